This is an optimization exercise on Yosys and OpenROAD, whose aim is small area, not a production implementation.
RTL that was checked went through simulation tests only; none was proved equivalent to the original.
Runs are listed by start time; runs that overlapped did not see each other's results, and the first one shown may already differ from the original design.
The series may have gaps, and a smaller design here may also do less where the tests do not look.
Only the layout flow was run in runs 10, 11, 14 to 16, 20 and 27; the RTL was not checked for function there.
Power is estimated from default activity; no workload was simulated. No driver is modelled on the clock port, so clocking that relies on it looks cheaper here than on a real chip.

`flow/run.sh`:
```
#!/bin/bash
# synth_recipe.tcl (not shown) runs the flow's synth.tcl, then flattens the netlist and writes it again
# the make line also repeats each setting of config.mk as NAME=value (left out here)
make -C /OpenROAD-flow-scripts/flow DESIGN_CONFIG=/design/flow/config.mk WORK_HOME=/design/flow/orfs CLKGATE_MAP_FILE= SYNTH_SCRIPT=/design/flow/synth_recipe.tcl finish
```
`flow/config.mk`:
```
export PLATFORM = sky130hd
export DESIGN_NAME = isp_demosaic
export DESIGN_NICKNAME = isp_demosaic
export VERILOG_FILES = /design/flow/design.v
export SDC_FILE = /design/flow/constraint.sdc
export NUM_CORES = 4
export LEC_CHECK = 0
export CAP_MARGIN = 20
export CORE_MARGIN = 2
export CORE_UTILIZATION = 40
export SLEW_MARGIN = 20
```
`flow/constraint.sdc`:
```
create_clock -name core_clock -period 8.0 [get_ports {pclk}]
set_input_delay 1.6000 -clock core_clock [delete_from_list [all_inputs] [get_ports {pclk}]]
set_output_delay 1.6000 -clock core_clock [all_outputs]
set_load 0.01 [all_outputs]
```
`flow/design.v`:
```
package demosaic_frame_pkg;
    localparam int FRAME_WIDTH      = 16;    
    localparam int FRAME_HEIGHT     = 10;    
    localparam int MIN_HBLANK       = 4;     
    localparam int MIN_VBLANK_LINES = 3;     
    typedef enum logic [1:0] {
        RGGB = 2'd0,
        GRBG = 2'd1,
        GBRG = 2'd2,
        BGGR = 2'd3
    } bayer_pattern_e;
    localparam bayer_pattern_e BAYER_PATTERN = RGGB;
    localparam int WINDOW_LATENCY = 1;   
    localparam int PIPE_LATENCY   = 5;   
    typedef logic [$clog2(FRAME_HEIGHT + 2)-1:0] row_cnt_t;   
    typedef logic [$clog2(FRAME_WIDTH + 2)-1:0]  col_cnt_t;   
    typedef logic [$clog2(FRAME_WIDTH)-1:0]      col_addr_t;  
endpackage
package demosaic_pixel_pkg;
    localparam int PIX_BITS = 8;
    typedef logic [PIX_BITS-1:0]    pix_t;
    typedef logic [PIX_BITS+1:0]    pix_sum_t;    
    typedef logic [4*PIX_BITS-1:0]  quad_pix_t;   
    typedef logic [25*PIX_BITS-1:0] window_t;     
    typedef enum logic [1:0] {
        SITE_R  = 2'd0,
        SITE_GR = 2'd1,    
        SITE_GB = 2'd2,    
        SITE_B  = 2'd3
    } site_e;
    function automatic logic [PIX_BITS-1:0] quad_pix(input quad_pix_t q, input integer k);
        quad_pix = q[k*PIX_BITS +: PIX_BITS];
    endfunction
    function automatic logic [PIX_BITS-1:0] avg2(input pix_t a, input pix_t b);
        pix_sum_t s;
        s = pix_sum_t'(a) + pix_sum_t'(b);
        avg2 = s[PIX_BITS:1];               
    endfunction
    function automatic logic [PIX_BITS-1:0] avg4(input quad_pix_t q);
        pix_sum_t s;
        s = pix_sum_t'(quad_pix(q, 0)) + pix_sum_t'(quad_pix(q, 1))
          + pix_sum_t'(quad_pix(q, 2)) + pix_sum_t'(quad_pix(q, 3));
        avg4 = s[PIX_BITS+1:2];             
    endfunction
endpackage
`timescale 1ns/1ps
module bayer_window (
    input  logic    pclk,
    input  logic    rst_n,
    input  logic    in_vsync,
    input  logic    in_href,
    input  demosaic_pixel_pkg::pix_t    in_raw,
    output demosaic_pixel_pkg::window_t win,
    output demosaic_pixel_pkg::site_e   win_site,
    output logic    win_valid,
    output logic    win_vsync,
    output logic    win_border,
    output demosaic_pixel_pkg::pix_t    win_raw
);
typedef enum logic [1:0] {ST_WAIT, ST_LINES, ST_FLUSH} state_e;
state_e    state;
demosaic_frame_pkg::row_cnt_t  row_cnt;               
demosaic_frame_pkg::col_cnt_t  col_cnt;               
logic      slot;                  
logic      col_in_line;
logic      line_end;
demosaic_pixel_pkg::pix_t      in_pix;
demosaic_pixel_pkg::pix_t      tap [4];               
demosaic_pixel_pkg::pix_t      new_col [5];
demosaic_pixel_pkg::pix_t      line_mem [4][demosaic_frame_pkg::FRAME_WIDTH];
assign col_in_line = (col_cnt < demosaic_frame_pkg::col_cnt_t'(demosaic_frame_pkg::FRAME_WIDTH));
assign line_end    = (col_cnt == demosaic_frame_pkg::col_cnt_t'(demosaic_frame_pkg::FRAME_WIDTH + 1));
assign in_pix      = in_href ? in_raw : '0;    
assign win_raw     = win[12*demosaic_pixel_pkg::PIX_BITS +: demosaic_pixel_pkg::PIX_BITS];
always_comb begin
    case (state)
        ST_LINES: slot = in_href || !col_in_line;    
        ST_FLUSH: slot = 1'b1;                       
        default:  slot = 1'b0;
    endcase
end
always_ff @(posedge pclk or negedge rst_n) begin
    if (!rst_n) begin
        state   <= ST_WAIT;
        row_cnt <= '0;
        col_cnt <= '0;
    end else if (in_vsync) begin
        state   <= ST_LINES;
        row_cnt <= '0;
        col_cnt <= '0;
    end else if (slot) begin
        if (line_end) begin
            col_cnt <= '0;
            if (row_cnt == demosaic_frame_pkg::row_cnt_t'(demosaic_frame_pkg::FRAME_HEIGHT + 1)) begin
                row_cnt <= '0;
                state   <= ST_WAIT;              
            end else begin
                row_cnt <= row_cnt + 1'b1;
                if (row_cnt == demosaic_frame_pkg::row_cnt_t'(demosaic_frame_pkg::FRAME_HEIGHT - 1))
                    state <= ST_FLUSH;
            end
        end else begin
            col_cnt <= col_cnt + 1'b1;
        end
    end
end
always_comb begin
    for (int i = 0; i < 4; i++)
        tap[i] = col_in_line ? line_mem[i][demosaic_frame_pkg::col_addr_t'(col_cnt)] : '0;
    new_col[0] = tap[3];    
    new_col[1] = tap[2];
    new_col[2] = tap[1];
    new_col[3] = tap[0];
    new_col[4] = in_pix;
end
always_ff @(posedge pclk) begin
    if (slot && col_in_line) begin
        line_mem[0][demosaic_frame_pkg::col_addr_t'(col_cnt)] <= in_pix;
        for (int i = 1; i < 4; i++)
            line_mem[i][demosaic_frame_pkg::col_addr_t'(col_cnt)] <= tap[i-1];    
    end
end
always_ff @(posedge pclk) begin
    if (slot) begin
        for (int r = 0; r < 5; r++) begin
            for (int c = 0; c < 4; c++)
                win[(r*5+c)*demosaic_pixel_pkg::PIX_BITS +: demosaic_pixel_pkg::PIX_BITS] <= win[(r*5+c+1)*demosaic_pixel_pkg::PIX_BITS +: demosaic_pixel_pkg::PIX_BITS];
            win[(r*5+4)*demosaic_pixel_pkg::PIX_BITS +: demosaic_pixel_pkg::PIX_BITS] <= new_col[r];
        end
    end
end
always_ff @(posedge pclk or negedge rst_n) begin
    if (!rst_n) begin
        win_vsync  <= 1'b0;
        win_valid  <= 1'b0;
        win_border <= 1'b0;
        win_site   <= demosaic_pixel_pkg::SITE_R;
    end else begin
        win_vsync <= in_vsync;
        win_valid <= slot && (row_cnt >= 2) && (col_cnt >= 2);
        if (slot) begin
            win_site   <= demosaic_pixel_pkg::site_e'({row_cnt[0], col_cnt[0]} ^ demosaic_frame_pkg::BAYER_PATTERN);
            win_border <= (row_cnt < 4) || (row_cnt >= demosaic_frame_pkg::row_cnt_t'(demosaic_frame_pkg::FRAME_HEIGHT))
                       || (col_cnt < 4) || (col_cnt >= demosaic_frame_pkg::col_cnt_t'(demosaic_frame_pkg::FRAME_WIDTH));
        end
    end
end
endmodule
`timescale 1ns/1ps
module green_interp (
    input  logic      pclk,
    input  logic      rst_n,
    input  demosaic_pixel_pkg::window_t   win,
    input  demosaic_pixel_pkg::site_e     win_site,
    output demosaic_pixel_pkg::pix_t      g_center,
    output demosaic_pixel_pkg::quad_pix_t g_near,
    output demosaic_pixel_pkg::pix_t      rb_center,
    output demosaic_pixel_pkg::quad_pix_t rb_near,
    output demosaic_pixel_pkg::site_e     g_site
);
demosaic_pixel_pkg::pix_t       wp [25];          
logic [4:0] pos [5];          
logic       is_green;
demosaic_pixel_pkg::site_e      s1_site;
demosaic_pixel_pkg::pix_t       s1_dh [5];        
demosaic_pixel_pkg::pix_t       s1_dv [5];        
demosaic_pixel_pkg::pix_t       s1_ah [5];
demosaic_pixel_pkg::pix_t       s1_av [5];
demosaic_pixel_pkg::pix_t       s1_a4 [5];
demosaic_pixel_pkg::pix_t       s1_raw_c;
demosaic_pixel_pkg::quad_pix_t  s1_raw_q;
demosaic_pixel_pkg::pix_t       g_sel [5];
function automatic logic [demosaic_pixel_pkg::PIX_BITS-1:0] abs_diff(input demosaic_pixel_pkg::pix_t a, input demosaic_pixel_pkg::pix_t b);
    abs_diff = (a > b) ? a - b : b - a;
endfunction
assign is_green = (win_site == demosaic_pixel_pkg::SITE_GR) || (win_site == demosaic_pixel_pkg::SITE_GB);
always_comb begin
    for (int i = 0; i < 25; i++)
        wp[i] = win[i*demosaic_pixel_pkg::PIX_BITS +: demosaic_pixel_pkg::PIX_BITS];
    pos[0] = 5'd12;
    if (is_green) begin
        pos[1] = 5'd11;       
        pos[2] = 5'd13;
        pos[3] = 5'd7;
        pos[4] = 5'd17;
    end else begin
        pos[1] = 5'd6;        
        pos[2] = 5'd8;
        pos[3] = 5'd16;
        pos[4] = 5'd18;
    end
end
always_ff @(posedge pclk) begin
    for (int k = 0; k < 5; k++) begin
        s1_dh[k] <= abs_diff(wp[pos[k] - 5'd1], wp[pos[k] + 5'd1]);
        s1_dv[k] <= abs_diff(wp[pos[k] - 5'd5], wp[pos[k] + 5'd5]);
        s1_ah[k] <= demosaic_pixel_pkg::avg2(wp[pos[k] - 5'd1], wp[pos[k] + 5'd1]);
        s1_av[k] <= demosaic_pixel_pkg::avg2(wp[pos[k] - 5'd5], wp[pos[k] + 5'd5]);
        s1_a4[k] <= demosaic_pixel_pkg::avg4({wp[pos[k] + 5'd5], wp[pos[k] - 5'd5],
                          wp[pos[k] + 5'd1], wp[pos[k] - 5'd1]});
    end
    s1_raw_c <= wp[12];
    for (int k = 0; k < 4; k++)
        s1_raw_q[k*demosaic_pixel_pkg::PIX_BITS +: demosaic_pixel_pkg::PIX_BITS] <= wp[pos[k+1]];
end
always_comb begin
    for (int k = 0; k < 5; k++) begin
        if (s1_dh[k] < s1_dv[k])
            g_sel[k] = s1_ah[k];
        else if (s1_dv[k] < s1_dh[k])
            g_sel[k] = s1_av[k];
        else
            g_sel[k] = s1_a4[k];    
    end
end
always_ff @(posedge pclk) begin
    if ((s1_site == demosaic_pixel_pkg::SITE_GR) || (s1_site == demosaic_pixel_pkg::SITE_GB))
        g_center <= s1_raw_c;
    else
        g_center <= g_sel[0];
    for (int k = 0; k < 4; k++)
        g_near[k*demosaic_pixel_pkg::PIX_BITS +: demosaic_pixel_pkg::PIX_BITS] <= g_sel[k+1];
    rb_center <= s1_raw_c;
    rb_near   <= s1_raw_q;
end
always_ff @(posedge pclk or negedge rst_n) begin
    if (!rst_n) begin
        s1_site <= demosaic_pixel_pkg::SITE_R;
        g_site  <= demosaic_pixel_pkg::SITE_R;
    end else begin
        s1_site <= win_site;
        g_site  <= s1_site;
    end
end
endmodule
`timescale 1ns/1ps
module chroma_interp (
    input  logic      pclk,
    input  logic      rst_n,
    input  demosaic_pixel_pkg::pix_t      g_center,
    input  demosaic_pixel_pkg::quad_pix_t g_near,
    input  demosaic_pixel_pkg::pix_t      rb_center,
    input  demosaic_pixel_pkg::quad_pix_t rb_near,
    input  demosaic_pixel_pkg::site_e     g_site,
    output demosaic_pixel_pkg::pix_t      rgb_r,
    output demosaic_pixel_pkg::pix_t      rgb_g,
    output demosaic_pixel_pkg::pix_t      rgb_b
);
demosaic_pixel_pkg::pix_t     c_lr, c_ud, c_q;        
demosaic_pixel_pkg::pix_t     g_lr, g_ud, g_q;        
demosaic_pixel_pkg::pix_sum_t g_ext;
demosaic_pixel_pkg::pix_t     s1_g;
demosaic_pixel_pkg::pix_sum_t s1_r_plus;              
demosaic_pixel_pkg::pix_t     s1_r_minus;             
demosaic_pixel_pkg::pix_sum_t s1_b_plus;
demosaic_pixel_pkg::pix_t     s1_b_minus;
function automatic logic [demosaic_pixel_pkg::PIX_BITS-1:0] clamp_diff(input demosaic_pixel_pkg::pix_sum_t plus, input demosaic_pixel_pkg::pix_t minus);
    demosaic_pixel_pkg::pix_sum_t d;
    d = plus - demosaic_pixel_pkg::pix_sum_t'(minus);
    if (plus < demosaic_pixel_pkg::pix_sum_t'(minus))
        clamp_diff = '0;
    else
        clamp_diff = (|d[demosaic_pixel_pkg::PIX_BITS+1:demosaic_pixel_pkg::PIX_BITS]) ? '1 : d[demosaic_pixel_pkg::PIX_BITS-1:0];
endfunction
always_comb begin
    c_lr  = demosaic_pixel_pkg::avg2(demosaic_pixel_pkg::quad_pix(rb_near, 0), demosaic_pixel_pkg::quad_pix(rb_near, 1));
    c_ud  = demosaic_pixel_pkg::avg2(demosaic_pixel_pkg::quad_pix(rb_near, 2), demosaic_pixel_pkg::quad_pix(rb_near, 3));
    c_q   = demosaic_pixel_pkg::avg4(rb_near);
    g_lr  = demosaic_pixel_pkg::avg2(demosaic_pixel_pkg::quad_pix(g_near, 0), demosaic_pixel_pkg::quad_pix(g_near, 1));
    g_ud  = demosaic_pixel_pkg::avg2(demosaic_pixel_pkg::quad_pix(g_near, 2), demosaic_pixel_pkg::quad_pix(g_near, 3));
    g_q   = demosaic_pixel_pkg::avg4(g_near);
    g_ext = demosaic_pixel_pkg::pix_sum_t'(g_center);
end
always_ff @(posedge pclk) begin
    s1_g <= g_center;
    case (g_site)
        demosaic_pixel_pkg::SITE_R: begin
            s1_r_plus  <= demosaic_pixel_pkg::pix_sum_t'(rb_center);
            s1_r_minus <= '0;
            s1_b_plus  <= g_ext + demosaic_pixel_pkg::pix_sum_t'(c_q);     
            s1_b_minus <= g_q;
        end
        demosaic_pixel_pkg::SITE_B: begin
            s1_r_plus  <= g_ext + demosaic_pixel_pkg::pix_sum_t'(c_q);     
            s1_r_minus <= g_q;
            s1_b_plus  <= demosaic_pixel_pkg::pix_sum_t'(rb_center);
            s1_b_minus <= '0;
        end
        demosaic_pixel_pkg::SITE_GR: begin
            s1_r_plus  <= g_ext + demosaic_pixel_pkg::pix_sum_t'(c_lr);
            s1_r_minus <= g_lr;
            s1_b_plus  <= g_ext + demosaic_pixel_pkg::pix_sum_t'(c_ud);
            s1_b_minus <= g_ud;
        end
        default: begin                                  
            s1_r_plus  <= g_ext + demosaic_pixel_pkg::pix_sum_t'(c_ud);
            s1_r_minus <= g_ud;
            s1_b_plus  <= g_ext + demosaic_pixel_pkg::pix_sum_t'(c_lr);
            s1_b_minus <= g_lr;
        end
    endcase
end
always_ff @(posedge pclk) begin
    rgb_r <= clamp_diff(s1_r_plus, s1_r_minus);
    rgb_g <= s1_g;
    rgb_b <= clamp_diff(s1_b_plus, s1_b_minus);
end
endmodule
`timescale 1ns/1ps
module border_output (
    input  logic pclk,
    input  logic rst_n,
    input  logic win_valid,
    input  logic win_vsync,
    input  logic win_border,
    input  demosaic_pixel_pkg::pix_t win_raw,
    input  demosaic_pixel_pkg::pix_t rgb_r,
    input  demosaic_pixel_pkg::pix_t rgb_g,
    input  demosaic_pixel_pkg::pix_t rgb_b,
    output logic out_href,
    output logic out_vsync,
    output demosaic_pixel_pkg::pix_t out_r,
    output demosaic_pixel_pkg::pix_t out_g,
    output demosaic_pixel_pkg::pix_t out_b
);
logic [demosaic_frame_pkg::PIPE_LATENCY-2:0] valid_sr;     
logic [demosaic_frame_pkg::PIPE_LATENCY-2:0] vsync_sr;
logic [demosaic_frame_pkg::PIPE_LATENCY-2:0] border_sr;
demosaic_pixel_pkg::pix_t                    raw_sr [demosaic_frame_pkg::PIPE_LATENCY-1];
always_ff @(posedge pclk or negedge rst_n) begin
    if (!rst_n) begin
        valid_sr  <= '0;
        vsync_sr  <= '0;
        border_sr <= '0;
    end else begin
        valid_sr  <= {valid_sr[demosaic_frame_pkg::PIPE_LATENCY-3:0], win_valid};
        vsync_sr  <= {vsync_sr[demosaic_frame_pkg::PIPE_LATENCY-3:0], win_vsync};
        border_sr <= {border_sr[demosaic_frame_pkg::PIPE_LATENCY-3:0], win_border};
    end
end
always_ff @(posedge pclk) begin
    raw_sr[0] <= win_raw;
    for (int i = 1; i < demosaic_frame_pkg::PIPE_LATENCY - 1; i++)
        raw_sr[i] <= raw_sr[i-1];
end
always_ff @(posedge pclk or negedge rst_n) begin
    if (!rst_n) begin
        out_href  <= 1'b0;
        out_vsync <= 1'b0;
        out_r     <= '0;
        out_g     <= '0;
        out_b     <= '0;
    end else begin
        out_href  <= valid_sr[demosaic_frame_pkg::PIPE_LATENCY-2];
        out_vsync <= vsync_sr[demosaic_frame_pkg::PIPE_LATENCY-2];
        if (!valid_sr[demosaic_frame_pkg::PIPE_LATENCY-2]) begin
            out_r <= '0;
            out_g <= '0;
            out_b <= '0;
        end else if (border_sr[demosaic_frame_pkg::PIPE_LATENCY-2]) begin
            out_r <= raw_sr[demosaic_frame_pkg::PIPE_LATENCY-2];         
            out_g <= raw_sr[demosaic_frame_pkg::PIPE_LATENCY-2];
            out_b <= raw_sr[demosaic_frame_pkg::PIPE_LATENCY-2];
        end else begin
            out_r <= rgb_r;
            out_g <= rgb_g;
            out_b <= rgb_b;
        end
    end
end
endmodule
`timescale 1ns/1ps
module isp_demosaic (
    input  logic pclk,
    input  logic rst_n,
    input  logic in_vsync,
    input  logic in_href,
    input  demosaic_pixel_pkg::pix_t in_raw,
    output logic out_href,
    output logic out_vsync,
    output demosaic_pixel_pkg::pix_t out_r,
    output demosaic_pixel_pkg::pix_t out_g,
    output demosaic_pixel_pkg::pix_t out_b
);
demosaic_pixel_pkg::window_t   win;
demosaic_pixel_pkg::site_e     win_site;
logic      win_valid;
logic      win_vsync;
logic      win_border;
demosaic_pixel_pkg::pix_t      win_raw;
demosaic_pixel_pkg::pix_t      g_center;
demosaic_pixel_pkg::quad_pix_t g_near;
demosaic_pixel_pkg::pix_t      rb_center;
demosaic_pixel_pkg::quad_pix_t rb_near;
demosaic_pixel_pkg::site_e     g_site;
demosaic_pixel_pkg::pix_t      rgb_r;
demosaic_pixel_pkg::pix_t      rgb_g;
demosaic_pixel_pkg::pix_t      rgb_b;
bayer_window u_window (
    .pclk       (pclk),
    .rst_n      (rst_n),
    .in_vsync   (in_vsync),
    .in_href    (in_href),
    .in_raw     (in_raw),
    .win        (win),
    .win_site   (win_site),
    .win_valid  (win_valid),
    .win_vsync  (win_vsync),
    .win_border (win_border),
    .win_raw    (win_raw)
);
green_interp u_green (
    .pclk      (pclk),
    .rst_n     (rst_n),
    .win       (win),
    .win_site  (win_site),
    .g_center  (g_center),
    .g_near    (g_near),
    .rb_center (rb_center),
    .rb_near   (rb_near),
    .g_site    (g_site)
);
chroma_interp u_chroma (
    .pclk      (pclk),
    .rst_n     (rst_n),
    .g_center  (g_center),
    .g_near    (g_near),
    .rb_center (rb_center),
    .rb_near   (rb_near),
    .g_site    (g_site),
    .rgb_r     (rgb_r),
    .rgb_g     (rgb_g),
    .rgb_b     (rgb_b)
);
border_output u_output (
    .pclk       (pclk),
    .rst_n      (rst_n),
    .win_valid  (win_valid),
    .win_vsync  (win_vsync),
    .win_border (win_border),
    .win_raw    (win_raw),
    .rgb_r      (rgb_r),
    .rgb_g      (rgb_g),
    .rgb_b      (rgb_b),
    .out_href   (out_href),
    .out_vsync  (out_vsync),
    .out_r      (out_r),
    .out_g      (out_g),
    .out_b      (out_b)
);
endmodule
```
==> impl.org, run 1 <==
** Yosys
- After synthesis, the share of flip-flops with an asynchronous set or reset is 5.017%.
- The most common cell in the synthesized netlist is sky130_fd_sc_hd__edfxtp_1.
- Sorting the synthesized cells by how often they occur yields sky130_fd_sc_hd__edfxtp_1, sky130_fd_sc_hd__inv_1, sky130_fd_sc_hd__ha_1.
- A synthesized cell averages 11.73 um2.
- When the netlist entered floorplanning its net count stood at 5,237.
- Cell type with the largest total area after synthesis :: sky130_fd_sc_hd__edfxtp_1
- Synthesis handed over a netlist of 4,725 instances.
- After synthesis, the cell types taking the most area are sky130_fd_sc_hd__edfxtp_1, sky130_fd_sc_hd__dfxtp_1, sky130_fd_sc_hd__ha_1, sky130_fd_sc_hd__fa_1, sky130_fd_sc_hd__inv_1.
- The mapped netlist covers 55,410 um2.
- Of the synthesized area, sequential elements account for 54.86%.
- For this run, the leading register cell type out of synthesis is sky130_fd_sc_hd__edfxtp_1.
- Counting distinct cell types in the post-synthesis netlist gives 95.
- Synthesis inferred 1,156 register bits.
- Yosys mapped a number of flops with a built-in enable equal to 696.
- Yosys warnings :: 15
- The top cell type by area accounts for 37.72% of the synthesized area.

** Clock network
- The cell sitting at the root of the clock tree is a sky130_fd_sc_hd__clkbuf_16.
- Clk sinks :: 1,156
- The H-tree generated during clock tree synthesis spans 3 levels.
- Clock-pin slew was measured on the worst setup and hold paths at 0.07 ns.
- In this run the deepest clock path goes through 3 buffers.
- The clock reaches the later pin of the worst-skew pair after 0.78 ns.
- Clock tree synthesis inserted a total of 116 buffers.
- After clock tree synthesis, the flow added hold-fix buffers numbering 0.
- The number of gates resized after CTS was 0.
- Setup Buffers After CTS :: 0
- TritonCTS built the clock tree.

** Global route
- Global routing finished with a remaining overflow of 0.
- GRT Total Usage :: 21.13%
- Entering global routing, the biggest net connects 136 pins.
- Number of global-route vias before repair :: 34,979
- The first global-routing pass estimated 224,500 um of wire.
- The initial antenna violation count was 6.

** Critical path
- Top cell family by delay on the critical path :: compound AO/OA/AOI/OAI gates
- The slowest stage of the critical path is the sky130_fd_sc_hd__dfrtp_1 cell.
- The worst setup path is captured at a flip-flop.
- Along the worst path, the maximum fanout reaches 135.
- Traced cell by cell, the critical path runs through xnor2_2 -> buf_12 -> nand2_1 -> nand2_1 -> ha_1 -> a21o_1 -> a21oi_1 -> xnor2_1 -> fa_1 -> ha_1 -> and4b_1 -> a211oi_1 -> o21ai_0 -> a211oi_1 -> o21bai_1 -> a21oi_1 -> xnor2_1.
- For this run, the slowest stage of the critical path takes 0.49 ns.
- Number of logic stages on the critical path including buffering :: 17
- Category of the most critical setup path :: reg -> reg
- Critical path required time :: 8.65 ns
- The worst setup path is launched from a flip-flop.
- Register-to-Register Path Depth :: 17
- Sum of buffers and inverters on the critical path :: 1
- For the worst setup path, the data arrival time is 5.75 ns.
- For flop-to-flop paths, the worst setup slack is 2.90 ns.

** Drt
- The first TritonRoute pass finished after 6 iterations.
- The detailed router finished its first iteration with 2,868 violations.
- Routed WL per cell :: 22.66 um
- Summed over all layers, the routed wires come to 151,300 um.
- Total number of vias :: 35,416
- In this run the remaining antenna-violating nets after routing total 0.
- After detailed routing, the number of vias per cell comes to 5.304.
- Number of remaining DRC errors :: 0

** Finish
- Final layout net count :: 5,293
- Fillers :: 12,582
- Synthesis-to-finish area growth :: 11.96%
- Share of final-layout standard cells stronger than drive strength 1 :: 8.542%
- The finished cells cover 62,040 um2.

** Timing
- The worst path uses 63.73% of the clock period.
- Setup violations remaining at the end of the flow were counted as 0.
- The worst pin sits at a relative slew slack of 21.09%.
- Setup repair after global routing left no endpoint under its margin.
- Setup skew after layout :: 0.06999 ns
- Worst hold-check slack :: 0.3225 ns
- Across all setup checks in the final design, the least slack found is 2.901 ns.
- For this run, the top clock speed supported by timing is 196.1 MHz.
- Summed over all failing endpoints, the final setup total negative slack is 0 ns.
- The number of hold violations in the final report came to 0.
- Shortest clock period the worst path allows after layout :: 5.099 ns
- At the pin with the least slew margin, the transition time is 1.184 ns.
- The number of max-slew violations in the final report was 0.

** Status
- Run status :: complete, no violations

** Place
- The HPWL after detailed placement is 107,500 um.
- Before CTS, the worst setup slack after placement is 2.978 ns.
- Cell Area, Placed :: 58,130 um2
- # port buffers :: 37
- The congestion estimate from routability-driven global placement came to 0.9198.

** Floorplanning
- Core region area :: 137,500 um2
- Chip height :: 376.2 um
- Site row count :: 136
- Area enclosed by the die boundary :: 141,500 um2
- Initial cell density of the core :: 40.30%
- Horiz. Die Dim :: 376.2 um
- 38 I/O pins were placed.

** Hold path
- Worst hold path class :: reg -> reg
- Cell count of the worst hold path :: 0

** Run
- Max-Cap Viols :: 0
cell usage in the layout (no fill, tap or decap), types with 153 or more instances in the layout:
| master | count |
|---|---|
| sky130_fd_sc_hd__a21oi_1 | 349 |
| sky130_fd_sc_hd__ha_1 | 405 |
| sky130_fd_sc_hd__nand2_1 | 377 |
| sky130_fd_sc_hd__dfxtp_1 | 402 |
| sky130_fd_sc_hd__mux2i_1 | 153 |
| sky130_fd_sc_hd__nor2_1 | 239 |
| sky130_fd_sc_hd__o21ai_0 | 203 |
| sky130_fd_sc_hd__edfxtp_1 | 696 |
| sky130_fd_sc_hd__xnor2_1 | 155 |
| sky130_fd_sc_hd__inv_1 | 477 |
per-stage QoR:
stage / instances / util [%]
after CTS: 6675 / 45.06
after global placement: 6455 / 42.24
after global routing: 6676 / 45.12
final: 6677 / 45.13
after floorplan: 4725 / -
after detailed placement: 6456 / 42.28
state kept, by name, summed over array words and instances, names as in the netlist, 16 cells and up:
register / count
u_green.s1_ah: 40
u_window.line_mem: 512
u_green.s1_dv: 40
u_output.raw_sr: 16
u_window.win: 184
u_green.s1_dh: 40
u_green.rb_near: 32
u_green.g_near: 32
u_green.s1_raw_q: 32
u_green.s1_av: 40
u_green.s1_a4: 40
final timing paths:
kind | startpoint | to
max in group asynchronous | rst_n | u_window.col_cnt[1]$_DFFE_PN0P_
min | u_green.s1_raw_q[22]$_DFF_P_ | u_green.rb_near[22]$_DFF_P_
max reg2reg | u_window.win_site[0]$_DFFE_PN0P_ | u_green.s1_a4[3][6]$_DFF_P_
min reg2reg | u_green.s1_raw_q[22]$_DFF_P_ | u_green.rb_near[22]$_DFF_P_
min in group asynchronous | rst_n | u_output.border_sr[1]$_DFF_PN0_
max | u_window.win_site[0]$_DFFE_PN0P_ | u_green.s1_a4[3][6]$_DFF_P_
layout make-up:
class / count / area [um2] / area share [%]
Tap cell: 1794 / 2245 / 3.618
Inverter: 480 / 1809 / 2.916
Multi-Input combinational cell: 2920 / 22830 / 36.79
Sequential cell: 1156 / 30410 / 49.02
Antenna cell: 1 / 2.502 / 0.004033
Clock inverter: 78 / 794.5 / 1.281
Clock buffer: 141 / 3038 / 4.896
Timing Repair Buffer: 107 / 915.9 / 1.476
layer usage:
metal	global-route usage, %	part of all wire [%]
met1	27.85	43
met2	35.68	48
met3	2.953	5.2
met4	7.238	3.3
met5	0	0.013
cell families after synthesis:
logic type	Yosys count	synth area share [%]
AO/OA/AOI/OAI	1043	12.00
AND/OR/NAND/NOR	936	7.709
multiplexers	236	5.006
XOR/XNOR	205	3.240
flip-flops	1156	54.86
buffers and inverters	649	4.613
adder cells (fa/ha/maj)	500	12.58
worst reg2reg max path, cell delays in order, from the launching register on:
cell and delay [ns]:
sky130_fd_sc_hd__dfrtp_1 0.49, sky130_fd_sc_hd__xnor2_2 0.27, sky130_fd_sc_hd__buf_12 0.40, sky130_fd_sc_hd__nand2_1 0.37, sky130_fd_sc_hd__nand2_1 0.30, sky130_fd_sc_hd__ha_1 0.33, sky130_fd_sc_hd__a21o_1 0.19, sky130_fd_sc_hd__a21oi_1 0.27
sky130_fd_sc_hd__xnor2_1 0.21, sky130_fd_sc_hd__fa_1 0.44, sky130_fd_sc_hd__ha_1 0.36, sky130_fd_sc_hd__and4b_1 0.20, sky130_fd_sc_hd__a211oi_1 0.22, sky130_fd_sc_hd__o21ai_0 0.20, sky130_fd_sc_hd__a211oi_1 0.29, sky130_fd_sc_hd__o21bai_1 0.11
sky130_fd_sc_hd__a21oi_1 0.18, sky130_fd_sc_hd__xnor2_1 0.14
Power of run 1 is not shown: default switching activity piles up to over one toggle a cycle in this logic, so the estimate is an artifact.
==> inputs of run 2 (changes only) <==
==> flow/design.v (replaced) <==
package demosaic_frame_pkg;
    localparam int FRAME_WIDTH      = 16;    
    localparam int FRAME_HEIGHT     = 10;    
    localparam int MIN_HBLANK       = 4;     
    localparam int MIN_VBLANK_LINES = 3;     
    typedef enum logic [1:0] {
        RGGB = 2'd0,
        GRBG = 2'd1,
        GBRG = 2'd2,
        BGGR = 2'd3
    } bayer_pattern_e;
    localparam bayer_pattern_e BAYER_PATTERN = RGGB;
    localparam int WINDOW_LATENCY = 1;   
    localparam int PIPE_LATENCY   = 5;   
    typedef logic [$clog2(FRAME_HEIGHT + 2)-1:0] row_cnt_t;   
    typedef logic [$clog2(FRAME_WIDTH + 2)-1:0]  col_cnt_t;   
    typedef logic [$clog2(FRAME_WIDTH)-1:0]      col_addr_t;  
endpackage
package demosaic_pixel_pkg;
    localparam int PIX_BITS = 8;
    typedef logic [PIX_BITS-1:0]    pix_t;
    typedef logic [PIX_BITS+1:0]    pix_sum_t;    
    typedef logic [4*PIX_BITS-1:0]  quad_pix_t;   
    typedef logic [25*PIX_BITS-1:0] window_t;     
    typedef enum logic [1:0] {
        SITE_R  = 2'd0,
        SITE_GR = 2'd1,    
        SITE_GB = 2'd2,    
        SITE_B  = 2'd3
    } site_e;
    function automatic logic [PIX_BITS-1:0] quad_pix(input quad_pix_t q, input integer k);
        quad_pix = q[k*PIX_BITS +: PIX_BITS];
    endfunction
    function automatic logic [PIX_BITS-1:0] avg2(input pix_t a, input pix_t b);
        pix_sum_t s;
        s = pix_sum_t'(a) + pix_sum_t'(b);
        avg2 = s[PIX_BITS:1];               
    endfunction
    function automatic logic [PIX_BITS-1:0] avg4(input quad_pix_t q);
        pix_sum_t s;
        s = pix_sum_t'(quad_pix(q, 0)) + pix_sum_t'(quad_pix(q, 1))
          + pix_sum_t'(quad_pix(q, 2)) + pix_sum_t'(quad_pix(q, 3));
        avg4 = s[PIX_BITS+1:2];             
    endfunction
endpackage
`timescale 1ns/1ps
module isp_demosaic (
    input  logic pclk,
    input  logic rst_n,
    input  logic in_vsync,
    input  logic in_href,
    input  demosaic_pixel_pkg::pix_t in_raw,
    output logic out_href,
    output logic out_vsync,
    output demosaic_pixel_pkg::pix_t out_r,
    output demosaic_pixel_pkg::pix_t out_g,
    output demosaic_pixel_pkg::pix_t out_b
);
localparam int D  = 5;     
localparam int SR = 65;    
function automatic logic [7:0] ginterp(input logic [7:0] l, input logic [7:0] r,
                                       input logic [7:0] u, input logic [7:0] d);
    logic [8:0] sh, sv;
    logic [7:0] dh, dv;
    logic [9:0] s4;
    sh = {1'b0, l} + {1'b0, r};
    sv = {1'b0, u} + {1'b0, d};
    dh = (l > r) ? l - r : r - l;
    dv = (u > d) ? u - d : d - u;
    if (dh < dv)
        ginterp = sh[8:1];
    else if (dv < dh)
        ginterp = sv[8:1];
    else begin
        s4 = {1'b0, sh} + {1'b0, sv};
        ginterp = s4[9:2];
    end
endfunction
function automatic logic [7:0] clamp_diff(input logic [9:0] plus, input logic [7:0] minus);
    logic [9:0] d;
    d = plus - {2'b0, minus};
    if (plus < {2'b0, minus})
        clamp_diff = '0;
    else
        clamp_diff = (|d[9:8]) ? 8'hff : d[7:0];
endfunction
logic [7:0] raw_d [1:D];
logic [D:1] hr_d;
logic [D:1] vs_d;
always_ff @(posedge pclk) begin
    raw_d[1] <= in_raw;
    for (int k = 2; k <= D; k++)
        raw_d[k] <= raw_d[k-1];
    hr_d <= {hr_d[D-1:1], in_href};
end
always_ff @(posedge pclk or negedge rst_n) begin
    if (!rst_n) begin
        vs_d      <= '0;
        out_vsync <= 1'b0;
    end else begin
        vs_d      <= {vs_d[D-1:1], in_vsync};
        out_vsync <= vs_d[D];
    end
end
logic       vs5, hr5;
logic [7:0] raw5;
assign vs5  = vs_d[D];
assign hr5  = hr_d[D];
assign raw5 = raw_d[D];
logic       active;
logic [3:0] row_cnt;     
logic [4:0] col_cnt;     
logic       flush_row, line_end, slot, shift;
assign flush_row = row_cnt[3] & row_cnt[1];           
assign line_end  = col_cnt[4] & col_cnt[0];           
assign slot      = active & (hr5 | col_cnt[4] | flush_row);
assign shift     = slot & ~col_cnt[4];
always_ff @(posedge pclk or negedge rst_n) begin
    if (!rst_n) begin
        active  <= 1'b0;
        row_cnt <= '0;
        col_cnt <= '0;
    end else if (vs5) begin
        active  <= 1'b1;
        row_cnt <= '0;
        col_cnt <= '0;
    end else if (slot) begin
        if (line_end) begin
            col_cnt <= '0;
            if (row_cnt == 4'd11) begin
                row_cnt <= '0;
                active  <= 1'b0;
            end else
                row_cnt <= row_cnt + 1'b1;
        end else
            col_cnt <= col_cnt + 1'b1;
    end
end
logic [7:0] sr [1:SR];
always_ff @(posedge pclk) begin
    if (shift) begin
        sr[1] <= raw5;
        for (int k = 2; k <= SR; k++)
            sr[k] <= sr[k-1];
    end
end
logic [7:0] tap [0:SR];
always_comb begin
    tap[0] = raw5;
    for (int k = 1; k <= SR; k++)
        tap[k] = sr[k];
end
logic       cg;           
logic [7:0] g1, g2;
logic [8:0] v0, v1, v2;   
logic [9:0] w;
assign cg = row_cnt[0] ^ col_cnt[0];
always_comb begin
    if (cg)    
        g1 = ginterp(tap[34], tap[32], tap[49], tap[17]);
    else       
        g1 = ginterp(tap[50], tap[48], tap[65], tap[33]);
    g2 = ginterp(tap[18], tap[16], tap[33], tap[1]);
    v0 = cg ? {1'b0, g1} : {1'b0, g1} + {1'b0, g2};
    w  = {1'b0, v0} + {1'b0, v2};
end
always_ff @(posedge pclk) begin
    v1 <= v0;
    v2 <= v1;
end
logic [7:0] rawc, rawb;
logic [7:0] g_c, c1_avg, c2_avg, m1, m2;
logic [9:0] p1, p2;
logic [7:0] ch1, ch2;
always_comb begin
    logic [9:0] s4;
    logic [8:0] s2;
    rawc = tap[34];
    rawb = line_end ? sr[33] : sr[34];    
    s2   = {1'b0, tap[35]} + {1'b0, tap[33]};
    s4   = {2'b0, tap[51]} + {2'b0, tap[49]} + {2'b0, tap[19]} + {2'b0, tap[17]};
    if (cg) begin
        g_c    = rawc;
        c1_avg = s2[8:1];
        m1     = w[8:1];
    end else begin
        g_c    = v1[7:0];
        c1_avg = s4[9:2];
        m1     = w[9:2];
    end
    s2     = {1'b0, tap[50]} + {1'b0, tap[18]};
    c2_avg = s2[8:1];
    m2     = v1[8:1];
    p1     = {2'b0, g_c} + {2'b0, c1_avg};
    p2     = {2'b0, rawc} + {2'b0, c2_avg};
    ch1    = clamp_diff(p1, m1);
    ch2    = clamp_diff(p2, m2);
end
logic valid, border;
logic [1:0] site;         
assign valid  = slot & (row_cnt >= 4'd2) & (col_cnt >= 5'd2);
assign border = (row_cnt < 4'd4) | flush_row | (col_cnt < 5'd4) | col_cnt[4];
assign site   = {row_cnt[0], col_cnt[0]};
always_ff @(posedge pclk or negedge rst_n) begin
    if (!rst_n) begin
        out_href <= 1'b0;
        out_r    <= '0;
        out_g    <= '0;
        out_b    <= '0;
    end else begin
        out_href <= valid;
        if (!valid) begin
            out_r <= '0;
            out_g <= '0;
            out_b <= '0;
        end else if (border) begin
            out_r <= rawb;
            out_g <= rawb;
            out_b <= rawb;
        end else begin
            case (site)
                2'd0: begin out_r <= rawc; out_g <= g_c;  out_b <= ch1;  end
                2'd1: begin out_r <= ch1;  out_g <= rawc; out_b <= ch2;  end
                2'd2: begin out_r <= ch2;  out_g <= rawc; out_b <= ch1;  end
                default: begin out_r <= ch1; out_g <= g_c; out_b <= rawc; end
            endcase
        end
    end
end
endmodule
==> impl.org, run 2 <==
** Pwr
- The internal power of the cells totals 0.008727 W.
- Clock power frac :: 23.8%
- Power spread over the standard cell area amounts to 367.3 nW/um2.
- Net switching is 35.11% of the power.
- Share of power burned in registers :: 28.2%
- The worst-case IR drop observed on VDD is 0.0005829 V.
- Leakage power :: 14.58 nW
- Fraction of power consumed by combinational cells :: 48.0%
- Net switching power :: 0.004721 W

** Yosys
- After synthesis, flip-flops and latches occupy 60.13% of the total area.
- In the synthesized netlist the async set-or-reset flop fraction comes to 6.571%.
- Yosys mapped a number of flops with a built-in enable equal to 520.
- Among all cell types in the netlist, the one instantiated most often is sky130_fd_sc_hd__edfxtp_1.
- Yosys warnings :: 4
- Most used flip-flop cell after synthesis :: sky130_fd_sc_hd__edfxtp_1
- Area share of the largest cell type after synthesis :: 52.44%
- Sorting the synthesized cells by how often they occur yields sky130_fd_sc_hd__edfxtp_1, sky130_fd_sc_hd__ha_1, sky130_fd_sc_hd__inv_1.
- Of all cell types, the one taking the most synthesized area is sky130_fd_sc_hd__edfxtp_1.
- The number of different library cells used by synthesis comes to 86.
- Net Count, Synth :: 2,529
- Mapped Cells :: 2,209
- After synthesis, the mean cell area works out to 13.48 um2.
- By area the synthesized netlist is led by sky130_fd_sc_hd__edfxtp_1, sky130_fd_sc_hd__ha_1, sky130_fd_sc_hd__dfxtp_1, sky130_fd_sc_hd__dfrtp_1, sky130_fd_sc_hd__xnor2_1.
- Area of the mapped netlist :: 29,770 um2
- Yosys reg bits :: 624

** Finish
- Top register by number of flip-flops :: sr
- Leaving out fill and tap cells, the most frequent cell in the layout is sky130_fd_sc_hd__edfxtp_1.
- Final core utilization :: 49.43%
- Leaving out fill and tap cells, the most frequent cells in the layout are sky130_fd_sc_hd__edfxtp_1, sky130_fd_sc_hd__buf_4, sky130_fd_sc_hd__ha_1.
- In the final layout, the registers with the most flip-flops are sr x520, raw_d x40.
- Share of final-layout standard cells stronger than drive strength 1 :: 21.64%
- Antenna diode count :: 0
- Number of flip-flops in the largest register :: 520
- The area growth from synthesis to layout is 22.96%.
- Final layout net count :: 2,943
- Post-layout instance area :: 36,610 um2

** Global route
- GRT busiest layer :: met2
- The initial antenna violation count came to 2.
- For met2 alone, demand over resource in global routing was 30.17%.
- The first global-routing pass estimated 107,400 um of wire.
- Fraction of met1 tracks used by global routing :: 24.68%
- Summed over all layers, the global routing overflow is 0.
- Number of global-route vias before repair :: 18,901
- GRT Total Usage :: 18.19%
- Pin count of the biggest net entering global routing :: 170
- GR met3 Demand/Resource :: 2.337%

** Clock network
- In this run, CTS created clock tree buffers numbering 69.
- After clock tree synthesis, the clock-pin slew on the worst setup and hold paths is 0.07 ns.
- The later pin in the worst-skew pair is clocked with a latency of 0.61 ns.
- The clock drives 624 sinks.
- Maximum clock insertion buffer count :: 3
- CTS Hold Buffers Added :: 0
- CTS placed an instance of sky130_fd_sc_hd__clkbuf_16 at the clock tree root.
- TritonCTS built the clock tree.
- The clock tree synthesis step divided the H-tree into 3 levels.

** Critical path
- Along the worst path, the maximum fanout reaches 3.
- Data arrival, critical path :: 9.21 ns
- The worst setup path is launched from a flip-flop.
- Max incr delay on CP :: 0.43 ns
- Capturing element type of the critical path :: flip-flop
- CP max stage cell :: sky130_fd_sc_hd__or2_2
- At the worst endpoint, the required time is 8.48 ns.
- Category of the most critical setup path :: reg -> reg
- The number of buffers and inverters on the critical path is 4.
- The cell family contributing the most delay on the critical path is compound AO/OA/AOI/OAI gates.

** Place
- Global placement routability congestion :: 0.9332
- Prior to clock tree synthesis, the placed netlist has a worst setup slack of -0.9759 ns.
- Detail Placement HPWL :: 51,510 um
- # port buffers :: 37
- The placed instances occupy a cell area of 33,920 um2.

** Timing
- In this run the tightest slew margin relative to its limit is 33.72%.
- The number of max-slew violations in the final report came to 0.
- FMAX :: 114.5 MHz
- Worst setup margin :: -0.7314 ns
- Across the routed clock network, the largest skew measured is 0.02792 ns.
- Setup violation total in the final timing report :: 16
- Shortest clock period the worst path allows after layout :: 8.731 ns
- Unrepaired setup endpoints after global routing :: yes
- Worst-Margin Slew :: 0.9665 ns
- Of the available clock period, the critical path in the final layout requires 109.1%.
- The number of hold violations in the final report was 0.

** Floorplanning
- From bottom edge to top edge, the die measures 276.8 um.
- Core region area :: 74,070 um2
- The die covers 76,630 um2.
- 38 I/O pins were placed.
- Site row count :: 100
- Horiz. Die Dim :: 276.8 um
- The initial utilization of the core area, before any placement, comes to 40.20%.

** Drt
- Dividing the detail-routed wire length by the instance count gives 19.14 um.
- Violation count after the first detailed-route iteration :: 1,156
- For this run, design rule violations remaining after detail routing come to 0.
- Dividing the detail-routed via count by the number of cells gives 5.135.
- The first detailed-routing pass took 5 iterations.
- In this run the remaining antenna-violating nets after routing total 0.
- Summing over every cut layer, the via total after detailed routing is 18,713.
- Summed over all layers, the routed wires come to 69,760 um.

** Status
- The run finished, with violations left.
- The violated checks flagged are negative setup slack.

** Run
- Max-Cap Viols :: 0

** Hold path
- The tightest min-delay check is of the reg -> reg type.
==> run 2: cell types whose count changed after synthesis, sizes merged, moves of 108 or more <==
cell | previous run | this run
mux2i | 153 | 45
dfxtp | 402 | 63
edfxtp | 696 | 520
nor2 | 259 | 110
inv | 479 | 207
o21ai | 217 | 106
nand2 | 378 | 84
ha | 405 | 266
a21oi | 350 | 124
==> run 2: kinds of logic (layout without fill, tap and decap cells) <==
family	count (synthesis)	in the layout	share of synthesized area (%)
DFF	624	624	60.13
AOI/OAI and AO/OA	465	465	10.28
and+or+nand+nor	363	363	6.110
adders and majority gates	308	308	14.00
buffers and inverters	246	712	3.168
xor gates and xnor gates	140	140	4.118
muxes	63	63	2.194
==> run 2: final timing paths <==
path                                startpoint                  end  slack, ns  cells past startpoint
max                        sr[49][0]$_DFFE_PP_   out_r[7]$_DFF_PN0_      -0.73                     43
min                        raw_d[4][5]$_DFF_P_  raw_d[5][5]$_DFF_P_       0.32                      0
max reg2reg                sr[49][0]$_DFFE_PP_   out_r[7]$_DFF_PN0_      -0.73                     43
min reg2reg                raw_d[4][5]$_DFF_P_  raw_d[5][5]$_DFF_P_       0.32                      0
max in group asynchronous                rst_n   out_b[6]$_DFF_PN0_       6.33                      1
min in group asynchronous                rst_n  out_vsync$_DFF_PN0_       1.11                      1
==> run 2: metrics by stage <==
| stage | setup TNS, ns | total power, W | instances | hold WS [ns] |
|---|---|---|---|---|
| detailed placement | -14.83 | 0.009673 | 3504 | 0.3143 |
| finish | -10.03 | 0.01345 | 3644 | 0.3196 |
| global route | -15.70 | 0.01430 | 3644 | 0.3318 |
| floorplan | -451.47 | 0.007420 | 2209 | 0.3096 |
| global placement | -13.58 | 0.009549 | 3504 | 0.3107 |
| CTS | -8.561 | 0.01325 | 3640 | 0.3186 |
==> run 2: area by class of cell <==
class / count / area, um2
fillers: 6384 / 37460
flip-flops and latches: 624 / 17900
multi-input cells: 1339 / 11390
repair buffers: 381 / 2997
clock buffers: 90 / 1971
well taps: 969 / 1212
inverters: 208 / 780.7
clock inverters: 33 / 360.3
==> run 2: metal layers <==
| layer | vias to the layer above | part of all wire [%] |
|---|---|---|
| met5 | - | 0 |
| met4 | 0 | 2.9 |
| met3 | 112 | 3.4 |
| met2 | 389 | 48 |
| met1 | 9310 | 46 |
| li1 | 8902 | - |
==> run 2: timing repair <==
action / in CTS / in global routing
setup endpoints to repair: 16 / 16
setup buffers: 13 / 4
pin swaps: 39 / 16
resized for setup: 33 / 25
hold endpoints to repair: 0 / 0
==> run 2: power by group through the flow <==
| stage | sequential, W | clock [W] | combinational (W) |
|---|---|---|---|
| final | 0.00379 | 0.00321 | 0.00645 |
| after global routing | 0.00381 | 0.00343 | 0.00706 |
| after CTS | 0.00379 | 0.00331 | 0.00615 |
| after detailed placement | 0.00386 | 0 | 0.00582 |
| after global placement | 0.00385 | 0 | 0.00569 |
| after floorplan | 0.00386 | 0 | 0.00355 |
==> inputs of run 3 (changes only) <==
==> flow/design.v (replaced) <==
package demosaic_frame_pkg;
    localparam int FRAME_WIDTH      = 16;    
    localparam int FRAME_HEIGHT     = 10;    
    localparam int MIN_HBLANK       = 4;     
    localparam int MIN_VBLANK_LINES = 3;     
    typedef enum logic [1:0] {
        RGGB = 2'd0,
        GRBG = 2'd1,
        GBRG = 2'd2,
        BGGR = 2'd3
    } bayer_pattern_e;
    localparam bayer_pattern_e BAYER_PATTERN = RGGB;
    localparam int WINDOW_LATENCY = 1;   
    localparam int PIPE_LATENCY   = 5;   
    typedef logic [$clog2(FRAME_HEIGHT + 2)-1:0] row_cnt_t;   
    typedef logic [$clog2(FRAME_WIDTH + 2)-1:0]  col_cnt_t;   
    typedef logic [$clog2(FRAME_WIDTH)-1:0]      col_addr_t;  
endpackage
package demosaic_pixel_pkg;
    localparam int PIX_BITS = 8;
    typedef logic [PIX_BITS-1:0]    pix_t;
    typedef logic [PIX_BITS+1:0]    pix_sum_t;    
    typedef logic [4*PIX_BITS-1:0]  quad_pix_t;   
    typedef logic [25*PIX_BITS-1:0] window_t;     
    typedef enum logic [1:0] {
        SITE_R  = 2'd0,
        SITE_GR = 2'd1,    
        SITE_GB = 2'd2,    
        SITE_B  = 2'd3
    } site_e;
    function automatic logic [PIX_BITS-1:0] quad_pix(input quad_pix_t q, input integer k);
        quad_pix = q[k*PIX_BITS +: PIX_BITS];
    endfunction
    function automatic logic [PIX_BITS-1:0] avg2(input pix_t a, input pix_t b);
        pix_sum_t s;
        s = pix_sum_t'(a) + pix_sum_t'(b);
        avg2 = s[PIX_BITS:1];               
    endfunction
    function automatic logic [PIX_BITS-1:0] avg4(input quad_pix_t q);
        pix_sum_t s;
        s = pix_sum_t'(quad_pix(q, 0)) + pix_sum_t'(quad_pix(q, 1))
          + pix_sum_t'(quad_pix(q, 2)) + pix_sum_t'(quad_pix(q, 3));
        avg4 = s[PIX_BITS+1:2];             
    endfunction
endpackage
`timescale 1ns/1ps
module isp_demosaic (
    input  logic pclk,
    input  logic rst_n,
    input  logic in_vsync,
    input  logic in_href,
    input  demosaic_pixel_pkg::pix_t in_raw,
    output logic out_href,
    output logic out_vsync,
    output demosaic_pixel_pkg::pix_t out_r,
    output demosaic_pixel_pkg::pix_t out_g,
    output demosaic_pixel_pkg::pix_t out_b
);
localparam int D  = 4;     
localparam int SR = 52;    
localparam int GF = 9;     
function automatic logic [7:0] ginterp(input logic [7:0] l, input logic [7:0] r,
                                       input logic [7:0] u, input logic [7:0] d);
    logic [8:0] sh, sv, eh, ev, x, y;
    logic [7:0] dh, dv;
    logic [9:0] s4;
    logic       lt, gt;
    sh = {1'b0, l} + {1'b0, r};
    sv = {1'b0, u} + {1'b0, d};
    eh = {1'b0, l} - {1'b0, r};
    ev = {1'b0, u} - {1'b0, d};
    dh = eh[8] ? -eh[7:0] : eh[7:0];
    dv = ev[8] ? -ev[7:0] : ev[7:0];
    lt = dh < dv;
    gt = dv < dh;
    x  = gt ? sv : sh;             
    y  = lt ? sh : sv;
    s4 = {1'b0, x} + {1'b0, y};
    ginterp = s4[9:2];
endfunction
function automatic logic [7:0] clamp_diff(input logic [9:0] plus, input logic [7:0] minus);
    logic [9:0] d;
    d = plus - {2'b0, minus};
    if (plus < {2'b0, minus})
        clamp_diff = '0;
    else
        clamp_diff = (|d[9:8]) ? 8'hff : d[7:0];
endfunction
logic [7:0] raw_d [1:D];
logic [D:1] hr_d;
logic [5:1] vs_d;
always_ff @(posedge pclk) begin
    raw_d[1] <= in_raw;
    for (int k = 2; k <= D; k++)
        raw_d[k] <= raw_d[k-1];
    hr_d <= {hr_d[D-1:1], in_href};
end
always_ff @(posedge pclk or negedge rst_n) begin
    if (!rst_n) begin
        vs_d      <= '0;
        out_vsync <= 1'b0;
    end else begin
        vs_d      <= {vs_d[4:1], in_vsync};
        out_vsync <= vs_d[5];
    end
end
logic       vsi, hri;
logic [7:0] rawi;
assign vsi  = vs_d[D];
assign hri  = hr_d[D];
assign rawi = raw_d[D];
logic       active;
logic [3:0] row_cnt;     
logic [4:0] col_cnt;     
logic       flush_row, line_end, slot, shift;
assign flush_row = row_cnt[3] & row_cnt[1];           
assign line_end  = col_cnt[4] & col_cnt[0];           
assign slot      = active & (hri | col_cnt[4] | flush_row);
assign shift     = slot & ~col_cnt[4];
always_ff @(posedge pclk or negedge rst_n) begin
    if (!rst_n) begin
        active  <= 1'b0;
        row_cnt <= '0;
        col_cnt <= '0;
    end else if (vsi) begin
        active  <= 1'b1;
        row_cnt <= '0;
        col_cnt <= '0;
    end else if (slot) begin
        if (line_end) begin
            col_cnt <= '0;
            if (row_cnt == 4'd11) begin
                row_cnt <= '0;
                active  <= 1'b0;
            end else
                row_cnt <= row_cnt + 1'b1;
        end else
            col_cnt <= col_cnt + 1'b1;
    end
end
logic [7:0] sr [1:SR];
logic [7:0] tap [0:SR];
always_ff @(posedge pclk) begin
    if (shift) begin
        sr[1] <= rawi;
        for (int k = 2; k <= SR; k++)
            sr[k] <= sr[k-1];
    end
end
always_comb begin
    tap[0] = rawi;
    for (int k = 1; k <= SR; k++)
        tap[k] = sr[k];
end
logic       mcol;         
logic [7:0] g_in [4];
logic [7:0] g_new, g_top;
logic [7:0] gf [1:GF];    
logic       gf_shift;
logic [8:0] v0, v1, v2, v3;   
assign mcol = row_cnt[0] ^ col_cnt[0];
always_comb begin
    if (mcol) begin       
        g_in[0] = tap[34]; g_in[1] = tap[32]; g_in[2] = tap[49]; g_in[3] = tap[17];
    end else begin        
        g_in[0] = tap[18]; g_in[1] = tap[16]; g_in[2] = tap[33]; g_in[3] = tap[1];
    end
    g_new = ginterp(g_in[0], g_in[1], g_in[2], g_in[3]);
    g_top = gf[GF];
    v0    = mcol ? {1'b0, g_new} : {1'b0, g_new} + {1'b0, g_top};
end
assign gf_shift = (shift & mcol) | (slot & col_cnt[4] & ~col_cnt[0] & row_cnt[0]);
always_ff @(posedge pclk) begin
    if (gf_shift) begin
        gf[1] <= g_new;
        for (int k = 2; k <= GF; k++)
            gf[k] <= gf[k-1];
    end
end
always_ff @(posedge pclk) begin
    v1 <= v0;
    v2 <= v1;
    v3 <= v2;
end
logic       valid, border;
logic [1:0] site;         
logic       valid1, border1;
logic [1:0] site1;
logic [7:0] rawc1;
assign valid  = slot & (row_cnt >= 4'd2) & (col_cnt >= 5'd2);
assign border = (row_cnt < 4'd4) | flush_row | (col_cnt < 5'd4) | col_cnt[4];
assign site   = {row_cnt[0], col_cnt[0]};
always_ff @(posedge pclk or negedge rst_n) begin
    if (!rst_n)
        valid1 <= 1'b0;
    else
        valid1 <= valid;
end
always_ff @(posedge pclk) begin
    border1 <= border;
    site1   <= site;
    rawc1   <= line_end ? tap[33] : tap[34];    
end
logic       cgreen;
logic [7:0] g_c, c1_avg, c2_avg, m1, m2;
logic [9:0] w, p1, p2;
logic [7:0] ch1, ch2;
assign cgreen = site1[0] ^ site1[1];
always_comb begin
    logic [9:0] s4;
    logic [8:0] s2, s2v;
    w   = {1'b0, v1} + {1'b0, v3};
    s2  = {1'b0, tap[36]} + {1'b0, tap[34]};                                       
    s4  = {2'b0, tap[52]} + {2'b0, tap[50]} + {2'b0, tap[20]} + {2'b0, tap[18]};   
    s2v = {1'b0, tap[51]} + {1'b0, tap[19]};                                       
    if (cgreen) begin
        g_c    = rawc1;
        c1_avg = s2[8:1];
        m1     = w[8:1];
    end else begin
        g_c    = v2[7:0];
        c1_avg = s4[9:2];
        m1     = w[9:2];
    end
    c2_avg = s2v[8:1];
    m2     = v2[8:1];
    p1     = {2'b0, g_c} + {2'b0, c1_avg};
    p2     = {2'b0, rawc1} + {2'b0, c2_avg};
    ch1    = clamp_diff(p1, m1);
    ch2    = clamp_diff(p2, m2);
end
always_ff @(posedge pclk or negedge rst_n) begin
    if (!rst_n) begin
        out_href <= 1'b0;
        out_r    <= '0;
        out_g    <= '0;
        out_b    <= '0;
    end else begin
        out_href <= valid1;
        if (!valid1) begin
            out_r <= '0;
            out_g <= '0;
            out_b <= '0;
        end else if (border1) begin
            out_r <= rawc1;
            out_g <= rawc1;
            out_b <= rawc1;
        end else begin
            case (site1)
                2'd0: begin out_r <= rawc1; out_g <= g_c;   out_b <= ch1;   end
                2'd1: begin out_r <= ch1;   out_g <= rawc1; out_b <= ch2;   end
                2'd2: begin out_r <= ch2;   out_g <= rawc1; out_b <= ch1;   end
                default: begin out_r <= ch1; out_g <= g_c;  out_b <= rawc1; end
            endcase
        end
    end
end
endmodule
==> impl.org, run 3 <==
** Status
- The flow ran to the end and the layout has no timing, DRC or antenna violations.

** Critical path
- For the worst setup path, the data arrival time is 8.22 ns.
- Source of the worst register-to-register timing path :: row_cnt[0]$_DFFE_PN0P_
- Max incr delay on CP :: 0.50 ns
- At the worst endpoint, the required time is 8.48 ns.
- Worst setup slack for register-to-register paths :: 0.26 ns
- Worst Path Max Fanout :: 9
- The worst register-to-register path ends at v1[7]$_DFF_P_.
- Capturing element type of the critical path :: flip-flop
- Register-to-Register Path Depth :: 32
- Most prevalent standard cell on the critical path :: sky130_fd_sc_hd__ha_1
- Category of the most critical setup path :: reg -> reg
- The worst setup path is launched from a flip-flop.
- CP max stage cell :: sky130_fd_sc_hd__dfrtp_2

** Place
- The HPWL after detailed placement is 30,960 um.
- Global placement routability congestion :: 0.9129
- Dpl ws :: 0.1979 ns
- Buffers placed on the I/O ports in this run total 37.
- Cell Area, Placed :: 25,790 um2

** Drt
- Wires add up to 45,390 um.
- Antenna viol nets, final :: 0
- Violation count after the first detailed-route iteration :: 972
- Routed WL per cell :: 17.61 um
- Drt pass-1 iters :: 5
- Vias/cell :: 5.037
- Number of remaining DRC errors :: 0
- Total number of vias :: 12,981

** Clock network
- Clk sinks :: 604
- Count of H-tree levels built during CTS :: 2
- Inserted Clock Buffers :: 60
- The root buffer cell chosen for the clock tree is sky130_fd_sc_hd__clkbuf_16.
- Clock-pin slew was measured on the worst setup and hold paths at 0.06 ns.
- The number of hold buffers added after CTS was 0.
- In this run the deepest clock path goes through 3 buffers.
- TritonCTS built the clock tree.
- Insertion delay to the later sink of the worst-skew pair :: 0.63 ns

** Yosys
- Area of the mapped netlist :: 24,360 um2
- Synth top cells by count :: sky130_fd_sc_hd__edfxtp_1, sky130_fd_sc_hd__ha_1, sky130_fd_sc_hd__inv_1
- Yosys reg bits :: 604
- Yosys mapped a number of flops with a built-in enable equal to 488.
- In the synthesized netlist the dominant register cell turns out to be sky130_fd_sc_hd__edfxtp_1.
- Most used standard cell by instance count after synthesis :: sky130_fd_sc_hd__edfxtp_1
- Yosys warnings :: 6
- Net Count, Synth :: 1,813
- Mapped Cells :: 1,645
- By area the synthesized netlist is led by sky130_fd_sc_hd__edfxtp_1, sky130_fd_sc_hd__ha_1, sky130_fd_sc_hd__dfxtp_1, sky130_fd_sc_hd__dfrtp_1, sky130_fd_sc_hd__xnor2_1.
- Dividing the synthesized area by the synthesized cell count gives 14.81 um2.
- Of the post-synthesis cell area, the dominant cell type holds 60.15%.
- After synthesis, the netlist uses 64 different library cells.
- The biggest area contributor in the post-synthesis netlist is sky130_fd_sc_hd__edfxtp_1.
- Share of synthesized area occupied by flip-flops and latches :: 70.54%
- Asr flop ratio synth :: 6.954%

** Finish
- For this run, the share of the core covered by cells in the final layout is 46.44%.
- Registers take 17,190 um2.
- In the layout the commonest cells are sky130_fd_sc_hd__edfxtp_1, sky130_fd_sc_hd__ha_1, sky130_fd_sc_hd__inv_1.
- Post-layout instance area :: 27,980 um2
- Multi-input gate area in the final layout :: 6684 um2
- Counting the fill cells in the layout gives 5,152.
- Of the cells placed in the final design, the portion with a size suffix greater than 1 is 9.359%.
- The register with the most flip-flops in the layout has 416 of them.
- Synthesis-to-finish area growth :: 14.85%
- The repair_antennas step left the layout with diodes totalling 0.
- Regs by FF count :: sr x416, gf x72, raw_d x32
- Leaving out fill and tap cells, the most frequent cell in the layout is sky130_fd_sc_hd__edfxtp_1.
- More flip-flops sit in one register than any other, and that register is sr.
- The final layout contains 1,912 nets.

** Global route
- Entering global routing, the biggest net connects 213 pins.
- Across every metal layer, demand over resource in global routing totals 14.42%.
- Total grt overflow :: 0
- The first global-routing pass estimated 70,880 um of wire.
- The number of global-route vias before repair is 12,786.
- Antenna violations before repair :: 0

** Timing
- Subtracting the final worst setup slack from the clock period gives 7.736 ns.
- Dividing the final minimum period by the clock period gives 96.70%.
- Setup skew after layout :: 0.02899 ns
- Final hold violation count :: 0
- FMAX :: 129.3 MHz
- Max Slew Vio Count :: 0
- Worst setup margin :: 0.2643 ns
- Adding up every negative setup slack in the final design gives 0 ns.
- The worst pin sits at a relative slew slack of 23.08%.
- At the pin with the least slew margin, the transition time is 1.154 ns.
- Setup violations remaining at the end of the flow were counted as 0.

** Floorplanning
- The floorplan step defined a die boundary enclosing 62,900 um2.
- Horiz. Die Dim :: 250.8 um
- Core region area :: 60,250 um2
- Initial cell density of the core :: 40.44%
- From bottom edge to top edge, the die measures 250.8 um.
- Site row count :: 90
- Top Ports :: 38

** Run
- Max-Cap Viols :: 0

** Hold path
- In this run the worst hold path is classified as reg -> reg.
- The worst hold path begins at raw_d[1][0]$_DFF_P_.
- For hold timing, the worst endpoint is raw_d[2][0]$_DFF_P_.
- The worst hold path was traced through 0 stages.
## run 3: final cells by class
| type | instances | area share (%) |
|---|---|---|
| clock inverter | 36 | 1.632 |
| timing repair buffer | 60 | 2.084 |
| inverter | 129 | 1.731 |
| multi-input combinational | 889 | 23.89 |
| tap | 782 | 3.497 |
| clock buffer | 77 | 5.737 |
| sequential | 604 | 61.43 |
## run 3: cells by family after synthesis
family | Yosys count | share of synthesized area [%]
buffers and inverters | 152 | 2.342
and+or+nand+nor | 315 | 5.819
xor gates and xnor gates | 82 | 3.004
muxes | 34 | 1.525
DFF | 604 | 70.54
adders and majority gates | 156 | 8.813
AOI/OAI and AO/OA | 302 | 7.955
## run 3: routing by layer
| layer | vias to the layer above | track usage (%) | wire (um) |
|---|---|---|---|
| met5 | - | 0 | 0 |
| met4 | 0 | 4.414 | 969 |
| met3 | 63 | 2.330 | 1808 |
| met2 | 250 | 22.86 | 20990 |
| met1 | 6464 | 20.52 | 21630 |
| li1 | 6204 | - | - |
## run 3: how the worst max path moves through the flow
stage	end	from	depth (start not counted)	slack (ns)
floorplan	col_cnt[4]$_DFFE_PN0P_	col_cnt[4]$_DFFE_PN0P_	6	0.18
global placement	v1[7]$_DFF_P_	col_cnt[0]$_DFFE_PN0P_	31	0.39
detailed placement	v1[7]$_DFF_P_	col_cnt[0]$_DFFE_PN0P_	30	0.20
CTS	v1[7]$_DFF_P_	col_cnt[0]$_DFFE_PN0P_	30	0.16
global route	v1[7]$_DFF_P_	row_cnt[0]$_DFFE_PN0P_	32	-0.04
finish	v1[7]$_DFF_P_	row_cnt[0]$_DFFE_PN0P_	32	0.26
## run 3: what timing repair did
item	CTS	global route
endpoints found under the setup margin	0	3
gates resized for setup	0	9
setup buffers	0	7
hold endpoints to repair	0	0
## run 3: metrics by stage
step                cells  hold slack, ns
floorplan            1645          0.3096
global placement     2457          0.3099
detailed placement   2457          0.3132
CTS                  2570          0.3272
global route         2577          0.3284
finish               2577          0.3246
## run 3: worst max-delay path: cells and delay by family, from the launching register on
family / cells / cell delay, ns
xor gates and xnor gates: 3 / 0.46
and+or+nand+nor: 6 / 1.56
adders and majority gates: 5 / 1.60
AOI/OAI and AO/OA: 13 / 2.52
muxes: 1 / 0.35
buffers and inverters: 4 / 0.58
DFF: 1 / 0.50
Power of run 3 is left out: the tool's default activity adds up to more than one toggle a clock period on the data nets, which glitch-free logic cannot reach.
==> inputs of run 4 (changes only) <==
--- a/flow/design.v
+++ b/flow/design.v
@@ -57,7 +57,7 @@
     output demosaic_pixel_pkg::pix_t out_b
 );
 localparam int D  = 4;     
-localparam int SR = 52;    
+localparam int SR = 48;    
 localparam int GF = 9;     
 function automatic logic [7:0] ginterp(input logic [7:0] l, input logic [7:0] r,
                                        input logic [7:0] u, input logic [7:0] d);
@@ -78,13 +78,10 @@
     s4 = {1'b0, x} + {1'b0, y};
     ginterp = s4[9:2];
 endfunction
-function automatic logic [7:0] clamp_diff(input logic [9:0] plus, input logic [7:0] minus);
+function automatic logic [7:0] clamp_diff(input logic [7:0] g, input logic [7:0] c, input logic [7:0] m);
     logic [9:0] d;
-    d = plus - {2'b0, minus};
-    if (plus < {2'b0, minus})
-        clamp_diff = '0;
-    else
-        clamp_diff = (|d[9:8]) ? 8'hff : d[7:0];
+    d = {2'b0, g} + {2'b0, c} - {2'b0, m};
+    clamp_diff = d[9] ? 8'h00 : d[8] ? 8'hff : d[7:0];
 endfunction
 logic [7:0] raw_d [1:D];
 logic [D:1] hr_d;
@@ -117,16 +114,20 @@
 assign line_end  = col_cnt[4] & col_cnt[0];           
 assign slot      = active & (hri | col_cnt[4] | flush_row);
 assign shift     = slot & ~col_cnt[4];
+logic       mcol;        
 always_ff @(posedge pclk or negedge rst_n) begin
     if (!rst_n) begin
         active  <= 1'b0;
         row_cnt <= '0;
         col_cnt <= '0;
+        mcol    <= 1'b0;
     end else if (vsi) begin
         active  <= 1'b1;
         row_cnt <= '0;
         col_cnt <= '0;
+        mcol    <= 1'b0;
     end else if (slot) begin
+        mcol <= mcol ^ ~line_end;
         if (line_end) begin
             col_cnt <= '0;
             if (row_cnt == 4'd11) begin
@@ -152,16 +153,20 @@
     for (int k = 1; k <= SR; k++)
         tap[k] = sr[k];
 end
-logic       mcol;         
+logic [7:0] up [1:4];
+always_ff @(posedge pclk) begin
+    up[1] <= tap[48];
+    for (int k = 2; k <= 4; k++)
+        up[k] <= up[k-1];
+end
 logic [7:0] g_in [4];
 logic [7:0] g_new, g_top;
 logic [7:0] gf [1:GF];    
 logic       gf_shift;
 logic [8:0] v0, v1, v2, v3;   
-assign mcol = row_cnt[0] ^ col_cnt[0];
 always_comb begin
     if (mcol) begin       
-        g_in[0] = tap[34]; g_in[1] = tap[32]; g_in[2] = tap[49]; g_in[3] = tap[17];
+        g_in[0] = tap[34]; g_in[1] = tap[32]; g_in[2] = up[1];   g_in[3] = tap[17];
     end else begin        
         g_in[0] = tap[18]; g_in[1] = tap[16]; g_in[2] = tap[33]; g_in[3] = tap[1];
     end
@@ -203,7 +208,7 @@
 end
 logic       cgreen;
 logic [7:0] g_c, c1_avg, c2_avg, m1, m2;
-logic [9:0] w, p1, p2;
+logic [9:0] w;
 logic [7:0] ch1, ch2;
 assign cgreen = site1[0] ^ site1[1];
 always_comb begin
@@ -211,8 +216,8 @@
     logic [8:0] s2, s2v;
     w   = {1'b0, v1} + {1'b0, v3};
     s2  = {1'b0, tap[36]} + {1'b0, tap[34]};                                       
-    s4  = {2'b0, tap[52]} + {2'b0, tap[50]} + {2'b0, tap[20]} + {2'b0, tap[18]};   
-    s2v = {1'b0, tap[51]} + {1'b0, tap[19]};                                       
+    s4  = {2'b0, up[4]} + {2'b0, up[2]} + {2'b0, tap[20]} + {2'b0, tap[18]};       
+    s2v = {1'b0, up[3]} + {1'b0, tap[19]};                                         
     if (cgreen) begin
         g_c    = rawc1;
         c1_avg = s2[8:1];
@@ -224,10 +229,8 @@
     end
     c2_avg = s2v[8:1];
     m2     = v2[8:1];
-    p1     = {2'b0, g_c} + {2'b0, c1_avg};
-    p2     = {2'b0, rawc1} + {2'b0, c2_avg};
-    ch1    = clamp_diff(p1, m1);
-    ch2    = clamp_diff(p2, m2);
+    ch1    = clamp_diff(g_c, c1_avg, m1);
+    ch2    = clamp_diff(rawc1, c2_avg, m2);
 end
 always_ff @(posedge pclk or negedge rst_n) begin
     if (!rst_n) begin
==> impl.org, run 4 <==
** Global route
- For met1 alone, demand over resource in global routing was 19.48%.
- The first global-routing pass estimated 64,880 um of wire.
- GRT busiest layer :: met2
- Global routing finished with a remaining overflow of 0.
- Global-route met2 utilization :: 21.35%
- Antenna violations before repair :: 2
- Pin count of the biggest net entering global routing :: 201
- Across every metal layer, demand over resource in global routing totals 13.83%.
- GR met3 Demand/Resource :: 3.082%
- The number of global-route vias before repair was 11,645.

** Yosys
- Top area cells in the synthesized netlist :: sky130_fd_sc_hd__edfxtp_1, sky130_fd_sc_hd__dfxtp_1, sky130_fd_sc_hd__ha_1, sky130_fd_sc_hd__dfrtp_1, sky130_fd_sc_hd__fa_1
- Counting every net in the synthesized netlist gives 1,653.
- Yosys reg bits :: 605
- Cell type with the largest total area after synthesis :: sky130_fd_sc_hd__edfxtp_1
- Share of synthesized area occupied by flip-flops and latches :: 71.55%
- Most used standard cell by instance count after synthesis :: sky130_fd_sc_hd__edfxtp_1
- After synthesis, the share of flip-flops with an asynchronous set or reset is 7.107%.
- Area share of the largest cell type after synthesis :: 58.00%
- Sorting the synthesized cells by how often they occur yields sky130_fd_sc_hd__edfxtp_1, sky130_fd_sc_hd__ha_1, sky130_fd_sc_hd__dfxtp_1.
- Number of synthesized flops with an enable pin :: 456
- The netlist uses 61 different library cells.
- The cell count after synthesis came out at 1,487.
- Area of the mapped netlist :: 23,610 um2
- For this run, the number of Yosys warnings is 7.
- Synthesized area divided by synthesized cell count :: 15.88 um2
- Most used flip-flop cell after synthesis :: sky130_fd_sc_hd__edfxtp_1

** Critical path
- STA puts the critical path data arrival time at 8.04 ns.
- Worst Path Max Fanout :: 6
- Capturing element type of the critical path :: flip-flop
- Category of the most critical setup path :: reg -> reg
- The worst setup path is launched from a flip-flop.
- In this design, the stage delay of the slowest critical-path cell is 0.45 ns.
- Data on the critical path is required at its endpoint by 8.50 ns.
- The slowest stage of the critical path is the sky130_fd_sc_hd__dfrtp_2 cell.

** Floorplanning
- The total area inside the core boundary comes to 58,690 um2.
- Chip height :: 246.9 um
- Site row count :: 89
- Pin placement for this block handled 38 I/O pins.
- Horiz. Die Dim :: 246.9 um
- Initial cell density of the core :: 40.23%
- The die covers 60,980 um2.

** Finish
- Regs by FF count :: sr x384, gf x72
- Top register by number of flip-flops :: sr
- Final standard cell count with taps included and fillers excluded :: 2,396
- The repair_antennas step left the layout with diodes totalling 0.
- The register with the most flip-flops in the layout has 384 of them.
- Synthesis-to-finish area growth :: 14.16%
- Final layout net count :: 1,739
- Highest-count cells in the layout ignoring fill and taps :: sky130_fd_sc_hd__edfxtp_1, sky130_fd_sc_hd__ha_1, sky130_fd_sc_hd__dfxtp_1
- Commonest non-fill, non-tap cell in the layout :: sky130_fd_sc_hd__edfxtp_1
- Share of final-layout standard cells stronger than drive strength 1 :: 9.673%

** Drt
- Routed wire length :: 41,560 um
- Antenna viol nets, final :: 0
- Dividing the detail-routed wire length by the instance count gives 17.35 um.
- The first detailed-routing pass took 5 iterations.
- Vias/cell :: 4.854
- Total number of vias :: 11,631
- In the routed design, unresolved DRC markers number 0.
- The first routing iteration left 764 violations.

** Place
- Detailed placement finished with a half-perimeter wire length of 27,860 um.
- Routability-driven placement finished with a final weighted congestion of 0.8548.
- Number of placed cells counting well taps :: 2,279
- During placement, the flow inserted port buffers numbering 37.

** Timing
- Shortest clock period the worst path allows after layout :: 7.533 ns
- Worst-Margin Slew :: 1.153 ns
- In the finished design, the share of the clock period the worst path needs comes to 94.16%.
- Final hold violation count :: 0
- Setup skew after layout :: 0.01870 ns
- Setup violation total in the final timing report :: 0
- Headroom to the max-slew limit :: 23.14%
- For the final routed database, the setup TNS stands at 0 ns.
- Max Slew Vio Count :: 0
- FMAX :: 132.8 MHz

** Clock network
- Clk sinks :: 605
- CTS Hold Buffers Added :: 0
- Count of H-tree levels built during CTS :: 2
- Clock transition at path regs :: 0.06 ns
- CTS placed an instance of sky130_fd_sc_hd__clkbuf_16 at the clock tree root.
- Maximum clock insertion buffer count :: 3
- Inserted Clock Buffers :: 60
- TritonCTS built the clock tree.
- For the worst-skew pair, the clock arrives at the later sink with an insertion delay of 0.63 ns.

** Hold path
- In this run the worst hold path is classified as reg -> reg.

** Run
- Max-Cap Viols :: 0

** Status
- Run status :: complete, no violations
==> run 4: changes by cell type in the layout (fill, tap and decap cells not counted), moves of 8 or more <==
cell	delta
sky130_fd_sc_hd__dfxtp_1	+32
sky130_fd_sc_hd__edfxtp_1	-32
sky130_fd_sc_hd__mux2i_1	+30
sky130_fd_sc_hd__a31oi_1	-13
sky130_fd_sc_hd__o211ai_1	-10
sky130_fd_sc_hd__nand2_1	-76
sky130_fd_sc_hd__nor2_1	-10
sky130_fd_sc_hd__nor2b_1	-8
sky130_fd_sc_hd__inv_1	-44
sky130_fd_sc_hd__ha_1	-16
sky130_fd_sc_hd__fa_1	+14
sky130_fd_sc_hd__a211oi_1	+9
==> run 4: routing by layer <==
layer  share of wire [%]  wire length, um
met1                  49            20360
met2                  44            18480
met3                 3.9             1621
met4                 2.6             1094
met5                   0                0
==> run 4: path summary, 6_finish.rpt <==
check / start / endpoint / slack, ns / cells past startpoint
worst max-delay path: mcol$_DFFE_PN0P_ / v1[6]$_DFF_P_ / 0.47 / 29
worst min-delay path: hr_d[2]$_DFF_P_ / hr_d[3]$_DFF_P_ / 0.32 / 0
worst max register to register: mcol$_DFFE_PN0P_ / v1[6]$_DFF_P_ / 0.47 / 29
worst min register to register: hr_d[2]$_DFF_P_ / hr_d[3]$_DFF_P_ / 0.32 / 0
max in group asynchronous: rst_n / mcol$_DFFE_PN0P_ / 6.60 / 1
min in group asynchronous: rst_n / out_b[1]$_DFF_PN0_ / 0.98 / 1
==> run 4: logic make-up after synthesis <==
logic type	share of synthesized area, %
AO/OA/AOI/OAI	6.943
XOR/XNOR	2.963
adder cells (fa/ha/maj)	9.476
buffers and inverters	1.791
flip-flops	71.55
multiplexers	3.180
AND/OR/NAND/NOR	4.097
==> run 4: what timing repair did <==
item / in CTS / in global routing
resized for setup: 0 / 9
setup buffers: 0 / 5
setup endpoints to repair: 0 / 5
==> run 4: worst max-delay path, delay by kind of cell, from the launching register on <==
family | cells | cell delay, ns
adder cells (fa/ha/maj) | 4 | 1.34
multiplexers | 3 | 1.03
XOR/XNOR | 3 | 0.48
buffers and inverters | 1 | 0.10
flip-flops | 1 | 0.45
AO/OA/AOI/OAI | 13 | 2.97
AND/OR/NAND/NOR | 5 | 1.05
==> run 4: cell type report <==
| cell class | instances | area [um2] |
|---|---|---|
| Clock buffer | 84 | 1693 |
| Clock inverter | 28 | 220.2 |
| Fill cell | 5046 | 31730 |
| Inverter | 83 | 311.5 |
| Multi-Input combinational cell | 772 | 6359 |
| Sequential cell | 605 | 16890 |
| Tap cell | 773 | 967.2 |
| Timing Repair Buffer | 51 | 508.0 |
==> run 4: stage by stage <==
step	hold WS, ns	util, %	instance area (um2)	setup WS [ns]
after floorplan	0.3096	-	23620	0.4448
after global placement	0.3107	42.52	24950	0.3396
after detailed placement	0.3121	42.52	24950	0.1702
after CTS	0.3251	45.78	26870	0.1323
after global routing	0.3315	45.92	26950	-0.004496
final	0.3193	45.92	26950	0.4670
Power of run 4 is not shown: the default activity estimate is doubtful for this run.
==> inputs of run 5 (changes only) <==
--- a/flow/config.mk
+++ b/flow/config.mk
@@ -8,4 +8,5 @@
 export CAP_MARGIN = 20
 export CORE_MARGIN = 2
 export CORE_UTILIZATION = 40
+export CTS_BUF_LIST = sky130_fd_sc_hd__clkbuf_8
 export SLEW_MARGIN = 20
==> impl.org, run 5 <==
** Status
- Run status :: complete, no violations

** Global route
- Total grt overflow :: 0
- Global-route wire length before repair :: 65,780 um
- For this run, the total global-route usage over all layers was measured as 14.12%.
- The number of global-route vias before repair is 11,931.
- Entering global routing, the biggest net connects 201 pins.
- The initial antenna violation count was 2.

** Hold path
- Worst hold path class :: reg -> reg

** Clock network
- For this design, the CTS-stage hold fixing added 0 buffers.
- Clk sinks :: 605
- Inserted Clock Buffers :: 96
- Count of H-tree levels built during CTS :: 3
- The cell sitting at the root of the clock tree is a sky130_fd_sc_hd__clkbuf_8.
- Maximum clock insertion buffer count :: 3
- Insertion delay to the later sink of the worst-skew pair :: 0.68 ns
- TritonCTS clock tree :: done
- Clock transition at path regs :: 0.06 ns

** Timing
- Setup violations remaining at the end of the flow were counted as 0.
- The number of hold violations in the final report was 0.
- Setup skew after layout :: 0.02085 ns
- Headroom to the max-slew limit came out at 24.98%.
- At the pin with the least slew margin, the transition time is 1.125 ns.
- The number of max-slew violations in the final report is 0.
- Ratio of final minimum period to clock period :: 93.80%
- Based on the critical path, the design can be clocked at up to 133.3 MHz.
- Final TNS setup :: 0 ns
- Shortest clock period the worst path allows after layout :: 7.504 ns
- Once routing completed, OpenROAD measured the worst setup slack at 0.4962 ns.

** Yosys
- Mapped Cells :: 1,487
- Cell type with the largest total area after synthesis :: sky130_fd_sc_hd__edfxtp_1
- Top area cells in the synthesized netlist :: sky130_fd_sc_hd__edfxtp_1, sky130_fd_sc_hd__dfxtp_1, sky130_fd_sc_hd__ha_1, sky130_fd_sc_hd__dfrtp_1, sky130_fd_sc_hd__fa_1
- Counting distinct cell types in the post-synthesis netlist gives 61.
- Share of synthesized area occupied by flip-flops and latches :: 71.55%
- Number of synthesized flops with an enable pin :: 456
- Most used flip-flop cell after synthesis :: sky130_fd_sc_hd__edfxtp_1
- Yosys warnings :: 7
- Yosys reg bits :: 605
- After synthesis the cells add up to 23,610 um2.
- The average instance in the mapped netlist occupies 15.88 um2.
- After synthesis, the largest area contributor takes up 58.00% of total cell area.
- Ranked by instance count, the synthesized netlist is headed by sky130_fd_sc_hd__edfxtp_1, sky130_fd_sc_hd__ha_1, sky130_fd_sc_hd__dfxtp_1.
- Net Count, Synth :: 1,653
- By instance count, the leading cell after synthesis is sky130_fd_sc_hd__edfxtp_1.
- Asr flop ratio synth :: 7.107%

** Run
- Max-Cap Viols :: 0

** Place
- The congestion estimate from routability-driven global placement came to 0.8548.
- During placement, the flow inserted port buffers numbering 37.
- Detail Placement HPWL :: 27,860 um
- Timing analysis after detailed placement gives a worst setup slack of 0.1702 ns.
- Number of placed cells counting well taps :: 2,279

** Floorplanning
- After floorplanning, the core was sized to cover 58,690 um2.
- Area enclosed by the die boundary :: 60,980 um2
- For this configuration, the core starts out at a cell density of 40.23%.
- In this run the horizontal extent of the chip is 246.9 um.
- Site row count :: 89
- In this run the vertical extent of the chip is 246.9 um.
- During I/O placement, the number of pins put on the boundary was 38.

** Finish
- Final standard cell count with taps included and fillers excluded :: 2,458
- The largest registers in the layout are sr x384, gf x72.
- Number of flip-flops in the largest register :: 384
- 0 antenna diodes ended up in the layout.
- Leaving out fill and tap cells, the most frequent cell in the layout is sky130_fd_sc_hd__edfxtp_1.
- Final layout net count :: 1,772
- Top register by number of flip-flops :: sr
- The filler cells instantiated in the layout total 5,104.
- Cells with a size suffix above 1 make up 11.16% of the layout.
- The area growth from synthesis to layout is 13.64%.
- Highest-count cells in the layout ignoring fill and taps :: sky130_fd_sc_hd__edfxtp_1, sky130_fd_sc_hd__inv_1, sky130_fd_sc_hd__ha_1

** Drt
- Routed WL per cell :: 17.02 um
- Antenna viol nets, final :: 0
- Total number of vias :: 11,849
- For this run, design rule violations remaining after detail routing come to 0.
- Violation count after the first detailed-route iteration :: 735
- Routed wire length :: 41,820 um
- Vias/cell :: 4.821
- The pre-antenna-repair detailed-routing pass consisted of 5 iterations.

** Critical path
- Counting stages on the worst path, the most repeated cell is sky130_fd_sc_hd__a21o_1.
- STA puts the critical path data required time at 8.56 ns.
- STA classifies the critical path startpoint as a flip-flop.
- Of all nets on the critical path, the largest fanout is 10.
- Data arrival, critical path :: 8.06 ns
- In this design, the stage delay of the slowest critical-path cell is 0.50 ns.
- STA classifies the critical path endpoint as a flip-flop.
- The critical path in this run is classified as reg -> reg.
- CP max stage cell :: sky130_fd_sc_hd__dfrtp_2
run 5: cell count changes in the layout (fill, tap and decap cells not counted), moves of 3 or more:
cell	before	now
sky130_fd_sc_hd__clkbuf_16	61	0
sky130_fd_sc_hd__clkbuf_8	8	109
sky130_fd_sc_hd__clkinvlp_4	2	5
sky130_fd_sc_hd__inv_1	83	124
sky130_fd_sc_hd__clkbuf_1	15	0
sky130_fd_sc_hd__clkinv_2	9	6
run 5: area by class of cell:
type | instances | area, um2 | share of cell area, %
multi-input combinational | 772 | 6339 | 23.63
clock buffer | 109 | 1500 | 5.592
tap | 773 | 967.2 | 3.605
clock inverter | 68 | 330.3 | 1.231
inverter | 83 | 311.5 | 1.161
sequential | 605 | 16890 | 62.97
timing repair buffer | 48 | 488.0 | 1.819
run 5: per-layer routing:
metal	part of all wire, %	track usage, %
met1	48	19.57
met2	45	21.32
met3	4.0	3.571
met4	2.8	5.546
met5	0	0
run 5: worst paths after layout:
| path | from | cells after the start | end | slack [ns] |
|---|---|---|---|---|
| min reg2reg | raw_d[3][1]$_DFF_P_ | 0 | raw_d[4][1]$_DFF_P_ | 0.32 |
| max reg2reg | mcol$_DFFE_PN0P_ | 32 | v1[7]$_DFF_P_ | 0.50 |
| max in group asynchronous | rst_n | 1 | vs_d[1]$_DFF_PN0_ | 6.67 |
| min | raw_d[3][1]$_DFF_P_ | 0 | raw_d[4][1]$_DFF_P_ | 0.32 |
| max | mcol$_DFFE_PN0P_ | 32 | v1[7]$_DFF_P_ | 0.50 |
| min in group asynchronous | rst_n | 1 | out_b[1]$_DFF_PN0_ | 0.92 |
run 5: critical path, delay by kind of cell, from the launching register on:
| kind | cells | cell delay [ns] |
|---|---|---|
| compound gates | 17 | 3.35 |
| fa+ha+maj | 4 | 1.14 |
| simple gates | 1 | 0.35 |
| xor+xnor | 4 | 0.63 |
| flops | 1 | 0.50 |
| buf+inv | 3 | 0.42 |
| mux | 3 | 1.02 |
run 5: per-stage QoR:
step	util, %	area [um2]	hold slack (ns)
global placement	42.52	24950	0.3107
floorplan	-	23620	0.3096
finish	45.72	26830	0.3184
global route	45.72	26830	0.3231
detailed placement	42.52	24950	0.3121
CTS	45.64	26780	0.3213
run 5: kinds of logic after synthesis:
family / count (synthesis) / synth area share, %
multiplexers: 71 / 3.180
XOR/XNOR: 79 / 2.963
adder cells (fa/ha/maj): 155 / 9.476
buffers and inverters: 110 / 1.791
AND/OR/NAND/NOR: 205 / 4.097
flip-flops: 605 / 71.55
AO/OA/AOI/OAI: 262 / 6.943
run 5: what timing repair did:
action                                  4_1_cts  5_1_grt
endpoints found under the setup margin        0        5
setup buffers                                 0        2
gates resized for setup                       0        7
Power of run 5 is not shown: the default activity estimate is doubtful for this run.
==> inputs of run 6 (changes only) <==
--- a/flow/config.mk
+++ b/flow/config.mk
@@ -8,5 +8,5 @@
 export CAP_MARGIN = 20
 export CORE_MARGIN = 2
 export CORE_UTILIZATION = 40
-export CTS_BUF_LIST = sky130_fd_sc_hd__clkbuf_8
+export CTS_BUF_LIST = sky130_fd_sc_hd__clkbuf_4
 export SLEW_MARGIN = 20
==> impl.org, run 6 <==
** Status
- The flow ran to the end and the layout has no timing, DRC or antenna violations.

** Finish
- Commonest non-fill, non-tap cell in the layout :: sky130_fd_sc_hd__edfxtp_1
- The register with the most flip-flops in the final layout is sr.
- Counting the fill cells in the layout gives 5,138.
- After routing the design area is 27,120 um2.
- Highest-count cells in the layout ignoring fill and taps :: sky130_fd_sc_hd__edfxtp_1, sky130_fd_sc_hd__clkbuf_4, sky130_fd_sc_hd__ha_1
- Final layout net count :: 1,831
- The largest registers in the layout are sr x384, gf x72.
- In the final layout, the share of cells above drive strength 1 is 18.03%.
- The register with the most flip-flops in the layout has 384 of them.
- Final standard cell count with taps included and fillers excluded :: 2,566
- Synthesis-to-finish area growth :: 14.86%

** Critical path
- The worst setup path is captured at a flip-flop.
- CP max stage cell :: sky130_fd_sc_hd__dfrtp_2
- Together, buffers and inverters on the worst path number 0.
- For the worst setup path, the data required time is 8.81 ns.
- Data arrives at the worst endpoint at 8.36 ns.
- The startpoint identified for the worst register-to-register timing path is mcol$_DFFE_PN0P_.
- Category of the most critical setup path :: reg -> reg
- Tracing the worst setup path back leads to its startpoint at mcol$_DFFE_PN0P_.
- Element type at the critical path start :: flip-flop
- Worst Path Max Fanout :: 6
- Grouping stages by cell kind, the critical path spends the most delay in compound AO/OA/AOI/OAI gates.
- Max incr delay on CP :: 0.45 ns

** Global route
- The initial antenna violation count was 3.
- Total grt overflow :: 0
- Global routing consumed, over all layers together, 14.43% of the routing resources.
- The first global-routing pass estimated 66,630 um of wire.
- Pin count of the biggest net entering global routing :: 201
- Number of global-route vias before repair :: 12,441

** Floorplanning
- Horiz. Die Dim :: 246.9 um
- Site row count :: 89
- For this design the top-level I/O count stands at 38.
- The die is 246.9 um tall.
- The floorplan step defined a die boundary enclosing 60,980 um2.
- The initial utilization of the core area, before any placement, comes to 40.23%.
- Core region area :: 58,690 um2

** Yosys
- The biggest area contributor in the post-synthesis netlist is sky130_fd_sc_hd__edfxtp_1.
- Most used standard cell by instance count after synthesis :: sky130_fd_sc_hd__edfxtp_1
- Top area cells in the synthesized netlist :: sky130_fd_sc_hd__edfxtp_1, sky130_fd_sc_hd__dfxtp_1, sky130_fd_sc_hd__ha_1, sky130_fd_sc_hd__dfrtp_1, sky130_fd_sc_hd__fa_1
- Area of the mapped netlist :: 23,610 um2
- Synthesis inferred 605 register bits.
- Counting every instance in the synthesized netlist gives 1,487.
- Share of synthesized area occupied by flip-flops and latches :: 71.55%
- Asr flop ratio synth :: 7.107%
- Counting flops with a built-in enable in the synthesized netlist gives 456.
- Synthesis produced a netlist with a net count of 1,653.
- Area share of the largest cell type after synthesis :: 58.00%
- For this run, the number of Yosys warnings is 7.
- Cell variety after synth :: 61
- Most used flip-flop cell after synthesis :: sky130_fd_sc_hd__edfxtp_1
- A synthesized cell averages 15.88 um2.
- Counting instances in the post-synthesis netlist gives the leading cell types as sky130_fd_sc_hd__edfxtp_1, sky130_fd_sc_hd__ha_1, sky130_fd_sc_hd__dfxtp_1.

** Clock network
- The number of clock buffers added by TritonCTS is 152.
- The number of hold buffers added after CTS was 0.
- Maximum clock insertion buffer count :: 3
- Clock root buffer :: sky130_fd_sc_hd__clkbuf_4
- Insertion delay to the later sink of the worst-skew pair :: 0.97 ns
- TritonCTS built the clock tree.
- Clock transition at path regs :: 0.09 ns
- The clock drives 605 sinks.
- In this run the number of H-tree levels came out at 4.

** Timing
- Shortest clock period the worst path allows after layout :: 7.553 ns
- Final hold violation count :: 0
- The number of max-slew violations in the final report was 0.
- Of the available clock period, the critical path in the final layout requires 94.41%.
- Setup violations remaining at the end of the flow were counted as 0.
- On the final layout, the worst hold slack is 0.3169 ns.
- The worst pin sits at a relative slew slack of 24.60%.
- For this run, the top clock speed supported by timing is 132.4 MHz.
- Worst-Margin Slew :: 1.131 ns
- The clock arrives with 0.05873 ns of skew.

** Drt
- Routed WL per cell :: 16.51 um
- Number of remaining DRC errors :: 0
- Total number of vias :: 12,307
- Antenna viol nets, final :: 0
- Drt pass-1 iters :: 5
- For this block, the initial DRC count from the detailed router was 763.
- Routed wire length :: 42,360 um
- Vias/cell :: 4.796

** Place
- Detail Placement HPWL :: 27,860 um
- Cell Area, Placed :: 24,950 um2
- Input and output buffers added on the ports amount to 37.
- Number of placed cells counting well taps :: 2,279
- Global placement routability congestion :: 0.8548

** Hold path
- Worst hold path class :: reg -> reg
- Launch instance of the worst min-delay path :: raw_d[3][7]$_DFF_P_

** Run
- Max-Cap Viols :: 0
run 6: cells by family after synthesis:
family | Yosys count | synth area share [%]
buf+inv | 110 | 1.791
flops | 605 | 71.55
compound gates | 262 | 6.943
xor+xnor | 79 | 2.963
simple gates | 205 | 4.097
fa+ha+maj | 155 | 9.476
mux | 71 | 3.180
run 6: area by class of cell:
type,count,area [um2],area share (%)
Clock buffer,232,1742,6.423
Clock inverter,43,307.8,1.135
Inverter,83,311.5,1.149
Multi-Input combinational cell,772,6370,23.49
Timing Repair Buffer,51,508.0,1.873
Tap cell,773,967.2,3.567
Sequential cell,605,16890,62.30
Antenna cell,7,17.52,0.06460
run 6: final timing paths:
| kind | to | slack, ns | depth (start not counted) |
|---|---|---|---|
| max in group asynchronous | valid1$_DFF_PN0_ | 6.92 | 1 |
| setup reg to reg | v1[7]$_DFF_P_ | 0.45 | 30 |
| min in group asynchronous | mcol$_DFFE_PN0P_ | 0.62 | 1 |
| hold reg to reg | raw_d[4][7]$_DFF_P_ | 0.32 | 0 |
| hold / removal | raw_d[4][7]$_DFF_P_ | 0.32 | 0 |
| setup / recovery | v1[7]$_DFF_P_ | 0.45 | 30 |
run 6: per-stage QoR:
| step | utilization (%) | setup WS [ns] | TNS (ns) |
|---|---|---|---|
| floorplan | - | 0.4448 | 0 |
| global placement | 42.52 | 0.3396 | 0 |
| detailed placement | 42.52 | 0.1702 | 0 |
| CTS | 46.01 | 0.06763 | 0 |
| global route | 46.18 | -0.03982 | -0.03982 |
| finish | 46.21 | 0.4469 | 0 |
run 6: timing repair:
action / 4_1_cts / 5_1_grt
endpoints found under the setup margin: 0 / 5
gates resized for setup: 0 / 13
hold endpoints to repair: 0 / 0
setup buffers: 0 / 5
run 6: routing by layer:
metal | track usage [%] | vias up | share of wire, %
met2 | 21.50 | 252 | 45
li1 | - | 5935 | -
met4 | 7.353 | 0 | 2.8
met1 | 19.24 | 6036 | 48
met3 | 4.124 | 84 | 4.3
met5 | 0 | - | 0
Power of run 6 is not shown: the default activity estimate is doubtful for this run.
==> inputs of run 7 (changes only) <==
--- a/flow/config.mk
+++ b/flow/config.mk
@@ -8,5 +8,7 @@
 export CAP_MARGIN = 20
 export CORE_MARGIN = 2
 export CORE_UTILIZATION = 40
-export CTS_BUF_LIST = sky130_fd_sc_hd__clkbuf_4
+export CTS_BUF_LIST = sky130_fd_sc_hd__clkbuf_16
+export CTS_CLUSTER_DIAMETER = 100
+export CTS_CLUSTER_SIZE = 30
 export SLEW_MARGIN = 20
==> impl.org, run 7 <==
** Status
- The run finished with no timing, DRC or antenna violations.

** Critical path
- Sum of buffers and inverters on the critical path :: 0
- STA classifies the critical path endpoint as a flip-flop.
- At the worst endpoint, the required time is 8.48 ns.
- The slowest stage of the critical path belongs to the cell sky130_fd_sc_hd__edfxtp_1.
- The largest single stage delay on the critical path is 0.50 ns.
- Data arrival, critical path :: 7.96 ns
- Element type at the critical path start :: flip-flop
- The critical path in this run is classified as reg -> reg.
- Along the worst path, the maximum fanout reaches 6.
- Top cell family by delay on the critical path :: compound AO/OA/AOI/OAI gates
- Worst setup slack for register-to-register paths :: 0.52 ns

** Global route
- Number of global-route vias before repair :: 11,254
- Pin count of the biggest net entering global routing :: 201
- The first global-routing pass estimated 62,980 um of wire.
- Total grt overflow :: 0
- GRT Total Usage :: 13.25%
- Antenna violations before repair :: 1

** Timing
- Ratio of final minimum period to clock period :: 93.53%
- Shortest clock period the worst path allows after layout :: 7.482 ns
- Setup violation total in the final timing report :: 0
- Setup skew after layout :: 0.03111 ns
- The number of hold violations in the final report was 0.
- FMAX :: 133.7 MHz
- At the pin with the least slew margin, the transition time is 1.159 ns.
- Worst setup margin :: 0.5178 ns
- The number of max-slew violations in the final report came to 0.
- Headroom to the max-slew limit :: 22.74%

** Clock network
- Clk sinks :: 605
- Clock-pin slew was measured on the worst setup and hold paths at 0.11 ns.
- TritonCTS clock tree :: done
- Maximum clock insertion buffer count :: 3
- Count of H-tree levels built during CTS :: 1
- Clock latency on the worst-skew pair, taken at its later pin, is 0.60 ns.
- In this run the clock root is driven by a sky130_fd_sc_hd__clkbuf_16.
- Clock tree synthesis inserted a total of 25 buffers.

** Yosys
- Area share of the largest cell type after synthesis :: 58.00%
- Yosys reg bits :: 605
- The synthesized design contains 456 enable-type register cells.
- Sorting the synthesized cells by how often they occur yields sky130_fd_sc_hd__edfxtp_1, sky130_fd_sc_hd__ha_1, sky130_fd_sc_hd__dfxtp_1.
- The Yosys step of the flow raised 7 warnings.
- Share of the synthesized area in compound gates (AO/OA/AOI/OAI) :: 6.943%
- Asr flop ratio synth :: 7.107%
- Mux cell area share after synthesis :: 3.180%
- Basic-gate share of the synthesized area counting and, or, nand and nor cells :: 4.097%
- The synthesized netlist devotes 2.963% of its cell area to XOR and XNOR gates.
- The most used flip-flop cell after synthesis is sky130_fd_sc_hd__edfxtp_1.
- Of all cell types, the one taking the most synthesized area is sky130_fd_sc_hd__edfxtp_1.
- Mapped Cells :: 1,487
- Most used standard cell by instance count after synthesis :: sky130_fd_sc_hd__edfxtp_1
- Share of synthesized area occupied by flip-flops and latches :: 71.55%
- Top area cells in the synthesized netlist :: sky130_fd_sc_hd__edfxtp_1, sky130_fd_sc_hd__dfxtp_1, sky130_fd_sc_hd__ha_1, sky130_fd_sc_hd__dfrtp_1, sky130_fd_sc_hd__fa_1
- A synthesized cell averages 15.88 um2.
- Largest family of logic cells by synthesized area :: adder cells
- Adder and majority cell fraction of the synthesized area :: 9.476%
- Summing every instance area after synthesis gives 23,610 um2.
- The netlist uses 61 different library cells.
- When the netlist entered floorplanning its net count stood at 1,653.

** Finish
- Highest-count cells in the layout ignoring fill and taps :: sky130_fd_sc_hd__edfxtp_1, sky130_fd_sc_hd__ha_1, sky130_fd_sc_hd__dfxtp_1
- Regs by FF count :: sr x384, gf x72
- Multi-input gate area in the final layout :: 6354 um2
- In the final layout, flip-flops and latches occupy 16,890 um2.
- Cells with a size suffix above 1 make up 6.487% of the layout.
- Commonest non-fill, non-tap cell in the layout :: sky130_fd_sc_hd__edfxtp_1
- Fillers :: 5,139
- Synthesis-to-finish area growth :: 9.439%
- The register with the most flip-flops in the layout has 384 of them.
- More flip-flops sit in one register than any other, and that register is sr.
- 0 antenna diodes ended up in the layout.
- Final layout net count :: 1,704

** Place
- # port buffers :: 37
- Routability-driven placement finished with a final weighted congestion of 0.8548.
- Detailed placement ended at an HPWL of 27,860 um.
- OpenSTA, run right after detailed placement, puts the worst setup slack at 0.1702 ns.

** Drt
- Routed WL per cell :: 17.24 um
- Using the TritonRoute via totals, the vias-per-cell ratio works out to 4.897.
- Total number of vias :: 11,409
- Violation count after the first detailed-route iteration :: 869
- Number of remaining DRC errors :: 0
- Routed wire length :: 40,160 um
- The count of nets left with antenna violations once routing finished came out at 0.
- Drt pass-1 iters :: 5

** Floorplanning
- From bottom edge to top edge, the die measures 246.9 um.
- Top Ports :: 38
- The floorplan step set the die width to 246.9 um.
- Core region area :: 58,690 um2
- Area enclosed by the die boundary :: 60,980 um2
- The floorplan has 89 rows.
- For this configuration, the core starts out at a cell density of 40.23%.

** Hold path
- Worst hold path class :: reg -> reg

** Run
- Across the run, the number of max-cap violations was 0.
## run 7: cell types whose count changed in the layout (fill, tap and decap cells not counted), moves of 3 or more
cell,previous run,this run
sky130_fd_sc_hd__clkinv_2,3,0
sky130_fd_sc_hd__clkbuf_4,232,0
sky130_fd_sc_hd__bufinv_16,4,1
sky130_fd_sc_hd__mux2i_2,3,0
sky130_fd_sc_hd__mux2i_1,36,39
sky130_fd_sc_hd__clkbuf_16,0,26
sky130_fd_sc_hd__clkinv_4,3,0
sky130_fd_sc_hd__inv_1,83,97
sky130_fd_sc_hd__diode_2,7,0
sky130_fd_sc_hd__clkinv_1,26,0
## run 7: final cells by class
cell class	instances	share of cell area (%)
tap	773	3.744
clock buffer	26	2.518
timing repair buffer	51	1.966
sequential	605	65.38
clock inverter	20	0.5908
inverter	83	1.206
multi-input combinational	772	24.59
## run 7: cells by family (layout without fill, tap and decap cells)
logic type	after synthesis	in the layout
and+or+nand+nor	205	205
buffers and inverters	110	180
AOI/OAI and AO/OA	262	262
adders and majority gates	155	155
DFF	605	605
muxes	71	71
xor gates and xnor gates	79	79
## run 7: final timing paths
check	from	endpoint	depth (start not counted)
max	sr[18][2]$_DFFE_PP_	v1[7]$_DFF_P_	30
min	raw_d[1][5]$_DFF_P_	raw_d[2][5]$_DFF_P_	0
max reg2reg	sr[18][2]$_DFFE_PP_	v1[7]$_DFF_P_	30
min reg2reg	raw_d[1][5]$_DFF_P_	raw_d[2][5]$_DFF_P_	0
max in group asynchronous	rst_n	mcol$_DFFE_PN0P_	1
min in group asynchronous	rst_n	out_g[0]$_DFF_PN0_	1
## run 7: metal layers
layer  global-route usage, %  vias up  routed length, um
met5                       0        -                  0
met3                   1.954       49               1228
met4                   3.207        0                896
met1                   19.19     5714              19780
met2                   21.05      129              18250
li1                        -     5517                  -
## run 7: metrics by stage
| step | hold slack (ns) | instance area, um2 | instances | setup TNS, ns | utilization [%] |
|---|---|---|---|---|---|
| 2_1_floorplan | 0.3096 | 23620 | 1487 | 0 | - |
| 4_1_cts | 0.3308 | 25760 | 2325 | 0 | 43.89 |
| 3_5_place_dp | 0.3121 | 24950 | 2279 | 0 | 42.52 |
| 5_1_grt | 0.3340 | 25840 | 2330 | -0.02042 | 44.02 |
| 3_3_place_gp | 0.3107 | 24950 | 2279 | 0 | 42.52 |
| 6_report | 0.3273 | 25840 | 2330 | 0 | 44.02 |
## run 7: timing repair
item	CTS	global route
hold endpoints to repair	0	0
setup endpoints to repair	0	5
setup buffers	0	5
gates resized for setup	0	9
hold buffers	0	0
Power of run 7 is not shown: the default activity estimate is doubtful for this run.
==> inputs of run 8 (changes only) <==
--- a/flow/config.mk
+++ b/flow/config.mk
@@ -8,7 +8,7 @@
 export CAP_MARGIN = 20
 export CORE_MARGIN = 2
 export CORE_UTILIZATION = 40
-export CTS_BUF_LIST = sky130_fd_sc_hd__clkbuf_16
-export CTS_CLUSTER_DIAMETER = 100
-export CTS_CLUSTER_SIZE = 30
+export CTS_BUF_LIST = sky130_fd_sc_hd__clkbuf_8
+export CTS_CLUSTER_DIAMETER = 80
+export CTS_CLUSTER_SIZE = 18
 export SLEW_MARGIN = 20
==> impl.org, run 8 <==
** Yosys
- sky130_fd_sc_hd__edfxtp_1 is the most common cell in the netlist.
- Yosys mapped a number of flops with a built-in enable equal to 456.
- Xor/xnor cell area share of the yosys netlist :: 2.963%
- Of all flip-flops after synthesis, the portion carrying an async set or reset was 7.107%.
- By area the synthesized netlist is led by sky130_fd_sc_hd__edfxtp_1, sky130_fd_sc_hd__dfxtp_1, sky130_fd_sc_hd__ha_1, sky130_fd_sc_hd__dfrtp_1, sky130_fd_sc_hd__fa_1.
- Cell type with the largest total area after synthesis :: sky130_fd_sc_hd__edfxtp_1
- Mapped Cells :: 1,487
- Mux cell area share after synthesis :: 3.180%
- Counting instances in the post-synthesis netlist gives the leading cell types as sky130_fd_sc_hd__edfxtp_1, sky130_fd_sc_hd__ha_1, sky130_fd_sc_hd__dfxtp_1.
- The average instance in the mapped netlist occupies 15.88 um2.
- The synthesized netlist devotes 9.476% of its cell area to adder and majority cells.
- Cell variety after synth :: 61
- In the synthesized netlist the dominant register cell turns out to be sky130_fd_sc_hd__edfxtp_1.
- Yosys reg bits :: 605
- When the netlist entered floorplanning its net count stood at 1,653.
- Basic-gate share of the synthesized area counting and, or, nand and nor cells :: 4.097%
- Summing the areas of all compound-gate instances in the mapped netlist gives 6.943% of the synthesized area.
- Largest family of logic cells by synthesized area :: adder cells
- Share of synthesized area occupied by flip-flops and latches :: 71.55%
- The mapped netlist covers 23,610 um2.
- The top cell type by area accounts for 58.00% of the synthesized area.
- During synthesis, Yosys emitted a total of 7 warnings.

** Floorplanning
- Initial cell density of the core :: 40.23%
- Horiz. Die Dim :: 246.9 um
- Chip height :: 246.9 um
- Site row count :: 89
- Area enclosed by the die boundary :: 60,980 um2
- Core region area :: 58,690 um2
- Top Ports :: 38

** Global route
- Global routing consumed, over all layers together, 13.60% of the routing resources.
- The first global-routing pass estimated 64,090 um of wire.
- The number of global-route vias before repair is 11,416.
- Pin count of the biggest net entering global routing :: 201
- The initial antenna violation count came to 2.
- Summed over all layers, the global routing overflow is 0.

** Clock network
- The cell sitting at the root of the clock tree is a sky130_fd_sc_hd__clkbuf_8.
- Insertion delay to the later sink of the worst-skew pair :: 0.65 ns
- CTS saw 605 sinks.
- Inserted Clock Buffers :: 41
- After clock tree synthesis, the clock-pin slew on the worst setup and hold paths is 0.12 ns.
- The H-tree generated during clock tree synthesis spans 2 levels.
- The clock passes through at most 3 buffers.
- TritonCTS clock tree :: done

** Finish
- In the layout the commonest cells are sky130_fd_sc_hd__edfxtp_1, sky130_fd_sc_hd__ha_1, sky130_fd_sc_hd__inv_1.
- The register with the most flip-flops in the layout has 384 of them.
- The net count of the finished layout is 1,717.
- The repair_antennas step left the layout with diodes totalling 0.
- Share of final-layout standard cells stronger than drive strength 1 :: 7.260%
- Synthesis-to-finish area growth :: 9.179%
- Multi-input gate area in the final layout :: 6339 um2
- Top register by number of flip-flops :: sr
- Commonest non-fill, non-tap cell in the layout :: sky130_fd_sc_hd__edfxtp_1
- The largest registers in the layout are sr x384, gf x72.
- Area occupied by registers :: 16,890 um2
- After filler insertion, the fill cell instance count of the layout stands at 5,159.

** Hold path
- Launch instance of the worst min-delay path :: hr_d[2]$_DFF_P_
- The worst hold path terminates at hr_d[3]$_DFF_P_.
- Worst hold path class :: reg -> reg
- Counting instances, the worst hold path has a depth of 0.

** Critical path
- Worst Path Max Fanout :: 10
- The worst setup path is of the reg -> reg kind.
- Critical path required time :: 8.54 ns
- Max incr delay on CP :: 0.52 ns
- Source of the worst register-to-register timing path :: mcol$_DFFE_PN0P_
- The worst setup path is captured at a flip-flop.
- The number of cells on the worst reg-to-reg path is 30.
- Critical R2R Capture :: v1[7]$_DFF_P_
- Among all stages on the critical path, the largest delay is contributed by sky130_fd_sc_hd__dfrtp_2.
- STA puts the critical path data arrival time at 7.98 ns.
- Setup slack on the worst reg-to-reg path comes out at 0.56 ns.
- The worst setup path is launched from a flip-flop.

** Timing
- Headroom to the max-slew limit came out at 22.83%.
- Setup violation total in the final timing report :: 0
- Setup repair after global routing left no endpoint under its margin.
- Final TNS setup :: 0 ns
- The worst path uses 92.99% of the clock period.
- Across the routed clock network, the largest skew measured is 0.04486 ns.
- Timing would allow up to 134.4 MHz.
- The number of max-slew violations in the final report is 0.
- The worst path meets setup with 0.5606 ns of slack.
- Shortest clock period the worst path allows after layout :: 7.439 ns
- Final hold violation count :: 0
- At the pin with the least slew margin, the transition time is 1.158 ns.

** Drt
- After detailed routing, the number of remaining DRC violations is 0.
- In this run the remaining antenna-violating nets after routing total 0.
- Dividing the detail-routed wire length by the instance count gives 17.34 um.
- In the routed layout, each cell is associated on average with a via count of 4.882.
- The pre-antenna-repair detailed-routing pass consisted of 7 iterations.
- The routed design has 40,860 um of wire.
- The first routing iteration left 846 violations.
- The routed layout has 11,506 vias.

** Place
- Dpl ws :: 0.1702 ns
- Detail Placement HPWL :: 27,860 um
- The count of buffers added on input and output ports is 37.
- Routability-driven placement finished with a final weighted congestion of 0.8548.

** Status
- Run status :: complete, no violations

** Run
- Max-cap violations in this run came to 0.
[run 8: cell types whose count changed in the layout (fill, tap and decap cells not counted), sizes merged]
cell	previous run	this run
clkinvlp	0	1
clkinv	2	4
clkbuf	26	42
buf	15	12
inv	100	111
[run 8: logic make-up (layout without fill, tap and decap cells)]
logic type,Yosys count,count (layout)
flip-flops,605,605
AO/OA/AOI/OAI,262,262
AND/OR/NAND/NOR,205,205
adder cells (fa/ha/maj),155,155
buffers and inverters,110,207
XOR/XNOR,79,79
multiplexers,71,71
[run 8: final cells by class]
class,instances,area share (%)
inverter,83,1.209
sequential,605,65.54
tap,773,3.752
timing repair buffer,48,1.893
clock inverter,34,0.7718
multi-input combinational,772,24.59
clock buffer,42,2.243
[run 8: per-layer routing]
metal | track usage, % | vias to the layer above | routed length [um]
li1 | - | 5555 | -
met2 | 21.48 | 154 | 18710
met1 | 19.49 | 5752 | 20200
met4 | 3.845 | 0 | 714
met3 | 2.149 | 45 | 1235
met5 | 0 | - | 0
[run 8: worst max-delay path by stage]
stage | slack (ns) | endpoint | cells after the start | start
after detailed placement | 0.17 | v1[6]$_DFF_P_ | 30 | mcol$_DFFE_PN0P_
final | 0.56 | v1[7]$_DFF_P_ | 30 | mcol$_DFFE_PN0P_
after global routing | 0.01 | v1[7]$_DFF_P_ | 31 | mcol$_DFFE_PN0P_
after global placement | 0.34 | v1[7]$_DFF_P_ | 31 | mcol$_DFFE_PN0P_
after floorplan | 0.44 | v1[7]$_DFF_P_ | 36 | mcol$_DFFE_PN0P_
after CTS | 0.18 | v1[6]$_DFF_P_ | 30 | mcol$_DFFE_PN0P_
[run 8: critical path: cells and delay by family (launching register included)]
| family | cells | cell delay [ns] |
|---|---|---|
| AO/OA/AOI/OAI | 16 | 3.19 |
| XOR/XNOR | 3 | 0.51 |
| adder cells (fa/ha/maj) | 4 | 1.16 |
| flip-flops | 1 | 0.52 |
| multiplexers | 3 | 1.05 |
| AND/OR/NAND/NOR | 4 | 0.94 |
[run 8: through the flow]
step	utilization, %	instances	instance area (um2)	hold slack, ns
after detailed placement	42.52	2279	24950	0.3121
final	43.92	2357	25770	0.3287
after global placement	42.52	2279	24950	0.3107
after floorplan	-	1487	23620	0.3096
after CTS	43.85	2355	25730	0.3354
after global routing	43.92	2357	25770	0.3380
[run 8: timing repair]
item / 4_1_cts / 5_1_grt
resized for setup: 0 / 7
setup buffers: 0 / 2
setup endpoints to repair: 0 / 5
hold buffers: 0 / 0
Power of run 8 is not shown: the default activity estimate is doubtful for this run.
==> inputs of run 9 (changes only) <==
--- a/flow/config.mk
+++ b/flow/config.mk
@@ -7,8 +7,8 @@
 export LEC_CHECK = 0
 export CAP_MARGIN = 20
 export CORE_MARGIN = 2
-export CORE_UTILIZATION = 40
-export CTS_BUF_LIST = sky130_fd_sc_hd__clkbuf_8
-export CTS_CLUSTER_DIAMETER = 80
-export CTS_CLUSTER_SIZE = 18
+export CORE_UTILIZATION = 70
+export CTS_BUF_LIST = sky130_fd_sc_hd__clkbuf_16
+export CTS_CLUSTER_DIAMETER = 100
+export CTS_CLUSTER_SIZE = 30
 export SLEW_MARGIN = 20
==> impl.org, run 9 <==
** Floorplanning
- Area enclosed by the die boundary :: 35,210 um2
- The initialized floorplan defines 67 standard-cell rows.
- Top Ports :: 38
- Chip height :: 187.6 um
- Horiz. Die Dim :: 187.6 um
- The region available for standard cell placement spans 33,360 um2.
- The initial utilization of the core area, before any placement, comes to 70.76%.

** Timing
- The number of max-slew violations in the final report came to 0.
- Based on the critical path, the design can be clocked at up to 131.6 MHz.
- The worst path uses 94.97% of the clock period.
- Worst hold-check slack :: 0.3260 ns
- Setup skew after layout :: 0.03435 ns
- At the pin with the least slew margin, the transition time is 1.022 ns.
- Headroom to the max-slew limit :: 31.89%
- Setup violation total in the final timing report :: 0
- Worst setup margin :: 0.4025 ns
- Final hold violation count :: 0
- Shortest clock period the worst path allows after layout :: 7.598 ns

** Drt
- The detail route stage leaves a number of antenna-violating nets equal to 0.
- Routed WL per cell :: 21.46 um
- Number of remaining DRC errors :: 0
- Vias/cell :: 5.871
- Total number of vias :: 11,830
- The pre-antenna-repair detailed-routing pass consisted of 5 iterations.
- Violation count after the first detailed-route iteration :: 1,052
- Routed wire length :: 43,250 um

** Clock network
- The clock drives 605 sinks.
- Maximum clock insertion buffer count :: 3
- Inserted Clock Buffers :: 24
- CTS placed an instance of sky130_fd_sc_hd__clkbuf_16 at the clock tree root.
- Clock transition at path regs :: 0.11 ns
- In this run the number of H-tree levels came out at 1.
- TritonCTS built the clock tree.
- The clock reaches the later pin of the worst-skew pair after 0.60 ns.

** Yosys
- Cell variety after synth :: 61
- The synthesized netlist devotes 9.476% of its cell area to adder and majority cells.
- Synth top cells by count :: sky130_fd_sc_hd__edfxtp_1, sky130_fd_sc_hd__ha_1, sky130_fd_sc_hd__dfxtp_1
- Xor/xnor cell area share of the yosys netlist :: 2.963%
- Number of synthesized flops with an enable pin :: 456
- Net Count, Synth :: 1,653
- Ranked by total cell area, the synthesized netlist is headed by sky130_fd_sc_hd__edfxtp_1, sky130_fd_sc_hd__dfxtp_1, sky130_fd_sc_hd__ha_1, sky130_fd_sc_hd__dfrtp_1, sky130_fd_sc_hd__fa_1.
- Yosys reg bits :: 605
- Of the total synthesized cell area, the portion taken by AND, OR, NAND and NOR gates is 4.097%.
- Most used standard cell by instance count after synthesis :: sky130_fd_sc_hd__edfxtp_1
- After synthesis, the largest family of logic cells by area is adder cells.
- After synthesis the cells add up to 23,610 um2.
- Most used flip-flop cell after synthesis :: sky130_fd_sc_hd__edfxtp_1
- Synthesized area divided by synthesized cell count :: 15.88 um2
- The synthesized netlist devotes 6.943% of its cell area to compound gates.
- The portion of synthesized area spent on multiplexers is 3.180%.
- The cell count after synthesis came out at 1,487.
- After synthesis, flip-flops and latches occupy 71.55% of the total area.
- Asr flop ratio synth :: 7.107%
- Cell type with the largest total area after synthesis :: sky130_fd_sc_hd__edfxtp_1
- Area share of the largest cell type after synthesis :: 58.00%
- During synthesis, Yosys emitted a total of 7 warnings.

** Finish
- The post-route netlist has 6.769% of its cells at a drive strength greater than 1.
- Top register by number of flip-flops :: sr
- The largest registers in the layout are sr x384, gf x72.
- Synthesis-to-finish area growth :: 7.680%
- Number of flip-flops in the largest register :: 384
- The net count of the finished layout is 1,714.
- Leaving out fill and tap cells, the most frequent cell in the layout is sky130_fd_sc_hd__edfxtp_1.
- Leaving out fill and tap cells, the most frequent cells in the layout are sky130_fd_sc_hd__edfxtp_1, sky130_fd_sc_hd__ha_1, sky130_fd_sc_hd__dfxtp_1.
- Final standard cell count with taps included and fillers excluded :: 2,015

** Critical path
- Data arrival, critical path :: 8.07 ns
- The largest single stage delay on the critical path is 0.56 ns.
- Capturing element type of the critical path :: flip-flop
- Most prevalent standard cell on the critical path :: sky130_fd_sc_hd__ha_1
- Category of the most critical setup path :: reg -> reg
- Data on the critical path is required at its endpoint by 8.48 ns.
- STA classifies the critical path startpoint as a flip-flop.
- Worst Path Max Fanout :: 8
- On the critical path, the stage with the largest delay is an instance of sky130_fd_sc_hd__dfrtp_4.

** Run
- Max-Cap Viols :: 0

** Hold path
- Worst hold path class :: reg -> reg

** Global route
- GRT Total Usage :: 25.00%
- The first global-routing pass estimated 67,070 um of wire.
- After global routing the overflow that remains totals 0.
- The number of global-route vias before repair was 11,850.
- Entering global routing, the biggest net connects 210 pins.
- Antenna violations before repair :: 2

** Place
- Port buffering added 37 buffers.
- Global placement routability congestion :: 0.8686
- Detail Placement HPWL :: 28,980 um
- Number of placed cells counting well taps :: 1,960
- Before CTS, the worst setup slack after placement is 0.1363 ns.

** Status
- Run status :: complete, no violations
[run 9: cell counts after synthesis]
Identical to the previous run, type by type.
[run 9: worst max-delay path: cells and delay by family, from the launching register on]
family | cells | cell delay (ns)
AO/OA/AOI/OAI | 15 | 2.95
adder cells (fa/ha/maj) | 5 | 1.42
AND/OR/NAND/NOR | 5 | 1.15
multiplexers | 2 | 0.66
flip-flops | 1 | 0.56
XOR/XNOR | 3 | 0.51
buffers and inverters | 1 | 0.21
[run 9: timing repair]
action,4_1_cts,5_1_grt
endpoints found under the setup margin,0,5
resized for setup,0,9
hold buffers,0,0
setup buffers,0,9
[run 9: path summary, 6_finish.rpt]
path	start	to	slack (ns)	cells after the start
max	mcol$_DFFE_PN0P_	v1[7]$_DFF_P_	0.40	31
min	raw_d[2][0]$_DFF_P_	raw_d[3][0]$_DFF_P_	0.33	0
max reg2reg	mcol$_DFFE_PN0P_	v1[7]$_DFF_P_	0.40	31
min reg2reg	raw_d[2][0]$_DFF_P_	raw_d[3][0]$_DFF_P_	0.33	0
max in group asynchronous	rst_n	row_cnt[3]$_DFFE_PN0P_	6.62	2
min in group asynchronous	rst_n	mcol$_DFFE_PN0P_	0.89	1
[run 9: routing by layer]
metal | global-route usage (%) | part of all wire (%) | vias to the layer above
met1 | 35.64 | 44 | 5923
met4 | 4.482 | 2.0 | 0
met2 | 43.26 | 50 | 310
li1 | - | - | 5546
met3 | 2.358 | 4.4 | 51
met5 | 0 | 0 | -
[run 9: through the flow]
stage	area, um2	utilization [%]	setup TNS, ns
floorplan	23620	-	0
global placement	24570	73.63	0
detailed placement	24570	73.63	0
CTS	25290	75.79	0
global route	25420	76.18	-0.03464
finish	25420	76.19	0
[run 9: final cells by class]
| cell class | instances | area, um2 |
|---|---|---|
| antenna | 1 | 2.502 |
| clock buffer | 24 | 600.6 |
| clock inverter | 20 | 118.9 |
| fill | 1973 | 7944 |
| inverter | 83 | 311.5 |
| multi-input combinational | 772 | 6354 |
| sequential | 605 | 16900 |
| tap | 448 | 560.5 |
| timing repair buffer | 62 | 578.1 |
[run 9: cell families after synthesis]
kind of cell	Yosys count
muxes	71
AOI/OAI and AO/OA	262
adders and majority gates	155
xor gates and xnor gates	79
and+or+nand+nor	205
buffers and inverters	110
DFF	605
Power of run 9 is not shown: the default activity estimate is doubtful for this run.
==> inputs of run 10 (changes only) <==
--- a/flow/design.v
+++ b/flow/design.v
@@ -56,7 +56,7 @@
     output demosaic_pixel_pkg::pix_t out_g,
     output demosaic_pixel_pkg::pix_t out_b
 );
-localparam int D  = 4;     
+localparam int D  = 5;     
 localparam int SR = 48;    
 localparam int GF = 9;     
 function automatic logic [7:0] ginterp(input logic [7:0] l, input logic [7:0] r,
@@ -85,7 +85,7 @@
 endfunction
 logic [7:0] raw_d [1:D];
 logic [D:1] hr_d;
-logic [5:1] vs_d;
+logic [D:1] vs_d;
 always_ff @(posedge pclk) begin
     raw_d[1] <= in_raw;
     for (int k = 2; k <= D; k++)
@@ -97,8 +97,8 @@
         vs_d      <= '0;
         out_vsync <= 1'b0;
     end else begin
-        vs_d      <= {vs_d[4:1], in_vsync};
-        out_vsync <= vs_d[5];
+        vs_d      <= {vs_d[D-1:1], in_vsync};
+        out_vsync <= vs_d[D];
     end
 end
 logic       vsi, hri;
@@ -232,30 +232,23 @@
     ch1    = clamp_diff(g_c, c1_avg, m1);
     ch2    = clamp_diff(rawc1, c2_avg, m2);
 end
-always_ff @(posedge pclk or negedge rst_n) begin
-    if (!rst_n) begin
-        out_href <= 1'b0;
-        out_r    <= '0;
-        out_g    <= '0;
-        out_b    <= '0;
+assign out_href = valid1;
+always_comb begin
+    if (!valid1) begin
+        out_r = '0;
+        out_g = '0;
+        out_b = '0;
+    end else if (border1) begin
+        out_r = rawc1;
+        out_g = rawc1;
+        out_b = rawc1;
     end else begin
-        out_href <= valid1;
-        if (!valid1) begin
-            out_r <= '0;
-            out_g <= '0;
-            out_b <= '0;
-        end else if (border1) begin
-            out_r <= rawc1;
-            out_g <= rawc1;
-            out_b <= rawc1;
-        end else begin
-            case (site1)
-                2'd0: begin out_r <= rawc1; out_g <= g_c;   out_b <= ch1;   end
-                2'd1: begin out_r <= ch1;   out_g <= rawc1; out_b <= ch2;   end
-                2'd2: begin out_r <= ch2;   out_g <= rawc1; out_b <= ch1;   end
-                default: begin out_r <= ch1; out_g <= g_c;  out_b <= rawc1; end
-            endcase
-        end
+        case (site1)
+            2'd0: begin out_r = rawc1; out_g = g_c;   out_b = ch1;   end
+            2'd1: begin out_r = ch1;   out_g = rawc1; out_b = ch2;   end
+            2'd2: begin out_r = ch2;   out_g = rawc1; out_b = ch1;   end
+            default: begin out_r = ch1; out_g = g_c;  out_b = rawc1; end
+        endcase
     end
 end
 endmodule
--- a/flow/config.mk
+++ b/flow/config.mk
@@ -7,7 +7,7 @@
 export LEC_CHECK = 0
 export CAP_MARGIN = 20
 export CORE_MARGIN = 2
-export CORE_UTILIZATION = 70
+export CORE_UTILIZATION = 40
 export CTS_BUF_LIST = sky130_fd_sc_hd__clkbuf_16
 export CTS_CLUSTER_DIAMETER = 100
 export CTS_CLUSTER_SIZE = 30
==> impl.org, run 10 <==
** Status
- Run status :: complete, no violations

** Critical path
- Critical R2R Capture :: v1[6]$_DFF_P_
- Register-to-Register Path Depth :: 31
- Worst setup slack for register-to-register paths :: 0.59 ns
- The worst setup path is of the reg -> out kind.
- At the worst endpoint, the required time is 6.40 ns.
- Of all nets on the critical path, the largest fanout is 7.
- Capturing element type of the critical path :: output port
- The startpoint identified for the worst register-to-register timing path is mcol$_DFFE_PN0P_.
- Element type at the critical path start :: flip-flop
- Data arrives at the worst endpoint at 6.13 ns.
- The critical path starts at sr[18][2]$_DFFE_PP_.
- The most critical setup path has its endpoint at out_r[5].

** Timing
- Counting I/O delays and the setup requirement, the final critical path takes 7.734 ns.
- Setup violations remaining at the end of the flow were counted as 0.
- The number of max-slew violations in the final report is 0.
- Measured against its own limit, the worst slew margin works out to 23.08%.
- Derived from the worst setup path, the maximum achievable clock frequency is 129.3 MHz.
- Unrepaired setup endpoints after global routing :: yes
- In the finished design, the share of the clock period the worst path needs comes to 96.67%.
- Setup skew after layout :: 0.02842 ns
- Final hold violation count :: 0
- Worst-Margin Slew :: 1.154 ns
- Worst hold-check slack :: 0.3354 ns

** Place
- Cell Area, Placed :: 24,440 um2
- Routability-driven placement finished with a final weighted congestion of 0.8823.
- During placement, the flow inserted port buffers numbering 37.
- Detail Placement HPWL :: 27,410 um

** Floorplanning
- Site row count :: 87
- The floorplan step set the die height to 244.1 um.
- Once the floorplan was initialized, standard cells occupied 40.65% of the core.
- 38 I/O pins were placed.
- The die covers 59,570 um2.
- The floorplan step set the die width to 244.1 um.
- Core region area :: 56,710 um2

** Yosys
- Cell variety after synth :: 62
- After synthesis the netlist holds a flip-flop and latch count of 589.
- Cell type with the largest total area after synthesis :: sky130_fd_sc_hd__edfxtp_1
- Top area cells in the synthesized netlist :: sky130_fd_sc_hd__edfxtp_1, sky130_fd_sc_hd__dfxtp_1, sky130_fd_sc_hd__ha_1, sky130_fd_sc_hd__fa_1, sky130_fd_sc_hd__xnor2_1
- Most used standard cell by instance count after synthesis :: sky130_fd_sc_hd__edfxtp_1
- Of the synthesized area, sequential elements account for 71.34%.
- Most used flip-flop cell after synthesis :: sky130_fd_sc_hd__edfxtp_1
- The synthesized design contains 456 enable-type register cells.
- Yosys warnings :: 7
- Net Count, Synth :: 1,614
- Asr flop ratio synth :: 3.056%
- Area share of the largest cell type after synthesis :: 59.40%
- Area of the mapped netlist :: 23,050 um2
- Synth top cells by count :: sky130_fd_sc_hd__edfxtp_1, sky130_fd_sc_hd__dfxtp_1, sky130_fd_sc_hd__ha_1
- In this run the mean area of a mapped cell was 15.92 um2.
- Synthesis produced 1,448 cells.

** Clock network
- Clock root buffer :: sky130_fd_sc_hd__clkbuf_16
- CTS Hold Buffers Added :: 0
- TritonCTS built the clock tree.
- Clk sinks :: 589
- Buffers inserted during clock tree synthesis total 24.
- Clock transition at path regs :: 0.10 ns
- Counting along the longest clock path gives a buffer depth of 3.
- At the later pin of the worst-skew pair, clock insertion delay measures 0.59 ns.
- In this run the number of H-tree levels came out at 1.

** Finish
- Ranked by flip-flop count, first place goes to sr.
- At the end of the flow, the number of nets in the layout was 1,675.
- Share of final-layout standard cells stronger than drive strength 1 :: 7.728%
- Post-layout instance area :: 25,420 um2
- Highest-count cells in the layout ignoring fill and taps :: sky130_fd_sc_hd__edfxtp_1, sky130_fd_sc_hd__dfxtp_1, sky130_fd_sc_hd__ha_1
- Regs by FF count :: sr x384, gf x72, raw_d x40
- Commonest non-fill, non-tap cell in the layout :: sky130_fd_sc_hd__edfxtp_1
- The register with the most flip-flops in the layout has 384 of them.
- Synthesis-to-finish area growth :: 10.27%
- Antenna diode count :: 0

** Run
- The tool flagged a number of max-cap violations equal to 0.

** Drt
- After detailed routing, the average wire length per cell comes to 17.57 um.
- For this block, the initial DRC count from the detailed router was 837.
- Drt pass-1 iters :: 5
- Antenna viol nets, final :: 0
- Using the TritonRoute via totals, the vias-per-cell ratio works out to 4.925.
- For this block, the routed nets add up to 40,110 um of wire.
- Number of remaining DRC errors :: 0
- Detailed routing inserted a total of 11,244 vias.

** Global route
- For this run the aggregate overflow at the end of global routing stands at 0.
- Antenna violations before repair :: 3
- Number of global-route vias before repair :: 11,256
- Pin count of the biggest net entering global routing :: 206
- GRT Total Usage :: 13.24%
- Global-route wire length before repair :: 62,240 um

** Hold path
- The path class of the tightest hold or removal check is reg -> reg.
[run 10: changes by cell type after synthesis, sizes merged, moves of 6 or more]
cell,delta
nand2,+18
o21ai,-13
nand2b,+7
nor2,-22
dfxtp,+9
dfrtp,-25
a211oi,-6
[run 10: final cells by class]
type	instances	area [um2]
Multi-Input combinational cell	756	6409
Timing Repair Buffer	59	588.1
Fill cell	4969	31290
Tap cell	756	945.9
Sequential cell	589	16450
Inverter	79	296.5
Clock buffer	25	625.6
Clock inverter	19	106.4
[run 10: cell families (layout without fill, tap and decap cells)]
family | after synthesis | count (layout) | synth area share, %
DFF | 589 | 589 | 71.34
AOI/OAI and AO/OA | 246 | 246 | 6.779
and+or+nand+nor | 203 | 203 | 4.152
adders and majority gates | 154 | 154 | 9.661
buffers and inverters | 103 | 182 | 1.704
xor gates and xnor gates | 82 | 82 | 3.115
muxes | 71 | 71 | 3.251
[run 10: metal layers]
metal / wire, um / track usage, %
met4: 805 / 2.977
met2: 17970 / 21.00
met5: 0 / 0
met3: 1190 / 1.613
met1: 20150 / 19.56
[run 10: what timing repair did]
item                       in CTS  in global routing
gates resized for setup         7                 42
setup endpoints to repair      15                 18
pin swaps                       1                  6
hold endpoints to repair        0                  0
setup buffers                   3                  3
[run 10: how the worst min path moves through the flow]
| stage | cells after the start | start | end | slack, ns |
|---|---|---|---|---|
| 5_1_grt | 0 | raw_d[4][1]$_DFF_P_ | raw_d[5][1]$_DFF_P_ | 0.35 |
| 3_5_place_dp | 0 | raw_d[2][5]$_DFF_P_ | raw_d[3][5]$_DFF_P_ | 0.31 |
| 4_1_cts | 0 | raw_d[4][1]$_DFF_P_ | raw_d[5][1]$_DFF_P_ | 0.34 |
| 2_1_floorplan | 0 | hr_d[1]$_DFF_P_ | hr_d[2]$_DFF_P_ | 0.31 |
| 3_3_place_gp | 0 | raw_d[4][6]$_DFF_P_ | raw_d[5][6]$_DFF_P_ | 0.31 |
| 6_report | 0 | raw_d[4][1]$_DFF_P_ | raw_d[5][1]$_DFF_P_ | 0.34 |
[run 10: worst max-delay path, stage by stage (launching register included)]
cell,delay [ns]
sky130_fd_sc_hd__edfxtp_1,0.49
sky130_fd_sc_hd__fa_1,0.50
sky130_fd_sc_hd__fa_1,0.55
sky130_fd_sc_hd__ha_1,0.31
sky130_fd_sc_hd__and4b_1,0.18
sky130_fd_sc_hd__o21ai_0,0.14
sky130_fd_sc_hd__nand2_1,0.10
sky130_fd_sc_hd__and2_1,0.19
sky130_fd_sc_hd__o21ai_2,0.14
sky130_fd_sc_hd__a21oi_1,0.10
sky130_fd_sc_hd__xnor2_1,0.13
sky130_fd_sc_hd__o21ai_1,0.20
sky130_fd_sc_hd__fa_1,0.45
sky130_fd_sc_hd__ha_1,0.32
sky130_fd_sc_hd__or2_1,0.25
sky130_fd_sc_hd__a21oi_2,0.19
sky130_fd_sc_hd__o21bai_4,0.17
sky130_fd_sc_hd__xnor2_4,0.18
sky130_fd_sc_hd__nor2_1,0.12
sky130_fd_sc_hd__a21boi_1,0.17
sky130_fd_sc_hd__a32o_1,0.16
sky130_fd_sc_hd__clkdlybuf4s50_1,0.53
[run 10: through the flow]
step / TNS [ns] / setup WS [ns] / std cells / utilization, %
after floorplan: 0 / 0.6901 / 1448 / -
after global placement: 0 / 0.3763 / 2233 / 43.09
after detailed placement: 0 / 0.2948 / 2233 / 43.09
after CTS: 0 / 0.0002656 / 2280 / 44.46
after global routing: -0.03462 / -0.02469 / 2283 / 44.82
final: 0 / 0.2660 / 2283 / 44.82
Power of run 10 is not shown: the default activity estimate is doubtful for this run.
==> inputs of run 11 (changes only) <==
--- a/flow/design.v
+++ b/flow/design.v
@@ -58,7 +58,7 @@
 );
 localparam int D  = 5;     
 localparam int SR = 48;    
-localparam int GF = 9;     
+localparam int GF = 8;     
 function automatic logic [7:0] ginterp(input logic [7:0] l, input logic [7:0] r,
                                        input logic [7:0] u, input logic [7:0] d);
     logic [8:0] sh, sv, eh, ev, x, y;
@@ -174,7 +174,7 @@
     g_top = gf[GF];
     v0    = mcol ? {1'b0, g_new} : {1'b0, g_new} + {1'b0, g_top};
 end
-assign gf_shift = (shift & mcol) | (slot & col_cnt[4] & ~col_cnt[0] & row_cnt[0]);
+assign gf_shift = shift & mcol & (|col_cnt);
 always_ff @(posedge pclk) begin
     if (gf_shift) begin
         gf[1] <= g_new;
==> impl.org, run 11 <==
** Clock network
- TritonCTS clock tree :: done
- CTS built an H-tree with a depth of 1.
- TritonCTS created 24 clock buffers.
- The longest clock path from root to sink contains 3 buffers.
- For the worst-skew pair, the clock arrives at the later sink with an insertion delay of 0.59 ns.
- Clock root buffer :: sky130_fd_sc_hd__clkbuf_16
- Clock-pin slew was measured on the worst setup and hold paths at 0.11 ns.
- Clock tree synthesis found a total of 581 sinks.

** Yosys
- In the synthesized netlist the async set-or-reset flop fraction comes to 3.098%.
- Synthesis produced a netlist with a net count of 1,619.
- The cell count after synthesis came out at 1,452.
- Most used standard cell by instance count after synthesis :: sky130_fd_sc_hd__edfxtp_1
- Yosys mapped a number of flops with a built-in enable equal to 448.
- Top area cells in the synthesized netlist :: sky130_fd_sc_hd__edfxtp_1, sky130_fd_sc_hd__dfxtp_1, sky130_fd_sc_hd__ha_1, sky130_fd_sc_hd__fa_1, sky130_fd_sc_hd__xnor2_1
- The number of different library cells used by synthesis comes to 59.
- Cell type with the largest total area after synthesis :: sky130_fd_sc_hd__edfxtp_1
- Yosys printed 7 warnings.
- After synthesis, the largest area contributor takes up 58.78% of total cell area.
- Area of the mapped netlist :: 22,890 um2
- After synthesis the netlist holds a flip-flop and latch count of 581.
- Synthesized area divided by synthesized cell count :: 15.76 um2
- For this run, the leading register cell type out of synthesis is sky130_fd_sc_hd__edfxtp_1.
- By count the netlist is led by sky130_fd_sc_hd__edfxtp_1, sky130_fd_sc_hd__dfxtp_1, sky130_fd_sc_hd__ha_1.
- Share of synthesized area occupied by flip-flops and latches :: 70.81%

** Drt
- After detailed routing, the total wire length is 41,280 um.
- Number of remaining DRC errors :: 0
- Antenna viol nets, final :: 0
- Violation count after the first detailed-route iteration :: 832
- Vias/cell :: 4.884
- Total number of vias :: 11,219
- Routed WL per cell :: 17.97 um
- Drt pass-1 iters :: 4

** Timing
- The number of max-slew violations in the final report is 0.
- For the final database, setup skew stands at 0.02489 ns.
- The number of hold violations in the final report is 0.
- Worst setup margin :: 0.2581 ns
- Static timing analysis puts the maximum clock frequency at 129.2 MHz.
- Setup violation total in the final timing report :: 0
- Dividing the final minimum period by the clock period gives 96.77%.
- Worst-Margin Slew :: 1.190 ns
- Shortest clock period the worst path allows after layout :: 7.742 ns
- Unrepaired setup endpoints after global routing :: yes
- Final TNS setup :: 0 ns
- Measured against its own limit, the worst slew margin works out to 20.65%.

** Floorplanning
- After floorplanning, the core was sized to cover 56,500 um2.
- Row generation in the floorplan step produced 87 rows.
- In this run the count of I/O pins placed on the die edge is 38.
- Area enclosed by the die boundary :: 59,150 um2
- The floorplan step set the die width to 243.2 um.
- Chip height :: 243.2 um
- Once the floorplan was initialized, standard cells occupied 40.51% of the core.

** Finish
- In the layout the commonest cells are sky130_fd_sc_hd__edfxtp_1, sky130_fd_sc_hd__dfxtp_1, sky130_fd_sc_hd__ha_1.
- Final layout net count :: 1,690
- Counting the fill cells in the layout gives 5,004.
- The register with the most flip-flops in the layout has 384 of them.
- Leaving out fill and tap cells, the most frequent cell in the layout is sky130_fd_sc_hd__edfxtp_1.
- Synthesis-to-finish area growth :: 10.32%
- Top register by number of flip-flops :: sr
- Share of final-layout standard cells stronger than drive strength 1 :: 8.377%
- Final core utilization :: 44.69%
- Post-layout instance area :: 25,250 um2
- Regs by FF count :: sr x384, gf x64, raw_d x40

** Critical path
- Critical path required time :: 6.40 ns
- Element type at the critical path start :: flip-flop
- By startpoint and endpoint, the worst setup path is classified as reg -> out.
- Top cell family by delay on the critical path :: adder cells
- Together, buffers and inverters on the worst path number 1.
- On the worst path, the slowest cell contributes a delay of 0.61 ns.
- Worst-path cell chain :: fa_1 -> fa_1 -> ha_1 -> and4b_1 -> o21ai_0 -> nand2_1 -> and2_1 -> o21ai_2 -> nand2b_1 -> xnor2_1 -> o21ai_2 -> fa_1 -> ha_4 -> nand2_1 -> o21ai_2 -> o211ai_1 -> a21oi_2 -> nand3_2 -> o22ai_2 -> clkdlybuf4s50_1
- Data on the critical path arrives at its endpoint at 6.14 ns.
- For this design, the slowest cell found on the critical path is sky130_fd_sc_hd__fa_1.
- Capturing element type of the critical path :: output port
- Worst Path Max Fanout :: 4

** Global route
- Antenna violations before repair :: 4
- Total grt overflow :: 0
- The number of global-route vias before repair was 11,317.
- Pin count of the biggest net entering global routing :: 202
- Global routing consumed, over all layers together, 13.75% of the routing resources.
- The first global-routing pass estimated 64,050 um of wire.

** Place
- Routability-driven placement finished with a final weighted congestion of 0.8301.
- Dpl ws :: 0.02352 ns
- Detail Placement HPWL :: 28,910 um
- # port buffers :: 37
- Summing all placed instances gives a cell area of 24,310 um2.

** Run
- The tool flagged a number of max-cap violations equal to 0.

** Status
- Run status :: complete, no violations

** Hold path
- Worst hold path class :: reg -> reg
[run 11: cell types whose count changed after synthesis, sizes merged, moves of 6 or more]
cell | previous run | this run
o21ai | 61 | 67
nand2b | 17 | 9
o221ai | 6 | 0
nand2 | 64 | 58
edfxtp | 456 | 448
a21oi | 74 | 83
o22ai | 0 | 6
[run 11: stage by stage]
step                hold slack (ns)  cells
global placement             0.3103   2244
CTS                          0.3383   2289
detailed placement           0.3121   2244
finish                       0.3334   2297
global route                 0.3415   2296
floorplan                    0.3096   1452
[run 11: metal layers]
layer / wire, um / vias up / GRT usage (%)
met4: 745 / 0 / 2.869
met1: 20480 / 5591 / 20.36
met3: 1329 / 39 / 1.692
li1: - / 5446 / -
met5: 0 / - / 0
met2: 18720 / 143 / 21.80
[run 11: kinds of logic after synthesis]
| group | after synthesis | share of synthesized area [%] |
|---|---|---|
| fa+ha+maj | 156 | 9.829 |
| compound gates | 265 | 7.200 |
| buf+inv | 104 | 1.755 |
| simple gates | 188 | 3.778 |
| mux | 74 | 3.417 |
| xor+xnor | 84 | 3.214 |
| flops | 581 | 70.81 |
[run 11: repair_timing]
action | in CTS | in global routing
cloned | 0 | 0
setup endpoints to repair | 16 | 16
resized for setup | 23 | 21
setup buffers | 2 | 7
hold buffers | 0 | 0
pin swaps | 3 | 7
[run 11: layout make-up]
class                           count  area (um2)  area share [%]
Clock inverter                     18       105.1          0.4163
Timing Repair Buffer               70       640.6           2.537
Clock buffer                       25       625.6           2.478
Multi-Input combinational cell    767        6425           25.45
Inverter                           79       296.5           1.174
Tap cell                          756       945.9           3.746
Sequential cell                   581       16210           64.19
Antenna cell                        1       2.502        0.009911
[run 11: path summary, 6_finish.rpt]
check | start | to | slack [ns] | cells past startpoint
setup reg to reg | mcol$_DFFE_PN0P_ | v1[7]$_DFF_P_ | 0.74 | 31
min in group asynchronous | rst_n | mcol$_DFFE_PN0P_ | 1.56 | 1
hold reg to reg | raw_d[3][3]$_DFF_P_ | raw_d[4][3]$_DFF_P_ | 0.33 | 0
setup / recovery | sr[18][2]$_DFFE_PP_ | out_b[2] | 0.26 | 20
hold / removal | raw_d[3][3]$_DFF_P_ | raw_d[4][3]$_DFF_P_ | 0.33 | 0
max in group asynchronous | rst_n | col_cnt[4]$_DFFE_PN0P_ | 5.77 | 1
Power of run 11 is not shown: the default activity estimate is doubtful for this run.
==> inputs of run 12 (changes only) <==
--- a/flow/design.v
+++ b/flow/design.v
@@ -153,20 +153,18 @@
     for (int k = 1; k <= SR; k++)
         tap[k] = sr[k];
 end
-logic [7:0] up [1:4];
-always_ff @(posedge pclk) begin
-    up[1] <= tap[48];
-    for (int k = 2; k <= 4; k++)
-        up[k] <= up[k-1];
-end
+logic [7:0] up1;
+always_ff @(posedge pclk)
+    up1 <= tap[48];
 logic [7:0] g_in [4];
 logic [7:0] g_new, g_top;
 logic [7:0] gf [1:GF];    
 logic       gf_shift;
 logic [8:0] v0, v1, v2, v3;   
+logic [8:0] k0, k1, k2, k3;   
 always_comb begin
     if (mcol) begin       
-        g_in[0] = tap[34]; g_in[1] = tap[32]; g_in[2] = up[1];   g_in[3] = tap[17];
+        g_in[0] = tap[34]; g_in[1] = tap[32]; g_in[2] = up1;     g_in[3] = tap[17];
     end else begin        
         g_in[0] = tap[18]; g_in[1] = tap[16]; g_in[2] = tap[33]; g_in[3] = tap[1];
     end
@@ -182,10 +180,14 @@
             gf[k] <= gf[k-1];
     end
 end
+assign k0 = mcol ? {1'b0, tap[33]} : {1'b0, up1} + {1'b0, tap[17]};
 always_ff @(posedge pclk) begin
     v1 <= v0;
     v2 <= v1;
     v3 <= v2;
+    k1 <= k0;
+    k2 <= k1;
+    k3 <= k2;
 end
 logic       valid, border;
 logic [1:0] site;         
@@ -212,22 +214,19 @@
 logic [7:0] ch1, ch2;
 assign cgreen = site1[0] ^ site1[1];
 always_comb begin
-    logic [9:0] s4;
-    logic [8:0] s2, s2v;
-    w   = {1'b0, v1} + {1'b0, v3};
-    s2  = {1'b0, tap[36]} + {1'b0, tap[34]};                                       
-    s4  = {2'b0, up[4]} + {2'b0, up[2]} + {2'b0, tap[20]} + {2'b0, tap[18]};       
-    s2v = {1'b0, up[3]} + {1'b0, tap[19]};                                         
-    if (cgreen) begin
+    logic [9:0] a;
+    a = {1'b0, k1} + {1'b0, k3};      
+    w = {1'b0, v1} + {1'b0, v3};      
+    if (cgreen) begin                 
         g_c    = rawc1;
-        c1_avg = s2[8:1];
+        c1_avg = a[8:1];
         m1     = w[8:1];
-    end else begin
+    end else begin                    
         g_c    = v2[7:0];
-        c1_avg = s4[9:2];
+        c1_avg = a[9:2];
         m1     = w[9:2];
     end
-    c2_avg = s2v[8:1];
+    c2_avg = k2[8:1];                 
     m2     = v2[8:1];
     ch1    = clamp_diff(g_c, c1_avg, m1);
     ch2    = clamp_diff(rawc1, c2_avg, m2);
==> impl.org, run 12 <==
** Drt
- Drt pass-1 iters :: 5
- In the routed layout, each cell is associated on average with a via count of 4.885.
- The final route contains 11,119 vias.
- Routed wire length :: 38,780 um
- Violation count after the first detailed-route iteration :: 755
- Dividing the detail-routed wire length by the instance count gives 17.04 um.
- After detailed routing, the number of remaining DRC violations is 0.
- Once detail routing completed, the nets flagged for antenna violations numbered 0.

** Yosys
- The netlist uses 60 different library cells.
- Synth top cells by count :: sky130_fd_sc_hd__edfxtp_1, sky130_fd_sc_hd__dfxtp_1, sky130_fd_sc_hd__ha_1
- Area share of the largest cell type after synthesis :: 59.45%
- After synthesis, flip-flops and latches occupy 71.88% of the total area.
- The cell area that synthesis handed to floorplanning was 22,630 um2.
- Top area cells in the synthesized netlist :: sky130_fd_sc_hd__edfxtp_1, sky130_fd_sc_hd__dfxtp_1, sky130_fd_sc_hd__ha_1, sky130_fd_sc_hd__xnor2_1, sky130_fd_sc_hd__fa_1
- Synthesis produced a netlist with a net count of 1,595.
- Yosys warnings :: 6
- Of all cell types, the one taking the most synthesized area is sky130_fd_sc_hd__edfxtp_1.
- Synthesized area divided by synthesized cell count :: 15.62 um2
- Synthesis handed over a netlist of 1,449 instances.
- The most used flip-flop cell after synthesis is sky130_fd_sc_hd__edfxtp_1.
- Most used standard cell by instance count after synthesis :: sky130_fd_sc_hd__edfxtp_1
- Asr flop ratio synth :: 3.082%
- After synthesis the netlist holds a flip-flop and latch count of 584.
- Number of synthesized flops with an enable pin :: 448

** Clock network
- The clock drives 584 sinks.
- Insertion delay to the later sink of the worst-skew pair :: 0.60 ns
- TritonCTS built the clock tree.
- Clock tree synthesis inserted a total of 24 buffers.
- Setup Buffers After CTS :: 0
- CTS built an H-tree with a depth of 1.
- The clock passes through at most 3 buffers.
- Clock root buffer :: sky130_fd_sc_hd__clkbuf_16
- Clock transition at path regs :: 0.11 ns

** Place
- Detail Placement HPWL :: 26,920 um
- Once placement completed, the tool counted placed cells totaling 2,231.
- In this run the cell area measured after placement is 23,980 um2.
- Input and output buffers added on the ports amount to 37.
- Global placement routability congestion :: 0.8410

** Finish
- The library cell used most frequently in the layout, excluding fill and tap cells, is sky130_fd_sc_hd__edfxtp_1.
- Top register by number of flip-flops :: sr
- The number of antenna diodes in the final layout is 0.
- For this run, the number of standard cells in the final layout without fillers is 2,276.
- Post-layout instance area :: 24,790 um2
- In the final design database the tool counted 1,648 nets.
- Synthesis-to-finish area growth :: 9.555%
- The top cell types in the final layout, fill and taps aside, are sky130_fd_sc_hd__edfxtp_1, sky130_fd_sc_hd__inv_1, sky130_fd_sc_hd__dfxtp_1.
- The register with the most flip-flops in the layout has 384 of them.
- Share of final-layout standard cells stronger than drive strength 1 :: 6.118%
- Regs by FF count :: sr x384, gf x64, raw_d x40

** Critical path
- Sum of buffers and inverters on the critical path :: 2
- The worst register-to-register path has a setup slack of 0.61 ns.
- CP max stage cell :: sky130_fd_sc_hd__clkdlybuf4s50_1
- The critical path goes through and2_1 -> fa_1 -> a21o_1 -> a21oi_1 -> o21bai_1 -> a21oi_1 -> xnor2_1 -> mux2_2 -> fa_1 -> inv_1 -> ha_1 -> o21ai_0 -> o21ai_0 -> nand3_1 -> a21oi_1 -> o21ai_0 -> a311oi_1 -> clkdlybuf4s50_1.
- The setup path with the least slack is of type reg -> out.
- The largest single stage delay on the critical path is 0.60 ns.
- Element type at the critical path start :: flip-flop
- Critical path required time :: 6.40 ns
- Capturing element type of the critical path :: output port
- On the critical path the largest part of the delay comes from compound AO/OA/AOI/OAI gates.
- Data arrival, critical path :: 5.91 ns
- Worst Path Max Fanout :: 6

** Timing
- The number of max-slew violations in the final report is 0.
- On the final layout, the worst clock skew is 0.04082 ns.
- Shortest clock period the worst path allows after layout :: 7.509 ns
- Worst-Margin Slew :: 1.043 ns
- The final critical path takes up 93.87% of the cycle.
- The worst pin sits at a relative slew slack of 29.96%.
- FMAX :: 133.2 MHz
- Setup repair after global routing left no endpoint under its margin.
- Final hold violation count :: 0
- Setup violations remaining at the end of the flow were counted as 0.
- Final TNS setup :: 0 ns

** Floorplanning
- The initial utilization of the core area, before any placement, comes to 40.29%.
- Horiz. Die Dim :: 241.8 um
- Core region area :: 56,170 um2
- Site row count :: 87
- Chip height :: 241.8 um
- The floorplan step defined a die boundary enclosing 58,490 um2.
- In this run the count of I/O pins placed on the die edge is 38.

** Run
- The tool flagged a number of max-cap violations equal to 0.

** Hold path
- Worst hold path class :: reg -> reg

** Global route
- Antenna violations before repair :: 1
- Global-route wire length before repair :: 61,110 um
- GRT Total Usage :: 13.07%
- Summed over all layers, the global routing overflow is 0.
- Pin count of the biggest net entering global routing :: 218
- Number of global-route vias before repair :: 10,978

** Status
- The run finished with no timing, DRC or antenna violations.
==> run 12: area by class of cell <==
type	instances	area, um2
Clock buffer	24	600.6
Clock inverter	20	163.9
Fill cell	5023	31380
Timing Repair Buffer	47	490.5
Sequential cell	584	16270
Tap cell	756	945.9
Multi-Input combinational cell	738	5921
Inverter	107	401.6
==> run 12: per-layer routing <==
metal | vias up | GRT usage (%) | routed length, um
li1 | 5381 | - | -
met1 | 5530 | 19.39 | 19300
met2 | 161 | 20.58 | 17440
met3 | 47 | 1.598 | 1150
met4 | 0 | 3.086 | 877
met5 | - | 0 | 0
==> run 12: worst paths after layout <==
check,startpoint,to,cells past startpoint
worst min-delay path,raw_d[2][4]$_DFF_P_,raw_d[3][4]$_DFF_P_,0
max in group asynchronous,rst_n,mcol$_DFFE_PN0P_,1
worst min register to register,raw_d[2][4]$_DFF_P_,raw_d[3][4]$_DFF_P_,0
min in group asynchronous,rst_n,row_cnt[0]$_DFFE_PN0P_,1
worst max-delay path,v1[0]$_DFF_P_,out_b[0],18
worst max register to register,mcol$_DFFE_PN0P_,v1[7]$_DFF_P_,30
==> run 12: what timing repair did <==
item,CTS,global route
setup endpoints to repair,0,9
gates resized for setup,0,3
hold buffers,0,0
==> run 12: cells by family (layout without fill, tap and decap cells) <==
family,Yosys count,count (layout),synth area share [%]
xor+xnor,74,74,2.864
flops,584,584,71.88
compound gates,270,270,7.481
mux,81,81,3.788
fa+ha+maj,134,134,8.206
buf+inv,127,198,2.107
simple gates,179,179,3.672
==> run 12: per-stage QoR <==
step / utilization (%) / setup slack, ns / hold slack, ns
4_1_cts: 44.06 / 0.2492 / 0.3329
6_report: 44.13 / 0.4908 / 0.3289
5_1_grt: 44.13 / 0.04963 / 0.3415
2_1_floorplan: - / -0.2155 / 0.3096
3_3_place_gp: 42.70 / 0.7008 / 0.3102
3_5_place_dp: 42.70 / 0.5585 / 0.3121
==> run 12: worst register-to-register path: cells and delay by family (launching register included) <==
kind,cells,cell delay [ns]
AO/OA/AOI/OAI,14,2.70
adder cells (fa/ha/maj),5,1.58
AND/OR/NAND/NOR,5,0.87
multiplexers,2,0.78
flip-flops,1,0.71
XOR/XNOR,4,0.64
Power of run 12 is not shown: the default activity estimate is doubtful for this run.
==> inputs of run 13 (changes only) <==
==> flow/flow/run.sh (new file) <==
#!/bin/bash
# Own flow: the standard layout (standard synthesis unchanged), with plain
# buf_1 cells as the port buffers and no dummy loads in the clock tree.
set -euo pipefail
bash standard.sh \
  "BUFFER_PORTS_ARGS=-buffer_cell sky130_fd_sc_hd__buf_1" \
  "CTS_ARGS=-sink_clustering_enable -repair_clock_nets -buf_list sky130_fd_sc_hd__clkbuf_16 -sink_clustering_size 30 -sink_clustering_max_diameter 100 -dont_use_dummy_load" \
  finish > standard.log 2>&1
==> flow/standard.sh (new file) <==
#!/bin/bash
# synth_recipe.tcl (not shown) runs the flow's synth.tcl, then flattens the netlist and writes it again
# the make line also repeats each setting of config.mk as NAME=value (left out here)
make -C /OpenROAD-flow-scripts/flow DESIGN_CONFIG=/design/flow/config.mk WORK_HOME=/design/flow/orfs CLKGATE_MAP_FILE= SYNTH_SCRIPT=/design/flow/synth_recipe.tcl "${@:-finish}"
removed: flow/run.sh
==> impl.org, run 13 <==
** Finish
- Fillers :: 5,037
- Regs by FF count :: sr x384, gf x64, raw_d x40
- Final layout net count :: 1,650
- Antenna diode count :: 0
- Top register by number of flip-flops :: sr
- Number of flip-flops in the largest register :: 384
- Commonest non-fill, non-tap cell in the layout :: sky130_fd_sc_hd__edfxtp_1
- The top cell types in the final layout, fill and taps aside, are sky130_fd_sc_hd__edfxtp_1, sky130_fd_sc_hd__dfxtp_1, sky130_fd_sc_hd__ha_1.
- The post-route netlist has 5.992% of its cells at a drive strength greater than 1.
- Final standard cell count with taps included and fillers excluded :: 2,258
- Compared with the post-synthesis result, the final layout area differs by 7.890%.
- Cells fill 43.46% of the core in the end.

** Place
- Global placement routability congestion :: 0.8111
- Number of placed cells counting well taps :: 2,233
- Once detailed placement completed, the half-perimeter wirelength came to 26,970 um.
- # port buffers :: 37

** Global route
- The number of global-route vias before repair came to 10,925.
- Pin count of the biggest net entering global routing :: 199
- The initial antenna violation count came to 0.
- For this run the aggregate overflow at the end of global routing stands at 0.
- GRT busiest layer :: met2
- Global-route wire length before repair :: 61,160 um
- In the global route stage, met1 resource usage came out at 19.44%.
- GR met3 Demand/Resource :: 1.776%
- In the global route stage, overall resource usage came out at 13.17%.
- Global routing consumed, on the met2 layer, 20.74% of the routing resources.

** Hold path
- For hold timing, the worst endpoint is raw_d[2][0]$_DFF_P_.
- Cell count of the worst hold path :: 0
- Launch instance of the worst min-delay path :: raw_d[1][0]$_DFF_P_
- Worst hold path class :: reg -> reg

** Timing
- Final hold violation count :: 0
- Headroom to the max-slew limit came out at 28.72%.
- The clock period could shrink to 7.330 ns.
- For the pin with the worst max-slew slack, the measured transition is 1.062 ns.
- Across the routed clock network, the largest skew measured is 0.08693 ns.
- FMAX :: 136.4 MHz
- Setup violation total in the final timing report :: 0
- Setup repair after global routing left no endpoint under its margin.
- Ratio of final minimum period to clock period :: 91.62%
- The number of max-slew violations in the final report came to 0.
- Adding up every negative setup slack in the final design gives 0 ns.

** Drt
- The first detailed-routing pass took 5 iterations.
- Detailed routing inserted a total of 11,036 vias.
- The count of nets left with antenna violations once routing finished came out at 0.
- After detailed routing, the number of remaining DRC violations is 0.
- After detailed routing, the total wire length is 38,780 um.
- Violation count after the first detailed-route iteration :: 883
- After detailed routing, the number of vias per cell comes to 4.888.
- Routed WL per cell :: 17.17 um

** Yosys
- Synthesis produced 1,449 cells.
- For this run, the number of Yosys warnings is 6.
- Most used flip-flop cell after synthesis :: sky130_fd_sc_hd__edfxtp_1
- Top area cells in the synthesized netlist :: sky130_fd_sc_hd__edfxtp_1, sky130_fd_sc_hd__dfxtp_1, sky130_fd_sc_hd__ha_1, sky130_fd_sc_hd__xnor2_1, sky130_fd_sc_hd__fa_1
- After synthesis the cells add up to 22,630 um2.
- Net Count, Synth :: 1,595
- Share of synthesized area occupied by flip-flops and latches :: 71.88%
- Synthesis inferred 584 register bits.
- Synthesized area divided by synthesized cell count :: 15.62 um2
- The netlist uses 60 different library cells.
- Asr flop ratio synth :: 3.082%
- Yosys mapped a number of flops with a built-in enable equal to 448.
- Yosys instantiated no cell more often than sky130_fd_sc_hd__edfxtp_1.
- Synth top cells by count :: sky130_fd_sc_hd__edfxtp_1, sky130_fd_sc_hd__dfxtp_1, sky130_fd_sc_hd__ha_1
- Cell type with the largest total area after synthesis :: sky130_fd_sc_hd__edfxtp_1
- After synthesis, the largest area contributor takes up 59.45% of total cell area.

** Clock network
- CTS Hold Buffers Added :: 0
- Clock transition at path regs :: 0.10 ns
- In this run the deepest clock path goes through 3 buffers.
- Clock root buffer :: sky130_fd_sc_hd__clkbuf_16
- Inserted Clock Buffers :: 25
- The clock drives 584 sinks.
- TritonCTS clock tree :: done
- Post-CTS timing repair inserted 0 buffers for setup.
- The clock reaches the later pin of the worst-skew pair after 0.60 ns.
- In this run the number of H-tree levels came out at 1.

** Critical path
- Category of the most critical setup path :: reg -> reg
- STA classifies the critical path endpoint as a flip-flop.
- Critical R2R Capture :: v1[7]$_DFF_P_
- Source of the worst register-to-register timing path :: mcol$_DFFE_PN0P_
- At the worst endpoint, the required time is 8.46 ns.
- For this design, the slowest cell found on the critical path is sky130_fd_sc_hd__dfrtp_2.
- Worst Path Max Fanout :: 21
- Measured in cells, the most critical reg-to-reg path has a length of 30.
- The worst setup path is launched from a flip-flop.
- In this design, the stage delay of the slowest critical-path cell is 0.73 ns.
- Data arrives at the worst endpoint at 7.79 ns.
- Worst setup slack for register-to-register paths :: 0.67 ns

** Floorplanning
- From left edge to right edge, the die measures 241.8 um.
- Chip height :: 241.8 um
- After floorplanning, the core was sized to cover 56,170 um2.
- During I/O placement, the number of pins put on the boundary was 38.
- The floorplan has 87 rows.
- The initial utilization of the core area, before any placement, comes to 40.29%.
- Area enclosed by the die boundary :: 58,490 um2

** Status
- Run status :: complete, no violations

** Run
- Max-Cap Viols :: 0
==> run 13: worst max path at each step <==
stage | startpoint | end | slack [ns] | depth (start not counted)
after floorplan | row_cnt[3]$_DFFE_PN0P_ | gf[1][0]$_DFFE_PP_ | -0.22 | 4
after global placement | mcol$_DFFE_PN0P_ | v1[7]$_DFF_P_ | 0.66 | 30
after detailed placement | mcol$_DFFE_PN0P_ | v1[7]$_DFF_P_ | 0.49 | 30
after CTS | mcol$_DFFE_PN0P_ | v1[7]$_DFF_P_ | 0.48 | 30
after global routing | mcol$_DFFE_PN0P_ | v1[7]$_DFF_P_ | 0.13 | 30
final | mcol$_DFFE_PN0P_ | v1[7]$_DFF_P_ | 0.67 | 30
==> run 13: kinds of logic after synthesis <==
kind of cell / count (synthesis) / synth area share, %
AND/OR/NAND/NOR: 179 / 3.672
buffers and inverters: 127 / 2.107
adder cells (fa/ha/maj): 134 / 8.206
XOR/XNOR: 74 / 2.864
flip-flops: 584 / 71.88
AO/OA/AOI/OAI: 270 / 7.481
multiplexers: 81 / 3.788
==> run 13: final cells by class <==
type | instances | area [um2] | area share (%)
Tap cell | 756 | 945.9 | 3.875
Timing Repair Buffer | 48 | 260.3 | 1.066
Sequential cell | 584 | 16270 | 66.63
Multi-Input combinational cell | 738 | 5913 | 24.22
Clock buffer | 25 | 625.6 | 2.563
Inverter | 107 | 401.6 | 1.645
==> run 13: timing repair <==
| action | CTS | global route |
|---|---|---|
| endpoints found under the setup margin | 0 | 2 |
| gates resized for setup | 0 | 2 |
| endpoints found under the hold margin | 0 | 0 |
==> run 13: through the flow <==
step           instance area (um2)  hold WS (ns)  setup WS, ns
3_5_place_dp                 23780        0.3121        0.4886
5_1_grt                      24410        0.3313        0.1329
4_1_cts                      24410        0.3281        0.4771
6_report                     24410        0.3248        0.6700
3_3_place_gp                 23780        0.3102        0.6570
2_1_floorplan                22660        0.3096       -0.2155
==> run 13: routing by layer <==
metal  part of all wire [%]  routed length (um)
met5                      0                   0
met4                    2.3                 886
met3                    3.1                1189
met2                     45               17300
met1                     50               19400
==> run 13: worst max-delay path, delay by kind of cell, from the launching register on <==
family / cells / cell delay (ns)
simple gates: 5 / 0.83
fa+ha+maj: 5 / 1.52
flops: 1 / 0.73
xor+xnor: 4 / 0.73
compound gates: 14 / 2.67
mux: 2 / 0.78
Power of run 13 is not shown: the default activity estimate is doubtful for this run.
==> inputs of run 14 (changes only) <==
--- a/flow/design.v
+++ b/flow/design.v
@@ -59,28 +59,57 @@
 localparam int D  = 5;     
 localparam int SR = 48;    
 localparam int GF = 8;     
+function automatic logic [8:0] add8(input logic [7:0] a, input logic [7:0] b, input logic cin);
+    logic c;
+    c = cin;
+    for (int i = 0; i < 8; i++) begin
+        add8[i] = a[i] ^ b[i] ^ c;
+        c = (a[i] & b[i]) | (a[i] & c) | (b[i] & c);
+    end
+    add8[8] = c;
+endfunction
+function automatic logic [9:0] add9(input logic [8:0] a, input logic [8:0] b, input logic cin);
+    logic c;
+    c = cin;
+    for (int i = 0; i < 9; i++) begin
+        add9[i] = a[i] ^ b[i] ^ c;
+        c = (a[i] & b[i]) | (a[i] & c) | (b[i] & c);
+    end
+    add9[9] = c;
+endfunction
+function automatic logic [10:0] add10(input logic [9:0] a, input logic [9:0] b, input logic cin);
+    logic c;
+    c = cin;
+    for (int i = 0; i < 10; i++) begin
+        add10[i] = a[i] ^ b[i] ^ c;
+        c = (a[i] & b[i]) | (a[i] & c) | (b[i] & c);
+    end
+    add10[10] = c;
+endfunction
 function automatic logic [7:0] ginterp(input logic [7:0] l, input logic [7:0] r,
                                        input logic [7:0] u, input logic [7:0] d);
     logic [8:0] sh, sv, eh, ev, x, y;
     logic [7:0] dh, dv;
     logic [9:0] s4;
     logic       lt, gt;
-    sh = {1'b0, l} + {1'b0, r};
-    sv = {1'b0, u} + {1'b0, d};
-    eh = {1'b0, l} - {1'b0, r};
-    ev = {1'b0, u} - {1'b0, d};
-    dh = eh[8] ? -eh[7:0] : eh[7:0];
-    dv = ev[8] ? -ev[7:0] : ev[7:0];
+    sh = add8(l, r, 1'b0);
+    sv = add8(u, d, 1'b0);
+    eh = add8(l, ~r, 1'b1);        
+    ev = add8(u, ~d, 1'b1);
+    dh = eh[8] ? eh[7:0] : -eh[7:0];
+    dv = ev[8] ? ev[7:0] : -ev[7:0];
     lt = dh < dv;
     gt = dv < dh;
     x  = gt ? sv : sh;             
     y  = lt ? sh : sv;
-    s4 = {1'b0, x} + {1'b0, y};
+    s4 = add9(x, y, 1'b0);
     ginterp = s4[9:2];
 endfunction
 function automatic logic [7:0] clamp_diff(input logic [7:0] g, input logic [7:0] c, input logic [7:0] m);
-    logic [9:0] d;
-    d = {2'b0, g} + {2'b0, c} - {2'b0, m};
+    logic [8:0] p;
+    logic [10:0] d;
+    p = add8(g, c, 1'b0);
+    d = add10({1'b0, p}, {2'b11, ~m}, 1'b1);    
     clamp_diff = d[9] ? 8'h00 : d[8] ? 8'hff : d[7:0];
 endfunction
 logic [7:0] raw_d [1:D];
@@ -170,7 +199,7 @@
     end
     g_new = ginterp(g_in[0], g_in[1], g_in[2], g_in[3]);
     g_top = gf[GF];
-    v0    = mcol ? {1'b0, g_new} : {1'b0, g_new} + {1'b0, g_top};
+    v0    = mcol ? {1'b0, g_new} : add8(g_new, g_top, 1'b0);
 end
 assign gf_shift = shift & mcol & (|col_cnt);
 always_ff @(posedge pclk) begin
@@ -180,7 +209,7 @@
             gf[k] <= gf[k-1];
     end
 end
-assign k0 = mcol ? {1'b0, tap[33]} : {1'b0, up1} + {1'b0, tap[17]};
+assign k0 = mcol ? {1'b0, tap[33]} : add8(up1, tap[17], 1'b0);
 always_ff @(posedge pclk) begin
     v1 <= v0;
     v2 <= v1;
@@ -215,8 +244,8 @@
 assign cgreen = site1[0] ^ site1[1];
 always_comb begin
     logic [9:0] a;
-    a = {1'b0, k1} + {1'b0, k3};      
-    w = {1'b0, v1} + {1'b0, v3};      
+    a = add9(k1, k3, 1'b0);           
+    w = add9(v1, v3, 1'b0);           
     if (cgreen) begin                 
         g_c    = rawc1;
         c1_avg = a[8:1];
==> flow/run.sh (new file) <==
#!/bin/bash
# synth_recipe.tcl (not shown) runs the flow's synth.tcl, then flattens the netlist and writes it again
# the make line also repeats each setting of config.mk as NAME=value (left out here)
make -C /OpenROAD-flow-scripts/flow DESIGN_CONFIG=/design/flow/config.mk WORK_HOME=/design/flow/orfs CLKGATE_MAP_FILE= SYNTH_SCRIPT=/design/flow/synth_recipe.tcl finish
removed: flow/flow/run.sh
removed: flow/standard.sh
==> impl.org, run 14 <==
** Status
- The flow ran to the end, but the layout failed its checks.
- The violated checks flagged are negative setup slack.

** Finish
- Share of final-layout standard cells stronger than drive strength 1 :: 21.32%
- Highest-count cells in the layout ignoring fill and taps :: sky130_fd_sc_hd__edfxtp_1, sky130_fd_sc_hd__inv_1, sky130_fd_sc_hd__dfxtp_1
- At the end of the flow, the number of nets in the layout was 1,403.
- The repair_antennas step left the layout with diodes totalling 0.
- Leaving out fill and tap cells, the most frequent cell in the layout is sky130_fd_sc_hd__edfxtp_1.
- Synthesis-to-finish area growth :: 14.07%
- The largest registers in the layout are sr x384, gf x64, raw_d x40.
- The register with the most flip-flops in the layout has 384 of them.
- Final core utilization :: 46.09%
- Top register by number of flip-flops :: sr

** Floorplanning
- The die is 234.2 um tall.
- The floorplan step defined a die boundary enclosing 54,840 um2.
- For this configuration, the core starts out at a cell density of 40.41%.
- Site row count :: 84
- 38 I/O pins were placed.
- Horiz. Die Dim :: 234.2 um
- The floorplan step defined a core boundary enclosing 52,450 um2.

** Place
- After legalization and detailed placement, the total HPWL measured 22,770 um.
- # port buffers :: 37
- Global placement routability congestion :: 0.8665

** Timing
- Across all hold checks on the routed design, the worst slack comes to 0.3250 ns.
- FMAX :: 114.1 MHz
- Setup skew after layout :: 0.03588 ns
- Headroom to the max-slew limit came out at 19.55%.
- Once routing completed, OpenROAD measured the worst setup slack at -0.7616 ns.
- Worst-Margin Slew :: 1.207 ns
- The number of hold violations in the final report was 0.
- Setup repair after global routing could not meet its margin everywhere.
- The worst path uses 109.5% of the clock period.
- The number of max-slew violations in the final report was 0.
- After layout, the minimum clock period comes to 8.762 ns.
- Setup violations remaining at the end of the flow were counted as 20.

** Clock network
- Maximum clock insertion buffer count :: 3
- Clk sinks :: 584
- After clock tree synthesis, the clock-pin slew on the worst setup and hold paths is 0.11 ns.
- TritonCTS built the clock tree.
- Insertion delay to the later sink of the worst-skew pair :: 0.59 ns
- The number of hold buffers added after CTS was 0.
- Count of H-tree levels built during CTS :: 1
- In this run, CTS created clock tree buffers numbering 24.
- Clock root buffer :: sky130_fd_sc_hd__clkbuf_16

** Drt
- Routed wire length :: 34,290 um
- Number of remaining DRC errors :: 0
- Once detail routing completed, the nets flagged for antenna violations numbered 0.
- Total number of vias :: 9,150
- Vias/cell :: 4.638
- Violation count after the first detailed-route iteration :: 633
- Drt pass-1 iters :: 5
- Routed WL per cell :: 17.38 um

** Yosys
- Yosys warnings :: 6
- Mapped Cells :: 1,134
- Share of synthesized area occupied by flip-flops and latches :: 76.76%
- Area of the mapped netlist :: 21,190 um2
- Asr flop ratio synth :: 3.082%
- In this run, synthesis produced a sequential element count of 584.
- Summed over all instances, the cell type with the most area after synthesis is sky130_fd_sc_hd__edfxtp_1.
- Synth top cells by count :: sky130_fd_sc_hd__edfxtp_1, sky130_fd_sc_hd__dfxtp_1, sky130_fd_sc_hd__inv_1
- Top area cells in the synthesized netlist :: sky130_fd_sc_hd__edfxtp_1, sky130_fd_sc_hd__dfxtp_1, sky130_fd_sc_hd__fa_1, sky130_fd_sc_hd__mux2i_1, sky130_fd_sc_hd__dfrtp_1
- The number of nets handed over by synthesis was 1,270.
- Synthesis instantiated 52 different standard cells from the library.
- Synthesized area divided by synthesized cell count :: 18.69 um2
- Among all cell types in the netlist, the one instantiated most often is sky130_fd_sc_hd__edfxtp_1.
- The synthesized design devotes to its leading area cell type 63.48% of total area.
- The most used flip-flop cell after synthesis is sky130_fd_sc_hd__edfxtp_1.
- Counting flops with a built-in enable in the synthesized netlist gives 448.

** Global route
- GRT Total Usage :: 12.60%
- The initial antenna violation count was 1.
- Summed over all layers, the global routing overflow is 0.
- Entering global routing, the biggest net connects 189 pins.
- The first global-routing pass estimated 52,850 um of wire.
- Number of global-route vias before repair :: 9,246

** Critical path
- Element type at the critical path start :: flip-flop
- Capturing element type of the critical path :: flip-flop
- Most prevalent standard cell on the critical path :: sky130_fd_sc_hd__fa_2
- Max incr delay on CP :: 0.54 ns
- For the worst setup path, the data required time is 8.52 ns.
- Data arrival, critical path :: 9.28 ns
- The critical path in this run is classified as reg -> reg.
- CP max stage cell :: sky130_fd_sc_hd__dfrtp_2
- Worst Path Max Fanout :: 8

** Run
- Max-cap violations in this run came to 0.

** Hold path
- Worst hold path class :: reg -> reg
## run 14: changes by cell type after synthesis, sizes merged, moves of 39 or more
cell | before | now
o21ai | 75 | 23
a21oi | 74 | 35
ha | 110 | 31
fa | 24 | 93
nor2 | 68 | 25
xnor2 | 56 | 9
## run 14: per-stage QoR
step / cells / area [um2] / setup TNS (ns) / setup slack (ns)
floorplan: 1134 / 21370 / -15.78 / -0.4429
global placement: 1909 / 23010 / -8.189 / -0.6258
detailed placement: 1909 / 23010 / -9.291 / -0.7693
CTS: 1967 / 24010 / -6.131 / -0.7234
global route: 1973 / 24170 / -9.289 / -1.091
finish: 1973 / 24170 / -4.131 / -0.7616
## run 14: layout make-up
| type | instances | area [um2] |
|---|---|---|
| multi-input combinational | 421 | 4848 |
| fill | 4438 | 28270 |
| sequential | 584 | 16270 |
| tap | 688 | 860.8 |
| clock inverter | 20 | 140.1 |
| inverter | 107 | 401.6 |
| clock buffer | 24 | 600.6 |
| timing repair buffer | 129 | 1054 |
## run 14: repair_timing
item                                    in CTS  in global routing
pin swaps                                   26                 29
setup buffers                               16                  8
endpoints found under the setup margin      22                 23
gates resized for setup                    125                 27
cloned                                       0                  0
hold endpoints to repair                     0                  0
## run 14: final timing paths
path,cells past startpoint,to,slack [ns],startpoint
max in group asynchronous,1,valid1$_DFF_PN0_,6.66,rst_n
min in group asynchronous,1,vs_d[5]$_DFF_PN0_,0.97,rst_n
max,29,v1[7]$_DFF_P_,-0.76,mcol$_DFFE_PN0P_
max reg2reg,29,v1[7]$_DFF_P_,-0.76,mcol$_DFFE_PN0P_
min,0,raw_d[2][0]$_DFF_P_,0.33,raw_d[1][0]$_DFF_P_
min reg2reg,0,raw_d[2][0]$_DFF_P_,0.33,raw_d[1][0]$_DFF_P_
## run 14: logic make-up after synthesis
logic type	count (synthesis)	synth area share, %
compound gates	97	3.017
xor+xnor	14	0.5786
fa+ha+maj	124	10.62
buf+inv	129	2.356
flops	584	76.76
mux	91	4.511
simple gates	95	2.167
## run 14: worst max-delay path: cells and delay by family, from the launching register on
family	cells	cell delay [ns]
AO/OA/AOI/OAI	2	0.31
XOR/XNOR	1	0.27
adder cells (fa/ha/maj)	16	5.59
buffers and inverters	4	0.33
flip-flops	1	0.54
multiplexers	3	0.75
AND/OR/NAND/NOR	3	0.90
## run 14: routing by layer
layer  track usage [%]  vias up  share of wire, %
met5                 0        -             0.038
met4             3.699        2               3.0
met3             2.140       52               3.6
met2             19.21      119                44
met1             18.63     4664                49
li1                  -     4313                 -
Power of run 14 is not shown: the default activity estimate is doubtful for this run.
==> inputs of run 15 (changes only) <==
==> flow/flow/run.sh (new file) <==
#!/bin/bash
# Own flow: the standard layout (standard synthesis unchanged), with plain
# buf_1 cells as the port buffers and no dummy loads in the clock tree.
set -euo pipefail
bash standard.sh \
  "BUFFER_PORTS_ARGS=-buffer_cell sky130_fd_sc_hd__buf_1" \
  "CTS_ARGS=-sink_clustering_enable -repair_clock_nets -buf_list sky130_fd_sc_hd__clkbuf_16 -sink_clustering_size 30 -sink_clustering_max_diameter 100 -dont_use_dummy_load" \
  finish > standard.log 2>&1
==> flow/standard.sh (new file) <==
#!/bin/bash
# synth_recipe.tcl (not shown) runs the flow's synth.tcl, then flattens the netlist and writes it again
# the make line also repeats each setting of config.mk as NAME=value (left out here)
make -C /OpenROAD-flow-scripts/flow DESIGN_CONFIG=/design/flow/config.mk WORK_HOME=/design/flow/orfs CLKGATE_MAP_FILE= SYNTH_SCRIPT=/design/flow/synth_recipe.tcl "${@:-finish}"
removed: flow/run.sh
==> impl.org, run 15 <==
** Finish
- The top cell types in the final layout, fill and taps aside, are sky130_fd_sc_hd__edfxtp_1, sky130_fd_sc_hd__dfxtp_1, sky130_fd_sc_hd__inv_1.
- Top register by number of flip-flops :: sr
- Regs by FF count :: sr x384, gf x64, raw_d x40
- The layout has 4,446 filler cells.
- Number of flip-flops in the largest register :: 384
- Antenna diode count :: 0
- After the last flow step, the layout net total stands at 1,385.
- Commonest non-fill, non-tap cell in the layout :: sky130_fd_sc_hd__edfxtp_1
- Of the cells placed in the final design, the portion with a size suffix greater than 1 is 19.33%.
- Synthesis-to-finish area growth :: 11.89%

** Yosys
- The largest total area in the synthesized netlist belongs to sky130_fd_sc_hd__edfxtp_1.
- Of all flip-flops after synthesis, the portion carrying an async set or reset was 3.082%.
- Share of synthesized area occupied by flip-flops and latches :: 76.76%
- Most used standard cell by instance count after synthesis :: sky130_fd_sc_hd__edfxtp_1
- After synthesis, the mean cell area works out to 18.69 um2.
- After synthesis, the netlist uses 52 different library cells.
- Synth top cells by count :: sky130_fd_sc_hd__edfxtp_1, sky130_fd_sc_hd__dfxtp_1, sky130_fd_sc_hd__inv_1
- By area the synthesized netlist is led by sky130_fd_sc_hd__edfxtp_1, sky130_fd_sc_hd__dfxtp_1, sky130_fd_sc_hd__fa_1, sky130_fd_sc_hd__mux2i_1, sky130_fd_sc_hd__dfrtp_1.
- Yosys reg bits :: 584
- For this run, the number of Yosys warnings is 6.
- Mapped Cells :: 1,134
- Most used flip-flop cell after synthesis :: sky130_fd_sc_hd__edfxtp_1
- In this run the cell area of the synthesized design comes to 21,190 um2.
- Net Count, Synth :: 1,270
- The synthesized design devotes to its leading area cell type 63.48% of total area.
- The synthesized design contains 448 enable-type register cells.

** Critical path
- Data on the critical path arrives at its endpoint at 9.25 ns.
- STA classifies the critical path startpoint as a flip-flop.
- Worst Path Max Fanout :: 7
- Critical path required time :: 8.48 ns
- On the critical path, the stage with the largest delay is an instance of sky130_fd_sc_hd__dfrtp_2.
- Capturing element type of the critical path :: flip-flop
- The setup path with the least slack is of type reg -> reg.
- Max incr delay on CP :: 0.49 ns
- Most prevalent standard cell on the critical path :: sky130_fd_sc_hd__fa_2

** Timing
- FMAX :: 114.0 MHz
- Of the available clock period, the critical path in the final layout requires 109.6%.
- Worst hold-check slack :: 0.3257 ns
- Setup violations remaining at the end of the flow were counted as 21.
- Unrepaired setup endpoints after global routing :: yes
- Worst-Margin Slew :: 1.146 ns
- The number of max-slew violations in the final report came to 0.
- Setup skew after layout :: 0.04363 ns
- Measured against its own limit, the worst slew margin works out to 23.60%.
- Worst setup margin :: -0.7690 ns
- Final TNS setup :: -4.569 ns
- For the finished layout, the period the worst path requires is 8.769 ns.
- The number of hold violations in the final report was 0.

** Drt
- The detailed router finished its first iteration with 700 violations.
- Total number of vias :: 9,077
- Number of remaining DRC errors :: 0
- Routed wire length :: 33,730 um
- Vias/cell :: 4.691
- Drt pass-1 iters :: 4
- Antenna viol nets, final :: 0
- Dividing the detail-routed wire length by the instance count gives 17.43 um.

** Floorplanning
- The core region is 52,450 um2.
- Top Ports :: 38
- Initial cell density of the core :: 40.41%
- Chip height :: 234.2 um
- The floorplan step defined a die boundary enclosing 54,840 um2.
- The die is 234.2 um wide.
- The floorplan has 84 rows.

** Hold path
- Worst hold path class :: reg -> reg

** Place
- During placement, the flow inserted port buffers numbering 37.
- Routability-driven placement finished with a final weighted congestion of 0.8745.
- The HPWL after detailed placement is 22,740 um.

** Status
- The flow ran to the end, but the layout failed its checks.
- The violated checks flagged are negative setup slack.

** Global route
- Antenna violations before repair :: 1
- Global-route wire length before repair :: 51,840 um
- Total grt overflow :: 0
- Number of global-route vias before repair :: 9,075
- In the global route stage, overall resource usage came out at 12.36%.
- Entering global routing, the biggest net connects 199 pins.

** Clock network
- After clock tree synthesis, the clock-pin slew on the worst setup and hold paths is 0.11 ns.
- Clk sinks :: 584
- Inserted Clock Buffers :: 23
- After clock tree synthesis, the flow added hold-fix buffers numbering 0.
- TritonCTS built the clock tree.
- Maximum clock insertion buffer count :: 3
- The later pin in the worst-skew pair is clocked with a latency of 0.58 ns.
- Count of H-tree levels built during CTS :: 1
- Clock root buffer :: sky130_fd_sc_hd__clkbuf_16

** Run
- Max-Cap Viols :: 0
run 15: layout make-up:
type / instances / area, um2 / area share [%]
clock buffers: 23 / 575.6 / 2.427
inverters: 107 / 401.6 / 1.694
multi-input cells: 421 / 4825 / 20.35
flip-flops and latches: 584 / 16270 / 68.61
well taps: 688 / 860.8 / 3.630
repair buffers: 112 / 780.7 / 3.293
run 15: cell families after synthesis:
logic type / count (synthesis) / synth area share [%]
flip-flops: 584 / 76.76
buffers and inverters: 129 / 2.356
adder cells (fa/ha/maj): 124 / 10.62
AO/OA/AOI/OAI: 97 / 3.017
AND/OR/NAND/NOR: 95 / 2.167
multiplexers: 91 / 4.511
XOR/XNOR: 14 / 0.5786
run 15: timing repair:
| item | 4_1_cts | 5_1_grt |
|---|---|---|
| resized for setup | 54 | 35 |
| setup buffers | 4 | 9 |
| pin swaps | 24 | 18 |
| endpoints found under the setup margin | 22 | 23 |
run 15: critical path, delay by kind of cell, from the launching register on:
| family | cells | cell delay (ns) |
|---|---|---|
| AND/OR/NAND/NOR | 1 | 0.15 |
| flip-flops | 1 | 0.49 |
| AO/OA/AOI/OAI | 2 | 0.26 |
| XOR/XNOR | 1 | 0.18 |
| multiplexers | 3 | 0.75 |
| adder cells (fa/ha/maj) | 17 | 6.14 |
| buffers and inverters | 6 | 0.67 |
run 15: through the flow:
step | utilization, % | worst slack, ns | instances | cell area (um2)
after global routing | 45.21 | -1.042 | 1935 | 23710
after detailed placement | 43.32 | -0.7148 | 1899 | 22720
after floorplan | - | -0.4429 | 1134 | 21370
after global placement | 43.32 | -0.6369 | 1899 | 22720
after CTS | 44.85 | -0.6760 | 1926 | 23520
final | 45.21 | -0.7690 | 1935 | 23710
run 15: path summary, 6_finish.rpt:
path                                startpoint                     end  slack, ns  cells after the start
max in group asynchronous                rst_n  col_cnt[1]$_DFFE_PN0P_       6.78                      2
hold / removal             raw_d[4][0]$_DFF_P_     raw_d[5][0]$_DFF_P_       0.33                      0
setup reg to reg              mcol$_DFFE_PN0P_           v1[7]$_DFF_P_      -0.77                     30
hold reg to reg            raw_d[4][0]$_DFF_P_     raw_d[5][0]$_DFF_P_       0.33                      0
setup / recovery              mcol$_DFFE_PN0P_           v1[7]$_DFF_P_      -0.77                     30
min in group asynchronous                rst_n        mcol$_DFFE_PN0P_       0.98                      2
run 15: metal layers:
| metal | track usage (%) | vias to the layer above | part of all wire [%] |
|---|---|---|---|
| met4 | 2.769 | 2 | 2.3 |
| met1 | 18.57 | 4639 | 50 |
| li1 | - | 4265 | - |
| met5 | 0 | - | 0.042 |
| met3 | 1.970 | 47 | 3.4 |
| met2 | 18.97 | 124 | 44 |
Power of run 15 is not shown: the default activity estimate is doubtful for this run.
==> inputs of run 16 (changes only) <==
--- a/flow/design.v
+++ b/flow/design.v
@@ -86,11 +86,10 @@
     end
     add10[10] = c;
 endfunction
-function automatic logic [7:0] ginterp(input logic [7:0] l, input logic [7:0] r,
-                                       input logic [7:0] u, input logic [7:0] d);
-    logic [8:0] sh, sv, eh, ev, x, y;
+function automatic logic [17:0] gsel(input logic [7:0] l, input logic [7:0] r,
+                                     input logic [7:0] u, input logic [7:0] d);
+    logic [8:0] sh, sv, eh, ev;
     logic [7:0] dh, dv;
-    logic [9:0] s4;
     logic       lt, gt;
     sh = add8(l, r, 1'b0);
     sv = add8(u, d, 1'b0);
@@ -100,10 +99,7 @@
     dv = ev[8] ? ev[7:0] : -ev[7:0];
     lt = dh < dv;
     gt = dv < dh;
-    x  = gt ? sv : sh;             
-    y  = lt ? sh : sv;
-    s4 = add9(x, y, 1'b0);
-    ginterp = s4[9:2];
+    gsel = {gt ? sv : sh, lt ? sh : sv};    
 endfunction
 function automatic logic [7:0] clamp_diff(input logic [7:0] g, input logic [7:0] c, input logic [7:0] m);
     logic [8:0] p;
@@ -191,15 +187,29 @@
 logic       gf_shift;
 logic [8:0] v0, v1, v2, v3;   
 logic [8:0] k0, k1, k2, k3;   
+logic [17:0] xy;
+logic [9:0]  t4, cs_s;
+logic [10:0] cs_c, tot;
 always_comb begin
     if (mcol) begin       
         g_in[0] = tap[34]; g_in[1] = tap[32]; g_in[2] = up1;     g_in[3] = tap[17];
     end else begin        
         g_in[0] = tap[18]; g_in[1] = tap[16]; g_in[2] = tap[33]; g_in[3] = tap[1];
     end
-    g_new = ginterp(g_in[0], g_in[1], g_in[2], g_in[3]);
+    xy    = gsel(g_in[0], g_in[1], g_in[2], g_in[3]);
     g_top = gf[GF];
-    v0    = mcol ? {1'b0, g_new} : add8(g_new, g_top, 1'b0);
+    t4 = mcol ? 10'd0 : {g_top, 2'b00};
+    for (int i = 0; i < 10; i++) begin
+        logic xi, yi;
+        xi = (i < 9) ? xy[9 + i] : 1'b0;
+        yi = (i < 9) ? xy[i] : 1'b0;
+        cs_s[i]     = xi ^ yi ^ t4[i];
+        cs_c[i + 1] = (xi & yi) | (xi & t4[i]) | (yi & t4[i]);
+    end
+    cs_c[0] = 1'b0;
+    tot   = {1'b0, cs_s} + cs_c;
+    v0    = tot[10:2];
+    g_new = tot[9:2];
 end
 assign gf_shift = shift & mcol & (|col_cnt);
 always_ff @(posedge pclk) begin
==> flow/run.sh (new file) <==
#!/bin/bash
# synth_recipe.tcl (not shown) runs the flow's synth.tcl, then flattens the netlist and writes it again
# the make line also repeats each setting of config.mk as NAME=value (left out here)
make -C /OpenROAD-flow-scripts/flow DESIGN_CONFIG=/design/flow/config.mk WORK_HOME=/design/flow/orfs CLKGATE_MAP_FILE= SYNTH_SCRIPT=/design/flow/synth_recipe.tcl finish
removed: flow/flow/run.sh
removed: flow/standard.sh
==> impl.org, run 16 <==
** Finish
- At the end of the flow the core is filled with cells to 44.87%.
- The post-route netlist has 13.20% of its cells at a drive strength greater than 1.
- Number of flip-flops in the largest register :: 384
- The top cell types in the final layout, fill and taps aside, are sky130_fd_sc_hd__edfxtp_1, sky130_fd_sc_hd__inv_1, sky130_fd_sc_hd__dfxtp_1.
- Final layout net count :: 1,370
- The register with the most flip-flops in the final layout is sr.
- Regs by FF count :: sr x384, gf x64, raw_d x40
- Commonest non-fill, non-tap cell in the layout :: sky130_fd_sc_hd__edfxtp_1
- Compared with the post-synthesis result, the final layout area differs by 10.69%.

** Floorplanning
- Chip height :: 235.0 um
- The die covers 55,230 um2.
- Site row count :: 84
- For this configuration, the core starts out at a cell density of 40.54%.
- Top Ports :: 38
- Horiz. Die Dim :: 235.0 um
- The core region is 52,660 um2.

** Timing
- Shortest clock period the worst path allows after layout :: 8.271 ns
- Setup skew after layout :: 0.04125 ns
- Worst-Margin Slew :: 1.123 ns
- The number of max-slew violations in the final report is 0.
- Worst setup margin :: -0.2710 ns
- Unrepaired setup endpoints after global routing :: yes
- FMAX :: 120.9 MHz
- The final critical path takes up 103.4% of the cycle.
- Measured against its own limit, the worst slew margin works out to 25.14%.
- Setup violations remaining at the end of the flow were counted as 16.
- The number of hold violations in the final report was 0.

** Yosys
- For this run, the leading register cell type out of synthesis is sky130_fd_sc_hd__edfxtp_1.
- In the post-synthesis netlist, the cell with the most instances is sky130_fd_sc_hd__edfxtp_1.
- After synthesis, the share of flip-flops with an asynchronous set or reset is 3.082%.
- Summed over its instances, the top area cell type makes up 63.02% of the synthesized netlist area.
- In the synthesized netlist, the number of instances is 1,171.
- Top area cells in the synthesized netlist :: sky130_fd_sc_hd__edfxtp_1, sky130_fd_sc_hd__dfxtp_1, sky130_fd_sc_hd__fa_1, sky130_fd_sc_hd__mux2i_1, sky130_fd_sc_hd__ha_1
- In the synthesized netlist, the cells that appear most often are sky130_fd_sc_hd__edfxtp_1, sky130_fd_sc_hd__dfxtp_1, sky130_fd_sc_hd__inv_1.
- Yosys mapped a number of flops with a built-in enable equal to 448.
- Summing every instance area after synthesis gives 21,350 um2.
- Yosys printed 6 warnings.
- The largest total area in the synthesized netlist belongs to sky130_fd_sc_hd__edfxtp_1.
- The number of nets handed over by synthesis was 1,309.
- Synthesized area divided by synthesized cell count :: 18.23 um2
- The synthesized design contains 584 register bits.
- Share of synthesized area occupied by flip-flops and latches :: 76.20%
- The netlist uses 47 different library cells.

** Place
- Buffers placed on the I/O ports in this run total 37.
- Global placement routability congestion :: 0.8651
- The HPWL after detailed placement is 22,050 um.

** Drt
- Vias/cell :: 4.731
- Routed wire length :: 33,180 um
- Antenna viol nets, final :: 0
- The routed layout has 9,173 vias.
- The first detailed-routing pass ran for 5 iterations.
- Number of remaining DRC errors :: 0
- Violation count after the first detailed-route iteration :: 694
- Routed WL per cell :: 17.11 um

** Critical path
- CP max stage cell :: sky130_fd_sc_hd__fa_1
- The signal on the critical path passes through inv_2 -> fa_2 -> fa_2 -> fa_2 -> fa_2 -> mux2_4 -> fa_2 -> fa_2 -> fa_2 -> fa_2 -> fa_1 -> fa_2 -> fa_2 -> ha_4 -> a21oi_4 -> a22oi_2 -> nand2_1 -> o211a_1 -> buf_2.
- In this run the worst path has a maximum fanout of 8.
- The worst setup path is captured at an output port.
- For the worst setup path, the data required time is 6.40 ns.
- Max incr delay on CP :: 0.50 ns
- Most prevalent standard cell on the critical path :: sky130_fd_sc_hd__fa_2
- Element type at the critical path start :: flip-flop
- Category of the most critical setup path :: reg -> out
- Data arrival, critical path :: 6.67 ns

** Clock network
- Clock-pin slew was measured on the worst setup and hold paths at 0.11 ns.
- Maximum clock insertion buffer count :: 3
- TritonCTS clock tree :: done
- TritonCTS created 25 clock buffers.
- Insertion delay to the later sink of the worst-skew pair :: 0.59 ns
- The cell sitting at the root of the clock tree is a sky130_fd_sc_hd__clkbuf_16.
- Clk sinks :: 584
- For this design, the CTS-stage hold fixing added 0 buffers.
- In this run the number of H-tree levels came out at 1.

** Global route
- Global-route wire length before repair :: 52,430 um
- Pin count of the biggest net entering global routing :: 210
- The initial antenna violation count is 0.
- For this run, the total global-route usage over all layers was measured as 12.02%.
- Total grt overflow :: 0
- Number of global-route vias before repair :: 9,406

** Status
- Violated checks :: negative setup slack
- Run status :: complete, but fails checks

** Run
- Max-Cap Viols :: 0

** Hold path
- The min-delay analysis places its worst path in the category reg -> reg.
==> run 16: final timing paths <==
check / from / endpoint / slack [ns] / depth (start not counted)
max: k1[1]$_DFF_P_ / out_b[0] / -0.27 / 19
min: sr[48][4]$_DFFE_PP_ / up1[4]$_DFF_P_ / 0.33 / 0
max reg2reg: mcol$_DFFE_PN0P_ / gf[1][7]$_DFFE_PP_ / 0.29 / 29
min reg2reg: sr[48][4]$_DFFE_PP_ / up1[4]$_DFF_P_ / 0.33 / 0
max in group asynchronous: rst_n / mcol$_DFFE_PN0P_ / 5.92 / 1
min in group asynchronous: rst_n / vs_d[3]$_DFF_PN0_ / 1.48 / 1
==> run 16: worst max-delay path, delay by kind of cell, from the launching register on <==
family / cells / cell delay, ns
buffers and inverters: 2 / 0.18
AND/OR/NAND/NOR: 1 / 0.08
AO/OA/AOI/OAI: 3 / 0.43
adder cells (fa/ha/maj): 12 / 4.75
flip-flops: 1 / 0.34
multiplexers: 1 / 0.29
==> run 16: kinds of logic (layout without fill, tap and decap cells) <==
kind of cell / count (synthesis) / after routing / share of synthesized area [%]
AND/OR/NAND/NOR: 121 / 121 / 2.743
XOR/XNOR: 21 / 21 / 0.8617
adder cells (fa/ha/maj): 126 / 126 / 10.45
AO/OA/AOI/OAI: 105 / 105 / 3.259
other: 0 / 1 / 0
buffers and inverters: 127 / 206 / 2.251
flip-flops: 584 / 584 / 76.20
multiplexers: 87 / 87 / 4.238
==> run 16: area by class of cell <==
cell class	instances	area (um2)
fillers	4542	29030
diodes	1	2.502
well taps	688	860.8
inverters	104	390.4
clock buffers	25	625.6
repair buffers	57	490.5
clock inverters	20	146.4
flip-flops and latches	584	16270
multi-input cells	460	4837
==> run 16: repair_timing <==
item / 4_1_cts / 5_1_grt
pin swaps: 31 / 29
endpoints found under the setup margin: 18 / 20
gates resized for setup: 109 / 25
setup buffers: 4 / 2
==> run 16: per-layer routing <==
layer,global-route usage [%],up-vias,share of wire (%)
li1,-,4309,-
met1,17.81,4697,49
met2,18.57,117,45
met3,1.938,50,3.1
met4,3.049,0,2.3
met5,0,-,0
==> run 16: per-stage QoR <==
step / hold WS [ns] / setup WS, ns / cells / instance area (um2) / setup TNS (ns)
floorplan: 0.3096 / -0.2155 / 1171 / 21370 / -13.79
global placement: 0.3101 / -0.5472 / 1887 / 22640 / -7.814
detailed placement: 0.3121 / -0.6091 / 1887 / 22640 / -9.002
CTS: 0.3326 / -0.3778 / 1936 / 23530 / -4.669
global route: 0.3362 / -0.4533 / 1938 / 23630 / -5.627
finish: 0.3260 / -0.2710 / 1939 / 23630 / -2.752
Power of run 16 is not shown: the default activity estimate is doubtful for this run.
==> inputs of run 17 (changes only) <==
--- a/flow/design.v
+++ b/flow/design.v
@@ -101,12 +101,10 @@
     gt = dv < dh;
     gsel = {gt ? sv : sh, lt ? sh : sv};    
 endfunction
-function automatic logic [7:0] clamp_diff(input logic [7:0] g, input logic [7:0] c, input logic [7:0] m);
-    logic [8:0] p;
+function automatic logic [7:0] clamp_sub(input logic [8:0] p, input logic [7:0] m);
     logic [10:0] d;
-    p = add8(g, c, 1'b0);
     d = add10({1'b0, p}, {2'b11, ~m}, 1'b1);    
-    clamp_diff = d[9] ? 8'h00 : d[8] ? 8'hff : d[7:0];
+    clamp_sub = d[9] ? 8'h00 : d[8] ? 8'hff : d[7:0];
 endfunction
 logic [7:0] raw_d [1:D];
 logic [D:1] hr_d;
@@ -186,7 +184,7 @@
 logic [7:0] gf [1:GF];    
 logic       gf_shift;
 logic [8:0] v0, v1, v2, v3;   
-logic [8:0] k0, k1, k2, k3;   
+logic [8:0] k0, k1, k2;       
 logic [17:0] xy;
 logic [9:0]  t4, cs_s;
 logic [10:0] cs_c, tot;
@@ -220,13 +218,24 @@
     end
 end
 assign k0 = mcol ? {1'b0, tap[33]} : add8(up1, tap[17], 1'b0);
+logic [9:0] a0;
+logic [7:0] rawc0, gc0;
+logic [8:0] p0, q0, p1, q1;
+always_comb begin
+    rawc0 = line_end ? tap[33] : tap[34];    
+    a0    = add9(k0, k2, 1'b0);              
+    gc0   = mcol ? rawc0 : v1[7:0];          
+    p0    = add8(gc0, mcol ? a0[8:1] : a0[9:2], 1'b0);
+    q0    = add8(rawc0, k1[8:1], 1'b0);
+end
 always_ff @(posedge pclk) begin
     v1 <= v0;
     v2 <= v1;
     v3 <= v2;
     k1 <= k0;
     k2 <= k1;
-    k3 <= k2;
+    p1 <= p0;
+    q1 <= q0;
 end
 logic       valid, border;
 logic [1:0] site;         
@@ -245,30 +254,18 @@
 always_ff @(posedge pclk) begin
     border1 <= border;
     site1   <= site;
-    rawc1   <= line_end ? tap[33] : tap[34];    
+    rawc1   <= rawc0;
 end
 logic       cgreen;
-logic [7:0] g_c, c1_avg, c2_avg, m1, m2;
+logic [7:0] g_c;
 logic [9:0] w;
 logic [7:0] ch1, ch2;
 assign cgreen = site1[0] ^ site1[1];
 always_comb begin
-    logic [9:0] a;
-    a = add9(k1, k3, 1'b0);           
-    w = add9(v1, v3, 1'b0);           
-    if (cgreen) begin                 
-        g_c    = rawc1;
-        c1_avg = a[8:1];
-        m1     = w[8:1];
-    end else begin                    
-        g_c    = v2[7:0];
-        c1_avg = a[9:2];
-        m1     = w[9:2];
-    end
-    c2_avg = k2[8:1];                 
-    m2     = v2[8:1];
-    ch1    = clamp_diff(g_c, c1_avg, m1);
-    ch2    = clamp_diff(rawc1, c2_avg, m2);
+    w   = add9(v1, v3, 1'b0);                 
+    g_c = cgreen ? rawc1 : v2[7:0];
+    ch1 = clamp_sub(p1, cgreen ? w[8:1] : w[9:2]);
+    ch2 = clamp_sub(q1, v2[8:1]);
 end
 assign out_href = valid1;
 always_comb begin
==> impl.org, run 17 <==
** Status
- The run finished with no timing, DRC or antenna violations.

** Drt
- Antenna viol nets, final :: 0
- Violation count after the first detailed-route iteration :: 917
- Wires add up to 32,350 um.
- Vias/cell :: 4.692
- Routed WL per cell :: 16.40 um
- Before antenna repair, the detailed router went through 4 iterations.
- Number of remaining DRC errors :: 0
- Total number of vias :: 9,253

** Global route
- Summed over all layers, the global routing overflow is 0.
- Global-route wire length before repair :: 50,980 um
- Entering global routing, the biggest net connects 202 pins.
- Antenna violations before repair :: 1
- Number of global-route vias before repair :: 9,203
- In the global route stage, overall resource usage came out at 11.53%.

** Timing
- Final TNS setup :: 0 ns
- Worst-Margin Slew :: 1.180 ns
- Measured against its own limit, the worst slew margin works out to 21.36%.
- The number of max-slew violations in the final report came to 0.
- Setup repair after global routing left no endpoint under its margin.
- Derived from the worst setup path, the maximum achievable clock frequency is 128.9 MHz.
- Ratio of final minimum period to clock period :: 96.98%
- Setup skew after layout :: 0.02409 ns
- Setup violation total in the final timing report :: 0
- Shortest clock period the worst path allows after layout :: 7.758 ns
- Final hold violation count :: 0

** Place
- Once detailed placement completed, the half-perimeter wirelength came to 21,470 um.
- The count of buffers added on input and output ports is 37.
- After detailed placement, the total cell area comes to 22,940 um2.
- Routability-driven placement finished with a final weighted congestion of 0.8660.
- After detailed placement, the design holds a cell count of 1,926.

** Critical path
- Critical R2R Capture :: gf[1][7]$_DFFE_PP_
- Top cell family by delay on the critical path :: adder cells
- Max incr delay on CP :: 0.44 ns
- The setup path with the least slack is of type reg -> out.
- The setup check on the worst reg-to-reg path leaves a slack of 0.39 ns.
- Sum of buffers and inverters on the critical path :: 3
- Traced cell by cell, the critical path runs through and2_1 -> fa_1 -> inv_1 -> fa_1 -> fa_2 -> mux2_2 -> fa_2 -> fa_2 -> fa_1 -> fa_1 -> fa_2 -> fa_2 -> fa_2 -> inv_2 -> ha_4 -> a21oi_2 -> a22oi_1 -> nand2_1 -> o211a_1 -> dlygate4sd2_1.
- STA classifies the critical path startpoint as a flip-flop.
- Most prevalent standard cell on the critical path :: sky130_fd_sc_hd__fa_2
- Critical path required time :: 6.40 ns
- The slowest stage of the critical path is the sky130_fd_sc_hd__fa_2 cell.
- Counting cells, the worst reg-to-reg path comes to 28.
- Along the worst path, the maximum fanout reaches 8.
- Data arrival, critical path :: 6.16 ns
- The startpoint identified for the worst register-to-register timing path is mcol$_DFFE_PN0P_.
- Capturing element type of the critical path :: output port

** Floorplanning
- The die covers 56,110 um2.
- Once the floorplan was initialized, standard cells occupied 40.39% of the core.
- Top Ports :: 38
- Chip height :: 236.9 um
- The floorplan step defined a core boundary enclosing 53,710 um2.
- Row generation in the floorplan step produced 85 rows.
- In this run the horizontal extent of the chip is 236.9 um.

** Yosys
- Synth top cells by count :: sky130_fd_sc_hd__edfxtp_1, sky130_fd_sc_hd__dfxtp_1, sky130_fd_sc_hd__inv_1
- Synthesized area divided by synthesized cell count :: 17.93 um2
- Summed over its instances, the top area cell type makes up 62.02% of the synthesized netlist area.
- Synthesis produced a netlist with a net count of 1,348.
- Most used flip-flop cell after synthesis :: sky130_fd_sc_hd__edfxtp_1
- The cell area that synthesis handed to floorplanning was 21,690 um2.
- Yosys warnings :: 6
- The netlist uses 53 different library cells.
- Most used standard cell by instance count after synthesis :: sky130_fd_sc_hd__edfxtp_1
- Counting flops with a built-in enable in the synthesized netlist gives 448.
- Share of synthesized area occupied by flip-flops and latches :: 75.82%
- Synthesis produced 1,210 cells.
- Asr flop ratio synth :: 3.035%
- Yosys reg bits :: 593
- By area the synthesized netlist is led by sky130_fd_sc_hd__edfxtp_1, sky130_fd_sc_hd__dfxtp_1, sky130_fd_sc_hd__fa_1, sky130_fd_sc_hd__mux2i_1, sky130_fd_sc_hd__ha_1.
- Cell type with the largest total area after synthesis :: sky130_fd_sc_hd__edfxtp_1

** Finish
- Number of flip-flops in the largest register :: 384
- Top register by number of flip-flops :: sr
- At the end of the flow, the number of nets in the layout was 1,394.
- The finished layout holds 1,972 standard cells, fillers aside.
- Synthesis-to-finish area growth :: 9.403%
- Regs by FF count :: sr x384, gf x64, raw_d x40
- Post-layout instance area :: 23,730 um2
- Highest-count cells in the layout ignoring fill and taps :: sky130_fd_sc_hd__edfxtp_1, sky130_fd_sc_hd__dfxtp_1, sky130_fd_sc_hd__inv_1
- The post-route netlist has 8.013% of its cells at a drive strength greater than 1.
- Commonest non-fill, non-tap cell in the layout :: sky130_fd_sc_hd__edfxtp_1

** Hold path
- The tightest min-delay check is of the reg -> reg type.
- The worst hold path terminates at hr_d[3]$_DFF_P_.
- Along the worst hold path, the cell count comes to 0.
- Launch instance of the worst min-delay path :: hr_d[2]$_DFF_P_

** Clock network
- Count of H-tree levels built during CTS :: 1
- Clock tree synthesis selected as its root buffer the cell sky130_fd_sc_hd__clkbuf_16.
- CTS Hold Buffers Added :: 0
- Clock transition at path regs :: 0.12 ns
- TritonCTS built the clock tree.
- TritonCTS created 23 clock buffers.
- The clock drives 593 sinks.
- Clock latency on the worst-skew pair, taken at its later pin, is 0.58 ns.
- Maximum clock insertion buffer count :: 3

** Pwr
- Summing internal, switching and leakage power gives 0.008685 W.
- Share of power burned in registers :: 44.4%
- Summed over all nets, the switching power comes to 0.002939 W.
- In this run the power density over the cells is 366.0 nW/um2.
- Leakage power :: 8.764 nW
- Per report_power, the combinational group accounts for 39.5% of the total.
- The internal portion of the total power is 0.005746 W.
- VDD sags by at most 0.0003038 V.
- Switching part of the total power :: 33.84%
- Clock power frac :: 16.1%

** Run
- Max-cap violations in this run came to 0.
run 17: metrics by stage:
| stage | setup WS (ns) | util (%) | hold slack [ns] |
|---|---|---|---|
| after floorplan | -0.2222 | - | 0.3096 |
| after global placement | 0.2617 | 42.72 | 0.3119 |
| after detailed placement | 0.1952 | 42.72 | 0.3121 |
| after CTS | -0.2618 | 44.01 | 0.3368 |
| after global routing | 0.0001785 | 44.17 | 0.3380 |
| final | 0.2419 | 44.18 | 0.3272 |
run 17: cells by family (layout without fill, tap and decap cells):
group,after synthesis,after routing,share of synthesized area [%]
simple gates,140,140,3.294
xor+xnor,21,21,0.8479
mux,77,77,3.669
buf+inv,131,194,2.284
other cells,0,3,0
fa+ha+maj,126,126,10.28
compound gates,122,122,3.807
flops,593,593,75.82
run 17: how the worst max path moves through the flow:
stage / start / end / cells past startpoint
after detailed placement: v1[0]$_DFF_P_ / out_r[0] / 20
after floorplan: col_cnt[4]$_DFFE_PN0P_ / gf[1][0]$_DFFE_PP_ / 5
after CTS: v1[0]$_DFF_P_ / out_r[0] / 20
final: v1[0]$_DFF_P_ / out_b[0] / 20
after global routing: v1[0]$_DFF_P_ / out_b[2] / 20
after global placement: v1[0]$_DFF_P_ / out_r[5] / 20
run 17: power by group through the flow:
stage / registers [W] / clock network [W] / logic (W)
floorplan: 0.00388 / 0 / 0.00237
global placement: 0.00392 / 0 / 0.00302
detailed placement: 0.00393 / 0 / 0.00308
CTS: 0.00386 / 0.00147 / 0.00325
global route: 0.00389 / 0.00157 / 0.00386
finish: 0.00386 / 0.00140 / 0.00343
run 17: timing repair:
action / in CTS / in global routing
setup buffers: 0 / 1
resized for setup: 29 / 27
hold endpoints to repair: 0 / 0
pin swaps: 1 / 5
setup endpoints to repair: 16 / 19
run 17: worst reg2reg max path: cells and delay by family, from the launching register on:
family          cells  cell delay (ns)
compound gates      7             1.19
xor+xnor            2             0.34
fa+ha+maj          11             4.08
buf+inv             2             0.13
flops               1             0.58
mux                 2             0.59
simple gates        4             0.48
run 17: final cells by class:
class,count,area (um2)
fill,4638,29980
sequential,593,16450
multi-input combinational,486,4892
tap,696,870.8
clock buffer,23,575.6
timing repair buffer,47,446.7
inverter,105,394.1
clock inverter,19,92.59
antenna,3,7.507
run 17: routing by layer:
metal	track usage (%)	vias up	share of wire (%)
met4	3.222	0	2.4
li1	-	4387	-
met3	1.842	43	3.2
met1	17.62	4698	51
met2	17.12	125	43
met5	0	-	0
==> inputs of run 18 (changes only) <==
==> flow/flow/run.sh (new file) <==
#!/bin/bash
# Own flow: the standard layout (standard synthesis unchanged), with plain
# buf_1 cells as the port buffers and no dummy loads in the clock tree.
set -euo pipefail
bash standard.sh \
  "BUFFER_PORTS_ARGS=-buffer_cell sky130_fd_sc_hd__buf_1" \
  "CTS_ARGS=-sink_clustering_enable -repair_clock_nets -buf_list sky130_fd_sc_hd__clkbuf_16 -sink_clustering_size 30 -sink_clustering_max_diameter 100 -dont_use_dummy_load" \
  finish > standard.log 2>&1
==> flow/standard.sh (new file) <==
#!/bin/bash
# synth_recipe.tcl (not shown) runs the flow's synth.tcl, then flattens the netlist and writes it again
# the make line also repeats each setting of config.mk as NAME=value (left out here)
make -C /OpenROAD-flow-scripts/flow DESIGN_CONFIG=/design/flow/config.mk WORK_HOME=/design/flow/orfs CLKGATE_MAP_FILE= SYNTH_SCRIPT=/design/flow/synth_recipe.tcl "${@:-finish}"
removed: flow/run.sh
==> impl.org, run 18 <==
** Finish
- Number of flip-flops in the largest register :: 384
- Final standard cell count with taps included and fillers excluded :: 1,957
- In the layout the commonest cells are sky130_fd_sc_hd__edfxtp_1, sky130_fd_sc_hd__dfxtp_1, sky130_fd_sc_hd__inv_1.
- In the final layout, the share of cells above drive strength 1 is 8.882%.
- Commonest non-fill, non-tap cell in the layout :: sky130_fd_sc_hd__edfxtp_1
- Ranked by flip-flop count, first place goes to sr.
- Final layout net count :: 1,401
- Final core utilization :: 43.78%
- The number of antenna diodes in the final layout is 0.
- The largest registers in the layout are sr x384, gf x64, raw_d x40.
- Synthesis-to-finish area growth :: 8.404%

** Critical path
- STA classifies the critical path startpoint as a flip-flop.
- At the worst endpoint, the arrival time is 6.14 ns.
- Critical path startpoint :: v1[0]$_DFF_P_
- The worst register-to-register path ends at gf[1][7]$_DFFE_PP_.
- Worst Path Max Fanout :: 8
- By startpoint and endpoint, the worst setup path is classified as reg -> out.
- STA puts the critical path data required time at 6.40 ns.
- The startpoint identified for the worst register-to-register timing path is mcol$_DFFE_PN0P_.
- STA classifies the critical path endpoint as an output port.
- Register-to-Register Path Depth :: 29
- End point of the critical path :: out_r[4]
- Across all register-to-register paths, the minimum setup slack is 0.33 ns.

** Drt
- The count of nets left with antenna violations once routing finished came out at 0.
- Drt pass-1 iters :: 4
- Vias/cell :: 4.705
- Detailed routing inserted a total of 9,207 vias.
- After the first detailed-routing iteration, the DRC count stood at 682.
- For this run, design rule violations remaining after detail routing come to 0.
- After detailed routing, the total wire length is 32,490 um.
- After detailed routing, the average wire length per cell comes to 16.60 um.

** Global route
- Entering global routing, the biggest net connects 192 pins.
- Global routing finished with a remaining overflow of 0.
- Number of global-route vias before repair :: 9,210
- Global-route wire length before repair :: 50,960 um
- GRT Total Usage :: 11.50%
- Antenna violations before repair :: 0

** Yosys
- Net Count, Synth :: 1,348
- sky130_fd_sc_hd__edfxtp_1 is the most common cell in the netlist.
- Sorting the synthesized cells by area gives the leading types as sky130_fd_sc_hd__edfxtp_1, sky130_fd_sc_hd__dfxtp_1, sky130_fd_sc_hd__fa_1, sky130_fd_sc_hd__mux2i_1, sky130_fd_sc_hd__ha_1.
- Sequential elements use 75.82% of the synthesized area.
- Counting every instance in the synthesized netlist gives 1,210.
- After synthesis the netlist holds a flip-flop and latch count of 593.
- The Yosys step of the flow raised 6 warnings.
- After synthesis, the share of flip-flops with an asynchronous set or reset is 3.035%.
- The largest total area in the synthesized netlist belongs to sky130_fd_sc_hd__edfxtp_1.
- Area share of the largest cell type after synthesis :: 62.02%
- Most used flip-flop cell after synthesis :: sky130_fd_sc_hd__edfxtp_1
- Number of synthesized flops with an enable pin :: 448
- Cell variety after synth :: 53
- Area of the mapped netlist :: 21,690 um2
- Synthesized area divided by synthesized cell count :: 17.93 um2
- The commonest cells after synthesis are sky130_fd_sc_hd__edfxtp_1, sky130_fd_sc_hd__dfxtp_1, sky130_fd_sc_hd__inv_1.

** Clock network
- The cell sitting at the root of the clock tree is a sky130_fd_sc_hd__clkbuf_16.
- The longest clock path from root to sink contains 3 buffers.
- TritonCTS built the clock tree.
- Count of H-tree levels built during CTS :: 1
- Insertion delay to the later sink of the worst-skew pair :: 0.59 ns
- For this design, the sink count on the clock tree is 593.
- Clock transition at path regs :: 0.12 ns
- Buffers inserted to repair hold after CTS numbered 0.
- Inserted Clock Buffers :: 23

** Timing
- The number of hold violations in the final report was 0.
- The final critical path takes up 96.78% of the cycle.
- Measured against its own limit, the worst slew margin works out to 30.79%.
- Static timing analysis puts the maximum clock frequency at 129.2 MHz.
- Shortest clock period the worst path allows after layout :: 7.742 ns
- Once routing completed, OpenROAD measured the worst setup slack at 0.2577 ns.
- Unrepaired setup endpoints after global routing :: no
- Setup violations remaining at the end of the flow were counted as 0.
- Max Slew Vio Count :: 0
- Setup skew after layout :: 0.06668 ns
- Worst-Margin Slew :: 1.038 ns

** Hold path
- Worst hold path class :: reg -> reg
- Cell count of the worst hold path :: 0

** Floorplanning
- In this run the horizontal extent of the chip is 236.9 um.
- The floorplan has 85 rows.
- Chip height :: 236.9 um
- Core region area :: 53,710 um2
- 38 I/O pins were placed.
- For this configuration, the core starts out at a cell density of 40.39%.
- Area enclosed by the die boundary :: 56,110 um2

** Place
- Global placement routability congestion :: 0.8616
- Number of placed cells counting well taps :: 1,926
- OpenSTA, run right after detailed placement, puts the worst setup slack at 0.1799 ns.
- # port buffers :: 37
- The HPWL after detailed placement is 21,580 um.

** Status
- Run status :: complete, no violations

** Run
- The tool flagged a number of max-cap violations equal to 0.
## run 18: cell count changes in the layout (fill, tap and decap cells not counted), moves of 2 or more
cell                              before  now
sky130_fd_sc_hd__a21oi_2               5    2
sky130_fd_sc_hd__clkdlybuf4s50_1      20    0
sky130_fd_sc_hd__inv_1               121  104
sky130_fd_sc_hd__clkbuf_2              1    3
sky130_fd_sc_hd__buf_4                 8   14
sky130_fd_sc_hd__buf_1                 0   32
sky130_fd_sc_hd__dlygate4sd2_1        13    0
sky130_fd_sc_hd__o21ai_0              28   26
sky130_fd_sc_hd__a21oi_4               5    8
sky130_fd_sc_hd__diode_2               3    0
## run 18: layer usage
metal,global-route usage (%),vias up,part of all wire [%]
li1,-,4380,-
met1,17.53,4671,51
met2,17.57,114,44
met3,1.714,42,3.3
met4,2.455,0,2.0
met5,0,-,0
## run 18: timing repair
action / in CTS / in global routing
resized for setup: 13 / 39
pin swaps: 1 / 8
endpoints found under the setup margin: 16 / 22
setup buffers: 0 / 8
## run 18: worst min path at each step
| stage | from | endpoint | slack, ns |
|---|---|---|---|
| 6_report | raw_d[2][1]$_DFF_P_ | raw_d[3][1]$_DFF_P_ | 0.34 |
| 4_1_cts | raw_d[3][3]$_DFF_P_ | raw_d[4][3]$_DFF_P_ | 0.34 |
| 5_1_grt | raw_d[4][1]$_DFF_P_ | raw_d[5][1]$_DFF_P_ | 0.34 |
| 3_5_place_dp | hr_d[2]$_DFF_P_ | hr_d[3]$_DFF_P_ | 0.31 |
| 3_3_place_gp | raw_d[1][4]$_DFF_P_ | raw_d[2][4]$_DFF_P_ | 0.31 |
| 2_1_floorplan | hr_d[1]$_DFF_P_ | hr_d[2]$_DFF_P_ | 0.31 |
## run 18: layout make-up
class                           instances  area (um2)
Inverter                              105       394.1
Tap cell                              696       870.8
Sequential cell                       593       16450
Clock buffer                           23       575.6
Timing Repair Buffer                   54       292.8
Multi-Input combinational cell        486        4930
Fill cell                            4604       30190
## run 18: critical path: stages, from the launching register on
cell	delay [ns]
sky130_fd_sc_hd__dfxtp_2	0.36
sky130_fd_sc_hd__and2_1	0.17
sky130_fd_sc_hd__fa_1	0.35
sky130_fd_sc_hd__inv_1	0.08
sky130_fd_sc_hd__fa_2	0.20
sky130_fd_sc_hd__fa_2	0.43
sky130_fd_sc_hd__mux2_2	0.28
sky130_fd_sc_hd__fa_1	0.41
sky130_fd_sc_hd__fa_2	0.36
sky130_fd_sc_hd__fa_1	0.39
sky130_fd_sc_hd__fa_2	0.36
sky130_fd_sc_hd__fa_2	0.35
sky130_fd_sc_hd__fa_2	0.35
sky130_fd_sc_hd__fa_1	0.39
sky130_fd_sc_hd__inv_2	0.08
sky130_fd_sc_hd__ha_4	0.27
sky130_fd_sc_hd__a21oi_4	0.18
sky130_fd_sc_hd__a22oi_1	0.10
sky130_fd_sc_hd__o21ai_1	0.15
sky130_fd_sc_hd__and2_1	0.14
sky130_fd_sc_hd__clkbuf_2	0.13
## run 18: cells by family (layout without fill, tap and decap cells)
logic type      after synthesis  in the layout  share of synthesized area (%)
buf+inv                     131            182                          2.284
xor+xnor                     21             21                         0.8479
flops                       593            593                          75.82
fa+ha+maj                   126            126                          10.28
compound gates              122            122                          3.807
mux                          77             77                          3.669
simple gates                140            140                          3.294
## run 18: metrics by stage
step,hold slack (ns),instance area (um2),TNS [ns]
floorplan,0.3096,21720,-14.22
global placement,0.3119,22700,0
detailed placement,0.3121,22700,0
CTS,0.3378,23320,0
global route,0.3422,23510,0
finish,0.3351,23510,0
Power of run 18 is not shown: the default activity estimate is doubtful for this run.
==> inputs of run 19 (changes only) <==
--- a/flow/design.v
+++ b/flow/design.v
@@ -220,13 +220,12 @@
 assign k0 = mcol ? {1'b0, tap[33]} : add8(up1, tap[17], 1'b0);
 logic [9:0] a0;
 logic [7:0] rawc0, gc0;
-logic [8:0] p0, q0, p1, q1;
+logic [8:0] p0, p1;
 always_comb begin
     rawc0 = line_end ? tap[33] : tap[34];    
     a0    = add9(k0, k2, 1'b0);              
     gc0   = mcol ? rawc0 : v1[7:0];          
     p0    = add8(gc0, mcol ? a0[8:1] : a0[9:2], 1'b0);
-    q0    = add8(rawc0, k1[8:1], 1'b0);
 end
 always_ff @(posedge pclk) begin
     v1 <= v0;
@@ -235,7 +234,6 @@
     k1 <= k0;
     k2 <= k1;
     p1 <= p0;
-    q1 <= q0;
 end
 logic       valid, border;
 logic [1:0] site;         
@@ -265,7 +263,7 @@
     w   = add9(v1, v3, 1'b0);                 
     g_c = cgreen ? rawc1 : v2[7:0];
     ch1 = clamp_sub(p1, cgreen ? w[8:1] : w[9:2]);
-    ch2 = clamp_sub(q1, v2[8:1]);
+    ch2 = clamp_sub(add8(rawc1, k2[8:1], 1'b0), v2[8:1]);    
 end
 assign out_href = valid1;
 always_comb begin
==> flow/run.sh (new file) <==
#!/bin/bash
# synth_recipe.tcl (not shown) runs the flow's synth.tcl, then flattens the netlist and writes it again
# the make line also repeats each setting of config.mk as NAME=value (left out here)
make -C /OpenROAD-flow-scripts/flow DESIGN_CONFIG=/design/flow/config.mk WORK_HOME=/design/flow/orfs CLKGATE_MAP_FILE= SYNTH_SCRIPT=/design/flow/synth_recipe.tcl finish
removed: flow/flow/run.sh
removed: flow/standard.sh
==> impl.org, run 19 <==
** Status
- Run status :: complete, no violations

** Yosys
- Net Count, Synth :: 1,359
- In this run, synthesis produced a sequential element count of 584.
- Area of the mapped netlist :: 21,530 um2
- Asr flop ratio synth :: 3.082%
- The number of different library cells used by synthesis comes to 49.
- The share of the Yosys chip area taken by registers is 75.54%.
- By area the synthesized netlist is led by sky130_fd_sc_hd__edfxtp_1, sky130_fd_sc_hd__dfxtp_1, sky130_fd_sc_hd__fa_1, sky130_fd_sc_hd__mux2i_1, sky130_fd_sc_hd__ha_1.
- Yosys printed 6 warnings.
- In the post-synthesis netlist, the cell with the most instances is sky130_fd_sc_hd__edfxtp_1.
- Yosys mapped a number of flops with a built-in enable equal to 448.
- A synthesized cell averages 17.64 um2.
- Most used flip-flop cell after synthesis :: sky130_fd_sc_hd__edfxtp_1
- Area share of the largest cell type after synthesis :: 62.48%
- Cell type with the largest total area after synthesis :: sky130_fd_sc_hd__edfxtp_1
- Mapped Cells :: 1,221
- The commonest cells after synthesis are sky130_fd_sc_hd__edfxtp_1, sky130_fd_sc_hd__inv_1, sky130_fd_sc_hd__dfxtp_1.

** Finish
- Multi-input gate area in the final layout :: 4815 um2
- 0 antenna diodes ended up in the layout.
- Synthesis-to-finish area growth :: 9.442%
- The register with the most flip-flops in the layout has 384 of them.
- Counting the fill cells in the layout gives 4,684.
- Share of final-layout standard cells stronger than drive strength 1 :: 7.842%
- After the last flow step, the layout net total stands at 1,409.
- Leaving out fill and tap cells, the most frequent cell in the layout is sky130_fd_sc_hd__edfxtp_1.
- Area occupied by registers :: 16,270 um2
- More flip-flops sit in one register than any other, and that register is sr.
- Highest-count cells in the layout ignoring fill and taps :: sky130_fd_sc_hd__edfxtp_1, sky130_fd_sc_hd__inv_1, sky130_fd_sc_hd__dfxtp_1
- Regs by FF count :: sr x384, gf x64, raw_d x40

** Clock network
- Insertion delay to the later sink of the worst-skew pair :: 0.57 ns
- After clock tree synthesis, the clock-pin slew on the worst setup and hold paths is 0.11 ns.
- The tree built by TritonCTS fans out to 584 sinks.
- Clock tree synthesis inserted a total of 23 buffers.
- Hold repair after CTS inserted 0 buffers.
- In this run the deepest clock path goes through 3 buffers.
- TritonCTS clock tree :: done
- CTS built an H-tree with a depth of 1.
- Clock root buffer :: sky130_fd_sc_hd__clkbuf_16

** Critical path
- For the worst setup path, the data arrival time is 6.08 ns.
- Register-to-Register Path Depth :: 27
- STA classifies the critical path endpoint as an output port.
- Element type at the critical path start :: flip-flop
- Critical path required time :: 6.40 ns
- Category of the most critical setup path :: reg -> out
- Of all nets on the critical path, the largest fanout is 8.

** Drt
- Total number of vias :: 9,336
- Vias/cell :: 4.706
- Antenna viol nets, final :: 0
- After detailed routing, the average wire length per cell comes to 16.46 um.
- Drt pass-1 iters :: 5
- The routed design has 32,650 um of wire.
- Number of remaining DRC errors :: 0
- Violation count after the first detailed-route iteration :: 794

** Floorplanning
- Horiz. Die Dim :: 236.0 um
- Area enclosed by the die boundary :: 55,710 um2
- The floorplan step set the die height to 236.0 um.
- Site row count :: 85
- Initial cell density of the core :: 40.25%
- Top Ports :: 38
- The core region is 53,500 um2.

** Global route
- Pin count of the biggest net entering global routing :: 188
- Global-route wire length before repair :: 52,270 um
- Number of global-route vias before repair :: 9,532
- Antenna violations before repair :: 1
- For this run, the total global-route usage over all layers was measured as 11.79%.
- For this run the aggregate overflow at the end of global routing stands at 0.

** Timing
- FMAX :: 130.2 MHz
- At the pin with the least slew margin, the transition time is 1.085 ns.
- Ratio of final minimum period to clock period :: 96.04%
- Worst hold-check slack :: 0.3334 ns
- Shortest clock period the worst path allows after layout :: 7.683 ns
- For the final database, setup skew stands at 0.01819 ns.
- Worst setup margin :: 0.3169 ns
- The number of max-slew violations in the final report came to 0.
- In this run the tightest slew margin relative to its limit is 27.67%.
- Final hold violation count :: 0
- Setup violations remaining at the end of the flow were counted as 0.

** Place
- # port buffers :: 37
- Routability-driven placement finished with a final weighted congestion of 0.8119.
- Dpl ws :: 0.1325 ns
- Summed over all nets, the half-perimeter wirelength after detailed placement is 21,570 um.

** Pwr
- Power Dens Cells :: 365.1 nW/um2
- Summed over all cells, the static leakage comes to 8.726 nW.
- IR drop worst, VDD :: 0.0003332 V

** Run
- Across the run, the number of max-cap violations was 0.

** Hold path
- The tightest min-delay check is of the reg -> reg type.
- Cell count of the worst hold path :: 0
-- run 19: cell types whose count changed after synthesis, sizes merged, moves of 3 or more --
cell,delta
nand2b,+6
nor2b,-3
xor2,-3
nor2,-3
inv,+21
o21bai,+3
nand2,-4
dfxtp,-9
-- run 19: path summary, 6_finish.rpt --
path / from / end / slack (ns)
worst max-delay path: v1[0]$_DFF_P_ / out_r[5] / 0.32
worst min-delay path: raw_d[2][1]$_DFF_P_ / raw_d[3][1]$_DFF_P_ / 0.33
worst max register to register: mcol$_DFFE_PN0P_ / gf[1][6]$_DFFE_PP_ / 0.44
worst min register to register: raw_d[2][1]$_DFF_P_ / raw_d[3][1]$_DFF_P_ / 0.33
max in group asynchronous: rst_n / mcol$_DFFE_PN0P_ / 6.62
min in group asynchronous: rst_n / col_cnt[4]$_DFFE_PN0P_ / 0.99
-- run 19: final cells by class --
cell class | count | share of cell area [%]
clock inverter | 19 | 0.3876
inverter | 126 | 2.007
tap | 696 | 3.695
multi-input combinational | 485 | 20.43
timing repair buffer | 51 | 1.996
sequential | 584 | 69.04
clock buffer | 23 | 2.442
-- run 19: kinds of logic (layout without fill, tap and decap cells) --
kind of cell	count (synthesis)	count (layout)	share of synthesized area (%)
flops	584	584	75.54
fa+ha+maj	126	126	10.35
compound gates	126	126	3.951
simple gates	138	138	3.045
buf+inv	152	219	2.684
xor+xnor	19	19	0.7728
mux	76	76	3.655
-- run 19: layer usage --
metal	GRT usage, %	part of all wire (%)	vias up	wire (um)
met4	2.586	2.3	2	755
met1	17.49	50	4762	16320
met2	18.43	45	111	14560
met5	0	0.040	-	13
met3	1.861	3.1	44	1007
li1	-	-	4417	-
-- run 19: what timing repair did --
item	4_1_cts	5_1_grt
gates resized for setup	33	25
pin swaps	0	3
setup buffers	0	1
setup endpoints to repair	16	23
endpoints found under the hold margin	0	0
-- run 19: through the flow --
stage | cells | TNS [ns] | util [%] | area [um2] | power [W]
floorplan | 1221 | -14.22 | - | 21560 | 0.006192
global placement | 1941 | 0 | 42.64 | 22810 | 0.006923
detailed placement | 1941 | 0 | 42.64 | 22810 | 0.007027
CTS | 1983 | 0 | 43.95 | 23510 | 0.008588
global route | 1984 | -0.003101 | 44.05 | 23570 | 0.009307
finish | 1984 | 0 | 44.05 | 23570 | 0.008605
-- run 19: critical path, cell delays in order, from the launching register on --
cell and delay, ns:
sky130_fd_sc_hd__dfxtp_2 0.35, sky130_fd_sc_hd__and2_1 0.16, sky130_fd_sc_hd__fa_1 0.35, sky130_fd_sc_hd__inv_1 0.07
sky130_fd_sc_hd__fa_1 0.19, sky130_fd_sc_hd__fa_2 0.44, sky130_fd_sc_hd__mux2_2 0.29, sky130_fd_sc_hd__fa_2 0.37
sky130_fd_sc_hd__fa_2 0.36, sky130_fd_sc_hd__fa_2 0.36, sky130_fd_sc_hd__fa_2 0.35, sky130_fd_sc_hd__fa_2 0.35
sky130_fd_sc_hd__fa_1 0.39, sky130_fd_sc_hd__fa_2 0.35, sky130_fd_sc_hd__inv_2 0.08, sky130_fd_sc_hd__ha_4 0.25
sky130_fd_sc_hd__a21oi_2 0.16, sky130_fd_sc_hd__a22oi_1 0.11, sky130_fd_sc_hd__o21ai_1 0.15, sky130_fd_sc_hd__and2_1 0.13
sky130_fd_sc_hd__dlygate4sd2_1 0.26
-- run 19: power breakdown --
part / switching, W / internal [W]
Clock: 0.000850 / 0.000539
Sequential: 0.000125 / 0.00365
Combinational: 0.00190 / 0.00154
Total: 0.00288 / 0.00573
==> inputs of run 20 (changes only) <==
--- a/flow/design.v
+++ b/flow/design.v
@@ -56,7 +56,7 @@
     output demosaic_pixel_pkg::pix_t out_g,
     output demosaic_pixel_pkg::pix_t out_b
 );
-localparam int D  = 5;     
+localparam int D  = 6;     
 localparam int SR = 48;    
 localparam int GF = 8;     
 function automatic logic [8:0] add8(input logic [7:0] a, input logic [7:0] b, input logic cin);
@@ -117,13 +117,12 @@
 end
 always_ff @(posedge pclk or negedge rst_n) begin
     if (!rst_n) begin
-        vs_d      <= '0;
-        out_vsync <= 1'b0;
+        vs_d <= '0;
     end else begin
-        vs_d      <= {vs_d[D-1:1], in_vsync};
-        out_vsync <= vs_d[D];
-    end
-end
+        vs_d <= {vs_d[D-1:1], in_vsync};
+    end
+end
+assign out_vsync = vs_d[D];
 logic       vsi, hri;
 logic [7:0] rawi;
 assign vsi  = vs_d[D];
@@ -143,12 +142,12 @@
         active  <= 1'b0;
         row_cnt <= '0;
         col_cnt <= '0;
-        mcol    <= 1'b0;
+        mcol    <= 1'b1;
     end else if (vsi) begin
         active  <= 1'b1;
         row_cnt <= '0;
         col_cnt <= '0;
-        mcol    <= 1'b0;
+        mcol    <= 1'b1;
     end else if (slot) begin
         mcol <= mcol ^ ~line_end;
         if (line_end) begin
@@ -176,9 +175,6 @@
     for (int k = 1; k <= SR; k++)
         tap[k] = sr[k];
 end
-logic [7:0] up1;
-always_ff @(posedge pclk)
-    up1 <= tap[48];
 logic [7:0] g_in [4];
 logic [7:0] g_new, g_top;
 logic [7:0] gf [1:GF];    
@@ -190,9 +186,9 @@
 logic [10:0] cs_c, tot;
 always_comb begin
     if (mcol) begin       
-        g_in[0] = tap[34]; g_in[1] = tap[32]; g_in[2] = up1;     g_in[3] = tap[17];
+        g_in[0] = tap[33]; g_in[1] = tap[31]; g_in[2] = tap[48]; g_in[3] = tap[16];
     end else begin        
-        g_in[0] = tap[18]; g_in[1] = tap[16]; g_in[2] = tap[33]; g_in[3] = tap[1];
+        g_in[0] = tap[17]; g_in[1] = tap[15]; g_in[2] = tap[32]; g_in[3] = tap[0];
     end
     xy    = gsel(g_in[0], g_in[1], g_in[2], g_in[3]);
     g_top = gf[GF];
@@ -209,7 +205,7 @@
     v0    = tot[10:2];
     g_new = tot[9:2];
 end
-assign gf_shift = shift & mcol & (|col_cnt);
+assign gf_shift = shift & mcol & (col_cnt != 5'd15);
 always_ff @(posedge pclk) begin
     if (gf_shift) begin
         gf[1] <= g_new;
@@ -217,12 +213,12 @@
             gf[k] <= gf[k-1];
     end
 end
-assign k0 = mcol ? {1'b0, tap[33]} : add8(up1, tap[17], 1'b0);
+assign k0 = mcol ? {1'b0, tap[32]} : add8(tap[48], tap[16], 1'b0);
 logic [9:0] a0;
 logic [7:0] rawc0, gc0;
 logic [8:0] p0, p1;
 always_comb begin
-    rawc0 = line_end ? tap[33] : tap[34];    
+    rawc0 = tap[33];
     a0    = add9(k0, k2, 1'b0);              
     gc0   = mcol ? rawc0 : v1[7:0];          
     p0    = add8(gc0, mcol ? a0[8:1] : a0[9:2], 1'b0);
@@ -240,9 +236,9 @@
 logic       valid1, border1;
 logic [1:0] site1;
 logic [7:0] rawc1;
-assign valid  = slot & (row_cnt >= 4'd2) & (col_cnt >= 5'd2);
-assign border = (row_cnt < 4'd4) | flush_row | (col_cnt < 5'd4) | col_cnt[4];
-assign site   = {row_cnt[0], col_cnt[0]};
+assign valid  = slot & (row_cnt >= 4'd2) & (|col_cnt) & ~line_end;
+assign border = (row_cnt < 4'd4) | flush_row | (col_cnt < 5'd3) | (col_cnt >= 5'd15);
+assign site   = {row_cnt[0], ~col_cnt[0]};
 always_ff @(posedge pclk or negedge rst_n) begin
     if (!rst_n)
         valid1 <= 1'b0;
==> impl.org, run 20 <==
** Floorplanning
- The initial utilization of the core area, before any placement, comes to 40.29%.
- Horiz. Die Dim :: 236.1 um
- In this run the standard cell core region covers 53,500 um2.
- Area enclosed by the die boundary :: 55,750 um2
- Site row count :: 85
- Chip height :: 236.1 um
- Top Ports :: 38

** Timing
- Worst-Margin Slew :: 1.075 ns
- Setup skew after layout :: 0.02357 ns
- Static timing analysis puts the maximum clock frequency at 129.2 MHz.
- Setup violation total in the final timing report :: 0
- Max Slew Vio Count :: 0
- Final hold violation count :: 0
- The final critical path takes up 96.72% of the cycle.
- Headroom to the max-slew limit :: 28.30%
- Shortest clock period the worst path allows after layout :: 7.738 ns

** Place
- In this run the tool buffered the top-level ports with 37 buffer cells.
- Detail Placement HPWL :: 23,220 um
- At the end of routability-driven placement, the weighted congestion stood at 0.8304.
- Number of placed cells counting well taps :: 1,933

** Pwr
- Share of power burned in registers :: 43.2%
- Pwr Total :: 0.008848 W
- In this run the power spent charging and discharging nets is 0.003007 W.
- Fraction of power consumed by combinational cells :: 41.3%
- Power Dens Cells :: 373.5 nW/um2
- The internal power of the cells totals 0.005841 W.
- In this run the static leakage power is 9.002 nW.
- VDD sags by at most 0.0004425 V.
- Switching part of the total power :: 33.98%
- The share of total power dissipated in the clock network is 15.5%.

** Yosys
- Counting flops with a built-in enable in the synthesized netlist gives 448.
- Counting every net in the synthesized netlist gives 1,351.
- The synthesized design contains 585 register bits.
- Summed over its instances, the top area cell type makes up 62.42% of the synthesized netlist area.
- Synthesis handed over a netlist of 1,213 instances.
- Counting flops with an async set or reset pin after synthesis yields a share of 3.077%.
- Yosys printed 6 warnings.
- sky130_fd_sc_hd__edfxtp_1 takes more of the synthesized area than any other cell.
- Top area cells in the synthesized netlist :: sky130_fd_sc_hd__edfxtp_1, sky130_fd_sc_hd__dfxtp_1, sky130_fd_sc_hd__fa_1, sky130_fd_sc_hd__mux2i_1, sky130_fd_sc_hd__ha_1
- Among all cell types in the netlist, the one instantiated most often is sky130_fd_sc_hd__edfxtp_1.
- Synth top cells by count :: sky130_fd_sc_hd__edfxtp_1, sky130_fd_sc_hd__inv_1, sky130_fd_sc_hd__dfxtp_1
- In this run the mean area of a mapped cell was 17.77 um2.
- In the synthesized netlist the dominant register cell turns out to be sky130_fd_sc_hd__edfxtp_1.
- In this run the cell area of the synthesized design comes to 21,550 um2.
- Share of synthesized area occupied by flip-flops and latches :: 75.57%
- Cell variety after synth :: 50

** Drt
- The routed layout has 9,284 vias.
- In this run, the number of DRC markers left after iteration 0 of detailed routing was 722.
- Summed over all layers, the routed wires come to 33,790 um.
- Dividing the detail-routed wire length by the instance count gives 17.08 um.
- In the routed design, unresolved DRC markers number 0.
- In the routed layout, each cell is associated on average with a via count of 4.694.
- The first TritonRoute pass finished after 5 iterations.
- Antenna viol nets, final :: 0

** Critical path
- Worst setup slack for register-to-register paths :: 0.27 ns
- The worst setup path is of the reg -> out kind.
- Broken down by cell family, the worst path's largest delay share belongs to adder cells.
- Worst Path Max Fanout :: 8
- Together, buffers and inverters on the worst path number 3.
- The signal on the critical path passes through and2_1 -> fa_1 -> inv_1 -> fa_2 -> fa_1 -> mux2_2 -> fa_2 -> fa_2 -> fa_2 -> fa_2 -> fa_2 -> fa_2 -> fa_1 -> inv_1 -> ha_4 -> a21oi_4 -> a22oi_1 -> o21ai_1 -> and2_1 -> dlygate4sd2_1.
- Element type at the critical path start :: flip-flop
- Capturing element type of the critical path :: output port
- CP max stage cell :: sky130_fd_sc_hd__fa_1
- By instance count, the cell type seen most on the critical path is sky130_fd_sc_hd__fa_2.
- Data arrival, critical path :: 6.14 ns
- STA puts the critical path data required time at 6.40 ns.
- On the worst path, the slowest cell contributes a delay of 0.44 ns.

** Finish
- Commonest non-fill, non-tap cell in the layout :: sky130_fd_sc_hd__edfxtp_1
- Share of final-layout standard cells stronger than drive strength 1 :: 8.502%
- Number of flip-flops in the largest register :: 384
- Highest-count cells in the layout ignoring fill and taps :: sky130_fd_sc_hd__edfxtp_1, sky130_fd_sc_hd__inv_1, sky130_fd_sc_hd__dfxtp_1
- Final core utilization :: 44.28%
- Ranked by flip-flop count, first place goes to sr.
- Antenna diode count :: 0
- The largest registers in the layout are sr x384, gf x64, raw_d x48.
- Synthesis-to-finish area growth :: 9.922%
- Final layout net count :: 1,404
- Final standard cell count with taps included and fillers excluded :: 1,978

** Clock network
- Inserted Clock Buffers :: 23
- Clk sinks :: 585
- Maximum clock insertion buffer count :: 3
- TritonCTS built the clock tree.
- Clock latency on the worst-skew pair, taken at its later pin, is 0.58 ns.
- Clock transition at path regs :: 0.12 ns
- CTS Hold Buffers Added :: 0
- Count of H-tree levels built during CTS :: 1
- Clock root buffer :: sky130_fd_sc_hd__clkbuf_16

** Global route
- Total grt overflow :: 0
- Global-route wire length before repair :: 53,410 um
- Pin count of the biggest net entering global routing :: 197
- Antenna violations before repair :: 3
- Global routing consumed, over all layers together, 12.19% of the routing resources.
- The number of global-route vias before repair was 9,328.

** Run
- Max-Cap Viols :: 0

** Hold path
- The worst hold path belongs to the class reg -> reg.

** Status
- The flow ran to the end and the layout has no timing, DRC or antenna violations.
run 20: cell types whose count changed in the layout (fill, tap and decap cells not counted), moves of 3 or more:
cell and delta:
sky130_fd_sc_hd__a21oi_4 +4, sky130_fd_sc_hd__mux2i_1 -3, sky130_fd_sc_hd__o21ai_1 +3, sky130_fd_sc_hd__a21oi_1 -4
sky130_fd_sc_hd__nor2_1 -10, sky130_fd_sc_hd__o21ai_0 -12, sky130_fd_sc_hd__o21bai_1 -3, sky130_fd_sc_hd__nand3_1 +4
sky130_fd_sc_hd__a21o_1 +3, sky130_fd_sc_hd__o31ai_1 +3
run 20: final cells by class:
cell class	instances	area (um2)
Clock buffer	23	575.6
Inverter	126	473.0
Clock inverter	18	86.33
Multi-Input combinational cell	477	4881
Tap cell	696	870.8
Timing Repair Buffer	53	511.7
Sequential cell	585	16290
Fill cell	4658	29800
run 20: what timing repair did:
item,CTS,global route
pin swaps,3,11
endpoints found under the setup margin,18,27
setup buffers,0,4
resized for setup,40,34
gates cloned,0,0
run 20: cell families (layout without fill, tap and decap cells):
logic type	after synthesis	in the layout	synth area share, %
buffers and inverters	151	220	2.641
adders and majority gates	126	126	10.35
AOI/OAI and AO/OA	113	113	3.675
and+or+nand+nor	145	145	3.443
xor gates and xnor gates	22	22	0.8941
DFF	585	585	75.57
muxes	71	71	3.431
run 20: power by group through the flow:
stage                     Clock [W]  Combinational, W  Sequential, W
after global placement            0           0.00309        0.00389
after CTS                   0.00145           0.00346        0.00383
after global routing        0.00154           0.00410        0.00386
after floorplan                   0           0.00227        0.00384
after detailed placement          0           0.00317        0.00390
final                       0.00137           0.00365        0.00383
run 20: final timing paths:
| path | startpoint | to | cells past startpoint |
|---|---|---|---|
| max | v1[0]$_DFF_P_ | out_r[7] | 20 |
| min | raw_d[3][1]$_DFF_P_ | raw_d[4][1]$_DFF_P_ | 0 |
| max reg2reg | mcol$_DFFE_PN1P_ | gf[1][6]$_DFFE_PP_ | 26 |
| min reg2reg | raw_d[3][1]$_DFF_P_ | raw_d[4][1]$_DFF_P_ | 0 |
| max in group asynchronous | rst_n | vs_d[3]$_DFF_PN0_ | 1 |
| min in group asynchronous | rst_n | col_cnt[0]$_DFFE_PN0P_ | 1 |
run 20: worst reg2reg max path, stage by stage, from the launching register on:
cell                      delay, ns
sky130_fd_sc_hd__dfstp_4       0.69
sky130_fd_sc_hd__mux2i_2       0.27
sky130_fd_sc_hd__ha_1          0.18
sky130_fd_sc_hd__inv_1         0.05
sky130_fd_sc_hd__fa_1          0.38
sky130_fd_sc_hd__fa_2          0.35
sky130_fd_sc_hd__fa_1          0.38
sky130_fd_sc_hd__fa_1          0.39
sky130_fd_sc_hd__fa_1          0.40
sky130_fd_sc_hd__fa_1          0.37
sky130_fd_sc_hd__inv_1         0.08
sky130_fd_sc_hd__fa_2          0.43
sky130_fd_sc_hd__xor2_1        0.18
sky130_fd_sc_hd__ha_1          0.33
sky130_fd_sc_hd__nand2_1       0.09
sky130_fd_sc_hd__or3_4         0.42
sky130_fd_sc_hd__a21oi_4       0.26
sky130_fd_sc_hd__mux2_4        0.34
sky130_fd_sc_hd__fa_1          0.51
sky130_fd_sc_hd__inv_1         0.04
sky130_fd_sc_hd__ha_1          0.28
sky130_fd_sc_hd__a21o_1        0.19
sky130_fd_sc_hd__a21o_1        0.18
sky130_fd_sc_hd__a21o_1        0.18
sky130_fd_sc_hd__or3_4         0.37
sky130_fd_sc_hd__a21oi_2       0.11
sky130_fd_sc_hd__nor3_1        0.07
run 20: stage by stage:
stage / instance area [um2] / setup WS, ns / hold slack, ns / setup TNS [ns]
2_1_floorplan: 21570 / 0.03499 / 0.3096 / 0
3_3_place_gp: 22840 / 0.09012 / 0.3102 / 0
3_5_place_dp: 22840 / -0.03828 / 0.3121 / -0.05195
4_1_cts: 23570 / 0.01614 / 0.3231 / 0
5_1_grt: 23690 / -0.001544 / 0.3292 / -0.002999
6_report: 23690 / 0.2622 / 0.3195 / 0
run 20: metal layers:
metal | track usage, % | vias up | share of wire (%)
met5 | 0 | - | 0
met3 | 1.919 | 33 | 3.7
met1 | 18.26 | 4746 | 49
met4 | 2.451 | 0 | 1.8
li1 | - | 4381 | -
met2 | 18.98 | 124 | 45
==> inputs of run 21 (changes only) <==
==> flow/design.v: back to that of run 19 <==
--- a/flow/config.mk
+++ b/flow/config.mk
@@ -5,10 +5,11 @@
 export SDC_FILE = /design/flow/constraint.sdc
 export NUM_CORES = 4
 export LEC_CHECK = 0
-export CAP_MARGIN = 20
+export CAP_MARGIN = 5
 export CORE_MARGIN = 2
 export CORE_UTILIZATION = 40
 export CTS_BUF_LIST = sky130_fd_sc_hd__clkbuf_16
 export CTS_CLUSTER_DIAMETER = 100
 export CTS_CLUSTER_SIZE = 30
-export SLEW_MARGIN = 20
+export SLEW_MARGIN = 5
+export TNS_END_PERCENT = 0
==> impl.org, run 21 <==
** Status
- Run status :: complete, no violations

** Timing
- Timing would allow up to 129.5 MHz.
- The number of max-slew violations in the final report is 0.
- Unrepaired setup endpoints after global routing :: yes
- The worst pin sits at a relative slew slack of 30.21%.
- Setup violation total in the final timing report :: 0
- In the final timing run, aggregate negative setup slack is 0 ns.
- Ratio of final minimum period to clock period :: 96.51%
- For the final database, setup skew stands at 0.01944 ns.
- For the pin with the worst max-slew slack, the measured transition is 1.047 ns.
- The smallest clock period supported by the final layout is computed as 7.721 ns.
- Final hold violation count :: 0

** Finish
- The top cell types in the final layout, fill and taps aside, are sky130_fd_sc_hd__edfxtp_1, sky130_fd_sc_hd__inv_1, sky130_fd_sc_hd__dfxtp_1.
- Top register by number of flip-flops :: sr
- 0 antenna diodes ended up in the layout.
- Synthesis-to-finish area growth :: 9.454%
- After the last flow step, the layout net total stands at 1,409.
- The register with the most flip-flops in the layout has 384 of them.
- Registers take 16,270 um2.
- Fillers :: 4,686
- Regs by FF count :: sr x384, gf x64, raw_d x40
- Post-layout instance area :: 23,570 um2
- Cells with a size suffix above 1 make up 7.842% of the layout.
- Summing all multi-input logic gate instances after layout gives 4817 um2.
- Leaving out fill and tap cells, the most frequent cell in the layout is sky130_fd_sc_hd__edfxtp_1.

** Floorplanning
- The die is 236.0 um tall.
- In this run the count of I/O pins placed on the die edge is 38.
- The floorplan step defined a die boundary enclosing 55,710 um2.
- Horiz. Die Dim :: 236.0 um
- Initial cell density of the core :: 40.25%
- Core region area :: 53,500 um2
- Row generation in the floorplan step produced 85 rows.

** Critical path
- STA classifies the critical path startpoint as a flip-flop.
- Worst Path Max Fanout :: 8
- The worst register-to-register path ends at gf[1][6]$_DFFE_PP_.
- Data on the critical path is required at its endpoint by 6.40 ns.
- The startpoint identified for the worst register-to-register timing path is mcol$_DFFE_PN0P_.
- STA puts the critical path data arrival time at 6.12 ns.
- Register-to-Register Path Depth :: 27
- Worst setup slack for register-to-register paths :: 0.43 ns
- Category of the most critical setup path :: reg -> out
- Capturing element type of the critical path :: output port

** Yosys
- A synthesized cell averages 17.64 um2.
- Asr flop ratio synth :: 3.082%
- Largest family of logic cells by synthesized area :: adder cells
- Mux cell area share after synthesis :: 3.655%
- Yosys warnings :: 6
- Synthesis produced a netlist whose cell count is 1,221.
- The synthesized netlist devotes 0.7728% of its cell area to XOR and XNOR gates.
- Cell variety after synth :: 49
- In the post-synthesis netlist, the cell with the most instances is sky130_fd_sc_hd__edfxtp_1.
- Area share of the largest cell type after synthesis :: 62.48%
- Counting every net in the synthesized netlist gives 1,359.
- Number of synthesized flops with an enable pin :: 448
- In this run, synthesis produced a sequential element count of 584.
- Synth top cells by count :: sky130_fd_sc_hd__edfxtp_1, sky130_fd_sc_hd__inv_1, sky130_fd_sc_hd__dfxtp_1
- The most used flip-flop cell after synthesis is sky130_fd_sc_hd__edfxtp_1.
- The synthesized netlist devotes 3.045% of its cell area to simple gates.
- Cell type with the largest total area after synthesis :: sky130_fd_sc_hd__edfxtp_1
- In the post-synthesis netlist, the biggest area contributors are sky130_fd_sc_hd__edfxtp_1, sky130_fd_sc_hd__dfxtp_1, sky130_fd_sc_hd__fa_1, sky130_fd_sc_hd__mux2i_1, sky130_fd_sc_hd__ha_1.
- Summing every instance area after synthesis gives 21,530 um2.
- Share of the synthesized area in compound gates (AO/OA/AOI/OAI) :: 3.951%
- The share of the Yosys chip area taken by registers is 75.54%.
- Adder and majority cell fraction of the synthesized area :: 10.35%

** Pwr
- Combinational cells account for 40.0% of the total power.
- Total power for the finished layout comes to 0.008616 W.
- Switching part of the total power :: 33.52%
- Net switching power :: 0.002888 W
- Leakage power :: 8.727 nW
- Power Dens Cells :: 365.6 nW/um2
- Int Pwr :: 0.005728 W
- IR analysis of the VDD net gives a maximum drop of 0.0003330 V.
- Clock power frac :: 16.1%
- Share of power burned in registers :: 43.8%

** Hold path
- The worst hold path belongs to the class reg -> reg.
- The worst hold path passes through 0 cells.
- For hold timing, the worst endpoint is hr_d[5]$_DFF_P_.
- Launch instance of the worst min-delay path :: hr_d[4]$_DFF_P_

** Clock network
- CTS Hold Buffers Added :: 0
- TritonCTS built the clock tree.
- For this design, the sink count on the clock tree is 584.
- At the later pin of the worst-skew pair, clock insertion delay measures 0.57 ns.
- CTS built an H-tree with a depth of 1.
- In this run the clock root is driven by a sky130_fd_sc_hd__clkbuf_16.
- TritonCTS created 23 clock buffers.
- Clock-pin slew was measured on the worst setup and hold paths at 0.11 ns.
- In this run the deepest clock path goes through 3 buffers.

** Global route
- For this run the aggregate overflow at the end of global routing stands at 0.
- The number of global-route vias before repair is 9,532.
- Global-route wire length before repair :: 52,270 um
- Antenna violations before repair :: 1
- GRT Total Usage :: 11.79%
- Pin count of the biggest net entering global routing :: 188

** Drt
- After detailed routing, the average wire length per cell comes to 16.52 um.
- Violation count after the first detailed-route iteration :: 804
- After detailed routing, the number of remaining DRC violations is 0.
- Antenna viol nets, final :: 0
- Vias/cell :: 4.712
- Before antenna repair, the detailed router went through 5 iterations.
- Wires add up to 32,770 um.
- The final route contains 9,348 vias.

** Place
- Detail Placement HPWL :: 21,570 um
- The congestion estimate from routability-driven global placement came to 0.8119.
- # port buffers :: 37
- Cell Area, Placed :: 22,810 um2

** Run
- Max-Cap Viols :: 0
-- run 21: cell types whose count changed after synthesis, moves of 3 or more --
cell,previous run,this run
sky130_fd_sc_hd__a21o_1,7,4
sky130_fd_sc_hd__a21oi_1,22,25
sky130_fd_sc_hd__buf_1,3,6
sky130_fd_sc_hd__mux2i_1,54,58
sky130_fd_sc_hd__nand3_1,8,4
sky130_fd_sc_hd__nor2_1,17,27
sky130_fd_sc_hd__o21ai_0,27,36
sky130_fd_sc_hd__o21bai_1,0,3
sky130_fd_sc_hd__o31ai_1,6,3
-- run 21: final cells by class --
| class | count | share of cell area, % |
|---|---|---|
| Tap cell | 696 | 3.695 |
| Multi-Input combinational cell | 485 | 20.44 |
| Sequential cell | 584 | 69.03 |
| Clock inverter | 19 | 0.3875 |
| Clock buffer | 23 | 2.442 |
| Inverter | 126 | 2.007 |
| Timing Repair Buffer | 51 | 1.996 |
-- run 21: worst max path at each step --
stage / startpoint / to / slack, ns
4_1_cts: v1[0]$_DFF_P_ / out_r[5] / 0.03
6_report: v1[0]$_DFF_P_ / out_r[5] / 0.28
5_1_grt: v1[0]$_DFF_P_ / out_r[6] / -0.02
3_5_place_dp: v1[0]$_DFF_P_ / out_r[1] / 0.13
2_1_floorplan: col_cnt[4]$_DFFE_PN0P_ / gf[1][0]$_DFFE_PP_ / -0.22
3_3_place_gp: v1[0]$_DFF_P_ / out_r[0] / 0.21
-- run 21: through the flow --
| step | hold slack, ns | utilization [%] | instances | worst slack, ns |
|---|---|---|---|---|
| finish | 0.3322 | 44.06 | 1984 | 0.2790 |
| global route | 0.3435 | 44.06 | 1984 | -0.02208 |
| CTS | 0.3345 | 43.95 | 1983 | 0.03180 |
| detailed placement | 0.3121 | 42.64 | 1941 | 0.1325 |
| global placement | 0.3095 | 42.64 | 1941 | 0.2078 |
| floorplan | 0.3096 | - | 1221 | -0.2222 |
-- run 21: what timing repair did --
action,4_1_cts,5_1_grt
setup buffers,0,1
pin swaps,0,4
gates resized for setup,33,26
endpoints found under the hold margin,0,0
gates cloned,0,0
setup endpoints to repair,16,23
-- run 21: worst max-delay path: stages (launching register included) --
cell and delay, ns:
sky130_fd_sc_hd__dfxtp_2 0.36, sky130_fd_sc_hd__and2_1 0.14, sky130_fd_sc_hd__fa_1 0.16, sky130_fd_sc_hd__inv_1 0.05, sky130_fd_sc_hd__fa_1 0.38, sky130_fd_sc_hd__fa_2 0.36
sky130_fd_sc_hd__fa_2 0.35, sky130_fd_sc_hd__fa_1 0.40, sky130_fd_sc_hd__fa_2 0.35, sky130_fd_sc_hd__fa_2 0.35, sky130_fd_sc_hd__fa_1 0.45, sky130_fd_sc_hd__mux2_2 0.29
sky130_fd_sc_hd__fa_1 0.41, sky130_fd_sc_hd__fa_2 0.35, sky130_fd_sc_hd__inv_2 0.08, sky130_fd_sc_hd__ha_4 0.25, sky130_fd_sc_hd__a21oi_2 0.17, sky130_fd_sc_hd__a22oi_1 0.11
sky130_fd_sc_hd__o21ai_1 0.15, sky130_fd_sc_hd__and2_1 0.13, sky130_fd_sc_hd__dlygate4sd2_1 0.26
-- run 21: cell families after synthesis --
group                    Yosys count
flip-flops                       584
buffers and inverters            152
AND/OR/NAND/NOR                  138
AO/OA/AOI/OAI                    126
adder cells (fa/ha/maj)          126
multiplexers                      76
XOR/XNOR                          19
-- run 21: power groups by stage --
stage	combinational [W]	sequential [W]	clock, W
5_1_grt	0.00394	0.00381	0.00156
3_5_place_dp	0.00318	0.00385	0
2_1_floorplan	0.00239	0.00380	0
6_report	0.00345	0.00378	0.00139
3_3_place_gp	0.00309	0.00384	0
4_1_cts	0.00334	0.00378	0.00146
-- run 21: metal layers --
metal,share of wire [%],track usage [%],wire length [um],vias up
li1,-,-,-,4415
met1,50,17.49,16440,4781
met2,45,18.43,14680,108
met3,3.0,1.861,990,42
met4,2.0,2.586,643,2
met5,0.040,0,13,-
==> inputs of run 22 (changes only) <==
==> flow/config.mk (replaced) <==
export PLATFORM = sky130hd
export DESIGN_NAME = isp_demosaic
export DESIGN_NICKNAME = isp_demosaic
export VERILOG_FILES = /design/flow/design.v
export SDC_FILE = /design/flow/constraint.sdc
export NUM_CORES = 4
export LEC_CHECK = 0
export CAP_MARGIN = 20
export CORE_MARGIN = 2
export CORE_UTILIZATION = 40
export CTS_BUF_LIST = sky130_fd_sc_hd__clkbuf_16
export CTS_CLUSTER_DIAMETER = 100
export CTS_CLUSTER_SIZE = 30
export GPL_ROUTABILITY_DRIVEN = 0
export GPL_TIMING_DRIVEN = 0
export SLEW_MARGIN = 20
==> impl.org, run 22 <==
** Floorplanning
- The die is 236.0 um tall.
- Site row count :: 85
- Initial cell density of the core :: 40.25%
- Horiz. Die Dim :: 236.0 um
- Core region area :: 53,500 um2
- The die covers 55,710 um2.
- Top Ports :: 38

** Yosys
- Counting every net in the synthesized netlist gives 1,359.
- Asr flop ratio synth :: 3.082%
- The most used flip-flop cell after synthesis is sky130_fd_sc_hd__edfxtp_1.
- The cell area that synthesis handed to floorplanning was 21,530 um2.
- Synthesized area divided by synthesized cell count :: 17.64 um2
- sky130_fd_sc_hd__edfxtp_1 is the most common cell in the netlist.
- After synthesis the netlist holds a flip-flop and latch count of 584.
- The synthesized design contains 448 enable-type register cells.
- Summed over its instances, the top area cell type makes up 62.48% of the synthesized netlist area.
- Synthesis produced a netlist whose cell count is 1,221.
- Yosys warnings :: 6
- The netlist uses 49 different library cells.
- Top area cells in the synthesized netlist :: sky130_fd_sc_hd__edfxtp_1, sky130_fd_sc_hd__dfxtp_1, sky130_fd_sc_hd__fa_1, sky130_fd_sc_hd__mux2i_1, sky130_fd_sc_hd__ha_1
- Ranked by instance count, the synthesized netlist is headed by sky130_fd_sc_hd__edfxtp_1, sky130_fd_sc_hd__inv_1, sky130_fd_sc_hd__dfxtp_1.
- The share of the Yosys chip area taken by registers is 75.54%.
- Of all cell types, the one taking the most synthesized area is sky130_fd_sc_hd__edfxtp_1.

** Clock network
- CTS built an H-tree with a depth of 1.
- TritonCTS built the clock tree.
- Buffers inserted during clock tree synthesis total 23.
- Maximum clock insertion buffer count :: 3
- After clock tree synthesis, the clock-pin slew on the worst setup and hold paths is 0.11 ns.
- Clk sinks :: 584
- Insertion delay to the later sink of the worst-skew pair :: 0.58 ns
- Clock root buffer :: sky130_fd_sc_hd__clkbuf_16

** Drt
- Routed wire length :: 33,560 um
- Total number of vias :: 9,531
- For this block, the initial DRC count from the detailed router was 614.
- Vias/cell :: 4.700
- After detailed routing, the number of remaining DRC violations is 0.
- The detail route stage leaves a number of antenna-violating nets equal to 0.
- Routed WL per cell :: 16.55 um
- The pre-antenna-repair detailed-routing pass consisted of 4 iterations.

** Finish
- Relative to the synthesized area, the layout overhead comes to 12.45%.
- The largest registers in the layout are sr x384, gf x64, raw_d x40.
- Share of final-layout standard cells stronger than drive strength 1 :: 10.59%
- Final layout net count :: 1,452
- The register with the most flip-flops in the final layout is sr.
- Post-layout instance area :: 24,210 um2
- Final standard cell count with taps included and fillers excluded :: 2,028
- Leaving out fill and tap cells, the most frequent cell in the layout is sky130_fd_sc_hd__edfxtp_1.
- Highest-count cells in the layout ignoring fill and taps :: sky130_fd_sc_hd__edfxtp_1, sky130_fd_sc_hd__inv_1, sky130_fd_sc_hd__dfxtp_1
- Number of flip-flops in the largest register :: 384

** Place
- Cell Area, Placed :: 23,200 um2
- Number of placed cells counting well taps :: 1,971
- Input and output buffers added on the ports amount to 37.
- Dpl ws :: -1.355 ns
- Detail Placement HPWL :: 23,530 um

** Critical path
- The largest single stage delay on the critical path is 0.48 ns.
- The slowest stage of the critical path belongs to the cell sky130_fd_sc_hd__dfrtp_2.
- Element type at the critical path start :: flip-flop
- Category of the most critical setup path :: reg -> reg
- Worst Path Max Fanout :: 10
- STA classifies the critical path endpoint as a flip-flop.
- The most numerous cell type found on the critical path is sky130_fd_sc_hd__fa_1.
- Critical path required time :: 8.34 ns
- Data arrival, critical path :: 8.14 ns

** Timing
- At the pin with the least slew margin, the transition time is 1.067 ns.
- The final critical path takes up 97.49% of the cycle.
- After layout, the worst setup slack is 0.2006 ns.
- Shortest clock period the worst path allows after layout :: 7.799 ns
- Clock skew on the completed layout was measured at 0.01873 ns.
- The number of max-slew violations in the final report came to 0.
- Final hold violation count :: 0
- Setup violations remaining at the end of the flow were counted as 0.
- Headroom to the max-slew limit :: 28.87%
- FMAX :: 128.2 MHz
- Unrepaired setup endpoints after global routing :: yes

** Global route
- Pin count of the biggest net entering global routing :: 41
- Global-route wire length before repair :: 53,410 um
- Across every metal layer, demand over resource in global routing totals 12.12%.
- The number of global-route vias before repair came to 9,767.
- For this run the aggregate overflow at the end of global routing stands at 0.
- Antenna violations before repair :: 6

** Run
- The tool flagged a number of max-cap violations equal to 0.

** Hold path
- Worst hold path class :: reg -> reg

** Status
- Run status :: complete, no violations
==> run 22: cell counts after synthesis <==
Identical to the previous run, type by type.
==> run 22: cell type report <==
class                           instances  area, um2
Fill cell                            4638      29280
Tap cell                              696      870.8
Timing Repair Buffer                   71      864.6
Clock buffer                           23      575.6
Buffer                                 23      157.7
Inverter                              126      473.0
Sequential cell                       584      16270
Clock inverter                         19      100.1
Antenna cell                            1      2.502
Multi-Input combinational cell        485       4901
==> run 22: cells by family after synthesis <==
| group | after synthesis | synth area share, % |
|---|---|---|
| DFF | 584 | 75.54 |
| buffers and inverters | 152 | 2.684 |
| and+or+nand+nor | 138 | 3.045 |
| AOI/OAI and AO/OA | 126 | 3.951 |
| adders and majority gates | 126 | 10.35 |
| muxes | 76 | 3.655 |
| xor gates and xnor gates | 19 | 0.7728 |
==> run 22: worst max-delay path, delay by kind of cell (launching register included) <==
family,cells,cell delay [ns]
adder cells (fa/ha/maj),11,3.74
AO/OA/AOI/OAI,10,1.47
buffers and inverters,6,0.76
multiplexers,2,0.63
flip-flops,1,0.48
XOR/XNOR,2,0.30
AND/OR/NAND/NOR,2,0.17
==> run 22: worst paths after layout <==
kind	to	cells after the start	slack [ns]	startpoint
max reg2reg	gf[1][7]$_DFFE_PP_	33	0.20	mcol$_DFFE_PN0P_
min reg2reg	raw_d[3][4]$_DFF_P_	0	0.33	raw_d[2][4]$_DFF_P_
min	raw_d[3][4]$_DFF_P_	0	0.33	raw_d[2][4]$_DFF_P_
max in group asynchronous	mcol$_DFFE_PN0P_	1	5.96	rst_n
max	gf[1][7]$_DFFE_PP_	33	0.20	mcol$_DFFE_PN0P_
min in group asynchronous	vs_d[2]$_DFF_PN0_	1	1.49	rst_n
==> run 22: per-stage QoR <==
step	utilization (%)	setup TNS, ns	hold WS, ns
6_report	45.26	0	0.3291
5_1_grt	45.26	-0.4578	0.3406
3_5_place_dp	43.36	-12.76	0.3121
4_1_cts	45.01	0	0.3345
3_3_place_gp	42.62	-523.90	0.3101
2_1_floorplan	-	-14.22	0.3096
==> run 22: layer usage <==
layer  vias to the layer above  global-route usage (%)  wire length [um]
met5                         -                       0                 0
li1                       4503                       -                 -
met2                       136                   18.95             15040
met4                         0                   2.567               615
met1                      4852                   18.08             16710
met3                        40                   1.791              1197
==> run 22: timing repair <==
item / CTS / global route
hold buffers: 0 / 0
setup endpoints to repair: 33 / 25
setup buffers: 11 / 6
pin swaps: 6 / 10
gates resized for setup: 64 / 33
Power of run 22 is not shown: the default activity estimate is doubtful for this run.
==> inputs of run 23 (changes only) <==
==> flow/flow/run.sh (new file) <==
#!/bin/bash
# Own flow: the standard layout (standard synthesis unchanged), with plain
# buf_1 cells as the port buffers and no dummy loads in the clock tree.
set -euo pipefail
bash standard.sh \
  "BUFFER_PORTS_ARGS=-buffer_cell sky130_fd_sc_hd__buf_1" \
  "CTS_ARGS=-sink_clustering_enable -repair_clock_nets -buf_list sky130_fd_sc_hd__clkbuf_16 -sink_clustering_size 34 -sink_clustering_max_diameter 100 -dont_use_dummy_load" \
  finish > standard.log 2>&1
==> flow/standard.sh (new file) <==
#!/bin/bash
# synth_recipe.tcl (not shown) runs the flow's synth.tcl, then flattens the netlist and writes it again
# the make line also repeats each setting of config.mk as NAME=value (left out here)
make -C /OpenROAD-flow-scripts/flow DESIGN_CONFIG=/design/flow/config.mk WORK_HOME=/design/flow/orfs CLKGATE_MAP_FILE= SYNTH_SCRIPT=/design/flow/synth_recipe.tcl "${@:-finish}"
--- a/flow/config.mk
+++ b/flow/config.mk
@@ -11,6 +11,4 @@
 export CTS_BUF_LIST = sky130_fd_sc_hd__clkbuf_16
 export CTS_CLUSTER_DIAMETER = 100
 export CTS_CLUSTER_SIZE = 30
-export GPL_ROUTABILITY_DRIVEN = 0
-export GPL_TIMING_DRIVEN = 0
 export SLEW_MARGIN = 20
removed: flow/run.sh
==> impl.org, run 23 <==
** Pwr
- Switching part of the total power :: 33.52%
- Share of power burned in registers :: 44.9%
- IR drop worst, VDD :: 0.0002810 V
- Power spread over the standard cell area amounts to 362.3 nW/um2.
- Cell internal power was estimated by the tool at 0.005598 W.
- Clock power frac :: 15.2%
- Net switching power :: 0.002822 W
- Combinational logic is responsible for 39.9% of the overall power.
- Summed over all cells, the static leakage comes to 8.495 nW.

** Drt
- Routed wire length :: 32,090 um
- Vias/cell :: 4.697
- Summing over every cut layer, the via total after detailed routing is 9,239.
- Routed WL per cell :: 16.31 um
- Antenna viol nets, final :: 0
- In the routed design, unresolved DRC markers number 0.
- After the first detailed-routing iteration, the DRC count stood at 791.
- Drt pass-1 iters :: 5

** Finish
- Number of flip-flops in the largest register :: 384
- Highest-count cells in the layout ignoring fill and taps :: sky130_fd_sc_hd__edfxtp_1, sky130_fd_sc_hd__inv_1, sky130_fd_sc_hd__dfxtp_1
- In the final design database the tool counted 1,411 nets.
- Commonest non-fill, non-tap cell in the layout :: sky130_fd_sc_hd__edfxtp_1
- Top register by number of flip-flops :: sr
- The repair_antennas step left the layout with diodes totalling 0.
- For this run, the number of standard cells in the final layout without fillers is 1,967.
- Compared with the post-synthesis result, the final layout area differs by 7.931%.
- The largest registers in the layout are sr x384, gf x64, raw_d x40.
- Share of final-layout standard cells stronger than drive strength 1 :: 7.632%

** Yosys
- Of the post-synthesis cell area, the dominant cell type holds 62.48%.
- Asr flop ratio synth :: 3.082%
- Mapped Cells :: 1,221
- Net Count, Synth :: 1,359
- Number of synthesized flops with an enable pin :: 448
- The synthesized design contains 584 register bits.
- Among all flip-flop cells after synthesis, the most frequent one is sky130_fd_sc_hd__edfxtp_1.
- Yosys attributes the largest share of cell area to sky130_fd_sc_hd__edfxtp_1, sky130_fd_sc_hd__dfxtp_1, sky130_fd_sc_hd__fa_1, sky130_fd_sc_hd__mux2i_1, sky130_fd_sc_hd__ha_1.
- Cell variety after synth :: 49
- Area of the mapped netlist :: 21,530 um2
- Cell type with the largest total area after synthesis :: sky130_fd_sc_hd__edfxtp_1
- Share of synthesized area occupied by flip-flops and latches :: 75.54%
- Yosys warnings :: 6
- Synth top cells by count :: sky130_fd_sc_hd__edfxtp_1, sky130_fd_sc_hd__inv_1, sky130_fd_sc_hd__dfxtp_1
- Synthesized area divided by synthesized cell count :: 17.64 um2
- Most used standard cell by instance count after synthesis :: sky130_fd_sc_hd__edfxtp_1

** Clock network
- Clk sinks :: 584
- Maximum clock insertion buffer count :: 3
- Clock tree synthesis inserted a total of 21 buffers.
- The clock reaches the later pin of the worst-skew pair after 0.57 ns.
- Clock root buffer :: sky130_fd_sc_hd__clkbuf_16
- Clock-pin slew was measured on the worst setup and hold paths at 0.12 ns.
- TritonCTS built the clock tree.
- Count of H-tree levels built during CTS :: 1

** Critical path
- Source of the worst register-to-register timing path :: mcol$_DFFE_PN0P_
- Capturing element type of the critical path :: output port
- Of all nets on the critical path, the largest fanout is 8.
- Critical path startpoint :: v1[0]$_DFF_P_
- Element type at the critical path start :: flip-flop
- Category of the most critical setup path :: reg -> out
- Data arrival, critical path :: 6.18 ns
- Critical path required time :: 6.40 ns

** Place
- Global placement routability congestion :: 0.8503
- Detail Placement HPWL :: 21,270 um
- Dpl ws :: -0.08334 ns
- The number of placed instances, taps included, is 1,938.
- Input and output buffers added on the ports amount to 37.

** Timing
- Worst setup margin :: 0.2177 ns
- Ratio of final minimum period to clock period :: 97.28%
- Max Slew Vio Count :: 0
- Across the routed clock network, the largest skew measured is 0.06069 ns.
- Headroom to the max-slew limit :: 24.53%
- FMAX :: 128.5 MHz
- Shortest clock period the worst path allows after layout :: 7.782 ns
- The number of hold violations in the final report came to 0.
- Worst-Margin Slew :: 1.132 ns
- Setup violation total in the final timing report :: 0

** Status
- The run finished with no timing, DRC or antenna violations.

** Global route
- Number of global-route vias before repair :: 9,169
- Antenna violations before repair :: 3
- Global routing finished with a remaining overflow of 0.
- Pin count of the biggest net entering global routing :: 203
- For this run, the total global-route usage over all layers was measured as 11.48%.
- The first global-routing pass estimated 50,770 um of wire.

** Floorplanning
- Horiz. Die Dim :: 236.0 um
- The floorplan has 85 rows.
- Area enclosed by the die boundary :: 55,710 um2
- The initial utilization of the core area, before any placement, comes to 40.25%.
- Top Ports :: 38
- Measured along the y axis, the die boundary spans 236.0 um.
- The core region is 53,500 um2.

** Run
- Across the run, the number of max-cap violations was 0.

** Hold path
- Launch instance of the worst min-delay path :: v2[8]$_DFF_P_
- The min-delay analysis places its worst path in the category reg -> reg.
## run 23: cell counts after synthesis
No cell type changed its count.
## run 23: cell families after synthesis
logic type / after synthesis / share of synthesized area [%]
DFF: 584 / 75.54
buffers and inverters: 152 / 2.684
and+or+nand+nor: 138 / 3.045
AOI/OAI and AO/OA: 126 / 3.951
adders and majority gates: 126 / 10.35
muxes: 76 / 3.655
xor gates and xnor gates: 19 / 0.7728
## run 23: through the flow
| step | hold WS [ns] | utilization, % | total power (W) | instance area [um2] | setup TNS, ns |
|---|---|---|---|---|---|
| final | 0.3095 | 43.45 | 0.008421 | 23240 | 0 |
| after global routing | 0.3125 | 43.45 | 0.009059 | 23240 | -0.05582 |
| after CTS | 0.3108 | 43.25 | 0.008363 | 23130 | 0 |
| after detailed placement | 0.3121 | 42.17 | 0.006915 | 22560 | -0.08334 |
| after global placement | 0.3099 | 42.17 | 0.006799 | 22560 | 0 |
| after floorplan | 0.3096 | - | 0.006192 | 21560 | -14.22 |
## run 23: path summary, 6_finish.rpt
kind	endpoint	slack [ns]	cells after the start
worst max-delay path	out_r[3]	0.22	20
max in group asynchronous	valid1$_DFF_PN0_	6.72	2
worst min register to register	v3[8]$_DFF_P_	0.31	0
min in group asynchronous	col_cnt[3]$_DFFE_PN0P_	1.00	2
worst min-delay path	v3[8]$_DFF_P_	0.31	0
worst max register to register	gf[1][6]$_DFFE_PP_	0.31	26
## run 23: metal layers
metal | up-vias | share of wire, % | track usage, %
met3 | 35 | 3.4 | 1.837
met4 | 0 | 2.4 | 2.876
met2 | 145 | 44 | 17.15
met5 | - | 0 | 0
met1 | 4665 | 50 | 17.57
li1 | 4394 | - | -
## run 23: timing repair
item / 4_1_cts / 5_1_grt
hold buffers: 0 / 0
resized for setup: 11 / 26
pin swaps: 1 / 4
endpoints found under the setup margin: 17 / 25
setup buffers: 1 / 7
cloned: 0 / 0
## run 23: final cells by class
| cell class | instances | area [um2] |
|---|---|---|
| Fill cell | 4670 | 30250 |
| Sequential cell | 584 | 16270 |
| Multi-Input combinational cell | 485 | 4792 |
| Tap cell | 696 | 870.8 |
| Clock buffer | 21 | 525.5 |
| Inverter | 126 | 473.0 |
| Timing Repair Buffer | 55 | 306.5 |
## run 23: power groups by stage
stage	Clock [W]	Combinational, W	Sequential [W]
2_1_floorplan	0	0.00239	0.00380
3_3_place_gp	0	0.00295	0.00385
3_5_place_dp	0	0.00306	0.00386
5_1_grt	0.00144	0.00380	0.00381
4_1_cts	0.00135	0.00322	0.00379
6_report	0.00128	0.00336	0.00378
## run 23: critical path, stage by stage (launching register included)
cell and delay [ns]:
sky130_fd_sc_hd__dfxtp_4 0.37, sky130_fd_sc_hd__and2_1 0.16, sky130_fd_sc_hd__fa_1 0.35, sky130_fd_sc_hd__inv_1 0.07, sky130_fd_sc_hd__fa_1 0.19, sky130_fd_sc_hd__fa_2 0.45
sky130_fd_sc_hd__mux2_2 0.29, sky130_fd_sc_hd__fa_1 0.41, sky130_fd_sc_hd__fa_1 0.40, sky130_fd_sc_hd__fa_2 0.36, sky130_fd_sc_hd__fa_2 0.35, sky130_fd_sc_hd__fa_1 0.38
sky130_fd_sc_hd__fa_1 0.39, sky130_fd_sc_hd__fa_1 0.40, sky130_fd_sc_hd__inv_2 0.09, sky130_fd_sc_hd__ha_4 0.25, sky130_fd_sc_hd__a21oi_2 0.16, sky130_fd_sc_hd__a22oi_1 0.10
sky130_fd_sc_hd__o21ai_0 0.17, sky130_fd_sc_hd__and2_1 0.14, sky130_fd_sc_hd__buf_1 0.15
==> inputs of run 24 (changes only) <==
==> flow/flow/run.sh (replaced) <==
#!/bin/bash
# Own flow: the standard layout (standard synthesis unchanged), with plain
# buf_1 cells as the port buffers and no dummy loads in the clock tree.
set -euo pipefail
bash standard.sh \
  "BUFFER_PORTS_ARGS=-buffer_cell sky130_fd_sc_hd__buf_1" \
  "CTS_ARGS=-sink_clustering_enable -repair_clock_nets -buf_list sky130_fd_sc_hd__clkbuf_16 -sink_clustering_size 30 -sink_clustering_max_diameter 100 -dont_use_dummy_load" \
  finish > standard.log 2>&1
==> impl.org, run 24 <==
** Status
- The run finished with no timing, DRC or antenna violations.

** Floorplanning
- Initial cell density of the core :: 40.25%
- The region available for standard cell placement spans 53,500 um2.
- Site row count :: 85
- The die is 236.0 um wide.
- Area enclosed by the die boundary :: 55,710 um2
- During I/O placement, the number of pins put on the boundary was 38.
- Chip height :: 236.0 um

** Yosys
- Yosys reg bits :: 584
- By area the synthesized netlist is led by sky130_fd_sc_hd__edfxtp_1, sky130_fd_sc_hd__dfxtp_1, sky130_fd_sc_hd__fa_1, sky130_fd_sc_hd__mux2i_1, sky130_fd_sc_hd__ha_1.
- Synthesis produced 1,221 cells.
- Among all flip-flop cells after synthesis, the most frequent one is sky130_fd_sc_hd__edfxtp_1.
- The synthesized netlist occupies a cell area of 21,530 um2.
- The most common cell in the synthesized netlist is sky130_fd_sc_hd__edfxtp_1.
- Net Count, Synth :: 1,359
- The synthesized design spends more area on one cell type than any other, namely sky130_fd_sc_hd__edfxtp_1.
- After synthesis, the netlist uses 49 different library cells.
- Asr flop ratio synth :: 3.082%
- Counting flops with a built-in enable in the synthesized netlist gives 448.
- The Yosys step of the flow raised 6 warnings.
- The commonest cells after synthesis are sky130_fd_sc_hd__edfxtp_1, sky130_fd_sc_hd__inv_1, sky130_fd_sc_hd__dfxtp_1.
- Summed over its instances, the top area cell type makes up 62.48% of the synthesized netlist area.
- Synthesized area divided by synthesized cell count :: 17.64 um2
- Share of synthesized area occupied by flip-flops and latches :: 75.54%

** Clock network
- In this run, CTS created clock tree buffers numbering 23.
- For this design, the sink count on the clock tree is 584.
- TritonCTS built the clock tree.
- Clock root buffer :: sky130_fd_sc_hd__clkbuf_16
- Hold repair after CTS inserted 0 buffers.
- In this run the deepest clock path goes through 3 buffers.
- Clock latency on the worst-skew pair, taken at its later pin, is 0.57 ns.
- Clock-pin slew was measured on the worst setup and hold paths at 0.11 ns.
- Count of H-tree levels built during CTS :: 1

** Finish
- Final standard cell count with taps included and fillers excluded :: 1,968
- The register with the most flip-flops in the layout has 384 of them.
- sr holds more flip-flops than any other register.
- The largest registers in the layout are sr x384, gf x64, raw_d x40.
- The repair_antennas step left the layout with diodes totalling 0.
- Highest-count cells in the layout ignoring fill and taps :: sky130_fd_sc_hd__edfxtp_1, sky130_fd_sc_hd__inv_1, sky130_fd_sc_hd__dfxtp_1
- Synthesis-to-finish area growth :: 8.204%
- After the last flow step, the layout net total stands at 1,412.
- The sequential cells in the finished layout cover a total of 16,270 um2.
- Summing all multi-input logic gate instances after layout gives 4788 um2.
- Fillers :: 4,657
- Commonest non-fill, non-tap cell in the layout :: sky130_fd_sc_hd__edfxtp_1
- In the final layout, the share of cells above drive strength 1 is 7.626%.
- Post-layout instance area :: 23,300 um2

** Critical path
- At the worst endpoint, the required time is 6.40 ns.
- Source of the worst register-to-register timing path :: mcol$_DFFE_PN0P_
- At the worst endpoint, the arrival time is 6.18 ns.
- In this run the critical register-to-register path is captured at gf[1][7]$_DFFE_PP_.
- Category of the most critical setup path :: reg -> out
- On the worst path, the slowest cell contributes a delay of 0.45 ns.
- Register-to-Register Path Depth :: 29
- STA classifies the critical path endpoint as an output port.
- Most prevalent standard cell on the critical path :: sky130_fd_sc_hd__fa_1
- Of all nets on the critical path, the largest fanout is 8.
- Critical path startpoint :: v1[0]$_DFF_P_
- The critical path ends at out_r[3].
- Walking the worst path, the cells encountered are and2_1 -> fa_1 -> inv_1 -> fa_1 -> fa_2 -> mux2_2 -> fa_1 -> fa_1 -> fa_2 -> fa_2 -> fa_1 -> fa_1 -> fa_1 -> inv_2 -> ha_4 -> a21oi_2 -> a22oi_1 -> o21ai_0 -> and2_1 -> buf_1.
- CP max stage cell :: sky130_fd_sc_hd__fa_2
- The worst setup path is launched from a flip-flop.
- Worst setup slack for register-to-register paths :: 0.38 ns

** Place
- The HPWL after detailed placement is 21,270 um.
- The number of placed instances, taps included, is 1,938.
- Input and output buffers added on the ports amount to 37.
- Summing all placed instances gives a cell area of 22,560 um2.
- At the end of routability-driven placement, the weighted congestion stood at 0.8503.
- At the placement stage, the worst setup path has a slack of -0.08334 ns.

** Drt
- Routed WL per cell :: 16.33 um
- In this run the remaining antenna-violating nets after routing total 0.
- Detailed routing inserted a total of 9,278 vias.
- Number of remaining DRC errors :: 0
- The pre-antenna-repair detailed-routing pass consisted of 7 iterations.
- Vias/cell :: 4.714
- Violation count after the first detailed-route iteration :: 781
- Routed wire length :: 32,140 um

** Pwr
- Per report_power, the combinational group accounts for 39.4% of the total.
- The clock network is responsible for 15.8% of the overall power.
- Int Pwr :: 0.005618 W
- In this run the power spent charging and discharging nets is 0.002825 W.
- Net switching is 33.46% of the power.
- Of the total power, registers draw 44.8%.
- IR drop worst, VDD :: 0.0002809 V
- Power Dens Cells :: 362.3 nW/um2
- Leakage power :: 8.522 nW

** Global route
- The initial antenna violation count came to 3.
- Entering global routing, the biggest net connects 203 pins.
- The number of global-route vias before repair came to 9,221.
- The first global-routing pass estimated 50,730 um of wire.
- Summed over all layers, the global routing overflow is 0.
- In the global route stage, overall resource usage came out at 11.47%.

** Hold path
- Cell count of the worst hold path :: 0
- The worst hold path belongs to the class reg -> reg.

** Timing
- Ratio of final minimum period to clock period :: 97.29%
- In the post-route analysis, the smallest setup slack over all paths is 0.2166 ns.
- The number of hold violations in the final report was 0.
- The clock period could shrink to 7.783 ns.
- For the pin with the worst max-slew slack, the measured transition is 1.002 ns.
- Worst hold-check slack :: 0.3289 ns
- Derived from the worst setup path, the maximum achievable clock frequency is 128.5 MHz.
- Max Slew Vio Count :: 0
- Unrepaired setup endpoints after global routing :: no
- Measured against its own limit, the worst slew margin works out to 33.20%.
- Setup violations remaining at the end of the flow were counted as 0.
- Setup skew after layout :: 0.05360 ns

** Run
- Max-Cap Viols :: 0
-- run 24: cell counts after synthesis --
No cell type changed its count.
-- run 24: how the worst min path moves through the flow --
stage	from	endpoint	slack (ns)
2_1_floorplan	hr_d[1]$_DFF_P_	hr_d[2]$_DFF_P_	0.31
3_3_place_gp	k1[6]$_DFF_P_	k2[6]$_DFF_P_	0.31
3_5_place_dp	raw_d[2][0]$_DFF_P_	raw_d[3][0]$_DFF_P_	0.31
4_1_cts	raw_d[1][4]$_DFF_P_	raw_d[2][4]$_DFF_P_	0.33
5_1_grt	raw_d[1][4]$_DFF_P_	raw_d[2][4]$_DFF_P_	0.34
6_report	raw_d[1][4]$_DFF_P_	raw_d[2][4]$_DFF_P_	0.33
-- run 24: cell type report --
| cell class | instances | share of cell area (%) |
|---|---|---|
| inverters | 126 | 2.030 |
| repair buffers | 54 | 1.369 |
| clock buffers | 23 | 2.470 |
| well taps | 696 | 3.738 |
| flip-flops and latches | 584 | 69.84 |
| multi-input cells | 485 | 20.55 |
-- run 24: logic make-up after synthesis --
group | count (synthesis) | synth area share [%]
DFF | 584 | 75.54
buffers and inverters | 152 | 2.684
and+or+nand+nor | 138 | 3.045
AOI/OAI and AO/OA | 126 | 3.951
adders and majority gates | 126 | 10.35
muxes | 76 | 3.655
xor gates and xnor gates | 19 | 0.7728
-- run 24: repair_timing --
item | in CTS | in global routing
setup buffers | 1 | 5
setup endpoints to repair | 17 | 24
resized for setup | 11 | 24
pin swaps | 1 | 3
-- run 24: power groups by stage --
stage / sequential (W) / combinational, W / clock [W]
CTS: 0.00379 / 0.00322 / 0.00140
detailed placement: 0.00386 / 0.00306 / 0
global route: 0.00381 / 0.00376 / 0.00150
global placement: 0.00385 / 0.00295 / 0
finish: 0.00378 / 0.00332 / 0.00134
floorplan: 0.00380 / 0.00239 / 0
-- run 24: worst max-delay path: cells and delay by family (launching register included) --
kind                     cells  cell delay, ns
AO/OA/AOI/OAI                3            0.43
adder cells (fa/ha/maj)     11            3.93
buffers and inverters        3            0.31
flip-flops                   1            0.37
multiplexers                 1            0.29
AND/OR/NAND/NOR              2            0.30
-- run 24: per-stage QoR --
| stage | TNS (ns) | util [%] | power [W] |
|---|---|---|---|
| floorplan | -14.22 | - | 0.006192 |
| global placement | 0 | 42.17 | 0.006799 |
| detailed placement | -0.08334 | 42.17 | 0.006915 |
| CTS | 0 | 43.34 | 0.008415 |
| global route | 0 | 43.56 | 0.009066 |
| finish | 0 | 43.56 | 0.008442 |
-- run 24: routing by layer --
| metal | up-vias | routed length (um) | share of wire [%] | track usage (%) |
|---|---|---|---|---|
| li1 | 4397 | - | - | - |
| met1 | 4703 | 16110 | 50 | 17.49 |
| met2 | 139 | 13990 | 44 | 17.18 |
| met3 | 39 | 1164 | 3.6 | 1.673 |
| met5 | - | 0 | 0 | 0 |
| met4 | 0 | 874 | 2.7 | 3.185 |
==> inputs of run 25 (changes only) <==
==> flow/flow/run.sh (replaced) <==
#!/bin/bash
# Own flow: the standard layout (standard synthesis unchanged), with plain
# buf_1 cells as the port buffers and no dummy loads in the clock tree.
set -euo pipefail
bash standard.sh \
  "BUFFER_PORTS_ARGS=-buffer_cell sky130_fd_sc_hd__buf_1" \
  "CTS_ARGS=-sink_clustering_enable -repair_clock_nets -buf_list sky130_fd_sc_hd__clkbuf_16 -sink_clustering_size 40 -sink_clustering_max_diameter 60 -dont_use_dummy_load" \
  finish > standard.log 2>&1
--- a/flow/config.mk
+++ b/flow/config.mk
@@ -11,4 +11,5 @@
 export CTS_BUF_LIST = sky130_fd_sc_hd__clkbuf_16
 export CTS_CLUSTER_DIAMETER = 100
 export CTS_CLUSTER_SIZE = 30
+export PLACE_DENSITY = 0.75
 export SLEW_MARGIN = 20
==> impl.org, run 25 <==
** Finish
- The filler cells instantiated in the layout total 4,565.
- The largest registers in the layout are sr x384, gf x64, raw_d x40.
- Area occupied by registers :: 16,270 um2
- Post-layout instance area :: 23,400 um2
- Ranked by flip-flop count, first place goes to sr.
- The repair_antennas step left the layout with diodes totalling 0.
- Share of final-layout standard cells stronger than drive strength 1 :: 7.928%
- Synthesis-to-finish area growth :: 8.675%
- The register with the most flip-flops in the layout has 384 of them.
- Multi-input gate area in the final layout :: 4813 um2
- In the layout the commonest cells are sky130_fd_sc_hd__edfxtp_1, sky130_fd_sc_hd__inv_1, sky130_fd_sc_hd__dfxtp_1.
- Commonest non-fill, non-tap cell in the layout :: sky130_fd_sc_hd__edfxtp_1
- In the final design database the tool counted 1,414 nets.

** Yosys
- Yosys warnings :: 6
- After synthesis, the largest area contributor takes up 62.48% of total cell area.
- Mux cell area share after synthesis :: 3.655%
- After Yosys synthesis, XOR and XNOR cells account for 0.7728% of the synthesized area.
- Yosys mapped the design onto 49 distinct sky130hd cell types.
- Asr flop ratio synth :: 3.082%
- Synthesized area divided by synthesized cell count :: 17.64 um2
- Cell type with the largest total area after synthesis :: sky130_fd_sc_hd__edfxtp_1
- Of the synthesized area, sequential elements account for 75.54%.
- sky130_fd_sc_hd__edfxtp_1 is the most common cell in the netlist.
- Mapped Cells :: 1,221
- Of the total synthesized cell area, the portion taken by AND, OR, NAND and NOR gates is 3.045%.
- Of the total synthesized cell area, the portion taken by full adders, half adders and majority gates is 10.35%.
- After synthesis the netlist holds a flip-flop and latch count of 584.
- Area of the mapped netlist :: 21,530 um2
- The synthesized netlist devotes 3.951% of its cell area to compound gates.
- After synthesis, the most frequently instantiated cells are sky130_fd_sc_hd__edfxtp_1, sky130_fd_sc_hd__inv_1, sky130_fd_sc_hd__dfxtp_1.
- In the post-synthesis netlist, the biggest area contributors are sky130_fd_sc_hd__edfxtp_1, sky130_fd_sc_hd__dfxtp_1, sky130_fd_sc_hd__fa_1, sky130_fd_sc_hd__mux2i_1, sky130_fd_sc_hd__ha_1.
- Yosys mapped a number of flops with a built-in enable equal to 448.
- Largest family of logic cells by synthesized area :: adder cells
- When the netlist entered floorplanning its net count stood at 1,359.
- Most used flip-flop cell after synthesis :: sky130_fd_sc_hd__edfxtp_1

** Clock network
- Clock root buffer :: sky130_fd_sc_hd__clkbuf_16
- TritonCTS clock tree :: done
- For this design, the CTS-stage hold fixing added 0 buffers.
- In this run the number of H-tree levels came out at 1.
- After clock tree synthesis, the clock-pin slew on the worst setup and hold paths is 0.09 ns.
- Insertion delay to the later sink of the worst-skew pair :: 0.59 ns
- Maximum clock insertion buffer count :: 3
- Clk sinks :: 584
- Inserted Clock Buffers :: 28

** Place
- Cell Area, Placed :: 22,560 um2
- Global placement routability congestion :: 0.8663
- Dpl ws :: -0.03552 ns
- Detailed placement finished with a half-perimeter wire length of 21,480 um.
- # port buffers :: 37

** Critical path
- Along the worst path, the maximum fanout reaches 8.
- Most prevalent standard cell on the critical path :: sky130_fd_sc_hd__fa_1
- STA classifies the critical path endpoint as an output port.
- The worst setup path is of the reg -> out kind.
- In this design, the stage delay of the slowest critical-path cell is 0.45 ns.
- The setup check on the worst reg-to-reg path leaves a slack of 0.29 ns.
- Data arrival, critical path :: 6.12 ns
- Worst-path cell chain :: and2_1 -> fa_1 -> inv_1 -> fa_2 -> fa_1 -> fa_2 -> fa_2 -> fa_1 -> fa_1 -> fa_1 -> mux2_2 -> fa_1 -> fa_1 -> inv_2 -> ha_4 -> a21oi_2 -> a22oi_1 -> o21ai_0 -> and2_1 -> buf_1
- The number of buffers and inverters on the critical path is 3.
- The worst setup path is launched from a flip-flop.
- Broken down by cell family, the worst path's largest delay share belongs to adder cells.
- CP max stage cell :: sky130_fd_sc_hd__fa_1
- Critical path required time :: 6.40 ns

** Global route
- GRT Total Usage :: 11.45%
- The initial antenna violation count was 3.
- The number of global-route vias before repair was 9,325.
- Global-route wire length before repair :: 50,820 um
- Pin count of the biggest net entering global routing :: 178
- Summed over all layers, the global routing overflow is 0.

** Hold path
- Worst hold path class :: reg -> reg

** Timing
- Measured against its own limit, the worst slew margin works out to 32.68%.
- The clock period could shrink to 7.718 ns.
- Setup repair after global routing could not meet its margin everywhere.
- Setup slack closes at 0.2822 ns.
- Timing would allow up to 129.6 MHz.
- The number of max-slew violations in the final report came to 0.
- At the pin with the least slew margin, the transition time is 1.006 ns.
- Dividing the final minimum period by the clock period gives 96.47%.
- For the final database, setup skew stands at 0.06130 ns.
- Setup violations remaining at the end of the flow were counted as 0.
- The number of hold violations in the final report was 0.

** Floorplanning
- Area enclosed by the die boundary :: 55,710 um2
- Core region area :: 53,500 um2
- Chip height :: 236.0 um
- Horiz. Die Dim :: 236.0 um
- The floorplan has 85 rows.
- Top Ports :: 38
- Initial cell density of the core :: 40.25%

** Drt
- Total number of vias :: 9,398
- Antenna viol nets, final :: 0
- In the routed design, unresolved DRC markers number 0.
- The first detailed-routing pass took 5 iterations.
- Vias/cell :: 4.771
- The first routing iteration left 841 violations.
- After detailed routing, the average wire length per cell comes to 16.22 um.
- Routed wire length :: 31,940 um

** Pwr
- IR drop worst, VDD :: 0.0003615 V
- Pwr Total :: 0.008663 W
- In this run the power density over the cells is 370.2 nW/um2.
- For this design the static power due to leakage is 8.556 nW.

** Status
- The flow ran to the end and the layout has no timing, DRC or antenna violations.

** Run
- Max-Cap Viols :: 0
## run 25: cell count changes in the layout (fill, tap and decap cells not counted), sizes merged
cell	delta
clkbuf	-1
buf	+3
## run 25: metal layers
layer / share of wire (%) / wire, um / GRT usage, %
met1: 49 / 15680 / 17.24
met2: 44 / 14120 / 17.40
met3: 4.3 / 1389 / 1.884
met4: 2.4 / 755 / 2.799
met5: 0 / 0 / 0
## run 25: worst paths after layout
| path | endpoint | depth (start not counted) | start |
|---|---|---|---|
| min in group asynchronous | col_cnt[4]$_DFFE_PN0P_ | 2 | rst_n |
| max reg2reg | gf[1][7]$_DFFE_PP_ | 31 | mcol$_DFFE_PN0P_ |
| max | out_r[0] | 20 | v1[0]$_DFF_P_ |
| min | raw_d[4][2]$_DFF_P_ | 0 | raw_d[3][2]$_DFF_P_ |
| min reg2reg | raw_d[4][2]$_DFF_P_ | 0 | raw_d[3][2]$_DFF_P_ |
| max in group asynchronous | mcol$_DFFE_PN0P_ | 2 | rst_n |
## run 25: area by class of cell
cell class	count	share of cell area, %
inverter	126	2.021
tap	696	3.721
multi-input combinational	485	20.57
sequential	584	69.53
clock buffer	28	2.994
timing repair buffer	51	1.166
## run 25: worst register-to-register path, delay by kind of cell, from the launching register on
kind	cells	cell delay, ns
AOI/OAI and AO/OA	11	1.88
and+or+nand+nor	2	0.17
buffers and inverters	3	0.18
muxes	2	0.60
adders and majority gates	11	3.73
DFF	1	0.55
xor gates and xnor gates	2	0.29
## run 25: kinds of logic after synthesis
group | Yosys count
flip-flops | 584
buffers and inverters | 152
AND/OR/NAND/NOR | 138
AO/OA/AOI/OAI | 126
adder cells (fa/ha/maj) | 126
multiplexers | 76
XOR/XNOR | 19
## run 25: per-stage QoR
step / util, % / setup TNS [ns] / hold slack [ns] / std cells
6_report: 43.74 / 0 / 0.3268 / 1970
5_1_grt: 43.74 / -0.09854 / 0.3233 / 1970
4_1_cts: 43.56 / 0 / 0.3298 / 1966
3_5_place_dp: 42.17 / -0.03552 / 0.3121 / 1938
3_3_place_gp: 42.17 / 0 / 0.3103 / 1938
2_1_floorplan: - / -14.22 / 0.3096 / 1221
## run 25: power by group
group | internal, W | switching (W) | leakage [nW]
clock | 0.000623 | 0.000818 | 0.345
sequential | 0.00365 | 0.000128 | 5.49
combinational | 0.00149 | 0.00195 | 2.73
total | 0.00576 | 0.00290 | 8.56
## run 25: repair_timing
action                                  4_1_cts  5_1_grt
pin swaps                                     0        4
endpoints found under the setup margin       17       22
setup buffers                                 0        4
resized for setup                            14       23
hold endpoints to repair                      0        0
==> inputs of run 26 (changes only) <==
--- a/flow/design.v
+++ b/flow/design.v
@@ -218,14 +218,11 @@
     end
 end
 assign k0 = mcol ? {1'b0, tap[33]} : add8(up1, tap[17], 1'b0);
-logic [9:0] a0;
-logic [7:0] rawc0, gc0;
-logic [8:0] p0, p1;
+logic [9:0] a0, a1;
+logic [7:0] rawc0;
 always_comb begin
     rawc0 = line_end ? tap[33] : tap[34];    
-    a0    = add9(k0, k2, 1'b0);              
-    gc0   = mcol ? rawc0 : v1[7:0];          
-    p0    = add8(gc0, mcol ? a0[8:1] : a0[9:2], 1'b0);
+    a0    = add9(k0, k2, 1'b0);
 end
 always_ff @(posedge pclk) begin
     v1 <= v0;
@@ -233,7 +230,7 @@
     v3 <= v2;
     k1 <= k0;
     k2 <= k1;
-    p1 <= p0;
+    a1 <= a0;
 end
 logic       valid, border;
 logic [1:0] site;         
@@ -262,7 +259,7 @@
 always_comb begin
     w   = add9(v1, v3, 1'b0);                 
     g_c = cgreen ? rawc1 : v2[7:0];
-    ch1 = clamp_sub(p1, cgreen ? w[8:1] : w[9:2]);
+    ch1 = clamp_sub(add8(g_c, cgreen ? a1[8:1] : a1[9:2], 1'b0), cgreen ? w[8:1] : w[9:2]);
     ch2 = clamp_sub(add8(rawc1, k2[8:1], 1'b0), v2[8:1]);    
 end
 assign out_href = valid1;
==> flow/run.sh (new file) <==
#!/bin/bash
# synth_recipe.tcl (not shown) runs the flow's synth.tcl, then flattens the netlist and writes it again
# the make line also repeats each setting of config.mk as NAME=value (left out here)
make -C /OpenROAD-flow-scripts/flow DESIGN_CONFIG=/design/flow/config.mk WORK_HOME=/design/flow/orfs CLKGATE_MAP_FILE= SYNTH_SCRIPT=/design/flow/synth_recipe.tcl finish
--- a/flow/config.mk
+++ b/flow/config.mk
@@ -11,5 +11,4 @@
 export CTS_BUF_LIST = sky130_fd_sc_hd__clkbuf_16
 export CTS_CLUSTER_DIAMETER = 100
 export CTS_CLUSTER_SIZE = 30
-export PLACE_DENSITY = 0.75
 export SLEW_MARGIN = 20
removed: flow/flow/run.sh
removed: flow/standard.sh
==> impl.org, run 26 <==
** Global route
- The initial antenna violation count was 0.
- The first global-routing pass estimated 52,290 um of wire.
- For this run the aggregate overflow at the end of global routing stands at 0.
- Global routing used 11.96% of the available tracks across all layers.
- The number of global-route vias before repair came to 9,236.
- Entering global routing, the biggest net connects 201 pins.

** Timing
- Derived from the worst setup path, the maximum achievable clock frequency is 128.9 MHz.
- Worst-Margin Slew :: 1.076 ns
- Max Slew Vio Count :: 0
- Unrepaired setup endpoints after global routing :: no
- Setup violation total in the final timing report :: 0
- The smallest clock period supported by the final layout is computed as 7.756 ns.
- Setup slack on the critical path of the routed design comes to 0.2445 ns.
- For the final database, setup skew stands at 0.02938 ns.
- After layout, the worst path uses 96.94% of the clock period.
- Headroom to the max-slew limit :: 28.27%
- The number of hold violations in the final report is 0.

** Pwr
- Fraction of power consumed by combinational cells :: 42.0%
- Share of power burned in registers :: 42.4%
- Net switching is 33.49% of the power.
- Summed over all nets, the switching power comes to 0.002965 W.
- Power spread over the standard cell area amounts to 376.9 nW/um2.
- Int Pwr :: 0.005890 W
- Clock power frac :: 15.6%
- Summed over all cells, the static leakage comes to 8.734 nW.
- VDD sags by at most 0.0003715 V.

** Critical path
- Register-to-Register Path Depth :: 29
- The critical path ends at out_b[1].
- For the worst setup path, the data required time is 6.40 ns.
- The worst setup path is launched from a flip-flop.
- Data on the critical path arrives at its endpoint at 6.16 ns.
- Source of the worst register-to-register timing path :: mcol$_DFFE_PN0P_
- Number of logic stages on the critical path including buffering :: 20
- Most prevalent standard cell on the critical path :: sky130_fd_sc_hd__fa_2
- Worst Path Max Fanout :: 6
- Grouping stages by cell kind, the critical path spends the most delay in adder cells.
- CP max stage cell :: sky130_fd_sc_hd__fa_1
- Worst setup slack for register-to-register paths :: 0.43 ns
- Traced cell by cell, the critical path runs through inv_1 -> ha_4 -> mux2_2 -> ha_1 -> fa_1 -> inv_1 -> fa_2 -> fa_2 -> fa_2 -> fa_2 -> fa_2 -> fa_2 -> fa_2 -> ha_4 -> buf_12 -> a21oi_2 -> a22oi_1 -> nand2_1 -> o211a_1 -> dlygate4sd2_1.
- Max incr delay on CP :: 0.50 ns
- By startpoint and endpoint, the worst setup path is classified as reg -> out.
- Together, buffers and inverters on the worst path number 4.
- Capturing element type of the critical path :: output port
- Critical path startpoint :: site1[1]$_DFF_P_
- Critical R2R Capture :: gf[1][5]$_DFFE_PP_

** Place
- Cell Area, Placed :: 22,700 um2
- Dpl ws :: 0.06085 ns
- Once detailed placement completed, the half-perimeter wirelength came to 22,160 um.
- # port buffers :: 37
- Global placement routability congestion :: 0.8018

** Finish
- Area occupied by registers :: 16,270 um2
- The register with the most flip-flops in the layout has 384 of them.
- Share of final-layout standard cells stronger than drive strength 1 :: 8.658%
- Highest-count cells in the layout ignoring fill and taps :: sky130_fd_sc_hd__edfxtp_1, sky130_fd_sc_hd__inv_1, sky130_fd_sc_hd__dfxtp_1
- The finished cells cover 23,500 um2.
- Final core utilization :: 44.53%
- Fillers :: 4,603
- The register with the most flip-flops in the final layout is sr.
- Commonest non-fill, non-tap cell in the layout :: sky130_fd_sc_hd__edfxtp_1
- From synthesis to final layout, the design area changed by 9.806%.
- After the last flow step, the layout net total stands at 1,380.
- Regs by FF count :: sr x384, gf x64, raw_d x40
- Multi-input gate area in the final layout :: 4702 um2

** Run
- Max-cap violations in this run came to 0.

** Clock network
- The clock reaches the later pin of the worst-skew pair after 0.57 ns.
- The clock passes through at most 3 buffers.
- Inserted Clock Buffers :: 23
- CTS built an H-tree with a depth of 1.
- In this run, post-CTS hold repair placed 0 buffers.
- After clock tree synthesis, the clock-pin slew on the worst setup and hold paths is 0.10 ns.
- TritonCTS built the clock tree.
- Clock tree synthesis found a total of 584 sinks.
- The tree is rooted in a sky130_fd_sc_hd__clkbuf_16.

** Yosys
- Share of synthesized area occupied by flip-flops and latches :: 76.02%
- Net Count, Synth :: 1,321
- Yosys attributes the largest share of cell area to sky130_fd_sc_hd__edfxtp_1, sky130_fd_sc_hd__dfxtp_1, sky130_fd_sc_hd__fa_1, sky130_fd_sc_hd__mux2i_1, sky130_fd_sc_hd__ha_1.
- Yosys warnings :: 6
- Area of the mapped netlist :: 21,400 um2
- Number of synthesized flops with an enable pin :: 448
- Among all flip-flop cells after synthesis, the most frequent one is sky130_fd_sc_hd__edfxtp_1.
- Asr flop ratio synth :: 3.082%
- Area share of the largest cell type after synthesis :: 62.87%
- In this run, synthesis produced a sequential element count of 584.
- Cell type with the largest total area after synthesis :: sky130_fd_sc_hd__edfxtp_1
- The commonest cells after synthesis are sky130_fd_sc_hd__edfxtp_1, sky130_fd_sc_hd__inv_1, sky130_fd_sc_hd__dfxtp_1.
- Most used standard cell by instance count after synthesis :: sky130_fd_sc_hd__edfxtp_1
- A synthesized cell averages 18.09 um2.
- Synthesis instantiated 49 different standard cells from the library.
- In the synthesized netlist, the number of instances is 1,183.

** Drt
- Number of remaining DRC errors :: 0
- The first detailed-routing pass took 4 iterations.
- Routed WL per cell :: 17.03 um
- Vias/cell :: 4.688
- Detailed routing inserted a total of 9,133 vias.
- Violation count after the first detailed-route iteration :: 810
- Antenna viol nets, final :: 0
- Routed wire length :: 33,180 um

** Floorplanning
- The floorplan step defined a die boundary enclosing 55,360 um2.
- From left edge to right edge, the die measures 235.3 um.
- In this run the core area contains 84 standard-cell rows.
- For this design the top-level I/O count stands at 38.
- The region available for standard cell placement spans 52,760 um2.
- Chip height :: 235.3 um
- For this configuration, the core starts out at a cell density of 40.55%.

** Hold path
- The min-delay analysis places its worst path in the category reg -> reg.

** Status
- Run status :: complete, no violations
[run 26: worst register-to-register path, delay by kind of cell (launching register included)]
kind / cells / cell delay, ns
AND/OR/NAND/NOR: 3 / 0.31
buffers and inverters: 5 / 0.73
multiplexers: 2 / 0.50
adder cells (fa/ha/maj): 11 / 4.02
XOR/XNOR: 1 / 0.15
flip-flops: 1 / 0.52
AO/OA/AOI/OAI: 7 / 1.09
[run 26: layer usage]
metal  routed length, um  vias up  track usage (%)
met5                   0        -                0
met4                 572        0            2.741
met3                1151       33            1.665
met2               15100      108            19.02
met1               16360     4664            17.59
li1                    -     4328                -
[run 26: worst min path at each step]
stage                     cells after the start                   to                 from  slack [ns]
after detailed placement                      0        k2[7]$_DFF_P_        k1[7]$_DFF_P_        0.31
after CTS                                     0  raw_d[2][6]$_DFF_P_  raw_d[1][6]$_DFF_P_        0.34
after floorplan                               0      hr_d[2]$_DFF_P_      hr_d[1]$_DFF_P_        0.31
final                                         0  raw_d[3][6]$_DFF_P_  raw_d[2][6]$_DFF_P_        0.34
after global placement                        0        k2[6]$_DFF_P_        k1[6]$_DFF_P_        0.31
after global routing                          0  raw_d[5][0]$_DFF_P_  raw_d[4][0]$_DFF_P_        0.34
[run 26: layout make-up]
class	instances	area share, %
repair buffers	56	2.338
clock inverters	19	0.3675
inverters	119	1.901
well taps	688	3.664
multi-input cells	458	20.01
diodes	1	0.01065
clock buffers	23	2.450
flip-flops and latches	584	69.26
[run 26: metrics by stage]
stage	setup TNS, ns	hold WS [ns]	instances	total power [W]
CTS	-0.08533	0.3394	1943	0.008854
finish	0	0.3357	1948	0.008856
global placement	0	0.3103	1900	0.007144
detailed placement	0	0.3121	1900	0.007137
global route	0	0.3427	1947	0.009534
floorplan	-13.79	0.3096	1183	0.006238
[run 26: cell families (layout without fill, tap and decap cells)]
logic type | after synthesis | in the layout | synth area share [%]
xor+xnor | 21 | 21 | 0.8596
buf+inv | 141 | 217 | 2.532
fa+ha+maj | 126 | 126 | 10.42
other cells | 0 | 1 | 0
mux | 85 | 85 | 4.105
flops | 584 | 584 | 76.02
compound gates | 112 | 112 | 3.485
simple gates | 114 | 114 | 2.579
[run 26: power groups by stage]
stage          Sequential, W  Combinational [W]  Clock (W)
2_1_floorplan        0.00379            0.00245          0
3_3_place_gp         0.00382            0.00332          0
3_5_place_dp         0.00383            0.00331          0
4_1_cts              0.00376            0.00363    0.00146
5_1_grt              0.00379            0.00419    0.00156
6_report             0.00376            0.00372    0.00138
[run 26: what timing repair did]
action	CTS	global route
endpoints found under the setup margin	16	16
resized for setup	34	16
setup buffers	1	4
pin swaps	1	4
cloned	0	0
==> inputs of run 27 (changes only) <==
--- a/flow/design.v
+++ b/flow/design.v
@@ -217,7 +217,7 @@
             gf[k] <= gf[k-1];
     end
 end
-assign k0 = mcol ? {1'b0, tap[33]} : add8(up1, tap[17], 1'b0);
+assign k0 = mcol ? {tap[33], 1'b0} : add8(up1, tap[17], 1'b0);
 logic [9:0] a0, a1;
 logic [7:0] rawc0;
 always_comb begin
@@ -259,7 +259,7 @@
 always_comb begin
     w   = add9(v1, v3, 1'b0);                 
     g_c = cgreen ? rawc1 : v2[7:0];
-    ch1 = clamp_sub(add8(g_c, cgreen ? a1[8:1] : a1[9:2], 1'b0), cgreen ? w[8:1] : w[9:2]);
+    ch1 = clamp_sub(add8(g_c, a1[9:2], 1'b0), cgreen ? w[8:1] : w[9:2]);
     ch2 = clamp_sub(add8(rawc1, k2[8:1], 1'b0), v2[8:1]);    
 end
 assign out_href = valid1;
==> flow/flow/run.sh (new file) <==
#!/bin/bash
# Own flow: the standard layout (standard synthesis unchanged), with plain
# buf_1 cells as the port buffers and no dummy loads in the clock tree.
set -euo pipefail
bash standard.sh \
  "BUFFER_PORTS_ARGS=-buffer_cell sky130_fd_sc_hd__buf_1" \
  "CTS_ARGS=-sink_clustering_enable -repair_clock_nets -buf_list sky130_fd_sc_hd__clkbuf_16 -sink_clustering_size 30 -sink_clustering_max_diameter 100 -dont_use_dummy_load" \
  finish > standard.log 2>&1
==> flow/standard.sh (new file) <==
#!/bin/bash
# synth_recipe.tcl (not shown) runs the flow's synth.tcl, then flattens the netlist and writes it again
# the make line also repeats each setting of config.mk as NAME=value (left out here)
make -C /OpenROAD-flow-scripts/flow DESIGN_CONFIG=/design/flow/config.mk WORK_HOME=/design/flow/orfs CLKGATE_MAP_FILE= SYNTH_SCRIPT=/design/flow/synth_recipe.tcl "${@:-finish}"
removed: flow/run.sh
==> impl.org, run 27 <==
** Clock network
- The clock passes through at most 3 buffers.
- TritonCTS clock tree :: done
- Inserted Clock Buffers :: 23
- Count of H-tree levels built during CTS :: 1
- The tree is rooted in a sky130_fd_sc_hd__clkbuf_16.
- After clock tree synthesis, the clock-pin slew on the worst setup and hold paths is 0.11 ns.
- Clk sinks :: 583
- Insertion delay to the later sink of the worst-skew pair :: 0.57 ns

** Critical path
- Source of the worst register-to-register timing path :: mcol$_DFFE_PN0P_
- Data arrival, critical path :: 6.07 ns
- Critical path startpoint :: v1[0]$_DFF_P_
- The critical path in this run is classified as reg -> out.
- Register-to-Register Path Depth :: 29
- Worst setup slack for register-to-register paths :: 0.35 ns
- For the worst setup path, the data required time is 6.40 ns.
- Critical R2R Capture :: gf[1][4]$_DFFE_PP_
- End point of the critical path :: out_b[0]
- Element type at the critical path start :: flip-flop
- Of all nets on the critical path, the largest fanout is 8.
- Capturing element type of the critical path :: output port

** Timing
- The number of max-slew violations in the final report was 0.
- Of the available clock period, the critical path in the final layout requires 95.87%.
- Based on the critical path, the design can be clocked at up to 130.4 MHz.
- For the pin with the worst max-slew slack, the measured transition is 0.9919 ns.
- Final hold violation count :: 0
- Setup violations remaining at the end of the flow were counted as 0.
- Setup skew after layout :: 0.05310 ns
- In this run the tightest slew margin relative to its limit is 33.63%.
- Unrepaired setup endpoints after global routing :: no
- Shortest clock period the worst path allows after layout :: 7.670 ns

** Yosys
- Cell type with the largest total area after synthesis :: sky130_fd_sc_hd__edfxtp_1
- Yosys reg bits :: 583
- Most used flip-flop cell after synthesis :: sky130_fd_sc_hd__edfxtp_1
- A synthesized cell averages 17.83 um2.
- Top area cells in the synthesized netlist :: sky130_fd_sc_hd__edfxtp_1, sky130_fd_sc_hd__dfxtp_1, sky130_fd_sc_hd__fa_1, sky130_fd_sc_hd__mux2i_1, sky130_fd_sc_hd__ha_1
- Asr flop ratio synth :: 3.087%
- The Yosys step of the flow raised 6 warnings.
- Sequential cells were found to cover 76.00% of the synthesized design area.
- Area of the mapped netlist :: 21,380 um2
- Most used standard cell by instance count after synthesis :: sky130_fd_sc_hd__edfxtp_1
- The synthesized design contains 448 enable-type register cells.
- Area share of the largest cell type after synthesis :: 62.93%
- Cell variety after synth :: 54
- Net Count, Synth :: 1,336
- Mapped Cells :: 1,199
- Synth top cells by count :: sky130_fd_sc_hd__edfxtp_1, sky130_fd_sc_hd__inv_1, sky130_fd_sc_hd__dfxtp_1

** Drt
- Vias/cell :: 4.734
- In the routed design, unresolved DRC markers number 0.
- For this block, the initial DRC count from the detailed router was 737.
- For this block, the routed nets add up to 33,040 um of wire.
- After detailed routing, the average wire length per cell comes to 16.95 um.
- Drt pass-1 iters :: 4
- The detailed router placed 9,227 vias in this run.
- Antenna viol nets, final :: 0

** Finish
- The register with the most flip-flops in the layout has 384 of them.
- The repair_antennas step left the layout with diodes totalling 0.
- Top register by number of flip-flops :: sr
- Fillers :: 4,595
- Synthesis-to-finish area growth :: 8.487%
- Commonest non-fill, non-tap cell in the layout :: sky130_fd_sc_hd__edfxtp_1
- Highest-count cells in the layout ignoring fill and taps :: sky130_fd_sc_hd__edfxtp_1, sky130_fd_sc_hd__inv_1, sky130_fd_sc_hd__dfxtp_1
- The final layout contains 1,400 nets.
- Regs by FF count :: sr x384, gf x64, raw_d x40
- Share of final-layout standard cells stronger than drive strength 1 :: 7.930%
- Final standard cell count with taps included and fillers excluded :: 1,949

** Place
- In this run the tool buffered the top-level ports with 37 buffer cells.
- Routability-driven placement finished with a final weighted congestion of 0.8132.
- In this run, placement finished with an instance count of 1,916.
- Detail Placement HPWL :: 22,310 um

** Global route
- Global-route wire length before repair :: 51,760 um
- Total grt overflow :: 0
- The initial antenna violation count was 0.
- Pin count of the biggest net entering global routing :: 156
- For this run, the total global-route usage over all layers was measured as 11.76%.
- Number of global-route vias before repair :: 9,387

** Floorplanning
- Chip height :: 235.2 um
- Core region area :: 52,660 um2
- Once the floorplan was initialized, standard cells occupied 40.60% of the core.
- The initialized floorplan defines 84 standard-cell rows.
- The die is 235.2 um wide.
- Top Ports :: 38
- Area enclosed by the die boundary :: 55,310 um2

** Status
- The flow ran to the end and the layout has no timing, DRC or antenna violations.

** Hold path
- In this run the worst hold path is classified as reg -> reg.

** Run
- Max-Cap Viols :: 0
==> run 27: repair_timing <==
action / in CTS / in global routing
setup buffers: 0 / 10
pin swaps: 1 / 5
hold buffers: 0 / 0
hold endpoints to repair: 0 / 0
gates resized for setup: 8 / 22
setup endpoints to repair: 18 / 24
==> run 27: cells by family after synthesis <==
kind of cell	synth area share [%]
mux	3.395
simple gates	3.172
flops	76.00
xor+xnor	0.8194
compound gates	3.781
buf+inv	2.499
fa+ha+maj	10.34
==> run 27: layout make-up <==
| cell class | instances | area, um2 | area share (%) |
|---|---|---|---|
| repair buffers | 59 | 337.8 | 1.457 |
| inverters | 121 | 454.2 | 1.958 |
| well taps | 688 | 860.8 | 3.712 |
| clock buffers | 23 | 575.6 | 2.482 |
| flip-flops and latches | 583 | 16250 | 70.07 |
| multi-input cells | 475 | 4712 | 20.32 |
==> run 27: worst max-delay path, stage by stage (launching register included) <==
cell and delay (ns):
sky130_fd_sc_hd__dfxtp_1 0.34, sky130_fd_sc_hd__and2_1 0.14, sky130_fd_sc_hd__fa_1 0.16, sky130_fd_sc_hd__inv_1 0.05, sky130_fd_sc_hd__fa_1 0.38, sky130_fd_sc_hd__fa_1 0.39
sky130_fd_sc_hd__fa_1 0.41, sky130_fd_sc_hd__fa_1 0.41, sky130_fd_sc_hd__fa_2 0.56, sky130_fd_sc_hd__mux2i_1 0.10, sky130_fd_sc_hd__fa_2 0.38, sky130_fd_sc_hd__fa_1 0.39
sky130_fd_sc_hd__fa_1 0.40, sky130_fd_sc_hd__fa_2 0.38, sky130_fd_sc_hd__ha_4 0.33, sky130_fd_sc_hd__a21oi_1 0.09, sky130_fd_sc_hd__a22oi_1 0.21, sky130_fd_sc_hd__nand2_1 0.08
sky130_fd_sc_hd__o211a_1 0.19, sky130_fd_sc_hd__buf_2 0.14
==> run 27: worst min path at each step <==
stage / startpoint / to / slack, ns / depth (start not counted)
CTS: raw_d[4][1]$_DFF_P_ / raw_d[5][1]$_DFF_P_ / 0.33 / 0
floorplan: hr_d[1]$_DFF_P_ / hr_d[2]$_DFF_P_ / 0.31 / 0
finish: raw_d[4][1]$_DFF_P_ / raw_d[5][1]$_DFF_P_ / 0.32 / 0
detailed placement: hr_d[4]$_DFF_P_ / hr_d[5]$_DFF_P_ / 0.31 / 0
global route: raw_d[4][1]$_DFF_P_ / raw_d[5][1]$_DFF_P_ / 0.33 / 0
global placement: raw_d[3][6]$_DFF_P_ / raw_d[4][6]$_DFF_P_ / 0.31 / 0
==> run 27: metal layers <==
layer / track usage, % / routed length (um) / up-vias
met4: 2.532 / 672 / 0
met1: 17.11 / 16190 / 4737
met3: 1.712 / 907 / 37
li1: - / - / 4354
met5: 0 / 0 / -
met2: 18.89 / 15270 / 99
==> run 27: per-stage QoR <==
stage	worst slack, ns	utilization [%]	setup TNS [ns]	hold WS [ns]	instance area (um2)
after floorplan	-0.2155	-	-13.79	0.3096	21400
after CTS	-0.01815	43.73	-0.04175	0.3253	23020
after global routing	0.01290	44.04	0	0.3308	23190
after global placement	-0.09366	42.58	-0.1150	0.3104	22420
after detailed placement	-0.1186	42.58	-0.1607	0.3121	22420
final	0.3301	44.04	0	0.3171	23190
Power of run 27 is not shown: the default activity estimate is doubtful for this run.
==> inputs of run 28 (changes only) <==
--- a/flow/design.v
+++ b/flow/design.v
@@ -217,7 +217,7 @@
             gf[k] <= gf[k-1];
     end
 end
-assign k0 = mcol ? {tap[33], 1'b0} : add8(up1, tap[17], 1'b0);
+assign k0 = mcol ? {1'b0, tap[33]} : add8(up1, tap[17], 1'b0);
 logic [9:0] a0, a1;
 logic [7:0] rawc0;
 always_comb begin
@@ -259,7 +259,7 @@
 always_comb begin
     w   = add9(v1, v3, 1'b0);                 
     g_c = cgreen ? rawc1 : v2[7:0];
-    ch1 = clamp_sub(add8(g_c, a1[9:2], 1'b0), cgreen ? w[8:1] : w[9:2]);
+    ch1 = clamp_sub(add8(g_c, cgreen ? a1[8:1] : a1[9:2], 1'b0), cgreen ? w[8:1] : w[9:2]);
     ch2 = clamp_sub(add8(rawc1, k2[8:1], 1'b0), v2[8:1]);    
 end
 assign out_href = valid1;
==> impl.org, run 28 <==
** Hold path
- The path class of the tightest hold or removal check is reg -> reg.
- Launch instance of the worst min-delay path :: raw_d[4][1]$_DFF_P_

** Floorplanning
- The total area inside the core boundary comes to 52,760 um2.
- Top Ports :: 38
- Measured along the x axis, the die boundary spans 235.3 um.
- Area enclosed by the die boundary :: 55,360 um2
- Chip height :: 235.3 um
- Initial cell density of the core :: 40.55%
- The floorplan has 84 rows.

** Status
- The run finished with no timing, DRC or antenna violations.

** Clock network
- Clock latency on the worst-skew pair, taken at its later pin, is 0.57 ns.
- Clock root buffer :: sky130_fd_sc_hd__clkbuf_16
- Clock transition at path regs :: 0.10 ns
- TritonCTS clock tree :: done
- Counting the buffers created by CTS gives 23.
- CTS built an H-tree with a depth of 1.
- For this design, the CTS-stage hold fixing added 0 buffers.
- Clk sinks :: 584
- Maximum clock insertion buffer count :: 3

** Timing
- Worst-Margin Slew :: 1.136 ns
- The number of hold violations in the final report is 0.
- Ratio of final minimum period to clock period :: 96.48%
- Max Slew Vio Count :: 0
- Unrepaired setup endpoints after global routing :: no
- Once routing completed, OpenROAD measured the worst setup slack at 0.2813 ns.
- Headroom to the max-slew limit :: 24.30%
- Shortest clock period the worst path allows after layout :: 7.719 ns
- Setup violation total in the final timing report :: 0
- FMAX :: 129.6 MHz
- Setup skew after layout :: 0.03839 ns

** Global route
- GRT Total Usage :: 11.94%
- Global-route wire length before repair :: 51,960 um
- Entering global routing, the biggest net connects 186 pins.
- Total grt overflow :: 0
- The initial antenna violation count was 1.
- The number of global-route vias before repair came to 9,133.

** Yosys
- Asr flop ratio synth :: 3.082%
- Of all cell types, the one taking the most synthesized area is sky130_fd_sc_hd__edfxtp_1.
- Net Count, Synth :: 1,321
- Dividing the synthesized area by the synthesized cell count gives 18.09 um2.
- Cell variety after synth :: 49
- Of the post-synthesis cell area, the dominant cell type holds 62.87%.
- Top area cells in the synthesized netlist :: sky130_fd_sc_hd__edfxtp_1, sky130_fd_sc_hd__dfxtp_1, sky130_fd_sc_hd__fa_1, sky130_fd_sc_hd__mux2i_1, sky130_fd_sc_hd__ha_1
- Yosys printed 6 warnings.
- Counting flops with a built-in enable in the synthesized netlist gives 448.
- Most used flip-flop cell after synthesis :: sky130_fd_sc_hd__edfxtp_1
- Synth top cells by count :: sky130_fd_sc_hd__edfxtp_1, sky130_fd_sc_hd__inv_1, sky130_fd_sc_hd__dfxtp_1
- Summing every instance area after synthesis gives 21,400 um2.
- Yosys reg bits :: 584
- Mapped Cells :: 1,183
- Share of synthesized area occupied by flip-flops and latches :: 76.02%
- sky130_fd_sc_hd__edfxtp_1 is the most common cell in the netlist.

** Drt
- Dividing the detail-routed wire length by the instance count gives 17.13 um.
- After detailed routing, the number of remaining DRC violations is 0.
- Antenna viol nets, final :: 0
- In the routed layout, each cell is associated on average with a via count of 4.737.
- Routed wire length :: 32,980 um
- Drt pass-1 iters :: 5
- The first routing iteration left 834 violations.
- The routed layout has 9,119 vias.

** Place
- In this run the cell area measured after placement is 22,420 um2.
- Detail Placement HPWL :: 21,770 um
- Routability-driven placement finished with a final weighted congestion of 0.8414.
- # port buffers :: 37
- Before CTS, the worst setup slack after placement is 0.08296 ns.

** Critical path
- The setup path with the least slack is of type reg -> out.
- Source of the worst register-to-register timing path :: mcol$_DFFE_PN0P_
- Critical path startpoint :: site1[1]$_DFF_P_
- STA puts the critical path data arrival time at 6.12 ns.
- Element type at the critical path start :: flip-flop
- Critical path required time :: 6.40 ns
- Of all nets on the critical path, the largest fanout is 8.
- STA classifies the critical path endpoint as an output port.

** Finish
- Fill cells in the final layout number 4,659.
- The library cell used most frequently in the layout, excluding fill and tap cells, is sky130_fd_sc_hd__edfxtp_1.
- The register with the most flip-flops in the final layout is sr.
- At the end of the flow, the number of nets in the layout was 1,376.
- Highest-count cells in the layout ignoring fill and taps :: sky130_fd_sc_hd__edfxtp_1, sky130_fd_sc_hd__inv_1, sky130_fd_sc_hd__dfxtp_1
- Regs by FF count :: sr x384, gf x64, raw_d x40
- Post-layout instance area :: 23,120 um2
- From synthesis to final layout, the design area changed by 8.035%.
- For this run, the share of the core covered by cells in the final layout is 43.81%.
- Share of final-layout standard cells stronger than drive strength 1 :: 7.524%
- The register with the most flip-flops in the layout has 384 of them.

** Run
- Max-Cap Viols :: 0

** Pwr
- Dividing total power by cell area gives a power density of 369.5 nW/um2.
- Leakage power :: 8.458 nW
- IR analysis of the VDD net gives a maximum drop of 0.0003269 V.
run 28: changes by cell type in the layout (fill, tap and decap cells not counted), moves of 3 or more:
| cell | previous run | this run |
|---|---|---|
| sky130_fd_sc_hd__a21oi_1 | 27 | 30 |
| sky130_fd_sc_hd__a21oi_2 | 2 | 8 |
| sky130_fd_sc_hd__and2_1 | 7 | 4 |
| sky130_fd_sc_hd__and3_1 | 5 | 1 |
| sky130_fd_sc_hd__buf_2 | 3 | 0 |
| sky130_fd_sc_hd__buf_4 | 17 | 13 |
| sky130_fd_sc_hd__fa_1 | 77 | 82 |
| sky130_fd_sc_hd__fa_2 | 9 | 5 |
| sky130_fd_sc_hd__mux2_2 | 16 | 22 |
| sky130_fd_sc_hd__mux2i_1 | 51 | 62 |
| sky130_fd_sc_hd__nand2_1 | 46 | 36 |
| sky130_fd_sc_hd__nor2_1 | 38 | 25 |
| sky130_fd_sc_hd__o21ai_0 | 31 | 26 |
run 28: worst max-delay path, cell delays in order (launching register included):
cell and delay [ns]:
sky130_fd_sc_hd__dfxtp_2 0.36, sky130_fd_sc_hd__inv_1 0.08, sky130_fd_sc_hd__ha_4 0.31, sky130_fd_sc_hd__mux2_2 0.36
sky130_fd_sc_hd__ha_1 0.21, sky130_fd_sc_hd__fa_1 0.50, sky130_fd_sc_hd__inv_1 0.05, sky130_fd_sc_hd__fa_1 0.43
sky130_fd_sc_hd__fa_1 0.39, sky130_fd_sc_hd__fa_1 0.38, sky130_fd_sc_hd__fa_1 0.39, sky130_fd_sc_hd__fa_2 0.36
sky130_fd_sc_hd__fa_2 0.35, sky130_fd_sc_hd__fa_2 0.37, sky130_fd_sc_hd__ha_4 0.30, sky130_fd_sc_hd__a21oi_1 0.21
sky130_fd_sc_hd__a22oi_1 0.12, sky130_fd_sc_hd__nand2_1 0.11, sky130_fd_sc_hd__o211a_1 0.15, sky130_fd_sc_hd__buf_1 0.15
run 28: final timing paths:
kind / slack [ns] / cells past startpoint / endpoint
max: 0.28 / 19 / out_b[3]
min: 0.31 / 0 / raw_d[5][1]$_DFF_P_
max reg2reg: 0.47 / 30 / gf[1][7]$_DFFE_PP_
min reg2reg: 0.31 / 0 / raw_d[5][1]$_DFF_P_
max in group asynchronous: 6.75 / 2 / mcol$_DFFE_PN0P_
min in group asynchronous: 1.00 / 2 / vs_d[2]$_DFF_PN0_
run 28: final cells by class:
cell class	count	area [um2]	area share, %
Timing Repair Buffer	52	279.0	1.207
Sequential cell	584	16270	70.40
Tap cell	688	860.8	3.724
Inverter	119	446.7	1.932
Antenna cell	1	2.502	0.01083
Multi-Input combinational cell	458	4678	20.24
Clock buffer	23	575.6	2.490
run 28: through the flow:
| step | hold WS, ns | cells | TNS, ns | total power [W] |
|---|---|---|---|---|
| CTS | 0.3154 | 1918 | 0 | 0.008551 |
| detailed placement | 0.3121 | 1895 | 0 | 0.007077 |
| finish | 0.3092 | 1925 | 0 | 0.008541 |
| floorplan | 0.3096 | 1183 | -13.79 | 0.006238 |
| global placement | 0.3103 | 1895 | 0 | 0.007059 |
| global route | 0.3190 | 1924 | 0 | 0.009190 |
run 28: power breakdown:
| part | switching (W) | internal, W |
|---|---|---|
| Clock | 0.000812 | 0.000520 |
| Combinational | 0.00195 | 0.00151 |
| Sequential | 0.000112 | 0.00365 |
run 28: kinds of logic after synthesis:
family | after synthesis | share of synthesized area (%)
AO/OA/AOI/OAI | 112 | 3.485
XOR/XNOR | 21 | 0.8596
AND/OR/NAND/NOR | 114 | 2.579
multiplexers | 85 | 4.105
adder cells (fa/ha/maj) | 126 | 10.42
buffers and inverters | 141 | 2.532
flip-flops | 584 | 76.02
run 28: layer usage:
metal | part of all wire (%) | vias up | GRT usage, %
li1 | - | 4301 | -
met1 | 50 | 4674 | 17.94
met2 | 45 | 114 | 18.49
met3 | 2.8 | 30 | 1.818
met4 | 2.0 | 0 | 2.606
met5 | 0 | - | 0
run 28: repair_timing:
action	CTS	global route
resized for setup	6	17
setup endpoints to repair	16	22
pin swaps	0	4
setup buffers	0	6
hold endpoints to repair	0	0
==> inputs of run 29 (changes only) <==
--- a/flow/design.v
+++ b/flow/design.v
@@ -56,7 +56,7 @@
     output demosaic_pixel_pkg::pix_t out_g,
     output demosaic_pixel_pkg::pix_t out_b
 );
-localparam int D  = 5;     
+localparam int D  = 6;     
 localparam int SR = 48;    
 localparam int GF = 8;     
 function automatic logic [8:0] add8(input logic [7:0] a, input logic [7:0] b, input logic cin);
@@ -117,13 +117,12 @@
 end
 always_ff @(posedge pclk or negedge rst_n) begin
     if (!rst_n) begin
-        vs_d      <= '0;
-        out_vsync <= 1'b0;
+        vs_d <= '0;
     end else begin
-        vs_d      <= {vs_d[D-1:1], in_vsync};
-        out_vsync <= vs_d[D];
-    end
-end
+        vs_d <= {vs_d[D-1:1], in_vsync};
+    end
+end
+assign out_vsync = vs_d[D];
 logic       vsi, hri;
 logic [7:0] rawi;
 assign vsi  = vs_d[D];
@@ -143,12 +142,12 @@
         active  <= 1'b0;
         row_cnt <= '0;
         col_cnt <= '0;
-        mcol    <= 1'b0;
+        mcol    <= 1'b1;
     end else if (vsi) begin
         active  <= 1'b1;
         row_cnt <= '0;
         col_cnt <= '0;
-        mcol    <= 1'b0;
+        mcol    <= 1'b1;
     end else if (slot) begin
         mcol <= mcol ^ ~line_end;
         if (line_end) begin
@@ -176,9 +175,6 @@
     for (int k = 1; k <= SR; k++)
         tap[k] = sr[k];
 end
-logic [7:0] up1;
-always_ff @(posedge pclk)
-    up1 <= tap[48];
 logic [7:0] g_in [4];
 logic [7:0] g_new, g_top;
 logic [7:0] gf [1:GF];    
@@ -190,9 +186,9 @@
 logic [10:0] cs_c, tot;
 always_comb begin
     if (mcol) begin       
-        g_in[0] = tap[34]; g_in[1] = tap[32]; g_in[2] = up1;     g_in[3] = tap[17];
+        g_in[0] = tap[33]; g_in[1] = tap[31]; g_in[2] = tap[48]; g_in[3] = tap[16];
     end else begin        
-        g_in[0] = tap[18]; g_in[1] = tap[16]; g_in[2] = tap[33]; g_in[3] = tap[1];
+        g_in[0] = tap[17]; g_in[1] = tap[15]; g_in[2] = tap[32]; g_in[3] = tap[0];
     end
     xy    = gsel(g_in[0], g_in[1], g_in[2], g_in[3]);
     g_top = gf[GF];
@@ -209,7 +205,7 @@
     v0    = tot[10:2];
     g_new = tot[9:2];
 end
-assign gf_shift = shift & mcol & (|col_cnt);
+assign gf_shift = shift & mcol & (col_cnt != 5'd15);
 always_ff @(posedge pclk) begin
     if (gf_shift) begin
         gf[1] <= g_new;
@@ -217,11 +213,11 @@
             gf[k] <= gf[k-1];
     end
 end
-assign k0 = mcol ? {1'b0, tap[33]} : add8(up1, tap[17], 1'b0);
+assign k0 = mcol ? {tap[32], 1'b0} : add8(tap[48], tap[16], 1'b0);
 logic [9:0] a0, a1;
 logic [7:0] rawc0;
 always_comb begin
-    rawc0 = line_end ? tap[33] : tap[34];    
+    rawc0 = tap[33];
     a0    = add9(k0, k2, 1'b0);
 end
 always_ff @(posedge pclk) begin
@@ -237,9 +233,9 @@
 logic       valid1, border1;
 logic [1:0] site1;
 logic [7:0] rawc1;
-assign valid  = slot & (row_cnt >= 4'd2) & (col_cnt >= 5'd2);
-assign border = (row_cnt < 4'd4) | flush_row | (col_cnt < 5'd4) | col_cnt[4];
-assign site   = {row_cnt[0], col_cnt[0]};
+assign valid  = slot & (row_cnt >= 4'd2) & (|col_cnt) & ~line_end;
+assign border = (row_cnt < 4'd4) | flush_row | (col_cnt < 5'd3) | (col_cnt >= 5'd15);
+assign site   = {row_cnt[0], ~col_cnt[0]};
 always_ff @(posedge pclk or negedge rst_n) begin
     if (!rst_n)
         valid1 <= 1'b0;
@@ -259,7 +255,7 @@
 always_comb begin
     w   = add9(v1, v3, 1'b0);                 
     g_c = cgreen ? rawc1 : v2[7:0];
-    ch1 = clamp_sub(add8(g_c, cgreen ? a1[8:1] : a1[9:2], 1'b0), cgreen ? w[8:1] : w[9:2]);
+    ch1 = clamp_sub(add8(g_c, a1[9:2], 1'b0), cgreen ? w[8:1] : w[9:2]);
     ch2 = clamp_sub(add8(rawc1, k2[8:1], 1'b0), v2[8:1]);    
 end
 assign out_href = valid1;
==> flow/run.sh (new file) <==
#!/bin/bash
# synth_recipe.tcl (not shown) runs the flow's synth.tcl, then flattens the netlist and writes it again
# the make line also repeats each setting of config.mk as NAME=value (left out here)
make -C /OpenROAD-flow-scripts/flow DESIGN_CONFIG=/design/flow/config.mk WORK_HOME=/design/flow/orfs CLKGATE_MAP_FILE= SYNTH_SCRIPT=/design/flow/synth_recipe.tcl finish
removed: flow/flow/run.sh
removed: flow/standard.sh
==> impl.org, run 29 <==
** Drt
- The detailed router placed 9,104 vias in this run.
- After detailed routing, the number of remaining DRC violations is 0.
- The routed design has 31,920 um of wire.
- Dividing the detail-routed via count by the number of cells gives 4.647.
- After detailed routing, the average wire length per cell comes to 16.30 um.
- Drt pass-1 iters :: 5
- Once detail routing completed, the nets flagged for antenna violations numbered 0.
- Violation count after the first detailed-route iteration :: 741

** Timing
- Ratio of final minimum period to clock period :: 97.64%
- Across the routed clock network, the largest skew measured is 0.02503 ns.
- Headroom to the max-slew limit :: 31.10%
- Max Slew Vio Count :: 0
- Setup violation total in the final timing report :: 0
- Final hold violation count :: 0
- For the pin with the worst max-slew slack, the measured transition is 1.030 ns.
- Shortest clock period the worst path allows after layout :: 7.811 ns
- Static timing analysis puts the maximum clock frequency at 128.0 MHz.
- Unrepaired setup endpoints after global routing :: yes
- Setup total negative slack on the finished layout was measured at 0 ns.

** Global route
- The number of global-route vias before repair is 9,116.
- GRT Total Usage :: 11.38%
- The initial antenna violation count is 3.
- The first global-routing pass estimated 50,570 um of wire.
- The total overflow left after global routing is 0.
- Pin count of the biggest net entering global routing :: 213

** Place
- At the end of routability-driven placement, the weighted congestion stood at 0.8247.
- The HPWL after detailed placement is 21,120 um.
- Cell Area, Placed :: 22,680 um2
- Input and output buffers added on the ports amount to 37.

** Clock network
- At the later pin of the worst-skew pair, clock insertion delay measures 0.58 ns.
- In this run the number of H-tree levels came out at 1.
- The clock passes through at most 3 buffers.
- Inserted Clock Buffers :: 23
- Clock transition at path regs :: 0.10 ns
- Clock root buffer :: sky130_fd_sc_hd__clkbuf_16
- TritonCTS built the clock tree.
- Clk sinks :: 584
- CTS Hold Buffers Added :: 0

** Yosys
- Multiplexer cells account for 3.147% of the synthesized area.
- Share of the synthesized area in compound gates (AO/OA/AOI/OAI) :: 3.458%
- Asr flop ratio synth :: 3.082%
- In the synthesized netlist, the cells that appear most often are sky130_fd_sc_hd__edfxtp_1, sky130_fd_sc_hd__inv_1, sky130_fd_sc_hd__dfxtp_1.
- Most used standard cell by instance count after synthesis :: sky130_fd_sc_hd__edfxtp_1
- Area of the mapped netlist :: 21,270 um2
- Cell variety after synth :: 56
- Share of synthesized area occupied by flip-flops and latches :: 76.47%
- Summing the areas of all and, or, nand and nor instances in the mapped netlist gives 2.900% of the synthesized area.
- Yosys reg bits :: 584
- Most used flip-flop cell after synthesis :: sky130_fd_sc_hd__edfxtp_1
- Top area cells in the synthesized netlist :: sky130_fd_sc_hd__edfxtp_1, sky130_fd_sc_hd__dfxtp_1, sky130_fd_sc_hd__fa_1, sky130_fd_sc_hd__mux2i_1, sky130_fd_sc_hd__ha_1
- Synthesized area divided by synthesized cell count :: 18.04 um2
- Counting every net in the synthesized netlist gives 1,316.
- Yosys warnings :: 6
- After Yosys synthesis, XOR and XNOR cells account for 0.9822% of the synthesized area.
- The largest total area in the synthesized netlist belongs to sky130_fd_sc_hd__edfxtp_1.
- Largest family of logic cells by synthesized area :: adder cells
- Summing the areas of all fa, ha and maj instances in the mapped netlist gives 10.39% of the synthesized area.
- Mapped Cells :: 1,179
- Counting flops with a built-in enable in the synthesized netlist gives 448.
- Area share of the largest cell type after synthesis :: 63.24%

** Critical path
- Source of the worst register-to-register timing path :: mcol$_DFFE_PN1P_
- Register-to-Register Path Depth :: 33
- The worst setup path is of the reg -> out kind.
- Critical path required time :: 6.40 ns
- Data arrival, critical path :: 6.21 ns
- Worst Path Max Fanout :: 8
- The worst setup path is launched from a flip-flop.
- Critical path startpoint :: site1[0]$_DFF_P_
- End point of the critical path :: out_b[4]
- The worst setup path is captured at an output port.
- The worst register-to-register path ends at v1[7]$_DFF_P_.
- Worst setup slack for register-to-register paths :: 0.39 ns

** Floorplanning
- Pin placement for this block handled 38 I/O pins.
- Chip height :: 234.6 um
- Site row count :: 84
- The die is 234.6 um wide.
- Area enclosed by the die boundary :: 55,040 um2
- The core region is 52,550 um2.
- Initial cell density of the core :: 40.48%

** Finish
- Highest-count cells in the layout ignoring fill and taps :: sky130_fd_sc_hd__edfxtp_1, sky130_fd_sc_hd__inv_1, sky130_fd_sc_hd__dfxtp_1
- The register with the most flip-flops in the layout has 384 of them.
- Fillers :: 4,582
- Post-layout instance area :: 23,550 um2
- The repair_antennas step left the layout with diodes totalling 0.
- Cells with a size suffix above 1 make up 10.15% of the layout.
- In the final design database the tool counted 1,392 nets.
- Ranked by flip-flop count, first place goes to sr.
- Leaving out fill and tap cells, the most frequent cell in the layout is sky130_fd_sc_hd__edfxtp_1.
- The largest registers in the layout are sr x384, gf x64, raw_d x48.
- The area growth from synthesis to layout is 10.70%.

** Hold path
- The min-delay analysis places its worst path in the category reg -> reg.

** Status
- Run status :: complete, no violations

** Run
- Max-Cap Viols :: 0

** Pwr
- Across the VDD grid, the largest voltage drop is 0.0002833 V.
- Leakage power :: 8.968 nW
- Power Dens Cells :: 356.0 nW/um2
-- run 29: cell count changes in the layout (fill, tap and decap cells not counted), sizes merged, moves of 6 or more --
cell           before  now
inv               119  143
clkdlybuf4s50       0   21
mux2               22   15
a21oi              38   31
clkdlybuf4s15       0    6
buf                50   37
dlygate4sd2         0    8
mux2i              63   50
nand2              36   43
o21ai              28   22
-- run 29: metal layers --
| metal | GRT usage [%] | part of all wire, % |
|---|---|---|
| met5 | 0 | 0 |
| met4 | 2.148 | 1.6 |
| met3 | 1.715 | 3.2 |
| met2 | 17.25 | 45 |
| met1 | 17.59 | 50 |
-- run 29: critical path, cell delays in order, from the launching register on --
cell and delay [ns]:
sky130_fd_sc_hd__dfxtp_2 0.34, sky130_fd_sc_hd__inv_1 0.07, sky130_fd_sc_hd__ha_4 0.29, sky130_fd_sc_hd__mux2_2 0.35
sky130_fd_sc_hd__ha_1 0.18, sky130_fd_sc_hd__inv_1 0.07, sky130_fd_sc_hd__fa_1 0.42, sky130_fd_sc_hd__fa_2 0.42
sky130_fd_sc_hd__fa_2 0.38, sky130_fd_sc_hd__fa_2 0.42, sky130_fd_sc_hd__fa_2 0.37, sky130_fd_sc_hd__fa_2 0.35
sky130_fd_sc_hd__fa_2 0.40, sky130_fd_sc_hd__fa_2 0.43, sky130_fd_sc_hd__ha_4 0.35, sky130_fd_sc_hd__a21oi_1 0.10
sky130_fd_sc_hd__a22oi_1 0.20, sky130_fd_sc_hd__nand2_1 0.07, sky130_fd_sc_hd__o211a_1 0.18, sky130_fd_sc_hd__clkdlybuf4s15_1 0.24
-- run 29: worst min-delay path by stage --
stage,from,end,cells past startpoint
3_5_place_dp,k1[6]$_DFF_P_,k2[6]$_DFF_P_,0
6_report,raw_d[1][7]$_DFF_P_,raw_d[2][7]$_DFF_P_,0
2_1_floorplan,hr_d[1]$_DFF_P_,hr_d[2]$_DFF_P_,0
4_1_cts,raw_d[3][1]$_DFF_P_,raw_d[4][1]$_DFF_P_,0
3_3_place_gp,raw_d[1][3]$_DFF_P_,raw_d[2][3]$_DFF_P_,0
5_1_grt,raw_d[1][7]$_DFF_P_,raw_d[2][7]$_DFF_P_,0
-- run 29: kinds of logic after synthesis --
| logic type | after synthesis |
|---|---|
| AO/OA/AOI/OAI | 105 |
| XOR/XNOR | 23 |
| adder cells (fa/ha/maj) | 125 |
| buffers and inverters | 148 |
| flip-flops | 584 |
| multiplexers | 65 |
| AND/OR/NAND/NOR | 129 |
-- run 29: repair_timing --
action,4_1_cts,5_1_grt
setup buffers,0,6
gates resized for setup,28,38
pin swaps,0,17
endpoints found under the setup margin,16,23
-- run 29: per-stage QoR --
step	hold slack, ns	power (W)	worst slack (ns)	utilization [%]	std cells
2_1_floorplan	0.3096	0.005915	0.1072	-	1179
3_3_place_gp	0.3106	0.006724	0.06293	43.16	1911
3_5_place_dp	0.3121	0.006776	0.03082	43.16	1911
4_1_cts	0.3375	0.008307	0.009788	44.49	1952
5_1_grt	0.3432	0.009000	-0.02818	44.81	1959
6_report	0.3309	0.008383	0.1887	44.81	1959
-- run 29: power breakdown --
part           leakage (nW)  switching (W)  internal (W)
Clock                 0.386       0.000844      0.000542
Sequential             5.50       0.000116       0.00366
Combinational          3.09        0.00171       0.00151
-- run 29: cell type report --
type	instances	area (um2)	share of cell area, %
sequential	584	16270	69.09
multi-input combinational	447	4604	19.55
tap	688	860.8	3.655
timing repair buffer	74	673.1	2.858
clock buffer	23	575.6	2.444
inverter	125	469.2	1.992
clock inverter	18	96.34	0.4091
==> inputs of run 30 (changes only) <==
==> flow/flow/run.sh (new file) <==
#!/bin/bash
# Own flow: the standard layout (standard synthesis unchanged), with plain
# buf_1 cells as the port buffers and no dummy loads in the clock tree.
set -euo pipefail
bash standard.sh \
  "BUFFER_PORTS_ARGS=-buffer_cell sky130_fd_sc_hd__buf_1" \
  "CTS_ARGS=-sink_clustering_enable -repair_clock_nets -buf_list sky130_fd_sc_hd__clkbuf_16 -sink_clustering_size 30 -sink_clustering_max_diameter 100 -dont_use_dummy_load" \
  finish > standard.log 2>&1
==> flow/standard.sh (new file) <==
#!/bin/bash
# synth_recipe.tcl (not shown) runs the flow's synth.tcl, then flattens the netlist and writes it again
# the make line also repeats each setting of config.mk as NAME=value (left out here)
make -C /OpenROAD-flow-scripts/flow DESIGN_CONFIG=/design/flow/config.mk WORK_HOME=/design/flow/orfs CLKGATE_MAP_FILE= SYNTH_SCRIPT=/design/flow/synth_recipe.tcl "${@:-finish}"
removed: flow/run.sh
==> impl.org, run 30 <==
** Global route
- Total grt overflow :: 0
- The number of global-route vias before repair is 9,142.
- Pin count of the biggest net entering global routing :: 192
- Global-route wire length before repair :: 50,540 um
- Global routing used 11.48% of the available tracks.
- Antenna violations before repair :: 3

** Run
- Max-cap violations in this run came to 0.

** Drt
- Routed WL per cell :: 16.69 um
- Violation count after the first detailed-route iteration :: 692
- Number of remaining DRC errors :: 0
- For this block, wires on met1 add up to 16,150 um.
- Total number of vias :: 9,075
- The routed design uses 14,300 um of met2 wire.
- Wire segments on met3 add up to 1017 um in the final route.
- Vias/cell :: 4.717
- The first detailed-routing pass ran for 5 iterations.
- Routed wire length :: 32,120 um
- Highest metal layer used by the detailed router :: met4
- Antenna viol nets, final :: 0

** Floorplanning
- Chip height :: 234.6 um
- Site row count :: 84
- Area enclosed by the die boundary :: 55,040 um2
- Initial cell density of the core :: 40.48%
- Horiz. Die Dim :: 234.6 um
- In this run the count of I/O pins placed on the die edge is 38.
- Core region area :: 52,550 um2

** Finish
- In the final design database the tool counted 1,375 nets.
- Number of flip-flops in the largest register :: 384
- Synthesis-to-finish area growth :: 8.393%
- Highest-count cells in the layout ignoring fill and taps :: sky130_fd_sc_hd__edfxtp_1, sky130_fd_sc_hd__inv_1, sky130_fd_sc_hd__dfxtp_1
- The library cell used most frequently in the layout, excluding fill and tap cells, is sky130_fd_sc_hd__edfxtp_1.
- Antenna diode count :: 0
- The largest registers in the layout are sr x384, gf x64, raw_d x48.
- The finished cells cover 23,060 um2.
- Share of final-layout standard cells stronger than drive strength 1 :: 8.091%
- Fillers :: 4,574
- Ranked by flip-flop count, first place goes to sr.

** Hold path
- The startpoint identified for the worst hold timing path is raw_d[1][1]$_DFF_P_.
- Cell count of the worst hold path :: 0
- The worst hold path belongs to the class reg -> reg.
- Worst Hold Endpoint :: raw_d[2][1]$_DFF_P_

** Timing
- Worst setup margin :: 0.2303 ns
- Max Slew Vio Count :: 0
- Setup violations remaining at the end of the flow were counted as 0.
- Setup total negative slack on the finished layout was measured at 0 ns.
- Measured against its own limit, the worst slew margin works out to 32.10%.
- The number of hold violations in the final report came to 0.
- Shortest clock period the worst path allows after layout :: 7.770 ns
- Worst hold-check slack :: 0.3132 ns
- For this run, the top clock speed supported by timing is 128.7 MHz.
- Ratio of final minimum period to clock period :: 97.12%
- Setup skew after layout :: 0.04214 ns
- For the pin with the worst max-slew slack, the measured transition is 1.015 ns.

** Place
- Cell Area, Placed :: 22,300 um2
- Prior to clock tree synthesis, the placed netlist has a worst setup slack of -0.05423 ns.
- Global placement routability congestion :: 0.8123
- # port buffers :: 37
- Detail Placement HPWL :: 21,610 um

** Yosys
- Area of the mapped netlist :: 21,270 um2
- Among all cell types in the netlist, the one instantiated most often is sky130_fd_sc_hd__edfxtp_1.
- The biggest area contributor in the post-synthesis netlist is sky130_fd_sc_hd__edfxtp_1.
- For this run, the leading register cell type out of synthesis is sky130_fd_sc_hd__edfxtp_1.
- Counting instances in the post-synthesis netlist gives the leading cell types as sky130_fd_sc_hd__edfxtp_1, sky130_fd_sc_hd__inv_1, sky130_fd_sc_hd__dfxtp_1.
- Share of synthesized area occupied by flip-flops and latches :: 76.47%
- Mapped Cells :: 1,179
- Cell variety after synth :: 56
- Synthesis inferred 584 register bits.
- Counting flops with a built-in enable in the synthesized netlist gives 448.
- For this run, the number of Yosys warnings is 6.
- Summed over its instances, the top area cell type makes up 63.24% of the synthesized netlist area.
- Ranked by total cell area, the synthesized netlist is headed by sky130_fd_sc_hd__edfxtp_1, sky130_fd_sc_hd__dfxtp_1, sky130_fd_sc_hd__fa_1, sky130_fd_sc_hd__mux2i_1, sky130_fd_sc_hd__ha_1.
- Synthesized area divided by synthesized cell count :: 18.04 um2
- Net Count, Synth :: 1,316
- After synthesis, the share of flip-flops with an asynchronous set or reset is 3.082%.

** Clock network
- Clock tree synthesis inserted a total of 23 buffers.
- TritonCTS built the clock tree.
- Clk sinks :: 584
- Clock root buffer :: sky130_fd_sc_hd__clkbuf_16
- The later pin in the worst-skew pair is clocked with a latency of 0.57 ns.
- Count of H-tree levels built during CTS :: 1
- Clock transition at path regs :: 0.10 ns
- Maximum clock insertion buffer count :: 3

** Critical path
- Together, buffers and inverters on the worst path number 3.
- The largest single stage delay on the critical path is 0.45 ns.
- Critical R2R Capture :: gf[1][6]$_DFFE_PP_
- Top cell family by delay on the critical path :: adder cells
- STA classifies the critical path endpoint as an output port.
- CP max stage cell :: sky130_fd_sc_hd__fa_1
- The setup check on the worst reg-to-reg path leaves a slack of 0.27 ns.
- Traced cell by cell, the critical path runs through inv_1 -> ha_4 -> mux2_2 -> ha_1 -> inv_1 -> fa_1 -> fa_1 -> fa_1 -> fa_1 -> fa_1 -> fa_2 -> fa_1 -> fa_2 -> ha_4 -> a21oi_1 -> a22oi_1 -> nand2_1 -> o211a_1 -> buf_2.
- Data arrival, critical path :: 6.17 ns
- Among the stages of the critical path, the cell type that occurs most often is sky130_fd_sc_hd__fa_1.
- STA puts the critical path data required time at 6.40 ns.
- The critical path starts at site1[0]$_DFF_P_.
- Category of the most critical setup path :: reg -> out
- The worst register-to-register path begins at mcol$_DFFE_PN1P_.
- Register-to-Register Path Depth :: 27
- Of all nets on the critical path, the largest fanout is 8.
- The worst setup path is launched from a flip-flop.

** Pwr
- Fraction of power consumed by combinational cells :: 37.4%
- Sequential cells burn 46.3% of the power.
- Power Dens Cells :: 353.5 nW/um2
- Leakage power :: 8.665 nW
- VDD sags by at most 0.0003405 V.
- Of the total power, the share spent switching nets is 32.24%.
- Of the total power, the clock network draws 16.3%.
- The internal portion of the total power is 0.005524 W.
- For this design the total switching power over the nets is 0.002628 W.

** Status
- The flow ran to the end and the layout has no timing, DRC or antenna violations.
run 30: cell counts after synthesis:
No cell type changed its count.
run 30: cell families (layout without fill, tap and decap cells):
kind of cell / Yosys count / after routing / synth area share, %
and+or+nand+nor: 129 / 129 / 2.900
buffers and inverters: 148 / 205 / 2.658
AOI/OAI and AO/OA: 105 / 105 / 3.459
adders and majority gates: 125 / 125 / 10.39
muxes: 65 / 65 / 3.147
xor gates and xnor gates: 23 / 23 / 0.9822
DFF: 584 / 584 / 76.47
run 30: layout make-up:
class	count	area [um2]	share of cell area, %
Clock buffer	23	575.6	2.496
Inverter	125	469.2	2.035
Multi-Input combinational cell	447	4576	19.84
Sequential cell	584	16270	70.56
Tap cell	688	860.8	3.733
Timing Repair Buffer	57	307.8	1.335
run 30: worst register-to-register path, cell delays in order (launching register included):
cell and delay [ns]:
sky130_fd_sc_hd__dfstp_2 0.63, sky130_fd_sc_hd__buf_2 0.18, sky130_fd_sc_hd__mux2_2 0.18, sky130_fd_sc_hd__ha_1 0.14, sky130_fd_sc_hd__inv_1 0.05, sky130_fd_sc_hd__fa_1 0.39
sky130_fd_sc_hd__fa_1 0.39, sky130_fd_sc_hd__fa_1 0.38, sky130_fd_sc_hd__fa_1 0.39, sky130_fd_sc_hd__fa_1 0.39, sky130_fd_sc_hd__fa_1 0.38, sky130_fd_sc_hd__inv_1 0.09
sky130_fd_sc_hd__fa_2 0.44, sky130_fd_sc_hd__xor2_1 0.18, sky130_fd_sc_hd__ha_1 0.37, sky130_fd_sc_hd__nand4_1 0.28, sky130_fd_sc_hd__a21oi_2 0.34, sky130_fd_sc_hd__nor2_4 0.07
sky130_fd_sc_hd__buf_4 0.18, sky130_fd_sc_hd__mux2_2 0.30, sky130_fd_sc_hd__fa_1 0.53, sky130_fd_sc_hd__inv_1 0.04, sky130_fd_sc_hd__ha_1 0.35, sky130_fd_sc_hd__a21o_1 0.19
sky130_fd_sc_hd__a21o_1 0.18, sky130_fd_sc_hd__a211oi_2 0.23, sky130_fd_sc_hd__o21a_4 0.18, sky130_fd_sc_hd__xnor2_2 0.07
run 30: metal layers:
metal	up-vias	GRT usage [%]
met5	-	0
met4	0	2.436
met3	44	1.574
met2	121	17.59
met1	4645	17.56
li1	4265	-
run 30: worst max path at each step:
stage,end,depth (start not counted)
floorplan,gf[1][7]$_DFFE_PP_,30
global placement,gf[1][7]$_DFFE_PP_,29
detailed placement,gf[1][7]$_DFFE_PP_,29
CTS,out_b[4],21
global route,gf[1][6]$_DFFE_PP_,27
finish,out_b[4],19
run 30: stage by stage:
stage	util, %	instances	power, W
final	43.88	1924	0.008152
after floorplan	-	1179	0.005915
after global placement	42.42	1892	0.006541
after CTS	43.63	1916	0.008055
after global routing	43.88	1924	0.008709
after detailed placement	42.43	1892	0.006611
run 30: power groups by stage:
stage	combinational [W]	sequential, W	clock, W
floorplan	0.00211	0.00381	0
global placement	0.00270	0.00384	0
detailed placement	0.00276	0.00385	0
finish	0.00305	0.00378	0.00133
global route	0.00341	0.00381	0.00149
CTS	0.00288	0.00378	0.00139
run 30: what timing repair did:
action                                 in CTS  in global routing
setup endpoints to repair                  18                 25
gates resized for setup                    12                 22
hold buffers                                0                  0
setup buffers                               1                  8
pin swaps                                   1                  3
endpoints found under the hold margin       0                  0

re-timing with driven ports:
In the flow no input, the clock included, has a driving cell. The finished layouts below were timed again as built, in two steps. Step 1: set_driving_cell puts a clkbuf_16 on pclk and a buf_2 on each other input, an assumption about the parent block. Step 2 also shifts input and output timing later by t, the mid clock arrival at the registers, as if the neighbouring blocks saw the same clock. a / b / c = ideal ports / drivers / drivers and shift; a / b = the first two.
run	shift t [ns]	setup WS [ns]	worst register clock-pin slew, ns
run 1	0.823	2.901 / 2.901 / 2.901	0.07 / 0.07
run 2	0.660	-0.731 / -0.731 / -0.731	0.07 / 0.07
run 3	0.669	0.264 / 0.264 / 0.264	0.07 / 0.07
run 4	0.675	0.467 / 0.467 / 0.467	0.06 / 0.06
run 5	0.724	0.496 / 0.496 / 0.496	0.07 / 0.07
run 6	0.993	0.447 / 0.447 / 0.447	0.09 / 0.09
run 7	0.639	0.518 / 0.518 / 0.518	0.12 / 0.12
run 8	0.683	0.561 / 0.561 / 0.561	0.12 / 0.12
run 9	0.637	0.402 / 0.402 / 0.402	0.12 / 0.12
run 10	0.627	0.266 / 0.212 / 0.587	0.11 / 0.11
run 11	0.630	0.258 / 0.203 / 0.739	0.12 / 0.12
run 12	0.631	0.491 / 0.437 / 0.614	0.12 / 0.12
run 13	0.606	0.670 / 0.670 / 0.670	0.11 / 0.11
run 14	0.621	-0.762 / -0.762 / -0.762	0.11 / 0.11
run 15	0.607	-0.769 / -0.769 / -0.769	0.11 / 0.11
run 16	0.620	-0.271 / -0.325 / 0.289	0.11 / 0.11
run 17	0.626	0.242 / 0.189 / 0.389	0.12 / 0.12
run 18	0.612	0.258 / 0.206 / 0.331	0.12 / 0.12
run 19	0.615	0.317 / 0.265 / 0.444	0.12 / 0.12
run 20	0.617	0.262 / 0.208 / 0.272	0.12 / 0.12
run 21	0.616	0.279 / 0.227 / 0.425	0.12 / 0.12
run 22	0.621	0.201 / 0.155 / 0.201	0.11 / 0.11
run 23	0.592	0.218 / 0.164 / 0.305	0.12 / 0.12
run 24	0.592	0.217 / 0.165 / 0.385	0.12 / 0.12
run 25	0.612	0.282 / 0.231 / 0.294	0.12 / 0.12
run 26	0.613	0.244 / 0.191 / 0.428	0.11 / 0.11
run 27	0.592	0.330 / 0.279 / 0.345	0.11 / 0.11
run 28	0.610	0.281 / 0.225 / 0.473	0.11 / 0.11
run 29	0.620	0.189 / 0.137 / 0.386	0.11 / 0.11
run 30	0.607	0.230 / 0.177 / 0.267	0.12 / 0.12
